What follows belongs to an exercise in optimizing a design on an open flow for small area, a short achievable clock period and few clock cycles per item; a production flow would make more cautious choices. Where RTL was checked, it was by simulation tests only, not by an equivalence proof against the original. Order is by start time. A run may have started before the one above it ended, and the first run may already hold edits. The series may have gaps, and a smaller design here may also do less where the tests do not look. Only the layout flow was run in runs 2 to 5, 11 to 17, 25, 26 and 37; the RTL was not checked for function there. No activity file was given, so power comes from the tool's default toggle rates.

**flow/run.sh**
```bash
#!/bin/bash
# synth_recipe.tcl (not shown) runs the flow's synth.tcl, then flattens the netlist and writes it again
# the make line also repeats each setting of config.mk as NAME=value (left out here)
make -C /OpenROAD-flow-scripts/flow DESIGN_CONFIG=/design/flow/config.mk WORK_HOME=/design/flow/orfs CLKGATE_MAP_FILE= SYNTH_SCRIPT=/design/flow/synth_recipe.tcl finish
```
**flow/config.mk**
```make
export PLATFORM = sky130hd
export DESIGN_NAME = dequant_quant_top
export DESIGN_NICKNAME = dequant_quant_top
export VERILOG_FILES = /design/flow/design.v
export SDC_FILE = /design/flow/constraint.sdc
export NUM_CORES = 4
export LEC_CHECK = 0
export CAP_MARGIN = 20
export CORE_MARGIN = 2
export CORE_UTILIZATION = 40
export SLEW_MARGIN = 20
```
**flow/constraint.sdc**
```tcl
create_clock -name core_clock -period 9.0 [get_ports {clk}]
set_input_delay 1.8000 -clock core_clock [delete_from_list [all_inputs] [get_ports {clk}]]
set_output_delay 1.8000 -clock core_clock [all_outputs]
set_load 0.01 [all_outputs]
```
**flow/design.v**
```verilog
package dq_pkg;
    localparam int DQ_DMA_WIDTH = 32;
    localparam int DQ_MAX_QWIDTH = 8;
    localparam int DQ_FIFO_DEPTH = 32;
    localparam int DQ_PIPE_LEN = 2;
    localparam int DQ_COUNT_WIDTH = 16;
    typedef struct packed {
        logic [3:0]                     bitwidth;
        logic signed [4:0]              scale_exp;
        logic [DQ_COUNT_WIDTH-1:0]     num_values;
    } dir_cfg_t;
    typedef struct packed {
        logic       sign;
        logic [4:0] exponent;
        logic [9:0] fraction;
    } half_fields_t;
    typedef union packed {
        logic [15:0]  raw;
        half_fields_t f;
    } half_word_u;
    typedef struct packed {
        logic [DQ_DMA_WIDTH-1:0] data;
        logic                     last;
    } dma_beat_t;
endpackage
`timescale 1ns/1ps
module dq_config (
    input  logic     clk,
    input  logic     rst_n,
    input  logic     activate,
    input  dq_pkg::dir_cfg_t up_cfg_in,
    input  dq_pkg::dir_cfg_t down_cfg_in,
    output dq_pkg::dir_cfg_t up_cfg,
    output dq_pkg::dir_cfg_t down_cfg,
    output logic     run
);
    logic activate_d;
    logic activate_rise;
    assign activate_rise = activate && !activate_d;
    always_ff @(posedge clk or negedge rst_n) begin
        if (!rst_n) begin
            activate_d <= 1'b0;
            run        <= 1'b0;
        end else begin
            activate_d <= activate;
            if (!activate) begin
                run <= 1'b0;
            end else if (activate_rise) begin
                run <= 1'b1;
            end
        end
    end
    always_ff @(posedge clk) begin
        if (activate_rise) begin
            up_cfg   <= up_cfg_in;
            down_cfg <= down_cfg_in;
        end
    end
endmodule
`timescale 1ns/1ps
module bit_extractor (
    input  logic                      clk,
    input  logic                      rst_n,
    input  logic                      run,
    input  dq_pkg::dir_cfg_t                  cfg,
    input  logic                      in_valid,
    input  dq_pkg::dma_beat_t                 in_beat,
    output logic                      in_ready,
    output logic                      out_valid,
    output logic [dq_pkg::DQ_MAX_QWIDTH-1:0] out_value,
    input  logic                      out_ready
);
    localparam int RES_W = 2 * dq_pkg::DQ_DMA_WIDTH;
    logic [RES_W-1:0]             reservoir;
    logic [RES_W-1:0]             res_next;
    logic [6:0]                   fill;
    logic [6:0]                   fill_next;
    logic [dq_pkg::DQ_COUNT_WIDTH-1:0]   emitted;
    logic [dq_pkg::DQ_COUNT_WIDTH-1:0]   remaining;
    logic [dq_pkg::DQ_COUNT_WIDTH+3:0]   bits_needed;
    logic [dq_pkg::DQ_MAX_QWIDTH:0]      mask;
    logic                         push;
    logic                         pop;
    assign remaining   = cfg.num_values - emitted;
    assign bits_needed = remaining * cfg.bitwidth;
    assign mask        = ({{dq_pkg::DQ_MAX_QWIDTH{1'b0}}, 1'b1} << cfg.bitwidth) - 1'b1;
    assign in_ready  = run && (fill <= 7'd32) && ({13'd0, fill} < bits_needed);
    assign out_valid = run && (remaining != '0) && (fill >= {3'd0, cfg.bitwidth});
    assign out_value = reservoir[dq_pkg::DQ_MAX_QWIDTH-1:0] & mask[dq_pkg::DQ_MAX_QWIDTH-1:0];
    assign push = in_valid && in_ready;
    assign pop  = out_valid && out_ready;
    always_comb begin
        res_next  = reservoir;
        fill_next = fill;
        if (pop) begin
            res_next  = reservoir >> cfg.bitwidth;
            fill_next = fill - {3'd0, cfg.bitwidth};
        end
        if (push) begin
            res_next  = res_next | ({{dq_pkg::DQ_DMA_WIDTH{1'b0}}, in_beat.data} << fill_next);
            fill_next = fill_next + 7'd32;
        end
    end
    always_ff @(posedge clk or negedge rst_n) begin
        if (!rst_n) begin
            fill    <= '0;
            emitted <= '0;
        end else if (!run) begin
            fill    <= '0;
            emitted <= '0;
        end else begin
            fill <= fill_next;
            if (pop) begin
                emitted <= emitted + 1'b1;
            end
        end
    end
    always_ff @(posedge clk) begin
        reservoir <= run ? res_next : '0;
    end
endmodule
`timescale 1ns/1ps
module dequantizer (
    input  logic                      clk,
    input  logic                      rst_n,
    input  logic                      run,
    input  dq_pkg::dir_cfg_t                  cfg,
    input  logic                      in_valid,
    input  logic [dq_pkg::DQ_MAX_QWIDTH-1:0] in_value,
    output logic                      out_valid,
    output dq_pkg::half_word_u                out_half
);
    logic                      s1_valid;
    logic [dq_pkg::DQ_MAX_QWIDTH-1:0] s1_value;
    logic [2:0]                s1_pos;
    logic signed [6:0]         exp_sum;
    logic [17:0]               frac_wide;
    dq_pkg::half_word_u                half_next;
    logic [2:0]                in_pos;
    always_comb begin
        in_pos = '0;
        for (int i = 0; i < dq_pkg::DQ_MAX_QWIDTH; i++) begin
            if (in_value[i]) begin
                in_pos = i[2:0];
            end
        end
    end
    always_comb begin
        exp_sum   = 7'sd15 + $signed({4'd0, s1_pos}) + 7'($signed(cfg.scale_exp));
        frac_wide = {10'd0, s1_value} << (4'd10 - {1'b0, s1_pos});
        half_next.f.sign     = 1'b0;
        half_next.f.exponent = exp_sum[4:0];
        half_next.f.fraction = frac_wide[9:0];
        if (s1_value == '0) begin
            half_next.raw = '0;
        end
    end
    always_ff @(posedge clk or negedge rst_n) begin
        if (!rst_n) begin
            s1_valid  <= 1'b0;
            out_valid <= 1'b0;
        end else begin
            s1_valid  <= run && in_valid;
            out_valid <= run && s1_valid;
        end
    end
    always_ff @(posedge clk) begin
        s1_value <= in_value;
        s1_pos   <= in_pos;
        out_half <= half_next;
    end
endmodule
`timescale 1ns/1ps
module stream_fifo #(
    parameter int WIDTH = 16,
    parameter int DEPTH = 32
) (
    input  logic             clk,
    input  logic             rst_n,
    input  logic             run,
    input  logic             wr_valid,
    input  logic [WIDTH-1:0] wr_data,
    output logic             rd_valid,
    output logic [WIDTH-1:0] rd_data,
    input  logic             rd_ready,
    output logic             almost_full
);
    localparam int PTR_W    = $clog2(DEPTH);
    localparam int AF_LEVEL = DEPTH - (dq_pkg::DQ_PIPE_LEN + 1);
    logic [WIDTH-1:0] mem [DEPTH];
    logic [PTR_W-1:0] wr_ptr;
    logic [PTR_W-1:0] rd_ptr;
    logic [PTR_W:0]   count;
    logic [PTR_W:0]   count_next;
    logic             rd_fire;
    assign rd_valid = (count != '0);
    assign rd_data  = mem[rd_ptr];
    assign rd_fire  = rd_valid && rd_ready;
    always_comb begin
        count_next = count;
        if (wr_valid) begin
            count_next = count_next + 1'b1;
        end
        if (rd_fire) begin
            count_next = count_next - 1'b1;
        end
    end
    always_ff @(posedge clk or negedge rst_n) begin
        if (!rst_n) begin
            wr_ptr      <= '0;
            rd_ptr      <= '0;
            count       <= '0;
            almost_full <= 1'b1;
        end else if (!run) begin
            wr_ptr      <= '0;
            rd_ptr      <= '0;
            count       <= '0;
            almost_full <= 1'b1;
        end else begin
            wr_ptr      <= wr_valid ? wr_ptr + 1'b1 : wr_ptr;
            rd_ptr      <= rd_fire ? rd_ptr + 1'b1 : rd_ptr;
            count       <= count_next;
            almost_full <= (count_next >= AF_LEVEL);
        end
    end
    always_ff @(posedge clk) begin
        if (wr_valid) begin
            mem[wr_ptr] <= wr_data;
        end
    end
endmodule
`timescale 1ns/1ps
module quantizer (
    input  logic                      clk,
    input  logic                      rst_n,
    input  logic                      run,
    input  dq_pkg::dir_cfg_t                  cfg,
    input  logic                      in_valid,
    input  dq_pkg::half_word_u                in_half,
    output logic                      out_valid,
    output logic [dq_pkg::DQ_MAX_QWIDTH-1:0] out_value
);
    logic                      s1_valid;
    logic                      s1_sign;
    logic                      s1_zero;
    logic                      s1_inf;
    logic [10:0]               s1_mant;
    logic signed [6:0]         s1_exp;
    logic signed [6:0]         exp_in;
    logic [dq_pkg::DQ_MAX_QWIDTH:0]   max_val;
    logic [3:0]                shamt;
    logic [10:0]               shifted;
    logic [dq_pkg::DQ_MAX_QWIDTH-1:0] q_next;
    assign exp_in  = $signed({2'd0, in_half.f.exponent}) - 7'sd15
                     + 7'($signed(cfg.scale_exp));
    assign max_val = ({{dq_pkg::DQ_MAX_QWIDTH{1'b0}}, 1'b1} << cfg.bitwidth) - 1'b1;
    assign shamt   = 4'd10 - {1'b0, s1_exp[2:0]};
    assign shifted = s1_mant >> shamt;
    always_comb begin
        if (s1_sign || s1_zero) begin
            q_next = '0;
        end else if (s1_inf || (s1_exp >= $signed({3'd0, cfg.bitwidth}))) begin
            q_next = max_val[dq_pkg::DQ_MAX_QWIDTH-1:0];
        end else if (s1_exp < 0) begin
            q_next = '0;
        end else begin
            q_next = shifted[dq_pkg::DQ_MAX_QWIDTH-1:0];
        end
    end
    always_ff @(posedge clk or negedge rst_n) begin
        if (!rst_n) begin
            s1_valid  <= 1'b0;
            out_valid <= 1'b0;
        end else begin
            s1_valid  <= run && in_valid;
            out_valid <= run && s1_valid;
        end
    end
    always_ff @(posedge clk) begin
        s1_sign   <= in_half.f.sign;
        s1_zero   <= (in_half.f.exponent == 5'd0);
        s1_inf    <= (in_half.f.exponent == 5'd31);
        s1_mant   <= {1'b1, in_half.f.fraction};
        s1_exp    <= exp_in;
        out_value <= q_next;
    end
endmodule
`timescale 1ns/1ps
module bit_packer (
    input  logic                      clk,
    input  logic                      rst_n,
    input  logic                      run,
    input  dq_pkg::dir_cfg_t                  cfg,
    input  logic                      in_valid,
    input  logic [dq_pkg::DQ_MAX_QWIDTH-1:0] in_value,
    output logic                      in_ready,
    output logic                      out_valid,
    output dq_pkg::dma_beat_t                 out_beat,
    input  logic                      out_ready
);
    localparam int ACC_W = dq_pkg::DQ_DMA_WIDTH + dq_pkg::DQ_MAX_QWIDTH;
    logic [ACC_W-1:0]           acc;
    logic [ACC_W-1:0]           acc_next;
    logic [5:0]                 fill;
    logic [5:0]                 fill_next;
    logic [dq_pkg::DQ_COUNT_WIDTH-1:0] received;
    logic                       all_in;
    logic                       flush;
    logic                       take;
    logic                       push;
    logic                       last_word;
    assign all_in   = (received == cfg.num_values);
    assign in_ready = run && !all_in && (fill < 6'd32);
    assign push     = in_valid && in_ready;
    assign flush     = run && ((fill >= 6'd32) || (all_in && (fill != '0)));
    assign take      = flush && (!out_valid || out_ready);
    assign last_word = all_in && (fill <= 6'd32);
    always_comb begin
        acc_next  = acc;
        fill_next = fill;
        if (take) begin
            acc_next  = acc >> dq_pkg::DQ_DMA_WIDTH;
            fill_next = (fill >= 6'd32) ? fill - 6'd32 : '0;
        end
        if (push) begin
            acc_next  = acc_next | ({{dq_pkg::DQ_DMA_WIDTH{1'b0}}, in_value} << fill_next);
            fill_next = fill_next + {2'd0, cfg.bitwidth};
        end
    end
    always_ff @(posedge clk or negedge rst_n) begin
        if (!rst_n) begin
            fill      <= '0;
            received  <= '0;
            out_valid <= 1'b0;
        end else if (!run) begin
            fill      <= '0;
            received  <= '0;
            out_valid <= 1'b0;
        end else begin
            fill <= fill_next;
            if (push) begin
                received <= received + 1'b1;
            end
            if (take) begin
                out_valid <= 1'b1;
            end else if (out_ready) begin
                out_valid <= 1'b0;
            end
        end
    end
    always_ff @(posedge clk) begin
        acc <= run ? acc_next : '0;
        if (take) begin
            out_beat.data <= acc[dq_pkg::DQ_DMA_WIDTH-1:0];
            out_beat.last <= last_word;
        end else if (!run || out_ready) begin
            out_beat.last <= 1'b0;
        end
    end
endmodule
`timescale 1ns/1ps
module dequant_quant_top (
    input  logic        clk,
    input  logic        rst_n,
    input  logic        activate,
    input  logic [24:0] up_cfg,
    input  logic [24:0] down_cfg,
    input  logic        rcv_valid,
    input  logic [32:0] rcv_beat,
    output logic        rcv_ready,
    output logic        deq_valid,
    output logic [15:0] deq_data,
    input  logic        deq_ready,
    input  logic        q_valid,
    input  logic [15:0] q_data,
    output logic        q_ready,
    output logic        trm_valid,
    output logic [32:0] trm_beat,
    input  logic        trm_ready
);
    dq_pkg::dir_cfg_t                  up_cfg_r;
    dq_pkg::dir_cfg_t                  down_cfg_r;
    logic                      run;
    logic                      ext_valid;
    logic                      ext_ready;
    logic [dq_pkg::DQ_MAX_QWIDTH-1:0] ext_value;
    logic                      dq_valid;
    dq_pkg::half_word_u                dq_half;
    logic                      up_af;
    logic                      qz_valid;
    logic [dq_pkg::DQ_MAX_QWIDTH-1:0] qz_value;
    logic                      down_af;
    logic                      pk_valid;
    logic [dq_pkg::DQ_MAX_QWIDTH-1:0] pk_value;
    logic                      pk_ready;
    dq_config cfg0 (
        .clk(clk), .rst_n(rst_n), .activate(activate),
        .up_cfg_in(up_cfg), .down_cfg_in(down_cfg),
        .up_cfg(up_cfg_r), .down_cfg(down_cfg_r), .run(run)
    );
    bit_extractor ext0 (
        .clk(clk), .rst_n(rst_n), .run(run), .cfg(up_cfg_r),
        .in_valid(rcv_valid), .in_beat(rcv_beat), .in_ready(rcv_ready),
        .out_valid(ext_valid), .out_value(ext_value), .out_ready(ext_ready)
    );
    assign ext_ready = ~up_af;
    dequantizer deq0 (
        .clk(clk), .rst_n(rst_n), .run(run), .cfg(up_cfg_r),
        .in_valid(ext_valid & ext_ready), .in_value(ext_value),
        .out_valid(dq_valid), .out_half(dq_half)
    );
    stream_fifo #(.WIDTH(16), .DEPTH(dq_pkg::DQ_FIFO_DEPTH)) up_fifo (
        .clk(clk), .rst_n(rst_n), .run(run),
        .wr_valid(dq_valid), .wr_data(dq_half),
        .rd_valid(deq_valid), .rd_data(deq_data), .rd_ready(deq_ready),
        .almost_full(up_af)
    );
    assign q_ready = ~down_af;
    quantizer qnt0 (
        .clk(clk), .rst_n(rst_n), .run(run), .cfg(down_cfg_r),
        .in_valid(q_valid & q_ready), .in_half(q_data),
        .out_valid(qz_valid), .out_value(qz_value)
    );
    stream_fifo #(.WIDTH(dq_pkg::DQ_MAX_QWIDTH), .DEPTH(dq_pkg::DQ_FIFO_DEPTH)) down_fifo (
        .clk(clk), .rst_n(rst_n), .run(run),
        .wr_valid(qz_valid), .wr_data(qz_value),
        .rd_valid(pk_valid), .rd_data(pk_value), .rd_ready(pk_ready),
        .almost_full(down_af)
    );
    bit_packer pack0 (
        .clk(clk), .rst_n(rst_n), .run(run), .cfg(down_cfg_r),
        .in_valid(pk_valid), .in_value(pk_value), .in_ready(pk_ready),
        .out_valid(trm_valid), .out_beat(trm_beat), .out_ready(trm_ready)
    );
endmodule
```
==> impl_metrics.tcl, run 1 <==
set metrics [dict create \
    status "finished clean" \
    layout_setup_ws_ns 0.310 \
    final.setup_skew_ns 0.0482 \
    synthSimpleGateAreaFrac_pct 9.47 \
    reg2reg_slack_ns 1.21 \
    area_growth_pct 14.7 \
    antenna_found_initial 3 \
    clockPowerShare_pct 40.8 \
    synth-main-ff-cell "edfxtp_1" \
    slew_headroom_pct 18.5 \
    swShare_pct 25.4 \
    synth_comb_area_leader "multiplexers" \
    clockBufferDepth 3 \
    grtUsageTotal_pct 20.6 \
    port_buffers 156 \
    vias 33600 \
    p_leak_nw 20.2 \
    ir_worst_vdd_mv 0.157 \
    die-area_mm2 0.133 \
    cts.root.buffer_cell "clkbuf_16" \
    synth-seq-cells 1063 \
    ys_warn_count 7 \
    synth_fa_ha_area_share_pct 3.56 \
    nets 4258 \
    yosysSeqAreaShare_pct 57.6 \
    met1Wirelength_mm 63.1 \
    holdCritPathClass "flop to flop" \
    setup_violations 0 \
    grt_pass1_wl_mm 207 \
    fmax_mhz 115 \
    drtIter0Drc 3871 \
    hold_buffers 0 \
    wl_met2_mm 60.7 \
    dr.pass1.iters 6 \
    max_cap_violations 0 \
    place_ws_ns 0.795 \
    synth.area.mux_share_pct 16.2 \
    drt-wirelength-per-cell_um 23.5 \
    grt_max_degree 109 \
    crit_path_frequent_cell "fa_1" \
    synth_edf_count 819 \
    start_util_pct 40.2 \
    cts_buffers 113 \
    layout_commonest_cell "edfxtp_1" \
    p_comb_share_pct 12.1 \
    clock_latency_ns 0.73 \
    routed_wl_mm 138 \
    ant_nets 0 \
    hold_viol 0 \
    slowest_stage "or4_1" \
    drive_gt1_share_pct 17.1 \
    globalRoute.totalOverflow 0 \
    crit_family "simple AND/OR/NAND/NOR gates" \
    fillers 11600 \
    dr_wl_met3_mm 10.8 \
    synth_cell_types 96 \
    fp.coreArea_mm2 0.129 \
    die_y_um 364 \
    crit_type "flop to output pin" \
    cp-start-kind "flop" \
    clkSlewWorstSetupHoldPaths_ns 0.06 \
    power_density_mw_per_mm2 201 \
    highest_layer "met5" \
    power.internal_w 0.00894 \
    cts_tree "built" \
    place.detailed.hpwl_mm 90.8 \
    synth.cell_area_mm2 0.0519 \
    cts_max_level 3 \
    syn-instance-count 3902 \
    tns_ns 0 \
    period_share_pct 96.6 \
    final_util_pct 46.1 \
    row_count 132 \
    io_pins 159 \
    async_reset_ff_share_pct 8.09 \
    crit_chain "ha_1 > fa_1 > nand2b_1 > a21o_1 > nand2_1 > xor2_2 > and2_1 > fa_1 > inv_1 > fa_1 > inv_1 > ha_1 > or2_2 > nor2_1 > a31oi_1 > xor2_1 > or4_1 > or4_1 > a2111oi_2 > a21oi_1 > clkdlybuf4s50_1" \
    cp-end-kind "output pin" \
    drv_slew 0 \
    required_ns 7.20 \
    period_needed_ns 8.69 \
    numClockSinks 1063 \
    vias_per_cell 5.73 \
    synthXorXnorAreaFrac_pct 2.01 \
    synth_compound_area_share_pct 8.42 \
    max_stage_delay_ns 0.59 \
    grt_pass1_vias 32500 \
    p_seq_share_pct 47.1 \
    layout_common_cells "edfxtp_1 (819), nand2_1 (357), nor2_1 (337)" \
    avgSynthCellArea_um2 13.3 \
    worst_slew_pin_slew_ns 1.21 \
    drc 0 \
    die_w_um 364 \
    routabilityCongestion 0.963 \
    cp.arrival_ns 6.89 \
    cp_num_buf_inv 3 \
    path_max_fanout 7 \
    power.switching_w 0.00304 \
]
==> timing repair <==
item	4_1_cts	5_1_grt
gates cloned	0	0
setup buffers	0	3
pin swaps	0	2
gates resized for setup	1	11
endpoints found under the setup margin	1	1
==> worst paths after layout <==
path                                 startpoint                  end  cells after the start
worst min-delay path               pack0.acc[4]    pack0.out_beat[5]                      0
worst max register to register  ext0.emitted[0]   ext0.reservoir[62]                     26
worst max-delay path            ext0.emitted[0]            rcv_ready                     21
max in group asynchronous                 rst_n  down_fifo.rd_ptr[0]                      2
min in group asynchronous                 rst_n         ext0.fill[0]                      1
worst min register to register     pack0.acc[4]    pack0.out_beat[5]                      0
==> metal layers <==
layer  global-route usage [%]  vias up
met5                        0        -
met4                     4.68        2
met3                     4.01      214
met2                     30.7     1313
met1                     31.0    16900
li1                         -    15200
==> worst reg2reg max path: cells and delay by family, from the launching register on <==
family | cells | cell delay [ns]
AND/OR/NAND/NOR | 7 | 1.80
buffers and inverters | 3 | 0.45
AO/OA/AOI/OAI | 9 | 2.72
flip-flops | 1 | 0.43
XOR/XNOR | 2 | 0.25
adder cells (fa/ha/maj) | 5 | 1.97
==> flip-flops by register name, indices dropped and copies added, names as in the netlist, 15 cells and up <==
register	flops
up_fifo.mem	480
down_fifo.mem	256
ext0.reservoir	64
pack0.acc	40
pack0.out_beat	33
cfg0.down_cfg	25
cfg0.up_cfg	25
ext0.emitted	16
pack0.received	16
deq0.out_half	15
==> power groups by stage <==
stage / Combinational (W) / Clock, W / Sequential (W)
finish: 0.00145 / 0.00489 / 0.00564
global route: 0.00158 / 0.00518 / 0.00567
CTS: 0.00143 / 0.00499 / 0.00565
detailed placement: 0.00142 / 0 / 0.00575
global placement: 0.00142 / 0 / 0.00574
floorplan: 0.00103 / 0 / 0.00563
==> cells by family after synthesis <==
| kind of cell | count (synthesis) |
|---|---|
| compound gates | 654 |
| fa+ha+maj | 128 |
| other cells | 1 |
| flops | 1063 |
| mux | 480 |
| simple gates | 1087 |
| xor+xnor | 119 |
| buf+inv | 370 |
==> layout make-up <==
| type | instances | area (um2) | share of cell area [%] |
|---|---|---|---|
| multi-input combinational | 2469 | 20700 | 34.8 |
| timing repair buffer | 246 | 2250 | 3.77 |
| clock buffer | 150 | 3160 | 5.30 |
| sequential | 1063 | 30000 | 50.3 |
| tap | 1742 | 2180 | 3.66 |
| antenna | 2 | 5.00 | 0.00840 |
| inverter | 131 | 494 | 0.829 |
| clock inverter | 66 | 815 | 1.37 |
==> Yosys cell counts (all sizes together), types with 9 or more instances <==
cell type / number / area share (%)
nand4: 33 / 0.40
edfxtp: 819 / 47
xor2: 47 / 0.79
nor2b: 23 / 0.28
a22oi: 30 / 0.43
nand2b: 17 / 0.20
or2: 11 / 0.13
o22ai: 18 / 0.22
dfrtp: 84 / 4.0
buf: 72 / 0.62
a21oi: 155 / 1.5
mux2i: 135 / 2.6
o21ai: 133 / 1.3
and2: 47 / 0.57
a21o: 24 / 0.35
a31oi: 33 / 0.41
mux4: 280 / 12
o21a: 23 / 0.33
a211o: 9 / 0.15
nand2: 357 / 2.6
o211ai: 18 / 0.27
and3: 24 / 0.29
nand3: 66 / 0.65
nor3: 99 / 0.97
a221oi: 12 / 0.20
a2bb2oi: 9 / 0.16
xnor2: 72 / 1.2
clkbuf: 167 / 1.2
or3: 19 / 0.23
dfxtp: 158 / 6.1
a22o: 20 / 0.34
o31ai: 11 / 0.16
nor4: 16 / 0.20
mux2: 65 / 1.4
a211oi: 60 / 0.87
a311oi: 13 / 0.22
or4: 12 / 0.17
nor2: 344 / 2.5
inv: 128 / 0.93
fa: 33 / 1.3
ha: 95 / 2.3
==> metrics by stage <==
stage               instance area (um2)  power (W)  cells  hold slack [ns]
floorplan                         51900    0.00666   3902            0.408
finish                            59600     0.0120   5869            0.436
CTS                               59500     0.0121   5864            0.438
detailed placement                55500    0.00717   5648            0.415
global placement                  55500    0.00715   5648            0.420
global route                      59600     0.0124   5867            0.450
Testbench counts, summed over its fixed seeds: cycles 68,646, items 74,830.
==> inputs of run 2 (changes only) <==
==> flow/design.v (replaced) <==
package dq_pkg;
    localparam int DQ_DMA_WIDTH = 32;
    localparam int DQ_MAX_QWIDTH = 8;
    localparam int DQ_COUNT_WIDTH = 16;
endpackage
`timescale 1ns/1ps
module dq_config (
    input  logic        clk,
    input  logic        rst_n,
    input  logic        activate,
    input  logic [24:0] up_cfg_in,
    input  logic [24:0] down_cfg_in,
    output logic [3:0]  up_bw,
    output logic [4:0]  up_base,      
    output logic [3:0]  dn_bw,
    output logic [7:0]  dn_max,       
    output logic [4:0]  dn_lo,        
    output logic [5:0]  dn_hi,        
    output logic        run
);
    always_ff @(posedge clk or negedge rst_n) begin
        if (!rst_n) begin
            run <= 1'b0;
        end else begin
            run <= activate;
        end
    end
    always_ff @(posedge clk) begin
        up_bw   <= up_cfg_in[24:21];
        up_base <= 5'd15 + up_cfg_in[20:16];
        dn_bw   <= down_cfg_in[24:21];
        dn_max  <= 8'((9'd1 << down_cfg_in[24:21]) - 9'd1);
        dn_lo   <= 5'd15 - down_cfg_in[20:16];
        dn_hi   <= {1'b0, 5'd15 - down_cfg_in[20:16]} + {2'd0, down_cfg_in[24:21]};
    end
endmodule
`timescale 1ns/1ps
module bit_extractor (
    input  logic        clk,
    input  logic        rst_n,
    input  logic        run,
    input  logic [3:0]  bw,
    input  logic [15:0] num_in,      
    input  logic        in_valid,
    input  logic [31:0] in_data,
    output logic        in_ready,
    output logic        out_valid,
    output logic [7:0]  out_value,
    input  logic        out_ready    
);
    logic [31:0] w;
    logic [6:0]  l;
    logic [5:0]  p;
    logic [15:0] rem;        
    logic        rem_nz;     
    logic        rem_gt1;    
    logic        f1;         
    logic        f2;         
    logic        can_out;
    logic        pop;
    logic        load;
    logic        need;
    logic [5:0]  p1;         
    logic [5:0]  pn;         
    logic [6:0]  pn_bw;      
    logic [6:0]  pn_2bw;     
    logic [7:0]  mask;
    logic [46:0] win;
    assign can_out = !out_valid || out_ready;
    assign pop     = rem_nz && !f1 && can_out;
    assign need    = (pop ? (rem_gt1 && f2) : (rem_nz && f1));
    assign in_ready = run && need;
    assign load    = in_valid && in_ready;
    assign p1     = p + {2'd0, bw};
    assign pn     = pop ? p1 : p;
    assign pn_bw  = {1'b0, pn} + {3'd0, bw};
    assign pn_2bw = {1'b0, pn} + {2'd0, bw, 1'b0};
    always_comb begin
        for (int i = 0; i < 8; i++) mask[i] = (i < bw);
    end
    assign win = {8'd0, w, l};
    always_ff @(posedge clk or negedge rst_n) begin
        if (!rst_n) begin
            p         <= 6'd39;
            rem       <= '0;
            rem_nz    <= 1'b0;
            rem_gt1   <= 1'b0;
            f1        <= 1'b1;
            f2        <= 1'b1;
            out_valid <= 1'b0;
        end else if (!run) begin
            p         <= 6'd39;
            rem       <= num_in;
            rem_nz    <= (num_in != 16'd0);
            rem_gt1   <= (num_in > 16'd1);
            f1        <= 1'b1;
            f2        <= 1'b1;
            out_valid <= 1'b0;
        end else begin
            if (load) begin
                p  <= pn - 6'd32;
                f1 <= (pn_bw - 7'd32 > 7'd39);
                f2 <= (pn_2bw - 7'd32 > 7'd39);
            end else begin
                p  <= pn;
                f1 <= (pn_bw > 7'd39);
                f2 <= (pn_2bw > 7'd39);
            end
            if (pop) begin
                rem     <= rem - 16'd1;
                rem_nz  <= rem_gt1;
                rem_gt1 <= (rem > 16'd2);
            end
            if (can_out) begin
                out_valid <= pop;
            end
        end
    end
    always_ff @(posedge clk) begin
        if (load) begin
            w <= in_data;
            l <= w[31:25];
        end
        if (pop) begin
            out_value <= win[p +: 8] & mask;
        end
    end
endmodule
`timescale 1ns/1ps
module dequantizer (
    input  logic [4:0]  base,        
    input  logic [7:0]  in_value,
    output logic [11:0] out_half     
);
    logic [2:0] pos;
    logic [7:0] norm;
    always_comb begin
        pos = '0;
        for (int i = 0; i < 8; i++) begin
            if (in_value[i]) pos = i[2:0];
        end
        norm = in_value << (3'd7 - pos);
        if (in_value == 8'd0) begin
            out_half = '0;
        end else begin
            out_half = {base + {2'd0, pos}, norm[6:0]};
        end
    end
endmodule
`timescale 1ns/1ps
module stream_fifo #(
    parameter int WIDTH = 16
) (
    input  logic             clk,
    input  logic             rst_n,
    input  logic             run,
    input  logic             wr_valid,
    input  logic [WIDTH-1:0] wr_data,
    output logic             wr_ready,
    output logic             rd_valid,
    output logic [WIDTH-1:0] rd_data,
    input  logic             rd_ready
);
    logic [WIDTH-1:0] skid;
    logic             skid_valid;
    logic             wr;
    logic             o_free;
    assign wr_ready = !skid_valid;
    assign wr       = wr_valid && !skid_valid;
    assign o_free   = !rd_valid || rd_ready;
    always_ff @(posedge clk or negedge rst_n) begin
        if (!rst_n) begin
            rd_valid   <= 1'b0;
            skid_valid <= 1'b0;
        end else if (!run) begin
            rd_valid   <= 1'b0;
            skid_valid <= 1'b0;
        end else begin
            if (o_free) begin
                rd_valid   <= skid_valid || wr;
                skid_valid <= 1'b0;
            end else if (wr) begin
                skid_valid <= 1'b1;
            end
        end
    end
    always_ff @(posedge clk) begin
        if (o_free) begin
            rd_data <= skid_valid ? skid : wr_data;
        end
        if (wr && !o_free) begin
            skid <= wr_data;
        end
    end
endmodule
`timescale 1ns/1ps
module quantizer (
    input  logic [4:0]  lo,          
    input  logic [5:0]  hi,          
    input  logic [7:0]  max,         
    input  logic [15:0] in_half,
    output logic [7:0]  out_value
);
    logic        s;
    logic [4:0]  e;
    logic [10:0] mant;
    logic [2:0]  x;
    logic [17:0] sh;
    assign s    = in_half[15];
    assign e    = in_half[14:10];
    assign mant = {1'b1, in_half[9:0]};
    assign x    = e[2:0] - lo[2:0];
    assign sh   = {7'd0, mant} << x;
    always_comb begin
        if (s || (e == 5'd0)) begin
            out_value = '0;
        end else if ((e == 5'd31) || ({1'b0, e} >= hi)) begin
            out_value = max;
        end else if (e < lo) begin
            out_value = '0;
        end else begin
            out_value = sh[17:10];
        end
    end
endmodule
`timescale 1ns/1ps
module bit_packer (
    input  logic        clk,
    input  logic        rst_n,
    input  logic        run,
    input  logic [3:0]  bw,
    input  logic [4:0]  lo,
    input  logic [5:0]  hi,
    input  logic [7:0]  max,
    input  logic [15:0] num_in,      
    input  logic        in_valid,
    input  logic [15:0] in_half,
    output logic        in_ready,
    output logic        out_valid,
    output logic [32:0] out_beat,
    input  logic        out_ready
);
    logic [15:0] rem;        
    logic        rem_nz;
    logic        rem_gt1;
    logic [15:0] qh;         
    logic        qv;
    logic [38:0] acc;
    logic [5:0]  fill;
    logic [7:0]  qval;
    logic        done;
    logic        word_rdy;
    logic        move;
    logic        push;
    logic        take;
    logic [38:0] ins;
    logic [5:0]  fill_base;
    quantizer qnt0 (.lo(lo), .hi(hi), .max(max), .in_half(qh), .out_value(qval));
    assign done     = !rem_nz && !qv;
    assign word_rdy = fill[5] || (done && (fill != 6'd0));
    assign move     = word_rdy && (!out_valid || out_ready);
    assign push     = qv && (!fill[5] || !out_valid);
    assign in_ready = run && rem_nz && (!qv || push);
    assign take     = in_valid && in_ready;
    assign ins       = {31'd0, qval} << fill[4:0];
    assign fill_base = move ? {1'b0, fill[4:0] & {5{fill[5]}}} : fill;
    always_ff @(posedge clk or negedge rst_n) begin
        if (!rst_n) begin
            rem       <= '0;
            rem_nz    <= 1'b0;
            rem_gt1   <= 1'b0;
            qv        <= 1'b0;
            fill      <= '0;
            out_valid <= 1'b0;
        end else if (!run) begin
            rem       <= num_in;
            rem_nz    <= (num_in != 16'd0);
            rem_gt1   <= (num_in > 16'd1);
            qv        <= 1'b0;
            fill      <= '0;
            out_valid <= 1'b0;
        end else begin
            if (take) begin
                rem     <= rem - 16'd1;
                rem_nz  <= rem_gt1;
                rem_gt1 <= (rem > 16'd2);
            end
            qv   <= take || (qv && !push);
            fill <= fill_base + (push ? {2'd0, bw} : 6'd0);
            if (move) begin
                out_valid <= 1'b1;
            end else if (out_ready) begin
                out_valid <= 1'b0;
            end
        end
    end
    always_ff @(posedge clk) begin
        if (take) begin
            qh <= in_half;
        end
        if (!run) begin
            acc <= '0;
        end else begin
            acc <= (move ? {32'd0, acc[38:32]} : acc) | (push ? ins : 39'd0);
        end
        if (move) begin
            out_beat <= {acc[31:0], done && !fill[5] || fill == 6'd32 && done};
        end
    end
endmodule
`timescale 1ns/1ps
module dequant_quant_top (
    input  logic        clk,
    input  logic        rst_n,
    input  logic        activate,
    input  logic [24:0] up_cfg,
    input  logic [24:0] down_cfg,
    input  logic        rcv_valid,
    input  logic [32:0] rcv_beat,
    output logic        rcv_ready,
    output logic        deq_valid,
    output logic [15:0] deq_data,
    input  logic        deq_ready,
    input  logic        q_valid,
    input  logic [15:0] q_data,
    output logic        q_ready,
    output logic        trm_valid,
    output logic [32:0] trm_beat,
    input  logic        trm_ready
);
    logic        run;
    logic [3:0]  up_bw;
    logic [4:0]  up_base;
    logic [3:0]  dn_bw;
    logic [7:0]  dn_max;
    logic [4:0]  dn_lo;
    logic [5:0]  dn_hi;
    logic        ext_valid;
    logic [7:0]  ext_value;
    logic        ext_ready;
    logic [11:0] dq_half;
    logic [11:0] out_half;
    dq_config cfg0 (
        .clk(clk), .rst_n(rst_n), .activate(activate),
        .up_cfg_in(up_cfg), .down_cfg_in(down_cfg),
        .up_bw(up_bw), .up_base(up_base),
        .dn_bw(dn_bw), .dn_max(dn_max), .dn_lo(dn_lo), .dn_hi(dn_hi),
        .run(run)
    );
    bit_extractor ext0 (
        .clk(clk), .rst_n(rst_n), .run(run), .bw(up_bw), .num_in(up_cfg[15:0]),
        .in_valid(rcv_valid), .in_data(rcv_beat[32:1]), .in_ready(rcv_ready),
        .out_valid(ext_valid), .out_value(ext_value), .out_ready(ext_ready)
    );
    dequantizer deq0 (.base(up_base), .in_value(ext_value), .out_half(dq_half));
    stream_fifo #(.WIDTH(12)) up_out (
        .clk(clk), .rst_n(rst_n), .run(run),
        .wr_valid(ext_valid), .wr_data(dq_half), .wr_ready(ext_ready),
        .rd_valid(deq_valid), .rd_data(out_half), .rd_ready(deq_ready)
    );
    assign deq_data = {1'b0, out_half, 3'b000};
    bit_packer pack0 (
        .clk(clk), .rst_n(rst_n), .run(run), .bw(dn_bw),
        .lo(dn_lo), .hi(dn_hi), .max(dn_max), .num_in(down_cfg[15:0]),
        .in_valid(q_valid), .in_half(q_data), .in_ready(q_ready),
        .out_valid(trm_valid), .out_beat(trm_beat), .out_ready(trm_ready)
    );
endmodule
==> run 2 against run 1 <==
  * Sequential cell count fell by 819
  * Register-to-register slack improved by 3.8 ns
  * Total power decreased by 70%
  * Sequential power decreased by 75%
  * Critical path depth is 17 lower
  * Critical path type unchanged
  * Highest routed layer is now met4
==> impl_metrics.tcl, run 2 <==
set metrics [dict create \
    io_pins 159 \
    nets 1416 \
    required_ns 7.20 \
    fmax_mhz 239 \
    drt-wirelength-per-cell_um 16.4 \
    synthXorXnorAreaFrac_pct 2.79 \
    p_comb_share_pct 29.1 \
    synth-seq-cells 244 \
    cp.arrival_ns 2.38 \
    syn-instance-count 1121 \
    wl_met2_mm 13.4 \
    antenna_found_initial 0 \
    die-area_mm2 0.0328 \
    path_max_fanout 19 \
    cts_resized 0 \
    cp_num_buf_inv 1 \
    area_growth_pct 22.3 \
    largest_register "pack0.acc" \
    slew_headroom_pct 40.6 \
    cts_buffers 28 \
    cts.root.buffer_cell "clkbuf_16" \
    ant_nets 0 \
    tns_ns 0 \
    crit_family "flip-flops" \
    dr_wl_met3_mm 1.12 \
    setup_violations 0 \
    async_reset_ff_share_pct 23.0 \
    synth_fa_ha_area_share_pct 5.20 \
    post_cts_buffers 0 \
    drive_gt1_share_pct 10.3 \
    yosysSeqAreaShare_pct 50.5 \
    crit_type "flop to output pin" \
    row_count 64 \
    largest_reg_flops 39 \
    vias 9112 \
    rsz0062_at_grt "false" \
    slowest_stage "dfrtp_1" \
    final_util_pct 50.0 \
    vias_per_cell 5.42 \
    design_area_mm2 0.0154 \
    port_buffers 150 \
    cp-end-kind "output pin" \
    routabilityCongestion 0.838 \
    layout_common_cells "clkdlybuf4s50_1 (149), edfxtp_1 (117), nor2_1 (106)" \
    ir_worst_vdd_mv 0.155 \
    fp.coreArea_mm2 0.0307 \
    largestRegisters "pack0.acc (39), pack0.out_beat (33), ext0.w (32)" \
    period_share_pct 46.5 \
    synth.top_cell.area_share_pct 28.0 \
    synthSimpleGateAreaFrac_pct 12.7 \
    period_needed_ns 4.18 \
    finalNonFillerCells 1680 \
    p_leak_nw 5.82 \
    p_seq_share_pct 39.7 \
    start_util_pct 40.8 \
    final.setup_skew_ns 0.0180 \
    synth.cell_area_mm2 0.0126 \
    n_antenna_cell 0 \
    synth_area_leaders "edfxtp_1 (28%), dfxtp_1 (11%), dfrtp_1 (10%)" \
    synth_compound_area_share_pct 12.9 \
    avgSynthCellArea_um2 11.2 \
    crit_chain "nand2_1 > a31oi_1 > nor2_1 > clkdlybuf4s50_1" \
    drv_slew 0 \
    cp-start-kind "flop" \
    synth-main-ff-cell "edfxtp_1" \
    hold_viol 0 \
    die_y_um 181 \
    clockBufferDepth 3 \
    synth_top_cells_by_count "edfxtp_1 (117), nor2_1 (106), nand2_1 (103)" \
    globalRoute.totalOverflow 0 \
    numClockSinks 244 \
    grt_pass1_vias 8922 \
    grtUsageTotal_pct 16.9 \
    dr.pass1.iters 5 \
    power.internal_w 0.00251 \
    max_stage_delay_ns 0.79 \
    cts_tree "built" \
    yosysTopAreaCell "edfxtp_1" \
    routed_wl_mm 27.5 \
    ys_warn_count 6 \
    layout_commonest_cell "clkdlybuf4s50_1" \
    max_cap_violations 0 \
    drtIter0Drc 505 \
    power_density_mw_per_mm2 234 \
    hold_buffers 0 \
    status "finished clean" \
    placedCellCount 1628 \
    clock_latency_ns 0.56 \
    holdCritPathClass "flop to flop" \
    place_area_mm2 0.0144 \
    swShare_pct 30.1 \
    clkSlewWorstSetupHoldPaths_ns 0.06 \
    grt_max_degree 72 \
    fillers 2767 \
    die_w_um 181 \
    yosysMostFrequentCell "edfxtp_1" \
    drc 0 \
    place.detailed.hpwl_mm 19.6 \
    clockPowerShare_pct 31.3 \
    met1Wirelength_mm 12.5 \
    synth_edf_count 117 \
    synth_cell_types 78 \
    cts_max_level 1 \
    synth_comb_area_leader "compound AO/OA/AOI/OAI gates" \
    power.switching_w 0.00108 \
    highest_layer "met4" \
    worst_slew_pin_slew_ns 0.890 \
    synth.area.mux_share_pct 12.5 \
    grt_pass1_wl_mm 45.9 \
]
[run 2: cell count changes after synthesis, moves of 105 or more]
cell,change
nand2_1,-254
edfxtp_1,-702
mux4_2,-232
mux2i_1,-105
clkbuf_1,-124
nor2_1,-235
[run 2: per-stage QoR]
step / hold slack (ns) / worst slack (ns) / total power, W
after global routing: 0.444 / 4.65 / 0.00380
after CTS: 0.435 / 4.74 / 0.00362
after detailed placement: 0.419 / 4.81 / 0.00249
final: 0.432 / 4.82 / 0.00359
after floorplan: 0.408 / 5.19 / 0.00219
after global placement: 0.416 / 4.83 / 0.00247
[run 2: cell type report]
type | count | area (um2) | share of cell area, %
Multi-Input combinational cell | 774 | 5810 | 37.8
Inverter | 53 | 199 | 1.29
Timing Repair Buffer | 161 | 1580 | 10.3
Tap cell | 396 | 495 | 3.23
Clock inverter | 9 | 96.3 | 0.627
Clock buffer | 43 | 838 | 5.46
Sequential cell | 244 | 6340 | 41.3
[run 2: path summary, 6_finish.rpt]
check                      cells past startpoint           endpoint         startpoint  slack (ns)
max reg2reg                                   13      pack0.acc[14]       pack0.qh[10]        4.96
max in group asynchronous                      2           cfg0.run              rst_n        7.09
min in group asynchronous                      2      pack0.rem[11]              rst_n        1.40
max                                            4          rcv_ready  up_out.skid_valid        4.82
min reg2reg                                    0  pack0.out_beat[4]       pack0.acc[3]        0.43
min                                            0  pack0.out_beat[4]       pack0.acc[3]        0.43
[run 2: cell families after synthesis]
kind of cell / after synthesis
compound gates: 244
xor+xnor: 40
fa+ha+maj: 48
buf+inv: 106
flops: 244
mux: 95
other cells: 1
simple gates: 343
[run 2: power by group through the flow]
| stage | clock, W | combinational, W | sequential, W |
|---|---|---|---|
| floorplan | 0 | 0.000797 | 0.00139 |
| finish | 0.00112 | 0.00104 | 0.00142 |
| global placement | 0 | 0.00102 | 0.00144 |
| global route | 0.00119 | 0.00116 | 0.00144 |
| detailed placement | 0 | 0.00104 | 0.00144 |
| CTS | 0.00115 | 0.00105 | 0.00142 |
[run 2: routing by layer]
metal,track usage [%],vias to the layer above
li1,-,4456
met3,2.22,37
met4,3.93,0
met1,22.6,4418
met5,0,-
met2,29.4,201
==> inputs of run 3 (changes only) <==
==> flow/design.v (replaced) <==
package dq_pkg;
    localparam int DQ_DMA_WIDTH = 32;
    localparam int DQ_MAX_QWIDTH = 8;
    localparam int DQ_COUNT_WIDTH = 16;
endpackage
`timescale 1ns/1ps
module dq_config (
    input  logic        clk,
    input  logic        rst_n,
    input  logic        activate,
    input  logic [24:0] up_cfg_in,
    input  logic [24:0] down_cfg_in,
    output logic [3:0]  up_bw,
    output logic [4:0]  up_base,      
    output logic [3:0]  dn_bw,
    output logic [4:0]  dn_lo,        
    output logic        run
);
    always_ff @(posedge clk or negedge rst_n) begin
        if (!rst_n) begin
            run <= 1'b0;
        end else begin
            run <= activate;
        end
    end
    always_ff @(posedge clk) begin
        up_bw   <= up_cfg_in[24:21];
        up_base <= 5'd15 + up_cfg_in[20:16];
        dn_bw   <= down_cfg_in[24:21];
        dn_lo   <= 5'd15 - down_cfg_in[20:16];
    end
endmodule
`timescale 1ns/1ps
module bit_extractor (
    input  logic        clk,
    input  logic        run,
    input  logic [3:0]  bw,
    input  logic [15:0] num_in,      
    input  logic        in_valid,
    input  logic [31:0] in_data,
    output logic        in_ready,
    output logic        out_valid,
    output logic [7:0]  out_value,
    input  logic        out_ready
);
    logic [31:0] w;
    logic [14:0] l;
    logic [5:0]  p;
    logic [15:0] rem;        
    logic        rem_nz;     
    logic        rem_gt1;    
    logic        f1;         
    logic        f2;         
    logic        pop;
    logic        load;
    logic [6:0]  p3;         
    logic [7:0]  mask;
    logic [54:0] win;
    assign pop      = rem_nz && !f1 && (!out_valid || out_ready);
    assign in_ready = run && (rem_gt1 ? f2 : (rem_nz && f1));
    assign load     = in_valid && in_ready;
    assign p3 = {1'b0, p} + {3'd0, bw} + {2'd0, bw, 1'b0};
    always_comb begin
        for (int i = 0; i < 8; i++) mask[i] = (i < bw);
    end
    assign win = {8'd0, w, l};
    always_ff @(posedge clk) begin
        if (!run) begin
            p         <= 6'd47;
            rem       <= num_in;
            rem_nz    <= (num_in != 16'd0);
            rem_gt1   <= (num_in > 16'd1);
            f1        <= 1'b1;
            f2        <= 1'b1;
            out_valid <= 1'b0;
        end else begin
            p <= p + (pop ? {2'd0, bw} : 6'd0) - (load ? 6'd32 : 6'd0);
            if (load) begin
                f1 <= 1'b0;
                f2 <= 1'b0;
            end else if (pop) begin
                f1 <= f2;
                f2 <= (p3 > 7'd47);
            end
            if (pop) begin
                rem     <= rem - 16'd1;
                rem_nz  <= rem_gt1;
                rem_gt1 <= (rem > 16'd2);
            end
            if (!out_valid || out_ready) begin
                out_valid <= pop;
            end
        end
        if (load) begin
            w <= in_data;
            l <= w[31:17];
        end
        if (pop) begin
            out_value <= win[p +: 8] & mask;
        end
    end
endmodule
`timescale 1ns/1ps
module dequantizer (
    input  logic [4:0]  base,        
    input  logic [7:0]  in_value,
    output logic [11:0] out_half     
);
    logic [2:0] pos;
    logic [7:0] norm;
    always_comb begin
        pos = '0;
        for (int i = 0; i < 8; i++) begin
            if (in_value[i]) pos = i[2:0];
        end
        norm = in_value << (3'd7 - pos);
        if (in_value == 8'd0) begin
            out_half = '0;
        end else begin
            out_half = {base + {2'd0, pos}, norm[6:0]};
        end
    end
endmodule
`timescale 1ns/1ps
module stream_fifo #(
    parameter int WIDTH = 16
) (
    input  logic             clk,
    input  logic             run,
    input  logic             wr_valid,
    input  logic [WIDTH-1:0] wr_data,
    output logic             wr_ready,
    output logic             rd_valid,
    output logic [WIDTH-1:0] rd_data,
    input  logic             rd_ready
);
    assign wr_ready = !rd_valid || rd_ready;
    always_ff @(posedge clk) begin
        if (!run) begin
            rd_valid <= 1'b0;
        end else if (wr_ready) begin
            rd_valid <= wr_valid;
        end
        if (wr_ready && wr_valid) begin
            rd_data <= wr_data;
        end
    end
endmodule
`timescale 1ns/1ps
module quantizer (
    input  logic [4:0]  lo,          
    input  logic [3:0]  bw,
    input  logic [15:0] in_half,
    output logic [7:0]  out_value
);
    logic        s;
    logic [4:0]  e;
    logic [10:0] mant;
    logic [5:0]  hi;
    logic [7:0]  max;
    logic [7:0]  hit;
    logic [7:0]  norm;
    assign s    = in_half[15];
    assign e    = in_half[14:10];
    assign mant = {1'b1, in_half[9:0]};
    assign hi   = {1'b0, lo} + {2'd0, bw};
    always_comb begin
        for (int i = 0; i < 8; i++) max[i] = (i < bw);
        for (int k = 0; k < 8; k++) hit[k] = (e[2:0] == 3'(lo[2:0] + 3'(k)));
        norm = '0;
        for (int k = 0; k < 8; k++) begin
            if (hit[k]) norm = norm | 8'(mant >> (10 - k));
        end
        if (s || (e == 5'd0)) begin
            out_value = '0;
        end else if ((e == 5'd31) || ({1'b0, e} >= hi)) begin
            out_value = max;
        end else if (e < lo) begin
            out_value = '0;
        end else begin
            out_value = norm;
        end
    end
endmodule
`timescale 1ns/1ps
module bit_packer (
    input  logic        clk,
    input  logic        run,
    input  logic [3:0]  bw,
    input  logic [15:0] num_in,      
    input  logic        in_valid,
    input  logic [7:0]  in_value,
    output logic        in_ready,
    output logic        out_valid,
    output logic [32:0] out_beat,
    input  logic        out_ready
);
    logic [15:0] rem;        
    logic        rem_nz;
    logic        rem_gt1;
    logic [7:0]  qval;       
    logic        qv;
    logic [38:0] acc;
    logic [5:0]  fill;
    logic        done;
    logic        word_rdy;
    logic        move;
    logic        push;
    logic        take;
    logic [38:0] ins;
    logic [5:0]  fill_base;
    assign done     = !rem_nz && !qv;
    assign word_rdy = fill[5] || (done && (fill != 6'd0));
    assign move     = word_rdy && (!out_valid || out_ready);
    assign push     = qv && (!fill[5] || !out_valid);
    assign in_ready = run && rem_nz && (!qv || push);
    assign take     = in_valid && in_ready;
    assign ins       = {31'd0, qval} << fill[4:0];
    assign fill_base = move ? {1'b0, fill[4:0] & {5{fill[5]}}} : fill;
    always_ff @(posedge clk) begin
        if (!run) begin
            rem       <= num_in;
            rem_nz    <= (num_in != 16'd0);
            rem_gt1   <= (num_in > 16'd1);
            qv        <= 1'b0;
            fill      <= '0;
            out_valid <= 1'b0;
            acc       <= '0;
        end else begin
            if (take) begin
                rem     <= rem - 16'd1;
                rem_nz  <= rem_gt1;
                rem_gt1 <= (rem > 16'd2);
            end
            qv   <= take || (qv && !push);
            fill <= fill_base + (push ? {2'd0, bw} : 6'd0);
            if (move) begin
                out_valid <= 1'b1;
            end else if (out_ready) begin
                out_valid <= 1'b0;
            end
            acc <= (move ? {32'd0, acc[38:32]} : acc) | (push ? ins : 39'd0);
        end
        if (take) begin
            qval <= in_value;
        end
        if (move) begin
            out_beat <= {acc[31:0], done && (!fill[5] || fill == 6'd32)};
        end
    end
endmodule
`timescale 1ns/1ps
module dequant_quant_top (
    input  logic        clk,
    input  logic        rst_n,
    input  logic        activate,
    input  logic [24:0] up_cfg,
    input  logic [24:0] down_cfg,
    input  logic        rcv_valid,
    input  logic [32:0] rcv_beat,
    output logic        rcv_ready,
    output logic        deq_valid,
    output logic [15:0] deq_data,
    input  logic        deq_ready,
    input  logic        q_valid,
    input  logic [15:0] q_data,
    output logic        q_ready,
    output logic        trm_valid,
    output logic [32:0] trm_beat,
    input  logic        trm_ready
);
    logic        run;
    logic [3:0]  up_bw;
    logic [4:0]  up_base;
    logic [3:0]  dn_bw;
    logic [4:0]  dn_lo;
    logic        ext_valid;
    logic [7:0]  ext_value;
    logic        ext_ready;
    logic [11:0] dq_half;
    logic [11:0] out_half;
    logic [7:0]  qz_value;
    dq_config cfg0 (
        .clk(clk), .rst_n(rst_n), .activate(activate),
        .up_cfg_in(up_cfg), .down_cfg_in(down_cfg),
        .up_bw(up_bw), .up_base(up_base), .dn_bw(dn_bw), .dn_lo(dn_lo),
        .run(run)
    );
    bit_extractor ext0 (
        .clk(clk), .run(run), .bw(up_bw), .num_in(up_cfg[15:0]),
        .in_valid(rcv_valid), .in_data(rcv_beat[32:1]), .in_ready(rcv_ready),
        .out_valid(ext_valid), .out_value(ext_value), .out_ready(ext_ready)
    );
    dequantizer deq0 (.base(up_base), .in_value(ext_value), .out_half(dq_half));
    stream_fifo #(.WIDTH(12)) up_out (
        .clk(clk), .run(run),
        .wr_valid(ext_valid), .wr_data(dq_half), .wr_ready(ext_ready),
        .rd_valid(deq_valid), .rd_data(out_half), .rd_ready(deq_ready)
    );
    assign deq_data = {1'b0, out_half, 3'b000};
    quantizer qnt0 (.lo(dn_lo), .bw(dn_bw), .in_half(q_data), .out_value(qz_value));
    bit_packer pack0 (
        .clk(clk), .run(run), .bw(dn_bw), .num_in(down_cfg[15:0]),
        .in_valid(q_valid), .in_value(qz_value), .in_ready(q_ready),
        .out_valid(trm_valid), .out_beat(trm_beat), .out_ready(trm_ready)
    );
endmodule
==> run 3 against run 2 <==
  * Worst setup slack got worse by 0.33 ns
  * Clock skew decreased by 0.0072 ns
  * Sequential power decreased by 14%
  * Critical path type unchanged
  * Core utilization decreased by 0.89 points
  * Synthesized cell count increased by 0.54%
  * Routed wire length increased by 3.7%
==> impl_metrics.tcl, run 3 <==
set metrics [dict create \
    status "finished clean" \
    hold_viol 0 \
    grtUsageTotal_pct 17.3 \
    path_max_fanout 91 \
    drc 0 \
    worst_slew_pin_slew_ns 0.911 \
    crit_family "buffers and inverters" \
    cp-end-kind "output pin" \
    holdCritPathClass "flop to flop" \
    post_cts_buffers 0 \
    yosysMostFrequentCell "edfxtp_1" \
    synth_area_leaders "edfxtp_1 (35%), dfxtp_1 (12%), mux4_2 (6.8%)" \
    cts_tree "built" \
    clkSlewWorstSetupHoldPaths_ns 0.06 \
    largest_register "pack0.acc" \
    die-area_mm2 0.0322 \
    cp.arrival_ns 2.71 \
    power_density_mw_per_mm2 193 \
    routabilityCongestion 0.900 \
    period_needed_ns 4.51 \
    max_cap_violations 0 \
    setup_violations 0 \
    crit_type "flop to output pin" \
    ys_warn_count 6 \
    port_buffers 150 \
    clockBufferDepth 3 \
    clock_latency_ns 0.53 \
    cp-start-kind "flop" \
    drv_slew 0 \
    hold_buffers 0 \
    avgSynthCellArea_um2 10.9 \
    die_y_um 180 \
    yosysSeqAreaShare_pct 47.5 \
    place.detailed.hpwl_mm 20.5 \
    required_ns 7.20 \
    cp_num_buf_inv 3 \
    fmax_mhz 222 \
    layout_commonest_cell "clkdlybuf4s50_1" \
    layout_common_cells "clkdlybuf4s50_1 (150), edfxtp_1 (144), nor2_1 (108)" \
    worst_hold_slack_ns 0.432 \
    antenna_found_initial 1 \
    synth.cell_area_mm2 0.0123 \
    drive_gt1_share_pct 9.50 \
    n_antenna_cell 0 \
    final.setup_skew_ns 0.0108 \
    async_reset_ff_share_pct 0.455 \
    max_stage_delay_ns 0.69 \
    largestRegisters "pack0.acc (39), pack0.out_beat (33), ext0.w (32)" \
    synth.top_cell.area_share_pct 35.1 \
    numClockSinks 220 \
    drtIter0Drc 530 \
    fp.coreArea_mm2 0.0304 \
    grt_pass1_vias 8753 \
    synth-main-ff-cell "edfxtp_1" \
    p_leak_nw 5.50 \
    vias 9125 \
    largest_reg_flops 39 \
    rsz0062_at_grt "false" \
    synth-seq-cells 220 \
    area_growth_pct 21.1 \
    vias_per_cell 5.46 \
    crit_chain "buf_4 > clkinv_1 > a21oi_1 > clkdlybuf4s50_1" \
    slew_headroom_pct 39.3 \
    row_count 64 \
    tns_ns 0 \
    cts_max_level 1 \
    dr.pass1.iters 5 \
    cts_buffers 25 \
    synth_cell_types 78 \
    drt-wirelength-per-cell_um 17.1 \
    syn-instance-count 1127 \
    cts.root.buffer_cell "clkbuf_16" \
    io_pins 159 \
    period_share_pct 50.2 \
    grt_pass1_wl_mm 46.2 \
    ir_worst_vdd_mv 0.133 \
    grt_max_degree 92 \
    synth_top_cells_by_count "edfxtp_1 (144), nor2_1 (108), nand2_1 (84)" \
    routed_wl_mm 28.5 \
    synth_edf_count 144 \
    yosysTopAreaCell "edfxtp_1" \
    nets 1415 \
    die_w_um 180 \
    slowest_stage "buf_4" \
    fillers 2763 \
    cts_resized 0 \
    ant_nets 0 \
    final_util_pct 49.1 \
    globalRoute.totalOverflow 0 \
    start_util_pct 40.5 \
]
## run 3: cell count changes in the layout (fill, tap and decap cells not counted), sizes merged, moves of 10 or more
cell	change
nand2	-17
nand3	+14
o22ai	-10
a21oi	+13
edfxtp	+27
a22oi	+22
dfrtp	-49
mux4	-11
mux2i	+19
## run 3: final cells by class
class	count	area, um2	share of cell area, %
multi-input cells	796	5990	40.1
flip-flops and latches	220	5850	39.2
repair buffers	159	1570	10.5
clock buffers	38	727	4.87
well taps	396	495	3.32
inverters	53	199	1.33
clock inverters	8	101	0.679
## run 3: cell families (layout without fill, tap and decap cells)
logic type | count (synthesis) | in the layout | share of synthesized area, %
adders and majority gates | 54 | 54 | 5.91
buffers and inverters | 114 | 258 | 4.12
and+or+nand+nor | 334 | 334 | 13.3
muxes | 106 | 106 | 12.6
AOI/OAI and AO/OA | 251 | 251 | 13.1
other | 1 | 4 | 0.0304
DFF | 220 | 220 | 47.5
xor gates and xnor gates | 47 | 47 | 3.56
## run 3: path summary, 6_finish.rpt
kind	start	endpoint	slack [ns]	cells after the start
worst max-delay path	cfg0.run	rcv_ready	4.49	4
worst min-delay path	pack0.acc[25]	pack0.out_beat[26]	0.43	0
worst max register to register	pack0.fill[3]	pack0.fill[5]	5.54	13
worst min register to register	pack0.acc[25]	pack0.out_beat[26]	0.43	0
max in group asynchronous	rst_n	cfg0.run	7.49	1
min in group asynchronous	rst_n	cfg0.run	1.41	1
## run 3: power by group
group	internal [W]	switching (W)	total (W)	leakage [nW]
combinational	0.000293	0.000337	0.000630	3.13
sequential	0.00115	0.0000767	0.00122	1.97
clock	0.000616	0.000409	0.00103	0.401
## run 3: metal layers
metal	global-route usage (%)	wire length, um
met5	0	0
met4	4.36	539
met3	2.90	1710
met2	25.7	12300
met1	26.2	14000
## run 3: stage by stage
| stage | setup slack, ns | std cells | total power (W) | instance area (um2) |
|---|---|---|---|---|
| 4_1_cts | 4.45 | 1670 | 0.00290 | 14900 |
| 2_1_floorplan | 4.91 | 1130 | 0.00168 | 12300 |
| 3_5_place_dp | 4.14 | 1624 | 0.00187 | 14100 |
| 3_3_place_gp | 4.20 | 1624 | 0.00186 | 14100 |
| 5_1_grt | 4.20 | 1670 | 0.00302 | 14900 |
| 6_report | 4.49 | 1670 | 0.00288 | 14900 |
==> inputs of run 4 (changes only) <==
--- a/flow/config.mk
+++ b/flow/config.mk
@@ -8,4 +8,6 @@
 export CAP_MARGIN = 20
 export CORE_MARGIN = 2
-export CORE_UTILIZATION = 40
+export CORE_UTILIZATION = 60
+export CTS_BUF_LIST = sky130_fd_sc_hd__clkbuf_4
+export CTS_CLUSTER_SIZE = 30
 export SLEW_MARGIN = 20
==> run 4 against run 3 <==
  * Register-to-register slack better by 0.08 ns
  * Sequential cell count stayed put
  * Via count is 3.4% higher
==> impl_metrics.tcl, run 4 <==
set metrics [dict create \
    globalRoute.totalOverflow 0 \
    path_max_fanout 91 \
    synth_cell_types 78 \
    start_util_pct 61.1 \
    cts_max_level 2 \
    drc 0 \
    grt_pass1_vias 8995 \
    total_power_w 0.00274 \
    power_density_mw_per_mm2 186 \
    layout_common_cells "clkdlybuf4s50_1 (150), edfxtp_1 (144), nor2_1 (108)" \
    max_cap_violations 0 \
    row_count 52 \
    clockPowerShare_pct 32.6 \
    place.detailed.hpwl_mm 19.3 \
    grtUsageTotal_pct 25.3 \
    cp.arrival_ns 3.07 \
    nets 1446 \
    yosysSeqAreaShare_pct 47.5 \
    rsz0062_at_grt "false" \
    area_growth_pct 19.4 \
    die-area_mm2 0.0217 \
    dr.pass1.iters 5 \
    numClockSinks 220 \
    worst_slew_pin_slew_ns 0.913 \
    largest_register "pack0.acc" \
    fp.coreArea_mm2 0.0202 \
    routed_wl_mm 27.3 \
    ys_warn_count 6 \
    grt_pass1_wl_mm 44.7 \
    synth-seq-cells 220 \
    synth_edf_count 144 \
    cp-start-kind "flop" \
    cts_tree "built" \
    drv_slew 0 \
    clockBufferDepth 3 \
    status "finished clean" \
    async_reset_ff_share_pct 0.455 \
    synth_top_cells_by_count "edfxtp_1 (144), nor2_1 (108), nand2_1 (84)" \
    crit_type "flop to output pin" \
    drive_gt1_share_pct 13.4 \
    holdCritPathClass "flop to flop" \
    slew_headroom_pct 39.1 \
    yosysTopAreaCell "edfxtp_1" \
    largest_reg_flops 39 \
    final.setup_skew_ns 0.0334 \
    port_buffers 150 \
    layout_commonest_cell "clkdlybuf4s50_1" \
    largestRegisters "pack0.acc (39), pack0.out_beat (33), ext0.w (32)" \
    drt-wirelength-per-cell_um 17.0 \
    cts_buffers 57 \
    ir_worst_vdd_mv 0.132 \
    avgSynthCellArea_um2 10.9 \
    swShare_pct 30.1 \
    syn-instance-count 1127 \
    synth.top_cell.area_share_pct 35.1 \
    hold_viol 0 \
    power.switching_w 0.000824 \
    fillers 1529 \
    tns_ns 0 \
    synth_area_leaders "edfxtp_1 (35%), dfxtp_1 (12%), mux4_2 (6.8%)" \
    vias 9434 \
    yosysMostFrequentCell "edfxtp_1" \
    clkSlewWorstSetupHoldPaths_ns 0.06 \
    io_pins 159 \
    period_needed_ns 4.87 \
    die_w_um 147 \
    antenna_found_initial 1 \
    p_comb_share_pct 22.8 \
    power.internal_w 0.00191 \
    die_y_um 147 \
    setup_violations 0 \
    p_leak_nw 5.55 \
    cts.root.buffer_cell "clkbuf_4" \
    routabilityCongestion 0.940 \
    multi_input_area_mm2 0.00599 \
    period_share_pct 54.1 \
    drtIter0Drc 747 \
    cp-end-kind "output pin" \
    clock_latency_ns 0.70 \
    grt_max_degree 92 \
    post_cts_buffers 0 \
    vias_per_cell 5.87 \
    p_seq_share_pct 44.7 \
    synth-main-ff-cell "edfxtp_1" \
    required_ns 7.20 \
    cts_resized 0 \
    hold_buffers 0 \
    fmax_mhz 205 \
    synth.cell_area_mm2 0.0123 \
    ant_nets 0 \
    seq_area_mm2 0.00585 \
]
## run 4: cells by family after synthesis
group / share of synthesized area [%]
mux: 12.6
simple gates: 13.3
fa+ha+maj: 5.91
compound gates: 13.1
xor+xnor: 3.56
other cells: 0.0304
flops: 47.5
buf+inv: 4.12
## run 4: layer usage
metal | vias to the layer above | GRT usage (%) | share of wire [%]
li1 | 4566 | - | -
met1 | 4481 | 35.0 | 43
met2 | 343 | 41.1 | 48
met3 | 44 | 4.81 | 7.1
met4 | 0 | 7.74 | 1.8
met5 | - | 0 | 0
## run 4: area by class of cell
cell class / count / area share (%)
antenna: 1 / 0.0170
clock buffer: 87 / 4.44
clock inverter: 21 / 0.842
inverter: 53 / 1.35
multi-input combinational: 796 / 40.7
sequential: 220 / 39.8
tap: 270 / 2.30
timing repair buffer: 158 / 10.6
## run 4: power by group through the flow
stage / sequential (W) / clock, W / combinational (W)
after CTS: 0.00122 / 0.000920 / 0.000618
after global placement: 0.00124 / 0 / 0.000606
after floorplan: 0.00120 / 0 / 0.000482
after detailed placement: 0.00124 / 0 / 0.000613
after global routing: 0.00123 / 0.000969 / 0.000690
final: 0.00122 / 0.000891 / 0.000623
## run 4: worst paths after layout
kind | cells past startpoint | endpoint | slack, ns | startpoint
setup / recovery | 5 | rcv_ready | 4.13 | cfg0.run
hold / removal | 0 | pack0.out_beat[29] | 0.42 | pack0.acc[28]
setup reg to reg | 13 | pack0.fill[5] | 5.62 | pack0.fill[3]
hold reg to reg | 0 | pack0.out_beat[29] | 0.42 | pack0.acc[28]
max in group asynchronous | 1 | cfg0.run | 7.62 | rst_n
min in group asynchronous | 1 | cfg0.run | 1.27 | rst_n
## run 4: critical path, stage by stage, from the launching register on
cell	delay (ns)
dfrtp_2	0.34
buf_4	0.66
clkinv_1	0.15
buf_4	0.30
a21oi_1	0.32
clkdlybuf4s50_1	0.60
## run 4: per-stage QoR
| step | setup WS (ns) | cells | cell area [um2] | hold slack [ns] | utilization (%) |
|---|---|---|---|---|---|
| final | 4.13 | 1606 | 14700 | 0.420 | 73.0 |
| after global routing | 3.89 | 1606 | 14700 | 0.440 | 73.0 |
| after CTS | 4.09 | 1605 | 14700 | 0.425 | 73.0 |
| after detailed placement | 4.21 | 1497 | 13900 | 0.416 | 69.1 |
| after global placement | 4.27 | 1497 | 13900 | 0.413 | 69.1 |
| after floorplan | 4.91 | 1130 | 12300 | 0.408 | - |
==> inputs of run 5 (changes only) <==
--- a/flow/config.mk
+++ b/flow/config.mk
@@ -8,6 +8,5 @@
 export CAP_MARGIN = 20
 export CORE_MARGIN = 2
-export CORE_UTILIZATION = 60
-export CTS_BUF_LIST = sky130_fd_sc_hd__clkbuf_4
-export CTS_CLUSTER_SIZE = 30
+export CORE_UTILIZATION = 40
+export SETUP_SLACK_MARGIN = 5
 export SLEW_MARGIN = 20
==> run 5 against run 4 <==
  * Largest power group unchanged
  * Core utilization decreased by 23 points
  * Cell count increased by 4.5%
  * Highest routed layer unchanged
  * Critical endpoint is now pack0.fill[5]
  * Sequential cell count unchanged
  * Still clean on timing, DRC and antenna
  * Register-to-register slack improved by 0.13 ns
  * Clock-buffer cell count decreased by 59
==> impl_metrics.tcl, run 5 <==
set metrics [dict create \
    min_to "pack0.out_beat[29]" \
    die_y_um 180 \
    required_ns 9.42 \
    drv_slew 0 \
    max_stage_delay_ns 0.52 \
    ant_nets 0 \
    start_util_pct 40.5 \
    p_seq_share_pct 40.9 \
    final_util_pct 49.8 \
    grt_pass1_wl_mm 46.3 \
    cp-start-kind "input port" \
    p_leak_nw 5.61 \
    max_cap_violations 0 \
    reg2reg_slack_ns 5.75 \
    yosysSeqAreaShare_pct 47.5 \
    die-area_mm2 0.0322 \
    cts_tree "built" \
    slowest_stage "clkdlybuf4s50_1" \
    avgSynthCellArea_um2 10.9 \
    synth-main-ff-cell "edfxtp_1" \
    clock_latency_ns 0.52 \
    synth-seq-cells 220 \
    vias_per_cell 5.45 \
    cts_max_level 1 \
    grt_max_degree 61 \
    row_count 64 \
    drive_gt1_share_pct 11.2 \
    cp.arrival_ns 4.25 \
    crit_type "input port to flop" \
    path_max_fanout 22 \
    synth_cell_types 78 \
    synth_top_cells_by_count "edfxtp_1 (144), nor2_1 (108), nand2_1 (84)" \
    syn-instance-count 1127 \
    largest_reg_flops 39 \
    area_growth_pct 23.0 \
    cts_buffers 25 \
    final.setup_skew_ns 0.00870 \
    dr.pass1.iters 7 \
    ys_warn_count 6 \
    cp_num_buf_inv 2 \
    hold_buffers 0 \
    cts.root.buffer_cell "clkbuf_16" \
    synth.top_cell.area_share_pct 35.1 \
    status "finished clean" \
    routabilityCongestion 0.879 \
    power.internal_w 0.00215 \
    synth.cell_area_mm2 0.0123 \
    synth_area_leaders "edfxtp_1 (35%), dfxtp_1 (12%), mux4_2 (6.8%)" \
    ff2ff_path_depth 13 \
    tns_ns 0 \
    async_reset_ff_share_pct 0.455 \
    io_pins 159 \
    cp-end-kind "flop" \
    placedCellCount 1623 \
    holdCritPathClass "flop to flop" \
    clkSlewWorstSetupHoldPaths_ns 0.06 \
    fmax_mhz 261 \
    routed_wl_mm 28.9 \
    crit_family "compound AO/OA/AOI/OAI gates" \
    synth_edf_count 144 \
    layout_common_cells "clkdlybuf4s50_1 (150), edfxtp_1 (144), nor2_1 (107)" \
    power.switching_w 0.000838 \
    numClockSinks 220 \
    drt-wirelength-per-cell_um 17.2 \
    setup_violations 0 \
    r2r_end "pack0.fill[5]" \
    place_area_mm2 0.0141 \
    vias 9153 \
    period_needed_ns 3.83 \
    globalRoute.totalOverflow 0 \
    power_density_mw_per_mm2 197 \
    port_buffers 150 \
    drtIter0Drc 641 \
    nets 1423 \
    rsz0062_at_grt "false" \
    slew_headroom_pct 35.2 \
    largest_register "pack0.acc" \
    min_from "pack0.acc[28]" \
    grtUsageTotal_pct 17.2 \
    die_w_um 180 \
    layout_commonest_cell "clkdlybuf4s50_1" \
    swShare_pct 28.0 \
    p_comb_share_pct 21.2 \
    r2r_start "pack0.fill[3]" \
    hold_depth 0 \
    yosysTopAreaCell "edfxtp_1" \
    worst_slew_pin_slew_ns 0.970 \
    crit_chain "clkdlybuf4s50_1 > nand2b_4 > o21ai_2 > buf_12 > nor2_2 > nor2b_2 > ha_1 > a21o_1 > a21oi_1 > nor2b_1 > o21a_1 > mux2i_1 > a41o_1" \
    place.detailed.hpwl_mm 20.5 \
    design_area_mm2 0.0152 \
    ir_worst_vdd_mv 0.125 \
    yosysMostFrequentCell "edfxtp_1" \
    fp.coreArea_mm2 0.0304 \
    n_antenna_cell 0 \
    antenna_found_initial 0 \
    grt_pass1_vias 8726 \
    largestRegisters "pack0.acc (39), pack0.out_beat (33), ext0.w (32)" \
    finalNonFillerCells 1678 \
    clockBufferDepth 3 \
    period_share_pct 42.6 \
    hold_viol 0 \
    drc 0 \
    clockPowerShare_pct 37.8 \
]
[run 5: cell counts after synthesis]
Identical to the previous run, type by type.
[run 5: worst max path at each step]
stage	start	end	cells past startpoint
after floorplan	deq_ready	ext0.p[5]	14
after global placement	deq_ready	ext0.p[5]	15
after detailed placement	deq_ready	ext0.p[5]	15
after CTS	deq_ready	ext0.p[5]	15
after global routing	trm_ready	pack0.fill[5]	13
final	trm_ready	pack0.fill[5]	13
[run 5: what timing repair did]
| action | CTS | global route |
|---|---|---|
| cloned | 0 | 1 |
| setup buffers | 4 | 4 |
| resized for setup | 5 | 7 |
| endpoints found under the setup margin | 6 | 5 |
| pin swaps | 0 | 1 |
[run 5: cell type report]
class | count | area (um2)
fillers | 2786 | 15300
multi-input cells | 796 | 6010
flip-flops and latches | 220 | 5860
repair buffers | 167 | 1670
clock buffers | 28 | 667
well taps | 396 | 495
clock inverters | 18 | 262
inverters | 53 | 203
[run 5: worst reg2reg max path, cell delays in order (launching register included)]
cell	delay [ns]
dfxtp_1	0.50
nor2_1	0.49
a21boi_1	0.17
o21ai_2	0.33
buf_12	0.22
nor2_2	0.08
nor2b_2	0.18
ha_1	0.25
a21o_1	0.18
a21oi_1	0.18
nor2b_1	0.08
o21a_1	0.19
mux2i_1	0.12
a41o_1	0.19
[run 5: layer usage]
metal,up-vias,GRT usage [%],wire length [um]
met5,-,0,0
met2,307,25.7,12500
li1,4463,-,-
met3,39,2.82,1750
met1,4344,26.4,14200
met4,0,3.54,431
[run 5: cell families (layout without fill, tap and decap cells)]
logic type | count (synthesis) | count (layout) | share of synthesized area, %
adders and majority gates | 54 | 54 | 5.91
other | 1 | 4 | 0.0304
DFF | 220 | 220 | 47.5
AOI/OAI and AO/OA | 251 | 251 | 13.1
xor gates and xnor gates | 47 | 47 | 3.56
buffers and inverters | 114 | 266 | 4.12
muxes | 106 | 106 | 12.6
and+or+nand+nor | 334 | 334 | 13.3
[run 5: power by group through the flow]
stage               Combinational [W]  Sequential [W]  Clock (W)
floorplan                    0.000482         0.00120          0
global placement             0.000608         0.00125          0
detailed placement           0.000615         0.00125          0
CTS                          0.000622         0.00122    0.00116
global route                 0.000704         0.00123    0.00120
finish                       0.000635         0.00122    0.00113
[run 5: metrics by stage]
stage / total power [W] / setup slack, ns / hold WS, ns
global placement: 0.00185 / 4.16 / 0.416
CTS: 0.00301 / 4.99 / 0.433
finish: 0.00299 / 5.17 / 0.431
detailed placement: 0.00186 / 4.15 / 0.419
global route: 0.00314 / 5.00 / 0.440
floorplan: 0.00168 / 5.01 / 0.408
==> inputs of run 6 (changes only) <==
--- a/flow/design.v
+++ b/flow/design.v
@@ -35,4 +35,5 @@
     input  logic        clk,
     input  logic        run,
+    input  logic        activate,
     input  logic [3:0]  bw,
     input  logic [15:0] num_in,      
@@ -48,17 +49,28 @@
     logic [5:0]  p;
     logic [15:0] rem;        
-    logic        rem_nz;     
-    logic        rem_gt1;    
     logic        f1;         
     logic        f2;         
+    logic        rem_nz;
+    logic        rem_gt1;
+    logic        rem_gt2;
     logic        pop;
     logic        load;
-    logic [6:0]  p3;         
+    logic [5:0]  p_pop;      
+    logic [5:0]  p_sel;
+    logic        f2_pop;     
+    logic        need_pop;
+    logic        need_stay;
     logic [7:0]  mask;
     logic [54:0] win;
-    assign pop      = rem_nz && !f1 && (!out_valid || out_ready);
-    assign in_ready = run && (rem_gt1 ? f2 : (rem_nz && f1));
-    assign load     = in_valid && in_ready;
-    assign p3 = {1'b0, p} + {3'd0, bw} + {2'd0, bw, 1'b0};
+    assign rem_nz  = (rem != 16'd0);
+    assign rem_gt1 = (rem[15:1] != 15'd0);
+    assign rem_gt2 = rem_gt1 && (rem != 16'd2);
+    assign pop  = rem_nz && !f1 && (!out_valid || out_ready);
+    assign load = in_valid && in_ready;
+    assign p_pop  = p + {2'd0, bw};
+    assign f2_pop = ({1'b0, p} + {3'd0, bw} + {2'd0, bw, 1'b0}) > 7'd47;
+    assign need_pop  = rem_gt2 ? f2_pop : (rem_gt1 && f2);
+    assign need_stay = rem_gt1 ? f2 : (rem_nz && f1);
+    assign p_sel = pop ? p_pop : p;
     always_comb begin
         for (int i = 0; i < 8; i++) mask[i] = (i < bw);
@@ -69,22 +81,15 @@
             p         <= 6'd47;
             rem       <= num_in;
-            rem_nz    <= (num_in != 16'd0);
-            rem_gt1   <= (num_in > 16'd1);
             f1        <= 1'b1;
             f2        <= 1'b1;
             out_valid <= 1'b0;
+            in_ready  <= activate && (num_in != 16'd0);
         end else begin
-            p <= p + (pop ? {2'd0, bw} : 6'd0) - (load ? 6'd32 : 6'd0);
-            if (load) begin
-                f1 <= 1'b0;
-                f2 <= 1'b0;
-            end else if (pop) begin
-                f1 <= f2;
-                f2 <= (p3 > 7'd47);
-            end
+            p         <= {p_sel[5] && !load, p_sel[4:0]};
+            f1        <= !load && (pop ? f2 : f1);
+            f2        <= !load && (pop ? f2_pop : f2);
+            in_ready  <= activate && !load && (pop ? need_pop : need_stay);
             if (pop) begin
-                rem     <= rem - 16'd1;
-                rem_nz  <= rem_gt1;
-                rem_gt1 <= (rem > 16'd2);
+                rem <= rem - 16'd1;
             end
             if (!out_valid || out_ready) begin
@@ -187,4 +192,5 @@
     input  logic        clk,
     input  logic        run,
+    input  logic        activate,
     input  logic [3:0]  bw,
     input  logic [15:0] num_in,      
@@ -197,48 +203,60 @@
 );
     logic [15:0] rem;        
-    logic        rem_nz;
-    logic        rem_gt1;
     logic [7:0]  qval;       
     logic        qv;
     logic [38:0] acc;
     logic [5:0]  fill;
+    logic        rem_nz;
+    logic        rem_gt1;
     logic        done;
     logic        word_rdy;
-    logic        move;
     logic        push;
+    logic        move;
     logic        take;
     logic [38:0] ins;
-    logic [5:0]  fill_base;
+    logic [5:0]  fill_m;     
+    logic [5:0]  fill_s;     
+    assign rem_nz   = (rem != 16'd0);
+    assign rem_gt1  = (rem[15:1] != 15'd0);
     assign done     = !rem_nz && !qv;
     assign word_rdy = fill[5] || (done && (fill != 6'd0));
-    assign move     = word_rdy && (!out_valid || out_ready);
     assign push     = qv && (!fill[5] || !out_valid);
-    assign in_ready = run && rem_nz && (!qv || push);
+    assign move     = word_rdy && (!out_valid || out_ready);
     assign take     = in_valid && in_ready;
-    assign ins       = {31'd0, qval} << fill[4:0];
-    assign fill_base = move ? {1'b0, fill[4:0] & {5{fill[5]}}} : fill;
+    assign ins    = push ? ({31'd0, qval} << fill[4:0]) : 39'd0;
+    assign fill_m = {1'b0, fill[4:0] & {5{fill[5]}}} + (push ? {2'd0, bw} : 6'd0);
+    assign fill_s = fill + (push ? {2'd0, bw} : 6'd0);
+    logic [3:0] rdy_n;
+    always_comb begin
+        for (int k = 0; k < 4; k++) begin
+            logic t, r, mv, nz, qvn, ovn;
+            logic [5:0] fn;
+            t   = k[1];
+            r   = k[0];
+            mv  = word_rdy && (!out_valid || r);
+            nz  = t ? rem_gt1 : rem_nz;
+            qvn = t || (qv && !push);
+            ovn = mv || (out_valid && !r);
+            fn  = mv ? fill_m : fill_s;
+            rdy_n[k] = nz && (!qvn || !fn[5] || !ovn);
+        end
+    end
     always_ff @(posedge clk) begin
         if (!run) begin
             rem       <= num_in;
-            rem_nz    <= (num_in != 16'd0);
-            rem_gt1   <= (num_in > 16'd1);
             qv        <= 1'b0;
             fill      <= '0;
             out_valid <= 1'b0;
             acc       <= '0;
+            in_ready  <= activate && (num_in != 16'd0);
         end else begin
             if (take) begin
-                rem     <= rem - 16'd1;
-                rem_nz  <= rem_gt1;
-                rem_gt1 <= (rem > 16'd2);
-            end
-            qv   <= take || (qv && !push);
-            fill <= fill_base + (push ? {2'd0, bw} : 6'd0);
-            if (move) begin
-                out_valid <= 1'b1;
-            end else if (out_ready) begin
-                out_valid <= 1'b0;
+                rem <= rem - 16'd1;
             end
-            acc <= (move ? {32'd0, acc[38:32]} : acc) | (push ? ins : 39'd0);
+            qv        <= take || (qv && !push);
+            fill      <= move ? fill_m : fill_s;
+            out_valid <= move || (out_valid && !out_ready);
+            acc       <= move ? ({32'd0, acc[38:32]} | ins) : (acc | ins);
+            in_ready  <= activate && rdy_n[{take, out_ready}];
         end
         if (take) begin
@@ -288,5 +306,5 @@
     );
     bit_extractor ext0 (
-        .clk(clk), .run(run), .bw(up_bw), .num_in(up_cfg[15:0]),
+        .clk(clk), .run(run), .activate(activate), .bw(up_bw), .num_in(up_cfg[15:0]),
         .in_valid(rcv_valid), .in_data(rcv_beat[32:1]), .in_ready(rcv_ready),
         .out_valid(ext_valid), .out_value(ext_value), .out_ready(ext_ready)
@@ -301,5 +319,5 @@
     quantizer qnt0 (.lo(dn_lo), .bw(dn_bw), .in_half(q_data), .out_value(qz_value));
     bit_packer pack0 (
-        .clk(clk), .run(run), .bw(dn_bw), .num_in(down_cfg[15:0]),
+        .clk(clk), .run(run), .activate(activate), .bw(dn_bw), .num_in(down_cfg[15:0]),
         .in_valid(q_valid), .in_value(qz_value), .in_ready(q_ready),
         .out_valid(trm_valid), .out_beat(trm_beat), .out_ready(trm_ready)
==> flow/flow/run.sh (new file) <==
#!/bin/bash
# The standard layout, with buf_1 port buffers and a tighter repair target.
export BUFFER_PORTS_ARGS="-buffer_cell sky130_fd_sc_hd__buf_1"
export SETUP_SLACK_MARGIN=6.2
bash standard.sh > standard.log 2>&1
==> flow/standard.sh (new file) <==
#!/bin/bash
# synth_recipe.tcl (not shown) runs the flow's synth.tcl, then flattens the netlist and writes it again
# the make line also repeats each setting of config.mk as NAME=value (left out here)
make -C /OpenROAD-flow-scripts/flow DESIGN_CONFIG=/design/flow/config.mk WORK_HOME=/design/flow/orfs CLKGATE_MAP_FILE= SYNTH_SCRIPT=/design/flow/synth_recipe.tcl "${@:-finish}"
--- a/flow/config.mk
+++ b/flow/config.mk
@@ -9,4 +9,3 @@
 export CORE_MARGIN = 2
 export CORE_UTILIZATION = 40
-export SETUP_SLACK_MARGIN = 5
 export SLEW_MARGIN = 20
removed: flow/run.sh
==> run 6 against run 5 <==
  * Still clean on timing, DRC and antenna
  * Maximum frequency is 27% higher
  * Cell area shrank 1.4%
  * Critical path depth down 3
  * Cell count is 5.5% higher
  * Global-route usage is 1.7 points higher
  * Clock power is 4% lower
  * Critical path type unchanged
  * Critical endpoint is now pack0.qval[6]
  * Largest power group unchanged
==> impl_metrics.tcl, run 6 <==
set metrics [dict create \
    crit_type "input port to flop" \
    required_ns 9.32 \
    layout_commonest_cell "edfxtp_1" \
    drtIter0Drc 602 \
    grtUsageTotal_pct 18.9 \
    drive_gt1_share_pct 16.7 \
    avgSynthCellArea_um2 10.5 \
    p_seq_share_pct 43.0 \
    synth.top_cell.area_share_pct 33.3 \
    fmax_mhz 332 \
    clockPowerShare_pct 39.8 \
    drt-wirelength-per-cell_um 17.8 \
    power_density_mw_per_mm2 183 \
    rsz0062_at_grt "true" \
    place.detailed.hpwl_mm 21.8 \
    tns_ns 0 \
    cp-end-kind "flop" \
    max_cap_violations 0 \
    synth_edf_count 140 \
    vias 9795 \
    swShare_pct 27.5 \
    numClockSinks 218 \
    synth_cell_types 82 \
    cts_buffers 27 \
    nets 1507 \
    largestRegisters "pack0.acc (39), pack0.out_beat (33), ext0.w (32)" \
    status "finished clean" \
    fp.coreArea_mm2 0.0313 \
    grt_pass1_wl_mm 50.0 \
    drv_slew 0 \
    clock_latency_ns 0.57 \
    area_growth_pct 18.5 \
    grt_pass1_vias 9537 \
    p_comb_share_pct 17.2 \
    cts_tree "built" \
    die_w_um 182 \
    synth_area_leaders "edfxtp_1 (33%), dfxtp_1 (12%), mux4_2 (5.4%)" \
    synth-main-ff-cell "edfxtp_1" \
    ir_worst_vdd_mv 0.151 \
    cts_max_level 1 \
    ys_warn_count 6 \
    io_pins 159 \
    die_y_um 182 \
    worst_slew_pin_slew_ns 0.686 \
    drc 0 \
    period_share_pct 33.5 \
    vias_per_cell 5.53 \
    synth.cell_area_mm2 0.0126 \
    antenna_found_initial 0 \
    row_count 65 \
    clockBufferDepth 3 \
    yosysMostFrequentCell "edfxtp_1" \
    start_util_pct 40.3 \
    largest_reg_flops 39 \
    p_leak_nw 5.56 \
    globalRoute.totalOverflow 0 \
    yosysTopAreaCell "edfxtp_1" \
    routabilityCongestion 0.878 \
    final.setup_skew_ns 0.0168 \
    period_needed_ns 3.02 \
    async_reset_ff_share_pct 0.459 \
    synth-seq-cells 218 \
    cts.root.buffer_cell "clkbuf_16" \
    synth_top_cells_by_count "edfxtp_1 (140), nor2_1 (105), nand2_1 (102)" \
    yosysSeqAreaShare_pct 45.8 \
    ant_nets 0 \
    layout_common_cells "edfxtp_1 (140), buf_1 (109), nor2_1 (105)" \
    dr.pass1.iters 5 \
    hold_viol 0 \
    power.internal_w 0.00199 \
    die-area_mm2 0.0330 \
    hold_buffers 0 \
    routed_wl_mm 31.5 \
    port_buffers 150 \
    largest_register "pack0.acc" \
    slew_headroom_pct 53.8 \
    setup_violations 0 \
    power.switching_w 0.000752 \
    holdCritPathClass "flop to flop" \
    clkSlewWorstSetupHoldPaths_ns 0.06 \
    path_max_fanout 5 \
    cp-start-kind "input port" \
    syn-instance-count 1201 \
    grt_max_degree 69 \
    total_power_w 0.00274 \
    cp.arrival_ns 3.34 \
    n_antenna_cell 0 \
]
-- run 6: cell types whose count changed after synthesis, sizes merged, moves of 6 or more --
cell,delta
nand2,+16
mux2i,+14
o21ai,+13
a31oi,+9
a21oi,+7
mux4,-6
-- run 6: logic make-up after synthesis --
logic type                 Yosys count  share of synthesized area (%)
AOI/OAI and AO/OA                  283                           14.3
xor gates and xnor gates            47                           3.37
adders and majority gates           54                           5.90
buffers and inverters              120                           4.40
DFF                                218                           45.8
muxes                              115                           12.5
other                                1                         0.0297
and+or+nand+nor                    363                           13.8
-- run 6: metrics by stage --
stage / area [um2] / cells / setup slack [ns] / hold WS, ns / util [%]
floorplan: 12800 / 1204 / 5.73 / 0.408 / -
CTS: 14700 / 1759 / 5.99 / 0.433 / 47.0
detailed placement: 13600 / 1698 / 4.95 / 0.419 / 43.3
global route: 14900 / 1770 / 5.91 / 0.446 / 47.7
finish: 14900 / 1770 / 5.98 / 0.434 / 47.7
global placement: 13600 / 1698 / 4.96 / 0.414 / 43.3
-- run 6: area by class of cell --
class / count / area, um2
Clock buffer: 40 / 754
Clock inverter: 10 / 131
Fill cell: 2854 / 16400
Inverter: 55 / 228
Multi-Input combinational cell: 866 / 6580
Sequential cell: 218 / 5800
Tap cell: 402 / 503
Timing Repair Buffer: 178 / 943
Timing Repair inverter: 1 / 7.51
-- run 6: metal layers --
metal	GRT usage, %	wire length [um]
met1	23.4	13200
met2	33.7	15900
met3	2.73	1330
met4	6.70	1130
met5	0	0
-- run 6: power groups by stage --
stage	Combinational, W	Clock [W]	Sequential [W]
4_1_cts	0.000449	0.00112	0.00118
3_3_place_gp	0.000411	0	0.00120
5_1_grt	0.000519	0.00116	0.00118
3_5_place_dp	0.000418	0	0.00120
2_1_floorplan	0.000337	0	0.00117
6_report	0.000471	0.00109	0.00118
-- run 6: worst paths after layout --
| check | from | endpoint | slack [ns] | cells past startpoint |
|---|---|---|---|---|
| max | q_data[12] | pack0.qval[6] | 5.98 | 10 |
| min | pack0.acc[22] | pack0.out_beat[23] | 0.43 | 0 |
| max in group asynchronous | rst_n | cfg0.run | 7.91 | 1 |
| max reg2reg | cfg0.dn_lo[0] | pack0.qval[6] | 6.07 | 13 |
| min reg2reg | pack0.acc[22] | pack0.out_beat[23] | 0.43 | 0 |
| min in group asynchronous | rst_n | cfg0.run | 0.98 | 1 |
-- run 6: critical path, stage by stage --
cell	delay, ns
buf_12	0.11
ha_4	0.27
a21o_1	0.16
a31oi_4	0.05
o21ai_2	0.14
a22oi_2	0.10
buf_6	0.14
buf_6	0.12
a311o_1	0.26
and3_1	0.19
-- run 6: timing repair --
action	in CTS	in global routing
setup endpoints to repair	151	84
gates cloned	1	0
setup buffers	10	11
gates resized for setup	64	51
endpoints found under the hold margin	0	0
pin swaps	10	13
Testbench counts for the RTL of run 6, summed over its fixed seeds: cycles 67,574, items 74,830.
==> inputs of run 7 (changes only) <==
==> flow/flow/run.sh (replaced) <==
#!/bin/bash
# The standard layout, with buf_1 port buffers and a tighter repair target.
export BUFFER_PORTS_ARGS="-buffer_cell sky130_fd_sc_hd__buf_1"
export SETUP_SLACK_MARGIN=0
bash standard.sh > standard.log 2>&1
==> run 7 against run 6 <==
  * Core utilization is 2.0 points lower
  * Cell count down 1.2%
  * Die area stayed put
  * Maximum frequency shrank 19%
  * Combinational power down 13%
  * Sequential share of layout area up 1.5 points
  * Still clean on timing, DRC and antenna
  * Critical path type unchanged
  * Highest routed layer unchanged
  * Cell area down 4.2%
==> impl_metrics.tcl, run 7 <==
set metrics [dict create \
    status "finished clean" \
    grt_max_degree 69 \
    r2r_end "pack0.qval[3]" \
    multi_input_area_mm2 0.00631 \
    synth.top_cell.area_share_pct 33.3 \
    fp.coreArea_mm2 0.0313 \
    period_share_pct 41.5 \
    crit_type "input port to flop" \
    swShare_pct 26.6 \
    start_util_pct 40.3 \
    yosysSeqAreaShare_pct 45.8 \
    hold_buffers 0 \
    layout_common_cells "buf_1 (150), edfxtp_1 (140), nor2_1 (105)" \
    synth.cell_area_mm2 0.0126 \
    fmax_mhz 268 \
    post_cts_buffers 0 \
    required_ns 9.29 \
    drtIter0Drc 517 \
    cp-start-kind "input port" \
    min_from "pack0.acc[26]" \
    yosysTopAreaCell "edfxtp_1" \
    setup_violations 0 \
    grt_pass1_vias 9286 \
    tns_ns 0 \
    yosysMostFrequentCell "edfxtp_1" \
    n_antenna_cell 0 \
    clockBufferDepth 3 \
    drive_gt1_share_pct 8.98 \
    vias 9598 \
    grt_busiest_layer "met2" \
    worst_slew_pin_slew_ns 1.01 \
    die_w_um 182 \
    synth_edf_count 140 \
    cts_max_level 1 \
    vias_per_cell 5.49 \
    period_needed_ns 3.73 \
    holdCritPathClass "flop to flop" \
    max_cap_violations 0 \
    async_reset_ff_share_pct 0.459 \
    syn-instance-count 1201 \
    cts_tree "built" \
    nets 1486 \
    min_to "pack0.out_beat[27]" \
    path_max_fanout 14 \
    r2r_start "cfg0.dn_bw[0]" \
    ff2ff_path_depth 11 \
    synth-seq-cells 218 \
    largest_reg_flops 39 \
    cp-end-kind "flop" \
    cts_buffers 27 \
    drv_slew 0 \
    p_comb_share_pct 15.3 \
    row_count 65 \
    ys_warn_count 6 \
    area_growth_pct 13.6 \
    synth_top_cells_by_count "edfxtp_1 (140), nor2_1 (105), nand2_1 (102)" \
    cp.arrival_ns 4.02 \
    ant_nets 0 \
    clkSlewWorstSetupHoldPaths_ns 0.06 \
    final_util_pct 45.7 \
    clockPowerShare_pct 40.6 \
    place_area_mm2 0.0134 \
    power.internal_w 0.00196 \
    routabilityCongestion 0.891 \
    port_buffers 150 \
    synth_area_leaders "edfxtp_1 (33%), dfxtp_1 (12%), mux4_2 (5.4%)" \
    synth_cell_types 82 \
    use_met2_pct 32.1 \
    final.setup_skew_ns 0.00895 \
    seq_area_mm2 0.00577 \
    avgSynthCellArea_um2 10.5 \
    power_density_mw_per_mm2 186 \
    layout_commonest_cell "buf_1" \
    dr.pass1.iters 5 \
    place.detailed.hpwl_mm 21.6 \
    antenna_found_initial 0 \
    total_power_w 0.00267 \
    rsz0062_at_grt "false" \
    grt_pass1_wl_mm 48.1 \
    die-area_mm2 0.0330 \
    gr-usage-met3_pct 2.59 \
    cts_resized 0 \
    grt_use_met1_pct 22.4 \
    reg2reg_slack_ns 5.42 \
    power.switching_w 0.000708 \
    io_pins 159 \
    die_y_um 182 \
    largest_register "pack0.acc" \
    cts.root.buffer_cell "clkbuf_16" \
    ir_worst_vdd_mv 0.151 \
    fillers 2982 \
    p_leak_nw 5.27 \
    hold_viol 0 \
    routed_wl_mm 30.0 \
    numClockSinks 218 \
    hold_depth 0 \
    design_area_mm2 0.0143 \
    slew_headroom_pct 32.3 \
    globalRoute.totalOverflow 0 \
    p_seq_share_pct 44.1 \
    largestRegisters "pack0.acc (39), pack0.out_beat (33), ext0.w (32)" \
    drt-wirelength-per-cell_um 17.2 \
    synth-main-ff-cell "edfxtp_1" \
    drc 0 \
    clock_latency_ns 0.55 \
    grtUsageTotal_pct 17.9 \
    worst_hold_slack_ns 0.428 \
]
==> run 7: worst max path at each step <==
| stage | start | end | slack (ns) | cells after the start |
|---|---|---|---|---|
| floorplan | q_data[12] | pack0.qval[5] | 5.44 | 8 |
| global placement | q_data[12] | pack0.qval[3] | 4.79 | 8 |
| detailed placement | q_data[12] | pack0.qval[3] | 4.76 | 8 |
| CTS | q_data[12] | pack0.qval[3] | 5.30 | 8 |
| global route | q_data[12] | pack0.qval[3] | 4.98 | 8 |
| finish | q_data[12] | pack0.qval[3] | 5.27 | 8 |
==> run 7: logic make-up (layout without fill, tap and decap cells) <==
logic type / Yosys count / count (layout) / share of synthesized area, %
buffers and inverters: 120 / 263 / 4.40
and+or+nand+nor: 363 / 363 / 13.8
DFF: 218 / 218 / 45.8
other: 1 / 4 / 0.0297
xor gates and xnor gates: 47 / 47 / 3.37
muxes: 115 / 115 / 12.5
AOI/OAI and AO/OA: 283 / 283 / 14.3
adders and majority gates: 54 / 54 / 5.90
==> run 7: routing by layer <==
metal	up-vias	wire length [um]
li1	4722	-
met1	4617	13000
met2	212	15000
met3	47	1270
met4	0	825
met5	-	0
==> run 7: area by class of cell <==
| class | instances | area share [%] |
|---|---|---|
| multi-input cells | 866 | 44.1 |
| flip-flops and latches | 218 | 40.3 |
| clock buffers | 38 | 5.36 |
| repair buffers | 158 | 4.35 |
| well taps | 402 | 3.51 |
| inverters | 55 | 1.44 |
| clock inverters | 12 | 0.952 |
==> run 7: power groups by stage <==
stage	Combinational, W	Sequential, W	Clock (W)
3_3_place_gp	0.000399	0.00119	0
4_1_cts	0.000409	0.00117	0.00112
6_report	0.000408	0.00117	0.00108
3_5_place_dp	0.000407	0.00120	0
5_1_grt	0.000457	0.00118	0.00115
2_1_floorplan	0.000325	0.00117	0
==> run 7: critical path: stages <==
cell and delay [ns]:
buf_1 0.25, ha_1 0.30, a21o_1 0.18, a31oi_1 0.14, o21ai_0 0.11, a22oi_1 0.80
o21ai_0 0.24, o311a_1 0.20
==> run 7: through the flow <==
stage          setup slack, ns  instances
6_report                  5.27       1749
5_1_grt                   4.98       1749
4_1_cts                   5.30       1749
3_5_place_dp              4.76       1699
3_3_place_gp              4.79       1699
2_1_floorplan             5.44       1204
==> inputs of run 8 (changes only) <==
==> flow/flow/run.sh (replaced) <==
#!/bin/bash
# The standard layout, with buf_1 port buffers and a tighter repair target.
export BUFFER_PORTS_ARGS="-buffer_cell sky130_fd_sc_hd__buf_1"
export SETUP_SLACK_MARGIN=6.2
bash standard.sh > standard.log 2>&1
--- a/flow/config.mk
+++ b/flow/config.mk
@@ -8,4 +8,6 @@
 export CAP_MARGIN = 20
 export CORE_MARGIN = 2
-export CORE_UTILIZATION = 40
+export CORE_UTILIZATION = 60
+export CTS_BUF_LIST = sky130_fd_sc_hd__clkbuf_4 sky130_fd_sc_hd__clkbuf_8
+export CTS_CLUSTER_SIZE = 20
 export SLEW_MARGIN = 20
==> run 8 against run 7 <==
  * Still clean on timing, DRC and antenna
  * Worst hold slack improved by 0.0057 ns
  * Clock-buffer cell count rose by 17
  * Core utilization rose by 25 points
  * Combinational power rose by 13%
  * Global-route usage rose by 8.1 points
  * Non-clock buffer count rose by 18
  * Critical path depth fell by 7
  * Sequential cell count did not move
  * Clock skew rose by 0.016 ns
  * Total power fell by 0.90%
  * Cell area rose by 2.7%
==> impl_metrics.tcl, run 8 <==
set metrics [dict create \
    status "finished clean" \
    p_comb_share_pct 17.4 \
    clkSlewWorstSetupHoldPaths_ns 0.06 \
    slowest_stage "edfxtp_1" \
    cp_num_buf_inv 1 \
    cp-start-kind "flop" \
    path_max_fanout 1 \
    routabilityCongestion 0.915 \
    cp.arrival_ns 1.12 \
    clock_latency_ns 0.55 \
    area_growth_pct 16.6 \
    vias_per_cell 5.93 \
    p_seq_share_pct 44.5 \
    crit_family "flip-flops" \
    synth_edf_count 140 \
    drtIter0Drc 686 \
    fillers 1637 \
    nets 1517 \
    ir_worst_vdd_mv 0.144 \
    antenna_found_initial 0 \
    ant_nets 0 \
    place.detailed.hpwl_mm 20.0 \
    drt-wirelength-per-cell_um 17.7 \
    slew_headroom_pct 52.0 \
    setup_violations 0 \
    vias 9851 \
    dr.pass1.iters 5 \
    io_pins 159 \
    ys_warn_count 6 \
    crit_type "flop to output pin" \
    clockPowerShare_pct 38.1 \
    row_count 53 \
    port_buffers 150 \
    largest_register "pack0.acc" \
    power_density_mw_per_mm2 180 \
    synth_cell_types 82 \
    p_leak_nw 5.58 \
    final_util_pct 70.6 \
    cts_tree "built" \
    start_util_pct 60.5 \
    grt_max_degree 69 \
    tns_ns 0 \
    fmax_mhz 343 \
    rsz0062_at_grt "true" \
    layout_common_cells "edfxtp_1 (140), nor2_1 (105), buf_1 (105)" \
    required_ns 7.20 \
    worst_slew_pin_slew_ns 0.720 \
    power.internal_w 0.00193 \
    async_reset_ff_share_pct 0.459 \
    syn-instance-count 1201 \
    period_share_pct 32.4 \
    n_antenna_cell 0 \
    numClockSinks 218 \
    synth-main-ff-cell "edfxtp_1" \
    cts.root.buffer_cell "clkbuf_8" \
    largest_reg_flops 39 \
    die_w_um 149 \
    grt_pass1_vias 9160 \
    synth_area_leaders "edfxtp_1 (33%), dfxtp_1 (12%), mux4_2 (5.4%)" \
    grtUsageTotal_pct 26.0 \
    hold_viol 0 \
    period_needed_ns 2.92 \
    avgSynthCellArea_um2 10.5 \
    clockBufferDepth 3 \
    globalRoute.totalOverflow 0 \
    yosysMostFrequentCell "edfxtp_1" \
    swShare_pct 27.0 \
    max_stage_delay_ns 0.43 \
    power.switching_w 0.000712 \
    drv_slew 0 \
    cts_buffers 39 \
    synth-seq-cells 218 \
    grt_pass1_wl_mm 46.0 \
    total_power_w 0.00264 \
    yosysSeqAreaShare_pct 45.8 \
    drc 0 \
    holdCritPathClass "flop to flop" \
    synth_top_cells_by_count "edfxtp_1 (140), nor2_1 (105), nand2_1 (102)" \
    routed_wl_mm 29.4 \
    cp-end-kind "output pin" \
    largestRegisters "pack0.acc (39), pack0.out_beat (33), ext0.w (32)" \
    yosysTopAreaCell "edfxtp_1" \
    synth.cell_area_mm2 0.0126 \
    cts_max_level 2 \
    die_y_um 149 \
    max_cap_violations 0 \
    crit_chain "clkbuf_2" \
    synth.top_cell.area_share_pct 33.3 \
    die-area_mm2 0.0222 \
    final.setup_skew_ns 0.0254 \
    drive_gt1_share_pct 18.5 \
    layout_commonest_cell "edfxtp_1" \
    fp.coreArea_mm2 0.0208 \
]
## run 8: cell counts after synthesis
No cell type changed its count.
## run 8: repair_timing
item	CTS	global route
hold endpoints to repair	0	0
resized for setup	55	60
gates cloned	1	1
pin swaps	9	16
setup buffers	13	5
setup endpoints to repair	154	98
hold buffers	0	0
## run 8: per-layer routing
layer	global-route usage [%]	vias to the layer above	part of all wire, %
met5	0	-	0
met4	8.00	0	2.4
met3	4.50	48	5.5
met2	45.2	289	50
met1	33.5	4737	42
li1	-	4777	-
## run 8: layout make-up
| cell class | count | area (um2) | area share, % |
|---|---|---|---|
| clock inverter | 16 | 159 | 1.08 |
| tap | 275 | 344 | 2.34 |
| inverter | 55 | 230 | 1.57 |
| timing repair inverter | 1 | 7.51 | 0.0511 |
| clock buffer | 55 | 701 | 4.77 |
| timing repair buffer | 176 | 937 | 6.37 |
| multi-input combinational | 866 | 6530 | 44.4 |
| sequential | 218 | 5800 | 39.4 |
## run 8: power by group through the flow
stage	Combinational, W	Clock (W)	Sequential [W]
floorplan	0.000337	0	0.00117
global placement	0.000408	0	0.00119
detailed placement	0.000415	0	0.00119
CTS	0.000445	0.00103	0.00117
global route	0.000507	0.00107	0.00118
finish	0.000460	0.00101	0.00117
## run 8: stage by stage
stage	instance area (um2)	hold WS, ns	setup slack (ns)	instances
2_1_floorplan	12800	0.408	5.73	1204
3_3_place_gp	13400	0.415	5.06	1571
3_5_place_dp	13400	0.417	5.00	1571
4_1_cts	14500	0.431	6.05	1656
5_1_grt	14700	0.442	5.99	1662
6_report	14700	0.434	6.08	1662
## run 8: cell families after synthesis
kind of cell               synth area share (%)
buffers and inverters                      4.40
adders and majority gates                  5.90
xor gates and xnor gates                   3.37
other                                    0.0297
muxes                                      12.5
DFF                                        45.8
AOI/OAI and AO/OA                          14.3
and+or+nand+nor                            13.8
## run 8: path summary, 6_finish.rpt
| kind | endpoint | depth (start not counted) | slack, ns | startpoint |
|---|---|---|---|---|
| max | trm_beat[7] | 1 | 6.08 | pack0.out_beat[7] |
| min | pack0.out_beat[28] | 0 | 0.43 | pack0.acc[27] |
| max reg2reg | pack0.qval[0] | 13 | 6.19 | cfg0.dn_lo[0] |
| min reg2reg | pack0.out_beat[28] | 0 | 0.43 | pack0.acc[27] |
| max in group asynchronous | cfg0.run | 1 | 7.88 | rst_n |
| min in group asynchronous | cfg0.run | 1 | 1.01 | rst_n |
## run 8: worst reg2reg max path: cells and delay by family (launching register included)
family / cells / cell delay, ns
simple gates: 1 / 0.14
buf+inv: 2 / 0.25
xor+xnor: 1 / 0.13
fa+ha+maj: 3 / 0.82
flops: 1 / 0.35
compound gates: 6 / 0.98
==> inputs of run 9 (changes only) <==
==> flow/flow/run.sh (replaced) <==
#!/bin/bash
# The standard layout, with buf_1 port buffers, a tighter repair target and
# a clock tree without dummy loads.
export BUFFER_PORTS_ARGS="-buffer_cell sky130_fd_sc_hd__buf_1"
export SETUP_SLACK_MARGIN=6.2
export CTS_ARGS="-sink_clustering_enable -repair_clock_nets -dont_use_dummy_load -buf_list {sky130_fd_sc_hd__clkbuf_8} -sink_clustering_size 16 -sink_clustering_max_diameter 50"
bash standard.sh > standard.log 2>&1
--- a/flow/config.mk
+++ b/flow/config.mk
@@ -9,5 +9,3 @@
 export CORE_MARGIN = 2
 export CORE_UTILIZATION = 60
-export CTS_BUF_LIST = sky130_fd_sc_hd__clkbuf_4 sky130_fd_sc_hd__clkbuf_8
-export CTS_CLUSTER_SIZE = 20
 export SLEW_MARGIN = 20
==> run 9 against run 8 <==
  * Clock-buffer cell count down 26
  * Non-clock buffer count up 2
  * Area after synthesis unchanged
  * Synthesized cell count unchanged
  * Critical endpoint is now trm_beat[5]
  * Die area unchanged
  * Clock power down 39%
  * Maximum frequency down 2.1%
  * Via count down 1.8%
==> impl_metrics.tcl, run 9 <==
set metrics [dict create \
    largest_register "pack0.acc" \
    vias_per_cell 5.96 \
    port_buffers 150 \
    nets 1509 \
    largestRegisters "pack0.acc (39), pack0.out_beat (33), ext0.w (32)" \
    cp-start-kind "flop" \
    start_util_pct 60.5 \
    io_pins 159 \
    layout_common_cells "edfxtp_1 (140), nor2_1 (105), buf_1 (105)" \
    power.switching_w 0.000625 \
    reg2reg_slack_ns 6.15 \
    die_y_um 149 \
    r2r_start "cfg0.dn_bw[1]" \
    layout_commonest_cell "edfxtp_1" \
    synth_comb_area_leader "compound AO/OA/AOI/OAI gates" \
    yosysTopAreaCell "edfxtp_1" \
    synth_top_cells_by_count "edfxtp_1 (140), nor2_1 (105), nand2_1 (102)" \
    swShare_pct 27.9 \
    n_antenna_cell 0 \
    fmax_mhz 335 \
    antenna_found_initial 0 \
    setup_violations 0 \
    syn-instance-count 1201 \
    hold_depth 0 \
    slew_headroom_pct 44.0 \
    design_area_mm2 0.0143 \
    grtUsageTotal_pct 25.3 \
    synth.area.mux_share_pct 12.5 \
    async_reset_ff_share_pct 0.459 \
    worst_slew_pin_slew_ns 0.840 \
    crit_chain "clkbuf_2" \
    path_max_fanout 1 \
    grt_pass1_vias 9019 \
    hold_buffers 0 \
    required_ns 7.20 \
    p_leak_nw 5.34 \
    yosysMostFrequentCell "edfxtp_1" \
    yosysSeqAreaShare_pct 45.8 \
    cp_num_buf_inv 1 \
    grt_max_degree 69 \
    synth_fa_ha_area_share_pct 5.90 \
    cts_buffers 29 \
    routabilityCongestion 0.915 \
    clkSlewWorstSetupHoldPaths_ns 0.09 \
    crit_type "flop to output pin" \
    synth-seq-cells 218 \
    cts.root.buffer_cell "clkbuf_8" \
    dr.pass1.iters 5 \
    power_density_mw_per_mm2 157 \
    slowest_stage "edfxtp_1" \
    ys_warn_count 6 \
    period_needed_ns 2.98 \
    holdCritPathClass "flop to flop" \
    numClockSinks 218 \
    drtIter0Drc 650 \
    largest_reg_flops 39 \
    ff2ff_path_depth 12 \
    tns_ns 0 \
    drc 0 \
    min_to "pack0.out_beat[5]" \
    final_util_pct 68.5 \
    period_share_pct 33.1 \
    globalRoute.totalOverflow 0 \
    drt-wirelength-per-cell_um 17.6 \
    synthSimpleGateAreaFrac_pct 13.8 \
    final.setup_skew_ns 0.0606 \
    drv_slew 0 \
    synth.cell_area_mm2 0.0126 \
    max_stage_delay_ns 0.44 \
    row_count 53 \
    max_cap_violations 0 \
    cp.arrival_ns 1.18 \
    r2r_end "pack0.qval[5]" \
    drive_gt1_share_pct 16.4 \
    clockBufferDepth 3 \
    ant_nets 0 \
    synth_area_leaders "edfxtp_1 (33%), dfxtp_1 (12%), mux4_2 (5.4%)" \
    rsz0062_at_grt "true" \
    power.internal_w 0.00162 \
    die_w_um 149 \
    die-area_mm2 0.0222 \
    avgSynthCellArea_um2 10.5 \
    ir_worst_vdd_mv 0.108 \
    hold_viol 0 \
    synth.top_cell.area_share_pct 33.3 \
    p_comb_share_pct 20.4 \
    synthXorXnorAreaFrac_pct 3.37 \
    clock_latency_ns 0.58 \
    synth_compound_area_share_pct 14.3 \
    cp-end-kind "output pin" \
    cts_max_level 1 \
    cts_tree "built" \
    area_growth_pct 13.1 \
    place.detailed.hpwl_mm 20.0 \
    synth_cell_types 82 \
    clockPowerShare_pct 27.3 \
    place_area_mm2 0.0134 \
    p_seq_share_pct 52.3 \
    synth_edf_count 140 \
    min_from "pack0.acc[4]" \
    total_power_w 0.00224 \
    grt_pass1_wl_mm 45.2 \
    vias 9669 \
    synth-main-ff-cell "edfxtp_1" \
    worst_hold_slack_ns 0.374 \
    status "finished clean" \
    crit_family "flip-flops" \
    fp.coreArea_mm2 0.0208 \
    routed_wl_mm 28.5 \
]
-- run 9: cell counts after synthesis --
No cell type changed its count.
-- run 9: layout make-up --
class	count	area, um2
timing repair inverter	1	7.51
multi-input combinational	866	6540
fill	1700	6560
clock buffer	29	399
sequential	218	5800
inverter	55	230
tap	275	344
timing repair buffer	178	933
-- run 9: metal layers --
metal,routed length [um],vias up,GRT usage (%)
li1,-,4733,-
met1,12100,4637,33.1
met2,14300,250,44.1
met3,1470,49,3.85
met4,671,0,6.86
met5,0,-,0
-- run 9: timing repair --
item                       in CTS  in global routing
setup endpoints to repair     153                 78
pin swaps                      11                 11
hold endpoints to repair        0                  0
gates cloned                    1                  0
setup buffers                  12                  9
gates resized for setup        60                 59
-- run 9: how the worst max path moves through the flow --
stage	endpoint	slack (ns)	start	cells after the start
5_1_grt	trm_beat[5]	5.96	pack0.out_beat[5]	1
3_5_place_dp	pack0.qval[6]	5.00	q_data[12]	8
3_3_place_gp	pack0.qval[6]	5.06	q_data[12]	8
6_report	trm_beat[5]	6.02	pack0.out_beat[5]	1
2_1_floorplan	pack0.qval[5]	5.73	q_data[12]	8
4_1_cts	trm_beat[5]	5.98	pack0.out_beat[5]	1
-- run 9: kinds of logic after synthesis --
family                   count (synthesis)
AO/OA/AOI/OAI                          283
XOR/XNOR                                47
adder cells (fa/ha/maj)                 54
buffers and inverters                  120
flip-flops                             218
multiplexers                           115
other                                    1
AND/OR/NAND/NOR                        363
-- run 9: through the flow --
stage	setup slack, ns	std cells
detailed placement	5.00	1571
floorplan	5.73	1204
global placement	5.06	1571
CTS	5.98	1613
finish	6.02	1622
global route	5.96	1622
-- run 9: power groups by stage --
stage,sequential [W],combinational [W],clock [W]
floorplan,0.00117,0.000337,0
global placement,0.00119,0.000408,0
detailed placement,0.00119,0.000415,0
CTS,0.00117,0.000444,0.000632
global route,0.00118,0.000506,0.000662
finish,0.00117,0.000457,0.000613
==> inputs of run 10 (changes only) <==
==> flow/flow/run.sh (replaced) <==
#!/bin/bash
# The standard layout, with buf_1 port buffers, a tighter repair target and
# a clock tree without dummy loads.
export BUFFER_PORTS_ARGS="-buffer_cell sky130_fd_sc_hd__buf_1"
export SETUP_SLACK_MARGIN=6.2
export CTS_ARGS="-sink_clustering_enable -repair_clock_nets -dont_use_dummy_load -buf_list {sky130_fd_sc_hd__clkbuf_4 sky130_fd_sc_hd__clkbuf_8} -sink_clustering_size 20 -sink_clustering_max_diameter 60"
bash standard.sh > standard.log 2>&1
==> run 10 against run 9 <==
  * Non-clock buffer count shrank 2
  * Sequential power is essentially flat
  * Worst hold slack gained 0.027 ns
  * Via count shrank 0.65%
  * Clock skew grew 0.0044 ns
  * Routed wire length shrank 0.52%
  * Cell area shrank 0.99%
  * Total power shrank 4.4%
  * Worst setup slack gained 0.020 ns
  * Critical path type unchanged
  * Largest cell class unchanged
==> impl_metrics.tcl, run 10 <==
set metrics [dict create \
    status "finished clean" \
    yosysTopAreaCell "edfxtp_1" \
    slew_headroom_pct 49.4 \
    port_buffers 150 \
    fmax_mhz 337 \
    yosysSeqAreaShare_pct 45.8 \
    cp-end-kind "output pin" \
    design_area_mm2 0.0141 \
    async_reset_ff_share_pct 0.459 \
    avgSynthCellArea_um2 10.5 \
    layout_commonest_cell "edfxtp_1" \
    syn-instance-count 1201 \
    worst_slew_pin_slew_ns 0.759 \
    layout_common_cells "edfxtp_1 (140), nor2_1 (105), buf_1 (105)" \
    vias_per_cell 5.96 \
    p_leak_nw 5.27 \
    drc 0 \
    die-area_mm2 0.0222 \
    hold_depth 2 \
    grt_pass1_wl_mm 45.0 \
    cp.arrival_ns 1.16 \
    synth-seq-cells 218 \
    clockBufferDepth 3 \
    yosysMostFrequentCell "edfxtp_1" \
    drive_gt1_share_pct 15.6 \
    start_util_pct 60.5 \
    area_growth_pct 12.0 \
    ir_worst_vdd_mv 0.118 \
    synth.top_cell.area_share_pct 33.3 \
    ff2ff_path_depth 13 \
    max_stage_delay_ns 0.45 \
    clock_latency_ns 0.55 \
    vias 9606 \
    synth-main-ff-cell "edfxtp_1" \
    synth_area_leaders "edfxtp_1 (33%), dfxtp_1 (12%), mux4_2 (5.4%)" \
    cts.root.buffer_cell "clkbuf_8" \
    synth_cell_types 82 \
    synth.cell_area_mm2 0.0126 \
    routed_wl_mm 28.4 \
    cts_max_level 1 \
    hold_viol 0 \
    final.setup_skew_ns 0.0650 \
    required_ns 7.20 \
    ys_warn_count 6 \
    hold_buffers 0 \
    worst_hold_slack_ns 0.401 \
    place_area_mm2 0.0134 \
    grtUsageTotal_pct 25.3 \
    die_w_um 149 \
    worst-path-stages 1 \
    power_density_mw_per_mm2 152 \
    drv_slew 0 \
    tns_ns 0 \
    grt_max_degree 69 \
    period_share_pct 32.9 \
    clkSlewWorstSetupHoldPaths_ns 0.11 \
    largest_reg_flops 39 \
    path_max_fanout 1 \
    rsz0062_at_grt "true" \
    synth_edf_count 140 \
    cts_tree "built" \
    io_pins 159 \
    crit_type "flop to output pin" \
    layout_setup_ws_ns 6.04 \
    cp-start-kind "flop" \
    ant_nets 0 \
    row_count 53 \
    dr.pass1.iters 5 \
    numClockSinks 218 \
    crit_chain "clkbuf_2" \
    holdCritPathClass "flop to flop" \
    grt_pass1_vias 8910 \
    drtIter0Drc 595 \
    slowest_stage "edfxtp_1" \
    fp.coreArea_mm2 0.0208 \
    largestRegisters "pack0.acc (39), pack0.out_beat (33), ext0.w (32)" \
    crit_family "flip-flops" \
    antenna_found_initial 0 \
    drt-wirelength-per-cell_um 17.6 \
    nets 1499 \
    die_y_um 149 \
    synth_top_cells_by_count "edfxtp_1 (140), nor2_1 (105), nand2_1 (102)" \
    setup_violations 0 \
    place.detailed.hpwl_mm 20.0 \
    total_power_w 0.00214 \
    reg2reg_slack_ns 6.18 \
    period_needed_ns 2.96 \
    n_antenna_cell 0 \
    cp_num_buf_inv 1 \
    max_cap_violations 0 \
    largest_register "pack0.acc" \
    globalRoute.totalOverflow 0 \
    place_ws_ns 5.00 \
    routabilityCongestion 0.915 \
    cts_buffers 21 \
]
==> run 10: cell counts after synthesis <==
No cell type changed its count.
==> run 10: routing by layer <==
metal  vias to the layer above  global-route usage [%]  part of all wire [%]  wire, um
met2                       247                    44.3                    50     14200
li1                       4725                       -                     -         -
met4                         0                    6.57                   2.6       730
met3                        44                    3.73                   5.1      1460
met1                      4590                    33.0                    42     12000
met5                         -                       0                     0         0
==> run 10: path summary, 6_finish.rpt <==
check	start	to
worst max register to register	cfg0.dn_bw[0]	pack0.qval[1]
max in group asynchronous	rst_n	cfg0.run
min in group asynchronous	rst_n	cfg0.run
worst min register to register	pack0.acc[35]	pack0.acc[3]
worst max-delay path	pack0.out_beat[5]	trm_beat[5]
worst min-delay path	pack0.acc[35]	pack0.acc[3]
==> run 10: layout make-up <==
cell class	count	area, um2
fillers	1704	6700
multi-input cells	866	6520
flip-flops and latches	218	5800
repair buffers	176	922
well taps	275	344
clock buffers	21	289
inverters	55	233
repair inverters	1	7.51
==> run 10: cell families after synthesis <==
family	Yosys count	synth area share, %
DFF	218	45.8
buffers and inverters	120	4.40
other	1	0.0297
xor gates and xnor gates	47	3.37
adders and majority gates	54	5.90
and+or+nand+nor	363	13.8
AOI/OAI and AO/OA	283	14.3
muxes	115	12.5
==> run 10: worst register-to-register path: stages (launching register included) <==
cell and delay (ns):
dfxtp_2 0.36, ha_2 0.20, fa_2 0.35, a21o_1 0.20, a21oi_2 0.15, xnor2_1 0.13, ha_1 0.26, a21oi_1 0.14
o21ai_1 0.09, a22oi_2 0.17, buf_6 0.15, buf_6 0.11, nand3b_1 0.14, o22ai_1 0.21
==> run 10: per-stage QoR <==
step,utilization (%),cells
after detailed placement,64.4,1571
after global placement,64.4,1571
after floorplan,-,1204
after global routing,67.8,1612
after CTS,67.0,1606
final,67.8,1612
==> run 10: timing repair <==
item	CTS	global route
endpoints found under the hold margin	0	0
resized for setup	57	58
gates cloned	1	0
setup buffers	13	6
pin swaps	8	8
setup endpoints to repair	155	87
==> run 10: where the power goes <==
part,internal [W],switching [W],leakage [nW]
Clock,0.000208,0.000309,0.151
Combinational,0.000215,0.000240,3.17
Sequential,0.00112,0.0000539,1.95
==> inputs of run 11 (changes only) <==
--- a/flow/design.v
+++ b/flow/design.v
@@ -62,5 +62,11 @@
     logic        need_stay;
     logic [7:0]  mask;
-    logic [54:0] win;
+    logic [46:0] win;
+    logic [38:0] s32;
+    logic [22:0] s16;
+    logic [14:0] s8;
+    logic [10:0] s4;
+    logic [8:0]  s2;
+    logic [7:0]  s1;
     assign rem_nz  = (rem != 16'd0);
     assign rem_gt1 = (rem[15:1] != 15'd0);
@@ -76,5 +82,13 @@
         for (int i = 0; i < 8; i++) mask[i] = (i < bw);
     end
-    assign win = {8'd0, w, l};
+    assign win = {w, l};
+    always_comb begin
+        for (int i = 0; i < 39; i++) s32[i] = (p[5] && i < 15) ? win[i+32] : win[i];
+        for (int i = 0; i < 23; i++) s16[i] = p[4] ? s32[i+16] : s32[i];
+        for (int i = 0; i < 15; i++) s8[i]  = p[3] ? s16[i+8]  : s16[i];
+        for (int i = 0; i < 11; i++) s4[i]  = p[2] ? s8[i+4]   : s8[i];
+        for (int i = 0; i < 9; i++)  s2[i]  = p[1] ? s4[i+2]   : s4[i];
+        for (int i = 0; i < 8; i++)  s1[i]  = p[0] ? s2[i+1]   : s2[i];
+    end
     always_ff @(posedge clk) begin
         if (!run) begin
@@ -102,5 +116,5 @@
         end
         if (pop) begin
-            out_value <= win[p +: 8] & mask;
+            out_value <= s1 & mask;
         end
     end
==> run 11 against run 10 <==
  * Via count shrank 16%
  * Global-route usage is 1.9 points lower
  * Critical path depth rose by 7
  * Synthesized cell count decreased by 16%
  * Worst hold slack improved by 0.0028 ns
  * Die area down 9.8%
  * Clock power fell by 5.0%
  * Register-to-register slack better by 0.02 ns
  * Total power decreased by 4.8%
  * Sequential power hardly changed
==> impl_metrics.tcl, run 11 <==
set metrics [dict create \
    vias_per_cell 5.84 \
    layout_setup_ws_ns 6.05 \
    synthXorXnorAreaFrac_pct 3.63 \
    die_y_um 141 \
    grtUsageTotal_pct 23.4 \
    cts_max_level 1 \
    n_antenna_cell 0 \
    path_max_fanout 5 \
    row_count 50 \
    place.detailed.hpwl_mm 16.7 \
    place_area_mm2 0.0122 \
    ys_warn_count 30 \
    holdCritPathClass "flop to flop" \
    period_share_pct 32.8 \
    synth_edf_count 140 \
    power.switching_w 0.000542 \
    synth.area.mux_share_pct 9.79 \
    area_growth_pct 14.6 \
    seq_area_mm2 0.00580 \
    cts_buffers 19 \
    max_cap_violations 0 \
    clock_latency_ns 0.53 \
    vias 8105 \
    clockPowerShare_pct 24.1 \
    cts_tree "built" \
    cp-start-kind "input port" \
    final_util_pct 69.7 \
    worst_slew_pin_slew_ns 0.817 \
    drt-wirelength-per-cell_um 17.0 \
    port_buffers 150 \
    period_needed_ns 2.95 \
    synth_area_leaders "edfxtp_1 (37%), dfxtp_1 (14%), ha_1 (5.0%)" \
    synthSimpleGateAreaFrac_pct 12.7 \
    synth_cell_types 77 \
    antenna_found_initial 0 \
    fmax_mhz 339 \
    nets 1316 \
    synth-seq-cells 218 \
    syn-instance-count 1010 \
    routed_wl_mm 23.7 \
    power.internal_w 0.00150 \
    slew_headroom_pct 45.5 \
    drv_slew 0 \
    fp.coreArea_mm2 0.0186 \
    synth-main-ff-cell "edfxtp_1" \
    cp.arrival_ns 3.22 \
    routabilityCongestion 0.845 \
    p_seq_share_pct 57.5 \
    dr.pass1.iters 7 \
    drtIter0Drc 384 \
    grt_pass1_vias 7823 \
    yosysSeqAreaShare_pct 50.9 \
    fillers 1433 \
    ant_nets 0 \
    setup_violations 0 \
    multi_input_area_mm2 0.00555 \
    layout_commonest_cell "edfxtp_1" \
    required_ns 9.27 \
    die-area_mm2 0.0200 \
    synth_compound_area_share_pct 12.8 \
    swShare_pct 26.5 \
    die_w_um 141 \
    rsz0062_at_grt "true" \
    placedCellCount 1352 \
    tns_ns 0 \
    cp-end-kind "flop" \
    place_ws_ns 5.03 \
    clockBufferDepth 3 \
    grt_max_degree 73 \
    p_leak_nw 4.72 \
    cts.root.buffer_cell "clkbuf_8" \
    p_comb_share_pct 18.5 \
    numClockSinks 218 \
    globalRoute.totalOverflow 0 \
    ir_worst_vdd_mv 0.132 \
    largestRegisters "pack0.acc (39), pack0.out_beat (33), ext0.w (32)" \
    drc 0 \
    status "finished clean" \
    synth_comb_area_leader "compound AO/OA/AOI/OAI gates" \
    yosysMostFrequentCell "edfxtp_1" \
    crit_type "input port to flop" \
    design_area_mm2 0.0130 \
    yosysTopAreaCell "edfxtp_1" \
    synth.top_cell.area_share_pct 37.1 \
    synth_fa_ha_area_share_pct 6.56 \
    io_pins 159 \
    largest_reg_flops 39 \
    start_util_pct 60.8 \
    synth.cell_area_mm2 0.0113 \
    drive_gt1_share_pct 18.5 \
    synth_top_cells_by_count "edfxtp_1 (140), nor2_1 (90), dfxtp_1 (77)" \
    async_reset_ff_share_pct 0.459 \
    largest_register "pack0.acc" \
    grt_pass1_wl_mm 38.2 \
    clkSlewWorstSetupHoldPaths_ns 0.10 \
    final.setup_skew_ns 0.0496 \
    power_density_mw_per_mm2 157 \
    hold_viol 0 \
    finalNonFillerCells 1388 \
    avgSynthCellArea_um2 11.2 \
    layout_common_cells "edfxtp_1 (140), buf_1 (104), nor2_1 (89)" \
]
==> run 11: worst paths after layout <==
kind | startpoint | endpoint | slack (ns) | depth (start not counted)
setup reg to reg | cfg0.dn_bw[0] | pack0.qval[1] | 6.20 | 12
max in group asynchronous | rst_n | cfg0.run | 7.86 | 1
hold / removal | pack0.acc[23] | pack0.out_beat[24] | 0.40 | 0
setup / recovery | q_data[12] | pack0.qval[2] | 6.05 | 8
hold reg to reg | pack0.acc[23] | pack0.out_beat[24] | 0.40 | 0
min in group asynchronous | rst_n | cfg0.run | 1.04 | 1
==> run 11: logic make-up (layout without fill, tap and decap cells) <==
logic type               Yosys count  in the layout
multiplexers                      84             84
other                              1              4
flip-flops                       218            218
adder cells (fa/ha/maj)           54             54
AO/OA/AOI/OAI                    223            223
buffers and inverters             97            238
XOR/XNOR                          47             47
AND/OR/NAND/NOR                  286            286
==> run 11: power groups by stage <==
stage	Clock (W)	Sequential (W)	Combinational (W)
CTS	0.000509	0.00117	0.000346
global route	0.000536	0.00118	0.000417
finish	0.000491	0.00117	0.000377
floorplan	0	0.00117	0.000265
detailed placement	0	0.00120	0.000318
global placement	0	0.00119	0.000312
==> run 11: layout make-up <==
type,instances,area share (%)
Multi-Input combinational cell,698,42.7
Tap cell,234,2.25
Sequential cell,218,44.7
Timing Repair Buffer,172,6.93
Inverter,47,1.42
Clock buffer,19,2.01
==> run 11: what timing repair did <==
item,4_1_cts,5_1_grt
setup buffers,10,6
endpoints found under the setup margin,118,81
resized for setup,66,67
hold buffers,0,0
pin swaps,11,15
cloned,0,1
==> run 11: critical path, cell delays in order <==
cell	delay (ns)
buf_12	0.12
xnor2_4	0.14
buf_6	0.15
xor2_4	0.20
mux2_4	0.32
a221o_1	0.34
nand3_1	0.08
a21oi_1	0.06
==> run 11: per-layer routing <==
metal / track usage [%] / part of all wire (%)
met2: 42.0 / 51
met1: 29.9 / 43
met5: 0 / 0
met3: 3.34 / 3.5
met4: 6.05 / 2.1
==> run 11: per-stage QoR <==
step	hold WS, ns	power, W
floorplan	0.408	0.00143
global placement	0.415	0.00151
detailed placement	0.417	0.00151
CTS	0.400	0.00203
global route	0.411	0.00213
finish	0.403	0.00204
==> inputs of run 12 (changes only) <==
==> flow/flow/run.sh (replaced) <==
#!/bin/bash
# The standard layout, with buf_1 port buffers, a tighter repair target and
# a clock tree without dummy loads.
export BUFFER_PORTS_ARGS="-buffer_cell sky130_fd_sc_hd__buf_1"
export SETUP_SLACK_MARGIN=6.6
export CTS_ARGS="-sink_clustering_enable -repair_clock_nets -dont_use_dummy_load -buf_list {sky130_fd_sc_hd__clkbuf_4 sky130_fd_sc_hd__clkbuf_8} -sink_clustering_size 20 -sink_clustering_max_diameter 60"
bash standard.sh > standard.log 2>&1
==> run 12 against run 11 <==
  * Clock-buffer cell count unchanged
  * Worst setup slack got worse by 0.059 ns
  * Cell count up 3.8%
  * Still clean on timing, DRC and antenna
  * Register-to-register slack better by 0.02 ns
  * Cell area increased by 7.0%
  * Die area unchanged
  * Sequential cell count did not move
  * Area after synthesis unchanged
  * Maximum frequency down 2.0%
==> impl_metrics.tcl, run 12 <==
set metrics [dict create \
    yosysMostFrequentCell "edfxtp_1" \
    n_antenna_cell 0 \
    place.detailed.hpwl_mm 16.2 \
    clockPowerShare_pct 23.8 \
    crit_chain "buf_12 > xnor2_4 > buf_12 > xnor2_4 > buf_6 > buf_4 > o32ai_1 > a222oi_1 > nand3b_1 > a21oi_1" \
    r2r_end "pack0.qval[0]" \
    drive_gt1_share_pct 26.8 \
    period_needed_ns 3.01 \
    routed_wl_mm 25.3 \
    fmax_mhz 332 \
    crit_type "input port to flop" \
    cp.arrival_ns 3.37 \
    cts_max_level 1 \
    required_ns 9.37 \
    slowest_stage "o32ai_1" \
    drt-wirelength-per-cell_um 17.6 \
    vias 8514 \
    power_density_mw_per_mm2 149 \
    setup_violations 0 \
    fp.coreArea_mm2 0.0186 \
    period_share_pct 33.4 \
    dr.pass1.iters 5 \
    numClockSinks 218 \
    yosysSeqAreaShare_pct 50.9 \
    hold_viol 0 \
    seq_area_mm2 0.00581 \
    grtUsageTotal_pct 23.9 \
    clockBufferDepth 3 \
    layout_commonest_cell "edfxtp_1" \
    final.setup_skew_ns 0.0592 \
    p_leak_nw 5.10 \
    drc 0 \
    max_cap_violations 0 \
    power.switching_w 0.000558 \
    synth_cell_types 77 \
    placedCellCount 1351 \
    grt_busiest_layer "met2" \
    die-area_mm2 0.0200 \
    design_area_mm2 0.0139 \
    port_buffers 150 \
    cts_buffers 19 \
    clock_latency_ns 0.52 \
    ff2ff_path_depth 12 \
    rsz0062_at_grt "true" \
    gr-usage-met3_pct 3.34 \
    swShare_pct 26.9 \
    holdCritPathClass "flop to flop" \
    routabilityCongestion 0.894 \
    fillers 1338 \
    synth.cell_area_mm2 0.0113 \
    drtIter0Drc 604 \
    finalNonFillerCells 1441 \
    p_comb_share_pct 19.3 \
    cts_tree "built" \
    drv_slew 0 \
    start_util_pct 60.8 \
    largest_register "pack0.acc" \
    place_area_mm2 0.0122 \
    ys_warn_count 30 \
    synth_area_leaders "edfxtp_1 (37%), dfxtp_1 (14%), ha_1 (5.0%)" \
    min_from "ext0.w[23]" \
    nets 1369 \
    row_count 50 \
    yosysTopAreaCell "edfxtp_1" \
    antenna_found_initial 0 \
    r2r_start "cfg0.dn_bw[1]" \
    cts.root.buffer_cell "clkbuf_8" \
    die_y_um 141 \
    layout_common_cells "edfxtp_1 (140), buf_1 (105), nor2_1 (86)" \
    status "finished clean" \
    ir_worst_vdd_mv 0.139 \
    largestRegisters "pack0.acc (39), pack0.out_beat (33), ext0.w (32)" \
    async_reset_ff_share_pct 0.459 \
    clkSlewWorstSetupHoldPaths_ns 0.12 \
    die_w_um 141 \
    slew_headroom_pct 41.1 \
    synth-main-ff-cell "edfxtp_1" \
    syn-instance-count 1010 \
    avgSynthCellArea_um2 11.2 \
    io_pins 159 \
    multi_input_area_mm2 0.00579 \
    grt_max_degree 52 \
    ant_nets 0 \
    largest_reg_flops 39 \
    synth.top_cell.area_share_pct 37.1 \
    cp_num_buf_inv 4 \
    min_to "ext0.l[6]" \
    synth-seq-cells 218 \
    worst_slew_pin_slew_ns 0.882 \
    p_seq_share_pct 56.8 \
    synth_edf_count 140 \
    cp-end-kind "flop" \
    use_met2_pct 38.0 \
    crit_family "compound AO/OA/AOI/OAI gates" \
    grt_pass1_wl_mm 38.6 \
    hold_depth 0 \
    reg2reg_slack_ns 6.22 \
    power.internal_w 0.00151 \
    tns_ns 0 \
    max_stage_delay_ns 0.30 \
    vias_per_cell 5.91 \
    globalRoute.totalOverflow 0 \
    cp-start-kind "input port" \
    synth_top_cells_by_count "edfxtp_1 (140), nor2_1 (90), dfxtp_1 (77)" \
    grt_use_met1_pct 34.9 \
    area_growth_pct 22.6 \
    path_max_fanout 5 \
    grt_pass1_vias 7738 \
]
[run 12: worst max-delay path by stage]
stage | from | end | cells past startpoint
after floorplan | q_data[12] | pack0.qval[3] | 8
after global placement | q_data[12] | pack0.qval[6] | 8
after detailed placement | q_data[12] | pack0.qval[3] | 8
after CTS | pack0.out_beat[3] | trm_beat[3] | 1
after global routing | q_data[12] | pack0.qval[3] | 10
final | q_data[12] | pack0.qval[3] | 10
[run 12: layout make-up]
type	count	share of cell area [%]
Clock buffer	19	1.88
Timing Repair Buffer	222	10.7
Tap cell	234	2.11
Multi-Input combinational cell	698	41.7
Sequential cell	218	41.8
Timing Repair inverter	3	0.279
Inverter	47	1.47
[run 12: layer usage]
layer / routed length (um) / part of all wire, %
met1: 11600 / 46
met2: 11800 / 46
met3: 1430 / 5.6
met4: 605 / 2.4
met5: 0 / 0
[run 12: power groups by stage]
| stage | Sequential [W] | Clock, W | Combinational (W) |
|---|---|---|---|
| finish | 0.00118 | 0.000494 | 0.000400 |
| CTS | 0.00117 | 0.000506 | 0.000368 |
| floorplan | 0.00117 | 0 | 0.000269 |
| global route | 0.00118 | 0.000545 | 0.000438 |
| detailed placement | 0.00120 | 0 | 0.000321 |
| global placement | 0.00120 | 0 | 0.000314 |
[run 12: what timing repair did]
item,in CTS,in global routing
setup buffers,38,25
pin swaps,28,57
resized for setup,98,116
hold buffers,0,0
cloned,8,0
endpoints found under the setup margin,183,153
[run 12: cells by family (layout without fill, tap and decap cells)]
| logic type | Yosys count | count (layout) | synth area share [%] |
|---|---|---|---|
| AND/OR/NAND/NOR | 286 | 286 | 12.7 |
| buffers and inverters | 97 | 291 | 3.56 |
| XOR/XNOR | 47 | 47 | 3.63 |
| multiplexers | 84 | 84 | 9.79 |
| other | 1 | 4 | 0.0331 |
| adder cells (fa/ha/maj) | 54 | 54 | 6.56 |
| AO/OA/AOI/OAI | 223 | 223 | 12.8 |
| flip-flops | 218 | 218 | 50.9 |
[run 12: per-stage QoR]
stage,utilization [%],total power [W],setup WS [ns],hold slack [ns]
CTS,71.6,0.00205,6.10,0.411
global route,74.5,0.00217,5.97,0.446
detailed placement,65.7,0.00152,4.99,0.417
floorplan,-,0.00144,5.74,0.408
global placement,65.7,0.00151,5.03,0.414
finish,74.5,0.00207,5.99,0.436
==> inputs of run 13 (changes only) <==
==> flow/flow/run.sh (replaced) <==
#!/bin/bash
# The standard layout, with buf_1 port buffers, a tighter repair target and
# a clock tree without dummy loads.
export BUFFER_PORTS_ARGS="-buffer_cell sky130_fd_sc_hd__buf_1"
export SETUP_SLACK_MARGIN=5.8
export CTS_ARGS="-sink_clustering_enable -repair_clock_nets -dont_use_dummy_load -buf_list {sky130_fd_sc_hd__clkbuf_4 sky130_fd_sc_hd__clkbuf_8} -sink_clustering_size 20 -sink_clustering_max_diameter 60"
bash standard.sh > standard.log 2>&1
==> run 13 against run 12 <==
  * Routed wire length shrank 10%
  * Critical endpoint is now pack0.qval[1]
  * Clock-buffer cell count unchanged
  * Synthesized cell count unchanged
  * Die area unchanged
  * Core utilization decreased by 7.7 points
  * Total power fell by 4.1%
  * Global-route usage decreased by 1.2 points
  * Cell area down 10%
  * Sequential share of layout area grew 4.5 points
  * Sequential power about the same
  * Critical path depth decreased by 3
==> impl_metrics.tcl, run 13 <==
set metrics [dict create \
    tns_ns 0 \
    cp.arrival_ns 3.36 \
    largest_register "pack0.acc" \
    globalRoute.totalOverflow 0 \
    ir_worst_vdd_mv 0.114 \
    synthSimpleGateAreaFrac_pct 12.7 \
    nets 1303 \
    max_stage_delay_ns 0.38 \
    slew_headroom_pct 35.9 \
    clock_latency_ns 0.53 \
    synth_top_cells_by_count "edfxtp_1 (140), nor2_1 (90), dfxtp_1 (77)" \
    synth_area_leaders "edfxtp_1 (37%), dfxtp_1 (14%), ha_1 (5.0%)" \
    ant_nets 0 \
    p_leak_nw 4.44 \
    cp-end-kind "flop" \
    cts_max_level 1 \
    min_to "pack0.out_beat[28]" \
    clkSlewWorstSetupHoldPaths_ns 0.11 \
    synth_fa_ha_area_share_pct 6.56 \
    n_antenna_cell 0 \
    synth_edf_count 140 \
    drtIter0Drc 369 \
    grt_pass1_vias 7589 \
    reg2reg_slack_ns 5.94 \
    die_y_um 141 \
    synth.area.mux_share_pct 9.79 \
    layout_commonest_cell "buf_1" \
    syn-instance-count 1010 \
    synth_comb_area_leader "compound AO/OA/AOI/OAI gates" \
    max_cap_violations 0 \
    port_buffers 150 \
    area_growth_pct 9.95 \
    final.setup_skew_ns 0.0656 \
    antenna_found_initial 0 \
    synth-main-ff-cell "edfxtp_1" \
    cp-start-kind "input port" \
    hold_depth 0 \
    numClockSinks 218 \
    r2r_end "ext0.in_ready" \
    grt_max_degree 73 \
    hold_buffers 0 \
    synth_cell_types 77 \
    status "finished clean" \
    power_density_mw_per_mm2 159 \
    vias 7973 \
    r2r_start "cfg0.up_bw[0]" \
    avgSynthCellArea_um2 11.2 \
    synthXorXnorAreaFrac_pct 3.63 \
    synth_compound_area_share_pct 12.8 \
    worst_hold_slack_ns 0.385 \
    worst_slew_pin_slew_ns 0.959 \
    async_reset_ff_share_pct 0.459 \
    drc 0 \
    layout_common_cells "buf_1 (149), edfxtp_1 (140), nor2_1 (89)" \
    synth.top_cell.area_share_pct 37.1 \
    period_share_pct 34.8 \
    die-area_mm2 0.0200 \
    cts_buffers 19 \
    start_util_pct 60.8 \
    vias_per_cell 5.80 \
    place.detailed.hpwl_mm 16.4 \
    slowest_stage "mux2_2" \
    synth.cell_area_mm2 0.0113 \
    setup_violations 0 \
    path_max_fanout 6 \
    cts_tree "built" \
    ys_warn_count 30 \
    min_from "pack0.acc[27]" \
    rsz0062_at_grt "true" \
    drv_slew 0 \
    crit_chain "buf_2 > xnor2_4 > xnor2_2 > mux2_2 > and3_1 > o21ai_0 > a211oi_1" \
    grtUsageTotal_pct 22.7 \
    cts.root.buffer_cell "clkbuf_8" \
    hold_viol 0 \
    routabilityCongestion 0.874 \
    fp.coreArea_mm2 0.0186 \
    dr.pass1.iters 5 \
    required_ns 9.23 \
    io_pins 159 \
    drt-wirelength-per-cell_um 16.5 \
    drive_gt1_share_pct 9.90 \
    fmax_mhz 320 \
    synth-seq-cells 218 \
    crit_type "input port to flop" \
    holdCritPathClass "flop to flop" \
    ff2ff_path_depth 10 \
    period_needed_ns 3.13 \
    largest_reg_flops 39 \
    largestRegisters "pack0.acc (39), pack0.out_beat (33), ext0.w (32)" \
    grt_pass1_wl_mm 37.0 \
    row_count 50 \
    yosysSeqAreaShare_pct 50.9 \
    clockBufferDepth 3 \
    yosysTopAreaCell "edfxtp_1" \
    yosysMostFrequentCell "edfxtp_1" \
    die_w_um 141 \
    routed_wl_mm 22.7 \
]
-- run 13: cell counts after synthesis --
Identical to the previous run, type by type.
-- run 13: report_power, final --
group | switching, W | internal, W
clock network | 0.000299 | 0.000189
logic | 0.000170 | 0.000158
registers | 0.0000504 | 0.00112
-- run 13: metrics by stage --
stage | total power [W] | std cells | cell area, um2 | setup WS (ns) | utilization (%)
2_1_floorplan | 0.00143 | 1013 | 11400 | 5.74 | -
3_3_place_gp | 0.00150 | 1353 | 12100 | 4.70 | 65.0
3_5_place_dp | 0.00151 | 1353 | 12100 | 4.65 | 65.0
4_1_cts | 0.00200 | 1373 | 12400 | 5.83 | 66.6
5_1_grt | 0.00208 | 1375 | 12500 | 5.75 | 66.8
6_report | 0.00199 | 1375 | 12500 | 5.87 | 66.8
-- run 13: per-layer routing --
layer | vias up | global-route usage (%) | share of wire, %
met5 | - | 0 | 0
met4 | 0 | 5.95 | 2.7
met3 | 36 | 2.83 | 3.6
met2 | 161 | 39.9 | 51
met1 | 3803 | 29.9 | 43
li1 | 3973 | - | -
-- run 13: timing repair --
item / CTS / global route
gates resized for setup: 7 / 10
setup endpoints to repair: 33 / 27
pin swaps: 1 / 2
setup buffers: 1 / 2
-- run 13: layout make-up --
class	instances	area, um2
clock buffer	19	262
timing repair buffer	159	648
fill	1464	6180
multi-input combinational	698	5300
inverter	47	184
sequential	218	5780
tap	234	293
-- run 13: worst max path at each step --
| stage | cells after the start | to | startpoint | slack, ns |
|---|---|---|---|---|
| final | 7 | pack0.qval[1] | q_data[12] | 5.87 |
| after global routing | 8 | pack0.qval[1] | q_data[11] | 5.75 |
| after CTS | 10 | ext0.in_ready | ext0.p[1] | 5.83 |
| after detailed placement | 8 | pack0.acc[28] | trm_ready | 4.65 |
| after global placement | 8 | pack0.acc[26] | trm_ready | 4.70 |
| after floorplan | 8 | pack0.qval[3] | q_data[12] | 5.74 |
-- run 13: logic make-up after synthesis --
logic type / Yosys count
XOR/XNOR: 47
buffers and inverters: 97
multiplexers: 84
adder cells (fa/ha/maj): 54
AND/OR/NAND/NOR: 286
flip-flops: 218
other: 1
AO/OA/AOI/OAI: 223
-- run 13: critical path, delay by kind of cell --
family | cells | cell delay [ns]
xor gates and xnor gates | 2 | 0.51
muxes | 1 | 0.38
AOI/OAI and AO/OA | 2 | 0.31
buffers and inverters | 1 | 0.17
and+or+nand+nor | 1 | 0.17
==> inputs of run 14 (changes only) <==
--- a/flow/design.v
+++ b/flow/design.v
@@ -9,10 +9,7 @@
     input  logic        rst_n,
     input  logic        activate,
-    input  logic [24:0] up_cfg_in,
     input  logic [24:0] down_cfg_in,
-    output logic [3:0]  up_bw,
-    output logic [4:0]  up_base,      
-    output logic [3:0]  dn_bw,
     output logic [4:0]  dn_lo,        
+    output logic [5:0]  dn_hi,        
     output logic        run
 );
@@ -25,8 +22,6 @@
     end
     always_ff @(posedge clk) begin
-        up_bw   <= up_cfg_in[24:21];
-        up_base <= 5'd15 + up_cfg_in[20:16];
-        dn_bw   <= down_cfg_in[24:21];
-        dn_lo   <= 5'd15 - down_cfg_in[20:16];
+        dn_lo <= 5'd15 - down_cfg_in[20:16];
+        dn_hi <= {1'b0, 5'd15 - down_cfg_in[20:16]} + {2'd0, down_cfg_in[24:21]};
     end
 endmodule
@@ -122,5 +117,5 @@
 `timescale 1ns/1ps
 module dequantizer (
-    input  logic [4:0]  base,        
+    input  logic [4:0]  scale,       
     input  logic [7:0]  in_value,
     output logic [11:0] out_half     
@@ -137,5 +132,5 @@
             out_half = '0;
         end else begin
-            out_half = {base + {2'd0, pos}, norm[6:0]};
+            out_half = {scale + (5'd15 + {2'd0, pos}), norm[6:0]};
         end
     end
@@ -169,4 +164,5 @@
 module quantizer (
     input  logic [4:0]  lo,          
+    input  logic [5:0]  hi,          
     input  logic [3:0]  bw,
     input  logic [15:0] in_half,
@@ -176,5 +172,4 @@
     logic [4:0]  e;
     logic [10:0] mant;
-    logic [5:0]  hi;
     logic [7:0]  max;
     logic [7:0]  hit;
@@ -183,5 +178,4 @@
     assign e    = in_half[14:10];
     assign mant = {1'b1, in_half[9:0]};
-    assign hi   = {1'b0, lo} + {2'd0, bw};
     always_comb begin
         for (int i = 0; i < 8; i++) max[i] = (i < bw);
@@ -303,8 +297,6 @@
 );
     logic        run;
-    logic [3:0]  up_bw;
-    logic [4:0]  up_base;
-    logic [3:0]  dn_bw;
     logic [4:0]  dn_lo;
+    logic [5:0]  dn_hi;
     logic        ext_valid;
     logic [7:0]  ext_value;
@@ -315,14 +307,13 @@
     dq_config cfg0 (
         .clk(clk), .rst_n(rst_n), .activate(activate),
-        .up_cfg_in(up_cfg), .down_cfg_in(down_cfg),
-        .up_bw(up_bw), .up_base(up_base), .dn_bw(dn_bw), .dn_lo(dn_lo),
+        .down_cfg_in(down_cfg), .dn_lo(dn_lo), .dn_hi(dn_hi),
         .run(run)
     );
     bit_extractor ext0 (
-        .clk(clk), .run(run), .activate(activate), .bw(up_bw), .num_in(up_cfg[15:0]),
+        .clk(clk), .run(run), .activate(activate), .bw(up_cfg[24:21]), .num_in(up_cfg[15:0]),
         .in_valid(rcv_valid), .in_data(rcv_beat[32:1]), .in_ready(rcv_ready),
         .out_valid(ext_valid), .out_value(ext_value), .out_ready(ext_ready)
     );
-    dequantizer deq0 (.base(up_base), .in_value(ext_value), .out_half(dq_half));
+    dequantizer deq0 (.scale(up_cfg[20:16]), .in_value(ext_value), .out_half(dq_half));
     stream_fifo #(.WIDTH(12)) up_out (
         .clk(clk), .run(run),
@@ -331,7 +322,7 @@
     );
     assign deq_data = {1'b0, out_half, 3'b000};
-    quantizer qnt0 (.lo(dn_lo), .bw(dn_bw), .in_half(q_data), .out_value(qz_value));
+    quantizer qnt0 (.lo(dn_lo), .hi(dn_hi), .bw(down_cfg[24:21]), .in_half(q_data), .out_value(qz_value));
     bit_packer pack0 (
-        .clk(clk), .run(run), .activate(activate), .bw(dn_bw), .num_in(down_cfg[15:0]),
+        .clk(clk), .run(run), .activate(activate), .bw(down_cfg[24:21]), .num_in(down_cfg[15:0]),
         .in_valid(q_valid), .in_value(qz_value), .in_ready(q_ready),
         .out_valid(trm_valid), .out_beat(trm_beat), .out_ready(trm_ready)
==> flow/flow/run.sh (replaced) <==
#!/bin/bash
# The standard layout, with buf_1 port buffers, a tighter repair target and
# a clock tree without dummy loads.
export BUFFER_PORTS_ARGS="-buffer_cell sky130_fd_sc_hd__buf_1"
export SETUP_SLACK_MARGIN=6.2
export CTS_ARGS="-sink_clustering_enable -repair_clock_nets -dont_use_dummy_load -buf_list {sky130_fd_sc_hd__clkbuf_8} -sink_clustering_size 16 -sink_clustering_max_diameter 50"
bash standard.sh > standard.log 2>&1
==> run 14 against run 13 <==
  * Sequential power shrank 3%
  * Critical path depth is 4 higher
  * Combinational power increased by 11%
  * Worst hold slack improved by 0.021 ns
  * Sequential cell count down 7
  * Cell count grew 3.2%
  * Worst setup slack lost 0.65 ns
  * Critical endpoint is now ext0.in_ready
  * Highest routed layer unchanged
==> impl_metrics.tcl, run 14 <==
set metrics [dict create \
    largest_register "pack0.acc" \
    multi_input_area_mm2 0.00560 \
    n_antenna_cell 0 \
    path_max_fanout 4 \
    die_y_um 141 \
    hold_depth 2 \
    start_util_pct 60.7 \
    tns_ns 0 \
    die-area_mm2 0.0199 \
    synth-main-ff-cell "edfxtp_1" \
    final.setup_skew_ns 0.0455 \
    period_needed_ns 3.78 \
    synth_cell_types 75 \
    status "finished clean" \
    ys_warn_count 30 \
    largest_reg_flops 39 \
    routed_wl_mm 23.4 \
    row_count 50 \
    grt_pass1_vias 7612 \
    routabilityCongestion 0.856 \
    place.detailed.hpwl_mm 16.1 \
    worst_slew_pin_slew_ns 0.942 \
    clockBufferDepth 3 \
    port_buffers 150 \
    cp.arrival_ns 4.20 \
    slew_headroom_pct 36.7 \
    fillers 1449 \
    max_stage_delay_ns 0.54 \
    clkSlewWorstSetupHoldPaths_ns 0.10 \
    power_density_mw_per_mm2 156 \
    async_reset_ff_share_pct 0.474 \
    vias 8284 \
    seq_area_mm2 0.00564 \
    cp_num_buf_inv 2 \
    required_ns 9.42 \
    yosysMostFrequentCell "edfxtp_1" \
    die_w_um 141 \
    crit_family "adder cells" \
    drv_slew 0 \
    crit_type "input port to flop" \
    ir_worst_vdd_mv 0.120 \
    slowest_stage "fa_1" \
    setup_violations 0 \
    min_to "pack0.acc[6]" \
    syn-instance-count 1039 \
    fmax_mhz 264 \
    yosysSeqAreaShare_pct 50.1 \
    layout_setup_ws_ns 5.22 \
    period_share_pct 42.0 \
    synth_edf_count 140 \
    max_cap_violations 0 \
    avgSynthCellArea_um2 10.8 \
    grtUsageTotal_pct 23.0 \
    synth.top_cell.area_share_pct 37.4 \
    crit_chain "buf_6 > fa_1 > ha_2 > inv_2 > fa_2 > or3b_1 > a221oi_2 > a21o_1 > a221o_1 > nor3b_1 > o41ai_1" \
    synth_area_leaders "edfxtp_1 (37%), dfxtp_1 (12%), ha_1 (5.2%)" \
    layout_common_cells "edfxtp_1 (140), buf_1 (97), nor2_1 (85)" \
    cts_max_level 1 \
    io_pins 159 \
    largestRegisters "pack0.acc (39), pack0.out_beat (33), ext0.w (32)" \
    grt_max_degree 91 \
    grt_pass1_wl_mm 37.3 \
    min_from "pack0.acc[38]" \
    worst-path-stages 11 \
    worst_hold_slack_ns 0.406 \
    drc 0 \
    cts_tree "built" \
    cts_buffers 24 \
    fp.coreArea_mm2 0.0185 \
    synth-seq-cells 211 \
    r2r_end "ext0.in_ready" \
    p_leak_nw 4.76 \
    yosysTopAreaCell "edfxtp_1" \
    area_growth_pct 15.9 \
    drive_gt1_share_pct 19.3 \
    vias_per_cell 5.84 \
    layout_commonest_cell "edfxtp_1" \
    r2r_start "ext0.p[1]" \
    hold_viol 0 \
    clock_latency_ns 0.54 \
    cts.root.buffer_cell "clkbuf_8" \
    reg2reg_slack_ns 6.10 \
    holdCritPathClass "flop to flop" \
    drtIter0Drc 637 \
    dr.pass1.iters 6 \
    globalRoute.totalOverflow 0 \
    cp-start-kind "input port" \
    drt-wirelength-per-cell_um 16.5 \
    synth_top_cells_by_count "edfxtp_1 (140), nor2_1 (85), nand2_1 (80)" \
    synth.cell_area_mm2 0.0112 \
    ant_nets 0 \
    ff2ff_path_depth 10 \
    antenna_found_initial 0 \
    place_ws_ns 4.50 \
    rsz0062_at_grt "true" \
    numClockSinks 211 \
    cp-end-kind "flop" \
    nets 1349 \
]
run 14: cell count changes after synthesis, moves of 9 or more:
cell / previous run / this run
o21ai_0: 24 / 50
nand3_1: 11 / 30
nand2_1: 66 / 80
mux2i_1: 40 / 29
a22o_1: 9 / 0
a31oi_1: 16 / 7
run 14: repair_timing:
item                                    in CTS  in global routing
pin swaps                                   15                 21
hold buffers                                 0                  0
resized for setup                           53                 53
cloned                                       2                  0
setup buffers                                8                  5
endpoints found under the setup margin     154                 72
run 14: worst max path at each step:
| stage | startpoint | end | slack [ns] |
|---|---|---|---|
| 3_5_place_dp | up_cfg[22] | ext0.in_ready | 4.50 |
| 3_3_place_gp | up_cfg[22] | ext0.in_ready | 4.57 |
| 5_1_grt | up_cfg[21] | ext0.in_ready | 5.08 |
| 2_1_floorplan | up_cfg[21] | ext0.in_ready | 4.95 |
| 4_1_cts | up_cfg[21] | ext0.in_ready | 5.23 |
| 6_report | up_cfg[21] | ext0.in_ready | 5.22 |
run 14: through the flow:
stage / instances / total power, W / util [%] / instance area (um2)
2_1_floorplan: 1042 / 0.00140 / - / 11600
3_3_place_gp: 1380 / 0.00148 / 66.3 / 12300
3_5_place_dp: 1380 / 0.00149 / 66.3 / 12300
4_1_cts: 1414 / 0.00204 / 69.6 / 12900
5_1_grt: 1419 / 0.00213 / 70.4 / 13000
6_report: 1419 / 0.00204 / 70.4 / 13000
run 14: kinds of logic after synthesis:
kind of cell             synth area share, %
multiplexers                            8.35
flip-flops                              50.1
AND/OR/NAND/NOR                         13.5
adder cells (fa/ha/maj)                 6.83
XOR/XNOR                                3.92
AO/OA/AOI/OAI                           13.2
other                                 0.0333
buffers and inverters                   4.15
run 14: worst register-to-register path: cells and delay by family (launching register included):
kind	cells	cell delay [ns]
fa+ha+maj	3	1.10
compound gates	4	0.75
simple gates	2	0.46
flops	1	0.49
buf+inv	1	0.04
run 14: routing by layer:
layer	vias to the layer above	routed length, um	GRT usage [%]
li1	4096	-	-
met1	3911	11300	35.1
met2	255	10200	35.7
met3	22	1540	3.36
met4	0	292	4.26
met5	-	0	0
run 14: cell type report:
class	count	share of cell area, %
Timing Repair Buffer	171	6.95
Tap cell	234	2.25
Sequential cell	211	43.2
Clock buffer	24	2.53
Inverter	56	2.02
Timing Repair inverter	1	0.0576
Multi-Input combinational cell	722	43.0
run 14: where the power goes:
| group | switching (W) | internal [W] |
|---|---|---|
| registers | 0.0000449 | 0.00109 |
| logic | 0.000192 | 0.000172 |
| clock network | 0.000303 | 0.000236 |
==> inputs of run 15 (changes only) <==
==> flow/flow/run.sh (replaced) <==
#!/bin/bash
# The standard layout, with buf_1 port buffers, a tighter repair target and
# a clock tree without dummy loads.
export BUFFER_PORTS_ARGS="-buffer_cell sky130_fd_sc_hd__buf_1"
export SETUP_SLACK_MARGIN=6.2
export CTS_ARGS="-sink_clustering_enable -repair_clock_nets -dont_use_dummy_load -buf_list {sky130_fd_sc_hd__clkbuf_4 sky130_fd_sc_hd__clkbuf_8} -sink_clustering_size 20 -sink_clustering_max_diameter 60"
bash standard.sh > standard.log 2>&1
==> run 15 against run 14 <==
  * Still clean
  * Register-to-register slack improved by 0.03 ns
  * Clock skew up 0.014 ns
  * Via count down 0.64%
  * Highest routed layer unchanged
  * Maximum frequency about the same
  * Worst hold slack better by 0.0078 ns
  * Sequential share of layout area rose by 0.27 points
==> impl_metrics.tcl, run 15 <==
set metrics [dict create \
    vias_per_cell 5.83 \
    max_stage_delay_ns 0.54 \
    clockBufferDepth 3 \
    numClockSinks 211 \
    layout_commonest_cell "edfxtp_1" \
    period_share_pct 42.1 \
    routed_wl_mm 23.0 \
    grt_pass1_vias 7529 \
    status "finished clean" \
    cp-end-kind "flop" \
    hold_buffers 0 \
    reg2reg_slack_ns 6.13 \
    antenna_found_initial 0 \
    place.detailed.hpwl_mm 16.1 \
    synth_area_leaders "edfxtp_1 (37%), dfxtp_1 (12%), ha_1 (5.2%)" \
    fillers 1463 \
    fp.coreArea_mm2 0.0185 \
    nets 1343 \
    async_reset_ff_share_pct 0.474 \
    clkSlewWorstSetupHoldPaths_ns 0.09 \
    tns_ns 0 \
    place_area_mm2 0.0123 \
    min_to "pack0.out_beat[4]" \
    row_count 50 \
    drtIter0Drc 463 \
    seq_area_mm2 0.00564 \
    power_density_mw_per_mm2 151 \
    cts.root.buffer_cell "clkbuf_8" \
    dr.pass1.iters 5 \
    synth-main-ff-cell "edfxtp_1" \
    worst_slew_pin_slew_ns 0.941 \
    largest_reg_flops 39 \
    globalRoute.totalOverflow 0 \
    hold_depth 0 \
    place_ws_ns 4.50 \
    clock_latency_ns 0.53 \
    slew_headroom_pct 36.8 \
    fmax_mhz 264 \
    drt-wirelength-per-cell_um 16.3 \
    required_ns 9.41 \
    synth.cell_area_mm2 0.0112 \
    cp.arrival_ns 4.20 \
    crit_family "adder cells" \
    ant_nets 0 \
    die_w_um 141 \
    multi_input_area_mm2 0.00560 \
    largestRegisters "pack0.acc (39), pack0.out_beat (33), ext0.w (32)" \
    area_growth_pct 15.2 \
    design_area_mm2 0.0130 \
    rsz0062_at_grt "true" \
    cts_buffers 18 \
    grt_pass1_wl_mm 36.9 \
    drive_gt1_share_pct 19.0 \
    synth.top_cell.area_share_pct 37.4 \
    r2r_start "ext0.p[1]" \
    period_needed_ns 3.79 \
    ir_worst_vdd_mv 0.130 \
    setup_violations 0 \
    die_y_um 141 \
    yosysMostFrequentCell "edfxtp_1" \
    path_max_fanout 4 \
    routabilityCongestion 0.856 \
    vias 8231 \
    holdCritPathClass "flop to flop" \
    largest_register "pack0.acc" \
    ff2ff_path_depth 10 \
    final_util_pct 70.0 \
    start_util_pct 60.7 \
    io_pins 159 \
    syn-instance-count 1039 \
    synth_edf_count 140 \
    synth_top_cells_by_count "edfxtp_1 (140), nor2_1 (85), nand2_1 (80)" \
    cts_max_level 1 \
    crit_type "input port to flop" \
    yosysTopAreaCell "edfxtp_1" \
    port_buffers 150 \
    max_cap_violations 0 \
    avgSynthCellArea_um2 10.8 \
    die-area_mm2 0.0199 \
    cp_num_buf_inv 2 \
    drc 0 \
    layout_setup_ws_ns 5.21 \
    cts_tree "built" \
    drv_slew 0 \
    total_power_w 0.00196 \
    cp-start-kind "input port" \
    slowest_stage "fa_1" \
    yosysSeqAreaShare_pct 50.1 \
    crit_chain "buf_6 > fa_1 > ha_2 > inv_2 > fa_2 > or3b_1 > a221oi_2 > a21o_1 > a221o_1 > nor3b_1 > o41ai_1" \
    grtUsageTotal_pct 22.7 \
    min_from "pack0.acc[3]" \
    layout_common_cells "edfxtp_1 (140), buf_1 (95), nor2_1 (85)" \
    p_leak_nw 4.73 \
    grt_max_degree 91 \
    synth-seq-cells 211 \
    ys_warn_count 30 \
    r2r_end "ext0.in_ready" \
    synth_cell_types 75 \
    n_antenna_cell 0 \
    hold_viol 0 \
    final.setup_skew_ns 0.0597 \
]
[run 15: changes by cell type in the layout (fill, tap and decap cells not counted), sizes merged]
cell    delta
buf        -2
clkbuf     -4
[run 15: area by class of cell]
type | instances | share of cell area, %
Timing Repair Buffer | 171 | 6.98
Clock buffer | 18 | 1.91
Sequential cell | 211 | 43.5
Tap cell | 234 | 2.26
Inverter | 56 | 2.08
Multi-Input combinational cell | 722 | 43.2
Timing Repair inverter | 1 | 0.0579
[run 15: where the power goes]
| group | leakage, nW | switching [W] | internal (W) |
|---|---|---|---|
| logic | 2.68 | 0.000190 | 0.000172 |
| clock network | 0.129 | 0.000284 | 0.000180 |
| registers | 1.92 | 0.0000449 | 0.00109 |
[run 15: kinds of logic after synthesis]
| family | count (synthesis) | synth area share (%) |
|---|---|---|
| other cells | 1 | 0.0333 |
| xor+xnor | 47 | 3.92 |
| compound gates | 236 | 13.2 |
| mux | 70 | 8.35 |
| buf+inv | 109 | 4.15 |
| simple gates | 309 | 13.5 |
| fa+ha+maj | 56 | 6.83 |
| flops | 211 | 50.1 |
[run 15: how the worst max path moves through the flow]
stage                          start            end  depth (start not counted)
after floorplan           up_cfg[21]  ext0.in_ready                         10
after global placement    up_cfg[22]  ext0.in_ready                         11
after detailed placement  up_cfg[22]  ext0.in_ready                         11
after CTS                 up_cfg[21]  ext0.in_ready                         11
after global routing      up_cfg[21]  ext0.in_ready                         11
final                     up_cfg[21]  ext0.in_ready                         11
[run 15: timing repair]
action                                  in CTS  in global routing
gates cloned                                 2                  0
resized for setup                           54                 55
pin swaps                                   16                 15
endpoints found under the setup margin     154                 83
setup buffers                                8                  5
[run 15: per-layer routing]
layer  routed length (um)  GRT usage (%)
met5                    0              0
met1                11200           35.2
met4                  298           4.32
met3                 1530           3.23
met2                 9930           34.7
[run 15: stage by stage]
stage	instances	hold WS [ns]
after floorplan	1042	0.408
after global placement	1380	0.414
after detailed placement	1380	0.420
after CTS	1408	0.413
after global routing	1413	0.429
final	1413	0.414
==> inputs of run 16 (changes only) <==
--- a/flow/design.v
+++ b/flow/design.v
@@ -31,5 +31,5 @@
     input  logic        run,
     input  logic        activate,
-    input  logic [3:0]  bw,
+    input  logic [3:0]  bw,          
     input  logic [15:0] num_in,      
     input  logic        in_valid,
@@ -41,5 +41,5 @@
 );
     logic [31:0] w;
-    logic [14:0] l;
+    logic [9:0]  l;
     logic [5:0]  p;
     logic [15:0] rem;        
@@ -53,9 +53,10 @@
     logic [5:0]  p_pop;      
     logic [5:0]  p_sel;
+    logic [5:0]  t2;         
     logic        f2_pop;     
     logic        need_pop;
     logic        need_stay;
     logic [7:0]  mask;
-    logic [46:0] win;
+    logic [41:0] win;
     logic [38:0] s32;
     logic [22:0] s16;
@@ -70,7 +71,8 @@
     assign load = in_valid && in_ready;
     assign p_pop  = p + {2'd0, bw};
-    assign f2_pop = ({1'b0, p} + {3'd0, bw} + {2'd0, bw, 1'b0}) > 7'd47;
-    assign need_pop  = rem_gt2 ? f2_pop : (rem_gt1 && f2);
-    assign need_stay = rem_gt1 ? f2 : (rem_nz && f1);
+    assign t2     = 6'd42 - {1'b0, bw, 1'b0};
+    assign f2_pop = (p_pop > t2);
+    assign need_pop  = rem_gt2 ? (f2_pop && p_pop[5]) : (rem_gt1 && f2);
+    assign need_stay = rem_gt1 ? (f1 || (f2 && p[5])) : (rem_nz && f1);
     assign p_sel = pop ? p_pop : p;
     always_comb begin
@@ -79,5 +81,5 @@
     assign win = {w, l};
     always_comb begin
-        for (int i = 0; i < 39; i++) s32[i] = (p[5] && i < 15) ? win[i+32] : win[i];
+        for (int i = 0; i < 39; i++) s32[i] = (p[5] && i < 10) ? win[i+32] : win[i];
         for (int i = 0; i < 23; i++) s16[i] = p[4] ? s32[i+16] : s32[i];
         for (int i = 0; i < 15; i++) s8[i]  = p[3] ? s16[i+8]  : s16[i];
@@ -88,5 +90,5 @@
     always_ff @(posedge clk) begin
         if (!run) begin
-            p         <= 6'd47;
+            p         <= 6'd42;
             rem       <= num_in;
             f1        <= 1'b1;
@@ -108,5 +110,5 @@
         if (load) begin
             w <= in_data;
-            l <= w[31:17];
+            l <= w[31:22];
         end
         if (pop) begin
==> run 16 against run 15 <==
  * Still clean on timing, DRC and antenna
  * Routed wire length grew 1.8%
  * Maximum frequency shrank 1.2%
  * Combinational power shrank 4%
  * Die area shrank 2.7%
  * Critical path depth grew 2
  * Clock power shrank 5.6%
  * Total power shrank 3.2%
  * Worst hold slack gained 0.016 ns
  * Register-to-register slack lost 0.48 ns
  * Clock skew shrank 0.030 ns
  * Worst setup slack lost 0.047 ns
  * Critical path type unchanged
  * Largest cell class unchanged
  * Largest power group unchanged
==> impl_metrics.tcl, run 16 <==
set metrics [dict create \
    ff2ff_path_depth 11 \
    cts_max_level 1 \
    drt-wirelength-per-cell_um 17.0 \
    synth_edf_count 135 \
    place.detailed.hpwl_mm 16.6 \
    p_leak_nw 4.54 \
    min_to "pack0.out_beat[14]" \
    cts.root.buffer_cell "clkbuf_8" \
    swShare_pct 26.8 \
    port_buffers 150 \
    layout_setup_ws_ns 5.17 \
    setup_violations 0 \
    cp.arrival_ns 4.23 \
    synth.cell_area_mm2 0.0109 \
    drive_gt1_share_pct 19.5 \
    dr_wl_met3_mm 1.45 \
    ant_nets 0 \
    vias 8077 \
    ys_warn_count 35 \
    met1Wirelength_mm 10.6 \
    synth_area_leaders "edfxtp_1 (37%), dfxtp_1 (13%), ha_1 (4.9%)" \
    p_seq_share_pct 58.6 \
    dr.pass1.iters 5 \
    cts_buffers 16 \
    layout_commonest_cell "edfxtp_1" \
    yosysSeqAreaShare_pct 50.1 \
    globalRoute.totalOverflow 0 \
    largestRegisters "pack0.acc (39), pack0.out_beat (33), ext0.w (32)" \
    final.setup_skew_ns 0.0293 \
    worst_slew_pin_slew_ns 0.969 \
    tns_ns 0 \
    wl_met2_mm 10.9 \
    slew_headroom_pct 34.8 \
    path_max_fanout 4 \
    cp-start-kind "input port" \
    die_y_um 139 \
    row_count 49 \
    synth-main-ff-cell "edfxtp_1" \
    reg2reg_slack_ns 5.65 \
    yosysTopAreaCell "edfxtp_1" \
    synth-seq-cells 206 \
    min_from "pack0.acc[13]" \
    total_power_w 0.00189 \
    period_needed_ns 3.83 \
    vias_per_cell 5.87 \
    n_antenna_cell 0 \
    largest_register "pack0.acc" \
    place_area_mm2 0.0119 \
    drtIter0Drc 475 \
    grt_pass1_vias 7685 \
    synth_top_cells_by_count "edfxtp_1 (135), nor2_1 (92), nand2_1 (73)" \
    nets 1302 \
    r2r_end "ext0.in_ready" \
    routed_wl_mm 23.4 \
    grt_max_degree 51 \
    power_density_mw_per_mm2 150 \
    design_area_mm2 0.0126 \
    numClockSinks 206 \
    async_reset_ff_share_pct 0.485 \
    rsz0062_at_grt "true" \
    power.internal_w 0.00139 \
    crit_type "input port to flop" \
    clock_latency_ns 0.52 \
    largest_reg_flops 39 \
    layout_common_cells "edfxtp_1 (135), buf_1 (96), nor2_1 (92)" \
    start_util_pct 61.1 \
    max_cap_violations 0 \
    cp-end-kind "flop" \
    clockPowerShare_pct 23.1 \
    required_ns 9.40 \
    hold_viol 0 \
    place_ws_ns 4.54 \
    p_comb_share_pct 18.3 \
    io_pins 159 \
    die_w_um 139 \
    grtUsageTotal_pct 24.0 \
    period_share_pct 42.6 \
    syn-instance-count 1011 \
    r2r_start "ext0.p[3]" \
    hold_depth 0 \
    highest_layer "met4" \
    power.switching_w 0.000507 \
    status "finished clean" \
    clockBufferDepth 3 \
    routabilityCongestion 0.882 \
    holdCritPathClass "flop to flop" \
    fp.coreArea_mm2 0.0179 \
    antenna_found_initial 0 \
    avgSynthCellArea_um2 10.8 \
    clkSlewWorstSetupHoldPaths_ns 0.11 \
    area_growth_pct 15.3 \
    grt_pass1_wl_mm 38.5 \
    drv_slew 0 \
    cts_tree "built" \
    drc 0 \
    yosysMostFrequentCell "edfxtp_1" \
    final_util_pct 70.4 \
    ir_worst_vdd_mv 0.116 \
    synth_cell_types 78 \
    fmax_mhz 261 \
    synth.top_cell.area_share_pct 37.1 \
    die-area_mm2 0.0193 \
]
[run 16: metrics by stage]
stage | std cells | hold WS, ns
6_report | 1375 | 0.430
5_1_grt | 1375 | 0.452
4_1_cts | 1374 | 0.432
3_5_place_dp | 1344 | 0.417
3_3_place_gp | 1344 | 0.411
2_1_floorplan | 1014 | 0.408
[run 16: layer usage]
layer / GRT usage [%] / up-vias
met3: 3.76 / 41
met5: 0 / -
met2: 39.2 / 257
met4: 5.95 / 0
met1: 33.9 / 3815
li1: - / 3964
[run 16: worst max-delay path by stage]
| stage | start | slack (ns) | depth (start not counted) | to |
|---|---|---|---|---|
| after global routing | up_cfg[21] | 5.10 | 13 | ext0.in_ready |
| after detailed placement | up_cfg[22] | 4.54 | 12 | ext0.in_ready |
| final | up_cfg[21] | 5.17 | 13 | ext0.in_ready |
| after global placement | up_cfg[24] | 4.59 | 12 | ext0.in_ready |
| after CTS | up_cfg[21] | 5.20 | 13 | ext0.in_ready |
| after floorplan | up_cfg[21] | 4.97 | 12 | ext0.in_ready |
[run 16: cell type report]
class | count | area [um2]
flip-flops and latches | 206 | 5490
multi-input cells | 699 | 5490
repair buffers | 169 | 863
clock buffers | 16 | 220
inverters | 56 | 259
well taps | 229 | 287
fillers | 1349 | 5290
[run 16: what timing repair did]
item | 4_1_cts | 5_1_grt
pin swaps | 19 | 21
setup endpoints to repair | 69 | 111
resized for setup | 50 | 64
hold endpoints to repair | 0 | 0
hold buffers | 0 | 0
setup buffers | 14 | 1
[run 16: power groups by stage]
stage | Sequential [W] | Combinational (W) | Clock (W)
after floorplan | 0.00110 | 0.000249 | 0
after global placement | 0.00113 | 0.000301 | 0
after detailed placement | 0.00113 | 0.000308 | 0
after CTS | 0.00111 | 0.000335 | 0.000454
after global routing | 0.00112 | 0.000386 | 0.000489
final | 0.00111 | 0.000347 | 0.000438
[run 16: critical path, stage by stage]
cell	delay [ns]
buf_8	0.11
ha_4	0.15
fa_2	0.34
a21o_1	0.17
a21oi_2	0.18
xnor2_1	0.09
ha_1	0.31
and4b_1	0.19
a31oi_1	0.08
o31a_1	0.13
a31o_2	0.25
a21o_1	0.19
a32o_1	0.23
[run 16: logic make-up (layout without fill, tap and decap cells)]
kind of cell             count (synthesis)  count (layout)  share of synthesized area (%)
AO/OA/AOI/OAI                          232             232                           13.4
buffers and inverters                  109             241                           4.23
adder cells (fa/ha/maj)                 48              48                           5.84
other                                    1               4                         0.0343
flip-flops                             206             206                           50.1
multiplexers                            69              69                           8.89
XOR/XNOR                                46              46                           3.89
AND/OR/NAND/NOR                        300             300                           13.6
==> inputs of run 17 (changes only) <==
--- a/flow/design.v
+++ b/flow/design.v
@@ -9,7 +9,9 @@
     input  logic        rst_n,
     input  logic        activate,
+    input  logic [24:0] up_cfg_in,
     input  logic [24:0] down_cfg_in,
+    output logic [3:0]  up_bw,
+    output logic [3:0]  dn_bw,
     output logic [4:0]  dn_lo,        
-    output logic [5:0]  dn_hi,        
     output logic        run
 );
@@ -22,6 +24,7 @@
     end
     always_ff @(posedge clk) begin
+        up_bw <= up_cfg_in[24:21];
+        dn_bw <= down_cfg_in[24:21];
         dn_lo <= 5'd15 - down_cfg_in[20:16];
-        dn_hi <= {1'b0, 5'd15 - down_cfg_in[20:16]} + {2'd0, down_cfg_in[24:21]};
     end
 endmodule
@@ -166,20 +169,21 @@
 module quantizer (
     input  logic [4:0]  lo,          
-    input  logic [5:0]  hi,          
     input  logic [3:0]  bw,
     input  logic [15:0] in_half,
-    output logic [7:0]  out_value
+    output logic        sat,         
+    output logic [7:0]  value        
 );
     logic        s;
     logic [4:0]  e;
     logic [10:0] mant;
-    logic [7:0]  max;
+    logic [5:0]  hi;
     logic [7:0]  hit;
     logic [7:0]  norm;
+    logic        zero;
     assign s    = in_half[15];
     assign e    = in_half[14:10];
     assign mant = {1'b1, in_half[9:0]};
+    assign hi   = {1'b0, lo} + {2'd0, bw};
     always_comb begin
-        for (int i = 0; i < 8; i++) max[i] = (i < bw);
         for (int k = 0; k < 8; k++) hit[k] = (e[2:0] == 3'(lo[2:0] + 3'(k)));
         norm = '0;
@@ -187,13 +191,7 @@
             if (hit[k]) norm = norm | 8'(mant >> (10 - k));
         end
-        if (s || (e == 5'd0)) begin
-            out_value = '0;
-        end else if ((e == 5'd31) || ({1'b0, e} >= hi)) begin
-            out_value = max;
-        end else if (e < lo) begin
-            out_value = '0;
-        end else begin
-            out_value = norm;
-        end
+        zero  = s || (e == 5'd0) || (e < lo) || ({1'b0, e} >= hi);
+        sat   = !s && (e != 5'd0) && ((e == 5'd31) || ({1'b0, e} >= hi));
+        value = zero ? 8'd0 : norm;
     end
 endmodule
@@ -206,4 +204,5 @@
     input  logic [15:0] num_in,      
     input  logic        in_valid,
+    input  logic        in_sat,      
     input  logic [7:0]  in_value,
     output logic        in_ready,
@@ -214,4 +213,7 @@
     logic [15:0] rem;        
     logic [7:0]  qval;       
+    logic        qsat;
+    logic [7:0]  max;
+    logic [7:0]  qv_val;
     logic        qv;
     logic [38:0] acc;
@@ -234,5 +236,9 @@
     assign move     = word_rdy && (!out_valid || out_ready);
     assign take     = in_valid && in_ready;
-    assign ins    = push ? ({31'd0, qval} << fill[4:0]) : 39'd0;
+    always_comb begin
+        for (int i = 0; i < 8; i++) max[i] = (i < bw);
+    end
+    assign qv_val = qsat ? max : qval;
+    assign ins    = push ? ({31'd0, qv_val} << fill[4:0]) : 39'd0;
     assign fill_m = {1'b0, fill[4:0] & {5{fill[5]}}} + (push ? {2'd0, bw} : 6'd0);
     assign fill_s = fill + (push ? {2'd0, bw} : 6'd0);
@@ -272,4 +278,5 @@
         if (take) begin
             qval <= in_value;
+            qsat <= in_sat;
         end
         if (move) begin
@@ -299,6 +306,8 @@
 );
     logic        run;
+    logic [3:0]  up_bw;
+    logic [3:0]  dn_bw;
     logic [4:0]  dn_lo;
-    logic [5:0]  dn_hi;
+    logic        qz_sat;
     logic        ext_valid;
     logic [7:0]  ext_value;
@@ -309,9 +318,10 @@
     dq_config cfg0 (
         .clk(clk), .rst_n(rst_n), .activate(activate),
-        .down_cfg_in(down_cfg), .dn_lo(dn_lo), .dn_hi(dn_hi),
+        .up_cfg_in(up_cfg), .down_cfg_in(down_cfg),
+        .up_bw(up_bw), .dn_bw(dn_bw), .dn_lo(dn_lo),
         .run(run)
     );
     bit_extractor ext0 (
-        .clk(clk), .run(run), .activate(activate), .bw(up_cfg[24:21]), .num_in(up_cfg[15:0]),
+        .clk(clk), .run(run), .activate(activate), .bw(up_bw), .num_in(up_cfg[15:0]),
         .in_valid(rcv_valid), .in_data(rcv_beat[32:1]), .in_ready(rcv_ready),
         .out_valid(ext_valid), .out_value(ext_value), .out_ready(ext_ready)
@@ -324,8 +334,8 @@
     );
     assign deq_data = {1'b0, out_half, 3'b000};
-    quantizer qnt0 (.lo(dn_lo), .hi(dn_hi), .bw(down_cfg[24:21]), .in_half(q_data), .out_value(qz_value));
+    quantizer qnt0 (.lo(dn_lo), .bw(dn_bw), .in_half(q_data), .sat(qz_sat), .value(qz_value));
     bit_packer pack0 (
-        .clk(clk), .run(run), .activate(activate), .bw(down_cfg[24:21]), .num_in(down_cfg[15:0]),
-        .in_valid(q_valid), .in_value(qz_value), .in_ready(q_ready),
+        .clk(clk), .run(run), .activate(activate), .bw(dn_bw), .num_in(down_cfg[15:0]),
+        .in_valid(q_valid), .in_sat(qz_sat), .in_value(qz_value), .in_ready(q_ready),
         .out_valid(trm_valid), .out_beat(trm_beat), .out_ready(trm_ready)
     );
==> run 17 against run 16 <==
  * Via count up 2.3%
  * Clock-buffer cell count up 1
  * First-iteration DRC count down 11%
  * Maximum frequency up 29%
  * Die area up 2.8%
  * Routed wire length up 3.7%
  * Largest cell class unchanged
==> impl_metrics.tcl, run 17 <==
set metrics [dict create \
    period_share_pct 33.0 \
    numClockSinks 209 \
    dr.pass1.iters 4 \
    hold_buffers 0 \
    nets 1321 \
    cp.arrival_ns 3.28 \
    p_leak_nw 4.54 \
    cp_num_buf_inv 2 \
    worst_slew_pin_slew_ns 0.911 \
    synth_cell_types 83 \
    vias_per_cell 5.90 \
    crit_type "input port to flop" \
    clock_latency_ns 0.54 \
    drv_slew 0 \
    largestRegisters "pack0.acc (39), pack0.out_beat (33), ext0.w (32)" \
    globalRoute.totalOverflow 0 \
    max_cap_violations 0 \
    grtUsageTotal_pct 23.7 \
    row_count 50 \
    layout_commonest_cell "edfxtp_1" \
    power_density_mw_per_mm2 149 \
    final.setup_skew_ns 0.0743 \
    ys_warn_count 35 \
    slew_headroom_pct 39.1 \
    synth_comb_area_leader "compound AO/OA/AOI/OAI gates" \
    cts_buffers 17 \
    total_power_w 0.00189 \
    cts_tree "built" \
    synth_top_cells_by_count "edfxtp_1 (136), nor2_1 (102), a21oi_1 (88)" \
    grt_pass1_vias 7861 \
    cts_max_level 1 \
    die-area_mm2 0.0199 \
    grt_pass1_wl_mm 38.4 \
    synthXorXnorAreaFrac_pct 3.74 \
    synth_fa_ha_area_share_pct 5.32 \
    rsz0062_at_grt "true" \
    cts.root.buffer_cell "clkbuf_8" \
    max_stage_delay_ns 0.44 \
    io_pins 159 \
    start_util_pct 60.7 \
    drive_gt1_share_pct 18.7 \
    async_reset_ff_share_pct 0.478 \
    place.detailed.hpwl_mm 17.1 \
    port_buffers 150 \
    synth_edf_count 136 \
    largest_register "pack0.acc" \
    cp-end-kind "flop" \
    area_growth_pct 13.0 \
    syn-instance-count 1037 \
    synth.area.mux_share_pct 9.24 \
    drt-wirelength-per-cell_um 17.3 \
    required_ns 9.31 \
    ir_worst_vdd_mv 0.108 \
    period_needed_ns 2.97 \
    clkSlewWorstSetupHoldPaths_ns 0.12 \
    tns_ns 0 \
    antenna_found_initial 0 \
    holdCritPathClass "flop to flop" \
    grt_max_degree 77 \
    multi_input_area_mm2 0.00550 \
    yosysMostFrequentCell "edfxtp_1" \
    drc 0 \
    fillers 1469 \
    routabilityCongestion 0.876 \
    routed_wl_mm 24.3 \
    layout_common_cells "edfxtp_1 (136), nor2_1 (102), buf_1 (102)" \
    synth-seq-cells 209 \
    yosysSeqAreaShare_pct 49.4 \
    yosysTopAreaCell "edfxtp_1" \
    slowest_stage "a221o_2" \
    synth_compound_area_share_pct 13.9 \
    largest_reg_flops 39 \
    final_util_pct 68.6 \
    synth_area_leaders "edfxtp_1 (36%), dfxtp_1 (13%), mux4_2 (5.2%)" \
    synth.cell_area_mm2 0.0112 \
    die_y_um 141 \
    clockBufferDepth 3 \
    crit_family "compound AO/OA/AOI/OAI gates" \
    fmax_mhz 336 \
    ant_nets 0 \
    fp.coreArea_mm2 0.0185 \
    seq_area_mm2 0.00558 \
    status "finished clean" \
    avgSynthCellArea_um2 10.8 \
    synth-main-ff-cell "edfxtp_1" \
    cp-start-kind "input port" \
    placedCellCount 1375 \
    synth.top_cell.area_share_pct 36.3 \
    setup_violations 0 \
    die_w_um 141 \
    finalNonFillerCells 1401 \
    vias 8264 \
    hold_viol 0 \
    crit_chain "buf_12 > inv_16 > ha_4 > nand2b_4 > a21o_1 > a21oi_2 > o21ai_2 > a221o_2 > a31oi_1" \
    n_antenna_cell 0 \
    path_max_fanout 8 \
    drtIter0Drc 421 \
    synthSimpleGateAreaFrac_pct 13.9 \
]
run 17: layer usage:
layer / share of wire [%] / global-route usage [%] / routed length [um] / vias to the layer above
li1: - / - / - / 4100
met1: 44 / 31.0 / 10600 / 3948
met2: 50 / 42.0 / 12200 / 175
met3: 3.9 / 3.29 / 950 / 41
met4: 2.0 / 5.79 / 481 / 0
met5: 0 / 0 / 0 / -
run 17: path summary, 6_finish.rpt:
kind / start / to / slack, ns / depth (start not counted)
worst min-delay path: pack0.acc[17] / pack0.out_beat[18] / 0.42 / 0
max in group asynchronous: rst_n / cfg0.run / 7.87 / 1
worst max register to register: cfg0.dn_bw[0] / pack0.qval[2] / 6.19 / 12
worst max-delay path: q_data[10] / pack0.qval[2] / 6.03 / 9
min in group asynchronous: rst_n / cfg0.run / 1.02 / 1
worst min register to register: pack0.acc[17] / pack0.out_beat[18] / 0.42 / 0
run 17: area by class of cell:
cell class	count	area share [%]
Inverter	53	2.18
Tap cell	234	2.30
Multi-Input combinational cell	724	43.3
Timing Repair Buffer	163	6.40
Timing Repair inverter	1	0.0887
Sequential cell	209	43.9
Clock buffer	17	1.84
run 17: through the flow:
step | instance area (um2) | hold WS (ns) | worst slack (ns)
floorplan | 11600 | 0.408 | 5.82
global placement | 12100 | 0.416 | 5.28
detailed placement | 12100 | 0.418 | 5.27
CTS | 12600 | 0.411 | 6.03
global route | 12700 | 0.429 | 5.95
finish | 12700 | 0.419 | 6.03
run 17: cells by family after synthesis:
group | count (synthesis)
xor gates and xnor gates | 48
DFF | 209
other | 1
adders and majority gates | 46
buffers and inverters | 107
AOI/OAI and AO/OA | 243
and+or+nand+nor | 314
muxes | 69
run 17: timing repair:
item | in CTS | in global routing
gates resized for setup | 48 | 47
setup endpoints to repair | 145 | 66
gates cloned | 1 | 1
pin swaps | 3 | 1
setup buffers | 4 | 3
run 17: report_power, final:
part           internal (W)  switching [W]
Clock              0.000170       0.000289
Sequential          0.00107      0.0000483
Combinational      0.000144       0.000166
Total               0.00138       0.000504
==> inputs of run 18 (changes only) <==
--- a/flow/design.v
+++ b/flow/design.v
@@ -172,4 +172,5 @@
     input  logic [15:0] in_half,
     output logic        sat,         
+    output logic        zero,        
     output logic [7:0]  value        
 );
@@ -180,5 +181,4 @@
     logic [7:0]  hit;
     logic [7:0]  norm;
-    logic        zero;
     assign s    = in_half[15];
     assign e    = in_half[14:10];
@@ -193,5 +193,5 @@
         zero  = s || (e == 5'd0) || (e < lo) || ({1'b0, e} >= hi);
         sat   = !s && (e != 5'd0) && ((e == 5'd31) || ({1'b0, e} >= hi));
-        value = zero ? 8'd0 : norm;
+        value = norm;
     end
 endmodule
@@ -205,4 +205,5 @@
     input  logic        in_valid,
     input  logic        in_sat,      
+    input  logic        in_zero,     
     input  logic [7:0]  in_value,
     output logic        in_ready,
@@ -214,4 +215,5 @@
     logic [7:0]  qval;       
     logic        qsat;
+    logic        qzero;
     logic [7:0]  max;
     logic [7:0]  qv_val;
@@ -239,5 +241,5 @@
         for (int i = 0; i < 8; i++) max[i] = (i < bw);
     end
-    assign qv_val = qsat ? max : qval;
+    assign qv_val = qsat ? max : (qzero ? 8'd0 : qval);
     assign ins    = push ? ({31'd0, qv_val} << fill[4:0]) : 39'd0;
     assign fill_m = {1'b0, fill[4:0] & {5{fill[5]}}} + (push ? {2'd0, bw} : 6'd0);
@@ -279,4 +281,5 @@
             qval <= in_value;
             qsat <= in_sat;
+            qzero <= in_zero;
         end
         if (move) begin
@@ -310,4 +313,5 @@
     logic [4:0]  dn_lo;
     logic        qz_sat;
+    logic        qz_zero;
     logic        ext_valid;
     logic [7:0]  ext_value;
@@ -334,8 +338,8 @@
     );
     assign deq_data = {1'b0, out_half, 3'b000};
-    quantizer qnt0 (.lo(dn_lo), .bw(dn_bw), .in_half(q_data), .sat(qz_sat), .value(qz_value));
+    quantizer qnt0 (.lo(dn_lo), .bw(dn_bw), .in_half(q_data), .sat(qz_sat), .zero(qz_zero), .value(qz_value));
     bit_packer pack0 (
         .clk(clk), .run(run), .activate(activate), .bw(dn_bw), .num_in(down_cfg[15:0]),
-        .in_valid(q_valid), .in_sat(qz_sat), .in_value(qz_value), .in_ready(q_ready),
+        .in_valid(q_valid), .in_sat(qz_sat), .in_zero(qz_zero), .in_value(qz_value), .in_ready(q_ready),
         .out_valid(trm_valid), .out_beat(trm_beat), .out_ready(trm_ready)
     );
==> flow/flow/run.sh (replaced) <==
#!/bin/bash
# The standard layout, with buf_1 port buffers, a tighter repair target and
# a clock tree without dummy loads.
export BUFFER_PORTS_ARGS="-buffer_cell sky130_fd_sc_hd__buf_1"
export SETUP_SLACK_MARGIN=6.2
export CTS_ARGS="-sink_clustering_enable -repair_clock_nets -dont_use_dummy_load -buf_list {sky130_fd_sc_hd__clkbuf_8} -sink_clustering_size 16 -sink_clustering_max_diameter 50"
bash standard.sh > standard.log 2>&1
==> run 18 against run 17 <==
  * Still clean on timing, DRC and antenna
  * Combinational power grew 6.8%
  * Area after synthesis shrank 1.4%
  * Sequential cell count grew 1
  * Routed wire length grew 0.25%
  * Critical endpoint is now trm_beat[15]
  * Largest cell class unchanged
  * Largest power group unchanged
==> impl_metrics.tcl, run 18 <==
set metrics [dict create \
    status "finished clean" \
    fillers 1389 \
    synth.cell_area_mm2 0.0111 \
    clock_latency_ns 0.56 \
    p_seq_share_pct 55.8 \
    clockBufferDepth 3 \
    r2r_end "ext0.in_ready" \
    synth.area.mux_share_pct 9.32 \
    globalRoute.totalOverflow 0 \
    tns_ns 0 \
    clkSlewWorstSetupHoldPaths_ns 0.10 \
    place.detailed.hpwl_mm 17.1 \
    drive_gt1_share_pct 18.2 \
    largestRegisters "pack0.acc (39), pack0.out_beat (33), ext0.w (32)" \
    hold_viol 0 \
    ys_warn_count 35 \
    die_w_um 140 \
    crit_chain "clkbuf_2" \
    slowest_stage "edfxtp_1" \
    crit_family "flip-flops" \
    swShare_pct 26.2 \
    period_share_pct 32.1 \
    synthSimpleGateAreaFrac_pct 14.0 \
    crit_type "flop to output pin" \
    yosysSeqAreaShare_pct 50.3 \
    path_max_fanout 1 \
    syn-instance-count 1027 \
    ir_worst_vdd_mv 0.150 \
    synth_area_leaders "edfxtp_1 (37%), dfxtp_1 (13%), ha_1 (4.9%)" \
    multi_input_area_mm2 0.00541 \
    cts_max_level 1 \
    finalNonFillerCells 1410 \
    synth_fa_ha_area_share_pct 5.40 \
    cts.root.buffer_cell "clkbuf_8" \
    synthXorXnorAreaFrac_pct 3.95 \
    power_density_mw_per_mm2 158 \
    drc 0 \
    synth_comb_area_leader "simple AND/OR/NAND/NOR gates" \
    drv_slew 0 \
    yosysMostFrequentCell "edfxtp_1" \
    synth_compound_area_share_pct 13.2 \
    slew_headroom_pct 39.3 \
    vias_per_cell 5.94 \
    ant_nets 0 \
    layout_common_cells "edfxtp_1 (137), buf_1 (105), nand2_1 (100)" \
    nets 1335 \
    largest_register "pack0.acc" \
    final.setup_skew_ns 0.0522 \
    synth_top_cells_by_count "edfxtp_1 (137), nand2_1 (108), nor2_1 (83)" \
    required_ns 7.20 \
    setup.worst_path.start "pack0.out_beat[15]" \
    synth-main-ff-cell "edfxtp_1" \
    critPathCapture "trm_beat[15]" \
    largest_reg_flops 39 \
    drtIter0Drc 682 \
    die-area_mm2 0.0196 \
    placedCellCount 1366 \
    synth-seq-cells 210 \
    power.switching_w 0.000528 \
    grt_max_degree 52 \
    vias 8372 \
    max_cap_violations 0 \
    power.internal_w 0.00149 \
    synth_cell_types 75 \
    synth.top_cell.area_share_pct 37.1 \
    rsz0062_at_grt "true" \
    n_antenna_cell 0 \
    dr.pass1.iters 5 \
    fp.coreArea_mm2 0.0180 \
    cp_num_buf_inv 1 \
    drt-wirelength-per-cell_um 17.2 \
    port_buffers 150 \
    max_stage_delay_ns 0.39 \
    cp-start-kind "flop" \
    reg2reg_slack_ns 6.25 \
    cp.arrival_ns 1.09 \
    cts_buffers 26 \
    fmax_mhz 346 \
    area_growth_pct 15.1 \
    grtUsageTotal_pct 24.5 \
    numClockSinks 210 \
    worst-path-stages 1 \
    grt_pass1_wl_mm 39.6 \
    io_pins 159 \
    cp-end-kind "output pin" \
    synth_edf_count 137 \
    start_util_pct 61.5 \
    p_leak_nw 4.66 \
    routed_wl_mm 24.3 \
    layout_commonest_cell "edfxtp_1" \
    worst_slew_pin_slew_ns 0.902 \
    avgSynthCellArea_um2 10.8 \
    ff2ff_path_depth 12 \
    yosysTopAreaCell "edfxtp_1" \
    async_reset_ff_share_pct 0.476 \
    setup_violations 0 \
    period_needed_ns 2.89 \
    seq_area_mm2 0.00561 \
    row_count 49 \
    routabilityCongestion 0.868 \
    cts_tree "built" \
    holdCritPathClass "flop to flop" \
    die_y_um 140 \
    grt_pass1_vias 7888 \
    antenna_found_initial 0 \
    r2r_start "ext0.p[0]" \
    clockPowerShare_pct 27.8 \
    p_comb_share_pct 16.4 \
]
-- run 18: cell types whose count changed after synthesis, sizes merged, moves of 3 or more --
cell	before	now
buf	27	21
mux2i	25	29
a2bb2oi	5	2
inv	53	46
a21oi	88	69
a32o	1	4
nor2	102	84
a21boi	2	6
nand2	78	108
a22oi	12	15
nor3	21	25
mux4	26	23
a21o	14	10
or3	7	4
-- run 18: final cells by class --
class / instances / share of cell area [%]
Clock buffer: 26 / 2.81
Inverter: 47 / 1.85
Multi-Input combinational cell: 727 / 42.4
Sequential cell: 210 / 44.0
Tap cell: 229 / 2.25
Timing Repair Buffer: 170 / 6.57
Timing Repair inverter: 1 / 0.0883
-- run 18: power by group through the flow --
stage | registers [W] | logic [W] | clock network (W)
finish | 0.00113 | 0.000331 | 0.000560
CTS | 0.00113 | 0.000321 | 0.000577
global placement | 0.00115 | 0.000302 | 0
detailed placement | 0.00115 | 0.000308 | 0
floorplan | 0.00113 | 0.000247 | 0
global route | 0.00113 | 0.000373 | 0.000610
-- run 18: timing repair --
| item | in CTS | in global routing |
|---|---|---|
| endpoints found under the hold margin | 0 | 0 |
| setup buffers | 5 | 9 |
| resized for setup | 43 | 49 |
| setup endpoints to repair | 127 | 61 |
| hold buffers | 0 | 0 |
| cloned | 1 | 3 |
| pin swaps | 4 | 9 |
-- run 18: how the worst min path moves through the flow --
stage,from,end,cells past startpoint
finish,pack0.acc[13],pack0.out_beat[14],0
global route,pack0.acc[13],pack0.out_beat[14],0
CTS,pack0.acc[13],pack0.out_beat[14],0
detailed placement,pack0.acc[27],pack0.out_beat[28],0
global placement,pack0.acc[11],pack0.out_beat[12],0
floorplan,pack0.acc[6],pack0.out_beat[7],0
-- run 18: stage by stage --
stage                     cell area [um2]  worst slack (ns)  utilization, %  hold slack (ns)  power (W)
after floorplan                     11400              5.93               -            0.408    0.00137
after global placement              12000              4.47            66.5            0.417    0.00145
after detailed placement            12000              4.43            66.5            0.415    0.00146
after CTS                           12500              6.08            69.5            0.410    0.00202
after global routing                12800              6.06            70.7            0.427    0.00211
final                               12800              6.11            70.7            0.414    0.00202
-- run 18: layer usage --
layer | up-vias | routed length [um] | GRT usage (%)
li1 | 4100 | - | -
met1 | 3958 | 10800 | 34.9
met2 | 281 | 11300 | 39.4
met3 | 33 | 1800 | 5.26
met4 | 0 | 413 | 5.05
met5 | - | 0 | 0
-- run 18: logic make-up after synthesis --
group	Yosys count
xor gates and xnor gates	50
and+or+nand+nor	328
DFF	210
adders and majority gates	46
muxes	72
other	1
AOI/OAI and AO/OA	224
buffers and inverters	96
Testbench counts for the RTL of run 18, summed over its fixed seeds: cycles 67,917, items 74,830.
==> inputs of run 19 (changes only) <==
==> flow/flow/run.sh (replaced) <==
#!/bin/bash
# The standard layout, with buf_1 port buffers, a tighter repair target and
# a clock tree without dummy loads.
export BUFFER_PORTS_ARGS="-buffer_cell sky130_fd_sc_hd__buf_1"
export SETUP_SLACK_MARGIN=6.2
export CTS_ARGS="-sink_clustering_enable -repair_clock_nets -dont_use_dummy_load -buf_list {sky130_fd_sc_hd__clkbuf_4 sky130_fd_sc_hd__clkbuf_8} -sink_clustering_size 20 -sink_clustering_max_diameter 60"
bash standard.sh > standard.log 2>&1
--- a/flow/config.mk
+++ b/flow/config.mk
@@ -8,4 +8,4 @@
 export CAP_MARGIN = 20
 export CORE_MARGIN = 2
-export CORE_UTILIZATION = 60
+export CORE_UTILIZATION = 75
 export SLEW_MARGIN = 20
==> run 19 against run 18 <==
  * Routed wire length rose by 7.8%
  * Sequential cell count stayed put
  * Critical path depth is the same
  * Sequential power about the same
  * Total power is 5.5% lower
  * Largest power group unchanged
  * Highest routed layer unchanged
==> impl_metrics.tcl, run 19 <==
set metrics [dict create \
    status "finished clean" \
    cp-end-kind "output pin" \
    max_stage_delay_ns 0.44 \
    die_y_um 126 \
    async_reset_ff_share_pct 0.476 \
    setup_violations 0 \
    gr-usage-met3_pct 4.15 \
    synth_cell_types 75 \
    fp.coreArea_mm2 0.0145 \
    grt_use_met1_pct 42.6 \
    io_pins 159 \
    die_w_um 126 \
    globalRoute.totalOverflow 0 \
    grt_pass1_vias 8211 \
    vias 8863 \
    dr.pass1.iters 5 \
    synth.cell_area_mm2 0.0111 \
    power_density_mw_per_mm2 152 \
    place_ws_ns 4.43 \
    period_share_pct 32.3 \
    clock_latency_ns 0.51 \
    path_max_fanout 1 \
    synth.top_cell.area_share_pct 37.1 \
    hold_viol 0 \
    ant_nets 0 \
    placedCellCount 1319 \
    grt_pass1_wl_mm 40.1 \
    synth-main-ff-cell "edfxtp_1" \
    max_cap_violations 0 \
    place_area_mm2 0.0119 \
    holdCritPathClass "flop to flop" \
    cts_tree "built" \
    cp_num_buf_inv 1 \
    final.setup_skew_ns 0.0382 \
    hold_buffers 0 \
    rsz0062_at_grt "true" \
    avgSynthCellArea_um2 10.8 \
    syn-instance-count 1027 \
    finalNonFillerCells 1354 \
    cp-start-kind "flop" \
    clockBufferDepth 3 \
    vias_per_cell 6.55 \
    cts.root.buffer_cell "clkbuf_8" \
    grt_busiest_layer "met2" \
    worst_slew_pin_slew_ns 0.997 \
    die-area_mm2 0.0158 \
    routabilityCongestion 0.932 \
    p_leak_nw 4.56 \
    cts_buffers 16 \
    period_needed_ns 2.90 \
    min_to "pack0.out_beat[29]" \
    min_from "pack0.acc[28]" \
    synth_edf_count 137 \
    nets 1324 \
    drv_slew 0 \
    use_met2_pct 53.0 \
    drive_gt1_share_pct 17.4 \
    synth_area_leaders "edfxtp_1 (37%), dfxtp_1 (13%), ha_1 (4.9%)" \
    place.detailed.hpwl_mm 17.4 \
    grt_max_degree 61 \
    layout_setup_ws_ns 6.10 \
    crit_chain "clkbuf_2" \
    ir_worst_vdd_mv 0.141 \
    reg2reg_slack_ns 6.25 \
    antenna_found_initial 0 \
    start_util_pct 76.5 \
    grtUsageTotal_pct 31.1 \
    drc 0 \
    yosysMostFrequentCell "edfxtp_1" \
    required_ns 7.20 \
    slew_headroom_pct 32.9 \
    clkSlewWorstSetupHoldPaths_ns 0.11 \
    r2r_end "ext0.in_ready" \
    crit_type "flop to output pin" \
    ys_warn_count 35 \
    ff2ff_path_depth 12 \
    largestRegisters "pack0.acc (39), pack0.out_beat (33), ext0.w (32)" \
    cts_max_level 1 \
    yosysSeqAreaShare_pct 50.3 \
    port_buffers 150 \
    crit_family "flip-flops" \
    area_growth_pct 13.2 \
    largest_register "pack0.acc" \
    layout_commonest_cell "edfxtp_1" \
    drtIter0Drc 1067 \
    layout_common_cells "edfxtp_1 (137), buf_1 (106), nand2_1 (100)" \
    synth-seq-cells 210 \
    routed_wl_mm 26.2 \
    total_power_w 0.00191 \
    tns_ns 0 \
    n_antenna_cell 0 \
    yosysTopAreaCell "edfxtp_1" \
    worst-path-stages 1 \
    r2r_start "cfg0.up_bw[0]" \
    design_area_mm2 0.0125 \
    fmax_mhz 344 \
    row_count 44 \
    synth_top_cells_by_count "edfxtp_1 (137), nand2_1 (108), nor2_1 (83)" \
    hold_depth 0 \
    largest_reg_flops 39 \
    numClockSinks 210 \
    cp.arrival_ns 1.10 \
    drt-wirelength-per-cell_um 19.4 \
    slowest_stage "edfxtp_1" \
]
[run 19: cell types whose count changed in the layout (fill, tap and decap cells not counted), sizes merged]
cell    previous run  this run
clkbuf            59        50
buf              137       135
inv               46        47
nor2              86        85
[run 19: report_power, final]
part | leakage, nW | switching (W) | internal [W]
combinational | 2.54 | 0.000188 | 0.000153
clock | 0.115 | 0.000279 | 0.000161
sequential | 1.91 | 0.0000471 | 0.00108
total | 4.56 | 0.000514 | 0.00139
[run 19: logic make-up after synthesis]
family	Yosys count	share of synthesized area (%)
AND/OR/NAND/NOR	328	14.0
flip-flops	210	50.3
buffers and inverters	96	3.74
AO/OA/AOI/OAI	224	13.2
other	1	0.0338
XOR/XNOR	50	3.95
multiplexers	72	9.32
adder cells (fa/ha/maj)	46	5.40
[run 19: per-stage QoR]
step | util (%) | hold WS, ns
floorplan | - | 0.408
global placement | 82.3 | 0.415
detailed placement | 82.3 | 0.413
CTS | 84.9 | 0.441
global route | 86.6 | 0.454
finish | 86.6 | 0.446
[run 19: timing repair]
action                                  4_1_cts  5_1_grt
gates resized for setup                      36       54
setup buffers                                 6        9
endpoints found under the setup margin      137       83
endpoints found under the hold margin         0        0
pin swaps                                     3       11
cloned                                        2        2
[run 19: layer usage]
layer  part of all wire [%]  wire length (um)
met1                     39             10200
met2                     49             12800
met3                    9.6              2530
met4                    2.5               648
met5                      0                 0
[run 19: worst max-delay path by stage]
| stage | startpoint | endpoint |
|---|---|---|
| CTS | pack0.out_beat[17] | trm_beat[17] |
| floorplan | up_cfg[17] | up_out.rd_data[9] |
| global placement | trm_ready | pack0.acc[26] |
| global route | pack0.out_beat[17] | trm_beat[17] |
| detailed placement | trm_ready | pack0.acc[7] |
| finish | pack0.out_beat[17] | trm_beat[17] |
[run 19: layout make-up]
| type | count | area, um2 |
|---|---|---|
| Timing Repair Buffer | 169 | 798 |
| Sequential cell | 210 | 5610 |
| Tap cell | 184 | 230 |
| Clock buffer | 16 | 220 |
| Multi-Input combinational cell | 726 | 5420 |
| Inverter | 47 | 236 |
| Timing Repair inverter | 2 | 22.5 |
| Fill cell | 717 | 1930 |
==> inputs of run 20 (changes only) <==
==> flow/flow/run.sh (replaced) <==
#!/bin/bash
# The standard layout, with buf_1 port buffers, a tighter repair target and
# a clock tree without dummy loads.
export BUFFER_PORTS_ARGS="-buffer_cell sky130_fd_sc_hd__buf_1"
export SETUP_SLACK_MARGIN=6.2
export CTS_ARGS="-sink_clustering_enable -repair_clock_nets -dont_use_dummy_load -buf_list {sky130_fd_sc_hd__clkbuf_4 sky130_fd_sc_hd__clkbuf_8} -sink_clustering_size 16 -sink_clustering_max_diameter 45"
bash standard.sh > standard.log 2>&1
==> run 20 against run 19 <==
  * Worst setup slack got worse by 0.052 ns
  * Cell area increased by 0.58%
  * Sequential share of layout area decreased by 0.28 points
  * Critical path depth unchanged
  * Synthesized cell count unchanged
  * Still clean
  * First-iteration DRC count increased by 8.2%
  * Clock skew increased by 0.067 ns
  * Area after synthesis unchanged
  * Routed wire length increased by 3.4%
  * Register-to-register slack got worse by 0.16 ns
==> impl_metrics.tcl, run 20 <==
set metrics [dict create \
    synth_cell_types 75 \
    fp.coreArea_mm2 0.0145 \
    synth.top_cell.area_share_pct 37.1 \
    grt_pass1_wl_mm 40.1 \
    fmax_mhz 338 \
    clock_latency_ns 0.57 \
    critPathCapture "trm_beat[17]" \
    synth.cell_area_mm2 0.0111 \
    cts_max_level 1 \
    synth_top_cells_by_count "edfxtp_1 (137), nand2_1 (108), nor2_1 (83)" \
    final.setup_skew_ns 0.105 \
    die_y_um 126 \
    synth_area_leaders "edfxtp_1 (37%), dfxtp_1 (13%), ha_1 (4.9%)" \
    yosysMostFrequentCell "edfxtp_1" \
    cts_tree "built" \
    yosysTopAreaCell "edfxtp_1" \
    design_area_mm2 0.0126 \
    numClockSinks 210 \
    period_share_pct 32.8 \
    slew_headroom_pct 31.2 \
    largest_register "pack0.acc" \
    multi_input_area_mm2 0.00542 \
    cts.root.buffer_cell "clkbuf_8" \
    crit_chain "clkbuf_2" \
    r2r_end "ext0.in_ready" \
    grt_pass1_vias 8270 \
    clkSlewWorstSetupHoldPaths_ns 0.09 \
    reg2reg_slack_ns 6.09 \
    drive_gt1_share_pct 17.5 \
    cp-end-kind "output pin" \
    fillers 708 \
    cp_num_buf_inv 1 \
    place_ws_ns 4.43 \
    die-area_mm2 0.0158 \
    cp.arrival_ns 1.16 \
    port_buffers 150 \
    max_stage_delay_ns 0.43 \
    worst-path-stages 1 \
    nets 1329 \
    drt-wirelength-per-cell_um 20.0 \
    tns_ns 0 \
    vias 8968 \
    row_count 44 \
    ys_warn_count 35 \
    crit_type "flop to output pin" \
    cp-start-kind "flop" \
    status "finished clean" \
    place_area_mm2 0.0119 \
    routabilityCongestion 0.932 \
    dr.pass1.iters 5 \
    start_util_pct 76.5 \
    ff2ff_path_depth 11 \
    area_growth_pct 13.8 \
    largest_reg_flops 39 \
    drc 0 \
    place.detailed.hpwl_mm 17.4 \
    hold_viol 0 \
    syn-instance-count 1027 \
    slowest_stage "edfxtp_1" \
    synth_edf_count 137 \
    crit_family "flip-flops" \
    synth-main-ff-cell "edfxtp_1" \
    p_leak_nw 4.59 \
    avgSynthCellArea_um2 10.8 \
    async_reset_ff_share_pct 0.476 \
    worst_slew_pin_slew_ns 1.02 \
    routed_wl_mm 27.1 \
    drtIter0Drc 1155 \
    antenna_found_initial 0 \
    setup_violations 0 \
    grt_max_degree 61 \
    vias_per_cell 6.60 \
    drv_slew 0 \
    yosysSeqAreaShare_pct 50.3 \
    cts_buffers 25 \
    path_max_fanout 1 \
    synth-seq-cells 210 \
    setup.worst_path.start "pack0.out_beat[17]" \
    power_density_mw_per_mm2 161 \
    io_pins 159 \
    rsz0062_at_grt "true" \
    period_needed_ns 2.96 \
    globalRoute.totalOverflow 0 \
    ant_nets 0 \
    layout_commonest_cell "edfxtp_1" \
    required_ns 7.20 \
    grtUsageTotal_pct 31.2 \
    n_antenna_cell 0 \
    layout_setup_ws_ns 6.04 \
    holdCritPathClass "flop to flop" \
    clockBufferDepth 3 \
    ir_worst_vdd_mv 0.158 \
    die_w_um 126 \
    placedCellCount 1319 \
    r2r_start "cfg0.up_bw[3]" \
    seq_area_mm2 0.00561 \
    finalNonFillerCells 1359 \
    layout_common_cells "edfxtp_1 (137), buf_1 (107), nand2_1 (100)" \
    largestRegisters "pack0.acc (39), pack0.out_beat (33), ext0.w (32)" \
    max_cap_violations 0 \
]
[run 20: cell counts after synthesis]
Identical to the previous run, type by type.
[run 20: report_power, final]
| group | total, W | switching (W) | internal [W] | leakage (nW) |
|---|---|---|---|---|
| Clock | 0.000546 | 0.000301 | 0.000245 | 0.180 |
| Combinational | 0.000351 | 0.000197 | 0.000155 | 2.50 |
| Sequential | 0.00113 | 0.0000481 | 0.00108 | 1.91 |
| Total | 0.00203 | 0.000546 | 0.00148 | 4.59 |
[run 20: how the worst min path moves through the flow]
stage / endpoint / slack (ns) / depth (start not counted) / startpoint
after floorplan: pack0.out_beat[7] / 0.41 / 0 / pack0.acc[6]
after global placement: pack0.out_beat[17] / 0.42 / 0 / pack0.acc[16]
after detailed placement: pack0.out_beat[2] / 0.41 / 0 / pack0.acc[1]
after CTS: pack0.out_beat[31] / 0.42 / 0 / pack0.acc[30]
after global routing: pack0.out_beat[31] / 0.44 / 0 / pack0.acc[30]
final: pack0.out_beat[31] / 0.42 / 0 / pack0.acc[30]
[run 20: metrics by stage]
| stage | util, % | hold slack [ns] | total power, W |
|---|---|---|---|
| detailed placement | 82.3 | 0.413 | 0.00146 |
| global placement | 82.3 | 0.415 | 0.00144 |
| finish | 87.1 | 0.419 | 0.00203 |
| floorplan | - | 0.408 | 0.00137 |
| global route | 87.1 | 0.435 | 0.00209 |
| CTS | 85.7 | 0.422 | 0.00199 |
[run 20: timing repair]
item / CTS / global route
endpoints found under the setup margin: 127 / 89
hold buffers: 0 / 0
gates resized for setup: 34 / 53
setup buffers: 6 / 6
gates cloned: 1 / 2
pin swaps: 3 / 10
[run 20: per-layer routing]
layer | up-vias | global-route usage (%) | share of wire [%]
li1 | 4075 | - | -
met1 | 4229 | 41.8 | 37
met2 | 583 | 53.2 | 50
met3 | 81 | 5.13 | 9.9
met4 | 0 | 8.63 | 2.7
met5 | - | 0 | 0
[run 20: cell type report]
cell class	instances	share of cell area (%)
sequential	210	44.5
multi-input combinational	726	43.0
clock buffer	25	2.73
tap	184	1.82
timing repair inverter	1	0.0893
timing repair buffer	166	6.06
inverter	47	1.87
[run 20: kinds of logic (layout without fill, tap and decap cells)]
group,count (synthesis),count (layout),share of synthesized area (%)
flops,210,210,50.3
compound gates,224,225,13.2
buf+inv,96,239,3.74
xor+xnor,50,50,3.95
other cells,1,4,0.0338
mux,72,72,9.32
simple gates,328,329,14.0
fa+ha+maj,46,46,5.40
==> inputs of run 21 (changes only) <==
==> flow/flow/run.sh (replaced) <==
#!/bin/bash
# The standard layout, with buf_1 port buffers, a tighter repair target and
# a clock tree without dummy loads.
export BUFFER_PORTS_ARGS="-buffer_cell sky130_fd_sc_hd__buf_1"
export SETUP_SLACK_MARGIN=6.2
export CTS_ARGS="-sink_clustering_enable -repair_clock_nets -dont_use_dummy_load -buf_list {sky130_fd_sc_hd__clkbuf_4 sky130_fd_sc_hd__clkbuf_8} -sink_clustering_size 20 -sink_clustering_max_diameter 60"
bash standard.sh > standard.log 2>&1
--- a/flow/config.mk
+++ b/flow/config.mk
@@ -8,4 +8,4 @@
 export CAP_MARGIN = 20
 export CORE_MARGIN = 2
-export CORE_UTILIZATION = 75
+export CORE_UTILIZATION = 60
 export SLEW_MARGIN = 20
==> run 21 against run 20 <==
  * Still clean on timing, DRC and antenna
  * Critical path type unchanged
  * Synthesized cell count is the same
  * Total power shrank 5.4%
  * Highest routed layer unchanged
  * Sequential power about the same
==> impl_metrics.tcl, run 21 <==
set metrics [dict create \
    layout_commonest_cell "edfxtp_1" \
    yosysMostFrequentCell "edfxtp_1" \
    synth_top_cells_by_count "edfxtp_1 (137), nand2_1 (108), nor2_1 (83)" \
    grt_use_met1_pct 34.6 \
    grt_max_degree 52 \
    cts_tree "built" \
    r2r_start "cfg0.up_bw[0]" \
    largest_register "pack0.acc" \
    setup_violations 0 \
    hold_viol 0 \
    clkSlewWorstSetupHoldPaths_ns 0.12 \
    vias 8270 \
    cp.arrival_ns 1.09 \
    hold_depth 0 \
    design_area_mm2 0.0126 \
    antenna_found_initial 0 \
    drt-wirelength-per-cell_um 17.2 \
    ant_nets 0 \
    routed_wl_mm 24.1 \
    worst_hold_slack_ns 0.434 \
    synth_cell_types 75 \
    vias_per_cell 5.92 \
    finalNonFillerCells 1398 \
    max_stage_delay_ns 0.40 \
    tns_ns 0 \
    status "finished clean" \
    syn-instance-count 1027 \
    grt_pass1_vias 7808 \
    yosysTopAreaCell "edfxtp_1" \
    reg2reg_slack_ns 6.28 \
    nets 1323 \
    fp.coreArea_mm2 0.0180 \
    yosysSeqAreaShare_pct 50.3 \
    grtUsageTotal_pct 24.2 \
    slowest_stage "edfxtp_1" \
    r2r_end "ext0.in_ready" \
    die-area_mm2 0.0196 \
    crit_type "flop to output pin" \
    die_w_um 140 \
    required_ns 7.20 \
    grt_pass1_wl_mm 39.2 \
    synth.cell_area_mm2 0.0111 \
    final.setup_skew_ns 0.0674 \
    p_leak_nw 4.56 \
    drc 0 \
    place_area_mm2 0.0120 \
    min_to "pack0.out_beat[29]" \
    synth_area_leaders "edfxtp_1 (37%), dfxtp_1 (13%), ha_1 (4.9%)" \
    numClockSinks 210 \
    port_buffers 150 \
    async_reset_ff_share_pct 0.476 \
    total_power_w 0.00192 \
    synth-main-ff-cell "edfxtp_1" \
    synth-seq-cells 210 \
    crit_family "flip-flops" \
    place.detailed.hpwl_mm 17.1 \
    drv_slew 0 \
    cp_num_buf_inv 1 \
    clock_latency_ns 0.54 \
    start_util_pct 61.5 \
    crit_chain "clkbuf_2" \
    holdCritPathClass "flop to flop" \
    cts.root.buffer_cell "clkbuf_8" \
    die_y_um 140 \
    rsz0062_at_grt "true" \
    largest_reg_flops 39 \
    min_from "pack0.acc[28]" \
    n_antenna_cell 0 \
    cp-start-kind "flop" \
    slew_headroom_pct 39.4 \
    period_share_pct 32.1 \
    ys_warn_count 35 \
    drive_gt1_share_pct 17.2 \
    area_growth_pct 13.3 \
    use_met2_pct 39.3 \
    synth.top_cell.area_share_pct 37.1 \
    placedCellCount 1366 \
    fmax_mhz 346 \
    path_max_fanout 1 \
    max_cap_violations 0 \
    io_pins 159 \
    routabilityCongestion 0.868 \
    ir_worst_vdd_mv 0.169 \
    row_count 49 \
    power_density_mw_per_mm2 153 \
    dr.pass1.iters 5 \
    cp-end-kind "output pin" \
    synth_edf_count 137 \
    grt_busiest_layer "met2" \
    layout_common_cells "edfxtp_1 (137), buf_1 (105), nand2_1 (100)" \
    cts_max_level 1 \
    drtIter0Drc 648 \
    ff2ff_path_depth 12 \
    largestRegisters "pack0.acc (39), pack0.out_beat (33), ext0.w (32)" \
    clockBufferDepth 3 \
    gr-usage-met3_pct 4.65 \
    cts_buffers 18 \
    period_needed_ns 2.89 \
    avgSynthCellArea_um2 10.8 \
    worst_slew_pin_slew_ns 0.900 \
    globalRoute.totalOverflow 0 \
]
==> run 21: cell type report <==
cell class | count | area [um2]
Multi-Input combinational cell | 726 | 5400
Timing Repair Buffer | 167 | 768
Timing Repair inverter | 1 | 11.3
Tap cell | 229 | 287
Inverter | 47 | 236
Clock buffer | 18 | 248
Sequential cell | 210 | 5610
Fill cell | 1405 | 5470
==> run 21: timing repair <==
item | CTS | global route
pin swaps | 4 | 7
setup buffers | 5 | 6
hold buffers | 0 | 0
endpoints found under the setup margin | 125 | 65
gates cloned | 1 | 2
resized for setup | 37 | 51
==> run 21: worst max-delay path by stage <==
stage / from / end / slack, ns / cells past startpoint
2_1_floorplan: up_cfg[17] / up_out.rd_data[9] / 5.93 / 7
3_3_place_gp: trm_ready / pack0.acc[30] / 4.47 / 7
3_5_place_dp: trm_ready / pack0.acc[13] / 4.43 / 8
4_1_cts: pack0.out_beat[29] / trm_beat[29] / 6.10 / 1
5_1_grt: pack0.out_beat[15] / trm_beat[15] / 6.08 / 1
6_report: pack0.out_beat[29] / trm_beat[29] / 6.11 / 1
==> run 21: cells by family after synthesis <==
family	count (synthesis)	share of synthesized area, %
and+or+nand+nor	328	14.0
adders and majority gates	46	5.40
other	1	0.0338
muxes	72	9.32
AOI/OAI and AO/OA	224	13.2
xor gates and xnor gates	50	3.95
buffers and inverters	96	3.74
DFF	210	50.3
==> run 21: metrics by stage <==
step / setup WS [ns] / utilization, %
6_report: 6.11 / 69.7
5_1_grt: 6.08 / 69.7
4_1_cts: 6.10 / 68.7
3_5_place_dp: 4.43 / 66.5
3_3_place_gp: 4.47 / 66.5
2_1_floorplan: 5.93 / -
==> run 21: per-layer routing <==
layer / wire length [um] / up-vias
li1: - / 4079
met1: 10900 / 3922
met2: 11200 / 240
met3: 1570 / 29
met4: 366 / 0
met5: 0 / -
==> run 21: where the power goes <==
| group | total [W] | internal [W] | switching [W] | leakage, nW |
|---|---|---|---|---|
| combinational | 0.000329 | 0.000152 | 0.000178 | 2.52 |
| clock | 0.000463 | 0.000180 | 0.000283 | 0.129 |
| sequential | 0.00112 | 0.00108 | 0.0000441 | 1.91 |
| total | 0.00192 | 0.00141 | 0.000505 | 4.56 |
==> inputs of run 22 (changes only) <==
==> flow/flow/run.sh (replaced) <==
#!/bin/bash
# The standard layout, with buf_1 port buffers, a tighter repair target and
# a clock tree without dummy loads.
export BUFFER_PORTS_ARGS="-buffer_cell sky130_fd_sc_hd__buf_1"
export SETUP_SLACK_MARGIN=6.2
export CTS_ARGS="-sink_clustering_enable -repair_clock_nets -dont_use_dummy_load -buf_list {sky130_fd_sc_hd__clkbuf_4} -sink_clustering_size 10 -sink_clustering_max_diameter 30"
bash standard.sh > standard.log 2>&1
==> run 22 against run 21 <==
  * Still clean on timing, DRC and antenna
  * Die area is the same
  * First-iteration DRC count grew 0.62%
  * Total power grew 3.3%
  * Register-to-register slack gained 0.03 ns
  * Combinational power grew 3%
  * Cell count grew 2.1%
  * Clock power grew 12%
  * Critical path depth is the same
  * Clock skew grew 0.031 ns
  * Clock-buffer cell count grew 24
  * Via count grew 2.1%
  * Critical path type unchanged
  * Highest routed layer unchanged
==> impl_metrics.tcl, run 22 <==
set metrics [dict create \
    status "finished clean" \
    final_util_pct 70.3 \
    synthXorXnorAreaFrac_pct 3.95 \
    p_comb_share_pct 17.1 \
    synth_cell_types 75 \
    cp-end-kind "output pin" \
    synth_fa_ha_area_share_pct 5.40 \
    synth_comb_area_leader "simple AND/OR/NAND/NOR gates" \
    antenna_found_initial 1 \
    layout_common_cells "edfxtp_1 (137), buf_1 (108), nand2_1 (100)" \
    place.detailed.hpwl_mm 17.1 \
    multi_input_area_mm2 0.00541 \
    synth_top_cells_by_count "edfxtp_1 (137), nand2_1 (108), nor2_1 (83)" \
    cts_max_level 2 \
    drive_gt1_share_pct 19.3 \
    yosysMostFrequentCell "edfxtp_1" \
    worst_slew_pin_slew_ns 0.899 \
    largest_register "pack0.acc" \
    reg2reg_slack_ns 6.31 \
    synth.top_cell.area_share_pct 37.1 \
    ys_warn_count 35 \
    vias_per_cell 5.92 \
    power.internal_w 0.00145 \
    synth-main-ff-cell "edfxtp_1" \
    globalRoute.totalOverflow 0 \
    clkSlewWorstSetupHoldPaths_ns 0.09 \
    yosysSeqAreaShare_pct 50.3 \
    die_w_um 140 \
    numClockSinks 210 \
    grt_pass1_vias 7978 \
    holdCritPathClass "flop to flop" \
    clockBufferDepth 3 \
    crit_chain "buf_2" \
    hold_buffers 0 \
    routed_wl_mm 24.3 \
    grt_pass1_wl_mm 39.6 \
    place_ws_ns 4.43 \
    synth_compound_area_share_pct 13.2 \
    slowest_stage "edfxtp_1" \
    power_density_mw_per_mm2 156 \
    drv_slew 0 \
    worst-path-stages 1 \
    start_util_pct 61.5 \
    min_from "pack0.acc[0]" \
    r2r_start "ext0.p[5]" \
    min_to "pack0.out_beat[1]" \
    crit_family "flip-flops" \
    die-area_mm2 0.0196 \
    swShare_pct 26.8 \
    tns_ns 0 \
    cts.root.buffer_cell "clkbuf_4" \
    setup_violations 0 \
    fillers 1419 \
    p_leak_nw 4.62 \
    grtUsageTotal_pct 24.6 \
    grt_max_degree 52 \
    port_buffers 150 \
    slew_headroom_pct 39.5 \
    nets 1351 \
    routabilityCongestion 0.868 \
    avgSynthCellArea_um2 10.8 \
    required_ns 7.20 \
    synth-seq-cells 210 \
    final.setup_skew_ns 0.0987 \
    p_seq_share_pct 56.8 \
    layout_setup_ws_ns 6.00 \
    die_y_um 140 \
    synth.cell_area_mm2 0.0111 \
    ff2ff_path_depth 5 \
    synth_area_leaders "edfxtp_1 (37%), dfxtp_1 (13%), ha_1 (4.9%)" \
    largestRegisters "pack0.acc (39), pack0.out_beat (33), ext0.w (32)" \
    r2r_end "ext0.out_value[2]" \
    synth.area.mux_share_pct 9.32 \
    row_count 49 \
    period_needed_ns 3.00 \
    path_max_fanout 1 \
    period_share_pct 33.4 \
    dr.pass1.iters 4 \
    clockPowerShare_pct 26.2 \
    fp.coreArea_mm2 0.0180 \
    area_growth_pct 14.4 \
    max_cap_violations 0 \
    clock_latency_ns 0.65 \
    power.switching_w 0.000530 \
    synth_edf_count 137 \
    cp.arrival_ns 1.20 \
    synthSimpleGateAreaFrac_pct 14.0 \
    cts_buffers 42 \
    io_pins 159 \
    vias 8444 \
    ir_worst_vdd_mv 0.130 \
    seq_area_mm2 0.00562 \
    layout_commonest_cell "edfxtp_1" \
    yosysTopAreaCell "edfxtp_1" \
    ant_nets 0 \
    async_reset_ff_share_pct 0.476 \
    drtIter0Drc 652 \
    cts_tree "built" \
    rsz0062_at_grt "true" \
    syn-instance-count 1027 \
    crit_type "flop to output pin" \
    hold_depth 0 \
    cp_num_buf_inv 1 \
    cp-start-kind "flop" \
    largest_reg_flops 39 \
    hold_viol 0 \
    max_stage_delay_ns 0.37 \
    drc 0 \
    drt-wirelength-per-cell_um 17.1 \
    fmax_mhz 333 \
]
[run 22: cells by family (layout without fill, tap and decap cells)]
| family | after synthesis | count (layout) |
|---|---|---|
| AO/OA/AOI/OAI | 224 | 225 |
| XOR/XNOR | 50 | 50 |
| adder cells (fa/ha/maj) | 46 | 46 |
| buffers and inverters | 96 | 261 |
| flip-flops | 210 | 210 |
| multiplexers | 72 | 72 |
| other | 1 | 5 |
| AND/OR/NAND/NOR | 328 | 329 |
[run 22: timing repair]
action,in CTS,in global routing
setup buffers,6,10
cloned,1,1
endpoints found under the setup margin,121,63
gates resized for setup,38,53
pin swaps,4,11
[run 22: worst max path at each step]
stage,to,startpoint,slack [ns]
final,trm_beat[17],pack0.out_beat[17],6.00
after global routing,trm_beat[1],pack0.out_beat[1],5.94
after CTS,trm_beat[17],pack0.out_beat[17],5.97
after detailed placement,pack0.acc[13],trm_ready,4.43
after global placement,pack0.acc[30],trm_ready,4.47
after floorplan,up_out.rd_data[9],up_cfg[17],5.93
[run 22: final cells by class]
| class | instances | area share (%) |
|---|---|---|
| Antenna cell | 1 | 0.0197 |
| Clock buffer | 42 | 2.49 |
| Inverter | 47 | 1.87 |
| Multi-Input combinational cell | 726 | 42.7 |
| Sequential cell | 210 | 44.3 |
| Tap cell | 229 | 2.26 |
| Timing Repair Buffer | 172 | 6.38 |
[run 22: through the flow]
stage / instance area, um2 / hold WS, ns / power, W / std cells
finish: 12700 / 0.389 / 0.00198 / 1427
global route: 12700 / 0.396 / 0.00208 / 1427
CTS: 12500 / 0.393 / 0.00198 / 1415
detailed placement: 12000 / 0.415 / 0.00146 / 1366
global placement: 12000 / 0.417 / 0.00145 / 1366
floorplan: 11400 / 0.408 / 0.00137 / 1030
[run 22: power by group through the flow]
stage / clock network, W / logic [W] / registers [W]
floorplan: 0 / 0.000247 / 0.00113
global placement: 0 / 0.000302 / 0.00115
detailed placement: 0 / 0.000308 / 0.00115
CTS: 0.000533 / 0.000321 / 0.00112
global route: 0.000575 / 0.000379 / 0.00113
finish: 0.000517 / 0.000338 / 0.00112
[run 22: routing by layer]
metal | up-vias | GRT usage, % | share of wire (%)
met5 | - | 0 | 0
met4 | 0 | 6.21 | 1.4
met3 | 31 | 5.78 | 7.1
met2 | 261 | 39.4 | 47
met1 | 4001 | 34.3 | 45
li1 | 4151 | - | -
==> inputs of run 23 (changes only) <==
==> flow/flow/run.sh (replaced) <==
#!/bin/bash
# The standard layout, with buf_1 port buffers, a tighter repair target and
# a clock tree without dummy loads.
export BUFFER_PORTS_ARGS="-buffer_cell sky130_fd_sc_hd__buf_1"
export SETUP_SLACK_MARGIN=6.2
export CTS_ARGS="-sink_clustering_enable -repair_clock_nets -dont_use_dummy_load -buf_list {sky130_fd_sc_hd__clkbuf_4} -sink_clustering_size 12 -sink_clustering_max_diameter 40"
bash standard.sh > standard.log 2>&1
==> run 23 against run 22 <==
  * Still clean
  * Register-to-register slack lost 0.09 ns
  * Critical path depth is the same
  * Global-route usage is essentially flat
  * Area after synthesis is the same
  * Clock power shrank 7.4%
  * Total power shrank 2.5%
  * Critical endpoint unchanged
  * Largest power group unchanged
  * Highest routed layer unchanged
==> impl_metrics.tcl, run 23 <==
set metrics [dict create \
    status "finished clean" \
    crit_chain "buf_2" \
    die-area_mm2 0.0196 \
    layout_common_cells "edfxtp_1 (137), buf_1 (108), nand2_1 (100)" \
    synth_area_leaders "edfxtp_1 (37%), dfxtp_1 (13%), ha_1 (4.9%)" \
    cts_tree "built" \
    place_area_mm2 0.0120 \
    numClockSinks 210 \
    synth_comb_area_leader "simple AND/OR/NAND/NOR gates" \
    crit_type "flop to output pin" \
    vias_per_cell 5.91 \
    yosysMostFrequentCell "edfxtp_1" \
    largest_register "pack0.acc" \
    synth.top_cell.area_share_pct 37.1 \
    ys_warn_count 35 \
    final.setup_skew_ns 0.0784 \
    cts_buffers 35 \
    synth_cell_types 75 \
    period_needed_ns 2.98 \
    fp.coreArea_mm2 0.0180 \
    r2r_end "ext0.in_ready" \
    min_from "pack0.acc[21]" \
    p_comb_share_pct 17.0 \
    die_y_um 140 \
    vias 8363 \
    finalNonFillerCells 1414 \
    synth.area.mux_share_pct 9.32 \
    ant_nets 0 \
    clkSlewWorstSetupHoldPaths_ns 0.11 \
    max_cap_violations 0 \
    dr.pass1.iters 6 \
    grt_pass1_vias 7932 \
    slew_headroom_pct 37.5 \
    yosysTopAreaCell "edfxtp_1" \
    crit_family "flip-flops" \
    cts.root.buffer_cell "clkbuf_4" \
    drc 0 \
    grt_max_degree 52 \
    clockBufferDepth 3 \
    drv_slew 0 \
    tns_ns 0 \
    design_area_mm2 0.0126 \
    period_share_pct 33.1 \
    required_ns 7.20 \
    hold_buffers 0 \
    clock_latency_ns 0.64 \
    power_density_mw_per_mm2 154 \
    synth_fa_ha_area_share_pct 5.40 \
    area_growth_pct 13.4 \
    synth_edf_count 137 \
    start_util_pct 61.5 \
    syn-instance-count 1027 \
    min_to "pack0.out_beat[22]" \
    largest_reg_flops 39 \
    r2r_start "cfg0.up_bw[0]" \
    synth_top_cells_by_count "edfxtp_1 (137), nand2_1 (108), nor2_1 (83)" \
    synth-main-ff-cell "edfxtp_1" \
    holdCritPathClass "flop to flop" \
    fmax_mhz 336 \
    synth.cell_area_mm2 0.0111 \
    yosysSeqAreaShare_pct 50.3 \
    placedCellCount 1366 \
    clockPowerShare_pct 24.8 \
    synthSimpleGateAreaFrac_pct 14.0 \
    swShare_pct 27.0 \
    hold_depth 0 \
    cp-start-kind "flop" \
    worst_slew_pin_slew_ns 0.928 \
    drt-wirelength-per-cell_um 17.0 \
    drive_gt1_share_pct 17.9 \
    die_w_um 140 \
    drtIter0Drc 634 \
    io_pins 159 \
    antenna_found_initial 1 \
    setup.worst_path.start "pack0.out_beat[17]" \
    final_util_pct 69.7 \
    reg2reg_slack_ns 6.22 \
    synth-seq-cells 210 \
    setup_violations 0 \
    avgSynthCellArea_um2 10.8 \
    place.detailed.hpwl_mm 17.1 \
    grt_pass1_wl_mm 39.6 \
    globalRoute.totalOverflow 0 \
    async_reset_ff_share_pct 0.476 \
    port_buffers 150 \
    cp-end-kind "output pin" \
    layout_commonest_cell "edfxtp_1" \
    hold_viol 0 \
    cp.arrival_ns 1.18 \
    cts_max_level 2 \
    nets 1337 \
    max_stage_delay_ns 0.37 \
    rsz0062_at_grt "true" \
    largestRegisters "pack0.acc (39), pack0.out_beat (33), ext0.w (32)" \
    cp_num_buf_inv 1 \
    ff2ff_path_depth 12 \
    synthXorXnorAreaFrac_pct 3.95 \
    power.internal_w 0.00141 \
    grtUsageTotal_pct 24.6 \
    power.switching_w 0.000520 \
    synth_compound_area_share_pct 13.2 \
    p_seq_share_pct 58.2 \
    routabilityCongestion 0.868 \
    ir_worst_vdd_mv 0.127 \
    p_leak_nw 4.57 \
    slowest_stage "edfxtp_1" \
    row_count 49 \
    path_max_fanout 1 \
    routed_wl_mm 24.1 \
]
==> run 23: cell counts after synthesis <==
Identical to the previous run, type by type.
==> run 23: worst max path at each step <==
| stage | cells after the start | slack, ns | to |
|---|---|---|---|
| finish | 1 | 6.02 | trm_beat[17] |
| detailed placement | 8 | 4.43 | pack0.acc[13] |
| global placement | 7 | 4.47 | pack0.acc[30] |
| floorplan | 7 | 5.93 | up_out.rd_data[9] |
| CTS | 1 | 5.98 | trm_beat[6] |
| global route | 1 | 5.97 | trm_beat[5] |
==> run 23: cells by family after synthesis <==
kind of cell	after synthesis
AND/OR/NAND/NOR	328
AO/OA/AOI/OAI	224
flip-flops	210
buffers and inverters	96
multiplexers	72
XOR/XNOR	50
adder cells (fa/ha/maj)	46
other	1
==> run 23: power groups by stage <==
stage                     Clock (W)  Sequential, W  Combinational (W)
after floorplan                   0        0.00113           0.000247
after global placement            0        0.00115           0.000302
after detailed placement          0        0.00115           0.000308
after CTS                  0.000497        0.00112           0.000324
after global routing       0.000533        0.00113           0.000370
final                      0.000479        0.00112           0.000328
==> run 23: layout make-up <==
| type | count | area [um2] |
|---|---|---|
| Clock buffer | 35 | 263 |
| Tap cell | 229 | 287 |
| Timing Repair Buffer | 165 | 787 |
| Multi-Input combinational cell | 726 | 5380 |
| Sequential cell | 210 | 5610 |
| Antenna cell | 2 | 5.00 |
| Inverter | 47 | 236 |
| Fill cell | 1412 | 5460 |
==> run 23: routing by layer <==
layer  wire (um)  track usage, %  share of wire [%]
met1       10700            34.6                 44
met5           0               0                  0
met2       11200            38.8                 46
met3        1850            5.61                7.7
met4         417            7.05                1.7
==> run 23: worst register-to-register path, stage by stage, from the launching register on <==
cell     delay (ns)
dfxtp_2        0.36
ha_1           0.23
fa_1           0.40
a21o_1         0.19
a21oi_2        0.18
xnor2_1        0.10
ha_1           0.33
o21a_1         0.17
o22ai_1        0.12
a21oi_1        0.08
a21oi_1        0.19
o31ai_2        0.09
a32o_1         0.21
==> run 23: repair_timing <==
action                     in CTS  in global routing
gates resized for setup        39                 47
setup endpoints to repair     120                 68
pin swaps                       4                  3
setup buffers                   7                  2
gates cloned                    1                  1
==> run 23: through the flow <==
| step | total power, W | worst slack [ns] | hold slack, ns |
|---|---|---|---|
| 3_3_place_gp | 0.00145 | 4.47 | 0.417 |
| 6_report | 0.00193 | 6.02 | 0.422 |
| 4_1_cts | 0.00194 | 5.98 | 0.413 |
| 2_1_floorplan | 0.00137 | 5.93 | 0.408 |
| 3_5_place_dp | 0.00146 | 4.43 | 0.415 |
| 5_1_grt | 0.00203 | 5.97 | 0.425 |
==> inputs of run 24 (changes only) <==
--- a/flow/design.v
+++ b/flow/design.v
@@ -235,5 +235,5 @@
     assign done     = !rem_nz && !qv;
     assign word_rdy = fill[5] || (done && (fill != 6'd0));
-    assign push     = qv && (!fill[5] || !out_valid);
+    assign push     = run && qv && (!fill[5] || !out_valid);
     assign move     = word_rdy && (!out_valid || out_ready);
     assign take     = in_valid && in_ready;
@@ -241,6 +241,6 @@
         for (int i = 0; i < 8; i++) max[i] = (i < bw);
     end
-    assign qv_val = qsat ? max : (qzero ? 8'd0 : qval);
-    assign ins    = push ? ({31'd0, qv_val} << fill[4:0]) : 39'd0;
+    assign qv_val = !push ? 8'd0 : qsat ? max : (qzero ? 8'd0 : qval);
+    assign ins    = {31'd0, qv_val} << fill[4:0];
     assign fill_m = {1'b0, fill[4:0] & {5{fill[5]}}} + (push ? {2'd0, bw} : 6'd0);
     assign fill_s = fill + (push ? {2'd0, bw} : 6'd0);
@@ -266,5 +266,4 @@
             fill      <= '0;
             out_valid <= 1'b0;
-            acc       <= '0;
             in_ready  <= activate && (num_in != 16'd0);
         end else begin
@@ -275,7 +274,7 @@
             fill      <= move ? fill_m : fill_s;
             out_valid <= move || (out_valid && !out_ready);
-            acc       <= move ? ({32'd0, acc[38:32]} | ins) : (acc | ins);
             in_ready  <= activate && rdy_n[{take, out_ready}];
         end
+        acc <= (move || !run) ? ({32'd0, acc[38:32]} | ins) : (acc | ins);
         if (take) begin
             qval <= in_value;
==> flow/flow/run.sh (replaced) <==
#!/bin/bash
# The standard layout, with buf_1 port buffers, a tighter repair target and
# a clock tree without dummy loads.
export BUFFER_PORTS_ARGS="-buffer_cell sky130_fd_sc_hd__buf_1"
export SETUP_SLACK_MARGIN=6.2
export CTS_ARGS="-sink_clustering_enable -repair_clock_nets -dont_use_dummy_load -buf_list {sky130_fd_sc_hd__clkbuf_4 sky130_fd_sc_hd__clkbuf_8} -sink_clustering_size 20 -sink_clustering_max_diameter 60"
bash standard.sh > standard.log 2>&1
==> run 24 against run 23 <==
  * Clock-buffer cell count is 15 lower
  * Register-to-register slack better by 0.11 ns
  * Critical path depth stayed put
  * Clock power is 4% higher
  * Worst hold slack worse by 0.050 ns
  * Sequential share of layout area is 0.30 points higher
  * Die area is 0.51% lower
  * Critical path type unchanged
  * Critical endpoint is now trm_beat[30]
==> impl_metrics.tcl, run 24 <==
set metrics [dict create \
    setup_violations 0 \
    drtIter0Drc 669 \
    routed_wl_mm 23.8 \
    syn-instance-count 993 \
    largestRegisters "pack0.acc (39), pack0.out_beat (33), ext0.w (32)" \
    cp-end-kind "output pin" \
    crit_type "flop to output pin" \
    clock_latency_ns 0.57 \
    yosysMostFrequentCell "edfxtp_1" \
    ir_worst_vdd_mv 0.141 \
    ys_warn_count 35 \
    synth_cell_types 79 \
    fmax_mhz 343 \
    crit_family "flip-flops" \
    ant_nets 0 \
    synth-seq-cells 210 \
    n_antenna_cell 0 \
    drc 0 \
    start_util_pct 61.2 \
    port_buffers 150 \
    grt_pass1_wl_mm 39.0 \
    worst_slew_pin_slew_ns 0.883 \
    synth.cell_area_mm2 0.0110 \
    die_w_um 140 \
    layout_commonest_cell "edfxtp_1" \
    cts_buffers 20 \
    total_power_w 0.00193 \
    vias_per_cell 5.99 \
    final.setup_skew_ns 0.0868 \
    tns_ns 0 \
    antenna_found_initial 0 \
    slowest_stage "edfxtp_1" \
    largest_register "pack0.acc" \
    status "finished clean" \
    die-area_mm2 0.0195 \
    p_leak_nw 4.54 \
    grtUsageTotal_pct 24.3 \
    async_reset_ff_share_pct 0.476 \
    path_max_fanout 1 \
    power_density_mw_per_mm2 155 \
    hold_viol 0 \
    yosysSeqAreaShare_pct 50.6 \
    max_stage_delay_ns 0.40 \
    synth_edf_count 137 \
    rsz0062_at_grt "true" \
    routabilityCongestion 0.853 \
    layout_common_cells "edfxtp_1 (137), buf_1 (108), nor2_1 (71)" \
    io_pins 159 \
    drv_slew 0 \
    cp.arrival_ns 1.11 \
    cts_max_level 1 \
    place_area_mm2 0.0119 \
    synth.top_cell.area_share_pct 37.3 \
    avgSynthCellArea_um2 11.1 \
    cp-start-kind "flop" \
    slew_headroom_pct 41.0 \
    worst_hold_slack_ns 0.372 \
    row_count 49 \
    grt_max_degree 56 \
    place.detailed.hpwl_mm 16.2 \
    dr.pass1.iters 5 \
    synth_area_leaders "edfxtp_1 (37%), dfxtp_1 (13%), ha_1 (4.9%)" \
    cts_tree "built" \
    largest_reg_flops 39 \
    vias 8181 \
    required_ns 7.20 \
    holdCritPathClass "flop to flop" \
    period_needed_ns 2.91 \
    period_share_pct 32.4 \
    synth_top_cells_by_count "edfxtp_1 (137), nand2_1 (73), nor2_1 (73)" \
    globalRoute.totalOverflow 0 \
    synth-main-ff-cell "edfxtp_1" \
    numClockSinks 210 \
    nets 1291 \
    clkSlewWorstSetupHoldPaths_ns 0.12 \
    crit_chain "clkbuf_2" \
    grt_pass1_vias 7885 \
    max_cap_violations 0 \
    drt-wirelength-per-cell_um 17.4 \
    area_growth_pct 12.9 \
    clockBufferDepth 3 \
    cts.root.buffer_cell "clkbuf_8" \
    yosysTopAreaCell "edfxtp_1" \
    die_y_um 140 \
    drive_gt1_share_pct 15.9 \
    cp_num_buf_inv 1 \
    design_area_mm2 0.0125 \
    fp.coreArea_mm2 0.0180 \
]
## run 24: cell type report
type	instances	area (um2)
Clock buffer	20	275
Fill cell	1432	5570
Inverter	49	219
Multi-Input combinational cell	697	5340
Sequential cell	210	5600
Tap cell	229	287
Timing Repair Buffer	161	732
## run 24: path summary, 6_finish.rpt
path	depth (start not counted)	from	to	slack [ns]
max in group asynchronous	1	rst_n	cfg0.run	7.88
min	0	pack0.acc[14]	pack0.out_beat[15]	0.37
min reg2reg	0	pack0.acc[14]	pack0.out_beat[15]	0.37
min in group asynchronous	1	rst_n	cfg0.run	1.01
max reg2reg	6	ext0.p[5]	ext0.out_value[7]	6.33
max	1	pack0.out_beat[30]	trm_beat[30]	6.09
## run 24: timing repair
item	4_1_cts	5_1_grt
gates cloned	5	1
pin swaps	1	7
setup buffers	3	6
endpoints found under the setup margin	136	92
hold buffers	0	0
gates resized for setup	32	45
## run 24: metal layers
metal  GRT usage, %  wire length, um  vias to the layer above
li1               -                -                     3998
met1           33.8            10500                     3904
met2           40.5            11600                      235
met3           3.54             1190                       44
met4           6.16              554                        0
met5              0                0                        -
## run 24: logic make-up (layout without fill, tap and decap cells)
group / after synthesis / after routing / synth area share, %
AO/OA/AOI/OAI: 225 / 227 / 13.8
XOR/XNOR: 53 / 53 / 4.21
adder cells (fa/ha/maj): 46 / 46 / 5.43
buffers and inverters: 95 / 230 / 3.78
flip-flops: 210 / 210 / 50.6
multiplexers: 70 / 70 / 8.72
other: 1 / 4 / 0.0340
AND/OR/NAND/NOR: 293 / 297 / 13.4
## run 24: report_power, final
part           switching [W]  total, W  internal [W]
Combinational       0.000156  0.000298      0.000142
Clock               0.000300  0.000498      0.000198
Sequential         0.0000504   0.00113       0.00108
## run 24: stage by stage
| stage | setup WS [ns] | utilization, % | instances |
|---|---|---|---|
| after floorplan | 5.84 | - | 996 |
| after CTS | 6.06 | 68.3 | 1359 |
| after global routing | 6.05 | 69.1 | 1366 |
| after detailed placement | 4.81 | 65.9 | 1331 |
| after global placement | 4.87 | 65.9 | 1331 |
| final | 6.09 | 69.1 | 1366 |
Testbench counts for the RTL of run 24, summed over its fixed seeds: cycles 67,917, items 74,830.
==> inputs of run 25 (changes only) <==
--- a/flow/design.v
+++ b/flow/design.v
@@ -71,5 +71,6 @@
     assign rem_gt1 = (rem[15:1] != 15'd0);
     assign rem_gt2 = rem_gt1 && (rem != 16'd2);
-    assign pop  = rem_nz && !f1 && (!out_valid || out_ready);
+    assign out_valid = rem_nz && !f1;
+    assign pop       = out_valid && out_ready;
     assign load = in_valid && in_ready;
     assign p_pop  = p + {2'd0, bw};
@@ -83,4 +84,5 @@
     end
     assign win = {w, l};
+    assign out_value = s1 & mask;
     always_comb begin
         for (int i = 0; i < 39; i++) s32[i] = (p[5] && i < 10) ? win[i+32] : win[i];
@@ -97,5 +99,4 @@
             f1        <= 1'b1;
             f2        <= 1'b1;
-            out_valid <= 1'b0;
             in_ready  <= activate && (num_in != 16'd0);
         end else begin
@@ -107,7 +108,4 @@
                 rem <= rem - 16'd1;
             end
-            if (!out_valid || out_ready) begin
-                out_valid <= pop;
-            end
         end
         if (load) begin
@@ -115,7 +113,4 @@
             l <= w[31:22];
         end
-        if (pop) begin
-            out_value <= s1 & mask;
-        end
     end
 endmodule
==> run 25 against run 24 <==
  * Clock power is about 10% lower
  * Routed wire length rose by 4.4%
  * Worst setup slack got worse by 0.60 ns
  * Worst hold slack better by 0.0056 ns
  * Maximum frequency shrank 17%
  * Synthesized cell count grew 2.5%
  * Combinational power rose by 67%
  * Area after synthesis decreased by 2.3%
  * Sequential cell count decreased by 9
  * Core utilization up 4.8 points
  * Critical endpoint is now up_out.rd_data[10]
  * Highest routed layer unchanged
==> impl_metrics.tcl, run 25 <==
set metrics [dict create \
    status "finished clean" \
    globalRoute.totalOverflow 0 \
    worst-path-stages 16 \
    tns_ns 0 \
    synth-main-ff-cell "edfxtp_1" \
    layout_common_cells "edfxtp_1 (129), buf_1 (99), nor2_1 (90)" \
    yosysMostFrequentCell "edfxtp_1" \
    required_ns 9.29 \
    ff2ff_path_depth 16 \
    period_needed_ns 3.51 \
    synth.cell_area_mm2 0.0108 \
    total_power_w 0.00203 \
    layout_setup_ws_ns 5.49 \
    period_share_pct 39.0 \
    synth_edf_count 129 \
    ir_worst_vdd_mv 0.162 \
    avgSynthCellArea_um2 10.6 \
    max_stage_delay_ns 0.44 \
    crit_family "adder cells" \
    port_buffers 150 \
    drc 0 \
    path_max_fanout 8 \
    cp.arrival_ns 3.80 \
    cp_num_buf_inv 4 \
    drt-wirelength-per-cell_um 17.5 \
    setup.worst_path.start "ext0.p[5]" \
    antenna_found_initial 0 \
    hold_buffers 0 \
    start_util_pct 61.8 \
    p_leak_nw 4.96 \
    synth_area_leaders "edfxtp_1 (36%), dfxtp_1 (13%), ha_1 (5.0%)" \
    drv_slew 0 \
    synth-seq-cells 201 \
    vias 8466 \
    hold_depth 0 \
    row_count 48 \
    cp-start-kind "flop" \
    cts_tree "built" \
    clkSlewWorstSetupHoldPaths_ns 0.12 \
    die-area_mm2 0.0190 \
    crit_type "flop to flop" \
    area_growth_pct 19.6 \
    holdCritPathClass "flop to flop" \
    layout_commonest_cell "edfxtp_1" \
    clock_latency_ns 0.52 \
    largestRegisters "pack0.acc (39), pack0.out_beat (33), ext0.w (32)" \
    largest_register "pack0.acc" \
    power_density_mw_per_mm2 158 \
    min_from "pack0.acc[21]" \
    yosysSeqAreaShare_pct 49.4 \
    place_ws_ns 4.47 \
    io_pins 159 \
    ant_nets 0 \
    die_w_um 138 \
    worst_slew_pin_slew_ns 0.919 \
    vias_per_cell 5.94 \
    cts_buffers 17 \
    n_antenna_cell 0 \
    cts.root.buffer_cell "clkbuf_8" \
    ys_warn_count 35 \
    grt_max_degree 75 \
    routabilityCongestion 0.883 \
    syn-instance-count 1018 \
    synth_top_cells_by_count "edfxtp_1 (129), nor2_1 (97), nand2_1 (75)" \
    grtUsageTotal_pct 25.5 \
    clockBufferDepth 3 \
    cts_max_level 1 \
    synth.top_cell.area_share_pct 36.0 \
    r2r_start "ext0.p[5]" \
    max_cap_violations 0 \
    fillers 1267 \
    slowest_stage "dfxtp_4" \
    synth_cell_types 80 \
    die_y_um 138 \
    dr.pass1.iters 7 \
    nets 1354 \
    async_reset_ff_share_pct 0.498 \
    setup_violations 0 \
    final_util_pct 73.9 \
    numClockSinks 201 \
    drive_gt1_share_pct 22.6 \
    yosysTopAreaCell "edfxtp_1" \
    final.setup_skew_ns 0.0650 \
    place.detailed.hpwl_mm 16.0 \
    crit_chain "mux2_4 > or3_4 > a32oi_2 > buf_4 > a31oi_1 > o211ai_2 > buf_4 > o211ai_2 > nand2_2 > inv_2 > ha_4 > inv_2 > ha_4 > fa_1 > xnor2_1 > nor2_1" \
    slew_headroom_pct 38.7 \
    rsz0062_at_grt "true" \
    fmax_mhz 285 \
    cp-end-kind "flop" \
    routed_wl_mm 24.9 \
    grt_pass1_wl_mm 39.0 \
    drtIter0Drc 626 \
    hold_viol 0 \
    worst_hold_slack_ns 0.378 \
    largest_reg_flops 39 \
    grt_pass1_vias 7833 \
    fp.coreArea_mm2 0.0174 \
]
[run 25: stage by stage]
stage,instance area (um2),instances
after floorplan,11000,1021
after global placement,11600,1352
after detailed placement,11600,1352
after CTS,12500,1409
after global routing,12900,1425
final,12900,1425
[run 25: cell type report]
cell class / count / area [um2] / share of cell area (%)
timing repair inverter: 1 / 7.51 / 0.0583
inverter: 49 / 205 / 1.59
multi-input combinational: 728 / 5610 / 43.6
sequential: 201 / 5360 / 41.7
clock buffer: 17 / 234 / 1.82
tap: 225 / 282 / 2.19
timing repair buffer: 204 / 1180 / 9.14
[run 25: worst paths after layout]
path	end	slack, ns
max	up_out.rd_data[10]	5.49
min	pack0.out_beat[22]	0.38
max reg2reg	up_out.rd_data[10]	5.49
min reg2reg	pack0.out_beat[22]	0.38
max in group asynchronous	cfg0.run	7.84
min in group asynchronous	cfg0.run	1.05
[run 25: kinds of logic after synthesis]
group                    count (synthesis)  share of synthesized area, %
multiplexers                            59                          6.64
adder cells (fa/ha/maj)                 50                          5.93
buffers and inverters                   96                          3.82
other                                    1                        0.0348
flip-flops                             201                          49.4
AND/OR/NAND/NOR                        319                          14.6
XOR/XNOR                                47                          3.82
AO/OA/AOI/OAI                          245                          15.8
[run 25: worst register-to-register path: cells and delay by family, from the launching register on]
family,cells,cell delay (ns)
XOR/XNOR,1,0.16
flip-flops,1,0.44
buffers and inverters,4,0.49
AO/OA/AOI/OAI,4,0.61
adder cells (fa/ha/maj),3,0.81
AND/OR/NAND/NOR,3,0.49
multiplexers,1,0.34
[run 25: report_power, final]
| group | internal, W | switching, W | leakage, nW | total, W |
|---|---|---|---|---|
| combinational | 0.000235 | 0.000264 | 2.99 | 0.000499 |
| clock | 0.000170 | 0.000276 | 0.122 | 0.000446 |
| sequential | 0.00104 | 0.0000450 | 1.84 | 0.00109 |
| total | 0.00145 | 0.000585 | 4.96 | 0.00203 |
[run 25: metal layers]
layer,GRT usage (%),routed length (um),vias up
met4,5.39,440,0
met2,40.2,11300,304
li1,-,-,4126
met3,3.84,1570,35
met5,0,0,-
met1,37.5,11600,4001
[run 25: timing repair]
action / 4_1_cts / 5_1_grt
endpoints found under the setup margin: 133 / 137
pin swaps: 34 / 28
gates resized for setup: 88 / 85
setup buffers: 35 / 14
cloned: 5 / 2
endpoints found under the hold margin: 0 / 0
==> inputs of run 26 (changes only) <==
--- a/flow/design.v
+++ b/flow/design.v
@@ -71,6 +71,5 @@
     assign rem_gt1 = (rem[15:1] != 15'd0);
     assign rem_gt2 = rem_gt1 && (rem != 16'd2);
-    assign out_valid = rem_nz && !f1;
-    assign pop       = out_valid && out_ready;
+    assign pop  = rem_nz && !f1 && (!out_valid || out_ready);
     assign load = in_valid && in_ready;
     assign p_pop  = p + {2'd0, bw};
@@ -84,5 +83,4 @@
     end
     assign win = {w, l};
-    assign out_value = s1 & mask;
     always_comb begin
         for (int i = 0; i < 39; i++) s32[i] = (p[5] && i < 10) ? win[i+32] : win[i];
@@ -99,4 +97,5 @@
             f1        <= 1'b1;
             f2        <= 1'b1;
+            out_valid <= 1'b0;
             in_ready  <= activate && (num_in != 16'd0);
         end else begin
@@ -108,4 +107,7 @@
                 rem <= rem - 16'd1;
             end
+            if (!out_valid || out_ready) begin
+                out_valid <= pop;
+            end
         end
         if (load) begin
@@ -113,4 +115,7 @@
             l <= w[31:22];
         end
+        if (pop) begin
+            out_value <= s1 & mask;
+        end
     end
 endmodule
@@ -121,16 +126,21 @@
     output logic [11:0] out_half     
 );
-    logic [2:0] pos;
-    logic [7:0] norm;
+    logic       s4;
+    logic       s2;
+    logic       s1;
+    logic [7:0] v4;
+    logic [7:0] v2;
+    logic [7:0] v1;
     always_comb begin
-        pos = '0;
-        for (int i = 0; i < 8; i++) begin
-            if (in_value[i]) pos = i[2:0];
-        end
-        norm = in_value << (3'd7 - pos);
-        if (in_value == 8'd0) begin
+        s4 = (in_value[7:4] == 4'd0);
+        v4 = s4 ? {in_value[3:0], 4'd0} : in_value;
+        s2 = (v4[7:6] == 2'd0);
+        v2 = s2 ? {v4[5:0], 2'd0} : v4;
+        s1 = !v2[7];
+        v1 = s1 ? {v2[6:0], 1'b0} : v2;
+        if (!v1[7]) begin
             out_half = '0;
         end else begin
-            out_half = {scale + (5'd15 + {2'd0, pos}), norm[6:0]};
+            out_half = {scale + (5'd15 + {2'd0, !s4, !s2, !s1}), v1[6:0]};
         end
     end
==> run 26 against run 25 <==
  * Sequential power about the same
  * Cell count decreased by 3.3%
  * Routed wire length decreased by 5.6%
  * Via count decreased by 3.9%
  * Critical path depth decreased by 15
  * Cell area decreased by 1.4%
  * Non-clock buffer count decreased by 28
  * Global-route usage decreased by 1.6 points
  * Largest power group unchanged
  * Combinational power decreased by 37%
  * Critical path type is now flop to output pin
  * Register-to-register slack improved by 0.84 ns
==> impl_metrics.tcl, run 26 <==
set metrics [dict create \
    status "finished clean" \
    routed_wl_mm 23.5 \
    p_seq_share_pct 59.3 \
    area_growth_pct 16.4 \
    hold_buffers 0 \
    syn-instance-count 1001 \
    crit_type "flop to output pin" \
    crit_family "flip-flops" \
    synth-seq-cells 210 \
    largest_reg_flops 39 \
    rsz0062_at_grt "true" \
    synth_top_cells_by_count "edfxtp_1 (137), nand2_1 (86), nor2_1 (74)" \
    ys_warn_count 35 \
    place.detailed.hpwl_mm 15.9 \
    hold_viol 0 \
    path_max_fanout 1 \
    reg2reg_slack_ns 6.33 \
    grt_pass1_wl_mm 38.2 \
    synth_edf_count 137 \
    port_buffers 150 \
    power.internal_w 0.00139 \
    cts_tree "built" \
    p_comb_share_pct 16.6 \
    avgSynthCellArea_um2 10.9 \
    cts.root.buffer_cell "clkbuf_8" \
    worst_slew_pin_slew_ns 0.795 \
    tns_ns 0 \
    yosysMostFrequentCell "edfxtp_1" \
    clockPowerShare_pct 24.1 \
    routabilityCongestion 0.879 \
    layout_setup_ws_ns 6.10 \
    yosysTopAreaCell "edfxtp_1" \
    die-area_mm2 0.0193 \
    layout_common_cells "edfxtp_1 (137), buf_1 (98), nand2_1 (79)" \
    die_w_um 139 \
    grtUsageTotal_pct 23.9 \
    synth_cell_types 80 \
    crit_chain "clkbuf_2" \
    largest_register "pack0.acc" \
    grt_pass1_vias 7618 \
    holdCritPathClass "flop to flop" \
    cts_max_level 1 \
    slowest_stage "edfxtp_1" \
    cp-end-kind "output pin" \
    cp.arrival_ns 1.10 \
    place_ws_ns 4.83 \
    drtIter0Drc 643 \
    clkSlewWorstSetupHoldPaths_ns 0.11 \
    drv_slew 0 \
    row_count 49 \
    period_share_pct 32.2 \
    grt_max_degree 69 \
    layout_commonest_cell "edfxtp_1" \
    power.switching_w 0.000492 \
    drt-wirelength-per-cell_um 17.1 \
    ant_nets 0 \
    placedCellCount 1339 \
    fmax_mhz 345 \
    fp.coreArea_mm2 0.0179 \
    drc 0 \
    max_stage_delay_ns 0.42 \
    power_density_mw_per_mm2 148 \
    worst_hold_slack_ns 0.391 \
    clockBufferDepth 3 \
    p_leak_nw 4.62 \
    synth.top_cell.area_share_pct 37.7 \
    clock_latency_ns 0.53 \
    setup_violations 0 \
    max_cap_violations 0 \
    period_needed_ns 2.90 \
    vias_per_cell 5.90 \
    ir_worst_vdd_mv 0.134 \
    largestRegisters "pack0.acc (39), pack0.out_beat (33), ext0.w (32)" \
    final.setup_skew_ns 0.0626 \
    slew_headroom_pct 46.7 \
    synth-main-ff-cell "edfxtp_1" \
    total_power_w 0.00189 \
    yosysSeqAreaShare_pct 51.1 \
    synth.cell_area_mm2 0.0109 \
    vias 8132 \
    io_pins 159 \
    die_y_um 139 \
    finalNonFillerCells 1378 \
    nets 1303 \
    numClockSinks 210 \
    required_ns 7.20 \
    async_reset_ff_share_pct 0.476 \
    antenna_found_initial 0 \
    swShare_pct 26.1 \
    cp-start-kind "flop" \
    dr.pass1.iters 5 \
    n_antenna_cell 0 \
    synth_area_leaders "edfxtp_1 (38%), dfxtp_1 (13%), ha_1 (4.9%)" \
    start_util_pct 61.0 \
    globalRoute.totalOverflow 0 \
    drive_gt1_share_pct 18.7 \
    cp_num_buf_inv 1 \
    cts_buffers 17 \
]
run 26: kinds of logic after synthesis:
| kind of cell | synth area share (%) |
|---|---|
| AOI/OAI and AO/OA | 15.0 |
| other | 0.0344 |
| muxes | 7.87 |
| buffers and inverters | 3.72 |
| xor gates and xnor gates | 4.25 |
| and+or+nand+nor | 12.5 |
| adders and majority gates | 5.48 |
| DFF | 51.1 |
run 26: through the flow:
stage	area, um2	util [%]
finish	12700	70.9
global route	12700	70.9
CTS	12300	68.9
detailed placement	11800	66.2
global placement	11800	66.2
floorplan	11200	-
run 26: worst reg2reg max path, cell delays in order (launching register included):
cell	delay, ns
edfxtp_1	0.47
nor4_4	0.32
a21oi_1	0.18
o21ai_2	0.30
inv_1	0.10
ha_2	0.19
inv_2	0.07
ha_4	0.13
inv_2	0.04
fa_2	0.38
xor2_1	0.16
nor2_1	0.06
run 26: what timing repair did:
| item | in CTS | in global routing |
|---|---|---|
| cloned | 4 | 3 |
| gates resized for setup | 40 | 82 |
| endpoints found under the setup margin | 151 | 123 |
| setup buffers | 6 | 9 |
| pin swaps | 2 | 6 |
run 26: worst paths after layout:
kind                                     from                 end  depth (start not counted)
min reg2reg                     pack0.acc[28]  pack0.out_beat[29]                          0
max reg2reg                 ext0.out_value[5]  up_out.rd_data[10]                         11
min                             pack0.acc[28]  pack0.out_beat[29]                          0
max in group asynchronous               rst_n            cfg0.run                          1
max                        pack0.out_beat[25]        trm_beat[25]                          1
min in group asynchronous               rst_n            cfg0.run                          1
run 26: metal layers:
layer  GRT usage, %  up-vias  wire length (um)
li1               -     3999                 -
met1           35.7     3842             11200
met2           37.0      254             10500
met3           3.87       37              1340
met4           5.53        0               473
met5              0        -                 0
run 26: power by group through the flow:
stage	Clock, W	Combinational (W)	Sequential, W
floorplan	0	0.000227	0.00112
global route	0.000503	0.000351	0.00112
detailed placement	0	0.000284	0.00114
global placement	0	0.000279	0.00114
finish	0.000455	0.000313	0.00112
CTS	0.000470	0.000296	0.00112
run 26: area by class of cell:
class | count | area, um2
Fill cell | 1346 | 5200
Tap cell | 229 | 287
Timing Repair Buffer | 176 | 1030
Sequential cell | 210 | 5610
Inverter | 52 | 246
Clock buffer | 17 | 234
Multi-Input combinational cell | 694 | 5290
==> inputs of run 27 (changes only) <==
--- a/flow/design.v
+++ b/flow/design.v
@@ -126,21 +126,16 @@
     output logic [11:0] out_half     
 );
-    logic       s4;
-    logic       s2;
-    logic       s1;
-    logic [7:0] v4;
-    logic [7:0] v2;
-    logic [7:0] v1;
+    logic [2:0] pos;
+    logic [7:0] norm;
     always_comb begin
-        s4 = (in_value[7:4] == 4'd0);
-        v4 = s4 ? {in_value[3:0], 4'd0} : in_value;
-        s2 = (v4[7:6] == 2'd0);
-        v2 = s2 ? {v4[5:0], 2'd0} : v4;
-        s1 = !v2[7];
-        v1 = s1 ? {v2[6:0], 1'b0} : v2;
-        if (!v1[7]) begin
+        pos = '0;
+        for (int i = 0; i < 8; i++) begin
+            if (in_value[i]) pos = i[2:0];
+        end
+        norm = in_value << (3'd7 - pos);
+        if (in_value == 8'd0) begin
             out_half = '0;
         end else begin
-            out_half = {scale + (5'd15 + {2'd0, !s4, !s2, !s1}), v1[6:0]};
+            out_half = {scale + (5'd15 + {2'd0, pos}), norm[6:0]};
         end
     end
--- a/flow/config.mk
+++ b/flow/config.mk
@@ -10,2 +10,3 @@
 export CORE_UTILIZATION = 60
 export SLEW_MARGIN = 20
+export TNS_END_PERCENT = 30
==> run 27 against run 26 <==
  * Global-route usage shrank 0.30 points
  * Largest power group unchanged
  * Largest cell class unchanged
  * Cell count shrank 1.6%
  * Critical path type unchanged
  * Critical path depth is the same
  * Clock-buffer cell count is the same
  * Maximum frequency grew 0.86%
  * Still clean
==> impl_metrics.tcl, run 27 <==
set metrics [dict create \
    status "finished clean" \
    placedCellCount 1332 \
    clockPowerShare_pct 24.3 \
    cp-start-kind "flop" \
    period_share_pct 31.9 \
    grt_pass1_vias 7678 \
    clockBufferDepth 3 \
    vias 7981 \
    max_cap_violations 0 \
    cp_num_buf_inv 1 \
    drv_slew 0 \
    largest_register "pack0.acc" \
    grt_max_degree 69 \
    n_antenna_cell 0 \
    cts.root.buffer_cell "clkbuf_8" \
    power.switching_w 0.000486 \
    die-area_mm2 0.0195 \
    power.internal_w 0.00138 \
    p_seq_share_pct 60.4 \
    fp.coreArea_mm2 0.0180 \
    drc 0 \
    synth_area_leaders "edfxtp_1 (37%), dfxtp_1 (13%), ha_1 (4.9%)" \
    routed_wl_mm 22.9 \
    setup_violations 0 \
    synth_cell_types 79 \
    place.detailed.hpwl_mm 16.1 \
    power_density_mw_per_mm2 153 \
    area_growth_pct 10.7 \
    finalNonFillerCells 1356 \
    synth.cell_area_mm2 0.0110 \
    start_util_pct 61.2 \
    clock_latency_ns 0.53 \
    globalRoute.totalOverflow 0 \
    port_buffers 150 \
    dr.pass1.iters 5 \
    yosysTopAreaCell "edfxtp_1" \
    slew_headroom_pct 35.4 \
    avgSynthCellArea_um2 11.1 \
    largestRegisters "pack0.acc (39), pack0.out_beat (33), ext0.w (32)" \
    async_reset_ff_share_pct 0.476 \
    required_ns 7.20 \
    rsz0062_at_grt "true" \
    nets 1281 \
    crit_chain "clkbuf_2" \
    cp.arrival_ns 1.07 \
    drt-wirelength-per-cell_um 16.9 \
    holdCritPathClass "flop to flop" \
    tns_ns 0 \
    synth_top_cells_by_count "edfxtp_1 (137), nand2_1 (73), nor2_1 (73)" \
    antenna_found_initial 0 \
    layout_common_cells "buf_1 (143), edfxtp_1 (137), nor2_1 (72)" \
    ant_nets 0 \
    layout_commonest_cell "buf_1" \
    grt_pass1_wl_mm 38.2 \
    yosysSeqAreaShare_pct 50.6 \
    hold_buffers 0 \
    yosysMostFrequentCell "edfxtp_1" \
    die_w_um 140 \
    worst_slew_pin_slew_ns 0.967 \
    cp-end-kind "output pin" \
    fillers 1437 \
    p_comb_share_pct 15.3 \
    io_pins 159 \
    hold_viol 0 \
    path_max_fanout 1 \
    syn-instance-count 993 \
    final.setup_skew_ns 0.0568 \
    synth.top_cell.area_share_pct 37.3 \
    period_needed_ns 2.87 \
    synth-main-ff-cell "edfxtp_1" \
    slowest_stage "edfxtp_1" \
    row_count 49 \
    cts_max_level 1 \
    clkSlewWorstSetupHoldPaths_ns 0.11 \
    ys_warn_count 35 \
    numClockSinks 210 \
    routabilityCongestion 0.868 \
    cts_tree "built" \
    max_stage_delay_ns 0.40 \
    swShare_pct 26.0 \
    synth_edf_count 137 \
    p_leak_nw 4.38 \
    cts_buffers 17 \
    synth-seq-cells 210 \
    crit_type "flop to output pin" \
    fmax_mhz 348 \
    vias_per_cell 5.89 \
    crit_family "flip-flops" \
    ir_worst_vdd_mv 0.161 \
    largest_reg_flops 39 \
    drive_gt1_share_pct 10.8 \
    die_y_um 140 \
    grtUsageTotal_pct 23.6 \
    drtIter0Drc 551 \
]
[run 27: per-layer routing]
| layer | share of wire (%) | track usage (%) |
|---|---|---|
| met1 | 44 | 30.8 |
| met2 | 50 | 41.7 |
| met3 | 4.5 | 3.51 |
| met4 | 1.6 | 5.53 |
| met5 | 0 | 0 |
[run 27: path summary, 6_finish.rpt]
kind	from	to	slack, ns	cells past startpoint
setup / recovery	pack0.out_beat[0]	trm_beat[0]	6.13	1
hold / removal	pack0.acc[30]	pack0.out_beat[31]	0.40	0
setup reg to reg	ext0.p[5]	ext0.out_value[7]	6.33	6
hold reg to reg	pack0.acc[30]	pack0.out_beat[31]	0.40	0
max in group asynchronous	rst_n	cfg0.run	7.88	1
min in group asynchronous	rst_n	cfg0.run	1.01	1
[run 27: logic make-up after synthesis]
logic type | after synthesis | synth area share [%]
AO/OA/AOI/OAI | 225 | 13.8
XOR/XNOR | 53 | 4.21
adder cells (fa/ha/maj) | 46 | 5.43
buffers and inverters | 95 | 3.78
flip-flops | 210 | 50.6
multiplexers | 70 | 8.72
other | 1 | 0.0340
AND/OR/NAND/NOR | 293 | 13.4
[run 27: metrics by stage]
stage	util, %	power, W	hold WS [ns]	cell area [um2]	worst slack, ns
final	67.7	0.00187	0.405	12200	6.13
after global routing	67.7	0.00197	0.407	12200	6.08
after CTS	66.9	0.00188	0.394	12100	6.09
after detailed placement	65.1	0.00142	0.415	11700	4.93
after global placement	65.1	0.00141	0.416	11700	4.97
after floorplan	-	0.00135	0.408	11100	5.84
[run 27: power groups by stage]
stage	logic, W	clock network [W]	registers [W]
2_1_floorplan	0.000222	0	0.00113
3_3_place_gp	0.000266	0	0.00115
3_5_place_dp	0.000272	0	0.00115
4_1_cts	0.000278	0.000473	0.00113
5_1_grt	0.000323	0.000507	0.00114
6_report	0.000287	0.000455	0.00113
[run 27: layout make-up]
| class | count | area (um2) | share of cell area (%) |
|---|---|---|---|
| clock buffers | 17 | 234 | 1.92 |
| inverters | 49 | 191 | 1.57 |
| repair buffers | 157 | 664 | 5.44 |
| well taps | 229 | 287 | 2.35 |
| flip-flops and latches | 210 | 5600 | 45.9 |
| multi-input cells | 694 | 5230 | 42.8 |
[run 27: timing repair]
| action | 4_1_cts | 5_1_grt |
|---|---|---|
| setup endpoints to repair | 117 | 118 |
| setup buffers | 1 | 3 |
| resized for setup | 15 | 38 |
| pin swaps | 0 | 6 |
| cloned | 3 | 0 |
Testbench counts for the RTL of run 27, summed over its fixed seeds: cycles 67,917, items 74,830.
==> inputs of run 28 (changes only) <==
--- a/flow/config.mk
+++ b/flow/config.mk
@@ -10,3 +10,3 @@
 export CORE_UTILIZATION = 60
 export SLEW_MARGIN = 20
-export TNS_END_PERCENT = 30
+export TNS_END_PERCENT = 5
==> run 28 against run 27 <==
  * Combinational power shrank 3%
  * Sequential power is essentially flat
  * Largest power group unchanged
  * Die area is the same
  * Largest cell class unchanged
  * Area after synthesis is the same
  * Clock skew shrank 0.016 ns
  * Worst setup slack gained 0.0073 ns
==> impl_metrics.tcl, run 28 <==
set metrics [dict create \
    status "finished clean" \
    grt_max_degree 69 \
    area_growth_pct 9.70 \
    syn-instance-count 993 \
    cts_max_level 1 \
    design_area_mm2 0.0121 \
    drc 0 \
    largest_reg_flops 39 \
    port_buffers 150 \
    hold_viol 0 \
    nets 1278 \
    ir_worst_vdd_mv 0.150 \
    fp.coreArea_mm2 0.0180 \
    routabilityCongestion 0.871 \
    n_antenna_cell 0 \
    tns_ns 0 \
    synth_edf_count 137 \
    yosysMostFrequentCell "edfxtp_1" \
    synth-main-ff-cell "edfxtp_1" \
    dr.pass1.iters 6 \
    hold_depth 0 \
    start_util_pct 61.2 \
    yosysTopAreaCell "edfxtp_1" \
    synth.cell_area_mm2 0.0110 \
    r2r_start "ext0.p[0]" \
    synth_top_cells_by_count "edfxtp_1 (137), nand2_1 (73), nor2_1 (73)" \
    grt_pass1_wl_mm 37.1 \
    grtUsageTotal_pct 23.0 \
    fmax_mhz 349 \
    rsz0062_at_grt "true" \
    path_max_fanout 3 \
    cts.root.buffer_cell "clkbuf_8" \
    layout_setup_ws_ns 6.14 \
    p_leak_nw 4.32 \
    drtIter0Drc 470 \
    avgSynthCellArea_um2 11.1 \
    holdCritPathClass "flop to flop" \
    cts_tree "built" \
    slew_headroom_pct 37.3 \
    power_density_mw_per_mm2 154 \
    ys_warn_count 35 \
    row_count 49 \
    hold_buffers 0 \
    largestRegisters "pack0.acc (39), pack0.out_beat (33), ext0.w (32)" \
    routed_wl_mm 22.6 \
    max_cap_violations 0 \
    min_to "pack0.out_beat[32]" \
    worst_slew_pin_slew_ns 0.927 \
    drv_slew 0 \
    seq_area_mm2 0.00559 \
    cp-end-kind "flop" \
    layout_commonest_cell "buf_1" \
    synth.top_cell.area_share_pct 37.3 \
    place_ws_ns 5.30 \
    synth-seq-cells 210 \
    fillers 1419 \
    die_y_um 140 \
    vias_per_cell 5.88 \
    io_pins 159 \
    r2r_end "ext0.in_ready" \
    crit_type "input port to flop" \
    final.setup_skew_ns 0.0412 \
    min_from "pack0.acc[31]" \
    numClockSinks 210 \
    drive_gt1_share_pct 9.25 \
    place_area_mm2 0.0117 \
    cp.arrival_ns 3.09 \
    period_needed_ns 2.86 \
    cts_buffers 17 \
    die_w_um 140 \
    clockBufferDepth 3 \
    drt-wirelength-per-cell_um 16.7 \
    reg2reg_slack_ns 6.33 \
    antenna_found_initial 0 \
    ant_nets 0 \
    die-area_mm2 0.0195 \
    ff2ff_path_depth 11 \
    clock_latency_ns 0.51 \
    cp-start-kind "input port" \
    clkSlewWorstSetupHoldPaths_ns 0.10 \
    layout_common_cells "buf_1 (148), edfxtp_1 (137), nor2_1 (72)" \
    setup_violations 0 \
    synth_cell_types 79 \
    required_ns 9.23 \
    vias 7951 \
    largest_register "pack0.acc" \
    synth_area_leaders "edfxtp_1 (37%), dfxtp_1 (13%), ha_1 (4.9%)" \
    yosysSeqAreaShare_pct 50.6 \
    place.detailed.hpwl_mm 16.0 \
    grt_pass1_vias 7419 \
    period_share_pct 31.8 \
    globalRoute.totalOverflow 0 \
    multi_input_area_mm2 0.00517 \
    async_reset_ff_share_pct 0.476 \
]
[run 28: cell count changes in the layout (fill, tap and decap cells not counted), sizes merged]
cell	previous run	this run
nor2b	22	21
clkbuf	20	18
[run 28: kinds of logic (layout without fill, tap and decap cells)]
group                    count (synthesis)  in the layout  synth area share (%)
adder cells (fa/ha/maj)                 46             46                  5.43
buffers and inverters                   95            221                  3.78
multiplexers                            70             70                  8.72
AO/OA/AOI/OAI                          225            225                  13.8
other                                    1              4                0.0340
XOR/XNOR                                53             53                  4.21
flip-flops                             210            210                  50.6
AND/OR/NAND/NOR                        293            295                  13.4
[run 28: report_power, final]
| group | switching [W] | internal [W] | total (W) | leakage, nW |
|---|---|---|---|---|
| combinational | 0.000147 | 0.000133 | 0.000279 | 2.30 |
| clock | 0.000283 | 0.000171 | 0.000454 | 0.122 |
| sequential | 0.0000510 | 0.00108 | 0.00113 | 1.90 |
[run 28: worst max-delay path by stage]
| stage | start | endpoint | slack [ns] | cells past startpoint |
|---|---|---|---|---|
| 6_report | q_data[10] | pack0.qzero | 6.14 | 9 |
| 2_1_floorplan | trm_ready | pack0.acc[1] | 5.84 | 8 |
| 3_3_place_gp | q_data[12] | pack0.qval[0] | 5.29 | 7 |
| 3_5_place_dp | trm_ready | pack0.acc[5] | 5.30 | 7 |
| 4_1_cts | pack0.out_valid | trm_valid | 6.08 | 1 |
| 5_1_grt | q_data[10] | pack0.qzero | 6.08 | 9 |
[run 28: through the flow]
step           util, %  cells  hold slack [ns]  total power (W)
3_5_place_dp      65.1   1332            0.418          0.00142
5_1_grt           67.1   1353            0.454          0.00196
4_1_cts           66.6   1351            0.443          0.00188
6_report          67.1   1353            0.441          0.00186
2_1_floorplan        -    996            0.408          0.00135
3_3_place_gp      65.1   1332            0.416          0.00141
[run 28: layout make-up]
class                           count  share of cell area (%)
Clock buffer                       17                    1.93
Inverter                           49                    1.58
Multi-Input combinational cell    693                    42.8
Sequential cell                   210                    46.3
Tap cell                          229                    2.37
Timing Repair Buffer              155                    5.09
[run 28: repair_timing]
action	in CTS	in global routing
setup endpoints to repair	118	137
gates cloned	2	0
endpoints found under the hold margin	0	0
setup buffers	0	2
resized for setup	7	24
pin swaps	0	2
[run 28: worst max-delay path: stages]
cell	delay (ns)
buf_1	0.09
inv_1	0.08
ha_1	0.27
nand2b_1	0.14
a21o_1	0.15
a21o_1	0.15
a21o_1	0.16
a21oi_1	0.12
o221ai_1	0.14
[run 28: metal layers]
metal	routed length [um]	part of all wire [%]	global-route usage, %
met2	11500	51	40.1
met1	9810	43	30.8
met4	397	1.8	5.74
met5	0	0	0
met3	946	4.2	2.82
==> inputs of run 29 (changes only) <==
--- a/flow/config.mk
+++ b/flow/config.mk
@@ -10,3 +10,3 @@
 export CORE_UTILIZATION = 60
 export SLEW_MARGIN = 20
-export TNS_END_PERCENT = 5
+export TNS_END_PERCENT = 15
==> run 29 against run 28 <==
  * Clock-buffer cell count unchanged
  * Critical path depth stayed put
  * Sequential power barely moved
  * Sequential cell count stayed put
  * Critical endpoint unchanged
==> impl_metrics.tcl, run 29 <==
set metrics [dict create \
    largest_reg_flops 39 \
    cp-start-kind "input port" \
    io_pins 159 \
    vias_per_cell 5.89 \
    nets 1280 \
    die_y_um 140 \
    largestRegisters "pack0.acc (39), pack0.out_beat (33), ext0.w (32)" \
    die_w_um 140 \
    ant_nets 0 \
    synth.cell_area_mm2 0.0110 \
    path_max_fanout 3 \
    synth-main-ff-cell "edfxtp_1" \
    synth_top_cells_by_count "edfxtp_1 (137), nand2_1 (73), nor2_1 (73)" \
    start_util_pct 61.2 \
    synth.top_cell.area_share_pct 37.3 \
    cp-end-kind "flop" \
    final_util_pct 67.3 \
    ys_warn_count 35 \
    port_buffers 150 \
    clkSlewWorstSetupHoldPaths_ns 0.10 \
    crit_type "input port to flop" \
    drtIter0Drc 508 \
    antenna_found_initial 0 \
    grt_max_degree 69 \
    cp.arrival_ns 3.09 \
    synth_cell_types 79 \
    synth_area_leaders "edfxtp_1 (37%), dfxtp_1 (13%), ha_1 (4.9%)" \
    p_leak_nw 4.33 \
    routabilityCongestion 0.871 \
    die-area_mm2 0.0195 \
    cts_max_level 1 \
    syn-instance-count 993 \
    avgSynthCellArea_um2 11.1 \
    holdCritPathClass "flop to flop" \
    hold_viol 0 \
    ir_worst_vdd_mv 0.150 \
    clockBufferDepth 3 \
    yosysMostFrequentCell "edfxtp_1" \
    drc 0 \
    clock_latency_ns 0.51 \
    globalRoute.totalOverflow 0 \
    setup_violations 0 \
    row_count 49 \
    n_antenna_cell 0 \
    final.setup_skew_ns 0.0393 \
    rsz0062_at_grt "true" \
    required_ns 9.23 \
    grt_pass1_vias 7419 \
    cts_buffers 17 \
    max_cap_violations 0 \
    power_density_mw_per_mm2 154 \
    layout_common_cells "buf_1 (148), edfxtp_1 (137), nor2_1 (72)" \
    drt-wirelength-per-cell_um 16.6 \
    yosysSeqAreaShare_pct 50.6 \
    hold_buffers 0 \
    drive_gt1_share_pct 9.41 \
    reg2reg_slack_ns 6.34 \
    largest_register "pack0.acc" \
    routed_wl_mm 22.5 \
    worst_hold_slack_ns 0.443 \
    worst_slew_pin_slew_ns 0.927 \
    place.detailed.hpwl_mm 16.0 \
    period_share_pct 31.8 \
    slew_headroom_pct 37.3 \
    tns_ns 0 \
    grtUsageTotal_pct 23.0 \
    fp.coreArea_mm2 0.0180 \
    area_growth_pct 9.97 \
    vias 7980 \
    period_needed_ns 2.86 \
    cts_tree "built" \
    layout_commonest_cell "buf_1" \
    synth-seq-cells 210 \
    drv_slew 0 \
    total_power_w 0.00186 \
    async_reset_ff_share_pct 0.476 \
    dr.pass1.iters 7 \
    yosysTopAreaCell "edfxtp_1" \
    cts.root.buffer_cell "clkbuf_8" \
    numClockSinks 210 \
    synth_edf_count 137 \
    status "finished clean" \
    fmax_mhz 349 \
    grt_pass1_wl_mm 37.1 \
]
## run 29: power by group
part           internal [W]  switching, W  leakage [nW]  total, W
logic              0.000133      0.000147          2.31  0.000280
registers           0.00108     0.0000509          1.90   0.00113
clock network      0.000171      0.000285         0.122  0.000455
total               0.00138      0.000482          4.33   0.00186
## run 29: timing repair
| action | in CTS | in global routing |
|---|---|---|
| pin swaps | 0 | 3 |
| setup endpoints to repair | 118 | 137 |
| setup buffers | 0 | 4 |
| resized for setup | 8 | 27 |
| cloned | 2 | 0 |
## run 29: cells by family after synthesis
group,after synthesis,synth area share [%]
simple gates,293,13.4
fa+ha+maj,46,5.43
mux,70,8.72
flops,210,50.6
compound gates,225,13.8
other cells,1,0.0340
buf+inv,95,3.78
xor+xnor,53,4.21
## run 29: through the flow
step	worst slack, ns	cells	area [um2]
after floorplan	5.84	996	11100
after global placement	5.29	1332	11700
after detailed placement	5.30	1332	11700
after CTS	6.08	1351	12000
after global routing	6.08	1355	12100
final	6.14	1355	12100
## run 29: area by class of cell
type	count	area (um2)
inverter	49	191
timing repair buffer	157	639
sequential	210	5590
multi-input combinational	693	5180
fill	1418	5900
clock buffer	17	234
tap	229	287
## run 29: final timing paths
kind / startpoint / endpoint / cells past startpoint
min in group asynchronous: rst_n / cfg0.run / 1
hold / removal: pack0.acc[31] / pack0.out_beat[32] / 0
max in group asynchronous: rst_n / cfg0.run / 1
setup reg to reg: ext0.p[0] / ext0.in_ready / 11
setup / recovery: q_data[10] / pack0.qzero / 9
hold reg to reg: pack0.acc[31] / pack0.out_beat[32] / 0
## run 29: worst max-delay path: stages
cell and delay (ns):
buf_1 0.09, inv_1 0.08, ha_1 0.27, nand2b_1 0.14, a21o_1 0.15, a21o_1 0.15
a21o_1 0.16, a21oi_1 0.12, o221ai_1 0.14
## run 29: per-layer routing
layer,part of all wire [%],GRT usage (%),up-vias
met5,0,0,-
met4,2.0,5.74,0
met3,4.3,2.82,33
met2,51,40.1,224
met1,43,30.8,3762
li1,-,-,3961
==> inputs of run 30 (changes only) <==
--- a/flow/config.mk
+++ b/flow/config.mk
@@ -10,3 +10,3 @@
 export CORE_UTILIZATION = 60
 export SLEW_MARGIN = 20
-export TNS_END_PERCENT = 15
+export TNS_END_PERCENT = 0
==> run 30 against run 29 <==
  * Cell area fell by 1.2%
  * Sequential power barely moved
  * Critical path type unchanged
  * Clock-buffer cell count did not move
  * Total power fell by 0.46%
  * Global-route usage fell by 0.47 points
  * Critical endpoint is now pack0.acc[0]
  * Die area did not move
  * Core utilization fell by 0.79 points
==> impl_metrics.tcl, run 30 <==
set metrics [dict create \
    status "finished clean" \
    synth_edf_count 137 \
    async_reset_ff_share_pct 0.476 \
    cp-start-kind "input port" \
    grtUsageTotal_pct 22.5 \
    grt_pass1_vias 7687 \
    required_ns 9.42 \
    max_cap_violations 0 \
    worst_slew_pin_slew_ns 0.991 \
    grt_pass1_wl_mm 36.7 \
    dr.pass1.iters 5 \
    port_buffers 150 \
    row_count 49 \
    routed_wl_mm 21.8 \
    syn-instance-count 993 \
    yosysSeqAreaShare_pct 50.6 \
    highest_layer "met4" \
    drtIter0Drc 536 \
    power_density_mw_per_mm2 155 \
    largestRegisters "pack0.acc (39), pack0.out_beat (33), ext0.w (32)" \
    layout_common_cells "buf_1 (150), edfxtp_1 (137), nor2_1 (73)" \
    fmax_mhz 341 \
    crit_chain "buf_1 > nand2b_4 > and2_1 > a32o_2 > nor2b_4 > nor2b_1 > a221o_1" \
    cts.root.buffer_cell "clkbuf_8" \
    synth_area_leaders "edfxtp_1 (37%), dfxtp_1 (13%), ha_1 (4.9%)" \
    place_ws_ns 5.28 \
    antenna_found_initial 0 \
    synth.top_cell.area_share_pct 37.3 \
    n_antenna_cell 0 \
    synth-main-ff-cell "edfxtp_1" \
    clock_latency_ns 0.53 \
    globalRoute.totalOverflow 0 \
    dr_wl_met3_mm 1.02 \
    crit_type "input port to flop" \
    yosysMostFrequentCell "edfxtp_1" \
    period_share_pct 32.6 \
    p_leak_nw 4.28 \
    routabilityCongestion 0.890 \
    synth_cell_types 79 \
    period_needed_ns 2.94 \
    synth_top_cells_by_count "edfxtp_1 (137), nand2_1 (73), nor2_1 (73)" \
    avgSynthCellArea_um2 11.1 \
    drt-wirelength-per-cell_um 16.2 \
    met1Wirelength_mm 9.38 \
    numClockSinks 210 \
    cts_max_level 1 \
    fp.coreArea_mm2 0.0180 \
    setup_violations 0 \
    hold_viol 0 \
    synth-seq-cells 210 \
    tns_ns 0 \
    nets 1275 \
    rsz0062_at_grt "true" \
    final.setup_skew_ns 0.0458 \
    yosysTopAreaCell "edfxtp_1" \
    vias 7946 \
    ff2ff_path_depth 11 \
    cts_buffers 17 \
    wl_met2_mm 10.9 \
    drv_slew 0 \
    final_util_pct 66.5 \
    hold_buffers 0 \
    hold_depth 0 \
    die-area_mm2 0.0195 \
    ant_nets 0 \
    layout_commonest_cell "buf_1" \
    slew_headroom_pct 33.0 \
    clockBufferDepth 3 \
    area_growth_pct 8.67 \
    cts_tree "built" \
    start_util_pct 61.2 \
    drive_gt1_share_pct 7.40 \
    holdCritPathClass "flop to flop" \
    cp.arrival_ns 3.36 \
    die_w_um 140 \
    vias_per_cell 5.89 \
    fillers 1484 \
    die_y_um 140 \
    max_stage_delay_ns 0.50 \
    synth.cell_area_mm2 0.0110 \
    clkSlewWorstSetupHoldPaths_ns 0.10 \
    ys_warn_count 35 \
    slowest_stage "nor2b_4" \
    io_pins 159 \
    ir_worst_vdd_mv 0.157 \
    layout_setup_ws_ns 6.06 \
    place.detailed.hpwl_mm 15.7 \
    largest_reg_flops 39 \
    drc 0 \
    cp-end-kind "flop" \
    path_max_fanout 21 \
    grt_max_degree 87 \
    largest_register "pack0.acc" \
]
==> run 30: worst paths after layout <==
kind / from / end / slack (ns)
min in group asynchronous: rst_n / cfg0.run / 1.06
hold reg to reg: pack0.acc[17] / pack0.out_beat[18] / 0.43
max in group asynchronous: rst_n / cfg0.run / 7.80
setup / recovery: trm_ready / pack0.acc[0] / 6.06
hold / removal: pack0.acc[17] / pack0.out_beat[18] / 0.43
setup reg to reg: ext0.p[0] / ext0.in_ready / 6.09
==> run 30: per-layer routing <==
| layer | track usage [%] | vias to the layer above |
|---|---|---|
| met1 | 29.8 | 3719 |
| li1 | - | 3950 |
| met5 | 0 | - |
| met3 | 2.79 | 38 |
| met4 | 6.11 | 0 |
| met2 | 39.5 | 239 |
==> run 30: repair_timing <==
| action | in CTS | in global routing |
|---|---|---|
| setup buffers | 0 | 0 |
| endpoints found under the hold margin | 0 | 0 |
| gates cloned | 1 | 0 |
| endpoints found under the setup margin | 118 | 135 |
| resized for setup | 7 | 1 |
==> run 30: cell families after synthesis <==
logic type      count (synthesis)  synth area share [%]
buf+inv                        95                  3.78
fa+ha+maj                      46                  5.43
other cells                     1                0.0340
compound gates                225                  13.8
mux                            70                  8.72
xor+xnor                       53                  4.21
simple gates                  293                  13.4
flops                         210                  50.6
==> run 30: power by group <==
group          switching (W)  total (W)  internal [W]
clock               0.000286   0.000456      0.000170
sequential         0.0000480    0.00113       0.00108
combinational       0.000144   0.000273      0.000129
total               0.000478    0.00186       0.00138
==> run 30: final cells by class <==
cell class | count | area (um2) | area share (%)
well taps | 229 | 287 | 2.39
flip-flops and latches | 210 | 5580 | 46.6
inverters | 49 | 186 | 1.56
clock buffers | 17 | 234 | 1.95
repair buffers | 153 | 586 | 4.89
multi-input cells | 692 | 5100 | 42.6
==> run 30: metrics by stage <==
stage	total power [W]	cells	hold slack (ns)	area [um2]
global placement	0.00141	1332	0.413	11700
finish	0.00186	1350	0.429	12000
detailed placement	0.00142	1332	0.413	11700
CTS	0.00187	1350	0.435	12000
global route	0.00195	1350	0.453	12000
floorplan	0.00135	996	0.408	11100
==> run 30: critical path: cells and delay by family <==
family	cells	cell delay (ns)
AOI/OAI and AO/OA	2	0.57
and+or+nand+nor	4	0.91
buffers and inverters	1	0.09
==> inputs of run 31 (changes only) <==
==> flow/flow/run.sh (replaced) <==
#!/bin/bash
# The standard layout, with buf_1 port buffers, a tighter repair target and
# a clock tree without dummy loads.
export BUFFER_PORTS_ARGS="-buffer_cell sky130_fd_sc_hd__buf_1"
export SETUP_SLACK_MARGIN=6.5
export CTS_ARGS="-sink_clustering_enable -repair_clock_nets -dont_use_dummy_load -buf_list {sky130_fd_sc_hd__clkbuf_4 sky130_fd_sc_hd__clkbuf_8} -sink_clustering_size 20 -sink_clustering_max_diameter 60"
bash standard.sh > standard.log 2>&1
--- a/flow/config.mk
+++ b/flow/config.mk
@@ -10,3 +10,3 @@
 export CORE_UTILIZATION = 60
 export SLEW_MARGIN = 20
-export TNS_END_PERCENT = 0
+export TNS_END_PERCENT = 20
==> run 31 against run 30 <==
  * Still clean
  * Critical path depth down 6
  * Synthesized cell count stayed put
  * Routed wire length is 11% higher
  * Worst hold slack improved by 0.0015 ns
  * Sequential share of layout area fell by 2.7 points
  * Via count rose by 3.6%
  * Non-clock buffer count rose by 32
  * Cell area rose by 6.6%
  * Die area is the same
  * Critical endpoint is now trm_beat[0]
  * Largest cell class unchanged
==> impl_metrics.tcl, run 31 <==
set metrics [dict create \
    required_ns 7.20 \
    status "finished clean" \
    cp-end-kind "output pin" \
    grt_max_degree 68 \
    routabilityCongestion 0.872 \
    fp.coreArea_mm2 0.0180 \
    drtIter0Drc 492 \
    cts_buffers 18 \
    port_buffers 150 \
    synthXorXnorAreaFrac_pct 4.21 \
    die_y_um 140 \
    grtUsageTotal_pct 24.3 \
    ant_nets 0 \
    area_growth_pct 15.8 \
    vias_per_cell 5.94 \
    layout_commonest_cell "edfxtp_1" \
    clkSlewWorstSetupHoldPaths_ns 0.11 \
    cp.arrival_ns 1.09 \
    max_stage_delay_ns 0.42 \
    p_leak_nw 4.66 \
    yosysSeqAreaShare_pct 50.6 \
    avgSynthCellArea_um2 11.1 \
    placedCellCount 1332 \
    final.setup_skew_ns 0.0470 \
    nets 1311 \
    drc 0 \
    final_util_pct 70.8 \
    crit_type "flop to output pin" \
    design_area_mm2 0.0128 \
    largest_reg_flops 39 \
    synthSimpleGateAreaFrac_pct 13.4 \
    slowest_stage "edfxtp_1" \
    synth.area.mux_share_pct 8.72 \
    grt_pass1_vias 7842 \
    crit_chain "clkbuf_2" \
    synth_top_cells_by_count "edfxtp_1 (137), nand2_1 (73), nor2_1 (73)" \
    synth.top_cell.area_share_pct 37.3 \
    synth_cell_types 79 \
    die-area_mm2 0.0195 \
    rsz0062_at_grt "true" \
    yosysMostFrequentCell "edfxtp_1" \
    synth_comb_area_leader "compound AO/OA/AOI/OAI gates" \
    clock_latency_ns 0.53 \
    drv_slew 0 \
    grt_pass1_wl_mm 39.1 \
    synth_compound_area_share_pct 13.8 \
    routed_wl_mm 24.2 \
    fillers 1394 \
    largestRegisters "pack0.acc (39), pack0.out_beat (33), ext0.w (32)" \
    drive_gt1_share_pct 16.9 \
    slew_headroom_pct 41.1 \
    synth-seq-cells 210 \
    syn-instance-count 993 \
    async_reset_ff_share_pct 0.476 \
    holdCritPathClass "flop to flop" \
    synth_area_leaders "edfxtp_1 (37%), dfxtp_1 (13%), ha_1 (4.9%)" \
    cp_num_buf_inv 1 \
    multi_input_area_mm2 0.00542 \
    place.detailed.hpwl_mm 15.9 \
    row_count 49 \
    n_antenna_cell 0 \
    cts.root.buffer_cell "clkbuf_8" \
    drt-wirelength-per-cell_um 17.4 \
    worst_slew_pin_slew_ns 0.872 \
    power_density_mw_per_mm2 150 \
    path_max_fanout 1 \
    hold_viol 0 \
    seq_area_mm2 0.00561 \
    cts_max_level 1 \
    setup.worst_path.start "pack0.out_beat[0]" \
    place_area_mm2 0.0117 \
    r2r_start "ext0.p[5]" \
    tns_ns 0 \
    synth-main-ff-cell "edfxtp_1" \
    dr.pass1.iters 8 \
    hold_buffers 0 \
    globalRoute.totalOverflow 0 \
    crit_family "flip-flops" \
    io_pins 159 \
    start_util_pct 61.2 \
    cp-start-kind "flop" \
    setup_violations 0 \
    synth_edf_count 137 \
    numClockSinks 210 \
    largest_register "pack0.acc" \
    cts_tree "built" \
    ir_worst_vdd_mv 0.144 \
    antenna_found_initial 0 \
    fmax_mhz 346 \
    synth_fa_ha_area_share_pct 5.43 \
    ys_warn_count 35 \
    synth.cell_area_mm2 0.0110 \
    period_share_pct 32.1 \
    period_needed_ns 2.89 \
    clockBufferDepth 3 \
    finalNonFillerCells 1386 \
    yosysTopAreaCell "edfxtp_1" \
    layout_common_cells "edfxtp_1 (137), buf_1 (131), nor2_1 (71)" \
    min_from "pack0.acc[13]" \
    die_w_um 140 \
    max_cap_violations 0 \
    vias 8230 \
]
## run 31: layout make-up
cell class,instances,area share (%)
repair buffers,185,7.95
well taps,229,2.24
multi-input cells,695,42.4
inverters,49,1.50
clock buffers,18,1.94
flip-flops and latches,210,43.9
## run 31: repair_timing
| action | CTS | global route |
|---|---|---|
| gates cloned | 6 | 0 |
| endpoints found under the hold margin | 0 | 0 |
| setup endpoints to repair | 193 | 202 |
| setup buffers | 16 | 14 |
| pin swaps | 27 | 11 |
| resized for setup | 63 | 69 |
## run 31: cells by family after synthesis
logic type | Yosys count
simple gates | 293
compound gates | 225
flops | 210
buf+inv | 95
mux | 70
xor+xnor | 53
fa+ha+maj | 46
other cells | 1
## run 31: final timing paths
path | depth (start not counted) | endpoint | slack (ns)
worst max-delay path | 1 | trm_beat[0] | 6.11
worst min-delay path | 0 | pack0.out_beat[14] | 0.43
worst min register to register | 0 | pack0.out_beat[14] | 0.43
min in group asynchronous | 1 | cfg0.run | 1.04
max in group asynchronous | 1 | cfg0.run | 7.86
worst max register to register | 6 | ext0.out_value[7] | 6.39
## run 31: through the flow
stage               hold slack (ns)  total power, W  setup WS [ns]
floorplan                     0.408         0.00135           5.84
global placement              0.416         0.00141           4.98
detailed placement            0.417         0.00142           4.94
CTS                           0.410         0.00191           6.09
global route                  0.423         0.00199           6.08
finish                        0.430         0.00191           6.11
## run 31: power breakdown
part / switching, W / leakage [nW] / internal (W) / total (W)
clock: 0.000292 / 0.129 / 0.000180 / 0.000472
combinational: 0.000160 / 2.63 / 0.000150 / 0.000311
sequential: 0.0000490 / 1.90 / 0.00108 / 0.00113
## run 31: worst reg2reg max path, cell delays in order, from the launching register on
cell and delay [ns]:
dfxtp_1 0.75, mux2_2 0.43, mux4_2 0.45, mux2_2 0.27, mux2_2 0.27, mux2i_1 0.15, nor2_1 0.06
## run 31: per-layer routing
metal / share of wire [%] / vias to the layer above / track usage, %
met5: 0 / - / 0
met4: 3.0 / 0 / 7.74
met3: 4.5 / 53 / 2.96
met2: 50 / 252 / 42.4
met1: 42 / 3905 / 31.9
li1: - / 4020 / -
==> inputs of run 32 (changes only) <==
==> flow/flow/run.sh (replaced) <==
#!/bin/bash
# The standard layout, with buf_1 port buffers, a tighter repair target and
# a clock tree without dummy loads.
export BUFFER_PORTS_ARGS="-buffer_cell sky130_fd_sc_hd__buf_1"
export SETUP_SLACK_MARGIN=6.8
export CTS_ARGS="-sink_clustering_enable -repair_clock_nets -dont_use_dummy_load -buf_list {sky130_fd_sc_hd__clkbuf_4 sky130_fd_sc_hd__clkbuf_8} -sink_clustering_size 20 -sink_clustering_max_diameter 60"
bash standard.sh > standard.log 2>&1
==> run 32 against run 31 <==
  * Still clean
  * Routed wire length is 1.7% higher
  * Clock skew is 0.0016 ns higher
  * Core utilization is 0.81 points higher
  * Area after synthesis stayed put
  * Worst hold slack worse by 0.0024 ns
  * Global-route usage is 0.33 points higher
  * Combinational power is 4% higher
  * Clock power hardly changed
  * Clock-buffer cell count stayed put
==> impl_metrics.tcl, run 32 <==
set metrics [dict create \
    numClockSinks 210 \
    dr.pass1.iters 7 \
    globalRoute.totalOverflow 0 \
    syn-instance-count 993 \
    status "finished clean" \
    slowest_stage "edfxtp_1" \
    synth.top_cell.area_share_pct 37.3 \
    largest_register "pack0.acc" \
    synth_edf_count 137 \
    drtIter0Drc 551 \
    cts_tree "built" \
    antenna_found_initial 0 \
    met1Wirelength_mm 10.4 \
    die_w_um 140 \
    vias 8283 \
    routabilityCongestion 0.872 \
    reg2reg_slack_ns 6.37 \
    dr_wl_met3_mm 1.19 \
    highest_layer "met4" \
    synth.cell_area_mm2 0.0110 \
    clock_latency_ns 0.53 \
    synth-seq-cells 210 \
    largest_reg_flops 39 \
    io_pins 159 \
    cts_max_level 1 \
    ir_worst_vdd_mv 0.145 \
    min_to "pack0.out_beat[15]" \
    max_cap_violations 0 \
    place.detailed.hpwl_mm 15.9 \
    crit_family "flip-flops" \
    synth_cell_types 79 \
    grt_pass1_wl_mm 39.6 \
    rsz0062_at_grt "true" \
    largestRegisters "pack0.acc (39), pack0.out_beat (33), ext0.w (32)" \
    n_antenna_cell 0 \
    yosysSeqAreaShare_pct 50.6 \
    r2r_start "pack0.qsat" \
    hold_viol 0 \
    power.internal_w 0.00141 \
    cts.root.buffer_cell "clkbuf_8" \
    cp.arrival_ns 1.09 \
    layout_commonest_cell "edfxtp_1" \
    clkSlewWorstSetupHoldPaths_ns 0.11 \
    slew_headroom_pct 40.9 \
    fmax_mhz 347 \
    yosysMostFrequentCell "edfxtp_1" \
    ff2ff_path_depth 6 \
    max_stage_delay_ns 0.42 \
    p_seq_share_pct 58.6 \
    setup_violations 0 \
    drive_gt1_share_pct 20.2 \
    min_from "pack0.acc[14]" \
    cp_num_buf_inv 1 \
    nets 1313 \
    ys_warn_count 35 \
    period_needed_ns 2.89 \
    cp-start-kind "flop" \
    yosysTopAreaCell "edfxtp_1" \
    holdCritPathClass "flop to flop" \
    cts_buffers 18 \
    worst_hold_slack_ns 0.428 \
    area_growth_pct 17.1 \
    synth_top_cells_by_count "edfxtp_1 (137), nand2_1 (73), nor2_1 (73)" \
    clockBufferDepth 3 \
    grt_pass1_vias 7949 \
    synth-main-ff-cell "edfxtp_1" \
    drv_slew 0 \
    r2r_end "pack0.acc[12]" \
    hold_buffers 0 \
    swShare_pct 26.4 \
    crit_type "flop to output pin" \
    layout_common_cells "edfxtp_1 (137), buf_1 (107), nor2_1 (71)" \
    die_y_um 140 \
    port_buffers 150 \
    p_comb_share_pct 16.8 \
    tns_ns 0 \
    async_reset_ff_share_pct 0.476 \
    path_max_fanout 1 \
    required_ns 7.20 \
    die-area_mm2 0.0195 \
    p_leak_nw 4.76 \
    drt-wirelength-per-cell_um 17.7 \
    grtUsageTotal_pct 24.6 \
    ant_nets 0 \
    power.switching_w 0.000508 \
    clockPowerShare_pct 24.6 \
    wl_met2_mm 12.3 \
    drc 0 \
    power_density_mw_per_mm2 149 \
    cp-end-kind "output pin" \
    fp.coreArea_mm2 0.0180 \
    start_util_pct 61.2 \
    crit_chain "clkbuf_2" \
    routed_wl_mm 24.6 \
    row_count 49 \
    period_share_pct 32.1 \
    hold_depth 0 \
    synth_area_leaders "edfxtp_1 (37%), dfxtp_1 (13%), ha_1 (4.9%)" \
    final.setup_skew_ns 0.0486 \
    worst_slew_pin_slew_ns 0.874 \
    vias_per_cell 5.97 \
    avgSynthCellArea_um2 11.1 \
    grt_max_degree 69 \
]
run 32: cell types whose count changed in the layout (fill, tap and decap cells not counted), sizes merged:
cell    before  now
buf        168  148
nand2       73   74
clkbuf      33   54
run 32: cell type report:
type | count | area [um2]
timing repair buffer | 186 | 1080
clock buffer | 18 | 248
fill | 1375 | 5110
tap | 229 | 287
multi-input combinational | 696 | 5490
inverter | 49 | 191
sequential | 210 | 5620
run 32: cell families (layout without fill, tap and decap cells):
logic type      after synthesis  count (layout)  share of synthesized area [%]
mux                          70              70                           8.72
xor+xnor                     53              53                           4.21
flops                       210             210                           50.6
buf+inv                      95             253                           3.78
fa+ha+maj                    46              46                           5.43
compound gates              225             225                           13.8
other cells                   1               4                         0.0340
simple gates                293             298                           13.4
run 32: power by group through the flow:
stage / Sequential [W] / Combinational (W) / Clock (W)
final: 0.00113 / 0.000322 / 0.000473
after global routing: 0.00113 / 0.000359 / 0.000514
after CTS: 0.00113 / 0.000301 / 0.000486
after detailed placement: 0.00115 / 0.000271 / 0
after global placement: 0.00115 / 0.000265 / 0
after floorplan: 0.00113 / 0.000222 / 0
run 32: how the worst max path moves through the flow:
| stage | depth (start not counted) | from | slack (ns) | endpoint |
|---|---|---|---|---|
| floorplan | 8 | trm_ready | 5.84 | pack0.acc[1] |
| global placement | 8 | trm_ready | 4.98 | pack0.acc[5] |
| detailed placement | 8 | trm_ready | 4.94 | pack0.acc[3] |
| CTS | 1 | up_out.rd_data[3] | 6.09 | deq_data[6] |
| global route | 1 | up_out.rd_data[5] | 6.08 | deq_data[8] |
| finish | 1 | pack0.out_beat[0] | 6.11 | trm_beat[0] |
run 32: per-stage QoR:
stage	std cells	setup WS [ns]	cell area, um2	util [%]	power [W]
5_1_grt	1388	6.08	12900	71.6	0.00201
2_1_floorplan	996	5.84	11100	-	0.00135
3_3_place_gp	1332	4.98	11700	65.1	0.00141
3_5_place_dp	1332	4.94	11700	65.1	0.00142
6_report	1388	6.11	12900	71.6	0.00192
4_1_cts	1379	6.09	12600	70.0	0.00192
run 32: what timing repair did:
item / 4_1_cts / 5_1_grt
resized for setup: 81 / 97
hold endpoints to repair: 0 / 0
setup buffers: 22 / 9
gates cloned: 7 / 0
pin swaps: 37 / 13
setup endpoints to repair: 256 / 261
run 32: routing by layer:
layer  vias to the layer above  GRT usage (%)
li1                       4029              -
met1                      3946           32.4
met2                       262           43.0
met3                        46           2.92
met4                         0           8.05
met5                         -              0
==> inputs of run 33 (changes only) <==
==> flow/flow/run.sh (replaced) <==
#!/bin/bash
# The standard layout, with buf_1 port buffers, a tighter repair target and
# a clock tree without dummy loads.
export BUFFER_PORTS_ARGS="-buffer_cell sky130_fd_sc_hd__buf_1"
export SETUP_SLACK_MARGIN=6.0
export CTS_ARGS="-sink_clustering_enable -repair_clock_nets -dont_use_dummy_load -buf_list {sky130_fd_sc_hd__clkbuf_4 sky130_fd_sc_hd__clkbuf_8} -sink_clustering_size 20 -sink_clustering_max_diameter 60"
bash standard.sh > standard.log 2>&1
==> run 33 against run 32 <==
  * Still clean
  * Routed wire length is 11% lower
  * Combinational power fell by 16%
  * Critical path depth rose by 5
  * Via count is 4.6% lower
  * Clock-buffer cell count fell by 1
  * Core utilization down 5.3 points
  * Total power shrank 3.5%
  * Global-route usage decreased by 2.1 points
  * Worst hold slack better by 0.0027 ns
  * Sequential share of layout area up 3.2 points
  * Clock skew is 0.0016 ns lower
  * Largest power group unchanged
==> impl_metrics.tcl, run 33 <==
set metrics [dict create \
    vias_per_cell 5.85 \
    path_max_fanout 5 \
    synth-seq-cells 210 \
    p_comb_share_pct 14.6 \
    p_seq_share_pct 60.7 \
    clockPowerShare_pct 24.7 \
    cts.root.buffer_cell "clkbuf_8" \
    grt_pass1_vias 7688 \
    synth_comb_area_leader "compound AO/OA/AOI/OAI gates" \
    layout_commonest_cell "buf_1" \
    cts_tree "built" \
    drive_gt1_share_pct 7.14 \
    ff2ff_path_depth 11 \
    required_ns 9.37 \
    min_from "pack0.acc[17]" \
    place.detailed.hpwl_mm 15.7 \
    post_cts_buffers 0 \
    ys_warn_count 35 \
    placedCellCount 1332 \
    swShare_pct 25.8 \
    holdCritPathClass "flop to flop" \
    die-area_mm2 0.0195 \
    synth_top_cells_by_count "edfxtp_1 (137), nand2_1 (73), nor2_1 (73)" \
    synth_compound_area_share_pct 13.8 \
    final.setup_skew_ns 0.0470 \
    setup_violations 0 \
    min_to "pack0.out_beat[18]" \
    synth-main-ff-cell "edfxtp_1" \
    yosysSeqAreaShare_pct 50.6 \
    n_antenna_cell 0 \
    synth_area_leaders "edfxtp_1 (37%), dfxtp_1 (13%), ha_1 (4.9%)" \
    reg2reg_slack_ns 6.08 \
    cp-start-kind "input port" \
    period_share_pct 33.7 \
    port_buffers 150 \
    crit_type "input port to flop" \
    hold_buffers 0 \
    place_ws_ns 5.28 \
    ir_worst_vdd_mv 0.157 \
    largest_reg_flops 39 \
    hold_depth 0 \
    fp.coreArea_mm2 0.0180 \
    largest_register "pack0.acc" \
    async_reset_ff_share_pct 0.476 \
    power_density_mw_per_mm2 155 \
    synthSimpleGateAreaFrac_pct 13.4 \
    grt_pass1_wl_mm 36.7 \
    io_pins 159 \
    r2r_start "ext0.p[0]" \
    cts_max_level 1 \
    fmax_mhz 330 \
    yosysTopAreaCell "edfxtp_1" \
    clockBufferDepth 3 \
    layout_setup_ws_ns 5.97 \
    worst_hold_slack_ns 0.430 \
    p_leak_nw 4.27 \
    largestRegisters "pack0.acc (39), pack0.out_beat (33), ext0.w (32)" \
    hold_viol 0 \
    worst_slew_pin_slew_ns 1.01 \
    slew_headroom_pct 31.5 \
    globalRoute.totalOverflow 0 \
    row_count 49 \
    grtUsageTotal_pct 22.5 \
    ant_nets 0 \
    cts_buffers 17 \
    place_area_mm2 0.0117 \
    status "finished clean" \
    synthXorXnorAreaFrac_pct 4.21 \
    r2r_end "ext0.in_ready" \
    synth_fa_ha_area_share_pct 5.43 \
    clock_latency_ns 0.53 \
    area_growth_pct 8.48 \
    cp-end-kind "flop" \
    tns_ns 0 \
    finalNonFillerCells 1350 \
    grt_max_degree 87 \
    numClockSinks 210 \
    max_cap_violations 0 \
    design_area_mm2 0.0120 \
    dr.pass1.iters 5 \
    drtIter0Drc 526 \
    synth_edf_count 137 \
    rsz0062_at_grt "true" \
    routed_wl_mm 21.8 \
    synth.cell_area_mm2 0.0110 \
    die_w_um 140 \
    synth.area.mux_share_pct 8.72 \
    synth_cell_types 79 \
    drt-wirelength-per-cell_um 16.2 \
    avgSynthCellArea_um2 11.1 \
    synth.top_cell.area_share_pct 37.3 \
    yosysMostFrequentCell "edfxtp_1" \
    nets 1275 \
    die_y_um 140 \
    layout_common_cells "buf_1 (150), edfxtp_1 (137), nor2_1 (73)" \
    power.internal_w 0.00138 \
    drv_slew 0 \
    period_needed_ns 3.03 \
    antenna_found_initial 0 \
    cp.arrival_ns 3.40 \
    routabilityCongestion 0.890 \
    clkSlewWorstSetupHoldPaths_ns 0.08 \
    vias 7899 \
    syn-instance-count 993 \
    drc 0 \
    power.switching_w 0.000479 \
    start_util_pct 61.2 \
]
## run 33: logic make-up after synthesis
family                     Yosys count
other                                1
AOI/OAI and AO/OA                  225
adders and majority gates           46
DFF                                210
and+or+nand+nor                    293
xor gates and xnor gates            53
muxes                               70
buffers and inverters               95
## run 33: stage by stage
stage / total power [W] / utilization (%)
finish: 0.00186 / 66.3
global route: 0.00195 / 66.3
CTS: 0.00187 / 66.3
detailed placement: 0.00142 / 65.0
global placement: 0.00141 / 65.0
floorplan: 0.00135 / -
## run 33: critical path, cell delays in order
cell,delay (ns)
buf_1,0.19
xor2_1,0.38
xor2_1,0.26
nor3b_1,0.45
a22o_1,0.22
a211o_1,0.10
## run 33: what timing repair did
item	4_1_cts	5_1_grt
endpoints found under the setup margin	36	41
pin swaps	0	0
gates resized for setup	1	2
cloned	1	0
## run 33: per-layer routing
| metal | routed length (um) | track usage [%] | part of all wire, % | vias up |
|---|---|---|---|---|
| li1 | - | - | - | 3952 |
| met4 | 470 | 6.11 | 2.2 | 0 |
| met5 | 0 | 0 | 0 | - |
| met3 | 841 | 2.79 | 3.9 | 32 |
| met2 | 10900 | 39.6 | 50 | 210 |
| met1 | 9600 | 29.7 | 44 | 3705 |
## run 33: layout make-up
type                       count  area (um2)
inverter                      49         184
timing repair buffer         153         586
fill                        1484        6070
tap                          229         287
multi-input combinational    692        5090
sequential                   210        5580
clock buffer                  17         234
## run 33: how the worst max path moves through the flow
stage / slack (ns) / cells past startpoint / startpoint / endpoint
after global routing: 5.86 / 6 / q_data[12] / pack0.qval[0]
after CTS: 5.95 / 10 / ext0.p[2] / ext0.in_ready
final: 5.97 / 6 / q_data[12] / pack0.qval[0]
after floorplan: 5.84 / 8 / trm_ready / pack0.acc[1]
after global placement: 5.27 / 6 / q_data[12] / pack0.qval[2]
after detailed placement: 5.28 / 7 / trm_ready / pack0.acc[0]
## run 33: power by group through the flow
| stage | Combinational [W] | Sequential [W] | Clock (W) |
|---|---|---|---|
| final | 0.000272 | 0.00113 | 0.000458 |
| after detailed placement | 0.000270 | 0.00115 | 0 |
| after global placement | 0.000266 | 0.00115 | 0 |
| after global routing | 0.000309 | 0.00113 | 0.000502 |
| after floorplan | 0.000221 | 0.00113 | 0 |
| after CTS | 0.000273 | 0.00113 | 0.000474 |
==> inputs of run 34 (changes only) <==
==> flow/flow/run.sh (replaced) <==
#!/bin/bash
# The standard layout, with buf_1 port buffers, a tighter repair target and
# a clock tree without dummy loads.
export BUFFER_PORTS_ARGS="-buffer_cell sky130_fd_sc_hd__buf_1"
export SETUP_SLACK_MARGIN=6.2
export CTS_ARGS="-sink_clustering_enable -repair_clock_nets -dont_use_dummy_load -buf_list {sky130_fd_sc_hd__clkbuf_4 sky130_fd_sc_hd__clkbuf_8} -sink_clustering_size 20 -sink_clustering_max_diameter 60"
bash standard.sh > standard.log 2>&1
==> run 34 against run 33 <==
  * First-iteration DRC count decreased by 8.0%
  * Register-to-register slack improved by 0.26 ns
  * Non-clock buffer count increased by 4
  * Synthesized cell count unchanged
  * Combinational power increased by 4%
  * Highest routed layer unchanged
  * Largest cell class unchanged
  * Clock power decreased by 0.9%
==> impl_metrics.tcl, run 34 <==
set metrics [dict create \
    status "finished clean" \
    n_antenna_cell 0 \
    power_density_mw_per_mm2 154 \
    rsz0062_at_grt "true" \
    die-area_mm2 0.0195 \
    fp.coreArea_mm2 0.0180 \
    design_area_mm2 0.0122 \
    layout_common_cells "buf_1 (145), edfxtp_1 (137), nor2_1 (72)" \
    vias_per_cell 5.87 \
    routed_wl_mm 22.6 \
    syn-instance-count 993 \
    synth_cell_types 79 \
    drtIter0Drc 484 \
    final_util_pct 67.4 \
    antenna_found_initial 0 \
    placedCellCount 1332 \
    synth-seq-cells 210 \
    dr.pass1.iters 5 \
    tns_ns 0 \
    die_y_um 140 \
    setup_violations 0 \
    cts_tree "built" \
    cts_buffers 17 \
    synth.top_cell.area_share_pct 37.3 \
    layout_commonest_cell "buf_1" \
    slew_headroom_pct 37.3 \
    synth_edf_count 137 \
    async_reset_ff_share_pct 0.476 \
    grt_pass1_vias 7419 \
    synth_area_leaders "edfxtp_1 (37%), dfxtp_1 (13%), ha_1 (4.9%)" \
    critPathCapture "trm_beat[0]" \
    globalRoute.totalOverflow 0 \
    clockBufferDepth 3 \
    worst_slew_pin_slew_ns 0.927 \
    reg2reg_slack_ns 6.34 \
    yosysMostFrequentCell "edfxtp_1" \
    fillers 1413 \
    grt_max_degree 69 \
    max_stage_delay_ns 0.40 \
    holdCritPathClass "flop to flop" \
    largestRegisters "pack0.acc (39), pack0.out_beat (33), ext0.w (32)" \
    cp.arrival_ns 1.05 \
    crit_family "flip-flops" \
    vias 7953 \
    ff2ff_path_depth 11 \
    grt_pass1_wl_mm 37.1 \
    clock_latency_ns 0.51 \
    routabilityCongestion 0.871 \
    largest_reg_flops 39 \
    drt-wirelength-per-cell_um 16.7 \
    synth_top_cells_by_count "edfxtp_1 (137), nand2_1 (73), nor2_1 (73)" \
    r2r_start "ext0.p[0]" \
    start_util_pct 61.2 \
    area_growth_pct 10.2 \
    ys_warn_count 35 \
    nets 1280 \
    p_leak_nw 4.35 \
    fmax_mhz 351 \
    crit_chain "buf_1" \
    clkSlewWorstSetupHoldPaths_ns 0.12 \
    final.setup_skew_ns 0.0390 \
    synth-main-ff-cell "edfxtp_1" \
    io_pins 159 \
    avgSynthCellArea_um2 11.1 \
    die_w_um 140 \
    cp_num_buf_inv 1 \
    worst-path-stages 1 \
    cts_max_level 1 \
    hold_viol 0 \
    synth.cell_area_mm2 0.0110 \
    grtUsageTotal_pct 23.0 \
    largest_register "pack0.acc" \
    port_buffers 150 \
    setup.worst_path.start "pack0.out_beat[0]" \
    required_ns 7.20 \
    total_power_w 0.00187 \
    drive_gt1_share_pct 10.0 \
    ant_nets 0 \
    yosysSeqAreaShare_pct 50.6 \
    period_share_pct 31.7 \
    place.detailed.hpwl_mm 16.0 \
    slowest_stage "edfxtp_1" \
    cp-start-kind "flop" \
    r2r_end "ext0.in_ready" \
    ir_worst_vdd_mv 0.150 \
    period_needed_ns 2.85 \
    cts.root.buffer_cell "clkbuf_8" \
    finalNonFillerCells 1355 \
    row_count 49 \
    numClockSinks 210 \
    yosysTopAreaCell "edfxtp_1" \
    drv_slew 0 \
    cp-end-kind "output pin" \
    drc 0 \
    crit_type "flop to output pin" \
    place_area_mm2 0.0117 \
    path_max_fanout 1 \
    max_cap_violations 0 \
]
-- run 34: cell counts after synthesis --
No cell type changed its count.
-- run 34: worst min path at each step --
stage,start,to,slack (ns),depth (start not counted)
6_report,pack0.acc[31],pack0.out_beat[32],0.44,0
5_1_grt,pack0.acc[28],pack0.out_beat[29],0.45,0
4_1_cts,pack0.acc[31],pack0.out_beat[32],0.44,0
3_5_place_dp,pack0.acc[25],pack0.out_beat[26],0.42,0
3_3_place_gp,pack0.acc[2],pack0.out_beat[3],0.42,0
2_1_floorplan,pack0.acc[1],pack0.out_beat[2],0.41,0
-- run 34: cell families after synthesis --
kind of cell	share of synthesized area (%)
and+or+nand+nor	13.4
AOI/OAI and AO/OA	13.8
DFF	50.6
buffers and inverters	3.78
muxes	8.72
xor gates and xnor gates	4.21
adders and majority gates	5.43
other	0.0340
-- run 34: layout make-up --
cell class              count  area [um2]  area share (%)
inverters                  49         191            1.58
flip-flops and latches    210        5590            46.0
clock buffers              17         234            1.93
well taps                 229         287            2.36
repair buffers            157         643            5.29
multi-input cells         693        5200            42.8
-- run 34: power by group --
| part | switching [W] | total (W) | internal, W | leakage (nW) |
|---|---|---|---|---|
| registers | 0.0000509 | 0.00113 | 0.00108 | 1.90 |
| clock network | 0.000284 | 0.000454 | 0.000171 | 0.122 |
| logic | 0.000148 | 0.000283 | 0.000135 | 2.32 |
| total | 0.000483 | 0.00187 | 0.00138 | 4.35 |
-- run 34: per-stage QoR --
step	worst slack, ns	hold WS [ns]
4_1_cts	6.08	0.443
5_1_grt	6.09	0.454
3_5_place_dp	5.30	0.418
3_3_place_gp	5.29	0.416
2_1_floorplan	5.84	0.408
6_report	6.15	0.441
-- run 34: repair_timing --
item                       in CTS  in global routing
gates resized for setup         8                 34
hold endpoints to repair        0                  0
setup endpoints to repair     118                137
setup buffers                   0                  4
cloned                          2                  0
hold buffers                    0                  0
pin swaps                       0                  5
-- run 34: metal layers --
layer / track usage (%) / wire length (um)
met4: 5.74 / 452
met3: 2.82 / 949
met1: 30.8 / 9850
met5: 0 / 0
met2: 40.1 / 11400
==> inputs of run 35 (changes only) <==
==> flow/flow/run.sh (replaced) <==
#!/bin/bash
# The standard layout, with buf_1 port buffers, a tighter repair target and
# a clock tree without dummy loads.
export BUFFER_PORTS_ARGS="-buffer_cell sky130_fd_sc_hd__buf_1"
export SETUP_SLACK_MARGIN=6.3
export CTS_ARGS="-sink_clustering_enable -repair_clock_nets -dont_use_dummy_load -buf_list {sky130_fd_sc_hd__clkbuf_4 sky130_fd_sc_hd__clkbuf_8} -sink_clustering_size 20 -sink_clustering_max_diameter 60"
bash standard.sh > standard.log 2>&1
==> run 35 against run 34 <==
  * Global-route usage grew 0.67 points
  * Still clean
  * Combinational power hardly changed
  * Via count is 1.8% higher
  * Register-to-register slack hardly changed
  * Clock skew increased by 0.0097 ns
  * Synthesized cell count did not move
  * Cell area is 0.75% higher
==> impl_metrics.tcl, run 35 <==
set metrics [dict create \
    vias_per_cell 5.94 \
    hold_buffers 0 \
    dr.pass1.iters 5 \
    status "finished clean" \
    slew_headroom_pct 40.3 \
    holdCritPathClass "flop to flop" \
    row_count 49 \
    port_buffers 150 \
    reg2reg_slack_ns 6.35 \
    cp-start-kind "flop" \
    final.setup_skew_ns 0.0488 \
    cts.root.buffer_cell "clkbuf_8" \
    ir_worst_vdd_mv 0.139 \
    r2r_end "pack0.acc[20]" \
    antenna_found_initial 0 \
    r2r_start "pack0.fill[2]" \
    yosysSeqAreaShare_pct 50.6 \
    die_w_um 140 \
    die_y_um 140 \
    period_share_pct 32.7 \
    n_antenna_cell 0 \
    cp-end-kind "output pin" \
    required_ns 7.20 \
    drc 0 \
    io_pins 159 \
    synth.top_cell.area_share_pct 37.3 \
    place.detailed.hpwl_mm 15.9 \
    largest_register "pack0.acc" \
    die-area_mm2 0.0195 \
    globalRoute.totalOverflow 0 \
    hold_viol 0 \
    hold_depth 0 \
    largest_reg_flops 39 \
    vias 8096 \
    power_density_mw_per_mm2 154 \
    drt-wirelength-per-cell_um 17.1 \
    max_stage_delay_ns 0.45 \
    fillers 1476 \
    rsz0062_at_grt "true" \
    area_growth_pct 11.0 \
    synth-main-ff-cell "edfxtp_1" \
    min_from "pack0.acc[14]" \
    routed_wl_mm 23.3 \
    grtUsageTotal_pct 23.7 \
    layout_commonest_cell "buf_1" \
    synth_edf_count 137 \
    yosysTopAreaCell "edfxtp_1" \
    fp.coreArea_mm2 0.0180 \
    fmax_mhz 340 \
    drv_slew 0 \
    synth-seq-cells 210 \
    worst_slew_pin_slew_ns 0.883 \
    clkSlewWorstSetupHoldPaths_ns 0.12 \
    avgSynthCellArea_um2 11.1 \
    clock_latency_ns 0.53 \
    period_needed_ns 2.94 \
    grt_pass1_wl_mm 38.1 \
    yosysMostFrequentCell "edfxtp_1" \
    ant_nets 0 \
    drtIter0Drc 507 \
    cp_num_buf_inv 1 \
    crit_family "flip-flops" \
    place_area_mm2 0.0117 \
    crit_type "flop to output pin" \
    start_util_pct 61.2 \
    layout_common_cells "buf_1 (148), edfxtp_1 (137), nor2_1 (73)" \
    nets 1287 \
    clockBufferDepth 3 \
    ys_warn_count 35 \
    drive_gt1_share_pct 10.6 \
    slowest_stage "edfxtp_1" \
    grt_max_degree 68 \
    ff2ff_path_depth 5 \
    tns_ns 0 \
    path_max_fanout 1 \
    design_area_mm2 0.0122 \
    min_to "pack0.out_beat[15]" \
    syn-instance-count 993 \
    routabilityCongestion 0.872 \
    cts_buffers 18 \
    p_leak_nw 4.39 \
    cp.arrival_ns 1.14 \
    setup_violations 0 \
    crit_chain "clkbuf_2" \
    largestRegisters "pack0.acc (39), pack0.out_beat (33), ext0.w (32)" \
    synth_top_cells_by_count "edfxtp_1 (137), nand2_1 (73), nor2_1 (73)" \
    grt_pass1_vias 7665 \
    synth.cell_area_mm2 0.0110 \
    max_cap_violations 0 \
    synth_area_leaders "edfxtp_1 (37%), dfxtp_1 (13%), ha_1 (4.9%)" \
    cts_tree "built" \
    async_reset_ff_share_pct 0.476 \
    synth_cell_types 79 \
    cts_max_level 1 \
    numClockSinks 210 \
]
[run 35: changes by cell type in the layout (fill, tap and decap cells not counted), sizes merged]
cell,before,now
buf,153,158
bufbuf,0,2
clkbuf,21,19
nor2b,21,23
[run 35: cell type report]
class | count | area (um2) | share of cell area [%]
repair buffers | 161 | 711 | 5.81
clock buffers | 18 | 248 | 2.02
well taps | 229 | 287 | 2.34
inverters | 49 | 191 | 1.56
multi-input cells | 695 | 5210 | 42.5
flip-flops and latches | 210 | 5600 | 45.7
[run 35: cell families after synthesis]
| group | synth area share (%) |
|---|---|
| and+or+nand+nor | 13.4 |
| AOI/OAI and AO/OA | 13.8 |
| DFF | 50.6 |
| buffers and inverters | 3.78 |
| muxes | 8.72 |
| xor gates and xnor gates | 4.21 |
| adders and majority gates | 5.43 |
| other | 0.0340 |
[run 35: worst max path at each step]
stage / from / endpoint / slack [ns] / cells past startpoint
2_1_floorplan: trm_ready / pack0.acc[1] / 5.84 / 8
3_3_place_gp: trm_ready / pack0.acc[5] / 4.98 / 8
3_5_place_dp: trm_ready / pack0.acc[3] / 4.94 / 8
4_1_cts: up_out.rd_data[3] / deq_data[6] / 6.09 / 1
5_1_grt: pack0.out_beat[16] / trm_beat[16] / 6.00 / 1
6_report: pack0.out_beat[16] / trm_beat[16] / 6.06 / 1
[run 35: what timing repair did]
action                                  in CTS  in global routing
cloned                                       6                  0
gates resized for setup                     13                 24
endpoints found under the setup margin     125                124
pin swaps                                    1                  2
setup buffers                                4                  2
[run 35: per-stage QoR]
step,total power (W),cells,util [%],hold WS (ns),setup WS (ns)
after floorplan,0.00135,996,-,0.408,5.84
after global placement,0.00141,1332,65.1,0.416,4.98
after detailed placement,0.00142,1332,65.1,0.417,4.94
after CTS,0.00189,1360,67.5,0.410,6.09
after global routing,0.00197,1362,67.9,0.408,6.00
final,0.00188,1362,67.9,0.402,6.06
[run 35: routing by layer]
layer / track usage, % / share of wire, %
met1: 31.4 / 42
met3: 2.92 / 5.4
met2: 41.1 / 50
met4: 7.16 / 2.9
met5: 0 / 0
[run 35: report_power, final]
part           total (W)  switching [W]  internal (W)
combinational   0.000282       0.000148      0.000133
sequential       0.00113      0.0000508       0.00108
clock           0.000470       0.000290      0.000180
total            0.00188       0.000489       0.00139
==> inputs of run 36 (changes only) <==
==> flow/flow/run.sh (replaced) <==
#!/bin/bash
# The standard layout, with buf_1 port buffers, a tighter repair target and
# a clock tree without dummy loads.
export BUFFER_PORTS_ARGS="-buffer_cell sky130_fd_sc_hd__buf_1"
export SETUP_SLACK_MARGIN=6.2
export CTS_ARGS="-sink_clustering_enable -repair_clock_nets -dont_use_dummy_load -buf_list {sky130_fd_sc_hd__clkbuf_4 sky130_fd_sc_hd__clkbuf_8} -sink_clustering_size 20 -sink_clustering_max_diameter 60"
bash standard.sh > standard.log 2>&1
--- a/flow/config.mk
+++ b/flow/config.mk
@@ -10,3 +10,3 @@
 export CORE_UTILIZATION = 60
 export SLEW_MARGIN = 20
-export TNS_END_PERCENT = 20
+export TNS_END_PERCENT = 10
==> run 36 against run 35 <==
  * Register-to-register slack got worse by 0.02 ns
  * Routed wire length decreased by 3.0%
  * Clock skew down 0.0076 ns
  * Total power shrank 0.98%
  * Core utilization fell by 0.82 points
  * Worst setup slack improved by 0.079 ns
  * Critical path depth up 8
  * First-iteration DRC count fell by 7.3%
  * Area after synthesis did not move
  * Global-route usage shrank 0.67 points
  * Critical endpoint is now pack0.qzero
==> impl_metrics.tcl, run 36 <==
set metrics [dict create \
    swShare_pct 25.8 \
    yosysTopAreaCell "edfxtp_1" \
    met1Wirelength_mm 9.81 \
    numClockSinks 210 \
    final.setup_skew_ns 0.0412 \
    largest_reg_flops 39 \
    drive_gt1_share_pct 9.25 \
    fmax_mhz 349 \
    synth.cell_area_mm2 0.0110 \
    power.internal_w 0.00138 \
    n_antenna_cell 0 \
    layout_common_cells "buf_1 (148), edfxtp_1 (137), nor2_1 (72)" \
    vias 7951 \
    yosysSeqAreaShare_pct 50.6 \
    row_count 49 \
    clock_latency_ns 0.51 \
    drv_slew 0 \
    place.detailed.hpwl_mm 16.0 \
    fp.coreArea_mm2 0.0180 \
    syn-instance-count 993 \
    area_growth_pct 9.70 \
    cp.arrival_ns 3.09 \
    start_util_pct 61.2 \
    worst_hold_slack_ns 0.441 \
    power_density_mw_per_mm2 154 \
    power.switching_w 0.000481 \
    period_share_pct 31.8 \
    worst_slew_pin_slew_ns 0.927 \
    design_area_mm2 0.0121 \
    path_max_fanout 3 \
    io_pins 159 \
    fillers 1419 \
    yosysMostFrequentCell "edfxtp_1" \
    p_leak_nw 4.32 \
    port_buffers 150 \
    required_ns 9.23 \
    max_cap_violations 0 \
    holdCritPathClass "flop to flop" \
    wl_met2_mm 11.5 \
    synth_cell_types 79 \
    hold_viol 0 \
    avgSynthCellArea_um2 11.1 \
    synth-main-ff-cell "edfxtp_1" \
    tns_ns 0 \
    cts.root.buffer_cell "clkbuf_8" \
    rsz0062_at_grt "true" \
    globalRoute.totalOverflow 0 \
    drtIter0Drc 470 \
    synth-seq-cells 210 \
    cts_max_level 1 \
    layout_commonest_cell "buf_1" \
    cp-end-kind "flop" \
    placedCellCount 1332 \
    clockBufferDepth 3 \
    dr_wl_met3_um 946 \
    finalNonFillerCells 1353 \
    ir_worst_vdd_mv 0.150 \
    highest_layer "met4" \
    period_needed_ns 2.86 \
    die-area_mm2 0.0195 \
    ant_nets 0 \
    nets 1278 \
    synth_edf_count 137 \
    async_reset_ff_share_pct 0.476 \
    routabilityCongestion 0.871 \
    synth_area_leaders "edfxtp_1 (37%), dfxtp_1 (13%), ha_1 (4.9%)" \
    die_w_um 140 \
    grt_pass1_wl_mm 37.1 \
    synth_top_cells_by_count "edfxtp_1 (137), nand2_1 (73), nor2_1 (73)" \
    ys_warn_count 35 \
    antenna_found_initial 0 \
    drt-wirelength-per-cell_um 16.7 \
    p_comb_share_pct 15.0 \
    clkSlewWorstSetupHoldPaths_ns 0.10 \
    grt_max_degree 69 \
    cts_buffers 17 \
    cts_tree "built" \
    largest_register "pack0.acc" \
    vias_per_cell 5.88 \
    crit_type "input port to flop" \
    grt_pass1_vias 7419 \
    setup_violations 0 \
    grtUsageTotal_pct 23.0 \
    slew_headroom_pct 37.3 \
    status "finished clean" \
    drc 0 \
    routed_wl_mm 22.6 \
    p_seq_share_pct 60.6 \
    synth.top_cell.area_share_pct 37.3 \
    die_y_um 140 \
    dr.pass1.iters 6 \
    cp-start-kind "input port" \
    place_area_mm2 0.0117 \
    clockPowerShare_pct 24.4 \
    largestRegisters "pack0.acc (39), pack0.out_beat (33), ext0.w (32)" \
]
-- run 36: power by group through the flow --
stage	logic [W]	registers [W]	clock network (W)
4_1_cts	0.000276	0.00113	0.000471
3_3_place_gp	0.000266	0.00115	0
5_1_grt	0.000315	0.00114	0.000504
2_1_floorplan	0.000222	0.00113	0
6_report	0.000279	0.00113	0.000454
3_5_place_dp	0.000272	0.00115	0
-- run 36: cell type report --
class                           instances  area (um2)  area share, %
Clock buffer                           17         234           1.93
Inverter                               49         191           1.58
Multi-Input combinational cell        693        5170           42.8
Sequential cell                       210        5590           46.3
Tap cell                              229         287           2.37
Timing Repair Buffer                  155         616           5.09
-- run 36: timing repair --
item | 4_1_cts | 5_1_grt
pin swaps | 0 | 2
endpoints found under the setup margin | 118 | 137
setup buffers | 0 | 2
hold buffers | 0 | 0
gates cloned | 2 | 0
resized for setup | 7 | 24
-- run 36: metrics by stage --
step	utilization (%)	setup WS, ns	total power [W]
floorplan	-	5.84	0.00135
global placement	65.1	5.29	0.00141
detailed placement	65.1	5.30	0.00142
CTS	66.6	6.08	0.00188
global route	67.1	6.08	0.00196
finish	67.1	6.14	0.00186
-- run 36: cells by family after synthesis --
logic type | synth area share (%)
xor gates and xnor gates | 4.21
and+or+nand+nor | 13.4
other | 0.0340
adders and majority gates | 5.43
AOI/OAI and AO/OA | 13.8
buffers and inverters | 3.78
DFF | 50.6
muxes | 8.72
-- run 36: routing by layer --
metal | global-route usage, % | vias to the layer above
li1 | - | 3953
met5 | 0 | -
met4 | 5.74 | 0
met3 | 2.82 | 30
met2 | 40.1 | 208
met1 | 30.8 | 3760
-- run 36: final timing paths --
| kind | from | endpoint | slack [ns] | cells after the start |
|---|---|---|---|---|
| max reg2reg | ext0.p[0] | ext0.in_ready | 6.33 | 11 |
| min in group asynchronous | rst_n | cfg0.run | 1.04 | 1 |
| min | pack0.acc[31] | pack0.out_beat[32] | 0.44 | 0 |
| max in group asynchronous | rst_n | cfg0.run | 7.85 | 1 |
| min reg2reg | pack0.acc[31] | pack0.out_beat[32] | 0.44 | 0 |
| max | q_data[10] | pack0.qzero | 6.14 | 9 |
-- run 36: worst max-delay path, cell delays in order --
cell and delay [ns]:
buf_1 0.09, inv_1 0.08, ha_1 0.27, nand2b_1 0.14
a21o_1 0.15, a21o_1 0.15, a21o_1 0.16, a21oi_1 0.12
o221ai_1 0.14
==> inputs of run 37 (changes only) <==
--- a/flow/design.v
+++ b/flow/design.v
@@ -126,16 +126,21 @@
     output logic [11:0] out_half     
 );
-    logic [2:0] pos;
-    logic [7:0] norm;
+    logic       s4;
+    logic       s2;
+    logic       s1;
+    logic [7:0] v4;
+    logic [7:0] v2;
+    logic [7:0] v1;
     always_comb begin
-        pos = '0;
-        for (int i = 0; i < 8; i++) begin
-            if (in_value[i]) pos = i[2:0];
-        end
-        norm = in_value << (3'd7 - pos);
-        if (in_value == 8'd0) begin
+        s4 = (in_value[7:4] == 4'd0);
+        v4 = s4 ? {in_value[3:0], 4'd0} : in_value;
+        s2 = (v4[7:6] == 2'd0);
+        v2 = s2 ? {v4[5:0], 2'd0} : v4;
+        s1 = !v2[7];
+        v1 = s1 ? {v2[6:0], 1'b0} : v2;
+        if (!v1[7]) begin
             out_half = '0;
         end else begin
-            out_half = {scale + (5'd15 + {2'd0, pos}), norm[6:0]};
+            out_half = {scale + (5'd15 + {2'd0, !s4, !s2, !s1}), v1[6:0]};
         end
     end
--- a/flow/config.mk
+++ b/flow/config.mk
@@ -10,3 +10,3 @@
 export CORE_UTILIZATION = 60
 export SLEW_MARGIN = 20
-export TNS_END_PERCENT = 10
+export TNS_END_PERCENT = 20
==> run 37 against run 36 <==
  * Die area shrank 0.99%
  * Clock power about the same
  * Cell count grew 2.1%
  * Clock skew shrank 0.0058 ns
  * Via count rose by 2.7%
  * Highest routed layer unchanged
  * Worst setup slack got worse by 0.014 ns
  * Sequential power about the same
  * Cell area increased by 3.5%
  * Area after synthesis down 1.0%
  * Synthesized cell count increased by 0.81%
==> impl_metrics.tcl, run 37 <==
set metrics [dict create \
    status "finished clean" \
    n_antenna_cell 0 \
    synth_top_cells_by_count "edfxtp_1 (137), nand2_1 (86), nor2_1 (74)" \
    setup_violations 0 \
    synth_cell_types 80 \
    yosysTopAreaCell "edfxtp_1" \
    period_share_pct 32.0 \
    cp.arrival_ns 1.08 \
    holdCritPathClass "flop to flop" \
    crit_type "flop to output pin" \
    design_area_mm2 0.0125 \
    globalRoute.totalOverflow 0 \
    grt_pass1_vias 7673 \
    io_pins 159 \
    cp-end-kind "output pin" \
    final.setup_skew_ns 0.0354 \
    vias 8167 \
    numClockSinks 210 \
    start_util_pct 61.0 \
    port_buffers 150 \
    synth-main-ff-cell "edfxtp_1" \
    layout_common_cells "buf_1 (145), edfxtp_1 (137), nand2_1 (84)" \
    synth.top_cell.area_share_pct 37.7 \
    largestRegisters "pack0.acc (39), pack0.out_beat (33), ext0.w (32)" \
    syn-instance-count 1001 \
    largest_register "pack0.acc" \
    die-area_mm2 0.0193 \
    yosysSeqAreaShare_pct 51.1 \
    cts.root.buffer_cell "clkbuf_8" \
    slowest_stage "dfxtp_2" \
    seq_area_mm2 0.00560 \
    antenna_found_initial 0 \
    grt_pass1_wl_mm 38.2 \
    multi_input_area_mm2 0.00519 \
    drv_slew 0 \
    fillers 1407 \
    drive_gt1_share_pct 12.6 \
    routabilityCongestion 0.822 \
    async_reset_ff_share_pct 0.476 \
    area_growth_pct 14.8 \
    cts_buffers 17 \
    worst_slew_pin_slew_ns 0.700 \
    required_ns 7.20 \
    tns_ns 0 \
    max_cap_violations 0 \
    ys_warn_count 35 \
    die_w_um 139 \
    synth_area_leaders "edfxtp_1 (38%), dfxtp_1 (13%), ha_1 (4.9%)" \
    vias_per_cell 5.91 \
    crit_chain "buf_1" \
    rsz0062_at_grt "true" \
    drc 0 \
    ant_nets 0 \
    largest_reg_flops 39 \
    cp-start-kind "flop" \
    nets 1306 \
    drtIter0Drc 527 \
    synth.cell_area_mm2 0.0109 \
    die_y_um 139 \
    crit_family "flip-flops" \
    hold_viol 0 \
    ir_worst_vdd_mv 0.117 \
    avgSynthCellArea_um2 10.9 \
    fmax_mhz 347 \
    routed_wl_mm 23.4 \
    clkSlewWorstSetupHoldPaths_ns 0.11 \
    cts_tree "built" \
    period_needed_ns 2.88 \
    fp.coreArea_mm2 0.0179 \
    total_power_w 0.00187 \
    place.detailed.hpwl_mm 15.5 \
    power_density_mw_per_mm2 150 \
    slew_headroom_pct 53.3 \
    place_area_mm2 0.0116 \
    row_count 49 \
    path_max_fanout 3 \
    clockBufferDepth 3 \
    synth-seq-cells 210 \
    grt_max_degree 70 \
    drt-wirelength-per-cell_um 17.0 \
    dr.pass1.iters 5 \
    yosysMostFrequentCell "edfxtp_1" \
    max_stage_delay_ns 0.39 \
    p_leak_nw 4.49 \
    synth_edf_count 137 \
    clock_latency_ns 0.52 \
    cp_num_buf_inv 1 \
    cts_max_level 1 \
    grtUsageTotal_pct 23.7 \
    layout_commonest_cell "buf_1" \
]
-- run 37: kinds of logic (layout without fill, tap and decap cells) --
kind of cell / after synthesis / count (layout) / synth area share, %
AND/OR/NAND/NOR: 282 / 282 / 12.5
AO/OA/AOI/OAI: 245 / 245 / 15.0
other: 1 / 4 / 0.0344
buffers and inverters: 100 / 248 / 3.72
multiplexers: 64 / 64 / 7.87
adder cells (fa/ha/maj): 46 / 46 / 5.48
flip-flops: 210 / 210 / 51.1
XOR/XNOR: 53 / 53 / 4.25
-- run 37: worst paths after layout --
check | from | end | slack [ns] | cells past startpoint
max in group asynchronous | rst_n | cfg0.run | 7.87 | 1
setup reg to reg | pack0.fill[5] | pack0.in_ready | 6.21 | 10
setup / recovery | pack0.out_valid | trm_valid | 6.12 | 1
min in group asynchronous | rst_n | cfg0.run | 1.02 | 1
hold reg to reg | pack0.acc[20] | pack0.out_beat[21] | 0.43 | 0
hold / removal | pack0.acc[20] | pack0.out_beat[21] | 0.43 | 0
-- run 37: worst reg2reg max path, delay by kind of cell (launching register included) --
kind,cells,cell delay [ns]
adder cells (fa/ha/maj),1,0.21
flip-flops,1,0.57
AO/OA/AOI/OAI,5,1.06
AND/OR/NAND/NOR,4,0.86
-- run 37: power by group --
group	internal (W)	switching, W	total, W
registers	0.00108	0.0000418	0.00112
clock network	0.000171	0.000281	0.000452
logic	0.000143	0.000160	0.000303
-- run 37: metal layers --
| layer | vias to the layer above | GRT usage [%] | part of all wire [%] |
|---|---|---|---|
| met5 | - | 0 | 0 |
| met4 | 0 | 5.79 | 1.9 |
| met3 | 30 | 3.07 | 5.0 |
| met2 | 224 | 37.0 | 46 |
| met1 | 3912 | 35.5 | 47 |
| li1 | 4001 | - | - |
-- run 37: final cells by class --
class                      instances  share of cell area, %
sequential                       210                   44.7
multi-input combinational        694                   41.5
timing repair buffer             179                   8.02
tap                              229                   2.29
clock buffer                      17                   1.87
inverter                          52                   1.64
-- run 37: repair_timing --
action                                  4_1_cts  5_1_grt
gates cloned                                  5        2
resized for setup                            34       45
endpoints found under the setup margin      126      156
setup buffers                                 7       10
hold buffers                                  0        0
pin swaps                                     4       17
-- run 37: metrics by stage --
stage / worst slack (ns) / utilization (%) / hold WS, ns / cells
2_1_floorplan: 5.11 / - / 0.399 / 1004
3_3_place_gp: 5.26 / 64.9 / 0.410 / 1340
3_5_place_dp: 5.27 / 64.9 / 0.409 / 1340
4_1_cts: 6.10 / 68.2 / 0.430 / 1369
5_1_grt: 6.00 / 69.9 / 0.445 / 1381
6_report: 6.12 / 69.9 / 0.432 / 1381
==> inputs of run 38 (changes only) <==
--- a/flow/design.v
+++ b/flow/design.v
@@ -126,21 +126,16 @@
     output logic [11:0] out_half     
 );
-    logic       s4;
-    logic       s2;
-    logic       s1;
-    logic [7:0] v4;
-    logic [7:0] v2;
-    logic [7:0] v1;
+    logic [2:0] pos;
+    logic [7:0] norm;
     always_comb begin
-        s4 = (in_value[7:4] == 4'd0);
-        v4 = s4 ? {in_value[3:0], 4'd0} : in_value;
-        s2 = (v4[7:6] == 2'd0);
-        v2 = s2 ? {v4[5:0], 2'd0} : v4;
-        s1 = !v2[7];
-        v1 = s1 ? {v2[6:0], 1'b0} : v2;
-        if (!v1[7]) begin
+        pos = '0;
+        for (int i = 0; i < 8; i++) begin
+            if (in_value[i]) pos = i[2:0];
+        end
+        norm = in_value << (3'd7 - pos);
+        if (in_value == 8'd0) begin
             out_half = '0;
         end else begin
-            out_half = {scale + (5'd15 + {2'd0, !s4, !s2, !s1}), v1[6:0]};
+            out_half = {scale + (5'd15 + {2'd0, pos}), norm[6:0]};
         end
     end
==> flow/flow/run.sh (replaced) <==
#!/bin/bash
# The standard layout, with buf_1 port buffers, a tighter repair target and
# a clock tree without dummy loads.
export BUFFER_PORTS_ARGS="-buffer_cell sky130_fd_sc_hd__buf_1"
export SETUP_SLACK_MARGIN=6.2
export CTS_ARGS="-sink_clustering_enable -repair_clock_nets -dont_use_dummy_load -buf_list {sky130_fd_sc_hd__clkbuf_4 sky130_fd_sc_hd__clkbuf_8} -sink_clustering_size 18 -sink_clustering_max_diameter 50"
export SKIP_GATE_CLONING=1
bash standard.sh > standard.log 2>&1
==> run 38 against run 37 <==
  * Critical path type unchanged
  * Highest routed layer unchanged
  * Clock-buffer cell count grew 6
  * Cell count shrank 1.2%
  * Synthesized cell count shrank 0.80%
  * Clock power grew 16%
  * Area after synthesis grew 1.0%
  * Register-to-register slack gained 0.14 ns
==> impl_metrics.tcl, run 38 <==
set metrics [dict create \
    status "finished clean" \
    gr-usage-met3_pct 3.06 \
    worst_slew_pin_slew_ns 0.921 \
    cp_num_buf_inv 1 \
    grt_pass1_wl_mm 37.3 \
    ir_worst_vdd_mv 0.157 \
    nets 1290 \
    syn-instance-count 993 \
    period_share_pct 32.0 \
    rsz0062_at_grt "true" \
    layout_commonest_cell "edfxtp_1" \
    largest_reg_flops 39 \
    cp.arrival_ns 1.08 \
    cts_tree "built" \
    path_max_fanout 1 \
    cts_buffers 23 \
    cp-start-kind "flop" \
    use_met2_pct 40.6 \
    drv_slew 0 \
    slew_headroom_pct 37.7 \
    ant_nets 0 \
    row_count 49 \
    synth_cell_types 79 \
    vias_per_cell 5.86 \
    die-area_mm2 0.0195 \
    fp.coreArea_mm2 0.0180 \
    drtIter0Drc 454 \
    synth_area_leaders "edfxtp_1 (37%), dfxtp_1 (13%), ha_1 (4.9%)" \
    synth_top_cells_by_count "edfxtp_1 (137), nand2_1 (73), nor2_1 (73)" \
    yosysTopAreaCell "edfxtp_1" \
    place.detailed.hpwl_mm 16.0 \
    dr.pass1.iters 5 \
    synth-seq-cells 210 \
    layout_common_cells "edfxtp_1 (137), buf_1 (136), nor2_1 (73)" \
    grt_pass1_vias 7506 \
    slowest_stage "edfxtp_1" \
    cp-end-kind "output pin" \
    largestRegisters "pack0.acc (39), pack0.out_beat (33), ext0.w (32)" \
    vias 7995 \
    setup_violations 0 \
    period_needed_ns 2.88 \
    clkSlewWorstSetupHoldPaths_ns 0.10 \
    grt_use_met1_pct 30.7 \
    crit_chain "clkbuf_2" \
    p_leak_nw 4.43 \
    yosysSeqAreaShare_pct 50.6 \
    synth_edf_count 137 \
    fmax_mhz 347 \
    drc 0 \
    avgSynthCellArea_um2 11.1 \
    final_util_pct 67.9 \
    max_stage_delay_ns 0.39 \
    numClockSinks 210 \
    routed_wl_mm 22.7 \
    holdCritPathClass "flop to flop" \
    largest_register "pack0.acc" \
    io_pins 159 \
    drive_gt1_share_pct 11.4 \
    power_density_mw_per_mm2 158 \
    n_antenna_cell 0 \
    total_power_w 0.00194 \
    crit_family "flip-flops" \
    yosysMostFrequentCell "edfxtp_1" \
    hold_viol 0 \
    start_util_pct 61.2 \
    max_cap_violations 0 \
    tns_ns 0 \
    synth-main-ff-cell "edfxtp_1" \
    async_reset_ff_share_pct 0.476 \
    ys_warn_count 35 \
    area_growth_pct 11.1 \
    grt_max_degree 69 \
    clock_latency_ns 0.55 \
    fillers 1414 \
    required_ns 7.20 \
    grtUsageTotal_pct 23.1 \
    synth.top_cell.area_share_pct 37.3 \
    crit_type "flop to output pin" \
    die_y_um 140 \
    port_buffers 150 \
    die_w_um 140 \
    grt_busiest_layer "met2" \
    drt-wirelength-per-cell_um 16.7 \
    cts_max_level 1 \
    clockBufferDepth 3 \
    routabilityCongestion 0.871 \
    final.setup_skew_ns 0.0520 \
    synth.cell_area_mm2 0.0110 \
    globalRoute.totalOverflow 0 \
    antenna_found_initial 0 \
    worst_hold_slack_ns 0.393 \
    cts.root.buffer_cell "clkbuf_8" \
]
## run 38: cells by family (layout without fill, tap and decap cells)
group / Yosys count / after routing / share of synthesized area (%)
simple gates: 293 / 293 / 13.4
compound gates: 225 / 225 / 13.8
flops: 210 / 210 / 50.6
buf+inv: 95 / 235 / 3.78
mux: 70 / 70 / 8.72
xor+xnor: 53 / 53 / 4.21
fa+ha+maj: 46 / 46 / 5.43
other cells: 1 / 4 / 0.0340
## run 38: metrics by stage
stage / area, um2 / cells / setup WS (ns)
global route: 12200 / 1365 / 6.07
finish: 12200 / 1365 / 6.12
detailed placement: 11700 / 1332 / 5.30
CTS: 12100 / 1357 / 6.10
global placement: 11700 / 1332 / 5.29
floorplan: 11100 / 996 / 5.84
## run 38: final cells by class
cell class                 count  area, um2  area share [%]
sequential                   210       5590            45.7
multi-input combinational    691       5150            42.0
timing repair buffer         163        711            5.80
clock buffer                  23        317            2.59
tap                          229        287            2.34
inverter                      49        191            1.56
## run 38: layer usage
metal	up-vias	share of wire [%]	wire, um
li1	3978	-	-
met1	3762	43	9770
met2	219	50	11400
met3	36	4.7	1060
met4	0	2.0	466
met5	-	0	0
## run 38: where the power goes
| part | switching [W] | internal [W] |
|---|---|---|
| clock | 0.000298 | 0.000227 |
| combinational | 0.000148 | 0.000136 |
| sequential | 0.0000504 | 0.00108 |
| total | 0.000497 | 0.00144 |
## run 38: path summary, 6_finish.rpt
path,cells past startpoint,from,to,slack [ns]
worst min register to register,0,pack0.acc[31],pack0.out_beat[32],0.39
min in group asynchronous,1,rst_n,cfg0.run,1.01
worst max register to register,6,ext0.p[4],ext0.out_value[7],6.35
worst max-delay path,1,pack0.out_beat[22],trm_beat[22],6.12
worst min-delay path,0,pack0.acc[31],pack0.out_beat[32],0.39
max in group asynchronous,1,rst_n,cfg0.run,7.88
## run 38: repair_timing
item | CTS | global route
setup endpoints to repair | 118 | 109
setup buffers | 2 | 8
gates resized for setup | 8 | 34
pin swaps | 0 | 4
hold buffers | 0 | 0
Testbench counts for the RTL of run 38, summed over its fixed seeds: cycles 67,917, items 74,830.
==> inputs of run 39 (changes only) <==
--- a/flow/flow/run.sh
+++ b/flow/flow/run.sh
@@ -5,4 +5,4 @@
 export SETUP_SLACK_MARGIN=6.2
 export CTS_ARGS="-sink_clustering_enable -repair_clock_nets -dont_use_dummy_load -buf_list {sky130_fd_sc_hd__clkbuf_4 sky130_fd_sc_hd__clkbuf_8} -sink_clustering_size 18 -sink_clustering_max_diameter 50"
-export SKIP_GATE_CLONING=1
+
 bash standard.sh > standard.log 2>&1
--- a/flow/config.mk
+++ b/flow/config.mk
@@ -9,4 +9,5 @@
 export CORE_MARGIN = 2
 export CORE_UTILIZATION = 60
+export PLACE_DENSITY = 0.75
 export SLEW_MARGIN = 20
 export TNS_END_PERCENT = 20
==> run 39 against run 38 <==
  * Clock skew grew 0.0055 ns
  * Die area is the same
  * Worst setup slack lost 0.015 ns
  * Clock power shrank 2%
  * Area after synthesis is the same
  * Cell area grew 0.78%
  * First-iteration DRC count grew 16%
  * Global-route usage grew 0.24 points
  * Synthesized cell count is the same
  * Maximum frequency shrank 0.52%
  * Combinational power grew 2%
  * Register-to-register slack lost 0.08 ns
  * Critical endpoint is now trm_beat[19]
==> impl_metrics.tcl, run 39 <==
set metrics [dict create \
    fmax_mhz 345 \
    routabilityCongestion 0.884 \
    status "finished clean" \
    grtUsageTotal_pct 23.4 \
    cts_max_level 1 \
    vias 8132 \
    fillers 1390 \
    layout_setup_ws_ns 6.10 \
    crit_type "flop to output pin" \
    syn-instance-count 993 \
    finalNonFillerCells 1361 \
    reg2reg_slack_ns 6.27 \
    grt_max_degree 91 \
    cts_buffers 22 \
    drt-wirelength-per-cell_um 17.1 \
    yosysMostFrequentCell "edfxtp_1" \
    grt_pass1_vias 7821 \
    layout_commonest_cell "buf_1" \
    cts.root.buffer_cell "clkbuf_8" \
    slowest_stage "edfxtp_1" \
    hold_depth 0 \
    yosysTopAreaCell "edfxtp_1" \
    layout_common_cells "buf_1 (141), edfxtp_1 (137), nor2_1 (72)" \
    ys_warn_count 35 \
    largest_reg_flops 39 \
    die-area_mm2 0.0195 \
    drtIter0Drc 525 \
    area_growth_pct 11.9 \
    setup_violations 0 \
    drive_gt1_share_pct 11.0 \
    place.detailed.hpwl_mm 16.0 \
    async_reset_ff_share_pct 0.476 \
    start_util_pct 61.2 \
    max_stage_delay_ns 0.40 \
    tns_ns 0 \
    synth.cell_area_mm2 0.0110 \
    ff2ff_path_depth 9 \
    required_ns 7.20 \
    placedCellCount 1332 \
    worst_slew_pin_slew_ns 0.877 \
    grt_pass1_wl_mm 37.8 \
    cp-end-kind "output pin" \
    n_antenna_cell 0 \
    hold_buffers 0 \
    clockBufferDepth 3 \
    min_from "pack0.acc[11]" \
    numClockSinks 210 \
    cp.arrival_ns 1.10 \
    clkSlewWorstSetupHoldPaths_ns 0.10 \
    period_needed_ns 2.90 \
    cp-start-kind "flop" \
    dr.pass1.iters 5 \
    drc 0 \
    routed_wl_mm 23.3 \
    synth_top_cells_by_count "edfxtp_1 (137), nand2_1 (73), nor2_1 (73)" \
    vias_per_cell 5.98 \
    synth.top_cell.area_share_pct 37.3 \
    row_count 49 \
    clock_latency_ns 0.56 \
    yosysSeqAreaShare_pct 50.6 \
    r2r_end "up_out.rd_data[10]" \
    holdCritPathClass "flop to flop" \
    crit_family "flip-flops" \
    avgSynthCellArea_um2 11.1 \
    seq_area_mm2 0.00559 \
    crit_chain "buf_1" \
    rsz0062_at_grt "true" \
    synth_area_leaders "edfxtp_1 (37%), dfxtp_1 (13%), ha_1 (4.9%)" \
    ir_worst_vdd_mv 0.140 \
    synth_edf_count 137 \
    antenna_found_initial 0 \
    p_leak_nw 4.44 \
    synth_cell_types 79 \
    die_w_um 140 \
    die_y_um 140 \
    slew_headroom_pct 40.7 \
    power_density_mw_per_mm2 157 \
    max_cap_violations 0 \
    cts_tree "built" \
    largestRegisters "pack0.acc (39), pack0.out_beat (33), ext0.w (32)" \
    min_to "pack0.out_beat[12]" \
    drv_slew 0 \
    io_pins 159 \
    r2r_start "ext0.out_value[5]" \
    globalRoute.totalOverflow 0 \
    largest_register "pack0.acc" \
    nets 1286 \
    period_share_pct 32.2 \
    port_buffers 150 \
    multi_input_area_mm2 0.00524 \
    fp.coreArea_mm2 0.0180 \
    ant_nets 0 \
    synth-main-ff-cell "edfxtp_1" \
    synth-seq-cells 210 \
    cp_num_buf_inv 1 \
    hold_viol 0 \
    final.setup_skew_ns 0.0575 \
    place_ws_ns 4.88 \
    path_max_fanout 1 \
]
==> run 39: cell counts after synthesis <==
Identical to the previous run, type by type.
==> run 39: per-layer routing <==
| layer | GRT usage [%] | part of all wire (%) | up-vias |
|---|---|---|---|
| met5 | 0 | 0 | - |
| met4 | 6.63 | 2.5 | 0 |
| met3 | 3.27 | 4.6 | 48 |
| met2 | 41.2 | 50 | 249 |
| met1 | 30.3 | 43 | 3851 |
| li1 | - | - | 3984 |
==> run 39: stage by stage <==
stage | hold WS (ns) | cell area [um2] | total power, W | util (%)
2_1_floorplan | 0.408 | 11100 | 0.00135 | -
3_3_place_gp | 0.420 | 11700 | 0.00141 | 65.1
3_5_place_dp | 0.413 | 11700 | 0.00142 | 65.1
4_1_cts | 0.384 | 12200 | 0.00194 | 67.6
5_1_grt | 0.392 | 12300 | 0.00202 | 68.5
6_report | 0.378 | 12300 | 0.00193 | 68.5
==> run 39: worst max-delay path by stage <==
stage | cells past startpoint | to | from | slack (ns)
detailed placement | 8 | pack0.acc[3] | trm_ready | 4.88
finish | 1 | trm_beat[19] | pack0.out_beat[19] | 6.10
global placement | 8 | pack0.acc[5] | trm_ready | 5.02
CTS | 1 | trm_beat[17] | pack0.out_beat[17] | 6.09
global route | 1 | trm_beat[9] | pack0.out_beat[9] | 6.06
floorplan | 8 | pack0.acc[1] | trm_ready | 5.84
==> run 39: layout make-up <==
type,instances,share of cell area [%]
inverter,49,1.59
timing repair buffer,156,5.85
multi-input combinational,695,42.4
sequential,210,45.3
clock buffer,22,2.45
tap,229,2.32
==> run 39: cell families after synthesis <==
kind of cell,synth area share (%)
AND/OR/NAND/NOR,13.4
AO/OA/AOI/OAI,13.8
flip-flops,50.6
buffers and inverters,3.78
multiplexers,8.72
XOR/XNOR,4.21
adder cells (fa/ha/maj),5.43
other,0.0340
==> run 39: what timing repair did <==
item                                    in CTS  in global routing
gates cloned                                 5                  1
gates resized for setup                     16                 39
hold endpoints to repair                     0                  0
pin swaps                                    0                 10
setup buffers                                1                  0
endpoints found under the setup margin     120                114
==> run 39: report_power, final <==
group	switching (W)	total (W)	leakage, nW	internal, W
clock network	0.000298	0.000516	0.158	0.000217
registers	0.0000502	0.00113	1.90	0.00108
logic	0.000151	0.000290	2.38	0.000138
==> inputs of run 40 (changes only) <==
--- a/flow/flow/run.sh
+++ b/flow/flow/run.sh
@@ -5,4 +5,3 @@
 export SETUP_SLACK_MARGIN=6.2
 export CTS_ARGS="-sink_clustering_enable -repair_clock_nets -dont_use_dummy_load -buf_list {sky130_fd_sc_hd__clkbuf_4 sky130_fd_sc_hd__clkbuf_8} -sink_clustering_size 18 -sink_clustering_max_diameter 50"
-
 bash standard.sh > standard.log 2>&1
--- a/flow/config.mk
+++ b/flow/config.mk
@@ -9,5 +9,4 @@
 export CORE_MARGIN = 2
 export CORE_UTILIZATION = 60
-export PLACE_DENSITY = 0.75
 export SLEW_MARGIN = 20
 export TNS_END_PERCENT = 20
==> run 40 against run 39 <==
  * Still clean
  * Clock skew is 0.0045 ns lower
  * Maximum frequency is 0.56% higher
  * First-iteration DRC count is 7.2% lower
  * Die area stayed put
  * Critical path depth stayed put
  * Cell area is 0.99% lower
  * Clock power is 2% higher
  * Non-clock buffer count is 1 higher
  * Clock-buffer cell count is 1 higher
  * Register-to-register slack better by 0.08 ns
  * Global-route usage is 0.14 points lower
  * Worst hold slack better by 0.019 ns
  * Largest cell class unchanged
  * Largest power group unchanged
==> impl_metrics.tcl, run 40 <==
set metrics [dict create \
    vias 8032 \
    drt-wirelength-per-cell_um 16.8 \
    ys_warn_count 35 \
    port_buffers 150 \
    drive_gt1_share_pct 11.0 \
    placedCellCount 1332 \
    fillers 1422 \
    rsz0062_at_grt "true" \
    largest_register "pack0.acc" \
    syn-instance-count 993 \
    drv_slew 0 \
    setup_violations 0 \
    start_util_pct 61.2 \
    nets 1286 \
    final.setup_skew_ns 0.0530 \
    hold_depth 0 \
    cp_num_buf_inv 1 \
    highest_layer "met4" \
    crit_chain "clkbuf_2" \
    grtUsageTotal_pct 23.2 \
    clockBufferDepth 3 \
    avgSynthCellArea_um2 11.1 \
    routabilityCongestion 0.871 \
    holdCritPathClass "flop to flop" \
    die_y_um 140 \
    n_antenna_cell 0 \
    crit_type "flop to output pin" \
    finalNonFillerCells 1361 \
    synth-seq-cells 210 \
    ff2ff_path_depth 6 \
    die-area_mm2 0.0195 \
    layout_common_cells "edfxtp_1 (137), buf_1 (137), nor2_1 (73)" \
    min_to "pack0.out_beat[32]" \
    slowest_stage "edfxtp_1" \
    synth_cell_types 79 \
    final_util_pct 67.8 \
    io_pins 159 \
    fmax_mhz 347 \
    row_count 49 \
    routed_wl_mm 22.8 \
    status "finished clean" \
    min_from "pack0.acc[31]" \
    yosysTopAreaCell "edfxtp_1" \
    async_reset_ff_share_pct 0.476 \
    place.detailed.hpwl_mm 16.0 \
    hold_viol 0 \
    cts_tree "built" \
    synth-main-ff-cell "edfxtp_1" \
    grt_max_degree 69 \
    max_stage_delay_ns 0.39 \
    power_density_mw_per_mm2 159 \
    largest_reg_flops 39 \
    yosysSeqAreaShare_pct 50.6 \
    synth.cell_area_mm2 0.0110 \
    drc 0 \
    period_share_pct 32.0 \
    area_growth_pct 10.8 \
    required_ns 7.20 \
    path_max_fanout 1 \
    ir_worst_vdd_mv 0.158 \
    drtIter0Drc 487 \
    cts_max_level 1 \
    fp.coreArea_mm2 0.0180 \
    globalRoute.totalOverflow 0 \
    vias_per_cell 5.90 \
    die_w_um 140 \
    dr.pass1.iters 6 \
    synth_edf_count 137 \
    tns_ns 0 \
    reg2reg_slack_ns 6.35 \
    antenna_found_initial 0 \
    numClockSinks 210 \
    cts.root.buffer_cell "clkbuf_8" \
    largestRegisters "pack0.acc (39), pack0.out_beat (33), ext0.w (32)" \
    r2r_start "ext0.p[4]" \
    hold_buffers 0 \
    cts_buffers 23 \
    worst_slew_pin_slew_ns 0.921 \
    period_needed_ns 2.88 \
    slew_headroom_pct 37.7 \
    grt_pass1_vias 7521 \
    yosysMostFrequentCell "edfxtp_1" \
    grt_pass1_wl_mm 37.4 \
    crit_family "flip-flops" \
    p_leak_nw 4.40 \
    met1Wirelength_mm 9.79 \
    r2r_end "ext0.out_value[7]" \
    max_cap_violations 0 \
    cp-end-kind "output pin" \
    cp-start-kind "flop" \
    dr_wl_met3_mm 1.07 \
    cp.arrival_ns 1.08 \
    clock_latency_ns 0.55 \
    synth.top_cell.area_share_pct 37.3 \
    ant_nets 0 \
    wl_met2_mm 11.5 \
    synth_area_leaders "edfxtp_1 (37%), dfxtp_1 (13%), ha_1 (4.9%)" \
    clkSlewWorstSetupHoldPaths_ns 0.10 \
    synth_top_cells_by_count "edfxtp_1 (137), nand2_1 (73), nor2_1 (73)" \
]
-- run 40: logic make-up after synthesis --
group,count (synthesis),synth area share (%)
AO/OA/AOI/OAI,225,13.8
XOR/XNOR,53,4.21
adder cells (fa/ha/maj),46,5.43
buffers and inverters,95,3.78
flip-flops,210,50.6
multiplexers,70,8.72
other,1,0.0340
AND/OR/NAND/NOR,293,13.4
-- run 40: what timing repair did --
action | CTS | global route
gates resized for setup | 9 | 38
setup endpoints to repair | 118 | 131
gates cloned | 2 | 0
setup buffers | 0 | 4
pin swaps | 0 | 4
-- run 40: layer usage --
metal	up-vias	GRT usage [%]
met5	-	0
met4	0	5.47
met3	37	3.17
met2	221	40.8
met1	3796	30.8
li1	3978	-
-- run 40: layout make-up --
class / instances / area [um2] / share of cell area [%]
sequential: 210 / 5590 / 45.8
multi-input combinational: 693 / 5170 / 42.3
timing repair buffer: 157 / 657 / 5.38
clock buffer: 23 / 317 / 2.59
tap: 229 / 287 / 2.35
inverter: 49 / 191 / 1.57
-- run 40: worst max-delay path by stage --
stage / from / to / slack (ns) / cells after the start
2_1_floorplan: trm_ready / pack0.acc[1] / 5.84 / 8
4_1_cts: trm_ready / pack0.fill[5] / 6.08 / 7
6_report: pack0.out_beat[29] / trm_beat[29] / 6.12 / 1
3_5_place_dp: trm_ready / pack0.acc[5] / 5.30 / 7
3_3_place_gp: q_data[12] / pack0.qval[0] / 5.29 / 7
5_1_grt: pack0.out_beat[29] / trm_beat[29] / 6.07 / 1
-- run 40: where the power goes --
group | internal (W) | total [W] | switching, W
sequential | 0.00108 | 0.00113 | 0.0000510
combinational | 0.000134 | 0.000282 | 0.000148
clock | 0.000227 | 0.000524 | 0.000297
-- run 40: stage by stage --
step	worst slack (ns)	hold WS [ns]	power, W	instance area [um2]
6_report	6.12	0.397	0.00194	12200
5_1_grt	6.07	0.418	0.00203	12200
4_1_cts	6.08	0.397	0.00195	12100
3_5_place_dp	5.30	0.418	0.00142	11700
3_3_place_gp	5.29	0.416	0.00141	11700
2_1_floorplan	5.84	0.408	0.00135	11100
==> inputs of run 41 (changes only) <==
--- a/flow/design.v
+++ b/flow/design.v
@@ -34,5 +34,5 @@
     input  logic        run,
     input  logic        activate,
-    input  logic [3:0]  bw,          
+    input  logic [3:0]  bw,
     input  logic [15:0] num_in,      
     input  logic        in_valid,
==> run 41 against run 40 <==
  * Clock-buffer cell count did not move
  * Clock skew is the same
  * Clock power barely moved
  * Via count did not move
  * Global-route usage is the same
  * Core utilization did not move
  * Worst setup slack unchanged
  * Non-clock buffer count unchanged
  * Cell area is the same
  * Routed wire length stayed put
  * Sequential power about the same
  * Worst hold slack stayed put
==> impl_metrics.tcl, run 41 <==
set metrics [dict create \
    grt_pass1_wl_mm 37.4 \
    synth_area_leaders "edfxtp_1 (37%), dfxtp_1 (13%), ha_1 (4.9%)" \
    start_util_pct 61.2 \
    largestRegisters "pack0.acc (39), pack0.out_beat (33), ext0.w (32)" \
    avgSynthCellArea_um2 11.1 \
    grt_max_degree 69 \
    cts_tree "built" \
    ir_worst_vdd_mv 0.158 \
    row_count 49 \
    power.internal_w 0.00144 \
    async_reset_ff_share_pct 0.476 \
    synth_edf_count 137 \
    nets 1286 \
    rsz0062_at_grt "true" \
    drv_slew 0 \
    p_leak_nw 4.40 \
    synth.top_cell.area_share_pct 37.3 \
    worst_hold_slack_ns 0.397 \
    max_stage_delay_ns 0.39 \
    setup_violations 0 \
    crit_type "flop to output pin" \
    clockBufferDepth 3 \
    setup.worst_path.start "pack0.out_beat[29]" \
    fmax_mhz 347 \
    routed_wl_mm 22.8 \
    required_ns 7.20 \
    layout_common_cells "edfxtp_1 (137), buf_1 (137), nor2_1 (73)" \
    numClockSinks 210 \
    p_comb_share_pct 14.6 \
    dr.pass1.iters 6 \
    clock_latency_ns 0.55 \
    hold_viol 0 \
    cts_max_level 1 \
    drc 0 \
    antenna_found_initial 0 \
    tns_ns 0 \
    holdCritPathClass "flop to flop" \
    drt-wirelength-per-cell_um 16.8 \
    finalNonFillerCells 1361 \
    period_needed_ns 2.88 \
    vias_per_cell 5.90 \
    period_share_pct 32.0 \
    worst_slew_pin_slew_ns 0.921 \
    crit_family "flip-flops" \
    place.detailed.hpwl_mm 16.0 \
    slew_headroom_pct 37.7 \
    drtIter0Drc 487 \
    p_seq_share_pct 58.4 \
    clockPowerShare_pct 27.1 \
    port_buffers 150 \
    ant_nets 0 \
    cp.arrival_ns 1.08 \
    grtUsageTotal_pct 23.2 \
    yosysMostFrequentCell "edfxtp_1" \
    total_power_w 0.00194 \
    io_pins 159 \
    cts_buffers 23 \
    largest_reg_flops 39 \
    placedCellCount 1332 \
    ys_warn_count 35 \
    cp_num_buf_inv 1 \
    routabilityCongestion 0.871 \
    cp-start-kind "flop" \
    clkSlewWorstSetupHoldPaths_ns 0.10 \
    area_growth_pct 10.8 \
    crit_chain "clkbuf_2" \
    die-area_mm2 0.0195 \
    vias 8032 \
    cts.root.buffer_cell "clkbuf_8" \
    synth-seq-cells 210 \
    n_antenna_cell 0 \
    synth.cell_area_mm2 0.0110 \
    min_from "pack0.acc[31]" \
    power_density_mw_per_mm2 159 \
    yosysSeqAreaShare_pct 50.6 \
    power.switching_w 0.000496 \
    swShare_pct 25.6 \
    grt_pass1_vias 7521 \
    status "finished clean" \
    syn-instance-count 993 \
    r2r_start "ext0.p[4]" \
    yosysTopAreaCell "edfxtp_1" \
    fp.coreArea_mm2 0.0180 \
    synth_cell_types 79 \
    synth_top_cells_by_count "edfxtp_1 (137), nand2_1 (73), nor2_1 (73)" \
    cp-end-kind "output pin" \
    final.setup_skew_ns 0.0530 \
    slowest_stage "edfxtp_1" \
    die_y_um 140 \
    globalRoute.totalOverflow 0 \
    die_w_um 140 \
    largest_register "pack0.acc" \
    max_cap_violations 0 \
    synth-main-ff-cell "edfxtp_1" \
    path_max_fanout 1 \
    drive_gt1_share_pct 11.0 \
]
==> run 41: kinds of logic (layout without fill, tap and decap cells) <==
group                      Yosys count  after routing  share of synthesized area (%)
DFF                                210            210                           50.6
adders and majority gates           46             46                           5.43
and+or+nand+nor                    293            295                           13.4
AOI/OAI and AO/OA                  225            225                           13.8
muxes                               70             70                           8.72
other                                1              4                         0.0340
xor gates and xnor gates            53             53                           4.21
buffers and inverters               95            229                           3.78
==> run 41: final timing paths <==
kind / slack, ns / to / depth (start not counted)
min reg2reg: 0.40 / pack0.out_beat[32] / 0
max reg2reg: 6.35 / ext0.out_value[7] / 6
min in group asynchronous: 1.01 / cfg0.run / 1
min: 0.40 / pack0.out_beat[32] / 0
max: 6.12 / trm_beat[29] / 1
max in group asynchronous: 7.88 / cfg0.run / 1
==> run 41: power groups by stage <==
stage | Sequential [W] | Combinational, W | Clock, W
2_1_floorplan | 0.00113 | 0.000222 | 0
3_3_place_gp | 0.00115 | 0.000266 | 0
3_5_place_dp | 0.00115 | 0.000272 | 0
4_1_cts | 0.00113 | 0.000276 | 0.000544
5_1_grt | 0.00114 | 0.000317 | 0.000575
6_report | 0.00113 | 0.000282 | 0.000524
==> run 41: per-layer routing <==
layer  share of wire (%)  global-route usage [%]  up-vias
met4                 1.9                    5.47        0
met3                 4.7                    3.17       37
met5                   0                       0        -
met2                  50                    40.8      221
met1                  43                    30.8     3796
li1                    -                       -     3978
==> run 41: cell type report <==
class / instances / area [um2]
Timing Repair Buffer: 157 / 657
Inverter: 49 / 191
Sequential cell: 210 / 5590
Multi-Input combinational cell: 693 / 5170
Clock buffer: 23 / 317
Fill cell: 1422 / 5810
Tap cell: 229 / 287
==> run 41: timing repair <==
item / in CTS / in global routing
setup endpoints to repair: 118 / 131
pin swaps: 0 / 4
cloned: 2 / 0
setup buffers: 0 / 4
resized for setup: 9 / 38
hold buffers: 0 / 0
==> run 41: worst register-to-register path, cell delays in order (launching register included) <==
cell and delay (ns):
dfxtp_1 0.92, inv_1 0.35, mux4_2 0.36, mux2_2 0.28, mux2_2 0.28, mux2i_1 0.16, nor2_1 0.06
==> run 41: per-stage QoR <==
stage / instance area [um2] / worst slack [ns] / util (%)
2_1_floorplan: 11100 / 5.84 / -
3_5_place_dp: 11700 / 5.30 / 65.1
3_3_place_gp: 11700 / 5.29 / 65.1
5_1_grt: 12200 / 6.07 / 67.8
4_1_cts: 12100 / 6.08 / 67.1
6_report: 12200 / 6.12 / 67.8
Testbench counts for the RTL of run 41, summed over its fixed seeds: cycles 67,917, items 74,830.
==> inputs of run 42 (changes only) <==
==> flow/flow/run.sh (replaced) <==
#!/bin/bash
# The standard layout, with buf_1 port buffers, a tighter repair target and
# a clock tree without dummy loads.
export BUFFER_PORTS_ARGS="-buffer_cell sky130_fd_sc_hd__buf_1"
export SETUP_SLACK_MARGIN=6.2
export CTS_ARGS="-sink_clustering_enable -repair_clock_nets -dont_use_dummy_load -buf_list {sky130_fd_sc_hd__clkbuf_8 sky130_fd_sc_hd__clkbuf_16} -sink_clustering_size 24 -sink_clustering_max_diameter 60"
bash standard.sh > standard.log 2>&1
==> run 42 against run 41 <==
  * Global-route usage about the same
  * Critical endpoint is now pack0.qzero
  * Maximum frequency up 0.71%
  * Synthesized cell count unchanged
  * Still clean on timing, DRC and antenna
  * Via count up 0.24%
  * Area after synthesis unchanged
  * Total power up 6.6%
  * Routed wire length up 1.4%
  * Clock-buffer cell count down 6
==> impl_metrics.tcl, run 42 <==
set metrics [dict create \
    power_density_mw_per_mm2 166 \
    ff2ff_path_depth 11 \
    routed_wl_mm 23.1 \
    largest_reg_flops 39 \
    largestRegisters "pack0.acc (39), pack0.out_beat (33), ext0.w (32)" \
    grt_busiest_layer "met2" \
    async_reset_ff_share_pct 0.476 \
    avgSynthCellArea_um2 11.1 \
    setup_violations 0 \
    io_pins 159 \
    vias_per_cell 5.92 \
    slew_headroom_pct 37.8 \
    grt_max_degree 69 \
    crit_type "input port to flop" \
    crit_path_frequent_cell "a21o_1" \
    place.detailed.hpwl_mm 16.0 \
    grt_use_met1_pct 30.9 \
    clockBufferDepth 3 \
    synth_area_leaders "edfxtp_1 (37%), dfxtp_1 (13%), ha_1 (4.9%)" \
    required_ns 9.19 \
    globalRoute.totalOverflow 0 \
    status "finished clean" \
    final.setup_skew_ns 0.0401 \
    drive_gt1_share_pct 10.8 \
    synth.top_cell.area_share_pct 37.3 \
    grtUsageTotal_pct 23.2 \
    row_count 49 \
    path_max_fanout 3 \
    fmax_mhz 349 \
    cts_buffers 17 \
    cts.root.buffer_cell "clkbuf_16" \
    yosysMostFrequentCell "edfxtp_1" \
    fp.coreArea_mm2 0.0180 \
    gr-usage-met3_pct 2.86 \
    routabilityCongestion 0.871 \
    slowest_stage "ha_4" \
    synth_cell_types 79 \
    die-area_mm2 0.0195 \
    drt-wirelength-per-cell_um 17.0 \
    hold_viol 0 \
    use_met2_pct 40.8 \
    area_growth_pct 12.7 \
    cts_tree "built" \
    port_buffers 150 \
    cts_max_level 1 \
    hold_depth 0 \
    holdCritPathClass "flop to flop" \
    r2r_end "ext0.in_ready" \
    ant_nets 0 \
    r2r_start "ext0.p[0]" \
    grt_pass1_vias 7534 \
    worst_hold_slack_ns 0.431 \
    synth-seq-cells 210 \
    worst_slew_pin_slew_ns 0.920 \
    ir_worst_vdd_mv 0.213 \
    largest_register "pack0.acc" \
    max_cap_violations 0 \
    die_w_um 140 \
    p_leak_nw 4.47 \
    clkSlewWorstSetupHoldPaths_ns 0.07 \
    numClockSinks 210 \
    cp-start-kind "input port" \
    n_antenna_cell 0 \
    crit_chain "clkbuf_2 > inv_2 > ha_4 > nand2b_4 > a21o_1 > a21o_1 > a21o_1 > a21oi_2 > o221ai_1" \
    ys_warn_count 35 \
    rsz0062_at_grt "true" \
    synth.cell_area_mm2 0.0110 \
    syn-instance-count 993 \
    antenna_found_initial 0 \
    synth-main-ff-cell "edfxtp_1" \
    drc 0 \
    dr.pass1.iters 8 \
    die_y_um 140 \
    hold_buffers 0 \
    max_stage_delay_ns 0.20 \
    synth_top_cells_by_count "edfxtp_1 (137), nand2_1 (73), nor2_1 (73)" \
    min_to "pack0.out_beat[32]" \
    drtIter0Drc 481 \
    period_share_pct 31.8 \
    synth_edf_count 137 \
    start_util_pct 61.2 \
    drv_slew 0 \
    nets 1284 \
    min_from "pack0.acc[31]" \
    grt_pass1_wl_mm 37.4 \
    cp.arrival_ns 3.05 \
    vias 8051 \
    yosysSeqAreaShare_pct 50.6 \
    clock_latency_ns 0.49 \
    reg2reg_slack_ns 6.31 \
    tns_ns 0 \
    cp-end-kind "flop" \
    period_needed_ns 2.86 \
    layout_commonest_cell "buf_1" \
    layout_common_cells "buf_1 (146), edfxtp_1 (137), nor2_1 (71)" \
    yosysTopAreaCell "edfxtp_1" \
]
[run 42: cell counts after synthesis]
Identical to the previous run, type by type.
[run 42: metal layers]
layer / up-vias / part of all wire [%]
met2: 220 / 51
met3: 37 / 4.4
li1: 3975 / -
met5: - / 0
met1: 3819 / 42
met4: 0 / 2.0
[run 42: what timing repair did]
action | in CTS | in global routing
gates resized for setup | 9 | 40
endpoints found under the setup margin | 90 | 146
setup buffers | 1 | 7
pin swaps | 0 | 9
cloned | 2 | 0
[run 42: where the power goes]
group | leakage (nW) | internal, W | switching (W) | total [W]
Clock | 0.209 | 0.000334 | 0.000308 | 0.000643
Combinational | 2.36 | 0.000140 | 0.000152 | 0.000292
Sequential | 1.90 | 0.00108 | 0.0000512 | 0.00113
[run 42: layout make-up]
cell class / count / area (um2)
fillers: 1376 / 5600
multi-input cells: 693 / 5240
clock buffers: 17 / 425
inverters: 49 / 191
well taps: 229 / 287
flip-flops and latches: 210 / 5590
repair buffers: 161 / 683
[run 42: critical path, delay by kind of cell]
family	cells	cell delay, ns
AOI/OAI and AO/OA	5	0.75
adders and majority gates	1	0.20
buffers and inverters	2	0.18
and+or+nand+nor	1	0.13
[run 42: how the worst max path moves through the flow]
| stage | startpoint | end | depth (start not counted) |
|---|---|---|---|
| 3_5_place_dp | trm_ready | pack0.acc[5] | 7 |
| 6_report | q_data[10] | pack0.qzero | 9 |
| 2_1_floorplan | trm_ready | pack0.acc[1] | 8 |
| 5_1_grt | trm_ready | pack0.acc[22] | 7 |
| 4_1_cts | trm_ready | pack0.fill[5] | 7 |
| 3_3_place_gp | q_data[12] | pack0.qval[0] | 7 |
[run 42: logic make-up after synthesis]
group | synth area share [%]
xor gates and xnor gates | 4.21
DFF | 50.6
other | 0.0340
muxes | 8.72
buffers and inverters | 3.78
adders and majority gates | 5.43
AOI/OAI and AO/OA | 13.8
and+or+nand+nor | 13.4
[run 42: metrics by stage]
step                      util [%]  worst slack, ns  total power (W)  instance area (um2)  instances
final                         68.9             6.14          0.00206                12400       1359
after global routing          68.9             6.11          0.00215                12400       1359
after CTS                     67.9             6.03          0.00207                12200       1352
after detailed placement      65.1             5.30          0.00142                11700       1332
after global placement        65.1             5.29          0.00141                11700       1332
after floorplan                  -             5.84          0.00135                11100        996

static timing again, ports no longer ideal:
In the flow no input, the clock included, has a driving cell. The finished layouts below were timed again as built, in two steps.
Step 1: set_driving_cell puts a clkbuf_16 on clk and a buf_2 on each other input, an assumption about the parent block.
Step 2 also shifts input and output timing later by t, the mid clock arrival at the registers, as if the neighbouring blocks saw the same clock.
Slacks: ideal ports / drivers / drivers and shift; pairs: ideal ports / drivers.
run | t (ns) | setup slack, ns | latest minus earliest clock arrival (ns) | worst register clock-pin slew, ns | worst data-port slew with drivers (ns)
run 1 | 0.788 | 0.310 / 0.233 / 1.021 | 0.054 / 0.054 | 0.08 / 0.08 | 0.07
run 2 | 0.597 | 4.818 / 4.769 / 4.801 | 0.019 / 0.020 | 0.07 / 0.07 | 0.07
run 3 | 0.575 | 4.486 / 4.438 / 4.160 | 0.013 / 0.013 | 0.06 / 0.06 | 0.06
run 4 | 0.727 | 4.128 / 4.086 / 4.200 | 0.033 / 0.034 | 0.08 / 0.08 | 0.05
run 5 | 0.569 | 5.168 / 5.138 / 4.621 | 0.010 / 0.010 | 0.07 / 0.07 | 0.05
run 6 | 0.616 | 5.984 / 5.946 / 5.377 | 0.020 / 0.020 | 0.06 / 0.06 | 0.07
run 7 | 0.585 | 5.267 / 5.292 / 4.707 | 0.016 / 0.016 | 0.06 / 0.06 | 0.07
run 8 | 0.577 | 6.081 / 6.038 / 5.492 | 0.025 / 0.025 | 0.07 / 0.07 | 0.07
run 9 | 0.595 | 6.017 / 5.974 / 5.471 | 0.061 / 0.061 | 0.09 / 0.09 | 0.07
run 10 | 0.561 | 6.037 / 5.992 / 5.482 | 0.069 / 0.070 | 0.11 / 0.11 | 0.07
run 11 | 0.545 | 6.051 / 6.027 / 5.500 | 0.051 / 0.051 | 0.11 / 0.11 | 0.07
run 12 | 0.537 | 5.992 / 5.983 / 5.446 | 0.073 / 0.072 | 0.12 / 0.12 | 0.06
run 13 | 0.544 | 5.872 / 5.897 / 5.353 | 0.081 / 0.081 | 0.12 / 0.12 | 0.06
run 14 | 0.551 | 5.218 / 5.224 / 4.673 | 0.046 / 0.046 | 0.10 / 0.10 | 0.07
run 15 | 0.540 | 5.214 / 5.221 / 4.681 | 0.060 / 0.060 | 0.12 / 0.12 | 0.06
run 16 | 0.544 | 5.167 / 5.162 / 4.618 | 0.035 / 0.035 | 0.11 / 0.11 | 0.06
run 17 | 0.543 | 6.027 / 6.023 / 5.480 | 0.075 / 0.074 | 0.12 / 0.12 | 0.06
run 18 | 0.577 | 6.114 / 6.070 / 5.596 | 0.057 / 0.057 | 0.10 / 0.10 | 0.05
run 19 | 0.526 | 6.096 / 6.058 / 5.674 | 0.041 / 0.041 | 0.11 / 0.11 | 0.05
run 20 | 0.557 | 6.044 / 6.006 / 5.609 | 0.106 / 0.106 | 0.10 / 0.10 | 0.05
run 21 | 0.547 | 6.112 / 6.068 / 5.706 | 0.080 / 0.080 | 0.12 / 0.12 | 0.05
run 22 | 0.649 | 5.997 / 5.957 / 5.632 | 0.121 / 0.122 | 0.10 / 0.10 | 0.05
run 23 | 0.641 | 6.022 / 5.982 / 5.664 | 0.079 / 0.079 | 0.11 / 0.11 | 0.05
run 24 | 0.568 | 6.087 / 6.045 / 5.660 | 0.087 / 0.087 | 0.12 / 0.12 | 0.06
run 25 | 0.534 | 5.487 / 5.487 / 5.487 | 0.065 / 0.065 | 0.12 / 0.12 | 0.06
run 26 | 0.543 | 6.104 / 6.061 / 5.620 | 0.063 / 0.063 | 0.11 / 0.11 | 0.07
run 27 | 0.540 | 6.129 / 6.088 / 5.646 | 0.064 / 0.063 | 0.11 / 0.11 | 0.04
run 28 | 0.534 | 6.136 / 6.094 / 5.623 | 0.042 / 0.042 | 0.12 / 0.12 | 0.04
run 29 | 0.534 | 6.137 / 6.105 / 5.624 | 0.039 / 0.039 | 0.12 / 0.12 | 0.04
run 30 | 0.547 | 6.064 / 6.076 / 5.534 | 0.046 / 0.046 | 0.11 / 0.11 | 0.04
run 31 | 0.549 | 6.113 / 6.072 / 5.648 | 0.050 / 0.050 | 0.11 / 0.11 | 0.08
run 32 | 0.550 | 6.115 / 6.075 / 5.636 | 0.052 / 0.052 | 0.11 / 0.11 | 0.08
run 33 | 0.547 | 5.971 / 5.990 / 5.443 | 0.047 / 0.047 | 0.11 / 0.11 | 0.04
run 34 | 0.534 | 6.150 / 6.106 / 5.663 | 0.040 / 0.040 | 0.12 / 0.12 | 0.04
run 35 | 0.549 | 6.057 / 6.018 / 5.580 | 0.056 / 0.056 | 0.12 / 0.12 | 0.04
run 36 | 0.534 | 6.136 / 6.094 / 5.623 | 0.042 / 0.042 | 0.12 / 0.12 | 0.04
run 37 | 0.539 | 6.122 / 6.078 / 5.632 | 0.040 / 0.040 | 0.11 / 0.11 | 0.07
run 38 | 0.567 | 6.116 / 6.075 / 5.632 | 0.052 / 0.052 | 0.10 / 0.10 | 0.04
run 39 | 0.567 | 6.101 / 6.061 / 5.625 | 0.057 / 0.058 | 0.10 / 0.10 | 0.04
run 40 | 0.567 | 6.117 / 6.073 / 5.629 | 0.053 / 0.053 | 0.10 / 0.10 | 0.04
run 41 | 0.567 | 6.117 / 6.073 / 5.629 | 0.053 / 0.053 | 0.10 / 0.10 | 0.04
run 42 | 0.514 | 6.137 / 6.141 / 5.649 | 0.040 / 0.040 | 0.09 / 0.09 | 0.05
After both steps setup and hold are still met in every run listed. The setup slack of run 6, which loses most, moves by -0.038 ns with the drivers and by -0.607 ns with both steps.
